This is an optimization exercise on Yosys and OpenROAD, whose aim is small area, a short achievable clock period and few clock cycles, not a production implementation. Where RTL was checked, it was by simulation tests only, not by an equivalence proof against the original. Runs are listed by start time; runs that overlapped did not see each other's results, and the first one shown may already differ from the original design. The series may have gaps, and a smaller design here may also do less where the tests do not look. For runs 2 to 11, 16, 18, 19, 23, 25, 29 to 33 and 35, only the layout was checked, not whether the RTL still works. Power and IR drop assume default switching activity.

==> design/flow/design.v <==
package tagctrl_pkg;
  typedef struct packed {
    logic [32-1:0] addr;
    logic                       write;
    logic [64-1:0] wdata;
    logic                       tag;
  } tagctrl_req_t;
  typedef struct packed {
    logic [32-1:0]    addr;
    logic                          write;
    logic [64-1:0]    wdata;
    logic                          tag;          
    logic [8-1:0] tag_idx;
    logic                          err;          
    logic                          stored_tag;   
  } tagctrl_desc_t;
  typedef struct packed {
    logic [32-$clog2(64/8)-1:0] word_addr;
    logic                                                 write;
    logic [64-1:0]                           wdata;
  } tagctrl_mem_req_t;
  typedef struct packed {
    logic [64-1:0] rdata;
  } tagctrl_mem_rsp_t;
  localparam int unsigned DescW   = 32 + 1 + 64 + 1 + 8 + 2;
  localparam int unsigned MemRspW = 64;
  typedef struct packed {
    logic [64-1:0] rdata;
    logic                       tag;
    logic                       write;
    logic                       err;
  } tagctrl_rsp_t;
endpackage
`timescale 1ns/1ps
module tagctrl_stream_fifo #(
  parameter int unsigned Width     = 1,
  parameter int unsigned Depth     = 4
) (
  input  logic     clk_i,
  input  logic     reset_i,
  input  logic     valid_i,
  output logic     ready_o,
  input  logic [Width-1:0] data_i,
  output logic     valid_o,
  input  logic     ready_i,
  output logic [Width-1:0] data_o
);
  localparam int unsigned PtrW = (Depth > 1) ? $clog2(Depth) : 1;
  localparam int unsigned CntW = $clog2(Depth + 1);
  logic [Width-1:0]    mem_q [Depth];
  logic [PtrW-1:0]     wr_ptr_q, rd_ptr_q;
  logic [CntW-1:0]     count_q;
  logic                empty, push, pop;
  assign empty   = (count_q == '0);
  assign ready_o = (count_q != CntW'(Depth));
  assign valid_o = !empty || valid_i;
  assign data_o  = empty ? data_i : mem_q[rd_ptr_q];
  assign push = valid_i && ready_o && !(empty && ready_i);
  assign pop  = !empty && ready_i;
  always_ff @(posedge clk_i) begin
    if (reset_i) begin
      wr_ptr_q <= '0;
      rd_ptr_q <= '0;
      count_q  <= '0;
    end else begin
      if (push) begin
        wr_ptr_q <= (wr_ptr_q == PtrW'(Depth - 1)) ? '0 : wr_ptr_q + 1'b1;
      end
      if (pop) begin
        rd_ptr_q <= (rd_ptr_q == PtrW'(Depth - 1)) ? '0 : rd_ptr_q + 1'b1;
      end
      if (push && !pop) begin
        count_q <= count_q + 1'b1;
      end else if (pop && !push) begin
        count_q <= count_q - 1'b1;
      end
    end
  end
  always_ff @(posedge clk_i) begin
    if (push) begin
      mem_q[wr_ptr_q] <= data_i;
    end
  end
endmodule
`timescale 1ns/1ps
module tagctrl_decode (
  input  logic                      clk_i,
  input  logic                      reset_i,
  input  logic                      req_valid_i,
  input  tagctrl_pkg::tagctrl_req_t req_i,
  output logic                      req_ready_o,
  output logic                      desc_valid_o,
  output tagctrl_pkg::tagctrl_desc_t desc_o,
  input  logic                      desc_ready_i
);
  localparam int unsigned AddrW        = 32;
  localparam int unsigned TagIdxW      = 8;
  localparam int unsigned GranuleBytes = 128 / 8;
  localparam logic [AddrW-1:0] RegionBase = 32'h8000_0000;
  localparam logic [AddrW-1:0] RegionLen  = AddrW'(4096);
  tagctrl_pkg::tagctrl_desc_t desc_d, desc_q;
  logic                       valid_q;
  logic [AddrW-1:0]           offset;
  logic                       in_region;
  always_comb begin
    offset    = req_i.addr - RegionBase;
    in_region = (offset < RegionLen);
    desc_d       = '0;
    desc_d.addr  = req_i.addr;
    desc_d.write = req_i.write;
    desc_d.wdata = req_i.wdata;
    desc_d.tag   = req_i.tag;
    desc_d.err   = !in_region;
    if (in_region) begin
      desc_d.tag_idx = TagIdxW'(offset / GranuleBytes);
    end
  end
  assign req_ready_o = !valid_q || desc_ready_i;
  always_ff @(posedge clk_i) begin
    if (reset_i) begin
      valid_q <= 1'b0;
    end else if (req_ready_o) begin
      valid_q <= req_valid_i;
    end
  end
  always_ff @(posedge clk_i) begin
    if (req_valid_i && req_ready_o) begin
      desc_q <= desc_d;
    end
  end
  assign desc_valid_o = valid_q;
  assign desc_o       = desc_q;
endmodule
`timescale 1ns/1ps
module tagctrl_tag_store (
  input  logic                       clk_i,
  input  logic                       reset_i,
  input  logic                       desc_valid_i,
  input  tagctrl_pkg::tagctrl_desc_t desc_i,
  output logic                       desc_ready_o,
  output logic                       desc_valid_o,
  output tagctrl_pkg::tagctrl_desc_t desc_o,
  input  logic                       desc_ready_i
);
  localparam int unsigned NumTags = (4096 / (128 / 8));
  logic [NumTags-1:0]         tags_q;
  tagctrl_pkg::tagctrl_desc_t desc_q;
  logic                       valid_q;
  logic                       accept;
  logic                       is_read, is_write;
  assign desc_ready_o = !valid_q || desc_ready_i;
  assign accept       = desc_valid_i && desc_ready_o;
  assign is_read  = !desc_i.err && !desc_i.write;
  assign is_write = !desc_i.err && desc_i.write;
  always_ff @(posedge clk_i) begin
    if (reset_i) begin
      valid_q <= 1'b0;
      tags_q  <= '0;
    end else begin
      if (desc_ready_o) begin
        valid_q <= desc_valid_i;
      end
      if (accept && is_write) begin
        tags_q[desc_i.tag_idx] <= desc_i.tag;
      end
    end
  end
  always_ff @(posedge clk_i) begin
    if (accept) begin
      desc_q            <= desc_i;
      desc_q.stored_tag <= is_read ? tags_q[desc_i.tag_idx] : 1'b0;
    end
  end
  assign desc_valid_o = valid_q;
  assign desc_o       = desc_q;
endmodule
`timescale 1ns/1ps
module tagctrl_mem_issue (
  input  logic                          desc_valid_i,
  input  tagctrl_pkg::tagctrl_desc_t    desc_i,
  output logic                          desc_ready_o,
  output logic                          mem_req_valid_o,
  output tagctrl_pkg::tagctrl_mem_req_t mem_req_o,
  input  logic                          mem_req_ready_i,
  output logic                          fifo_valid_o,
  output tagctrl_pkg::tagctrl_desc_t    fifo_desc_o,
  input  logic                          fifo_ready_i
);
  localparam int unsigned AddrW    = 32;
  localparam int unsigned WordOffW = $clog2(64 / 8);
  logic needs_mem;
  logic mem_ok;
  assign needs_mem = !desc_i.err;
  assign mem_ok    = !needs_mem || mem_req_ready_i;
  assign mem_req_valid_o = desc_valid_i && needs_mem && fifo_ready_i;
  assign fifo_valid_o = desc_valid_i && mem_ok;
  assign desc_ready_o = fifo_ready_i && mem_ok;
  always_comb begin
    mem_req_o           = '0;
    mem_req_o.word_addr = desc_i.addr[AddrW-1:WordOffW];
    mem_req_o.write     = desc_i.write;
    mem_req_o.wdata     = desc_i.wdata;
  end
  assign fifo_desc_o = desc_i;
endmodule
`timescale 1ns/1ps
module tagctrl_resp_merge (
  input  logic                          desc_valid_i,
  input  tagctrl_pkg::tagctrl_desc_t    desc_i,
  output logic                          desc_ready_o,
  input  logic                          mem_valid_i,
  input  tagctrl_pkg::tagctrl_mem_rsp_t mem_i,
  output logic                          mem_ready_o,
  output logic                          rsp_valid_o,
  output tagctrl_pkg::tagctrl_rsp_t     rsp_o,
  input  logic                          rsp_ready_i
);
  logic is_read;
  logic done;
  assign is_read = !desc_i.write && !desc_i.err;
  assign rsp_valid_o = desc_valid_i && (!is_read || mem_valid_i);
  assign done        = rsp_valid_o && rsp_ready_i;
  assign desc_ready_o = done;
  assign mem_ready_o  = done && is_read;
  always_comb begin
    rsp_o       = '0;
    rsp_o.write = desc_i.write;
    rsp_o.err   = desc_i.err;
    if (is_read) begin
      rsp_o.rdata = mem_i.rdata;
      rsp_o.tag   = desc_i.stored_tag;
    end
  end
endmodule
`timescale 1ns/1ps
module tagctrl_top (
  input  logic                          clk_i,
  input  logic                          reset_i,
  input  logic                          req_valid_i,
  input  logic [31:0]                   req_addr_i,
  input  logic                          req_write_i,
  input  logic [63:0]                   req_wdata_i,
  input  logic                          req_tag_i,
  output logic                          req_ready_o,
  output logic                          rsp_valid_o,
  output logic [63:0]                   rsp_rdata_o,
  output logic                          rsp_tag_o,
  output logic                          rsp_write_o,
  output logic                          rsp_err_o,
  input  logic                          rsp_ready_i,
  output logic                          mem_req_valid_o,
  output logic [28:0]                   mem_req_addr_o,
  output logic                          mem_req_write_o,
  output logic [63:0]                   mem_req_wdata_o,
  input  logic                          mem_req_ready_i,
  input  logic                          mem_rsp_valid_i,
  input  logic [63:0]                   mem_rsp_rdata_i
);
  tagctrl_pkg::tagctrl_req_t     req_i;
  tagctrl_pkg::tagctrl_rsp_t     rsp_o;
  tagctrl_pkg::tagctrl_mem_req_t mem_req_o;
  tagctrl_pkg::tagctrl_mem_rsp_t mem_rsp_i;
  assign req_i.addr      = req_addr_i;
  assign req_i.write     = req_write_i;
  assign req_i.wdata     = req_wdata_i;
  assign req_i.tag       = req_tag_i;
  assign rsp_rdata_o     = rsp_o.rdata;
  assign rsp_tag_o       = rsp_o.tag;
  assign rsp_write_o     = rsp_o.write;
  assign rsp_err_o       = rsp_o.err;
  assign mem_req_addr_o  = mem_req_o.word_addr;
  assign mem_req_write_o = mem_req_o.write;
  assign mem_req_wdata_o = mem_req_o.wdata;
  assign mem_rsp_i.rdata = mem_rsp_rdata_i;
  tagctrl_pkg::tagctrl_desc_t    dec_desc;
  logic                          dec_valid, dec_ready;
  tagctrl_pkg::tagctrl_desc_t    ts_desc;
  logic                          ts_valid, ts_ready;
  tagctrl_pkg::tagctrl_desc_t    push_desc;
  logic                          push_valid, push_ready;
  tagctrl_pkg::tagctrl_desc_t    head_desc;
  logic                          head_desc_valid, head_desc_ready;
  tagctrl_pkg::tagctrl_mem_rsp_t head_rdata;
  logic                          head_rdata_valid, head_rdata_ready;
  tagctrl_decode i_decode (
    .clk_i        (clk_i),
    .reset_i      (reset_i),
    .req_valid_i  (req_valid_i),
    .req_i        (req_i),
    .req_ready_o  (req_ready_o),
    .desc_valid_o (dec_valid),
    .desc_o       (dec_desc),
    .desc_ready_i (dec_ready)
  );
  tagctrl_tag_store i_tag_store (
    .clk_i        (clk_i),
    .reset_i      (reset_i),
    .desc_valid_i (dec_valid),
    .desc_i       (dec_desc),
    .desc_ready_o (dec_ready),
    .desc_valid_o (ts_valid),
    .desc_o       (ts_desc),
    .desc_ready_i (ts_ready)
  );
  tagctrl_mem_issue i_mem_issue (
    .desc_valid_i    (ts_valid),
    .desc_i          (ts_desc),
    .desc_ready_o    (ts_ready),
    .mem_req_valid_o (mem_req_valid_o),
    .mem_req_o       (mem_req_o),
    .mem_req_ready_i (mem_req_ready_i),
    .fifo_valid_o    (push_valid),
    .fifo_desc_o     (push_desc),
    .fifo_ready_i    (push_ready)
  );
  tagctrl_stream_fifo #(
    .Width (tagctrl_pkg::DescW)
  ) i_desc_fifo (
    .clk_i   (clk_i),
    .reset_i (reset_i),
    .valid_i (push_valid),
    .ready_o (push_ready),
    .data_i  (push_desc),
    .valid_o (head_desc_valid),
    .ready_i (head_desc_ready),
    .data_o  (head_desc)
  );
  tagctrl_stream_fifo #(
    .Width (tagctrl_pkg::MemRspW)
  ) i_rdata_fifo (
    .clk_i   (clk_i),
    .reset_i (reset_i),
    .valid_i (mem_rsp_valid_i),
    .ready_o (),
    .data_i  (mem_rsp_i),
    .valid_o (head_rdata_valid),
    .ready_i (head_rdata_ready),
    .data_o  (head_rdata)
  );
  tagctrl_resp_merge i_resp_merge (
    .desc_valid_i (head_desc_valid),
    .desc_i       (head_desc),
    .desc_ready_o (head_desc_ready),
    .mem_valid_i  (head_rdata_valid),
    .mem_i        (head_rdata),
    .mem_ready_o  (head_rdata_ready),
    .rsp_valid_o  (rsp_valid_o),
    .rsp_o        (rsp_o),
    .rsp_ready_i  (rsp_ready_i)
  );
endmodule
==> design/flow/run.sh <==
#!/bin/bash
# synth_recipe.tcl (not shown) runs the flow's synth.tcl, then flattens the netlist and writes it again
# the make line also repeats each setting of config.mk as NAME=value (left out here)
make -C /OpenROAD-flow-scripts/flow DESIGN_CONFIG=/design/flow/config.mk WORK_HOME=/design/flow/orfs CLKGATE_MAP_FILE= SYNTH_SCRIPT=/design/flow/synth_recipe.tcl finish
==> design/flow/config.mk <==
export PLATFORM = sky130hd
export DESIGN_NAME = tagctrl_top
export DESIGN_NICKNAME = tagctrl_top
export VERILOG_FILES = /design/flow/design.v
export SDC_FILE = /design/flow/constraint.sdc
export NUM_CORES = 4
export LEC_CHECK = 0
export CAP_MARGIN = 20
export CORE_MARGIN = 2
export CORE_UTILIZATION = 40
export SLEW_MARGIN = 20
==> design/flow/constraint.sdc <==
create_clock -name core_clock -period 5.0 [get_ports {clk_i}]
set_input_delay 1.0000 -clock core_clock [delete_from_list [all_inputs] [get_ports {clk_i}]]
set_output_delay 1.0000 -clock core_clock [all_outputs]
set_load 0.01 [all_outputs]
==> results of run 1 <==
==> per-layer routing <==
layer	vias up	wire length [µm]	track usage
met1	10840	37100	0.2960
li1	9658	-	-
met5	-	27	0
met2	1058	43990	0.3748
met4	4	4866	0.1164
met3	269	7499	0.04495
==> cell usage in the layout, fill, tap and decap left out, types with 5 or more instances in the layout <==
cell type	netlist	layout
o211ai_1	8	8
mux2i_1	49	49
buf_12	0	10
dfxtp_1	276	274
nor4_4	9	9
o22ai_1	9	9
nor2_1	51	49
nand3_1	74	74
clkbuf_8	0	5
o221ai_1	11	11
edfxtp_1	468	468
nor2b_1	5	5
mux4_2	120	120
nand4_1	17	17
and2_1	21	16
clkinvlp_4	0	5
buf_4	94	62
clkinv_1	0	14
inv_1	18	18
clkbuf_1	121	12
o21ai_0	267	264
clkdlybuf4s50_1	0	327
clkbuf_16	0	83
nor3_2	6	8
nand2_1	351	350
ha_1	16	16
nor4_1	12	11
nor3_1	19	17
xor2_1	5	5
bufinv_16	0	7
a21oi_1	339	337
nand2b_1	7	7
or3_1	9	8
clkinv_2	0	18
==> state kept, by name, summed over array words and instances (netlist names), 2 cells and up, named ones only <==
register               count
i_rdata_fifo.count_q       3
i_desc_fifo.rd_ptr_q       2
i_rdata_fifo.wr_ptr_q      2
i_decode.desc_q          104
i_rdata_fifo.mem_q       256
i_tag_store.tags_q       256
i_tag_store.desc_q        96
i_desc_fifo.count_q        3
i_rdata_fifo.rd_ptr_q      2
i_desc_fifo.wr_ptr_q       2
i_desc_fifo.mem_q         12
==> cell type report <==
| class | instances | area (µm²) | share of cell area |
|---|---|---|---|
| Timing Repair Buffer | 400 | 3953 | 0.1050 |
| Clock inverter | 52 | 511.7 | 0.01359 |
| Sequential cell | 744 | 19580 | 0.5200 |
| Antenna cell | 2 | 5.005 | 0.0001329 |
| Clock buffer | 100 | 2182 | 0.05794 |
| Multi-Input combinational cell | 1476 | 10060 | 0.2670 |
| Tap cell | 1040 | 1301 | 0.03455 |
| Inverter | 18 | 67.56 | 0.001794 |
==> power groups by stage <==
stage / Combinational [W] / Sequential [W] / Clock, W
after floorplan: 0.00103 / 0.00712 / 0
after global placement: 0.00174 / 0.00712 / 0
after detailed placement: 0.00177 / 0.00715 / 0
after CTS: 0.00178 / 0.00702 / 0.00609
after global routing: 0.00191 / 0.00704 / 0.00632
final: 0.00175 / 0.00701 / 0.00598
==> final timing paths <==
| kind | from | endpoint | slack, ns |
|---|---|---|---|
| max | flop | rsp_rdata_o[28] | 0.44 |
| min | i_decode.desc_q[103]$_DFFE_PP_ | i_tag_store.desc_q[103]$_DFFE_PP_ | 0.41 |
| max reg2reg | flop | i_rdata_fifo.count_q[2]$_SDFFE_PP0P_ | 1.15 |
| min reg2reg | i_decode.desc_q[103]$_DFFE_PP_ | i_tag_store.desc_q[103]$_DFFE_PP_ | 0.41 |
==> metrics by stage <==
stage / hold slack, ns / instances / worst slack [ns]
6_report: 0.4144 / 3832 / 0.4387
5_1_grt: 0.4188 / 3831 / 0.1853
4_1_cts: 0.4152 / 3830 / 0.1607
3_5_place_dp: 0.4045 / 3678 / 0.8505
3_3_place_gp: 0.4001 / 3678 / 0.9026
2_1_floorplan: 0.4003 / 2509 / 0.7078
==> worst max-delay path, delay by kind of cell, from the launching register on <==
kind	cells	cell delay, ns
buf+inv	2	0.93
mux	2	0.99
compound gates	1	0.20
flops	1	0.43
simple gates	1	0.37
==> kinds of logic after synthesis <==
family,count (synthesis),synth area share
flip-flops,744,0.6293
XOR/XNOR,9,0.003016
AO/OA/AOI/OAI,675,0.1156
multiplexers,169,0.1026
AND/OR/NAND/NOR,605,0.09213
buffers and inverters,289,0.04963
adder cells (fa/ha/maj),18,0.007721
==> repair_timing <==
item / CTS / global route
setup endpoints to repair: 0 / 9
resized for setup: 0 / 1
hold endpoints to repair: 0 / 0
==> flow_summary.json, run 1 <==
{
  "status": "finished clean",
  "crit_arrival_ns": 3.56,
  "hold_depth": 0,
  "setup_violations": 0,
  "area_growth_pct": 21.04,
  "die_width_um": 282.9,
  "cts.sinks": 744,
  "synthTopCellsByCount": "edfxtp_1, nand2_1, a21oi_1",
  "p_int_w": 0.01104,
  "fin_nets": 2908,
  "timing.final.crit_share": 0.9123,
  "fmax_ghz": 0.2192,
  "timing.slew.headroom": 0.2690,
  "cpMaxStageDelayCell": "clkdlybuf4s50_1",
  "synthFlopType": "edfxtp_1",
  "power_switching_share": 0.2512,
  "dieArea_mm2": 0.08003,
  "r2r_cells": 12,
  "cts_tree": "built",
  "ys_seq_area_frac": 0.6293,
  "grt_max_degree": 135,
  "drcViolationCount": 0,
  "finalMaxSlewViolations": 0,
  "start_util": 0.4029,
  "synth_area_mm2": 0.03111,
  "power_density_mw_per_mm2": 391.4,
  "p_sw_w": 0.003703,
  "ys_types": 69,
  "critPathMaxStageDelay_ns": 0.56,
  "synth_edf_count": 468,
  "drt_pass1_iterations": 6,
  "ant_nets": 0,
  "path_cells": "mux4_2 > mux2i_1 > nand2_4 > buf_4 > a21oi_1 > clkdlybuf4s50_1",
  "final_util": 0.4877,
  "wl_per_cell_um": 24.40,
  "fin_skew_ns": 0.02175,
  "cts-root-buf": "clkbuf_16",
  "finalPower_w": 0.01474,
  "htreeDepth": 3,
  "worstMarginPinSlew_ns": 1.097,
  "portBuffers": 328,
  "seq_power_share": 0.476,
  "vias": 21830,
  "clock_path_buffers": 3,
  "clk_latency_ns": 0.63,
  "avgSynthCellArea_um2": 12.40,
  "holdBufCountCts": 0,
  "drv_cap": 0,
  "cts_made_buffers": 82,
  "rows": 102,
  "leakage_nw": 11.98,
  "drt-total-wl_um": 93480,
  "hp-class": "flop to flop",
  "synth_area_leaders": "edfxtp_1, dfxtp_1, mux4_2, a21oi_1, o21ai_0",
  "crit_type": "flop to output pin",
  "coreArea_mm2": 0.07721,
  "hpwl_um": 59870,
  "cp-end-kind": "output pin",
  "grt_pass1_wl_um": 136800,
  "clk_pin_slew_ns": 0.06,
  "min_period_ns": 4.561,
  "grt_util_all_layers": 0.2310,
  "critPathMaxFanout": 39,
  "overflow": 0,
  "synth_top_area_frac": 0.4517,
  "yosysWarnings": 6,
  "first_iter_violations": 2374,
  "cts_setup_buffers": 0,
  "p_clk_frac": 0.406,
  "ys_async_sr_fraction": 0,
  "cp-start-kind": "flop",
  "viasPerCell": 5.695,
  "rsz0062_at_grt": "no",
  "finalHoldViolCount": 0,
  "final_area_mm2": 0.03766,
  "antenna_found_initial": 4,
  "yosysMostFrequentCell": "edfxtp_1",
  "drive_gt1_frac": 0.1319,
  "fillCellCount": 6745,
  "io-pin-count": 332,
  "comb_power_share": 0.119,
  "grt_pass1_vias": 21540,
  "ys_ff_latch": 744,
  "placedInstanceArea_mm2": 0.03495,
  "finalSetupTns_ns": 0,
  "syn_inst": 2509,
  "worst_ir_drop_vdd_mv": 0.2713,
  "chipHeight_um": 282.9,
  "worstPathRequired_ns": 4.00,
  "gp_congestion": 0.9349,
  "synth_top_cell_by_area": "edfxtp_1"
}
Testbench counts, summed over its fixed seeds: cycles 19,760.
==> run 2, diff against run 1 <==
--- a/design/flow/design.v
+++ b/design/flow/design.v
@@ -234,5 +234,8 @@
 endmodule
 `timescale 1ns/1ps
-module tagctrl_top (
+module tagctrl_top #(
+  parameter int unsigned RdDepth = 4,    
+  parameter int unsigned DqDepth = 8     
+) (
   input  logic                          clk_i,
   input  logic                          reset_i,
@@ -257,95 +260,193 @@
   input  logic [63:0]                   mem_rsp_rdata_i
 );
-  tagctrl_pkg::tagctrl_req_t     req_i;
-  tagctrl_pkg::tagctrl_rsp_t     rsp_o;
-  tagctrl_pkg::tagctrl_mem_req_t mem_req_o;
-  tagctrl_pkg::tagctrl_mem_rsp_t mem_rsp_i;
-  assign req_i.addr      = req_addr_i;
-  assign req_i.write     = req_write_i;
-  assign req_i.wdata     = req_wdata_i;
-  assign req_i.tag       = req_tag_i;
-  assign rsp_rdata_o     = rsp_o.rdata;
-  assign rsp_tag_o       = rsp_o.tag;
-  assign rsp_write_o     = rsp_o.write;
-  assign rsp_err_o       = rsp_o.err;
-  assign mem_req_addr_o  = mem_req_o.word_addr;
-  assign mem_req_write_o = mem_req_o.write;
-  assign mem_req_wdata_o = mem_req_o.wdata;
-  assign mem_rsp_i.rdata = mem_rsp_rdata_i;
-  tagctrl_pkg::tagctrl_desc_t    dec_desc;
-  logic                          dec_valid, dec_ready;
-  tagctrl_pkg::tagctrl_desc_t    ts_desc;
-  logic                          ts_valid, ts_ready;
-  tagctrl_pkg::tagctrl_desc_t    push_desc;
-  logic                          push_valid, push_ready;
-  tagctrl_pkg::tagctrl_desc_t    head_desc;
-  logic                          head_desc_valid, head_desc_ready;
-  tagctrl_pkg::tagctrl_mem_rsp_t head_rdata;
-  logic                          head_rdata_valid, head_rdata_ready;
-  tagctrl_decode i_decode (
-    .clk_i        (clk_i),
-    .reset_i      (reset_i),
-    .req_valid_i  (req_valid_i),
-    .req_i        (req_i),
-    .req_ready_o  (req_ready_o),
-    .desc_valid_o (dec_valid),
-    .desc_o       (dec_desc),
-    .desc_ready_i (dec_ready)
-  );
-  tagctrl_tag_store i_tag_store (
-    .clk_i        (clk_i),
-    .reset_i      (reset_i),
-    .desc_valid_i (dec_valid),
-    .desc_i       (dec_desc),
-    .desc_ready_o (dec_ready),
-    .desc_valid_o (ts_valid),
-    .desc_o       (ts_desc),
-    .desc_ready_i (ts_ready)
-  );
-  tagctrl_mem_issue i_mem_issue (
-    .desc_valid_i    (ts_valid),
-    .desc_i          (ts_desc),
-    .desc_ready_o    (ts_ready),
-    .mem_req_valid_o (mem_req_valid_o),
-    .mem_req_o       (mem_req_o),
-    .mem_req_ready_i (mem_req_ready_i),
-    .fifo_valid_o    (push_valid),
-    .fifo_desc_o     (push_desc),
-    .fifo_ready_i    (push_ready)
-  );
-  tagctrl_stream_fifo #(
-    .Width (tagctrl_pkg::DescW)
-  ) i_desc_fifo (
-    .clk_i   (clk_i),
-    .reset_i (reset_i),
-    .valid_i (push_valid),
-    .ready_o (push_ready),
-    .data_i  (push_desc),
-    .valid_o (head_desc_valid),
-    .ready_i (head_desc_ready),
-    .data_o  (head_desc)
-  );
-  tagctrl_stream_fifo #(
-    .Width (tagctrl_pkg::MemRspW)
-  ) i_rdata_fifo (
-    .clk_i   (clk_i),
-    .reset_i (reset_i),
-    .valid_i (mem_rsp_valid_i),
-    .ready_o (),
-    .data_i  (mem_rsp_i),
-    .valid_o (head_rdata_valid),
-    .ready_i (head_rdata_ready),
-    .data_o  (head_rdata)
-  );
-  tagctrl_resp_merge i_resp_merge (
-    .desc_valid_i (head_desc_valid),
-    .desc_i       (head_desc),
-    .desc_ready_o (head_desc_ready),
-    .mem_valid_i  (head_rdata_valid),
-    .mem_i        (head_rdata),
-    .mem_ready_o  (head_rdata_ready),
-    .rsp_valid_o  (rsp_valid_o),
-    .rsp_o        (rsp_o),
-    .rsp_ready_i  (rsp_ready_i)
-  );
+  localparam int unsigned DqPtrW = $clog2(DqDepth);
+  localparam int unsigned RdPtrW = (RdDepth > 1) ? $clog2(RdDepth) : 1;
+  localparam int unsigned CntW   = $clog2(DqDepth + 1);
+  localparam int unsigned CrW    = $clog2(RdDepth + 1);
+  logic        rdy_q;                  
+  logic        sv_q;                   
+  logic [28:0] s_a;
+  logic        s_w, s_t, s_iw;
+  logic [63:0] s_d;
+  logic        hv_q;                   
+  logic [28:0] h_a;
+  logic        h_w, h_t, h_iw;
+  logic [63:0] h_d;
+  logic        mv_q;                   
+  logic        take, in_iw, h_leave, h_free;
+  logic        n_v, n_iw, n_w;         
+  logic        rd_wait;                
+  logic        grant;
+  logic        mv_d;
+  assign in_iw = (req_addr_i[31:12] == 20'h80000);
+  assign take  = req_valid_i && rdy_q;
+  assign h_leave = hv_q && (!h_iw || (mv_q && mem_req_ready_i));
+  assign h_free  = !hv_q || h_leave;
+  always_comb begin
+    if (sv_q) begin
+      n_v  = 1'b1;
+      n_iw = s_iw;
+      n_w  = s_w;
+    end else begin
+      n_v  = take;
+      n_iw = in_iw;
+      n_w  = req_write_i;
+    end
+  end
+  logic [CrW-1:0] cr_q;                
+  logic           release_rd;
+  assign rd_wait = h_free ? (n_v && n_iw && !n_w) : (hv_q && h_iw && !h_w && !mv_q);
+  assign grant   = rd_wait && ((cr_q < CrW'(RdDepth)) || release_rd);
+  always_comb begin
+    if (h_free) mv_d = n_v && n_iw && (n_w || grant);
+    else        mv_d = mv_q || grant;
+  end
+  always_ff @(posedge clk_i) begin
+    if (reset_i) begin
+      cr_q <= '0;
+    end else if (grant && !release_rd) begin
+      cr_q <= cr_q + 1'b1;
+    end else if (release_rd && !grant) begin
+      cr_q <= cr_q - 1'b1;
+    end
+  end
+  logic [255:0] tags_q;
+  logic         h_tag;
+  always_ff @(posedge clk_i) begin
+    if (reset_i) begin
+      tags_q <= '0;
+    end else if (hv_q && h_iw && h_w) begin
+      tags_q[h_a[8:1]] <= h_t;
+    end
+  end
+  assign h_tag = tags_q[h_a[8:1]];
+  logic [DqDepth-1:0] dv_q;
+  logic [DqDepth-1:0] de_q, dw_q, dt_q;   
+  logic [DqPtrW-1:0]  dwp_q, drp_q;
+  logic [CntW-1:0]    tot_q;              
+  logic               d_push, d_pop;
+  logic               dh_v, dh_e, dh_w, dh_t, dh_rd;
+  assign d_push = h_leave;
+  assign dh_v   = dv_q[drp_q];
+  assign dh_e   = de_q[drp_q];
+  assign dh_w   = dw_q[drp_q];
+  assign dh_t   = dt_q[drp_q];
+  assign dh_rd  = !dh_e && !dh_w;
+  always_ff @(posedge clk_i) begin
+    for (int k = 0; k < DqDepth; k++) begin
+      if (!dv_q[k]) begin
+        de_q[k] <= !h_iw;
+        dw_q[k] <= h_w;
+        dt_q[k] <= h_iw && !h_w && h_tag;
+      end
+    end
+  end
+  logic [63:0]        rd_mem [RdDepth];
+  logic [RdDepth-1:0] fv_q;
+  logic [RdPtrW-1:0]  fwp_q, frp_q;
+  logic               f_ne, f_push, f_pop;
+  assign f_ne = fv_q[frp_q];
+  always_ff @(posedge clk_i) begin
+    for (int k = 0; k < RdDepth; k++) begin
+      if (!fv_q[k]) rd_mem[k] <= mem_rsp_rdata_i;
+    end
+  end
+  logic        ov_q;
+  logic [63:0] o_rdata;
+  logic        o_tag, o_write, o_err;
+  logic        o_free, o_load, o_next;
+  assign o_free     = !ov_q || rsp_ready_i;
+  assign o_next     = dh_v && (!dh_rd || f_ne || mem_rsp_valid_i);
+  assign o_load     = o_free && o_next;
+  assign d_pop      = o_load;
+  assign release_rd = o_load && dh_rd;
+  assign f_pop      = release_rd && f_ne;
+  assign f_push     = mem_rsp_valid_i && !(release_rd && !f_ne);
+  always_ff @(posedge clk_i) begin
+    if (o_free) begin
+      o_rdata <= !dh_rd ? 64'd0 : (f_ne ? rd_mem[frp_q] : mem_rsp_rdata_i);
+      o_tag   <= dh_t;
+      o_write <= dh_w;
+      o_err   <= dh_e;
+    end
+  end
+  logic           sv_d;
+  logic [CntW-1:0] tot_d;
+  assign sv_d  = sv_q ? !h_free : (take && !h_free);
+  assign tot_d = tot_q + CntW'(take) - CntW'(o_load);
+  always_ff @(posedge clk_i) begin
+    if (reset_i) begin
+      rdy_q <= 1'b1;
+      sv_q  <= 1'b0;
+      hv_q  <= 1'b0;
+      mv_q  <= 1'b0;
+      ov_q  <= 1'b0;
+      tot_q <= '0;
+      dv_q  <= '0;
+      dwp_q <= '0;
+      drp_q <= '0;
+      fv_q  <= '0;
+      fwp_q <= '0;
+      frp_q <= '0;
+    end else begin
+      rdy_q <= !sv_d && (tot_d < CntW'(DqDepth));
+      sv_q  <= sv_d;
+      if (h_free) hv_q <= n_v;
+      mv_q  <= mv_d;
+      if (o_free) ov_q <= o_next;
+      tot_q <= tot_d;
+      if (d_push) begin
+        dv_q[dwp_q] <= 1'b1;
+        dwp_q       <= (dwp_q == DqPtrW'(DqDepth - 1)) ? '0 : dwp_q + 1'b1;
+      end
+      if (d_pop) begin
+        dv_q[drp_q] <= 1'b0;
+        drp_q       <= (drp_q == DqPtrW'(DqDepth - 1)) ? '0 : drp_q + 1'b1;
+      end
+      if (f_push) begin
+        fv_q[fwp_q] <= 1'b1;
+        fwp_q       <= (fwp_q == RdPtrW'(RdDepth - 1)) ? '0 : fwp_q + 1'b1;
+      end
+      if (f_pop) begin
+        fv_q[frp_q] <= 1'b0;
+        frp_q       <= (frp_q == RdPtrW'(RdDepth - 1)) ? '0 : frp_q + 1'b1;
+      end
+    end
+  end
+  always_ff @(posedge clk_i) begin
+    if (!sv_q) begin
+      s_a  <= req_addr_i[31:3];
+      s_w  <= req_write_i;
+      s_d  <= req_wdata_i;
+      s_t  <= req_tag_i;
+      s_iw <= in_iw;
+    end
+  end
+  always_ff @(posedge clk_i) begin
+    if (h_free) begin
+      if (sv_q) begin
+        h_a  <= s_a;
+        h_w  <= s_w;
+        h_d  <= s_d;
+        h_t  <= s_t;
+        h_iw <= s_iw;
+      end else begin
+        h_a  <= req_addr_i[31:3];
+        h_w  <= req_write_i;
+        h_d  <= req_wdata_i;
+        h_t  <= req_tag_i;
+        h_iw <= in_iw;
+      end
+    end
+  end
+  assign req_ready_o     = rdy_q;
+  assign mem_req_valid_o = mv_q;
+  assign mem_req_addr_o  = h_a;
+  assign mem_req_write_o = h_w;
+  assign mem_req_wdata_o = h_d;
+  assign rsp_valid_o     = ov_q;
+  assign rsp_rdata_o     = o_rdata;
+  assign rsp_tag_o       = o_tag;
+  assign rsp_write_o     = o_write;
+  assign rsp_err_o       = o_err;
 endmodule
==> run 2 against run 1 <==
- still clean
- clock-buffer cell count is 27 higher
- wire length fell by 0.70%
- synthesized cell count is 9.5% higher
- fmax grew 17%
- register-to-register slack worse by 0.06 ns
- clock skew fell by 0.0033 ns
- synthesized area up 5.6%
- global-route usage fell by 1.8 points
==> flow_summary.json, run 2 <==
{
  "status": "finished clean",
  "finalMaxSlewViolations": 0,
  "clock_path_buffers": 3,
  "synth_top_area_frac": 0.4050,
  "placedInstanceArea_mm2": 0.03712,
  "place_inst": 3998,
  "holdBufCountCts": 0,
  "start_util": 0.4019,
  "drive_gt1_frac": 0.1247,
  "cts_setup_buffers": 0,
  "yosysWarnings": 2,
  "synth_area_mm2": 0.03285,
  "clk_pin_slew_ns": 0.06,
  "synth_area_leaders": "edfxtp_1, dfxtp_1, a21oi_1, nand2_1, o21ai_0",
  "setup_violations": 0,
  "drt-total-wl_um": 92830,
  "synthTopCellsByCount": "nand2_1, edfxtp_1, dfxtp_1",
  "cts_resized": 0,
  "ys_types": 73,
  "cp-start-kind": "flop",
  "synthFlopType": "edfxtp_1",
  "fillCellCount": 7129,
  "drv_cap": 0,
  "cts.sinks": 829,
  "holdPathEnd": "s_a[2]$_DFF_P_",
  "htreeDepth": 3,
  "crit_type": "flop to flop",
  "drcViolationCount": 0,
  "hpwl_um": 57480,
  "crit_arrival_ns": 4.40,
  "cts-root-buf": "clkbuf_16",
  "grt_max_degree": 152,
  "reg_top3": "rd_mem: 256 flops, tags_q: 256 flops",
  "antenna_found_initial": 3,
  "cp-end-kind": "flop",
  "final_util": 0.4902,
  "avgSynthCellArea_um2": 11.96,
  "synth_edf_count": 443,
  "gp_congestion": 0.8933,
  "syn_inst": 2747,
  "synth_top_cell_by_area": "edfxtp_1",
  "overflow": 0,
  "final_cells": 4169,
  "r2r_start": "drp_q[0]$_SDFFE_PP0N_",
  "hold_depth": 1,
  "drt_pass1_iterations": 6,
  "worstPathRequired_ns": 5.49,
  "critPathMaxFanout": 14,
  "fin_skew_ns": 0.01846,
  "min_period_ns": 3.907,
  "area_growth_pct": 21.96,
  "rsz0062_at_grt": "no",
  "viasPerCell": 5.624,
  "grt_pass1_vias": 23610,
  "final_area_mm2": 0.04006,
  "finalSetupTns_ns": 0,
  "worst_ir_drop_vdd_mv": 0.2708,
  "ys_ff_latch": 829,
  "timing.slew.headroom": 0.2444,
  "ys_async_sr_fraction": 0,
  "chipHeight_um": 290.6,
  "r2r-end": "tot_q[2]$_SDFF_PP0_",
  "coreArea_mm2": 0.08172,
  "fin_nets": 3222,
  "power_density_mw_per_mm2": 375.8,
  "ant_nets": 0,
  "die_width_um": 290.6,
  "cts_tree": "built",
  "worstHoldStart": "s_a[2]$_DFF_P_",
  "finalHoldViolCount": 0,
  "rows": 105,
  "yosysMostFrequentCell": "nand2_1",
  "leakage_nw": 13.83,
  "fmax_ghz": 0.2560,
  "most-common-layout-cells": "nand2_1, edfxtp_1, dfxtp_1, a21oi_1, clkdlybuf4s50_1",
  "dieArea_mm2": 0.08442,
  "first_iter_violations": 2441,
  "timing.final.crit_share": 0.7813,
  "grt_pass1_wl_um": 140300,
  "grt_util_all_layers": 0.2131,
  "regToRegSetupSlack_ns": 1.09,
  "ys_seq_area_frac": 0.6403,
  "wl_per_cell_um": 22.27,
  "worstMarginPinSlew_ns": 1.133,
  "cts_made_buffers": 89,
  "hp-class": "flop to flop",
  "portBuffers": 328,
  "clk_latency_ns": 0.65,
  "vias": 23450,
  "io-pin-count": 332,
  "r2r_cells": 12
}
-- run 2: cell count changes after synthesis, sizes merged, moves of 19 or more --
cell    delta
a211oi    +53
a222oi    +64
buf       -81
dfxtp    +110
edfxtp    -25
mux2     +102
mux4      -69
nand2     +93
nand3     -46
nor2      +19
-- run 2: layout make-up --
| cell class | instances | area [µm²] | area share |
|---|---|---|---|
| sequential | 829 | 21030 | 0.5251 |
| multi-input combinational | 1690 | 10950 | 0.2734 |
| timing repair buffer | 376 | 3710 | 0.09261 |
| clock buffer | 127 | 2511 | 0.06269 |
| tap | 1070 | 1339 | 0.03342 |
| clock inverter | 39 | 374.1 | 0.009339 |
| inverter | 35 | 131.4 | 0.003280 |
| antenna | 3 | 7.507 | 0.0001874 |
-- run 2: stage by stage --
| step | hold slack [ns] | setup slack [ns] | total power (W) |
|---|---|---|---|
| CTS | 0.4699 | 1.057 | 0.01520 |
| global route | 0.4839 | 0.7718 | 0.01559 |
| finish | 0.4695 | 1.093 | 0.01505 |
| detailed placement | 0.4568 | 0.5413 | 0.008774 |
| global placement | 0.4520 | 0.4873 | 0.008738 |
| floorplan | 0.4439 | 0.1566 | 0.008252 |
-- run 2: logic make-up (layout without fill, tap and decap cells) --
logic type                 count (synthesis)  in the layout  synth area share
adders and majority gates                 33             33           0.01303
AOI/OAI and AO/OA                        816            816            0.1459
muxes                                    209            209           0.08712
DFF                                      829            829            0.6403
and+or+nand+nor                          621            621           0.07958
other                                      0              3                 0
xor gates and xnor gates                  11             11          0.003390
buffers and inverters                    228            577           0.03074
-- run 2: power breakdown --
group | switching [W] | internal (W)
Sequential | 0.000114 | 0.00749
Clock | 0.00270 | 0.00373
Combinational | 0.000572 | 0.000452
-- run 2: worst max path at each step --
stage	from	to	slack [ns]	cells after the start
detailed placement	req_addr_i[23]	cr_q[2]$_SDFFE_PP0P_	0.54	13
finish	drp_q[0]$_SDFFE_PP0N_	tot_q[2]$_SDFF_PP0_	1.09	12
floorplan	rsp_ready_i	cr_q[2]$_SDFFE_PP0P_	0.16	11
CTS	drp_q[0]$_SDFFE_PP0N_	tot_q[2]$_SDFF_PP0_	1.06	12
global route	drp_q[0]$_SDFFE_PP0N_	rdy_q$_SDFF_PP1_	0.77	14
global placement	req_addr_i[23]	cr_q[2]$_SDFFE_PP0P_	0.49	13
-- run 2: worst max-delay path, cell delays in order, from the launching register on --
cell and delay [ns]:
dfxtp_1 0.76, mux4_2 0.62, nor3_2 0.24, a21oi_4 0.13, o31ai_1 0.35, nand2b_1 0.38, inv_2 0.10, ha_1 0.29
inv_1 0.04, ha_1 0.20, fa_1 0.41, xnor2_1 0.16, nor2_1 0.05
-- run 2: per-layer routing --
layer | up-vias | wire (µm) | track usage
met5 | - | 0 | 0
met4 | 0 | 3312 | 0.08846
met3 | 201 | 8300 | 0.05445
met2 | 1072 | 44000 | 0.3473
met1 | 11450 | 37210 | 0.2706
li1 | 10720 | - | -
==> run 3, diff against run 2 <==
--- a/design/flow/config.mk
+++ b/design/flow/config.mk
@@ -8,4 +8,5 @@
 export CAP_MARGIN = 20
 export CORE_MARGIN = 2
-export CORE_UTILIZATION = 40
+export CORE_UTILIZATION = 55
+export SETUP_SLACK_MARGIN = 3.0
 export SLEW_MARGIN = 20
==> run 3 against run 2 <==
- via count rose by 26%
- register-to-register slack worse by 0.24 ns
- critical path type unchanged
- worst hold slack worse by 0.012 ns
- largest cell class unchanged
- first-iteration DRC count grew 96%
==> flow_summary.json, run 3 <==
{
  "r2r_start": "h_a[2]$_DFFE_PN_",
  "finalMaxSlewViolations": 0,
  "cp-start-kind": "flop",
  "comb_power_share": 0.097,
  "drcViolationCount": 0,
  "viasPerCell": 6.986,
  "worstMarginPinSlew_ns": 1.388,
  "avgSynthCellArea_um2": 11.96,
  "yosys.area_share.simple": 0.07958,
  "finalSetupTns_ns": 0,
  "synthTopCellsByCount": "nand2_1, edfxtp_1, dfxtp_1",
  "crit_arrival_ns": 4.57,
  "area_growth_pct": 42.47,
  "critPathMaxFanout": 14,
  "synth_comb_area_leader": "compound AO/OA/AOI/OAI gates",
  "die_width_um": 248.4,
  "rsz0062_at_grt": "yes",
  "clk_latency_ns": 0.70,
  "hp-class": "flop to flop",
  "status": "finished clean",
  "regToRegSetupSlack_ns": 0.85,
  "timing.slew.headroom": 0.07485,
  "clk_pin_slew_ns": 0.07,
  "power_switching_share": 0.2416,
  "grt_pass1_wl_um": 177300,
  "chipHeight_um": 248.4,
  "gp_congestion": 0.9091,
  "hold_depth": 2,
  "overflow": 0,
  "holdPathEnd": "tags_q[161]$_SDFFE_PP0P_",
  "syn_inst": 2747,
  "drv_cap": 0,
  "antenna_found_initial": 9,
  "most-common-layout-cells": "edfxtp_1, dfxtp_1, nand2_1, a21oi_1, a21oi_2",
  "holdBufCountCts": 0,
  "p_clk_frac": 0.409,
  "synth_edf_count": 443,
  "grt_util_all_layers": 0.3978,
  "start_util": 0.5565,
  "cts-root-buf": "clkbuf_16",
  "grt_max_degree": 138,
  "synth_area_leaders": "edfxtp_1, dfxtp_1, a21oi_1, nand2_1, o21ai_0",
  "synth_top_cell_by_area": "edfxtp_1",
  "cpMaxStageDelayCell": "o221ai_1",
  "wl_per_cell_um": 33.59,
  "hpwl_um": 55740,
  "fillCellCount": 3244,
  "synth-adder-area-share": 0.01303,
  "synth_area_mm2": 0.03285,
  "crit_type": "flop to flop",
  "rows": 89,
  "portBuffers": 328,
  "worst_ir_drop_vdd_mv": 0.3700,
  "fin_nets": 3561,
  "fin_skew_ns": 0.06124,
  "cp-end-kind": "flop",
  "critPathMaxStageDelay_ns": 1.17,
  "finalHoldViolCount": 0,
  "clock_path_buffers": 3,
  "power_density_mw_per_mm2": 328.8,
  "r2r-end": "dt_q[7]$_DFFE_PN_",
  "seq_power_share": 0.494,
  "ys_seq_area_frac": 0.6403,
  "place_inst": 3692,
  "cts_made_buffers": 83,
  "io-pin-count": 332,
  "p_sw_w": 0.003717,
  "yosysMostFrequentCell": "nand2_1",
  "drt_pass1_iterations": 28,
  "ys_ff_latch": 829,
  "path_cells": "buf_12 > buf_16 > or3b_1 > o221ai_1 > a211oi_1 > o311ai_4 > nand2_2 > o221ai_4",
  "fmax_ghz": 0.2409,
  "ys_types": 73,
  "final_cells": 4213,
  "r2r_cells": 8,
  "cts_tree": "built",
  "min_period_ns": 4.151,
  "grt_pass1_vias": 26880,
  "cts.sinks": 829,
  "reg_top3": "rd_mem: 256 flops, tags_q: 256 flops",
  "yosysWarnings": 2,
  "timing.final.crit_share": 0.8302,
  "ys_async_sr_fraction": 0,
  "final_common_cell": "edfxtp_1",
  "synthFlopType": "edfxtp_1",
  "p_int_w": 0.01167,
  "worstHoldStart": "tags_q[161]$_SDFFE_PP0P_",
  "setup_violations": 0,
  "ant_nets": 0,
  "coreArea_mm2": 0.05902,
  "synth-xor-area-share": 0.003390,
  "worstPathRequired_ns": 5.42,
  "first_iter_violations": 4789,
  "vias": 29430,
  "drt-total-wl_um": 141500,
  "synth_top_area_frac": 0.4050,
  "dieArea_mm2": 0.06169,
  "synth_compound_area_frac": 0.1459,
  "drive_gt1_frac": 0.4345,
  "htreeDepth": 3,
  "leakage_nw": 17.59,
  "synthMuxAreaShare": 0.08712
}
[run 3: cell count changes in the layout (fill, tap and decap cells not counted), moves of 45 or more]
cell	before	now
o21ai_2	1	132
nand2_4	0	58
clkdlybuf4s50_1	327	143
o21ai_1	6	68
buf_4	43	134
buf_2	0	136
a21oi_2	0	151
a21oi_1	352	188
nand2_1	443	317
buf_6	0	128
buf_12	5	76
o21ai_0	275	77
nor2_4	1	46
nand2_2	1	67
[run 3: metrics by stage]
stage / setup slack [ns] / utilization / hold slack, ns / total power, W / area, µm²
floorplan: 1.247 / - / 0.4439 / 0.008329 / 33950
global placement: 0.7835 / 0.6333 / 0.4510 / 0.008808 / 37380
detailed placement: 0.7234 / 0.6333 / 0.4563 / 0.008845 / 37380
CTS: 1.969 / 0.7425 / 0.4589 / 0.01507 / 43820
global route: 1.016 / 0.7926 / 0.4659 / 0.01572 / 46780
finish: 0.8491 / 0.7929 / 0.4579 / 0.01539 / 46800
[run 3: layout make-up]
class	count	area (µm²)	area share
antenna	11	27.53	0.0005882
clock inverter	27	252.7	0.005401
multi-input combinational	1720	14430	0.3084
timing repair buffer	691	7441	0.1590
sequential	829	21060	0.4500
clock buffer	127	2455	0.05246
inverter	35	162.7	0.003476
tap	773	967.2	0.02067
[run 3: power by group through the flow]
stage	logic [W]	registers, W	clock network (W)
floorplan	0.000569	0.00776	0
global placement	0.00108	0.00773	0
detailed placement	0.00110	0.00775	0
CTS	0.00125	0.00759	0.00622
global route	0.00155	0.00762	0.00655
finish	0.00149	0.00760	0.00630
[run 3: critical path, delay by kind of cell (launching register included)]
kind,cells,cell delay (ns)
AO/OA/AOI/OAI,4,2.27
AND/OR/NAND/NOR,2,0.81
flip-flops,1,0.43
buffers and inverters,2,0.38
[run 3: what timing repair did]
action	4_1_cts	5_1_grt
gates resized for setup	1194	505
endpoints found under the setup margin	736	540
cloned	50	15
setup buffers	207	84
pin swaps	185	222
[run 3: logic make-up (layout without fill, tap and decap cells)]
group           Yosys count  in the layout
compound gates          816            816
simple gates            621            651
mux                     209            209
buf+inv                 228            880
other cells               0             11
xor+xnor                 11             11
fa+ha+maj                33             33
flops                   829            829
[run 3: worst max path at each step]
| stage | cells after the start | slack [ns] | from | endpoint |
|---|---|---|---|---|
| after floorplan | 10 | 1.25 | mem_req_ready_i | cr_q[2]$_SDFFE_PP0P_ |
| after global placement | 13 | 0.78 | req_addr_i[20] | cr_q[2]$_SDFFE_PP0P_ |
| after detailed placement | 13 | 0.72 | req_addr_i[20] | cr_q[2]$_SDFFE_PP0P_ |
| after CTS | 11 | 1.97 | drp_q[0]$_SDFFE_PP0N_ | cr_q[2]$_SDFFE_PP0P_ |
| after global routing | 10 | 1.02 | h_a[1]$_DFFE_PN_ | dt_q[7]$_DFFE_PN_ |
| final | 8 | 0.85 | h_a[2]$_DFFE_PN_ | dt_q[7]$_DFFE_PN_ |
[run 3: routing by layer]
metal,vias up,routed length (µm),global-route usage
met5,-,784,0.02782
met4,23,14180,0.2507
met3,1126,21090,0.1841
met2,2637,60880,0.5922
met1,14130,44580,0.4637
li1,11520,-,-
==> run 4, diff against run 3 <==
--- a/design/flow/design.v
+++ b/design/flow/design.v
@@ -260,8 +260,5 @@
   input  logic [63:0]                   mem_rsp_rdata_i
 );
-  localparam int unsigned DqPtrW = $clog2(DqDepth);
   localparam int unsigned RdPtrW = (RdDepth > 1) ? $clog2(RdDepth) : 1;
-  localparam int unsigned CntW   = $clog2(DqDepth + 1);
-  localparam int unsigned CrW    = $clog2(RdDepth + 1);
   logic        rdy_q;                  
   logic        sv_q;                   
@@ -270,16 +267,19 @@
   logic [63:0] s_d;
   logic        hv_q;                   
-  logic [28:0] h_a;
-  logic        h_w, h_t, h_iw;
+  logic [28:0] h_a;                    
   logic [63:0] h_d;
+  logic        h_w;
+  logic [7:0]  h_idx;                  
+  logic        h_t, h_iw, h_wc;        
   logic        mv_q;                   
   logic        take, in_iw, h_leave, h_free;
   logic        n_v, n_iw, n_w;         
-  logic        rd_wait;                
-  logic        grant;
-  logic        mv_d;
+  logic        rd_wait, grant, cr_ok, mv_d;
+  logic [DqDepth-1:0] qv_q;            
+  logic               q_push, q_pop, q_space, q_space_d;
   assign in_iw = (req_addr_i[31:12] == 20'h80000);
   assign take  = req_valid_i && rdy_q;
-  assign h_leave = hv_q && (!h_iw || (mv_q && mem_req_ready_i));
+  assign q_space = !qv_q[DqDepth-1];
+  assign h_leave = hv_q && (h_iw ? (mv_q && mem_req_ready_i) : q_space);
   assign h_free  = !hv_q || h_leave;
   always_comb begin
@@ -294,11 +294,17 @@
     end
   end
-  logic [CrW-1:0] cr_q;                
-  logic           release_rd;
-  assign rd_wait = h_free ? (n_v && n_iw && !n_w) : (hv_q && h_iw && !h_w && !mv_q);
-  assign grant   = rd_wait && ((cr_q < CrW'(RdDepth)) || release_rd);
   always_comb begin
-    if (h_free) mv_d = n_v && n_iw && (n_w || grant);
-    else        mv_d = mv_q || grant;
+    if (q_push && !q_pop)      q_space_d = !qv_q[DqDepth-2];
+    else if (q_pop && !q_push) q_space_d = 1'b1;
+    else                       q_space_d = !qv_q[DqDepth-1];
+  end
+  logic [RdDepth-1:0] cr_q;            
+  logic               release_rd;
+  assign cr_ok   = !cr_q[RdDepth-1] || release_rd;
+  assign rd_wait = h_free ? (n_v && n_iw && !n_w) : (hv_q && h_iw && !h_wc && !mv_q);
+  assign grant   = rd_wait && cr_ok && q_space_d;
+  always_comb begin
+    if (h_free) mv_d = n_v && n_iw && q_space_d && (n_w || cr_ok);
+    else        mv_d = mv_q || (hv_q && h_iw && q_space_d && (h_wc || cr_ok));
   end
   always_ff @(posedge clk_i) begin
@@ -306,7 +312,7 @@
       cr_q <= '0;
     end else if (grant && !release_rd) begin
-      cr_q <= cr_q + 1'b1;
+      cr_q <= {cr_q[RdDepth-2:0], 1'b1};
     end else if (release_rd && !grant) begin
-      cr_q <= cr_q - 1'b1;
+      cr_q <= {1'b0, cr_q[RdDepth-1:1]};
     end
   end
@@ -316,27 +322,37 @@
     if (reset_i) begin
       tags_q <= '0;
-    end else if (hv_q && h_iw && h_w) begin
-      tags_q[h_a[8:1]] <= h_t;
+    end else if (hv_q && h_iw && h_wc) begin
+      tags_q[h_idx] <= h_t;
     end
   end
-  assign h_tag = tags_q[h_a[8:1]];
-  logic [DqDepth-1:0] dv_q;
-  logic [DqDepth-1:0] de_q, dw_q, dt_q;   
-  logic [DqPtrW-1:0]  dwp_q, drp_q;
-  logic [CntW-1:0]    tot_q;              
-  logic               d_push, d_pop;
+  assign h_tag = tags_q[h_idx];
+  logic [DqDepth-1:0] qe_q, qw_q, qt_q;   
+  logic               new_e, new_w, new_t;
   logic               dh_v, dh_e, dh_w, dh_t, dh_rd;
-  assign d_push = h_leave;
-  assign dh_v   = dv_q[drp_q];
-  assign dh_e   = de_q[drp_q];
-  assign dh_w   = dw_q[drp_q];
-  assign dh_t   = dt_q[drp_q];
-  assign dh_rd  = !dh_e && !dh_w;
+  assign q_push = h_leave;
+  assign new_e  = !h_iw;
+  assign new_w  = h_wc;
+  assign new_t  = h_iw && !h_wc && h_tag;
+  assign dh_v  = qv_q[0];
+  assign dh_e  = qe_q[0];
+  assign dh_w  = qw_q[0];
+  assign dh_t  = qt_q[0];
+  assign dh_rd = !dh_e && !dh_w;
   always_ff @(posedge clk_i) begin
     for (int k = 0; k < DqDepth; k++) begin
-      if (!dv_q[k]) begin
-        de_q[k] <= !h_iw;
-        dw_q[k] <= h_w;
-        dt_q[k] <= h_iw && !h_w && h_tag;
+      if (q_pop) begin
+        if (k < DqDepth - 1 && qv_q[k+1]) begin
+          qe_q[k] <= qe_q[k+1];
+          qw_q[k] <= qw_q[k+1];
+          qt_q[k] <= qt_q[k+1];
+        end else begin
+          qe_q[k] <= new_e;
+          qw_q[k] <= new_w;
+          qt_q[k] <= new_t;
+        end
+      end else if (!qv_q[k]) begin
+        qe_q[k] <= new_e;
+        qw_q[k] <= new_w;
+        qt_q[k] <= new_t;
       end
     end
@@ -345,6 +361,6 @@
   logic [RdDepth-1:0] fv_q;
   logic [RdPtrW-1:0]  fwp_q, frp_q;
-  logic               f_ne, f_push, f_pop;
-  assign f_ne = fv_q[frp_q];
+  logic               f_ne_q;          
+  logic               f_push, f_pop;
   always_ff @(posedge clk_i) begin
     for (int k = 0; k < RdDepth; k++) begin
@@ -357,13 +373,13 @@
   logic        o_free, o_load, o_next;
   assign o_free     = !ov_q || rsp_ready_i;
-  assign o_next     = dh_v && (!dh_rd || f_ne || mem_rsp_valid_i);
+  assign o_next     = dh_v && (!dh_rd || f_ne_q || mem_rsp_valid_i);
   assign o_load     = o_free && o_next;
-  assign d_pop      = o_load;
+  assign q_pop      = o_load;
   assign release_rd = o_load && dh_rd;
-  assign f_pop      = release_rd && f_ne;
-  assign f_push     = mem_rsp_valid_i && !(release_rd && !f_ne);
+  assign f_pop      = release_rd && f_ne_q;
+  assign f_push     = mem_rsp_valid_i && !(release_rd && !f_ne_q);
   always_ff @(posedge clk_i) begin
     if (o_free) begin
-      o_rdata <= !dh_rd ? 64'd0 : (f_ne ? rd_mem[frp_q] : mem_rsp_rdata_i);
+      o_rdata <= !dh_rd ? 64'd0 : (f_ne_q ? rd_mem[frp_q] : mem_rsp_rdata_i);
       o_tag   <= dh_t;
       o_write <= dh_w;
@@ -371,37 +387,26 @@
     end
   end
-  logic           sv_d;
-  logic [CntW-1:0] tot_d;
-  assign sv_d  = sv_q ? !h_free : (take && !h_free);
-  assign tot_d = tot_q + CntW'(take) - CntW'(o_load);
+  logic sv_d;
+  assign sv_d = sv_q ? !h_free : (take && !h_free);
   always_ff @(posedge clk_i) begin
     if (reset_i) begin
-      rdy_q <= 1'b1;
-      sv_q  <= 1'b0;
-      hv_q  <= 1'b0;
-      mv_q  <= 1'b0;
-      ov_q  <= 1'b0;
-      tot_q <= '0;
-      dv_q  <= '0;
-      dwp_q <= '0;
-      drp_q <= '0;
-      fv_q  <= '0;
-      fwp_q <= '0;
-      frp_q <= '0;
+      rdy_q  <= 1'b1;
+      sv_q   <= 1'b0;
+      hv_q   <= 1'b0;
+      mv_q   <= 1'b0;
+      ov_q   <= 1'b0;
+      qv_q   <= '0;
+      fv_q   <= '0;
+      fwp_q  <= '0;
+      frp_q  <= '0;
+      f_ne_q <= 1'b0;
     end else begin
-      rdy_q <= !sv_d && (tot_d < CntW'(DqDepth));
+      rdy_q <= !sv_d;
       sv_q  <= sv_d;
       if (h_free) hv_q <= n_v;
       mv_q  <= mv_d;
       if (o_free) ov_q <= o_next;
-      tot_q <= tot_d;
-      if (d_push) begin
-        dv_q[dwp_q] <= 1'b1;
-        dwp_q       <= (dwp_q == DqPtrW'(DqDepth - 1)) ? '0 : dwp_q + 1'b1;
-      end
-      if (d_pop) begin
-        dv_q[drp_q] <= 1'b0;
-        drp_q       <= (drp_q == DqPtrW'(DqDepth - 1)) ? '0 : drp_q + 1'b1;
-      end
+      if (q_push && !q_pop)      qv_q <= {qv_q[DqDepth-2:0], 1'b1};
+      else if (q_pop && !q_push) qv_q <= {1'b0, qv_q[DqDepth-1:1]};
       if (f_push) begin
         fv_q[fwp_q] <= 1'b1;
@@ -412,4 +417,6 @@
         frp_q       <= (frp_q == RdPtrW'(RdDepth - 1)) ? '0 : frp_q + 1'b1;
       end
+      if (f_pop) f_ne_q <= fv_q[(frp_q == RdPtrW'(RdDepth - 1)) ? '0 : frp_q + 1'b1] || f_push;
+      else       f_ne_q <= f_ne_q || f_push;
     end
   end
@@ -426,15 +433,19 @@
     if (h_free) begin
       if (sv_q) begin
-        h_a  <= s_a;
-        h_w  <= s_w;
-        h_d  <= s_d;
-        h_t  <= s_t;
-        h_iw <= s_iw;
+        h_a   <= s_a;
+        h_idx <= s_a[8:1];
+        h_w   <= s_w;
+        h_wc  <= s_w;
+        h_d   <= s_d;
+        h_t   <= s_t;
+        h_iw  <= s_iw;
       end else begin
-        h_a  <= req_addr_i[31:3];
-        h_w  <= req_write_i;
-        h_d  <= req_wdata_i;
-        h_t  <= req_tag_i;
-        h_iw <= in_iw;
+        h_a   <= req_addr_i[31:3];
+        h_idx <= req_addr_i[11:4];
+        h_w   <= req_write_i;
+        h_wc  <= req_write_i;
+        h_d   <= req_wdata_i;
+        h_t   <= req_tag_i;
+        h_iw  <= in_iw;
       end
     end
--- a/design/flow/config.mk
+++ b/design/flow/config.mk
@@ -9,4 +9,4 @@
 export CORE_MARGIN = 2
 export CORE_UTILIZATION = 55
-export SETUP_SLACK_MARGIN = 3.0
+export SETUP_SLACK_MARGIN = 2.8
 export SLEW_MARGIN = 20
==> run 4 against run 3 <==
- combinational power decreased by 33%
- die area decreased by 1.1%
- synthesized area decreased by 1.1%
- clock skew decreased by 0.018 ns
- via count decreased by 10%
- power decreased by 4.1%
- still clean on timing, DRC and antenna
- largest power group unchanged
- critical endpoint is now tags_q[4]$_SDFFE_PP0P_
- fmax increased by 31%
- clock-buffer cell count decreased by 5
- critical path depth increased by 4
- utilization decreased by 5.3 points
==> flow_summary.json, run 4 <==
{
  "status": "finished clean",
  "yosysWarnings": 6,
  "rows": 89,
  "fmax_ghz": 0.3149,
  "crit_type": "flop to flop",
  "wl_per_cell_um": 27.75,
  "setup_violations": 0,
  "antenna_found_initial": 10,
  "drt_pass1_iterations": 9,
  "grt_pass1_vias": 24750,
  "ys_ff_latch": 821,
  "holdBufCountCts": 0,
  "r2r_cells": 12,
  "final_area_mm2": 0.04342,
  "worst_ir_drop_vdd_mv": 0.3868,
  "grt_util_all_layers": 0.3451,
  "final_util": 0.7399,
  "hpwl_um": 53670,
  "synthTopCellsByCount": "edfxtp_1, dfxtp_1, nand2_1",
  "synth_edf_count": 422,
  "min_period_ns": 3.176,
  "cp-end-kind": "flop",
  "cp-start-kind": "flop",
  "finalHoldViolCount": 0,
  "holdWs_ns": 0.4218,
  "r2r-end": "tags_q[4]$_SDFFE_PP0P_",
  "io-pin-count": 332,
  "synth_top_cell_by_area": "edfxtp_1",
  "placedInstanceArea_mm2": 0.03646,
  "synth_area_mm2": 0.03248,
  "syn_inst": 2744,
  "yosysMostFrequentCell": "edfxtp_1",
  "chipHeight_um": 247.0,
  "final_common_cell": "edfxtp_1",
  "leakage_nw": 15.90,
  "portBuffers": 328,
  "clk_latency_ns": 0.66,
  "ys_async_sr_fraction": 0,
  "die_width_um": 247.0,
  "critPathMaxStageDelay_ns": 0.59,
  "reg_top3": "rd_mem: 256 flops, tags_q: 256 flops",
  "cts.sinks": 821,
  "avgSynthCellArea_um2": 11.84,
  "gp_congestion": 0.9377,
  "grt_pass1_wl_um": 156500,
  "worstMarginPinSlew_ns": 1.057,
  "worstHoldStart": "qt_q[0]$_DFFE_PP_",
  "power_density_mw_per_mm2": 339.8,
  "drv_cap": 0,
  "vias": 26430,
  "ys_types": 68,
  "hold_depth": 0,
  "dieArea_mm2": 0.06101,
  "coreArea_mm2": 0.05869,
  "htreeDepth": 3,
  "start_util": 0.5534,
  "drt-total-wl_um": 112500,
  "grt_max_degree": 129,
  "path_cells": "buf_12 > or4_4 > o31a_1 > buf_6 > or3_4 > buf_12 > buf_6 > nor2_4 > buf_6 > clkbuf_16 > nand3_1 > a21oi_1",
  "overflow": 0,
  "rsz0062_at_grt": "yes",
  "finalMaxSlewViolations": 0,
  "clock_path_buffers": 3,
  "crit_top_cell": "buf_6",
  "most-common-layout-cells": "edfxtp_1, dfxtp_1, nand2_1, a21oi_1",
  "cts_tree": "built",
  "hp-class": "flop to flop",
  "first_iter_violations": 3576,
  "drive_gt1_frac": 0.3582,
  "synth_area_leaders": "edfxtp_1, dfxtp_1, a21oi_1, o21ai_0, nand2_1",
  "fin_skew_ns": 0.04296,
  "timing.final.crit_share": 0.6352,
  "timing.slew.headroom": 0.2950,
  "finalSetupTns_ns": 0,
  "synth_top_area_frac": 0.3902,
  "critPathMaxFanout": 5,
  "viasPerCell": 6.518,
  "cpMaxStageDelayCell": "or4_4",
  "area_growth_pct": 33.70,
  "fin_nets": 3392,
  "cts_made_buffers": 84,
  "ys_seq_area_frac": 0.6362,
  "synthFlopType": "edfxtp_1",
  "holdPathEnd": "o_tag$_DFFE_PP_",
  "ant_nets": 0,
  "r2r_start": "h_idx[4]$_DFFE_PN_",
  "worstPathRequired_ns": 5.56,
  "cts-root-buf": "clkbuf_16",
  "regToRegSetupSlack_ns": 1.82,
  "clk_pin_slew_ns": 0.07,
  "drcViolationCount": 0,
  "crit_arrival_ns": 3.73
}
==> run 4: cell types whose count changed in the layout (fill, tap and decap cells not counted), moves of 45 or more <==
cell     previous run  this run
buf_4             134        86
a21oi_2           151        74
nor2_1             25       111
nand3_1            13        65
buf_6             128        83
nand2_1           317       260
o21ai_0            77       123
==> run 4: layout make-up <==
type	instances	area [µm²]
multi-input cells	1728	13400
clock inverters	33	325.3
repair buffers	554	5515
diodes	7	17.52
clock buffers	122	2442
inverters	17	80.08
flip-flops and latches	821	20670
fillers	3817	15260
well taps	773	967.2
==> run 4: worst max-delay path: cells and delay by family, from the launching register on <==
family                 cells  cell delay, ns
buffers and inverters      6            0.89
and+or+nand+nor            4            1.19
AOI/OAI and AO/OA          2            0.51
DFF                        1            0.49
==> run 4: worst max path at each step <==
stage	from	end	slack, ns
detailed placement	mem_rsp_valid_i	cr_q[1]$_SDFFE_PP0P_	1.03
floorplan	rsp_ready_i	cr_q[1]$_SDFFE_PP0P_	1.59
global placement	mem_rsp_valid_i	cr_q[1]$_SDFFE_PP0P_	1.14
global route	h_idx[4]$_DFFE_PN_	tags_q[8]$_SDFFE_PP0P_	1.81
finish	h_idx[4]$_DFFE_PN_	tags_q[4]$_SDFFE_PP0P_	1.82
CTS	h_idx[4]$_DFFE_PN_	tags_q[121]$_SDFFE_PP0P_	2.02
==> run 4: where the power goes <==
part / switching [W] / internal, W
clock: 0.00262 / 0.00370
sequential: 0.0000805 / 0.00735
combinational: 0.000583 / 0.000415
==> run 4: what timing repair did <==
| action | in CTS | in global routing |
|---|---|---|
| endpoints found under the hold margin | 0 | 0 |
| pin swaps | 187 | 128 |
| setup buffers | 133 | 39 |
| endpoints found under the setup margin | 599 | 515 |
| cloned | 35 | 8 |
| gates resized for setup | 1171 | 258 |
==> run 4: layer usage <==
metal,global-route usage,up-vias,part of all wire,wire (µm)
li1,-,11210,-,-
met1,0.4579,12830,0.37,41270
met2,0.5105,1828,0.44,49030
met3,0.1241,548,0.14,15400
met4,0.1510,12,0.060,6768
met5,0.001634,-,0.00060,68
==> run 4: cell families (layout without fill, tap and decap cells) <==
group,count (synthesis),count (layout),synth area share
mux,249,249,0.1024
flops,821,821,0.6362
compound gates,766,766,0.1354
simple gates,668,691,0.08857
other cells,0,7,0
buf+inv,218,726,0.02920
xor+xnor,4,4,0.001310
fa+ha+maj,18,18,0.006935
==> run 4: metrics by stage <==
stage	setup slack, ns	cells	total power [W]
after CTS	2.017	4001	0.01470
after detailed placement	1.028	3678	0.008392
after floorplan	1.595	2744	0.007977
after global placement	1.136	3678	0.008367
final	1.824	4055	0.01476
after global routing	1.808	4052	0.01513
==> run 5, diff against run 4 <==
--- a/design/flow/config.mk
+++ b/design/flow/config.mk
@@ -11,2 +11,3 @@
 export SETUP_SLACK_MARGIN = 2.8
 export SLEW_MARGIN = 20
+export TNS_END_PERCENT = 5
==> run 5 against run 4 <==
- die area did not move
- clock power is 4.1% lower
- sequential share of layout area is 2.0 points higher
- design area fell by 4.1%
- power decreased by 1.9%
- non-clock buffer count shrank 66
- combinational power down 3.0%
- sequential cell count unchanged
- critical endpoint is now tags_q[1]$_SDFFE_PP0P_
==> flow_summary.json, run 5 <==
{
  "status": "finished clean",
  "drive_gt1_frac": 0.1934,
  "drcViolationCount": 0,
  "drt_pass1_iterations": 6,
  "io-pin-count": 332,
  "cp-end-kind": "flop",
  "htreeDepth": 3,
  "chipHeight_um": 247.0,
  "overflow": 0,
  "placedInstanceArea_mm2": 0.03631,
  "rows": 89,
  "worstHoldStart": "qt_q[0]$_DFFE_PP_",
  "cts_made_buffers": 83,
  "portBuffers": 328,
  "regArea_mm2": 0.02067,
  "leakage_nw": 14.65,
  "cts.sinks": 821,
  "drt-total-wl_um": 100100,
  "reg_top3": "rd_mem: 256 flops, tags_q: 256 flops",
  "clock_path_buffers": 3,
  "coreArea_mm2": 0.05869,
  "finalHoldViolCount": 0,
  "ant_nets": 0,
  "gp_congestion": 0.9239,
  "finalMaxSlewViolations": 0,
  "grt_max_degree": 135,
  "yosysMostFrequentCell": "edfxtp_1",
  "multi_input_area_mm2": 0.01197,
  "finalSetupTns_ns": 0,
  "grt_util_all_layers": 0.3073,
  "most-common-layout-cells": "edfxtp_1, dfxtp_1, nand2_1, clkdlybuf4s50_1, a21oi_1",
  "synthTopCellsByCount": "edfxtp_1, dfxtp_1, nand2_1",
  "clk_pin_slew_ns": 0.06,
  "synth_edf_count": 422,
  "area_growth_pct": 28.26,
  "ys_seq_area_frac": 0.6362,
  "grt_pass1_vias": 23780,
  "r2r-end": "tags_q[1]$_SDFFE_PP0P_",
  "rsz0062_at_grt": "yes",
  "worstPathRequired_ns": 5.45,
  "yosysWarnings": 6,
  "synth_top_area_frac": 0.3902,
  "crit_type": "flop to flop",
  "avgSynthCellArea_um2": 11.84,
  "cp-start-kind": "flop",
  "start_util": 0.5534,
  "ys_ff_latch": 821,
  "r2r_cells": 11,
  "r2r_start": "h_idx[0]$_DFFE_PN_",
  "wl_per_cell_um": 25.23,
  "worst_ir_drop_vdd_mv": 0.3234,
  "viasPerCell": 6.256,
  "holdBufCountCts": 0,
  "holdPathEnd": "o_tag$_DFFE_PP_",
  "hold_depth": 0,
  "critPathMaxFanout": 8,
  "grt_pass1_wl_um": 142600,
  "final_area_mm2": 0.04166,
  "fillCellCount": 3984,
  "vias": 24830,
  "synth_area_mm2": 0.03248,
  "dieArea_mm2": 0.06101,
  "hpwl_um": 52960,
  "fmax_ghz": 0.3492,
  "synthFlopType": "edfxtp_1",
  "power_density_mw_per_mm2": 347.4,
  "first_iter_violations": 2629,
  "synth_area_leaders": "edfxtp_1, dfxtp_1, a21oi_1, o21ai_0, nand2_1",
  "die_width_um": 247.0,
  "timing.final.crit_share": 0.5727,
  "syn_inst": 2744,
  "final_common_cell": "edfxtp_1",
  "crit_arrival_ns": 3.32,
  "antenna_found_initial": 5,
  "cts-root-buf": "clkbuf_16",
  "clk_latency_ns": 0.64,
  "regToRegSetupSlack_ns": 2.14,
  "cts_tree": "built",
  "setup_violations": 0,
  "hp-class": "flop to flop",
  "fin_nets": 3313,
  "timing.slew.headroom": 0.2866,
  "ys_async_sr_fraction": 0,
  "ys_types": 68,
  "synth_top_cell_by_area": "edfxtp_1",
  "drv_cap": 0,
  "min_period_ns": 2.864,
  "fin_skew_ns": 0.02402,
  "worstMarginPinSlew_ns": 1.070
}
run 5: layer usage:
| layer | vias to the layer above | track usage | part of all wire |
|---|---|---|---|
| met3 | 282 | 0.08661 | 0.10 |
| met1 | 12250 | 0.4081 | 0.39 |
| met5 | - | 0 | 0.00031 |
| li1 | 10990 | - | - |
| met4 | 6 | 0.1054 | 0.039 |
| met2 | 1306 | 0.4859 | 0.47 |
run 5: worst max-delay path by stage:
stage	startpoint	to	slack, ns	depth (start not counted)
6_report	h_idx[0]$_DFFE_PN_	tags_q[1]$_SDFFE_PP0P_	2.14	11
5_1_grt	h_idx[0]$_DFFE_PN_	tags_q[1]$_SDFFE_PP0P_	2.08	11
4_1_cts	h_idx[6]$_DFFE_PN_	mem_req_addr_o[7]	2.25	1
3_5_place_dp	mem_rsp_valid_i	cr_q[0]$_SDFFE_PP0P_	0.92	12
3_3_place_gp	mem_rsp_valid_i	cr_q[1]$_SDFFE_PP0P_	0.99	12
2_1_floorplan	rsp_ready_i	cr_q[1]$_SDFFE_PP0P_	1.59	13
run 5: critical path: stages (launching register included):
cell and delay, ns:
edfxtp_1 0.41, buf_6 0.18, buf_12 0.14, buf_16 0.14, nor2_4 0.10, buf_4 0.15
xor2_1 0.09, o31a_1 0.37, nor2_1 0.39, nand2_1 0.37, o21ai_0 0.28, a21oi_1 0.09
run 5: cells by family after synthesis:
family	count (synthesis)	share of synthesized area
xor gates and xnor gates	4	0.001310
AOI/OAI and AO/OA	766	0.1354
muxes	249	0.1024
buffers and inverters	218	0.02920
adders and majority gates	18	0.006935
and+or+nand+nor	668	0.08857
DFF	821	0.6362
run 5: power breakdown:
| part | internal (W) | total, W | switching (W) |
|---|---|---|---|
| clock network | 0.00349 | 0.00607 | 0.00258 |
| registers | 0.00735 | 0.00744 | 0.0000838 |
| logic | 0.000433 | 0.000968 | 0.000536 |
| total | 0.0113 | 0.0145 | 0.00320 |
run 5: cell type report:
type                            count  area share
Clock inverter                     34    0.006969
Clock buffer                      119     0.05653
Multi-Input combinational cell   1716      0.2872
Timing Repair Buffer              488      0.1281
Inverter                           17    0.001622
Tap cell                          773     0.02322
Antenna cell                        1  0.00006007
Sequential cell                   821      0.4962
run 5: through the flow:
stage               instances  power [W]  hold slack (ns)    util  setup slack (ns)
floorplan                2744   0.007958           0.4003       -             1.595
global placement         3683   0.008352           0.4315  0.6187            0.9932
detailed placement       3683   0.008379           0.4126  0.6187            0.9185
CTS                      3935    0.01449           0.4502  0.6960             2.252
global route             3969    0.01489           0.4591  0.7098             2.085
finish                   3969    0.01447           0.4433  0.7098             2.136
run 5: what timing repair did:
item | 4_1_cts | 5_1_grt
pin swaps | 43 | 41
setup buffers | 79 | 26
endpoints found under the setup margin | 644 | 661
resized for setup | 225 | 80
gates cloned | 20 | 7
==> run 6, diff against run 5 <==
==> design/flow/flow/run.sh (new file) <==
#!/bin/bash
# The standard layout (standard.sh, standard synthesis included) with two
# make settings changed:
#  - delay cells are added to the don't-use list, so the port buffers and timing
#    repair use ordinary buffers instead of slow delay buffers;
#  - timing repair may swap a cell for one of another footprint.
# Everything else (floorplan, power grid, tap cells, placement, CTS, routing) is
# the standard flow. The make output goes to flow_make.log in the work folder.
set -euo pipefail
PLATFORM_DONT_USE="sky130_fd_sc_hd__probe_p_8 sky130_fd_sc_hd__probec_p_8 sky130_fd_sc_hd__lpflow_bleeder_1 sky130_fd_sc_hd__lpflow_clkbufkapwr_1 sky130_fd_sc_hd__lpflow_clkbufkapwr_16 sky130_fd_sc_hd__lpflow_clkbufkapwr_2 sky130_fd_sc_hd__lpflow_clkbufkapwr_4 sky130_fd_sc_hd__lpflow_clkbufkapwr_8 sky130_fd_sc_hd__lpflow_clkinvkapwr_1 sky130_fd_sc_hd__lpflow_clkinvkapwr_16 sky130_fd_sc_hd__lpflow_clkinvkapwr_2 sky130_fd_sc_hd__lpflow_clkinvkapwr_4 sky130_fd_sc_hd__lpflow_clkinvkapwr_8 sky130_fd_sc_hd__lpflow_decapkapwr_12 sky130_fd_sc_hd__lpflow_decapkapwr_3 sky130_fd_sc_hd__lpflow_decapkapwr_4 sky130_fd_sc_hd__lpflow_decapkapwr_6 sky130_fd_sc_hd__lpflow_decapkapwr_8 sky130_fd_sc_hd__lpflow_inputiso0n_1 sky130_fd_sc_hd__lpflow_inputiso0p_1 sky130_fd_sc_hd__lpflow_inputiso1n_1 sky130_fd_sc_hd__lpflow_inputiso1p_1 sky130_fd_sc_hd__lpflow_inputisolatch_1 sky130_fd_sc_hd__lpflow_isobufsrc_1 sky130_fd_sc_hd__lpflow_isobufsrc_16 sky130_fd_sc_hd__lpflow_isobufsrc_2 sky130_fd_sc_hd__lpflow_isobufsrc_4 sky130_fd_sc_hd__lpflow_isobufsrc_8 sky130_fd_sc_hd__lpflow_isobufsrckapwr_16 sky130_fd_sc_hd__lpflow_lsbuf_lh_hl_isowell_tap_1 sky130_fd_sc_hd__lpflow_lsbuf_lh_hl_isowell_tap_2 sky130_fd_sc_hd__lpflow_lsbuf_lh_hl_isowell_tap_4 sky130_fd_sc_hd__lpflow_lsbuf_lh_isowell_4 sky130_fd_sc_hd__lpflow_lsbuf_lh_isowell_tap_1 sky130_fd_sc_hd__lpflow_lsbuf_lh_isowell_tap_2 sky130_fd_sc_hd__lpflow_lsbuf_lh_isowell_tap_4"
DELAY_CELLS="sky130_fd_sc_hd__clkdlybuf4s15_1 sky130_fd_sc_hd__clkdlybuf4s15_2 sky130_fd_sc_hd__clkdlybuf4s18_1 sky130_fd_sc_hd__clkdlybuf4s18_2 sky130_fd_sc_hd__clkdlybuf4s25_1 sky130_fd_sc_hd__clkdlybuf4s25_2 sky130_fd_sc_hd__clkdlybuf4s50_1 sky130_fd_sc_hd__clkdlybuf4s50_2 sky130_fd_sc_hd__dlygate4sd1_1 sky130_fd_sc_hd__dlygate4sd2_1 sky130_fd_sc_hd__dlygate4sd3_1 sky130_fd_sc_hd__dlymetal6s2s_1 sky130_fd_sc_hd__dlymetal6s4s_1 sky130_fd_sc_hd__dlymetal6s6s_1"
bash standard.sh "DONT_USE_CELLS=$PLATFORM_DONT_USE $DELAY_CELLS" MATCH_CELL_FOOTPRINT=0 finish > flow_make.log 2>&1
==> design/flow/standard.sh (new file) <==
#!/bin/bash
# synth_recipe.tcl (not shown) runs the flow's synth.tcl, then flattens the netlist and writes it again
# the make line also repeats each setting of config.mk as NAME=value (left out here)
make -C /OpenROAD-flow-scripts/flow DESIGN_CONFIG=/design/flow/config.mk WORK_HOME=/design/flow/orfs CLKGATE_MAP_FILE= SYNTH_SCRIPT=/design/flow/synth_recipe.tcl "${@:-finish}"
removed: design/flow/run.sh
==> run 6 against run 5 <==
- still clean on timing, DRC and antenna
- synthesized cell count unchanged
- design area down 6.7%
- worst hold slack got worse by 0.010 ns
- clock power increased by 1%
- fmax shrank 4.0%
- via count decreased by 1.2%
- critical path depth stayed put
- critical path type unchanged
==> flow_summary.json, run 6 <==
{
  "rsz0062_at_grt": "yes",
  "r2r-end": "tags_q[32]$_SDFFE_PP0P_",
  "critPathMaxFanout": 16,
  "clk_latency_ns": 0.65,
  "finalMaxSlewViolations": 0,
  "holdBufCountCts": 0,
  "coreArea_mm2": 0.05803,
  "cts_tree": "built",
  "ys_ff_latch": 821,
  "place_inst": 3681,
  "final_common_cell": "edfxtp_1",
  "synth_top_cell_by_area": "edfxtp_1",
  "synthTopCellsByCount": "edfxtp_1, dfxtp_1, nand2_1",
  "io-pin-count": 332,
  "overflow": 0,
  "cts.sinks": 821,
  "synthFlopType": "edfxtp_1",
  "yosysWarnings": 6,
  "fmax_ghz": 0.3351,
  "chipHeight_um": 246.8,
  "synth_area_mm2": 0.03241,
  "synth_edf_count": 422,
  "fin_skew_ns": 0.03387,
  "cp-start-kind": "flop",
  "cts_made_buffers": 83,
  "status": "finished clean",
  "leakage_nw": 13.34,
  "synth_top_area_frac": 0.3909,
  "cp-end-kind": "flop",
  "drt-total-wl_um": 95770,
  "worstHoldStart": "qt_q[0]$_DFFE_PP_",
  "worst_ir_drop_vdd_mv": 0.3208,
  "min_period_ns": 2.984,
  "rows": 88,
  "power_density_mw_per_mm2": 368.2,
  "holdPathEnd": "o_tag$_DFFE_PP_",
  "ys_types": 67,
  "finalPower_w": 0.01431,
  "crit_type": "flop to flop",
  "timing.final.crit_share": 0.5969,
  "r2r_cells": 11,
  "grt_pass1_wl_um": 136300,
  "hp-class": "flop to flop",
  "reg_top3": "rd_mem: 256 flops, tags_q: 256 flops",
  "hpwl_um": 51830,
  "final_cells": 3950,
  "grt_util_all_layers": 0.2922,
  "path_cells": "buf_6 > or4_4 > o31a_1 > or3_4 > buf_8 > clkbuf_2 > nor2_4 > buf_8 > clkbuf_16 > nand4_1 > a21oi_1",
  "path_delay_family": "simple AND/OR/NAND/NOR gates",
  "setup_violations": 0,
  "crit_top_cell": "buf_8",
  "fin_nets": 3305,
  "avgSynthCellArea_um2": 11.81,
  "timing.slew.headroom": 0.2570,
  "critPathMaxStageDelay_ns": 0.53,
  "dieArea_mm2": 0.06089,
  "ys_async_sr_fraction": 0,
  "cts-root-buf": "clkbuf_16",
  "worstPathRequired_ns": 5.56,
  "r2r_start": "h_idx[0]$_DFFE_PN_",
  "drcViolationCount": 0,
  "yosysMostFrequentCell": "edfxtp_1",
  "clock_path_buffers": 3,
  "first_iter_violations": 2683,
  "drt_pass1_iterations": 7,
  "gp_congestion": 0.8817,
  "synth_area_leaders": "edfxtp_1, dfxtp_1, a21oi_1, o21ai_0, nand2_1",
  "finalHoldViolCount": 0,
  "antenna_cells": 0,
  "final_util": 0.6699,
  "wl_per_cell_um": 24.24,
  "grt_pass1_vias": 23600,
  "drv_cap": 0,
  "ant_nets": 0,
  "portBuffers": 328,
  "ys_seq_area_frac": 0.6374,
  "syn_inst": 2744,
  "vias": 24520,
  "worstMarginPinSlew_ns": 1.114,
  "htreeDepth": 3,
  "regToRegSetupSlack_ns": 2.02,
  "cpMaxStageDelayCell": "or4_4",
  "antenna_found_initial": 6,
  "most-common-layout-cells": "edfxtp_1, dfxtp_1, buf_1, nand2_1, a21oi_1",
  "viasPerCell": 6.208,
  "die_width_um": 246.8,
  "drive_gt1_frac": 0.1733,
  "area_growth_pct": 19.92,
  "start_util": 0.5586,
  "critPathBufInv": 5,
  "clk_pin_slew_ns": 0.06,
  "grt_max_degree": 91,
  "hold_depth": 0,
  "crit_arrival_ns": 3.55,
  "finalSetupTns_ns": 0
}
run 6: changes by cell type in the layout (fill, tap and decap cells not counted), sizes merged, moves of 3 or more:
cell	before	now
clkbuf	127	142
buf	151	459
dlymetal6s2s	12	0
clkdlybuf4s50	303	0
inv	21	18
bufbuf	3	0
dlygate4sd2	10	0
run 6: kinds of logic (layout without fill, tap and decap cells):
| group | after synthesis | in the layout | share of synthesized area |
|---|---|---|---|
| XOR/XNOR | 4 | 4 | 0.001313 |
| AO/OA/AOI/OAI | 766 | 766 | 0.1356 |
| flip-flops | 821 | 821 | 0.6374 |
| multiplexers | 249 | 249 | 0.1026 |
| adder cells (fa/ha/maj) | 18 | 18 | 0.006948 |
| buffers and inverters | 218 | 650 | 0.02775 |
| AND/OR/NAND/NOR | 668 | 677 | 0.08847 |
run 6: worst max path at each step:
stage / start / endpoint / slack [ns] / cells after the start
CTS: h_idx[4]$_DFFE_PN_ / tags_q[107]$_SDFFE_PP0P_ / 2.19 / 7
floorplan: rsp_ready_i / cr_q[2]$_SDFFE_PP0P_ / 1.68 / 13
detailed placement: h_idx[0]$_DFFE_PN_ / tags_q[128]$_SDFFE_PP0P_ / 1.02 / 10
global placement: h_idx[0]$_DFFE_PN_ / tags_q[128]$_SDFFE_PP0P_ / 1.08 / 10
global route: h_idx[0]$_DFFE_PN_ / tags_q[15]$_SDFFE_PP0P_ / 2.00 / 14
finish: h_idx[0]$_DFFE_PN_ / tags_q[32]$_SDFFE_PP0P_ / 2.02 / 11
run 6: repair_timing:
item | CTS | global route
setup buffers | 42 | 52
setup endpoints to repair | 483 | 495
cloned | 8 | 15
gates resized for setup | 173 | 127
pin swaps | 25 | 35
run 6: where the power goes:
part / switching (W) / internal (W)
Clock: 0.00258 / 0.00355
Sequential: 0.0000880 / 0.00735
Combinational: 0.000499 / 0.000241
run 6: cell type report:
class	count	area [µm²]
tap	765	957.2
timing repair buffer	482	2709
multi-input combinational	1714	11760
clock buffer	119	2395
inverter	17	71.32
fill	4302	19150
clock inverter	32	307.8
sequential	821	20670
run 6: through the flow:
| stage | cell area [µm²] | hold slack (ns) | worst slack [ns] |
|---|---|---|---|
| global placement | 34180 | 0.4080 | 1.084 |
| global route | 38870 | 0.4543 | 2.004 |
| detailed placement | 34180 | 0.4225 | 1.017 |
| floorplan | 32510 | 0.4003 | 1.683 |
| CTS | 37880 | 0.4401 | 2.189 |
| finish | 38870 | 0.4333 | 2.016 |
run 6: per-layer routing:
layer | part of all wire | global-route usage | wire [µm]
met1 | 0.38 | 0.3729 | 36620
met2 | 0.48 | 0.4873 | 45880
met3 | 0.096 | 0.06957 | 9155
met4 | 0.042 | 0.1054 | 4044
met5 | 0.00068 | 0 | 65
run 6: worst register-to-register path, stage by stage, from the launching register on:
cell,delay (ns)
edfxtp_1,0.41
buf_6,0.18
or4_4,0.53
o31a_1,0.27
or3_4,0.46
buf_8,0.17
clkbuf_2,0.14
nor2_4,0.13
buf_8,0.15
clkbuf_16,0.20
nand4_1,0.11
a21oi_1,0.16
==> run 7, diff against run 6 <==
--- a/design/flow/design.v
+++ b/design/flow/design.v
@@ -236,5 +236,5 @@
 module tagctrl_top #(
   parameter int unsigned RdDepth = 4,    
-  parameter int unsigned DqDepth = 8     
+  parameter int unsigned DqDepth = 10    
 ) (
   input  logic                          clk_i,
@@ -294,9 +294,5 @@
     end
   end
-  always_comb begin
-    if (q_push && !q_pop)      q_space_d = !qv_q[DqDepth-2];
-    else if (q_pop && !q_push) q_space_d = 1'b1;
-    else                       q_space_d = !qv_q[DqDepth-1];
-  end
+  assign q_space_d = !qv_q[DqDepth-2];
   logic [RdDepth-1:0] cr_q;            
   logic               release_rd;
@@ -319,9 +315,31 @@
   logic [255:0] tags_q;
   logic         h_tag;
+  logic [15:0]  h_whi, h_lo;
+  logic [7:0]   n_idx;
+  logic [15:0]  n_whi, n_lo;
+  assign n_idx = sv_q ? s_a[8:1] : req_addr_i[11:4];
+  always_comb begin
+    for (int j = 0; j < 16; j++) begin
+      n_whi[j] = n_v && n_iw && n_w && (n_idx[7:4] == 4'(j));
+      n_lo[j]  = (n_idx[3:0] == 4'(j));
+    end
+  end
   always_ff @(posedge clk_i) begin
     if (reset_i) begin
-      tags_q <= '0;
-    end else if (hv_q && h_iw && h_wc) begin
-      tags_q[h_idx] <= h_t;
+      h_whi <= '0;
+    end else if (h_free) begin
+      h_whi <= n_whi;
+    end
+  end
+  always_ff @(posedge clk_i) begin
+    if (h_free) h_lo <= n_lo;
+  end
+  always_ff @(posedge clk_i) begin
+    for (int i = 0; i < 256; i++) begin
+      if (reset_i) begin
+        tags_q[i] <= 1'b0;
+      end else if (h_whi[i/16] && h_lo[i%16]) begin
+        tags_q[i] <= h_t;
+      end
     end
   end
@@ -431,8 +449,14 @@
   end
   always_ff @(posedge clk_i) begin
+    if (reset_i) begin
+      h_idx <= '0;
+    end else if (h_free) begin
+      h_idx <= n_idx;
+    end
+  end
+  always_ff @(posedge clk_i) begin
     if (h_free) begin
       if (sv_q) begin
         h_a   <= s_a;
-        h_idx <= s_a[8:1];
         h_w   <= s_w;
         h_wc  <= s_w;
@@ -442,5 +466,4 @@
       end else begin
         h_a   <= req_addr_i[31:3];
-        h_idx <= req_addr_i[11:4];
         h_w   <= req_write_i;
         h_wc  <= req_write_i;
==> run 7 against run 6 <==
- sequential cell count grew 48
- worst hold slack gained 0.0065 ns
- cell count grew 7.0%
- clock power grew 15%
- synthesized cell count grew 12%
- worst setup slack gained 0.45 ns
- synthesized area grew 6.8%
- still clean
==> flow_summary.json, run 7 <==
{
  "clock_path_buffers": 3,
  "synth_area_leaders": "edfxtp_1, dfxtp_1, nand2_1, nand3_1, a21oi_1",
  "cts_tree": "built",
  "clk_pin_slew_ns": 0.06,
  "synth_edf_count": 438,
  "hp-class": "flop to flop",
  "coreArea_mm2": 0.06194,
  "fin_skew_ns": 0.02096,
  "p_clk_frac": 0.452,
  "syn_inst": 3079,
  "overflow": 0,
  "portBuffers": 328,
  "synthTopCellsByCount": "nand2_1, edfxtp_1, dfxtp_1",
  "ys_types": 57,
  "chipHeight_um": 254.8,
  "rsz0062_at_grt": "yes",
  "power_density_mw_per_mm2": 388.8,
  "htreeDepth": 3,
  "antenna_found_initial": 9,
  "synth_top_area_frac": 0.3801,
  "drt_pass1_iterations": 6,
  "most-common-layout-cells": "nand2_1, edfxtp_1, dfxtp_1, buf_1, nand3_1",
  "crit_arrival_ns": 2.93,
  "synth_area_mm2": 0.03460,
  "grt_pass1_vias": 23750,
  "power_switching_share": 0.2181,
  "pre_cts_ws_ns": 1.456,
  "synth-adder-area-share": 0.004700,
  "yosysWarnings": 6,
  "cts-root-buf": "clkbuf_16",
  "fillCellCount": 4905,
  "worstMarginPinSlew_ns": 1.208,
  "worst_ir_drop_vdd_mv": 0.3071,
  "crit_type": "flop to flop",
  "vias": 24760,
  "drcViolationCount": 0,
  "dieArea_mm2": 0.06494,
  "cp-start-kind": "flop",
  "ys_async_sr_fraction": 0,
  "drt-total-wl_um": 90650,
  "p_sw_w": 0.003395,
  "synth_comb_area_leader": "simple AND/OR/NAND/NOR gates",
  "timing.slew.headroom": 0.1949,
  "die_width_um": 254.8,
  "leakage_nw": 13.51,
  "clk_latency_ns": 0.66,
  "synth_top_cell_by_area": "edfxtp_1",
  "finalMaxSlewViolations": 0,
  "drive_gt1_frac": 0.1330,
  "comb_power_share": 0.043,
  "start_util": 0.5587,
  "synthMuxAreaShare": 0.09755,
  "area_growth_pct": 15.71,
  "synth_compound_area_frac": 0.09227,
  "setup_ws_ns": 2.462,
  "final_common_cell": "nand2_1",
  "rows": 91,
  "timing.final.crit_share": 0.5076,
  "p_int_w": 0.01217,
  "fmax_ghz": 0.3940,
  "holdBufCountCts": 0,
  "cts_made_buffers": 89,
  "finalHoldViolCount": 0,
  "cts.sinks": 869,
  "synthFlopType": "edfxtp_1",
  "ys_seq_area_frac": 0.6294,
  "hpwl_um": 51850,
  "fin_nets": 3495,
  "antenna_cells": 0,
  "gp_congestion": 0.8447,
  "yosysMostFrequentCell": "nand2_1",
  "ant_nets": 0,
  "yosys.area_share.simple": 0.1388,
  "cp-end-kind": "flop",
  "status": "finished clean",
  "grt_util_all_layers": 0.2745,
  "finalSetupTns_ns": 0,
  "min_period_ns": 2.538,
  "wl_per_cell_um": 21.44,
  "avgSynthCellArea_um2": 11.24,
  "io-pin-count": 332,
  "setup_violations": 0,
  "synth-xor-area-share": 0,
  "grt_max_degree": 239,
  "grt_pass1_wl_um": 137400,
  "critPathMaxFanout": 6,
  "worstPathRequired_ns": 5.39,
  "first_iter_violations": 2475,
  "drv_cap": 0,
  "ys_ff_latch": 869,
  "reg_top3": "rd_mem: 256 flops, tags_q: 256 flops",
  "viasPerCell": 5.858,
  "seq_power_share": 0.506
}
==> run 7: cell count changes in the layout (fill, tap and decap cells not counted), moves of 16 or more <==
cell | before | now
nand3_1 | 76 | 305
edfxtp_1 | 422 | 438
a21oi_1 | 273 | 299
o21ai_1 | 51 | 2
o21ai_0 | 259 | 71
dfxtp_2 | 0 | 18
o21ai_2 | 21 | 1
nor2_1 | 120 | 136
nor2_4 | 28 | 0
nand2_1 | 339 | 624
buf_6 | 39 | 13
==> run 7: final timing paths <==
path / from / to / slack [ns] / depth (start not counted)
hold / removal: qt_q[0]$_DFFE_PP_ / o_tag$_DFFE_PP_ / 0.44 / 0
setup reg to reg: h_idx[0]$_SDFFE_PP0N_ / qt_q[0]$_DFFE_PP_ / 2.46 / 11
hold reg to reg: qt_q[0]$_DFFE_PP_ / o_tag$_DFFE_PP_ / 0.44 / 0
setup / recovery: h_idx[0]$_SDFFE_PP0N_ / qt_q[0]$_DFFE_PP_ / 2.46 / 11
==> run 7: logic make-up after synthesis <==
kind of cell	after synthesis
simple gates	1128
flops	869
compound gates	521
fa+ha+maj	13
mux	243
buf+inv	305
==> run 7: final cells by class <==
class                           instances  area, µm²  share of cell area
Sequential cell                       869      21830              0.5451
Multi-Input combinational cell       1909      11940              0.2981
Clock buffer                          114       2392             0.05975
Timing Repair Buffer                  423       2001             0.04997
Tap cell                              837       1047             0.02616
Clock inverter                         53      729.5             0.01822
Inverter                               22      108.9            0.002719
==> run 7: layer usage <==
metal / vias up / global-route usage / part of all wire
li1: 11540 / - / -
met1: 12220 / 0.3551 / 0.40
met2: 802 / 0.4715 / 0.51
met3: 183 / 0.04861 / 0.061
met4: 16 / 0.08622 / 0.029
met5: - / 0 / 0.0013
==> run 7: through the flow <==
stage               hold slack (ns)  cells  utilization  power, W  area [µm²]
detailed placement           0.4112   4005       0.5821  0.008631       36050
floorplan                    0.4003   3079            -  0.008369       34690
CTS                          0.4410   4216       0.6417   0.01568       39740
global placement             0.4160   4004       0.5816  0.008604       36030
global route                 0.4607   4227       0.6464   0.01602       40040
finish                       0.4397   4227       0.6464   0.01557       40040
==> run 7: power groups by stage <==
stage	Sequential (W)	Clock (W)	Combinational, W
floorplan	0.00799	0	0.000376
global placement	0.00802	0	0.000581
detailed placement	0.00804	0	0.000595
CTS	0.00787	0.00716	0.000653
global route	0.00790	0.00741	0.000721
finish	0.00787	0.00703	0.000664
==> run 7: what timing repair did <==
item | in CTS | in global routing
setup buffers | 39 | 11
endpoints found under the setup margin | 385 | 597
gates cloned | 5 | 0
pin swaps | 13 | 23
gates resized for setup | 84 | 54
endpoints found under the hold margin | 0 | 0
==> run 7: worst max-delay path, stage by stage, from the launching register on <==
cell,delay (ns)
dfxtp_4,0.38
buf_12,0.14
buf_8,0.13
mux4_2,0.53
o22a_1,0.23
o22ai_2,0.15
o41ai_2,0.10
nand4b_1,0.20
clkbuf_2,0.14
buf_6,0.15
nand3_2,0.06
nand2_1,0.06
==> run 8, diff against run 7 <==
--- a/design/flow/design.v
+++ b/design/flow/design.v
@@ -273,4 +273,5 @@
   logic        h_t, h_iw, h_wc;        
   logic        mv_q;                   
+  logic        h_cr;                   
   logic        take, in_iw, h_leave, h_free;
   logic        n_v, n_iw, n_w;         
@@ -281,5 +282,5 @@
   assign take  = req_valid_i && rdy_q;
   assign q_space = !qv_q[DqDepth-1];
-  assign h_leave = hv_q && (h_iw ? (mv_q && mem_req_ready_i) : q_space);
+  assign h_leave = hv_q && (h_iw ? (mv_q && mem_req_ready_i) : (q_space && (h_wc || h_cr)));
   assign h_free  = !hv_q || h_leave;
   always_comb begin
@@ -298,9 +299,13 @@
   logic               release_rd;
   assign cr_ok   = !cr_q[RdDepth-1] || release_rd;
-  assign rd_wait = h_free ? (n_v && n_iw && !n_w) : (hv_q && h_iw && !h_wc && !mv_q);
+  assign rd_wait = h_free ? (n_v && !n_w) : (hv_q && !h_wc && !h_cr);
   assign grant   = rd_wait && cr_ok && q_space_d;
   always_comb begin
-    if (h_free) mv_d = n_v && n_iw && q_space_d && (n_w || cr_ok);
-    else        mv_d = mv_q || (hv_q && h_iw && q_space_d && (h_wc || cr_ok));
+    if (h_free) mv_d = n_v && n_iw && (n_w ? q_space_d : grant);
+    else        mv_d = mv_q || (hv_q && h_iw && (h_wc ? q_space_d : grant));
+  end
+  always_ff @(posedge clk_i) begin
+    if (h_free) h_cr <= grant;
+    else        h_cr <= h_cr || grant;
   end
   always_ff @(posedge clk_i) begin
@@ -394,7 +399,7 @@
   assign o_load     = o_free && o_next;
   assign q_pop      = o_load;
-  assign release_rd = o_load && dh_rd;
-  assign f_pop      = release_rd && f_ne_q;
-  assign f_push     = mem_rsp_valid_i && !(release_rd && !f_ne_q);
+  assign release_rd = o_load && !dh_w;
+  assign f_pop      = o_load && dh_rd && f_ne_q;
+  assign f_push     = mem_rsp_valid_i && !(o_load && dh_rd && !f_ne_q);
   always_ff @(posedge clk_i) begin
     if (o_free) begin
--- a/design/flow/config.mk
+++ b/design/flow/config.mk
@@ -9,4 +9,6 @@
 export CORE_MARGIN = 2
 export CORE_UTILIZATION = 55
+export CTS_CLUSTER_DIAMETER = 100
+export CTS_CLUSTER_SIZE = 24
 export SETUP_SLACK_MARGIN = 2.8
 export SLEW_MARGIN = 20
==> run 8 against run 7 <==
- still clean on timing, DRC and antenna
- cell count is 1.4% lower
- sequential cell count is 1 higher
- synthesized area is 0.40% lower
- clock power is 45% lower
- first-iteration DRC count is 5.6% lower
- critical path depth stayed put
- global-route usage is 0.98 points lower
- utilization is 2.3 points lower
- design area is 3.8% lower
- sequential share of layout area is 2.2 points higher
- critical path type unchanged
==> flow_summary.json, run 8 <==
{
  "cts.sinks": 870,
  "worstPathRequired_ns": 5.36,
  "cts_made_buffers": 42,
  "worstMarginPinSlew_ns": 1.098,
  "ys_ff_latch": 870,
  "r2r_start": "h_idx[0]$_SDFFE_PP0N_",
  "synth_top_area_frac": 0.3816,
  "area_growth_pct": 11.77,
  "yosysWarnings": 6,
  "rows": 91,
  "grt_pass1_wl_um": 132900,
  "grt_pass1_vias": 23190,
  "htreeDepth": 2,
  "dieArea_mm2": 0.06468,
  "power_density_mw_per_mm2": 340.6,
  "yosysMostFrequentCell": "nand2_1",
  "crit_type": "flop to flop",
  "drt-total-wl_um": 88910,
  "finalMaxSlewViolations": 0,
  "rsz0062_at_grt": "yes",
  "worst_ir_drop_vdd_mv": 0.2644,
  "overflow": 0,
  "synth_edf_count": 438,
  "crit_arrival_ns": 3.19,
  "viasPerCell": 5.875,
  "finalPower_w": 0.01312,
  "drive_gt1_frac": 0.1172,
  "leakage_nw": 12.70,
  "ys_async_sr_fraction": 0,
  "cp-end-kind": "flop",
  "vias": 24490,
  "finalHoldViolCount": 0,
  "syn_inst": 3077,
  "finalSetupTns_ns": 0,
  "clk_latency_ns": 0.60,
  "min_period_ns": 2.829,
  "hpwl_um": 52740,
  "most-common-layout-cells": "nand2_1, edfxtp_1, dfxtp_1, buf_1, a21oi_1",
  "drv_cap": 0,
  "coreArea_mm2": 0.06183,
  "grt_max_degree": 153,
  "fin_skew_ns": 0.01568,
  "reg_top3": "rd_mem: 256 flops, tags_q: 256 flops",
  "ant_nets": 0,
  "hp-class": "flop to flop",
  "wl_per_cell_um": 21.33,
  "final_area_mm2": 0.03852,
  "placedInstanceArea_mm2": 0.03613,
  "fin_nets": 3483,
  "timing.slew.headroom": 0.2677,
  "ys_types": 55,
  "final_util": 0.6231,
  "drcViolationCount": 0,
  "synthFlopType": "edfxtp_1",
  "crit_start": "h_idx[0]$_SDFFE_PP0N_",
  "cts-root-buf": "clkbuf_16",
  "synth_area_leaders": "edfxtp_1, dfxtp_1, nand2_1, a21oi_1, mux4_2",
  "status": "finished clean",
  "final_common_cell": "nand2_1",
  "gp_congestion": 0.8156,
  "clk_pin_slew_ns": 0.10,
  "critPathMaxFanout": 7,
  "synth_top_cell_by_area": "edfxtp_1",
  "portBuffers": 328,
  "start_util": 0.5575,
  "fmax_ghz": 0.3534,
  "grt_util_all_layers": 0.2646,
  "synth_area_mm2": 0.03447,
  "io-pin-count": 332,
  "cts_tree": "built",
  "timing.final.crit_share": 0.5659,
  "drt_pass1_iterations": 7,
  "die_width_um": 254.3,
  "clock_path_buffers": 3,
  "synthTopCellsByCount": "nand2_1, edfxtp_1, dfxtp_1",
  "antenna_found_initial": 5,
  "holdBufCountCts": 0,
  "cp-start-kind": "flop",
  "worstHoldStart": "qt_q[0]$_DFFE_PP_",
  "avgSynthCellArea_um2": 11.20,
  "chipHeight_um": 254.3,
  "ys_seq_area_frac": 0.6325,
  "fillCellCount": 5019,
  "first_iter_violations": 2336,
  "setup_violations": 0
}
## run 8: cell count changes after synthesis, moves of 6 or more
cell / delta
buf_6: -7
a21oi_1: +9
nand3b_1: -9
nor2_1: +7
nand3b_2: -6
buf_1: -7
a22oi_2: -6
clkbuf_1: +18
nand3_1: -22
or3_1: +9
## run 8: final cells by class
cell class,count,area (µm²),share of cell area
Inverter,22,98.84,0.002566
Antenna cell,2,5.005,0.0001299
Clock inverter,2,28.78,0.0007471
Timing Repair Buffer,458,2355,0.06113
Timing Repair inverter,1,8.758,0.0002274
Clock buffer,69,1174,0.03047
Multi-Input combinational cell,1907,11960,0.3104
Tap cell,837,1047,0.02719
Sequential cell,870,21850,0.5672
## run 8: what timing repair did
item | CTS | global route
resized for setup | 88 | 83
setup endpoints to repair | 342 | 526
setup buffers | 35 | 38
pin swaps | 15 | 23
gates cloned | 0 | 4
## run 8: cells by family after synthesis
kind of cell | count (synthesis) | synth area share
compound gates | 541 | 0.09569
fa+ha+maj | 13 | 0.004719
buf+inv | 300 | 0.03412
flops | 870 | 0.6325
mux | 244 | 0.09776
simple gates | 1109 | 0.1352
## run 8: worst max-delay path, cell delays in order (launching register included)
cell     delay, ns
dfxtp_4       0.40
buf_12        0.17
buf_6         0.13
mux4_2        0.50
mux2_4        0.29
o22a_4        0.26
nand3_4       0.07
nand3_4       0.07
nor4_4        0.23
buf_6         0.16
nor2_2        0.05
mux2_4        0.26
## run 8: metrics by stage
step                      std cells  hold WS [ns]  setup WS (ns)
final                          4168        0.4437          2.171
after global routing           4167        0.4511          2.106
after detailed placement       4017        0.4201          1.233
after global placement         4012        0.4153          1.344
after floorplan                3077        0.4003          1.982
after CTS                      4123        0.4449          2.191
## run 8: per-layer routing
metal  part of all wire  track usage  vias to the layer above
li1                   -            -                    11480
met2               0.48       0.4320                      796
met5            0.00043            0                        -
met4              0.019      0.06790                        6
met3              0.078      0.05746                       92
met1               0.42       0.3612                    12120
## run 8: final timing paths
| path | end | slack, ns | cells past startpoint |
|---|---|---|---|
| min reg2reg | o_tag$_DFFE_PP_ | 0.44 | 0 |
| max reg2reg | qt_q[0]$_DFFE_PP_ | 2.17 | 11 |
| min | o_tag$_DFFE_PP_ | 0.44 | 0 |
| max | qt_q[0]$_DFFE_PP_ | 2.17 | 11 |
## run 8: power by group
group          internal [W]  leakage (nW)  switching [W]
sequential          0.00787          8.24       0.000211
clock               0.00164         0.575        0.00222
combinational      0.000407          3.89       0.000768
total               0.00992          12.7        0.00320
==> run 9, diff against run 8 <==
--- a/design/flow/design.v
+++ b/design/flow/design.v
@@ -235,5 +235,5 @@
 `timescale 1ns/1ps
 module tagctrl_top #(
-  parameter int unsigned RdDepth = 4,    
+  parameter int unsigned RdDepth = 5,    
   parameter int unsigned DqDepth = 10    
 ) (
==> run 9 against run 8 <==
- critical path type unchanged
- first-iteration DRC count is 25% higher
- clock skew increased by 0.012 ns
- synthesized area increased by 7.4%
- sequential cell count grew 68
- synthesized cell count grew 5.8%
- combinational power shrank 8%
- largest power group unchanged
==> flow_summary.json, run 9 <==
{
  "coreArea_mm2": 0.06692,
  "multi_input_area_mm2": 0.01223,
  "yosysWarnings": 6,
  "start_util": 0.5534,
  "largest_register_ffs": 320,
  "met1_length_um": 40850,
  "drt_pass1_iterations": 6,
  "timing.final.crit_share": 0.5564,
  "chipHeight_um": 263.5,
  "status": "finished clean",
  "finalPower_w": 0.01397,
  "grt_pass1_wl_um": 146200,
  "rows": 95,
  "top_layer_used": "met5",
  "finalHoldViolCount": 0,
  "cts.sinks": 938,
  "synth_edf_count": 502,
  "ys_types": 58,
  "worst_ir_drop_vdd_mv": 0.3183,
  "setup_ws_ns": 2.218,
  "final_area_mm2": 0.04054,
  "p_sw_w": 0.003385,
  "drcViolationCount": 0,
  "reg_top3": "rd_mem: 320 flops, tags_q: 256 flops",
  "ant_nets": 0,
  "grt_util_all_layers": 0.2691,
  "portBuffers": 328,
  "fin_nets": 3609,
  "final_util": 0.6057,
  "ys_seq_area_frac": 0.6427,
  "power_density_mw_per_mm2": 344.5,
  "worstMarginPinSlew_ns": 1.115,
  "final_common_cell": "nand2_1",
  "die_width_um": 263.5,
  "setup_violations": 0,
  "fin_skew_ns": 0.02740,
  "clk_latency_ns": 0.64,
  "clock_path_buffers": 3,
  "critPathMaxFanout": 4,
  "hpwl_um": 55350,
  "synth_area_leaders": "edfxtp_1, dfxtp_1, nand2_1, a21oi_1, nand3_1",
  "vias": 25970,
  "synth_area_mm2": 0.03703,
  "most-common-layout-cells": "nand2_1, edfxtp_1, dfxtp_1, a21oi_1, buf_1",
  "overflow": 0,
  "wl_met3_um": 8076,
  "clk_pin_slew_ns": 0.10,
  "wl_per_cell_um": 22.14,
  "io-pin-count": 332,
  "cts_made_buffers": 45,
  "regArea_mm2": 0.02385,
  "synthTopCellsByCount": "nand2_1, edfxtp_1, dfxtp_1",
  "crit_arrival_ns": 3.16,
  "rsz0062_at_grt": "yes",
  "drv_cap": 0,
  "placedInstanceArea_mm2": 0.03855,
  "p_int_w": 0.01058,
  "finalSetupTns_ns": 0,
  "htreeDepth": 2,
  "seq_power_share": 0.626,
  "grt_max_degree": 257,
  "cts_tree": "built",
  "avgSynthCellArea_um2": 11.37,
  "cp-end-kind": "flop",
  "synth_top_area_frac": 0.4071,
  "grt_pass1_vias": 24750,
  "viasPerCell": 5.993,
  "dieArea_mm2": 0.06942,
  "drive_gt1_frac": 0.09633,
  "gp_congestion": 0.7966,
  "yosysMostFrequentCell": "nand2_1",
  "leakage_nw": 12.90,
  "drt-total-wl_um": 95960,
  "hp-class": "flop to flop",
  "cts-root-buf": "clkbuf_16",
  "first_iter_violations": 2928,
  "fillCellCount": 5434,
  "cp-start-kind": "flop",
  "finalMaxSlewViolations": 0,
  "min_period_ns": 2.782,
  "area_growth_pct": 9.457,
  "top_register": "rd_mem",
  "comb_power_share": 0.077,
  "synth_top_cell_by_area": "edfxtp_1",
  "met2WireLength_um": 44790,
  "antenna_found_initial": 6,
  "timing.slew.headroom": 0.2568,
  "power_switching_share": 0.2424,
  "holdBufCountCts": 0,
  "ys_async_sr_fraction": 0,
  "fmax_ghz": 0.3594,
  "crit_type": "flop to flop",
  "worstPathRequired_ns": 5.38,
  "p_clk_frac": 0.297,
  "syn_inst": 3257,
  "ys_ff_latch": 938,
  "pre_cts_ws_ns": 1.350,
  "synthFlopType": "edfxtp_1"
}
[run 9: changes by cell type after synthesis, moves of 60 or more]
cell / previous run / this run
mux2i_1: 88 / 24
o211ai_1: 11 / 73
nand2b_1: 7 / 69
o21ai_0: 71 / 4
edfxtp_1: 438 / 502
nand3_1: 286 / 346
a21oi_1: 310 / 373
[run 9: logic make-up after synthesis]
group,synth area share
buf+inv,0.03412
compound gates,0.1026
mux,0.07298
fa+ha+maj,0.005068
simple gates,0.1424
flops,0.6427
[run 9: layout make-up]
class	count	area share
inverter	26	0.002716
sequential	938	0.5883
timing repair buffer	415	0.04818
tap	873	0.02695
clock inverter	5	0.001543
multi-input combinational	2000	0.3017
clock buffer	73	0.03037
antenna	4	0.0002469
[run 9: repair_timing]
item | in CTS | in global routing
cloned | 3 | 1
pin swaps | 8 | 10
endpoints found under the setup margin | 413 | 374
resized for setup | 65 | 47
setup buffers | 28 | 7
[run 9: per-stage QoR]
step | std cells | hold slack (ns)
after floorplan | 3257 | 0.4003
after global placement | 4212 | 0.4069
after detailed placement | 4212 | 0.4045
after CTS | 4321 | 0.4234
after global routing | 4333 | 0.4397
final | 4334 | 0.4187
[run 9: critical path, cell delays in order, from the launching register on]
cell     delay (ns)
dfxtp_4        0.42
buf_8          0.14
buf_8          0.12
mux4_2         0.54
o22ai_2        0.17
o21ai_2        0.08
a22oi_2        0.40
a41oi_4        0.22
and2_4         0.20
mux2_4         0.25
[run 9: final timing paths]
check / start / end / slack, ns / cells past startpoint
max reg2reg: h_idx[0]$_SDFFE_PP0N_ / qt_q[0]$_DFFE_PP_ / 2.22 / 9
min reg2reg: qt_q[0]$_DFFE_PP_ / o_tag$_DFFE_PP_ / 0.42 / 0
max: h_idx[0]$_SDFFE_PP0N_ / qt_q[0]$_DFFE_PP_ / 2.22 / 9
min: qt_q[0]$_DFFE_PP_ / o_tag$_DFFE_PP_ / 0.42 / 0
[run 9: layer usage]
metal | global-route usage | up-vias
met2 | 0.4266 | 1003
met3 | 0.05537 | 132
met5 | 0 | -
met1 | 0.3809 | 12720
met4 | 0.06811 | 6
li1 | - | 12110
[run 9: power by group through the flow]
stage               Combinational [W]  Clock [W]  Sequential, W
floorplan                    0.000614          0        0.00884
global placement             0.000932          0        0.00894
detailed placement           0.000951          0        0.00896
CTS                           0.00105    0.00425        0.00875
global route                  0.00116    0.00450        0.00879
finish                        0.00108    0.00414        0.00875
==> run 10, diff against run 9 <==
--- a/design/flow/design.v
+++ b/design/flow/design.v
@@ -235,5 +235,5 @@
 `timescale 1ns/1ps
 module tagctrl_top #(
-  parameter int unsigned RdDepth = 5,    
+  parameter int unsigned RdDepth = 4,    
   parameter int unsigned DqDepth = 10    
 ) (
@@ -270,5 +270,4 @@
   logic [63:0] h_d;
   logic        h_w;
-  logic [7:0]  h_idx;                  
   logic        h_t, h_iw, h_wc;        
   logic        mv_q;                   
@@ -320,11 +319,13 @@
   logic [255:0] tags_q;
   logic         h_tag;
-  logic [15:0]  h_whi, h_lo;
+  logic [15:0]  h_whi, h_rhi, h_lo;
   logic [7:0]   n_idx;
-  logic [15:0]  n_whi, n_lo;
+  logic [15:0]  n_whi, n_rhi, n_lo;
+  logic [15:0]  grp_tag;
   assign n_idx = sv_q ? s_a[8:1] : req_addr_i[11:4];
   always_comb begin
     for (int j = 0; j < 16; j++) begin
       n_whi[j] = n_v && n_iw && n_w && (n_idx[7:4] == 4'(j));
+      n_rhi[j] = n_iw && !n_w && (n_idx[7:4] == 4'(j));
       n_lo[j]  = (n_idx[3:0] == 4'(j));
     end
@@ -338,5 +339,8 @@
   end
   always_ff @(posedge clk_i) begin
-    if (h_free) h_lo <= n_lo;
+    if (h_free) begin
+      h_lo  <= n_lo;
+      h_rhi <= n_rhi;
+    end
   end
   always_ff @(posedge clk_i) begin
@@ -349,5 +353,10 @@
     end
   end
-  assign h_tag = tags_q[h_idx];
+  always_comb begin
+    for (int j = 0; j < 16; j++) begin
+      grp_tag[j] = |(tags_q[16*j +: 16] & h_lo);
+    end
+  end
+  assign h_tag = |(grp_tag & h_rhi);
   logic [DqDepth-1:0] qe_q, qw_q, qt_q;   
   logic               new_e, new_w, new_t;
@@ -356,5 +365,5 @@
   assign new_e  = !h_iw;
   assign new_w  = h_wc;
-  assign new_t  = h_iw && !h_wc && h_tag;
+  assign new_t  = h_tag;
   assign dh_v  = qv_q[0];
   assign dh_e  = qe_q[0];
@@ -453,11 +462,4 @@
     end
   end
-  always_ff @(posedge clk_i) begin
-    if (reset_i) begin
-      h_idx <= '0;
-    end else if (h_free) begin
-      h_idx <= n_idx;
-    end
-  end
   always_ff @(posedge clk_i) begin
     if (h_free) begin
==> run 10 against run 9 <==
- utilization up 1.8 points
- via count down 3.9%
- clock skew down 0.0010 ns
- critical endpoint is now qt_q[7]$_DFF_P_
- sequential cell count down 60
- largest cell class unchanged
==> flow_summary.json, run 10 <==
{
  "chipHeight_um": 253.4,
  "drt-total-wl_um": 87750,
  "ys_seq_area_frac": 0.6467,
  "crit_arrival_ns": 3.41,
  "worstPathRequired_ns": 5.49,
  "grt_max_degree": 124,
  "viasPerCell": 5.809,
  "first_iter_violations": 2509,
  "fin_nets": 3610,
  "overflow": 0,
  "crit_type": "flop to flop",
  "area_growth_pct": 12.28,
  "cts.sinks": 878,
  "portBuffers": 328,
  "timing.slew.headroom": 0.2520,
  "synthTopCellsByCount": "nand2_1, edfxtp_1, dfxtp_1",
  "synth_area_leaders": "edfxtp_1, dfxtp_1, nand2_1, a21oi_1, nand3_1",
  "cts_tree": "built",
  "regArea_mm2": 0.02215,
  "worstHoldStart": "tags_q[109]$_SDFFE_PP0P_",
  "cts-root-buf": "clkbuf_16",
  "clk_pin_slew_ns": 0.10,
  "synth_area_mm2": 0.03421,
  "gp_congestion": 0.8143,
  "start_util": 0.5553,
  "rows": 91,
  "finalHoldViolCount": 0,
  "ant_nets": 0,
  "synthFlopType": "edfxtp_1",
  "grt_pass1_vias": 23550,
  "die_width_um": 253.4,
  "io-pin-count": 332,
  "critPathMaxFanout": 13,
  "r2r_cells": 11,
  "antenna_found_initial": 0,
  "cp-start-kind": "flop",
  "power_switching_share": 0.2390,
  "synth_top_cell_by_area": "edfxtp_1",
  "holdPathEnd": "tags_q[109]$_SDFFE_PP0P_",
  "fillCellCount": 4971,
  "drive_gt1_frac": 0.1009,
  "power_density_mw_per_mm2": 343.3,
  "comb_power_share": 0.089,
  "r2r-end": "qt_q[7]$_DFF_P_",
  "status": "finished clean",
  "syn_inst": 3154,
  "yosysMostFrequentCell": "nand2_1",
  "coreArea_mm2": 0.06160,
  "clk_latency_ns": 0.62,
  "dieArea_mm2": 0.06420,
  "regToRegSetupSlack_ns": 2.08,
  "p_clk_frac": 0.299,
  "reg_top3": "rd_mem: 256 flops, tags_q: 256 flops",
  "drt_pass1_iterations": 6,
  "cp-end-kind": "flop",
  "placedInstanceArea_mm2": 0.03585,
  "grt_util_all_layers": 0.2646,
  "hold_depth": 2,
  "grt_pass1_wl_um": 132800,
  "holdWs_ns": 0.4573,
  "fin_skew_ns": 0.02638,
  "synth_top_area_frac": 0.3986,
  "ys_types": 45,
  "r2r_start": "h_lo[0]$_DFFE_PN_",
  "setup_ws_ns": 2.085,
  "hp-class": "flop to flop",
  "worst_ir_drop_vdd_mv": 0.3389,
  "p_int_w": 0.01003,
  "cts_made_buffers": 42,
  "synth_edf_count": 454,
  "leakage_nw": 12.90,
  "p_sw_w": 0.003151,
  "ys_ff_latch": 878,
  "rsz0062_at_grt": "yes",
  "drcViolationCount": 0,
  "avgSynthCellArea_um2": 10.85,
  "worstMarginPinSlew_ns": 1.122,
  "finalPower_w": 0.01319,
  "vias": 24970,
  "final_area_mm2": 0.03841,
  "most-common-layout-cells": "nand2_1, edfxtp_1, dfxtp_1, buf_1, a21oi_1",
  "final_common_cell": "nand2_1",
  "min_period_ns": 2.915,
  "fmax_ghz": 0.3430,
  "clock_path_buffers": 3,
  "drv_cap": 0,
  "seq_power_share": 0.612,
  "wl_per_cell_um": 20.42,
  "htreeDepth": 2,
  "yosysWarnings": 6,
  "multi_input_area_mm2": 0.01127,
  "ys_async_sr_fraction": 0,
  "hpwl_um": 49870,
  "finalMaxSlewViolations": 0,
  "pre_cts_ws_ns": 1.185,
  "setup_violations": 0,
  "timing.final.crit_share": 0.5830
}
run 10: changes by cell type in the layout (fill, tap and decap cells not counted), sizes merged, moves of 48 or more:
cell	before	now
a21oi	374	297
a22oi	8	96
buf	407	492
edfxtp	502	454
mux2i	24	82
mux4	64	1
nand2b	69	17
nand3	346	281
nor2	90	143
o211ai	75	10
o21ai	9	79
run 10: how the worst max path moves through the flow:
stage	startpoint	end	slack, ns
3_5_place_dp	h_lo[3]$_DFFE_PN_	qt_q[2]$_DFF_P_	1.18
6_report	h_lo[0]$_DFFE_PN_	qt_q[7]$_DFF_P_	2.08
3_3_place_gp	h_lo[6]$_DFFE_PN_	qt_q[2]$_DFF_P_	1.09
5_1_grt	h_lo[3]$_DFFE_PN_	qt_q[8]$_DFF_P_	2.05
4_1_cts	h_lo[3]$_DFFE_PN_	qt_q[8]$_DFF_P_	2.17
2_1_floorplan	h_wc$_DFFE_PN_	cr_q[1]$_SDFFE_PP0P_	-0.30
run 10: cell families after synthesis:
kind of cell | after synthesis | synth area share
mux | 173 | 0.05428
simple gates | 1156 | 0.1416
fa+ha+maj | 13 | 0.004755
buf+inv | 310 | 0.03592
compound gates | 624 | 0.1168
flops | 878 | 0.6467
run 10: power groups by stage:
| stage | Combinational (W) | Sequential [W] | Clock, W |
|---|---|---|---|
| after global placement | 0.000867 | 0.00833 | 0 |
| after detailed placement | 0.000890 | 0.00835 | 0 |
| final | 0.00117 | 0.00807 | 0.00395 |
| after floorplan | 0.000550 | 0.00827 | 0 |
| after global routing | 0.00125 | 0.00811 | 0.00428 |
| after CTS | 0.00113 | 0.00809 | 0.00405 |
run 10: final cells by class:
| type | count | share of cell area |
|---|---|---|
| flip-flops and latches | 878 | 0.5766 |
| inverters | 23 | 0.002476 |
| multi-input cells | 1967 | 0.2934 |
| repair inverters | 2 | 0.0002606 |
| clock buffers | 74 | 0.03271 |
| clock inverters | 1 | 0.0002280 |
| diodes | 1 | 0.00006515 |
| repair buffers | 515 | 0.06704 |
| well taps | 837 | 0.02727 |
run 10: per-layer routing:
metal  up-vias  GRT usage  routed length, µm  part of all wire
li1      11830          -                  -                 -
met1     12310     0.3600              37870              0.43
met2       710     0.4446              42840              0.49
met3       119    0.03988               4937             0.056
met4         0    0.06847               2099             0.024
met5         -          0                  0                 0
run 10: per-stage QoR:
step	util	std cells	setup TNS [ns]
after floorplan	-	3154	-1.390
after global placement	0.5820	4097	0
after detailed placement	0.5820	4097	0
after CTS	0.6191	4263	0
after global routing	0.6235	4297	0
final	0.6235	4298	0
run 10: repair_timing:
item,4_1_cts,5_1_grt
setup buffers,88,32
pin swaps,26,13
gates resized for setup,99,22
setup endpoints to repair,459,519
hold buffers,0,0
cloned,3,2
run 10: critical path, stage by stage, from the launching register on:
cell	delay, ns
edfxtp_1	0.42
buf_1	0.16
buf_6	0.17
buf_1	0.16
a22oi_2	0.21
nand4_1	0.20
o31a_1	0.36
a2111oi_4	0.22
buf_6	0.16
and4_4	0.38
nand2b_4	0.08
a32o_1	0.25
==> run 11, diff against run 10 <==
--- a/design/flow/design.v
+++ b/design/flow/design.v
@@ -236,5 +236,5 @@
 module tagctrl_top #(
   parameter int unsigned RdDepth = 4,    
-  parameter int unsigned DqDepth = 10    
+  parameter int unsigned DqDepth = 11    
 ) (
   input  logic                          clk_i,
@@ -280,5 +280,5 @@
   assign in_iw = (req_addr_i[31:12] == 20'h80000);
   assign take  = req_valid_i && rdy_q;
-  assign q_space = !qv_q[DqDepth-1];
+  assign q_space = q_space_d;
   assign h_leave = hv_q && (h_iw ? (mv_q && mem_req_ready_i) : (q_space && (h_wc || h_cr)));
   assign h_free  = !hv_q || h_leave;
@@ -294,5 +294,5 @@
     end
   end
-  assign q_space_d = !qv_q[DqDepth-2];
+  assign q_space_d = !qv_q[DqDepth-3];
   logic [RdDepth-1:0] cr_q;            
   logic               release_rd;
@@ -318,15 +318,16 @@
   end
   logic [255:0] tags_q;
-  logic         h_tag;
-  logic [15:0]  h_whi, h_rhi, h_lo;
+  logic         h_tag, h_tag_q;
+  logic [15:0]  h_whi, h_wlo, h_rhi, h_rlo;
   logic [7:0]   n_idx;
-  logic [15:0]  n_whi, n_rhi, n_lo;
+  logic [15:0]  n_whi, n_wlo, n_rhi, n_rlo;
   logic [15:0]  grp_tag;
   assign n_idx = sv_q ? s_a[8:1] : req_addr_i[11:4];
   always_comb begin
     for (int j = 0; j < 16; j++) begin
-      n_whi[j] = n_v && n_iw && n_w && (n_idx[7:4] == 4'(j));
+      n_whi[j] = n_v && (n_idx[7:4] == 4'(j));
+      n_wlo[j] = n_iw && n_w && (n_idx[3:0] == 4'(j));
       n_rhi[j] = n_iw && !n_w && (n_idx[7:4] == 4'(j));
-      n_lo[j]  = (n_idx[3:0] == 4'(j));
+      n_rlo[j] = (n_idx[3:0] == 4'(j));
     end
   end
@@ -340,6 +341,7 @@
   always_ff @(posedge clk_i) begin
     if (h_free) begin
-      h_lo  <= n_lo;
+      h_wlo <= n_wlo;
       h_rhi <= n_rhi;
+      h_rlo <= n_rlo;
     end
   end
@@ -348,5 +350,5 @@
       if (reset_i) begin
         tags_q[i] <= 1'b0;
-      end else if (h_whi[i/16] && h_lo[i%16]) begin
+      end else if (h_whi[i/16] && h_wlo[i%16]) begin
         tags_q[i] <= h_t;
       end
@@ -355,15 +357,27 @@
   always_comb begin
     for (int j = 0; j < 16; j++) begin
-      grp_tag[j] = |(tags_q[16*j +: 16] & h_lo);
+      grp_tag[j] = |(tags_q[16*j +: 16] & h_rlo);
     end
   end
   assign h_tag = |(grp_tag & h_rhi);
+  always_ff @(posedge clk_i) begin
+    h_tag_q <= h_tag;
+  end
   logic [DqDepth-1:0] qe_q, qw_q, qt_q;   
   logic               new_e, new_w, new_t;
   logic               dh_v, dh_e, dh_w, dh_t, dh_rd;
-  assign q_push = h_leave;
-  assign new_e  = !h_iw;
-  assign new_w  = h_wc;
-  assign new_t  = h_tag;
+  logic               p_v, p_e, p_w;      
+  always_ff @(posedge clk_i) begin
+    if (reset_i) p_v <= 1'b0;
+    else         p_v <= h_leave;
+  end
+  always_ff @(posedge clk_i) begin
+    p_e <= !h_iw;
+    p_w <= h_wc;
+  end
+  assign q_push = p_v;
+  assign new_e  = p_e;
+  assign new_w  = p_w;
+  assign new_t  = h_tag_q;
   assign dh_v  = qv_q[0];
   assign dh_e  = qe_q[0];
==> run 11 against run 10 <==
- clock-buffer cell count grew 3
- die area grew 1.7%
- utilization shrank 1.0 points
- worst hold slack gained 0.0028 ns
- non-clock buffer count shrank 68
- sequential power grew 5.2%
- clock skew grew 0.0072 ns
- register-to-register slack gained 0.51 ns
- wire length grew 7.8%
- via count grew 1.4%
- critical endpoint is now h_tag_q$_DFF_P_
==> flow_summary.json, run 11 <==
{
  "crit_arrival_ns": 2.88,
  "hp-class": "flop to flop",
  "synth_area_leaders": "edfxtp_1, dfxtp_1, nand2_1, nand3_1, a21oi_1",
  "fin_nets": 3576,
  "status": "finished clean",
  "yosysWarnings": 6,
  "drv_cap": 0,
  "p_clk_frac": 0.291,
  "clk_latency_ns": 0.63,
  "ant_nets": 0,
  "synth_area_mm2": 0.03480,
  "leakage_nw": 12.94,
  "setup_violations": 0,
  "syn_inst": 3178,
  "power_density_mw_per_mm2": 356.2,
  "crit_start": "h_rlo[0]$_DFFE_PN_",
  "worstHoldStart": "tags_q[255]$_SDFFE_PP0P_",
  "synthFlopType": "edfxtp_1",
  "fmax_ghz": 0.4149,
  "crit_type": "flop to flop",
  "grt_util_all_layers": 0.2777,
  "final_util": 0.6134,
  "avgSynthCellArea_um2": 10.95,
  "critPathMaxFanout": 8,
  "busiest_layer": "met2",
  "yosysMostFrequentCell": "nand2_1",
  "io-pin-count": 332,
  "p_int_w": 0.01030,
  "viasPerCell": 5.919,
  "drive_gt1_frac": 0.08664,
  "seq_power_share": 0.619,
  "timing.slew.headroom": 0.2135,
  "cp-start-kind": "flop",
  "htreeDepth": 2,
  "finalPower_w": 0.01373,
  "grt_max_degree": 140,
  "chipHeight_um": 255.6,
  "synth_top_cell_by_area": "edfxtp_1",
  "clk_pin_slew_ns": 0.10,
  "use_met1": 0.3711,
  "grtUsageMet2": 0.4567,
  "ys_ff_latch": 902,
  "holdBufCountCts": 0,
  "met3_usage": 0.05179,
  "min_period_ns": 2.410,
  "power_switching_share": 0.2501,
  "synth_top_area_frac": 0.4055,
  "p_sw_w": 0.003434,
  "worstMarginPinSlew_ns": 1.180,
  "area_growth_pct": 10.77,
  "fin_skew_ns": 0.03361,
  "most-common-layout-cells": "nand2_1, edfxtp_1, dfxtp_1, buf_1, nand3_1",
  "portBuffers": 328,
  "cts_made_buffers": 43,
  "synth_edf_count": 470,
  "ys_async_sr_fraction": 0,
  "ys_seq_area_frac": 0.6540,
  "cts.sinks": 902,
  "finalHoldViolCount": 0,
  "drt-total-wl_um": 94560,
  "worstPathRequired_ns": 5.47,
  "synthTopCellsByCount": "nand2_1, edfxtp_1, dfxtp_1",
  "overflow": 0,
  "hpwl_um": 53870,
  "clock_path_buffers": 3,
  "gp_congestion": 0.8932,
  "drt_pass1_iterations": 6,
  "start_util": 0.5538,
  "comb_power_share": 0.090,
  "rsz0062_at_grt": "yes",
  "cp-end-kind": "flop",
  "grt_pass1_vias": 24270,
  "grt_pass1_wl_um": 141300,
  "rows": 92,
  "coreArea_mm2": 0.06285,
  "drcViolationCount": 0,
  "finalMaxSlewViolations": 0,
  "r2r_start": "h_rlo[0]$_DFFE_PN_",
  "worst_ir_drop_vdd_mv": 0.2634,
  "timing.final.crit_share": 0.4820,
  "cts-root-buf": "clkbuf_16",
  "vias": 25320,
  "dieArea_mm2": 0.06531,
  "wl_per_cell_um": 22.10,
  "antenna_found_initial": 3,
  "first_iter_violations": 2635,
  "final_common_cell": "nand2_1",
  "die_width_um": 255.6,
  "ys_types": 49,
  "reg_top3": "rd_mem: 256 flops, tags_q: 256 flops",
  "cts_tree": "built"
}
run 11: metal layers:
layer | wire length (µm) | up-vias
li1 | - | 11780
met1 | 39010 | 12480
met2 | 45610 | 895
met3 | 6887 | 165
met4 | 2910 | 2
met5 | 131 | -
run 11: repair_timing:
item                                    4_1_cts  5_1_grt
gates resized for setup                      83       32
cloned                                        2        0
setup buffers                                50       10
pin swaps                                    22        7
endpoints found under the setup margin      579      313
run 11: cell type report:
class,instances,area (µm²)
fill,5243,24300
clock buffer,77,1246
clock inverter,1,11.26
tap,846,1059
inverter,21,85.08
multi-input combinational,1980,11160
antenna,4,10.01
sequential,902,22780
timing repair buffer,447,2208
run 11: power groups by stage:
stage          Clock (W)  Combinational [W]  Sequential (W)
3_3_place_gp           0           0.000939         0.00878
2_1_floorplan          0           0.000633         0.00859
6_report         0.00400            0.00123         0.00849
5_1_grt          0.00435            0.00131         0.00854
3_5_place_dp           0           0.000975         0.00878
4_1_cts          0.00409            0.00118         0.00851
run 11: per-stage QoR:
stage	setup TNS (ns)	std cells	hold slack, ns	setup WS, ns	cell area, µm²
2_1_floorplan	-7.597	3178	0.4003	-0.5644	34840
3_3_place_gp	0	4126	0.4412	1.464	36370
3_5_place_dp	0	4128	0.4210	1.469	36410
4_1_cts	0	4258	0.4602	2.636	38240
5_1_grt	0	4277	0.4740	2.572	38550
6_report	0	4278	0.4601	2.590	38550
run 11: cell families (layout without fill, tap and decap cells):
kind of cell / count (synthesis) / count (layout) / share of synthesized area
flops: 902 / 902 / 0.6540
fa+ha+maj: 13 / 13 / 0.004674
mux: 179 / 179 / 0.05518
buf+inv: 298 / 546 / 0.03369
simple gates: 1174 / 1176 / 0.1397
compound gates: 612 / 612 / 0.1127
other cells: 0 / 4 / 0
run 11: final timing paths:
| check | end | slack [ns] | depth (start not counted) |
|---|---|---|---|
| worst max-delay path | h_tag_q$_DFF_P_ | 2.59 | 8 |
| worst min-delay path | tags_q[255]$_SDFFE_PP0P_ | 0.46 | 2 |
| worst max register to register | h_tag_q$_DFF_P_ | 2.59 | 8 |
| worst min register to register | tags_q[255]$_SDFFE_PP0P_ | 0.46 | 2 |
run 11: worst max-delay path: stages, from the launching register on:
cell,delay [ns]
edfxtp_1,0.39
buf_6,0.16
buf_12,0.16
a22o_1,0.24
a221oi_2,0.18
nand4_1,0.25
a22oi_2,0.23
nand3_2,0.12
or4_4,0.54
==> run 12, diff against run 11 <==
--- a/design/flow/design.v
+++ b/design/flow/design.v
@@ -235,5 +235,5 @@
 `timescale 1ns/1ps
 module tagctrl_top #(
-  parameter int unsigned RdDepth = 4,    
+  parameter int unsigned RdDepth = 5,    
   parameter int unsigned DqDepth = 11    
 ) (
==> run 12 against run 11 <==
- highest routed layer unchanged
- sequential power increased by 7.8%
- worst setup slack better by 0.046 ns
- clock power grew 5.8%
- critical path type unchanged
- cell count rose by 6.0%
- clock skew fell by 0.012 ns
==> flow_summary.json, run 12 <==
{
  "largest_register_ffs": 320,
  "clk_pin_slew_ns": 0.09,
  "worstPathRequired_ns": 5.49,
  "power_density_mw_per_mm2": 351.4,
  "chipHeight_um": 264.4,
  "die_width_um": 264.4,
  "synth_area_mm2": 0.03729,
  "fmax_ghz": 0.4230,
  "cts.sinks": 970,
  "ys_async_sr_fraction": 0,
  "synthTopCellsByCount": "nand2_1, edfxtp_1, dfxtp_1",
  "dieArea_mm2": 0.06991,
  "clk_latency_ns": 0.62,
  "worstMarginPinSlew_ns": 1.153,
  "synthFlopType": "edfxtp_1",
  "rows": 95,
  "grt_pass1_vias": 26000,
  "grt_util_all_layers": 0.2914,
  "area_growth_pct": 11.53,
  "ys_seq_area_frac": 0.6640,
  "coreArea_mm2": 0.06716,
  "setup_violations": 0,
  "ant_nets": 0,
  "synth_area_leaders": "edfxtp_1, dfxtp_1, nand2_1, a21oi_1, nand3_1",
  "cp-start-kind": "flop",
  "drt_pass1_iterations": 9,
  "synth_top_cell_by_area": "edfxtp_1",
  "final_cells": 4536,
  "regArea_mm2": 0.02479,
  "cts_tree": "built",
  "vias": 27390,
  "yosysMostFrequentCell": "nand2_1",
  "finalSetupTns_ns": 0,
  "gp_congestion": 0.8658,
  "htreeDepth": 2,
  "synth_top_area_frac": 0.4300,
  "status": "finished clean",
  "drive_gt1_frac": 0.09396,
  "ys_types": 46,
  "first_iter_violations": 3085,
  "reg_top3": "rd_mem: 320 flops, tags_q: 256 flops",
  "fin_nets": 3808,
  "cp-end-kind": "flop",
  "rsz0062_at_grt": "yes",
  "overflow": 0,
  "start_util": 0.5553,
  "finalMaxSlewViolations": 0,
  "leakage_nw": 13.53,
  "crit_type": "flop to flop",
  "drv_cap": 0,
  "clock_path_buffers": 3,
  "place_inst": 4326,
  "worst_ir_drop_vdd_mv": 0.3402,
  "drcViolationCount": 0,
  "min_period_ns": 2.364,
  "fillCellCount": 5426,
  "timing.final.crit_share": 0.4729,
  "avgSynthCellArea_um2": 11.08,
  "ys_ff_latch": 970,
  "most-common-layout-cells": "nand2_1, edfxtp_1, dfxtp_1, buf_1, a21oi_1",
  "hpwl_um": 57730,
  "timing.slew.headroom": 0.2314,
  "hp-class": "flop to flop",
  "antenna_found_initial": 3,
  "io-pin-count": 332,
  "finalHoldViolCount": 0,
  "drt-total-wl_um": 104200,
  "synth_edf_count": 534,
  "holdWs_ns": 0.4302,
  "grt_max_degree": 149,
  "crit_arrival_ns": 2.85,
  "viasPerCell": 6.039,
  "cts-root-buf": "clkbuf_16",
  "top_register": "rd_mem",
  "fin_skew_ns": 0.02182,
  "holdBufCountCts": 0,
  "finalPower_w": 0.01462,
  "cts_made_buffers": 46,
  "syn_inst": 3367,
  "yosysWarnings": 6,
  "portBuffers": 328,
  "final_common_cell": "nand2_1",
  "multi_input_area_mm2": 0.01176,
  "critPathMaxFanout": 7,
  "wl_per_cell_um": 22.97,
  "grt_pass1_wl_um": 157200
}
==> run 12: cell count changes in the layout (fill, tap and decap cells not counted), sizes merged, moves of 7 or more <==
cell    delta
edfxtp    +64
mux2i     -65
a22oi     +11
nand2      +7
a21oi     +70
nand2b    +64
o211ai    +65
nor3       +7
o21ai     -60
clkbuf    +15
nand3     +58
nor2      -50
buf       +37
==> run 12: per-layer routing <==
layer | vias to the layer above | share of wire | global-route usage
li1 | 12650 | - | -
met1 | 13490 | 0.41 | 0.3946
met2 | 1088 | 0.50 | 0.4962
met3 | 162 | 0.074 | 0.04013
met4 | 2 | 0.024 | 0.07740
met5 | - | 0.00012 | 0
==> run 12: path summary, 6_finish.rpt <==
check	from	to	slack, ns	cells past startpoint
setup reg to reg	h_rlo[1]$_DFFE_PN_	h_tag_q$_DFF_P_	2.64	8
hold / removal	qt_q[0]$_DFFE_PP_	o_tag$_DFFE_PP_	0.43	0
setup / recovery	h_rlo[1]$_DFFE_PN_	h_tag_q$_DFF_P_	2.64	8
hold reg to reg	qt_q[0]$_DFFE_PP_	o_tag$_DFFE_PP_	0.43	0
==> run 12: layout make-up <==
type                       instances  area share
antenna                            2   0.0001203
clock buffer                      80     0.03125
clock inverter                     2   0.0006016
inverter                          23    0.002256
multi-input combinational       2090      0.2828
sequential                       970      0.5960
tap                              873     0.02626
timing repair buffer             496     0.06079
==> run 12: repair_timing <==
| item | CTS | global route |
|---|---|---|
| pin swaps | 22 | 26 |
| setup buffers | 85 | 21 |
| gates resized for setup | 121 | 53 |
| setup endpoints to repair | 493 | 476 |
| cloned | 16 | 0 |
==> run 12: cell families after synthesis <==
group	share of synthesized area
flip-flops	0.6640
buffers and inverters	0.03237
multiplexers	0.03345
adder cells (fa/ha/maj)	0.004361
AND/OR/NAND/NOR	0.1473
AO/OA/AOI/OAI	0.1185
==> run 12: through the flow <==
stage | utilization | cell area [µm²] | setup WS (ns)
finish | 0.6194 | 41600 | 2.636
global route | 0.6193 | 41590 | 2.619
CTS | 0.6131 | 41180 | 2.678
detailed placement | 0.5786 | 38860 | 1.430
global placement | 0.5780 | 38820 | 1.470
floorplan | - | 37330 | -0.6683
==> run 12: critical path: stages, from the launching register on <==
cell and delay, ns:
edfxtp_1 0.41, buf_2 0.17, buf_6 0.12, buf_4 0.19, a22oi_1 0.22, nand4_1 0.22
o21ai_2 0.24, nand4_1 0.11, or4_4 0.56
==> run 12: report_power, final <==
part | switching, W | internal [W] | total [W]
sequential | 0.000278 | 0.00888 | 0.00915
combinational | 0.000893 | 0.000340 | 0.00123
clock | 0.00243 | 0.00180 | 0.00423
total | 0.00360 | 0.0110 | 0.0146
Testbench counts for the RTL of run 12, summed over its fixed seeds: cycles 14,856.
==> run 13, diff against run 12 <==
--- a/design/flow/design.v
+++ b/design/flow/design.v
@@ -235,5 +235,5 @@
 `timescale 1ns/1ps
 module tagctrl_top #(
-  parameter int unsigned RdDepth = 5,    
+  parameter int unsigned RdDepth = 4,    
   parameter int unsigned DqDepth = 11    
 ) (
@@ -318,15 +318,15 @@
   end
   logic [255:0] tags_q;
-  logic         h_tag, h_tag_q;
   logic [15:0]  h_whi, h_wlo, h_rhi, h_rlo;
   logic [7:0]   n_idx;
   logic [15:0]  n_whi, n_wlo, n_rhi, n_rlo;
-  logic [15:0]  grp_tag;
+  logic [15:0]  w_grp;                 
+  logic [15:0]  grp_tag_q;             
   assign n_idx = sv_q ? s_a[8:1] : req_addr_i[11:4];
   always_comb begin
     for (int j = 0; j < 16; j++) begin
-      n_whi[j] = n_v && (n_idx[7:4] == 4'(j));
-      n_wlo[j] = n_iw && n_w && (n_idx[3:0] == 4'(j));
-      n_rhi[j] = n_iw && !n_w && (n_idx[7:4] == 4'(j));
+      n_whi[j] = n_v && n_w && (n_idx[7:4] == 4'(j));
+      n_wlo[j] = (n_idx[3:0] == 4'(j));
+      n_rhi[j] = !n_w && (n_idx[7:4] == 4'(j));
       n_rlo[j] = (n_idx[3:0] == 4'(j));
     end
@@ -341,5 +341,4 @@
   always_ff @(posedge clk_i) begin
     if (h_free) begin
-      h_wlo <= n_wlo;
       h_rhi <= n_rhi;
       h_rlo <= n_rlo;
@@ -347,21 +346,25 @@
   end
   always_ff @(posedge clk_i) begin
+    if (reset_i) begin
+      h_wlo <= '0;
+    end else if (h_free) begin
+      h_wlo <= n_wlo;
+    end
+  end
+  assign w_grp = h_whi & {16{h_iw}};
+  always_ff @(posedge clk_i) begin
     for (int i = 0; i < 256; i++) begin
       if (reset_i) begin
         tags_q[i] <= 1'b0;
-      end else if (h_whi[i/16] && h_wlo[i%16]) begin
+      end else if (w_grp[i/16] && h_wlo[i%16]) begin
         tags_q[i] <= h_t;
       end
     end
   end
-  always_comb begin
+  always_ff @(posedge clk_i) begin
     for (int j = 0; j < 16; j++) begin
-      grp_tag[j] = |(tags_q[16*j +: 16] & h_rlo);
+      grp_tag_q[j] <= h_rhi[j] && |(tags_q[16*j +: 16] & h_rlo);
     end
   end
-  assign h_tag = |(grp_tag & h_rhi);
-  always_ff @(posedge clk_i) begin
-    h_tag_q <= h_tag;
-  end
   logic [DqDepth-1:0] qe_q, qw_q, qt_q;   
   logic               new_e, new_w, new_t;
@@ -379,5 +382,5 @@
   assign new_e  = p_e;
   assign new_w  = p_w;
-  assign new_t  = h_tag_q;
+  assign new_t  = !p_e && !p_w && |grp_tag_q;
   assign dh_v  = qv_q[0];
   assign dh_e  = qe_q[0];
@@ -426,5 +429,10 @@
   assign f_push     = mem_rsp_valid_i && !(o_load && dh_rd && !f_ne_q);
   always_ff @(posedge clk_i) begin
-    if (o_free) begin
+    if (reset_i) begin
+      o_rdata <= '0;
+      o_tag   <= 1'b0;
+      o_write <= 1'b0;
+      o_err   <= 1'b0;
+    end else if (o_free) begin
       o_rdata <= !dh_rd ? 64'd0 : (f_ne_q ? rd_mem[frp_q] : mem_rsp_rdata_i);
       o_tag   <= dh_t;
@@ -477,17 +485,28 @@
   end
   always_ff @(posedge clk_i) begin
+    if (reset_i) begin
+      h_a <= '0;
+      h_w <= 1'b0;
+      h_d <= '0;
+    end else if (h_free) begin
+      if (sv_q) begin
+        h_a <= s_a;
+        h_w <= s_w;
+        h_d <= s_d;
+      end else begin
+        h_a <= req_addr_i[31:3];
+        h_w <= req_write_i;
+        h_d <= req_wdata_i;
+      end
+    end
+  end
+  always_ff @(posedge clk_i) begin
     if (h_free) begin
       if (sv_q) begin
-        h_a   <= s_a;
-        h_w   <= s_w;
         h_wc  <= s_w;
-        h_d   <= s_d;
         h_t   <= s_t;
         h_iw  <= s_iw;
       end else begin
-        h_a   <= req_addr_i[31:3];
-        h_w   <= req_write_i;
         h_wc  <= req_write_i;
-        h_d   <= req_wdata_i;
         h_t   <= req_tag_i;
         h_iw  <= in_iw;
==> design/flow/config.mk (replaced) <==
export PLATFORM = sky130hd
export DESIGN_NAME = tagctrl_top
export DESIGN_NICKNAME = tagctrl_top
export VERILOG_FILES = /design/flow/design.v
export SDC_FILE = /design/flow/constraint.sdc
export NUM_CORES = 4
export LEC_CHECK = 0
export CAP_MARGIN = 40
export CORE_MARGIN = 2
export CORE_UTILIZATION = 55
export CTS_CLUSTER_DIAMETER = 100
export CTS_CLUSTER_SIZE = 24
export SETUP_SLACK_MARGIN = 3.0
export SLEW_MARGIN = 40
export TNS_END_PERCENT = 10
==> run 13 against run 12 <==
- still clean on timing, DRC and antenna
- worst hold slack better by 0.029 ns
- global-route usage rose by 0.39 points
- combinational power fell by 11%
- non-clock buffer count fell by 34
- critical path type unchanged
- highest routed layer unchanged
==> flow_summary.json, run 13 <==
{
  "status": "finished clean",
  "chipHeight_um": 257.8,
  "synth_top_cell_by_area": "dfxtp_1",
  "ys_async_sr_fraction": 0,
  "drt_pass1_iterations": 8,
  "synth_area_mm2": 0.03542,
  "portBuffers": 328,
  "synth_compound_area_frac": 0.1338,
  "gp_congestion": 0.8163,
  "start_util": 0.5524,
  "fin_skew_ns": 0.02061,
  "ys_seq_area_frac": 0.6020,
  "io-pin-count": 332,
  "cts.sinks": 918,
  "grt_max_degree": 136,
  "ys_ff_latch": 918,
  "setup_ws_ns": 2.813,
  "vias": 27870,
  "die_width_um": 257.8,
  "coreArea_mm2": 0.06412,
  "synth_comb_area_leader": "simple AND/OR/NAND/NOR gates",
  "fin_nets": 3925,
  "final_cells": 4631,
  "critPathBufInv": 2,
  "synth-xor-area-share": 0,
  "overflow": 0,
  "cts_tree": "built",
  "cp-start-kind": "flop",
  "place_inst": 4466,
  "drcViolationCount": 0,
  "drv_cap": 0,
  "reg_top3": "rd_mem: 256 flops, tags_q: 256 flops",
  "htreeDepth": 2,
  "clk_latency_ns": 0.62,
  "first_iter_violations": 2980,
  "grt_pass1_wl_um": 154600,
  "drive_gt1_frac": 0.1188,
  "holdBufCountCts": 0,
  "hp-class": "flop to flop",
  "synth_area_leaders": "dfxtp_1, edfxtp_1, nand2_1, a21oi_1, nand3_1",
  "grt_util_all_layers": 0.2954,
  "synth-adder-area-share": 0.004593,
  "path_cells": "buf_8 > mux2i_1 > inv_1 > or3_1 > nor2_1",
  "wl_per_cell_um": 22.37,
  "clock_path_buffers": 3,
  "setup_violations": 0,
  "critPathMaxStageDelay_ns": 0.58,
  "synthMuxAreaShare": 0.04494,
  "ant_nets": 0,
  "area_growth_pct": 11.44,
  "worstPathRequired_ns": 5.47,
  "synthTopCellsByCount": "nand2_1, dfxtp_1, nor2_1",
  "antenna_found_initial": 11,
  "grt_pass1_vias": 26760,
  "final_util": 0.6156,
  "viasPerCell": 6.017,
  "cts_made_buffers": 44,
  "yosysWarnings": 6,
  "drt-total-wl_um": 103600,
  "leakage_nw": 13.58,
  "clk_pin_slew_ns": 0.10,
  "dieArea_mm2": 0.06644,
  "timing.final.crit_share": 0.4374,
  "cts-root-buf": "clkbuf_16",
  "yosys.area_share.simple": 0.1726,
  "cpMaxStageDelayCell": "mux2i_1",
  "worstMarginPinSlew_ns": 0.8670,
  "rows": 93,
  "final_common_cell": "nand2_1",
  "fmax_ghz": 0.4572,
  "finalPower_w": 0.01346,
  "power_density_mw_per_mm2": 341.1,
  "hpwl_um": 59810,
  "worst_ir_drop_vdd_mv": 0.3306,
  "synth_top_area_frac": 0.3527,
  "synthFlopType": "dfxtp_1",
  "timing.slew.headroom": 0.4220,
  "avgSynthCellArea_um2": 9.871,
  "critPathMaxFanout": 6,
  "cp-end-kind": "flop",
  "finalMaxSlewViolations": 0,
  "finalSetupTns_ns": 0,
  "finalHoldViolCount": 0,
  "crit_type": "flop to flop",
  "path_delay_family": "simple AND/OR/NAND/NOR gates",
  "ys_types": 59,
  "yosysMostFrequentCell": "nand2_1",
  "synth_edf_count": 294,
  "most-common-layout-cells": "nand2_1, dfxtp_1, nor2_1, a21oi_1, edfxtp_1",
  "pre_cts_ws_ns": 1.655,
  "min_period_ns": 2.187,
  "syn_inst": 3588,
  "rsz0062_at_grt": "yes",
  "crit_arrival_ns": 2.65
}
-- run 13: per-stage QoR --
stage	hold WS (ns)	cell area [µm²]
CTS	0.4598	38840
floorplan	0.3942	35590
finish	0.4590	39470
global placement	0.4318	36710
global route	0.4773	39470
detailed placement	0.4401	37090
-- run 13: timing repair --
action                     in CTS  in global routing
setup endpoints to repair     618                659
resized for setup             179                 93
cloned                          4                 10
pin swaps                       7                 82
setup buffers                  25                 48
hold endpoints to repair        0                  0
-- run 13: path summary, 6_finish.rpt --
check | startpoint | to | slack, ns | cells after the start
worst min register to register | o_tag$_SDFFE_PP0P_ | o_tag$_SDFFE_PP0P_ | 0.46 | 2
worst max register to register | sv_q$_SDFF_PP0_ | h_rhi[0]$_DFFE_PN_ | 2.81 | 5
worst min-delay path | o_tag$_SDFFE_PP0P_ | o_tag$_SDFFE_PP0P_ | 0.46 | 2
worst max-delay path | sv_q$_SDFF_PP0_ | h_rhi[0]$_DFFE_PN_ | 2.81 | 5
-- run 13: layout make-up --
| cell class | instances | area [µm²] |
|---|---|---|
| clock inverter | 3 | 37.54 |
| tap | 855 | 1070 |
| clock buffer | 71 | 1224 |
| fill | 5330 | 24640 |
| timing repair inverter | 1 | 8.758 |
| sequential | 918 | 21390 |
| inverter | 22 | 132.6 |
| antenna | 4 | 10.01 |
| multi-input combinational | 2295 | 12870 |
| timing repair buffer | 462 | 2720 |
-- run 13: logic make-up (layout without fill, tap and decap cells) --
family | count (synthesis) | after routing
AOI/OAI and AO/OA | 700 | 702
adders and majority gates | 13 | 13
buffers and inverters | 377 | 559
DFF | 918 | 918
muxes | 141 | 141
other | 0 | 4
and+or+nand+nor | 1439 | 1439
-- run 13: tightest hold or removal path, cell delays in order, from the launching register on --
cell and delay (ns):
dfxtp_1 0.32, nand2_1 0.05, a21oi_1 0.05
-- run 13: per-layer routing --
layer,global-route usage,part of all wire,vias up
met5,0,0.00092,-
met1,0.3684,0.39,13680
met3,0.05163,0.068,234
met4,0.1126,0.036,14
met2,0.5127,0.50,908
li1,-,-,13030
-- run 13: where the power goes --
| part | leakage, nW | total, W | internal [W] | switching, W |
|---|---|---|---|---|
| Combinational | 4.75 | 0.00109 | 0.000349 | 0.000745 |
| Sequential | 8.22 | 0.00831 | 0.00806 | 0.000246 |
| Clock | 0.604 | 0.00407 | 0.00171 | 0.00235 |
| Total | 13.6 | 0.0135 | 0.0101 | 0.00335 |
Testbench counts for the RTL of run 13, summed over its fixed seeds: cycles 15,847.
==> run 14, diff against run 13 <==
==> design/flow/config.mk (replaced) <==
export PLATFORM = sky130hd
export DESIGN_NAME = tagctrl_top
export DESIGN_NICKNAME = tagctrl_top
export VERILOG_FILES = /design/flow/design.v
export SDC_FILE = /design/flow/constraint.sdc
export NUM_CORES = 4
export LEC_CHECK = 0
export CAP_MARGIN = 20
export CORE_MARGIN = 2
export CORE_UTILIZATION = 55
export CTS_CLUSTER_DIAMETER = 100
export CTS_CLUSTER_SIZE = 24
export SETUP_SLACK_MARGIN = 2.9
export SLEW_MARGIN = 20
export TNS_END_PERCENT = 5
==> run 14 against run 13 <==
- critical endpoint is now fv_q[1]$_SDFF_PP0_
- non-clock buffer count shrank 28
- synthesized cell count is the same
- critical path type unchanged
- clock skew is 0.0028 ns higher
- largest cell class unchanged
- register-to-register slack lost 0.06 ns
- die area stayed put
==> flow_summary.json, run 14 <==
{
  "status": "finished clean",
  "cp-start-kind": "flop",
  "met2WireLength_um": 51910,
  "wl_met3_um": 7619,
  "io-pin-count": 332,
  "drt-total-wl_um": 104100,
  "hold_depth": 2,
  "grt_pass1_vias": 26450,
  "timing.final.crit_share": 0.4490,
  "setup_violations": 0,
  "coreArea_mm2": 0.06412,
  "ys_ff_latch": 918,
  "htreeDepth": 2,
  "min_period_ns": 2.245,
  "final_cells": 4604,
  "clk_latency_ns": 0.63,
  "synth_top_cell_by_area": "dfxtp_1",
  "cts_made_buffers": 44,
  "synth_edf_count": 294,
  "avgSynthCellArea_um2": 9.871,
  "cts-root-buf": "clkbuf_16",
  "place_inst": 4456,
  "antenna_found_initial": 9,
  "synth_area_mm2": 0.03542,
  "crit_arrival_ns": 2.71,
  "drv_cap": 0,
  "start_util": 0.5524,
  "ys_seq_area_frac": 0.6020,
  "chipHeight_um": 257.8,
  "final_common_cell": "nand2_1",
  "hpwl_um": 57550,
  "ys_async_sr_fraction": 0,
  "met1_length_um": 41190,
  "cts_tree": "built",
  "worstHoldStart": "h_whi[0]$_SDFFE_PP0N_",
  "worst_ir_drop_vdd_mv": 0.4473,
  "grt_util_all_layers": 0.2986,
  "power_density_mw_per_mm2": 345.5,
  "grt_max_degree": 134,
  "crit_type": "flop to flop",
  "finalPower_w": 0.01340,
  "dieArea_mm2": 0.06644,
  "synth_area_leaders": "dfxtp_1, edfxtp_1, nand2_1, a21oi_1, nand3_1",
  "synthTopCellsByCount": "nand2_1, dfxtp_1, nor2_1",
  "wl_per_cell_um": 22.61,
  "top_layer_used": "met5",
  "worstPathRequired_ns": 5.47,
  "clock_path_buffers": 3,
  "seq_power_share": 0.622,
  "gp_congestion": 0.8383,
  "worstMarginPinSlew_ns": 1.223,
  "finalMaxSlewViolations": 0,
  "syn_inst": 3588,
  "r2r_start": "qw_q[0]$_DFFE_PP_",
  "hp-class": "flop to flop",
  "timing.slew.headroom": 0.1845,
  "clk_pin_slew_ns": 0.10,
  "holdPathEnd": "h_whi[0]$_SDFFE_PP0N_",
  "most-common-layout-cells": "nand2_1, dfxtp_1, buf_1, nor2_1, a21oi_1",
  "first_iter_violations": 3315,
  "p_sw_w": 0.003326,
  "p_int_w": 0.01007,
  "synth_top_area_frac": 0.3527,
  "vias": 27840,
  "holdWs_ns": 0.4526,
  "yosysMostFrequentCell": "nand2_1",
  "reg_top3": "rd_mem: 256 flops, tags_q: 256 flops",
  "finalSetupTns_ns": 0,
  "power_switching_share": 0.2483,
  "fillCellCount": 5409,
  "critPathMaxFanout": 17,
  "cts.sinks": 918,
  "ant_nets": 0,
  "r2r_cells": 5,
  "synthFlopType": "dfxtp_1",
  "drt_pass1_iterations": 7,
  "die_width_um": 257.8,
  "fin_skew_ns": 0.02338,
  "rows": 93,
  "overflow": 0,
  "leakage_nw": 13.01,
  "drive_gt1_frac": 0.08146,
  "drcViolationCount": 0,
  "viasPerCell": 6.046,
  "regToRegSetupSlack_ns": 2.76,
  "cp-end-kind": "flop",
  "p_clk_frac": 0.302,
  "finalHoldViolCount": 0,
  "fin_nets": 3901,
  "fmax_ghz": 0.4455,
  "yosysWarnings": 6,
  "portBuffers": 328,
  "grt_pass1_wl_um": 155100,
  "comb_power_share": 0.076,
  "rsz0062_at_grt": "yes",
  "ys_types": 59,
  "crit_start": "qw_q[0]$_DFFE_PP_",
  "area_growth_pct": 9.475,
  "r2r-end": "fv_q[1]$_SDFF_PP0_"
}
## run 14: logic make-up (layout without fill, tap and decap cells)
group	after synthesis	in the layout	synth area share
DFF	918	918	0.6020
buffers and inverters	377	528	0.04207
other	0	5	0
and+or+nand+nor	1439	1442	0.1726
muxes	141	141	0.04494
adders and majority gates	13	13	0.004593
AOI/OAI and AO/OA	700	702	0.1338
## run 14: final cells by class
| class | count | area (µm²) | share of cell area |
|---|---|---|---|
| diodes | 5 | 12.51 | 0.0003227 |
| clock buffers | 66 | 1205 | 0.03108 |
| clock inverters | 4 | 42.54 | 0.001097 |
| inverters | 22 | 128.9 | 0.003324 |
| multi-input cells | 2298 | 12870 | 0.3321 |
| flip-flops and latches | 918 | 21350 | 0.5507 |
| well taps | 855 | 1070 | 0.02759 |
| repair buffers | 434 | 2068 | 0.05334 |
| repair inverters | 2 | 20.02 | 0.0005163 |
## run 14: worst max-delay path by stage
stage / slack [ns] / cells past startpoint / endpoint
global placement: 1.50 / 7 / h_d[23]$_SDFFE_PP0N_
floorplan: 2.33 / 11 / qv_q[9]$_SDFFE_PP0P_
finish: 2.76 / 5 / fv_q[1]$_SDFF_PP0_
detailed placement: 1.41 / 7 / h_d[47]$_SDFFE_PP0N_
CTS: 2.78 / 5 / h_rhi[0]$_DFFE_PN_
global route: 2.67 / 5 / fv_q[1]$_SDFF_PP0_
## run 14: per-layer routing
metal | global-route usage | vias up
met5 | 0 | -
met4 | 0.09891 | 8
met3 | 0.05006 | 211
met2 | 0.5191 | 1081
met1 | 0.3793 | 13550
li1 | - | 12990
## run 14: worst max-delay path: stages (launching register included)
cell and delay, ns:
edfxtp_1 0.41, buf_1 0.18, nor2_2 0.45, and3_4 0.54, nor2b_1 0.36, a211oi_1 0.14
## run 14: metrics by stage
step / utilization / area (µm²) / setup WS [ns]
after floorplan: - / 35480 / 2.334
after global placement: 0.5720 / 36670 / 1.497
after detailed placement: 0.5724 / 36700 / 1.406
after CTS: 0.5969 / 38270 / 2.785
after global routing: 0.6046 / 38770 / 2.671
final: 0.6047 / 38770 / 2.755
## run 14: power by group through the flow
stage	clock (W)	combinational, W	sequential (W)
6_report	0.00404	0.00101	0.00834
4_1_cts	0.00412	0.000974	0.00834
3_3_place_gp	0	0.000887	0.00851
3_5_place_dp	0	0.000918	0.00852
5_1_grt	0.00436	0.00109	0.00837
2_1_floorplan	0	0.000604	0.00838
## run 14: repair_timing
| item | in CTS | in global routing |
|---|---|---|
| setup endpoints to repair | 749 | 562 |
| resized for setup | 56 | 53 |
| setup buffers | 20 | 40 |
| cloned | 6 | 5 |
| hold buffers | 0 | 0 |
| pin swaps | 8 | 29 |
==> run 15, diff against run 14 <==
==> design/flow/config.mk (replaced) <==
export PLATFORM = sky130hd
export DESIGN_NAME = tagctrl_top
export DESIGN_NICKNAME = tagctrl_top
export VERILOG_FILES = /design/flow/design.v
export SDC_FILE = /design/flow/constraint.sdc
export NUM_CORES = 4
export LEC_CHECK = 0
export CAP_MARGIN = 40
export CORE_MARGIN = 2
export CORE_UTILIZATION = 70
export CTS_CLUSTER_DIAMETER = 100
export CTS_CLUSTER_SIZE = 24
export PLACE_DENSITY = 0.72
export SETUP_SLACK_MARGIN = 3.0
export SLEW_MARGIN = 40
export TNS_END_PERCENT = 10
==> run 15 against run 14 <==
- critical path depth is the same
- fmax grew 2.4%
- critical path type unchanged
- cell count shrank 3.7%
- highest routed layer unchanged
==> flow_summary.json, run 15 <==
{
  "status": "finished clean",
  "leakage_nw": 13.29,
  "drv_cap": 0,
  "finalHoldViolCount": 0,
  "cts_tree": "built",
  "start_util": 0.7074,
  "finalMaxSlewViolations": 0,
  "htreeDepth": 2,
  "first_iter_violations": 4013,
  "final_common_cell": "nand2_1",
  "holdBufCountCts": 0,
  "r2r_cells": 5,
  "hp-class": "flop to flop",
  "vias": 28480,
  "place_inst": 4280,
  "worstPathRequired_ns": 5.53,
  "ant_nets": 0,
  "min_period_ns": 2.193,
  "rsz0062_at_grt": "yes",
  "crit_start": "h_rlo[15]$_DFFE_PN_",
  "cts_made_buffers": 44,
  "avgSynthCellArea_um2": 9.871,
  "grt_pass1_vias": 26880,
  "ys_types": 59,
  "synthFlopType": "dfxtp_1",
  "ys_async_sr_fraction": 0,
  "cts-root-buf": "clkbuf_16",
  "grt_pass1_wl_um": 146500,
  "reg_top3": "rd_mem: 256 flops, tags_q: 256 flops",
  "area_growth_pct": 9.990,
  "dieArea_mm2": 0.05241,
  "synth_top_cell_by_area": "dfxtp_1",
  "die_width_um": 228.9,
  "multi_input_area_mm2": 0.01293,
  "cts.sinks": 918,
  "timing.slew.headroom": 0.4341,
  "timing.final.crit_share": 0.4385,
  "wl_per_cell_um": 22.08,
  "portBuffers": 328,
  "hpwl_um": 56310,
  "fmax_ghz": 0.4561,
  "worstHoldStart": "h_rhi[0]$_DFFE_PN_",
  "grt_max_degree": 191,
  "most-common-layout-cells": "nand2_1, dfxtp_1, nor2_1, buf_1, a21oi_1",
  "rows": 82,
  "regArea_mm2": 0.02138,
  "coreArea_mm2": 0.05007,
  "crit_arrival_ns": 2.72,
  "synth_edf_count": 294,
  "drive_gt1_frac": 0.1008,
  "chipHeight_um": 228.9,
  "r2r_start": "h_rlo[15]$_DFFE_PN_",
  "grt_util_all_layers": 0.3518,
  "yosysWarnings": 6,
  "synthTopCellsByCount": "nand2_1, dfxtp_1, nor2_1",
  "fillCellCount": 3358,
  "drt_pass1_iterations": 9,
  "crit_type": "flop to flop",
  "synth_area_leaders": "dfxtp_1, edfxtp_1, nand2_1, a21oi_1, nand3_1",
  "overflow": 0,
  "ys_ff_latch": 918,
  "io-pin-count": 332,
  "fin_skew_ns": 0.02997,
  "cp-end-kind": "flop",
  "synth_top_area_frac": 0.3527,
  "drcViolationCount": 0,
  "worst_ir_drop_vdd_mv": 0.3626,
  "holdPathEnd": "grp_tag_q[0]$_DFF_P_",
  "clk_latency_ns": 0.63,
  "clock_path_buffers": 3,
  "final_cells": 4435,
  "regToRegSetupSlack_ns": 2.81,
  "ys_seq_area_frac": 0.6020,
  "yosysMostFrequentCell": "nand2_1",
  "drt-total-wl_um": 97910,
  "viasPerCell": 6.422,
  "gp_congestion": 0.8591,
  "synth_area_mm2": 0.03542,
  "critPathMaxFanout": 10,
  "r2r-end": "grp_tag_q[13]$_DFF_P_",
  "final_util": 0.7781,
  "setup_violations": 0,
  "syn_inst": 3588,
  "fin_nets": 3910,
  "holdWs_ns": 0.4496,
  "finalPower_w": 0.01343,
  "power_density_mw_per_mm2": 344.6,
  "finalSetupTns_ns": 0,
  "clk_pin_slew_ns": 0.10,
  "worstMarginPinSlew_ns": 0.8489,
  "cp-start-kind": "flop",
  "hold_depth": 1,
  "antenna_found_initial": 4
}
run 15: cell counts after synthesis:
Identical to the previous run, type by type.
run 15: repair_timing:
| item | 4_1_cts | 5_1_grt |
|---|---|---|
| setup endpoints to repair | 536 | 619 |
| gates cloned | 3 | 6 |
| setup buffers | 19 | 46 |
| resized for setup | 65 | 104 |
| hold endpoints to repair | 0 | 0 |
| pin swaps | 5 | 22 |
run 15: critical path, stage by stage, from the launching register on:
cell      delay (ns)
edfxtp_1        0.71
buf_1           0.42
a22o_1          0.28
a221oi_1        0.26
nand3_1         0.21
o21a_1          0.23
run 15: worst max-delay path by stage:
| stage | cells after the start | slack [ns] | endpoint |
|---|---|---|---|
| after floorplan | 11 | 2.33 | qv_q[9]$_SDFFE_PP0P_ |
| after global placement | 7 | 1.75 | mv_q$_SDFF_PP0_ |
| after detailed placement | 7 | 1.72 | mv_q$_SDFF_PP0_ |
| after CTS | 1 | 2.81 | rsp_rdata_o[54] |
| after global routing | 6 | 2.74 | qe_q[1]$_DFF_P_ |
| final | 5 | 2.81 | grp_tag_q[13]$_DFF_P_ |
run 15: layout make-up:
type | instances | area share
flip-flops and latches | 918 | 0.5488
multi-input cells | 2295 | 0.3318
repair buffers | 446 | 0.06128
clock buffers | 74 | 0.03170
well taps | 672 | 0.02158
inverters | 22 | 0.003212
clock inverters | 3 | 0.0009635
repair inverters | 2 | 0.0004497
diodes | 3 | 0.0001927
run 15: kinds of logic (layout without fill, tap and decap cells):
family | after synthesis | in the layout | share of synthesized area
other | 0 | 3 | 0
AND/OR/NAND/NOR | 1439 | 1439 | 0.1726
multiplexers | 141 | 141 | 0.04494
buffers and inverters | 377 | 547 | 0.04207
AO/OA/AOI/OAI | 700 | 702 | 0.1338
adder cells (fa/ha/maj) | 13 | 13 | 0.004593
flip-flops | 918 | 918 | 0.6020
run 15: power breakdown:
part / switching [W] / internal [W]
clock network: 0.00232 / 0.00172
logic: 0.000728 / 0.000336
registers: 0.000257 / 0.00806
run 15: metal layers:
layer / track usage / vias to the layer above / wire length (µm) / share of wire
li1: - / 13000 / - / -
met1: 0.4374 / 13670 / 35750 / 0.37
met2: 0.6067 / 1526 / 48810 / 0.50
met3: 0.06013 / 290 / 9124 / 0.093
met4: 0.1518 / 2 / 4202 / 0.043
met5: 0 / - / 14 / 0.00014
run 15: stage by stage:
step | setup WS [ns] | area, µm²
6_report | 2.807 | 38960
5_1_grt | 2.740 | 38950
3_3_place_gp | 1.753 | 36490
4_1_cts | 2.812 | 38310
2_1_floorplan | 2.334 | 35590
3_5_place_dp | 1.720 | 36740
==> run 16, diff against run 15 <==
--- a/design/flow/design.v
+++ b/design/flow/design.v
@@ -235,5 +235,5 @@
 `timescale 1ns/1ps
 module tagctrl_top #(
-  parameter int unsigned RdDepth = 4,    
+  parameter int unsigned RdDepth = 5,    
   parameter int unsigned DqDepth = 11    
 ) (
==> design/flow/config.mk (replaced) <==
export PLATFORM = sky130hd
export DESIGN_NAME = tagctrl_top
export DESIGN_NICKNAME = tagctrl_top
export VERILOG_FILES = /design/flow/design.v
export SDC_FILE = /design/flow/constraint.sdc
export NUM_CORES = 4
export LEC_CHECK = 0
export CAP_MARGIN = 20
export CORE_MARGIN = 2
export CORE_UTILIZATION = 55
export CTS_CLUSTER_DIAMETER = 100
export CTS_CLUSTER_SIZE = 24
export SETUP_SLACK_MARGIN = 2.9
export SLEW_MARGIN = 20
export TNS_END_PERCENT = 5
==> run 16 against run 15 <==
- power increased by 9.7%
- critical path type unchanged
- combinational power grew 24%
- worst setup slack got worse by 0.33 ns
- clock power rose by 8.2%
- design area rose by 6.5%
- critical path depth up 5
- sequential power increased by 8.8%
==> flow_summary.json, run 16 <==
{
  "status": "finished clean",
  "power_density_mw_per_mm2": 355.0,
  "critPathMaxStageDelay_ns": 0.48,
  "power_switching_share": 0.2554,
  "cts.sinks": 986,
  "vias": 29590,
  "timing.slew.headroom": 0.2342,
  "gp_congestion": 0.8347,
  "cp-end-kind": "flop",
  "drcViolationCount": 0,
  "antenna_found_initial": 12,
  "comb_power_share": 0.089,
  "die_width_um": 267.4,
  "finalHoldViolCount": 0,
  "io-pin-count": 332,
  "p_clk_frac": 0.297,
  "hpwl_um": 61940,
  "p_int_w": 0.01097,
  "path_delay_family": "compound AO/OA/AOI/OAI gates",
  "overflow": 0,
  "ys_ff_latch": 986,
  "fin_nets": 4126,
  "crit_top_cell": "nor2_1",
  "ys_async_sr_fraction": 0,
  "use_met1": 0.4153,
  "viasPerCell": 6.024,
  "worstPathRequired_ns": 5.48,
  "start_util": 0.5564,
  "largest_register_ffs": 320,
  "chipHeight_um": 267.4,
  "syn_inst": 3835,
  "most-common-layout-cells": "nand2_1, dfxtp_1, a21oi_1, edfxtp_1, buf_1",
  "synth_area_mm2": 0.03816,
  "busiest_layer": "met2",
  "cp-start-kind": "flop",
  "first_iter_violations": 3350,
  "synth_edf_count": 358,
  "yosysMostFrequentCell": "nand2_1",
  "synth_top_area_frac": 0.3294,
  "ant_nets": 0,
  "reg_top3": "rd_mem: 320 flops, tags_q: 256 flops",
  "min_period_ns": 2.523,
  "crit_arrival_ns": 3.00,
  "cpMaxStageDelayCell": "edfxtp_1",
  "ys_types": 51,
  "clk_pin_slew_ns": 0.10,
  "rows": 96,
  "drt-total-wl_um": 110700,
  "wl_per_cell_um": 22.54,
  "finalMaxSlewViolations": 0,
  "clk_latency_ns": 0.63,
  "worstMarginPinSlew_ns": 1.149,
  "synthTopCellsByCount": "nand2_1, dfxtp_1, a21oi_1",
  "drive_gt1_frac": 0.07121,
  "grt_util_all_layers": 0.3002,
  "yosysWarnings": 6,
  "finalSetupTns_ns": 0,
  "worst_ir_drop_vdd_mv": 0.3466,
  "placedInstanceArea_mm2": 0.03951,
  "clock_path_buffers": 3,
  "seq_power_share": 0.614,
  "grtUsageMet2": 0.4788,
  "cts_tree": "built",
  "avgSynthCellArea_um2": 9.951,
  "final_common_cell": "nand2_1",
  "area_growth_pct": 8.714,
  "rsz0062_at_grt": "yes",
  "crit_type": "flop to flop",
  "ys_seq_area_frac": 0.6111,
  "drt_pass1_iterations": 7,
  "htreeDepth": 2,
  "leakage_nw": 13.73,
  "grt_pass1_vias": 27580,
  "synth_top_cell_by_area": "dfxtp_1",
  "cts_made_buffers": 47,
  "setup_violations": 0,
  "holdWs_ns": 0.4579,
  "final_area_mm2": 0.04149,
  "drv_cap": 0,
  "top_register": "rd_mem",
  "hp-class": "flop to flop",
  "fin_skew_ns": 0.02556,
  "path_cells": "buf_6 > o311a_4 > or3_1 > a22o_1 > nor2_1 > ha_2 > mux2i_1 > nor2_1 > a21oi_1 > nor2_1",
  "timing.final.crit_share": 0.5046,
  "portBuffers": 328,
  "grt_max_degree": 257,
  "dieArea_mm2": 0.07151,
  "synthFlopType": "dfxtp_1",
  "synth_area_leaders": "dfxtp_1, edfxtp_1, nand2_1, a21oi_1, nand3_1",
  "critPathBufInv": 1,
  "critPathMaxFanout": 5,
  "p_sw_w": 0.003762,
  "fmax_ghz": 0.3964,
  "cts-root-buf": "clkbuf_16",
  "coreArea_mm2": 0.06859,
  "met3_usage": 0.05645,
  "grt_pass1_wl_um": 165300,
  "holdBufCountCts": 0
}
run 16: kinds of logic (layout without fill, tap and decap cells):
group,count (synthesis),in the layout,share of synthesized area
muxes,128,128,0.03652
adders and majority gates,13,13,0.004262
and+or+nand+nor,1486,1488,0.1658
DFF,986,986,0.6111
other,0,8,0
AOI/OAI and AO/OA,830,832,0.1413
buffers and inverters,392,527,0.04098
run 16: worst paths after layout:
check | from | end | slack (ns) | cells after the start
worst max-delay path | h_iw$_DFFE_PN_ | cr_q[3]$_SDFFE_PP0P_ | 2.48 | 10
worst min-delay path | o_rdata[48]$_SDFFE_PP0P_ | o_rdata[48]$_SDFFE_PP0P_ | 0.46 | 2
worst max register to register | h_iw$_DFFE_PN_ | cr_q[3]$_SDFFE_PP0P_ | 2.48 | 10
worst min register to register | o_rdata[48]$_SDFFE_PP0P_ | o_rdata[48]$_SDFFE_PP0P_ | 0.46 | 2
run 16: metrics by stage:
stage	utilization	total power [W]	instances	setup WS, ns
final	0.6049	0.01473	4913	2.477
after global routing	0.6048	0.01521	4910	2.433
after CTS	0.6020	0.01474	4884	2.529
after detailed placement	0.5761	0.01043	4771	1.365
after global placement	0.5757	0.01037	4770	1.395
after floorplan	-	0.009897	3835	2.321
run 16: layer usage:
metal | vias up | part of all wire
met5 | - | 0.00074
met4 | 12 | 0.028
met3 | 184 | 0.082
met2 | 1141 | 0.47
met1 | 14490 | 0.42
li1 | 13770 | -
run 16: worst reg2reg max path, cell delays in order (launching register included):
cell	delay (ns)
edfxtp_1	0.48
buf_6	0.16
o311a_4	0.31
or3_1	0.34
a22o_1	0.20
nor2_1	0.12
ha_2	0.27
mux2i_1	0.25
nor2_1	0.07
a21oi_1	0.11
nor2_1	0.06
run 16: power by group through the flow:
stage                     clock network, W  registers, W  logic (W)
after global placement                   0       0.00922    0.00115
after CTS                          0.00444       0.00904    0.00126
after global routing               0.00470       0.00909    0.00142
final                              0.00437       0.00905    0.00131
after floorplan                          0       0.00909   0.000807
after detailed placement                 0       0.00924    0.00119
run 16: what timing repair did:
| item | CTS | global route |
|---|---|---|
| setup buffers | 28 | 16 |
| setup endpoints to repair | 795 | 772 |
| pin swaps | 7 | 3 |
| resized for setup | 72 | 10 |
| endpoints found under the hold margin | 0 | 0 |
| gates cloned | 7 | 1 |
run 16: final cells by class:
class                      count  area [µm²]
inverter                      27       127.6
fill                        5812       27100
timing repair inverter         1       8.758
clock buffer                  77        1331
multi-input combinational   2461       13490
tap                          931        1165
clock inverter                 1       30.03
antenna                        8       20.02
sequential                   986       23360
timing repair buffer         421        1961
==> run 17, diff against run 16 <==
--- a/design/flow/design.v
+++ b/design/flow/design.v
@@ -235,6 +235,6 @@
 `timescale 1ns/1ps
 module tagctrl_top #(
-  parameter int unsigned RdDepth = 5,    
-  parameter int unsigned DqDepth = 11    
+  parameter int unsigned RdDepth = 4,    
+  parameter int unsigned DqDepth = 10    
 ) (
   input  logic                          clk_i,
@@ -296,6 +296,8 @@
   assign q_space_d = !qv_q[DqDepth-3];
   logic [RdDepth-1:0] cr_q;            
-  logic               release_rd;
-  assign cr_ok   = !cr_q[RdDepth-1] || release_rd;
+  logic               release_rd;      
+  logic               release_err;     
+  assign release_err = h_leave && !h_iw && !h_wc;
+  assign cr_ok   = !cr_q[RdDepth-1] || release_rd || release_err;
   assign rd_wait = h_free ? (n_v && !n_w) : (hv_q && !h_wc && !h_cr);
   assign grant   = rd_wait && cr_ok && q_space_d;
@@ -311,8 +313,12 @@
     if (reset_i) begin
       cr_q <= '0;
-    end else if (grant && !release_rd) begin
-      cr_q <= {cr_q[RdDepth-2:0], 1'b1};
-    end else if (release_rd && !grant) begin
-      cr_q <= {1'b0, cr_q[RdDepth-1:1]};
+    end else begin
+      case ({grant, release_rd, release_err})
+        3'b100:         cr_q <= {cr_q[RdDepth-2:0], 1'b1};
+        3'b010, 3'b001: cr_q <= {1'b0, cr_q[RdDepth-1:1]};
+        3'b011:         cr_q <= {2'b00, cr_q[RdDepth-1:2]};
+        3'b111:         cr_q <= {1'b0, cr_q[RdDepth-1:1]};
+        default:        cr_q <= cr_q;
+      endcase
     end
   end
@@ -425,5 +431,5 @@
   assign o_load     = o_free && o_next;
   assign q_pop      = o_load;
-  assign release_rd = o_load && !dh_w;
+  assign release_rd = o_load && dh_rd;
   assign f_pop      = o_load && dh_rd && f_ne_q;
   assign f_push     = mem_rsp_valid_i && !(o_load && dh_rd && !f_ne_q);
==> run 17 against run 16 <==
- still clean on timing, DRC and antenna
- synthesized area is 5.8% lower
- critical path depth is 6 lower
- synthesized cell count is 4.0% lower
- cell count is 4.6% lower
- sequential power is 7.2% lower
- die area is 5.7% lower
- power is 7.7% lower
- via count is 5.1% lower
- utilization is 0.30 points higher
- critical endpoint is now tags_q[21]$_SDFFE_PP0P_
- highest routed layer unchanged
==> flow_summary.json, run 17 <==
{
  "p_clk_frac": 0.297,
  "final_common_cell": "nand2_1",
  "synth_area_leaders": "dfxtp_1, edfxtp_1, nand2_1, mux2_2, nand3_1",
  "critPathMaxFanout": 19,
  "grt_util_all_layers": 0.2922,
  "hpwl_um": 56660,
  "worstPathRequired_ns": 5.46,
  "holdWs_ns": 0.4486,
  "portBuffers": 328,
  "crit_type": "flop to flop",
  "p_sw_w": 0.003462,
  "ys_async_sr_fraction": 0,
  "ant_nets": 0,
  "finalMaxSlewViolations": 0,
  "coreArea_mm2": 0.06458,
  "drt_pass1_iterations": 6,
  "ys_seq_area_frac": 0.5909,
  "seq_power_share": 0.618,
  "critPathMaxStageDelay_ns": 1.02,
  "most-common-layout-cells": "nand2_1, dfxtp_1, buf_1, nand3_1, nor2_1",
  "finalPower_w": 0.01360,
  "yosysWarnings": 6,
  "final_cells": 4687,
  "die_width_um": 259.7,
  "grt_max_degree": 176,
  "vias": 28090,
  "synthFlopType": "dfxtp_1",
  "synth_top_area_frac": 0.3453,
  "start_util": 0.5566,
  "htreeDepth": 2,
  "cts_made_buffers": 44,
  "overflow": 0,
  "synth_edf_count": 294,
  "cp-start-kind": "flop",
  "io-pin-count": 332,
  "timing.slew.headroom": 0.1956,
  "grt_pass1_vias": 26100,
  "fmax_ghz": 0.4375,
  "rows": 93,
  "clk_latency_ns": 0.62,
  "area_growth_pct": 9.224,
  "drcViolationCount": 0,
  "dieArea_mm2": 0.06742,
  "path_cells": "buf_1 > nand2_1 > nand2_1 > a21oi_1",
  "power_switching_share": 0.2547,
  "rsz0062_at_grt": "yes",
  "avgSynthCellArea_um2": 9.768,
  "ys_ff_latch": 914,
  "critPathBufInv": 1,
  "ys_types": 68,
  "synth_area_mm2": 0.03595,
  "hp-class": "flop to flop",
  "crit_arrival_ns": 2.74,
  "min_period_ns": 2.286,
  "clock_path_buffers": 3,
  "power_density_mw_per_mm2": 346.3,
  "multi_input_area_mm2": 0.01336,
  "viasPerCell": 5.994,
  "antenna_found_initial": 11,
  "grt_pass1_wl_um": 153500,
  "fin_skew_ns": 0.03554,
  "chipHeight_um": 259.7,
  "leakage_nw": 13.13,
  "synthTopCellsByCount": "nand2_1, dfxtp_1, nand3_1",
  "setup_violations": 0,
  "cpMaxStageDelayCell": "dfxtp_1",
  "cts_tree": "built",
  "fin_nets": 3975,
  "regArea_mm2": 0.02127,
  "status": "finished clean",
  "crit_top_cell": "nand2_1",
  "drv_cap": 0,
  "finalHoldViolCount": 0,
  "synth_top_cell_by_area": "dfxtp_1",
  "clk_pin_slew_ns": 0.10,
  "fillCellCount": 5545,
  "place_inst": 4541,
  "worstMarginPinSlew_ns": 1.207,
  "first_iter_violations": 3313,
  "cp-end-kind": "flop",
  "p_int_w": 0.01013,
  "comb_power_share": 0.086,
  "reg_top3": "rd_mem: 256 flops, tags_q: 256 flops",
  "timing.final.crit_share": 0.4571,
  "syn_inst": 3680,
  "drt-total-wl_um": 103800,
  "gp_congestion": 0.8478,
  "worst_ir_drop_vdd_mv": 0.3107,
  "wl_per_cell_um": 22.14,
  "yosysMostFrequentCell": "nand2_1",
  "finalSetupTns_ns": 0,
  "cts-root-buf": "clkbuf_16",
  "final_util": 0.6080,
  "drive_gt1_frac": 0.09236,
  "path_delay_family": "flip-flops",
  "cts.sinks": 914
}
==> run 17: cell types whose count changed in the layout (fill, tap and decap cells not counted), moves of 13 or more <==
cell,change
a22oi_1,-65
a21oi_1,-64
a222oi_1,+64
a41o_1,-64
edfxtp_1,-64
mux2_2,+53
nand2_1,-53
nor2_1,+45
o21ai_1,+41
a22o_1,-22
o21ai_0,-22
buf_1,-13
==> run 17: stage by stage <==
step	worst slack [ns]	cell area (µm²)
after detailed placement	1.467	37100
after global placement	1.576	37100
after CTS	2.784	38640
after global routing	2.670	39260
final	2.714	39260
after floorplan	2.570	35980
==> run 17: area by class of cell <==
cell class,count,area share
Timing Repair Buffer,420,0.05395
Multi-Input combinational cell,2385,0.3402
Tap cell,855,0.02725
Sequential cell,914,0.5418
Antenna cell,10,0.0006373
Inverter,29,0.004079
Clock buffer,71,0.03117
Clock inverter,2,0.0006373
Timing Repair inverter,1,0.0002231
==> run 17: power groups by stage <==
stage | Combinational [W] | Clock [W] | Sequential, W
floorplan | 0.000758 | 0 | 0.00840
global route | 0.00127 | 0.00437 | 0.00844
detailed placement | 0.00109 | 0 | 0.00857
finish | 0.00116 | 0.00403 | 0.00840
global placement | 0.00106 | 0 | 0.00856
CTS | 0.00114 | 0.00410 | 0.00840
==> run 17: final timing paths <==
kind / start / end / slack, ns / cells past startpoint
max: h_wlo[5]$_SDFFE_PP0N_ / tags_q[21]$_SDFFE_PP0P_ / 2.71 / 4
min: h_whi[9]$_SDFFE_PP0N_ / h_whi[9]$_SDFFE_PP0N_ / 0.45 / 2
max reg2reg: h_wlo[5]$_SDFFE_PP0N_ / tags_q[21]$_SDFFE_PP0P_ / 2.71 / 4
min reg2reg: h_whi[9]$_SDFFE_PP0N_ / h_whi[9]$_SDFFE_PP0N_ / 0.45 / 2
==> run 17: cell families after synthesis <==
family / Yosys count / synth area share
fa+ha+maj: 12 / 0.004177
mux: 185 / 0.05733
buf+inv: 384 / 0.04406
flops: 914 / 0.5909
simple gates: 1474 / 0.1756
compound gates: 711 / 0.1280
==> run 17: layer usage <==
layer | part of all wire | track usage | vias to the layer above | wire length [µm]
met3 | 0.076 | 0.04308 | 191 | 7889
met1 | 0.41 | 0.3971 | 13630 | 42970
met4 | 0.033 | 0.09850 | 6 | 3412
met5 | 0.00037 | 0 | - | 38
met2 | 0.48 | 0.4805 | 1088 | 49470
li1 | - | - | 13180 | -
==> run 17: tightest hold or removal path: stages (launching register included) <==
cell,delay (ns)
dfxtp_1,0.32
nand2_1,0.05
o21ai_1,0.05
==> run 17: repair_timing <==
action,CTS,global route
hold buffers,0,0
pin swaps,7,44
gates cloned,3,7
resized for setup,62,77
setup buffers,17,35
endpoints found under the setup margin,812,702
Testbench counts for the RTL of run 17, summed over its fixed seeds: cycles 15,692.
==> run 18, diff against run 17 <==
--- a/design/flow/design.v
+++ b/design/flow/design.v
@@ -374,4 +374,5 @@
   end
   logic [DqDepth-1:0] qe_q, qw_q, qt_q;   
+  logic [DqDepth-1:0] qwp_q, qrp_q;       
   logic               new_e, new_w, new_t;
   logic               dh_v, dh_e, dh_w, dh_t, dh_rd;
@@ -390,21 +391,11 @@
   assign new_t  = !p_e && !p_w && |grp_tag_q;
   assign dh_v  = qv_q[0];
-  assign dh_e  = qe_q[0];
-  assign dh_w  = qw_q[0];
-  assign dh_t  = qt_q[0];
+  assign dh_e  = |(qe_q & qrp_q);
+  assign dh_w  = |(qw_q & qrp_q);
+  assign dh_t  = |(qt_q & qrp_q);
   assign dh_rd = !dh_e && !dh_w;
   always_ff @(posedge clk_i) begin
     for (int k = 0; k < DqDepth; k++) begin
-      if (q_pop) begin
-        if (k < DqDepth - 1 && qv_q[k+1]) begin
-          qe_q[k] <= qe_q[k+1];
-          qw_q[k] <= qw_q[k+1];
-          qt_q[k] <= qt_q[k+1];
-        end else begin
-          qe_q[k] <= new_e;
-          qw_q[k] <= new_w;
-          qt_q[k] <= new_t;
-        end
-      end else if (!qv_q[k]) begin
+      if (qwp_q[k] && p_v) begin
         qe_q[k] <= new_e;
         qw_q[k] <= new_w;
@@ -413,4 +404,13 @@
     end
   end
+  always_ff @(posedge clk_i) begin
+    if (reset_i) begin
+      qwp_q <= DqDepth'(1);
+      qrp_q <= DqDepth'(1);
+    end else begin
+      if (q_push) qwp_q <= {qwp_q[DqDepth-2:0], qwp_q[DqDepth-1]};
+      if (q_pop)  qrp_q <= {qrp_q[DqDepth-2:0], qrp_q[DqDepth-1]};
+    end
+  end
   logic [63:0]        rd_mem [RdDepth];
   logic [RdDepth-1:0] fv_q;
==> design/flow/config.mk (replaced) <==
export PLATFORM = sky130hd
export DESIGN_NAME = tagctrl_top
export DESIGN_NICKNAME = tagctrl_top
export VERILOG_FILES = /design/flow/design.v
export SDC_FILE = /design/flow/constraint.sdc
export NUM_CORES = 4
export LEC_CHECK = 0
export CAP_MARGIN = 40
export CORE_MARGIN = 2
export CORE_UTILIZATION = 70
export CTS_CLUSTER_DIAMETER = 100
export CTS_CLUSTER_SIZE = 24
export PLACE_DENSITY = 0.72
export SETUP_SLACK_MARGIN = 3.0
export SLEW_MARGIN = 40
export TNS_END_PERCENT = 10
==> run 18 against run 17 <==
- still clean on timing, DRC and antenna
- synthesized area is 0.97% higher
- wire length is 1.9% higher
- combinational power rose by 15%
- via count grew 4.9%
- synthesized cell count shrank 0.79%
- critical path type unchanged
==> flow_summary.json, run 18 <==
{
  "drcViolationCount": 0,
  "io-pin-count": 332,
  "synth_edf_count": 321,
  "chipHeight_um": 231.7,
  "hp-class": "flop to flop",
  "portBuffers": 328,
  "finalHoldViolCount": 0,
  "synth_area_leaders": "dfxtp_1, edfxtp_1, nand2_1, mux2_2, a21oi_1",
  "vias": 29470,
  "reg_top3": "rd_mem: 256 flops, tags_q: 256 flops",
  "pre_cts_ws_ns": 1.675,
  "comb_power_share": 0.096,
  "final_area_mm2": 0.04007,
  "final_util": 0.7811,
  "timing.final.crit_share": 0.4618,
  "finalMaxSlewViolations": 0,
  "timing.slew.headroom": 0.3713,
  "fmax_ghz": 0.4331,
  "fin_nets": 3975,
  "drt-total-wl_um": 105800,
  "syn_inst": 3651,
  "fillCellCount": 3312,
  "viasPerCell": 6.538,
  "status": "finished clean",
  "gp_congestion": 0.8411,
  "avgSynthCellArea_um2": 9.941,
  "multi_input_area_mm2": 0.01335,
  "overflow": 0,
  "cts-root-buf": "clkbuf_16",
  "p_int_w": 0.01038,
  "p_sw_w": 0.003560,
  "drt_pass1_iterations": 7,
  "worst_ir_drop_vdd_mv": 0.3211,
  "grt_pass1_wl_um": 157500,
  "r2r_cells": 9,
  "die_width_um": 231.7,
  "cts_made_buffers": 44,
  "cp-start-kind": "flop",
  "crit_type": "flop to flop",
  "setup_violations": 0,
  "regArea_mm2": 0.02198,
  "clk_pin_slew_ns": 0.10,
  "setup_ws_ns": 2.691,
  "seq_power_share": 0.615,
  "ys_async_sr_fraction": 0,
  "cp-end-kind": "flop",
  "ys_types": 56,
  "first_iter_violations": 4244,
  "worstPathRequired_ns": 5.54,
  "synth_top_cell_by_area": "dfxtp_1",
  "crit_arrival_ns": 2.85,
  "power_switching_share": 0.2553,
  "start_util": 0.7075,
  "drive_gt1_frac": 0.1149,
  "grt_pass1_vias": 27870,
  "hold_depth": 2,
  "critPathMaxFanout": 8,
  "placedInstanceArea_mm2": 0.03774,
  "grt_max_degree": 159,
  "synth_top_area_frac": 0.3381,
  "yosysWarnings": 2,
  "coreArea_mm2": 0.05130,
  "clk_latency_ns": 0.62,
  "power_density_mw_per_mm2": 348.0,
  "cts.sinks": 934,
  "synth_area_mm2": 0.03630,
  "clock_path_buffers": 3,
  "fin_skew_ns": 0.02818,
  "ys_seq_area_frac": 0.6037,
  "dieArea_mm2": 0.05369,
  "cts_tree": "built",
  "hpwl_um": 60080,
  "wl_per_cell_um": 23.47,
  "drv_cap": 0,
  "ant_nets": 0,
  "p_clk_frac": 0.290,
  "finalSetupTns_ns": 0,
  "synthFlopType": "dfxtp_1",
  "antenna_found_initial": 10,
  "area_growth_pct": 10.40,
  "min_period_ns": 2.309,
  "htreeDepth": 2,
  "ys_ff_latch": 934,
  "holdWs_ns": 0.4583,
  "leakage_nw": 13.53,
  "worstMarginPinSlew_ns": 0.9431,
  "synthTopCellsByCount": "dfxtp_1, nand2_1, nor2_1",
  "rows": 83,
  "final_common_cell": "nand2_1",
  "grt_util_all_layers": 0.3793,
  "rsz0062_at_grt": "yes",
  "most-common-layout-cells": "nand2_1, dfxtp_1, nor2_1, edfxtp_1, buf_1",
  "yosysMostFrequentCell": "dfxtp_1"
}
-- run 18: cell count changes in the layout (fill, tap and decap cells not counted), sizes merged, moves of 12 or more --
cell    delta
edfxtp    +27
and2      +12
nor2      +39
nand3     -51
clkbuf    +25
o21ai     -15
nand2     -39
a22oi     +22
-- run 18: logic make-up (layout without fill, tap and decap cells) --
group,Yosys count,after routing,share of synthesized area
simple gates,1437,1438,0.1682
buf+inv,373,539,0.03957
other cells,0,7,0
fa+ha+maj,12,12,0.004137
mux,183,183,0.05602
flops,934,934,0.6037
compound gates,712,714,0.1284
-- run 18: power by group through the flow --
stage / combinational [W] / sequential [W] / clock, W
finish: 0.00133 / 0.00857 / 0.00404
global route: 0.00141 / 0.00860 / 0.00430
CTS: 0.00127 / 0.00856 / 0.00403
detailed placement: 0.00118 / 0.00873 / 0
global placement: 0.00105 / 0.00876 / 0
floorplan: 0.000765 / 0.00859 / 0
-- run 18: metal layers --
metal / up-vias / wire length [µm] / track usage
met4: 6 / 4029 / 0.1512
met5: - / 44 / 0
li1: 13160 / - / -
met1: 14220 / 39550 / 0.5024
met3: 290 / 12210 / 0.08509
met2: 1790 / 49960 / 0.6098
-- run 18: repair_timing --
action / CTS / global route
setup endpoints to repair: 752 / 608
gates cloned: 14 / 2
setup buffers: 43 / 5
pin swaps: 47 / 18
hold buffers: 0 / 0
resized for setup: 133 / 26
-- run 18: path summary, 6_finish.rpt --
path                             end                    start  slack (ns)
min          tags_q[47]$_SDFFE_PP0P_  tags_q[47]$_SDFFE_PP0P_        0.46
max reg2reg  o_rdata[1]$_SDFFE_PP0P_        qw_q[0]$_DFFE_PP_        2.69
min reg2reg  tags_q[47]$_SDFFE_PP0P_  tags_q[47]$_SDFFE_PP0P_        0.46
max          o_rdata[1]$_SDFFE_PP0P_        qw_q[0]$_DFFE_PP_        2.69
-- run 18: cell type report --
| type | count | share of cell area |
|---|---|---|
| timing repair inverter | 1 | 0.0002810 |
| timing repair buffer | 440 | 0.06220 |
| antenna | 7 | 0.0004371 |
| inverter | 27 | 0.003466 |
| tap | 680 | 0.02123 |
| clock buffer | 71 | 0.03079 |
| sequential | 934 | 0.5485 |
| multi-input combinational | 2347 | 0.3331 |
-- run 18: metrics by stage --
step | cells | power (W)
finish | 4507 | 0.01394
global route | 4506 | 0.01431
CTS | 4493 | 0.01385
detailed placement | 4365 | 0.009908
global placement | 4342 | 0.009808
floorplan | 3651 | 0.009356
-- run 18: worst max-delay path, stage by stage, from the launching register on --
cell	delay (ns)
edfxtp_1	0.41
a22oi_2	0.21
nand2_2	0.12
or4_4	0.61
buf_6	0.15
nor2_4	0.15
buf_2	0.16
buf_12	0.14
a22oi_1	0.07
nor2_1	0.20
==> run 19, diff against run 18 <==
--- a/design/flow/config.mk
+++ b/design/flow/config.mk
@@ -6,5 +6,5 @@
 export NUM_CORES = 4
 export LEC_CHECK = 0
-export CAP_MARGIN = 40
+export CAP_MARGIN = 50
 export CORE_MARGIN = 2
 export CORE_UTILIZATION = 70
@@ -13,4 +13,4 @@
 export PLACE_DENSITY = 0.72
 export SETUP_SLACK_MARGIN = 3.0
-export SLEW_MARGIN = 40
+export SLEW_MARGIN = 75
 export TNS_END_PERCENT = 10
==> run 19 against run 18 <==
- still clean
- combinational power is 33% higher
- clock power is 1% higher
- fmax is 3.7% lower
- power is 2.7% higher
- cell count is 3.9% higher
- synthesized area stayed put
- largest power group unchanged
- highest routed layer unchanged
==> flow_summary.json, run 19 <==
{
  "cts-root-buf": "clkbuf_16",
  "crit_top_cell": "buf_6",
  "htreeDepth": 2,
  "ys_seq_area_frac": 0.6037,
  "grt_util_all_layers": 0.3843,
  "avgSynthCellArea_um2": 9.941,
  "yosysWarnings": 2,
  "dieArea_mm2": 0.05369,
  "portBuffers": 328,
  "reg_top3": "rd_mem: 256 flops, tags_q: 256 flops",
  "r2r_cells": 9,
  "synth_area_leaders": "dfxtp_1, edfxtp_1, nand2_1, mux2_2, a21oi_1",
  "place_inst": 4489,
  "area_growth_pct": 19.22,
  "holdPathEnd": "tags_q[52]$_SDFFE_PP0P_",
  "fmax_ghz": 0.4170,
  "grt_pass1_wl_um": 160600,
  "critPathMaxFanout": 5,
  "worstPathRequired_ns": 5.52,
  "worstMarginPinSlew_ns": 0.4259,
  "drcViolationCount": 0,
  "wl_per_cell_um": 24.16,
  "drive_gt1_frac": 0.1917,
  "crit_start": "qe_q[1]$_DFFE_PP_",
  "min_period_ns": 2.398,
  "synth_edf_count": 321,
  "drt_pass1_iterations": 7,
  "finalPower_w": 0.01432,
  "clock_path_buffers": 3,
  "overflow": 0,
  "coreArea_mm2": 0.05130,
  "regToRegSetupSlack_ns": 2.60,
  "clk_pin_slew_ns": 0.10,
  "crit_type": "flop to flop",
  "cp-end-kind": "flop",
  "yosysMostFrequentCell": "dfxtp_1",
  "status": "finished clean",
  "r2r-end": "frp_q[1]$_SDFFE_PP0P_",
  "hp-class": "flop to flop",
  "cts.sinks": 934,
  "setup_violations": 0,
  "power_density_mw_per_mm2": 331.0,
  "timing.slew.headroom": 0.7152,
  "timing.final.crit_share": 0.4796,
  "grt_max_degree": 62,
  "finalHoldViolCount": 0,
  "cts_made_buffers": 44,
  "most-common-layout-cells": "dfxtp_1, nand2_1, nor2_1, buf_1, edfxtp_1",
  "worst_ir_drop_vdd_mv": 0.3702,
  "rsz0062_at_grt": "yes",
  "cp-start-kind": "flop",
  "io-pin-count": 332,
  "ys_ff_latch": 934,
  "syn_inst": 3651,
  "crit_arrival_ns": 2.92,
  "critPathMaxStageDelay_ns": 0.55,
  "final_common_cell": "dfxtp_1",
  "final_util": 0.8435,
  "ys_async_sr_fraction": 0,
  "gp_congestion": 0.8411,
  "synth_top_cell_by_area": "dfxtp_1",
  "cpMaxStageDelayCell": "or4_4",
  "drt-total-wl_um": 113200,
  "die_width_um": 231.7,
  "start_util": 0.7075,
  "chipHeight_um": 231.7,
  "ant_nets": 0,
  "leakage_nw": 14.81,
  "first_iter_violations": 4572,
  "finalMaxSlewViolations": 0,
  "final_cells": 4685,
  "finalSetupTns_ns": 0,
  "viasPerCell": 6.649,
  "path_cells": "a22oi_2 > nand3_2 > buf_6 > or4_4 > buf_6 > nor3_4 > clkbuf_4 > mux2i_2 > nor2_1",
  "holdWs_ns": 0.4594,
  "synthTopCellsByCount": "dfxtp_1, nand2_1, nor2_1",
  "hpwl_um": 69620,
  "rows": 83,
  "clk_latency_ns": 0.63,
  "hold_depth": 2,
  "r2r_start": "qe_q[1]$_DFFE_PP_",
  "synth_top_area_frac": 0.3381,
  "drv_cap": 0,
  "ys_types": 56,
  "synthFlopType": "dfxtp_1",
  "fin_skew_ns": 0.01479,
  "worstHoldStart": "tags_q[52]$_SDFFE_PP0P_",
  "fin_nets": 4148,
  "grt_pass1_vias": 28710,
  "antenna_found_initial": 8,
  "synth_area_mm2": 0.03630,
  "vias": 31150,
  "cts_tree": "built"
}
-- run 19: cell counts after synthesis --
Identical to the previous run, type by type.
-- run 19: what timing repair did --
item / in CTS / in global routing
setup buffers: 40 / 19
endpoints found under the setup margin: 419 / 616
hold endpoints to repair: 0 / 0
hold buffers: 0 / 0
resized for setup: 79 / 248
cloned: 11 / 40
pin swaps: 26 / 181
-- run 19: worst max path at each step --
stage                                  endpoint  slack [ns]  cells after the start
final                     frp_q[1]$_SDFFE_PP0P_        2.60                      9
after global routing      frp_q[1]$_SDFFE_PP0P_        2.55                      9
after CTS                  cr_q[1]$_SDFFE_PP0P_        2.71                      7
after detailed placement  h_whi[5]$_SDFFE_PP0N_        2.04                     10
after global placement     qv_q[8]$_SDFFE_PP0P_        1.73                      9
after floorplan            cr_q[1]$_SDFFE_PP0P_        2.63                      6
-- run 19: routing by layer --
layer	up-vias	GRT usage	wire length (µm)
met5	-	0	28
met4	4	0.1779	5772
met3	468	0.07281	12380
met2	2186	0.6211	53940
met1	14910	0.5048	41080
li1	13590	-	-
-- run 19: cell families after synthesis --
| family | after synthesis | share of synthesized area |
|---|---|---|
| simple gates | 1437 | 0.1682 |
| flops | 934 | 0.6037 |
| compound gates | 712 | 0.1284 |
| buf+inv | 373 | 0.03957 |
| mux | 183 | 0.05602 |
| fa+ha+maj | 12 | 0.004137 |
-- run 19: metrics by stage --
stage	setup slack, ns	instance area [µm²]
floorplan	2.634	36410
global placement	1.729	37370
detailed placement	2.040	39900
CTS	2.707	41950
global route	2.555	43260
finish	2.602	43270
-- run 19: report_power, final --
| group | switching [W] | internal (W) |
|---|---|---|
| registers | 0.000217 | 0.00825 |
| clock network | 0.00237 | 0.00172 |
| logic | 0.00112 | 0.000648 |
| total | 0.00371 | 0.0106 |
-- run 19: area by class of cell --
cell class / count / area, µm²
multi-input combinational: 2379 / 14350
clock buffer: 72 / 1237
timing repair buffer: 582 / 4629
fill: 2758 / 8029
inverter: 27 / 165.2
sequential: 934 / 22000
tap: 680 / 850.8
clock inverter: 2 / 17.52
antenna: 9 / 22.52
-- run 19: critical path, delay by kind of cell, from the launching register on --
family / cells / cell delay, ns
buffers and inverters: 3 / 0.54
AO/OA/AOI/OAI: 1 / 0.22
AND/OR/NAND/NOR: 4 / 0.91
flip-flops: 1 / 0.38
multiplexers: 1 / 0.25
==> run 20, diff against run 19 <==
--- a/design/flow/design.v
+++ b/design/flow/design.v
@@ -374,5 +374,4 @@
   end
   logic [DqDepth-1:0] qe_q, qw_q, qt_q;   
-  logic [DqDepth-1:0] qwp_q, qrp_q;       
   logic               new_e, new_w, new_t;
   logic               dh_v, dh_e, dh_w, dh_t, dh_rd;
@@ -391,11 +390,21 @@
   assign new_t  = !p_e && !p_w && |grp_tag_q;
   assign dh_v  = qv_q[0];
-  assign dh_e  = |(qe_q & qrp_q);
-  assign dh_w  = |(qw_q & qrp_q);
-  assign dh_t  = |(qt_q & qrp_q);
+  assign dh_e  = qe_q[0];
+  assign dh_w  = qw_q[0];
+  assign dh_t  = qt_q[0];
   assign dh_rd = !dh_e && !dh_w;
   always_ff @(posedge clk_i) begin
     for (int k = 0; k < DqDepth; k++) begin
-      if (qwp_q[k] && p_v) begin
+      if (q_pop) begin
+        if (k < DqDepth - 1 && qv_q[k+1]) begin
+          qe_q[k] <= qe_q[k+1];
+          qw_q[k] <= qw_q[k+1];
+          qt_q[k] <= qt_q[k+1];
+        end else begin
+          qe_q[k] <= new_e;
+          qw_q[k] <= new_w;
+          qt_q[k] <= new_t;
+        end
+      end else if (!qv_q[k]) begin
         qe_q[k] <= new_e;
         qw_q[k] <= new_w;
@@ -404,13 +413,4 @@
     end
   end
-  always_ff @(posedge clk_i) begin
-    if (reset_i) begin
-      qwp_q <= DqDepth'(1);
-      qrp_q <= DqDepth'(1);
-    end else begin
-      if (q_push) qwp_q <= {qwp_q[DqDepth-2:0], qwp_q[DqDepth-1]};
-      if (q_pop)  qrp_q <= {qrp_q[DqDepth-2:0], qrp_q[DqDepth-1]};
-    end
-  end
   logic [63:0]        rd_mem [RdDepth];
   logic [RdDepth-1:0] fv_q;
--- a/design/flow/config.mk
+++ b/design/flow/config.mk
@@ -6,5 +6,5 @@
 export NUM_CORES = 4
 export LEC_CHECK = 0
-export CAP_MARGIN = 50
+export CAP_MARGIN = 40
 export CORE_MARGIN = 2
 export CORE_UTILIZATION = 70
@@ -13,4 +13,4 @@
 export PLACE_DENSITY = 0.72
 export SETUP_SLACK_MARGIN = 3.0
-export SLEW_MARGIN = 75
+export SLEW_MARGIN = 40
 export TNS_END_PERCENT = 10
==> run 20 against run 19 <==
- still clean on timing, DRC and antenna
- via count shrank 6.5%
- sequential power fell by 0.9%
- worst setup slack better by 0.26 ns
- sequential cell count shrank 20
- utilization is 6.2 points lower
- fmax increased by 12%
- global-route usage down 2.4 points
- register-to-register slack improved by 0.30 ns
- power is 3.7% lower
- sequential share of layout area rose by 2.9 points
- worst hold slack lost 0.0079 ns
- cell count is 2.9% lower
- critical endpoint is now mem_req_write_o
- largest cell class unchanged
- highest routed layer unchanged
==> flow_summary.json, run 20 <==
{
  "status": "finished clean",
  "worstMarginPinSlew_ns": 0.9054,
  "coreArea_mm2": 0.05099,
  "avgSynthCellArea_um2": 9.768,
  "viasPerCell": 6.403,
  "cts.sinks": 914,
  "yosysWarnings": 6,
  "final_util": 0.7811,
  "hp-class": "flop to flop",
  "rsz0062_at_grt": "yes",
  "fmax_ghz": 0.4674,
  "timing.final.crit_share": 0.4279,
  "dieArea_mm2": 0.05318,
  "cp-start-kind": "flop",
  "vias": 29130,
  "cts-root-buf": "clkbuf_16",
  "rows": 83,
  "grt_pass1_vias": 27470,
  "use_met1": 0.4734,
  "drt-total-wl_um": 100800,
  "holdWs_ns": 0.4514,
  "ys_seq_area_frac": 0.5909,
  "cts_tree": "built",
  "grtUsageMet2": 0.5862,
  "worst_ir_drop_vdd_mv": 0.3813,
  "met3_usage": 0.07436,
  "worstPathRequired_ns": 4.00,
  "overflow": 0,
  "leakage_nw": 13.80,
  "cpMaxStageDelayCell": "dfxtp_1",
  "cts_made_buffers": 44,
  "antenna_found_initial": 12,
  "portBuffers": 328,
  "path_delay_family": "flip-flops",
  "synthFlopType": "dfxtp_1",
  "regToRegSetupSlack_ns": 2.90,
  "fin_skew_ns": 0.02445,
  "multi_input_area_mm2": 0.01338,
  "power_density_mw_per_mm2": 346.5,
  "hpwl_um": 59280,
  "syn_inst": 3680,
  "most-common-layout-cells": "nand2_1, dfxtp_1, nand3_1, nor2_1, a21oi_1",
  "cp-end-kind": "output pin",
  "drive_gt1_frac": 0.1564,
  "io-pin-count": 332,
  "synth_area_mm2": 0.03595,
  "crit_type": "flop to output pin",
  "fillCellCount": 3390,
  "crit_arrival_ns": 1.14,
  "finalMaxSlewViolations": 0,
  "final_area_mm2": 0.03983,
  "gp_congestion": 0.8591,
  "drv_cap": 0,
  "synthTopCellsByCount": "nand2_1, dfxtp_1, nand3_1",
  "finalSetupTns_ns": 0,
  "critPathMaxFanout": 2,
  "busiest_layer": "met2",
  "wl_per_cell_um": 22.17,
  "grt_pass1_wl_um": 150500,
  "min_period_ns": 2.140,
  "clk_latency_ns": 0.63,
  "setup_violations": 0,
  "die_width_um": 230.6,
  "drt_pass1_iterations": 9,
  "path_cells": "buf_4",
  "placedInstanceArea_mm2": 0.03725,
  "chipHeight_um": 230.6,
  "synth_area_leaders": "dfxtp_1, edfxtp_1, nand2_1, mux2_2, nand3_1",
  "clk_pin_slew_ns": 0.10,
  "ant_nets": 0,
  "drcViolationCount": 0,
  "synth_top_area_frac": 0.3453,
  "area_growth_pct": 10.80,
  "timing.slew.headroom": 0.3964,
  "yosysMostFrequentCell": "nand2_1",
  "htreeDepth": 2,
  "start_util": 0.7050,
  "grt_util_all_layers": 0.3605,
  "ys_ff_latch": 914,
  "grt_max_degree": 147,
  "critPathBufInv": 1,
  "critPathMaxStageDelay_ns": 0.36,
  "first_iter_violations": 4180,
  "ys_types": 68,
  "synth_top_cell_by_area": "dfxtp_1",
  "regArea_mm2": 0.02140,
  "synth_edf_count": 294,
  "final_common_cell": "nand2_1",
  "finalHoldViolCount": 0,
  "clock_path_buffers": 3,
  "reg_top3": "rd_mem: 256 flops, tags_q: 256 flops",
  "fin_nets": 4015,
  "ys_async_sr_fraction": 0
}
==> run 20: cell count changes in the layout (fill, tap and decap cells not counted), moves of 52 or more <==
cell / previous run / this run
a21oi_1: 250 / 309
a21oi_2: 53 / 1
buf_1: 354 / 232
clkbuf_2: 18 / 77
dfxtp_1: 587 / 517
dfxtp_2: 5 / 92
nand2_1: 495 / 646
nand2_2: 110 / 0
nand3_1: 262 / 327
==> run 20: metrics by stage <==
stage / setup WS, ns / cells / total power, W
after floorplan: 2.573 / 3680 / 0.009172
after global placement: 1.627 / 4368 / 0.009595
after detailed placement: 1.573 / 4384 / 0.009692
after CTS: 2.830 / 4499 / 0.01366
after global routing: 2.804 / 4547 / 0.01417
final: 2.860 / 4549 / 0.01380
==> run 20: layout make-up <==
class | count | share of cell area
flip-flops and latches | 914 | 0.5372
diodes | 8 | 0.0005026
multi-input cells | 2386 | 0.3359
repair buffers | 458 | 0.06854
clock inverters | 2 | 0.001162
clock buffers | 70 | 0.03116
inverters | 29 | 0.003738
well taps | 680 | 0.02136
repair inverters | 2 | 0.0004398
==> run 20: final timing paths <==
kind / start / endpoint / cells past startpoint
setup / recovery: h_w$_SDFFE_PP0N_ / mem_req_write_o / 1
hold / removal: h_whi[11]$_SDFFE_PP0N_ / h_whi[11]$_SDFFE_PP0N_ / 2
setup reg to reg: ov_q$_SDFFE_PP0P_ / qe_q[2]$_DFF_P_ / 7
hold reg to reg: h_whi[11]$_SDFFE_PP0N_ / h_whi[11]$_SDFFE_PP0N_ / 2
==> run 20: timing repair <==
action,4_1_cts,5_1_grt
cloned,6,0
pin swaps,9,10
gates resized for setup,174,291
endpoints found under the hold margin,0,0
setup buffers,37,40
hold buffers,0,0
endpoints found under the setup margin,764,592
==> run 20: cells by family (layout without fill, tap and decap cells) <==
family,Yosys count,in the layout,share of synthesized area
and+or+nand+nor,1474,1476,0.1756
DFF,914,914,0.5909
AOI/OAI and AO/OA,711,713,0.1280
buffers and inverters,384,561,0.04406
muxes,185,185,0.05733
adders and majority gates,12,12,0.004177
other,0,8,0
==> run 20: metal layers <==
layer	wire [µm]	up-vias
li1	-	13240
met1	37930	13990
met2	47870	1622
met3	11190	268
met4	3782	10
met5	66	-
==> run 20: power by group <==
part	internal (W)	total, W	switching, W
Clock	0.00174	0.00407	0.00233
Combinational	0.000474	0.00136	0.000883
Sequential	0.00807	0.00838	0.000304
Total	0.0103	0.0138	0.00352
Testbench counts for the RTL of run 20, summed over its fixed seeds: cycles 15,692.
==> run 21, diff against run 20 <==
--- a/design/flow/config.mk
+++ b/design/flow/config.mk
@@ -6,4 +6,5 @@
 export NUM_CORES = 4
 export LEC_CHECK = 0
+export ABC_AREA = 1
 export CAP_MARGIN = 40
 export CORE_MARGIN = 2
==> run 21 against run 20 <==
- still clean
- critical path depth unchanged
- die area down 1.1%
- sequential power is 6.3% higher
- global-route usage fell by 2.2 points
- highest routed layer unchanged
==> flow_summary.json, run 21 <==
{
  "status": "finished clean",
  "gp_congestion": 0.8568,
  "seq_power_share": 0.585,
  "placedInstanceArea_mm2": 0.03687,
  "holdWs_ns": 0.4240,
  "cp-start-kind": "flop",
  "yosysMostFrequentCell": "nand2_1",
  "first_iter_violations": 3422,
  "reg_top3": "rd_mem: 256 flops, tags_q: 256 flops",
  "rsz0062_at_grt": "yes",
  "ant_nets": 0,
  "setup_ws_ns": 2.867,
  "power_switching_share": 0.2918,
  "grt_pass1_wl_um": 143800,
  "hpwl_um": 54570,
  "regArea_mm2": 0.02133,
  "synth_edf_count": 294,
  "synth-adder-area-share": 0.004224,
  "fin_nets": 4214,
  "synth_compound_area_frac": 0.1983,
  "cts_tree": "built",
  "final_area_mm2": 0.03922,
  "p_sw_w": 0.004442,
  "min_period_ns": 2.133,
  "drv_cap": 0,
  "synth_area_leaders": "dfxtp_1, edfxtp_1, nand2_1, a21oi_1, o21ai_0",
  "leakage_nw": 13.55,
  "critPathBufInv": 1,
  "start_util": 0.7085,
  "setup_violations": 0,
  "drive_gt1_frac": 0.1253,
  "area_growth_pct": 10.33,
  "die_width_um": 229.3,
  "p_clk_frac": 0.262,
  "power_density_mw_per_mm2": 388.2,
  "final_common_cell": "nand2_1",
  "vias": 29470,
  "worstPathRequired_ns": 4.00,
  "synth_comb_area_leader": "compound AO/OA/AOI/OAI gates",
  "grt_max_degree": 139,
  "drt-total-wl_um": 94670,
  "cts.sinks": 914,
  "finalHoldViolCount": 0,
  "fillCellCount": 3332,
  "fmax_ghz": 0.4687,
  "ys_seq_area_frac": 0.5976,
  "coreArea_mm2": 0.05017,
  "worst_ir_drop_vdd_mv": 0.3706,
  "portBuffers": 328,
  "finalSetupTns_ns": 0,
  "grt_util_all_layers": 0.3387,
  "critPathMaxFanout": 2,
  "dieArea_mm2": 0.05260,
  "grt_pass1_vias": 27560,
  "cp-end-kind": "output pin",
  "clock_path_buffers": 3,
  "synthTopCellsByCount": "nand2_1, dfxtp_1, a21oi_1",
  "rows": 82,
  "yosys.area_share.simple": 0.1350,
  "cts_made_buffers": 44,
  "holdBufCountCts": 0,
  "finalMaxSlewViolations": 0,
  "syn_inst": 3861,
  "crit_type": "flop to output pin",
  "fin_skew_ns": 0.02256,
  "synthFlopType": "dfxtp_1",
  "ys_types": 44,
  "overflow": 0,
  "htreeDepth": 2,
  "ys_ff_latch": 914,
  "most-common-layout-cells": "nand2_1, dfxtp_1, a21oi_1, o21ai_0, edfxtp_1",
  "final_util": 0.7816,
  "cpMaxStageDelayCell": "dfxtp_2",
  "drcViolationCount": 0,
  "crit_arrival_ns": 1.13,
  "io-pin-count": 332,
  "synth_top_area_frac": 0.3492,
  "drt_pass1_iterations": 6,
  "clk_pin_slew_ns": 0.09,
  "synth-xor-area-share": 0,
  "timing.final.crit_share": 0.4267,
  "timing.slew.headroom": 0.4109,
  "ys_async_sr_fraction": 0,
  "critPathMaxStageDelay_ns": 0.39,
  "yosysWarnings": 6,
  "viasPerCell": 6.222,
  "antenna_found_initial": 4,
  "clk_latency_ns": 0.60,
  "cts-root-buf": "clkbuf_16",
  "path_cells": "buf_4",
  "p_int_w": 0.01078,
  "multi_input_area_mm2": 0.01224,
  "synthMuxAreaShare": 0,
  "worstMarginPinSlew_ns": 0.8825,
  "chipHeight_um": 229.3,
  "synth_top_cell_by_area": "dfxtp_1",
  "path_delay_family": "flip-flops",
  "comb_power_share": 0.153,
  "wl_per_cell_um": 19.98,
  "avgSynthCellArea_um2": 9.206,
  "pre_cts_ws_ns": 1.865,
  "hp-class": "flop to flop",
  "synth_area_mm2": 0.03554
}
[run 21: cell count changes after synthesis, sizes merged, moves of 64 or more]
cell	before	now
a21oi	310	472
nor3	104	1
nor2	331	77
nand2	646	784
a222oi	64	0
inv	28	291
nand3	332	160
o21ai	88	429
mux2	154	0
or2	1	93
a22oi	156	1
[run 21: area by class of cell]
class / count / share of cell area
tap: 672 / 0.02144
clock buffer: 73 / 0.03140
clock inverter: 1 / 0.0007657
multi-input combinational: 2356 / 0.3120
antenna: 3 / 0.0001914
inverter: 300 / 0.03085
sequential: 914 / 0.5439
timing repair inverter: 3 / 0.0004467
timing repair buffer: 415 / 0.05899
[run 21: what timing repair did]
| item | in CTS | in global routing |
|---|---|---|
| resized for setup | 313 | 42 |
| endpoints found under the setup margin | 793 | 617 |
| cloned | 5 | 7 |
| pin swaps | 8 | 6 |
| setup buffers | 28 | 22 |
[run 21: metrics by stage]
stage               power [W]  std cells
floorplan             0.01029       3861
global placement      0.01095       4590
detailed placement    0.01108       4594
CTS                   0.01509       4701
global route          0.01578       4735
finish                0.01522       4737
[run 21: power by group through the flow]
stage	Combinational (W)	Sequential, W	Clock, W
after floorplan	0.00142	0.00888	0
after CTS	0.00220	0.00888	0.00400
after global placement	0.00193	0.00902	0
after detailed placement	0.00202	0.00906	0
after global routing	0.00253	0.00897	0.00428
final	0.00233	0.00891	0.00399
[run 21: cell families (layout without fill, tap and decap cells)]
group                      Yosys count  in the layout
AOI/OAI and AO/OA                 1210           1210
and+or+nand+nor                   1129           1134
buffers and inverters              596            792
other                                0              3
adders and majority gates           12             12
DFF                                914            914
[run 21: final timing paths]
check | startpoint | to | slack, ns | cells past startpoint
hold / removal | h_wc$_DFFE_PN_ | p_w$_DFF_P_ | 0.42 | 0
setup reg to reg | h_rlo[0]$_DFFE_PN_ | grp_tag_q[11]$_DFF_P_ | 2.88 | 4
setup / recovery | ov_q$_SDFFE_PP0P_ | rsp_valid_o | 2.87 | 1
hold reg to reg | h_wc$_DFFE_PN_ | p_w$_DFF_P_ | 0.42 | 0
[run 21: layer usage]
metal  track usage  vias to the layer above  part of all wire
li1              -                    13580                 -
met1        0.4477                    14090              0.39
met2        0.5705                     1575              0.48
met3       0.04880                      222             0.095
met4        0.1260                        2             0.031
met5             0                        -           0.00014
==> run 22, diff against run 21 <==
--- a/design/flow/design.v
+++ b/design/flow/design.v
@@ -263,9 +263,9 @@
   logic        rdy_q;                  
   logic        sv_q;                   
-  logic [28:0] s_a;
+  logic [8:0]  s_a;                    
   logic        s_w, s_t, s_iw;
   logic [63:0] s_d;
   logic        hv_q;                   
-  logic [28:0] h_a;                    
+  logic [8:0]  h_a;                    
   logic [63:0] h_d;
   logic        h_w;
@@ -483,5 +483,5 @@
   always_ff @(posedge clk_i) begin
     if (!sv_q) begin
-      s_a  <= req_addr_i[31:3];
+      s_a  <= req_addr_i[11:3];
       s_w  <= req_write_i;
       s_d  <= req_wdata_i;
@@ -501,5 +501,5 @@
         h_d <= s_d;
       end else begin
-        h_a <= req_addr_i[31:3];
+        h_a <= req_addr_i[11:3];
         h_w <= req_write_i;
         h_d <= req_wdata_i;
@@ -522,5 +522,5 @@
   assign req_ready_o     = rdy_q;
   assign mem_req_valid_o = mv_q;
-  assign mem_req_addr_o  = h_a;
+  assign mem_req_addr_o  = {20'h80000, h_a};
   assign mem_req_write_o = h_w;
   assign mem_req_wdata_o = h_d;
==> run 22 against run 21 <==
- still clean on timing, DRC and antenna
- register-to-register slack got worse by 0.04 ns
- worst setup slack lost 0.039 ns
- die area down 2.6%
- sequential cell count shrank 40
- sequential share of layout area rose by 0.13 points
- worst hold slack improved by 0.028 ns
- utilization shrank 1.3 points
- via count is 2.8% lower
- first-iteration DRC count down 19%
- critical endpoint is now rsp_rdata_o[4]
==> flow_summary.json, run 22 <==
{
  "area_growth_pct": 8.413,
  "cts_tree": "built",
  "cts.sinks": 874,
  "p_clk_frac": 0.297,
  "grt_max_degree": 208,
  "ys_types": 45,
  "seq_power_share": 0.615,
  "crit_cells": 1,
  "fillCellCount": 3476,
  "worst_ir_drop_vdd_mv": 0.3462,
  "ys_ff_latch": 874,
  "drt_pass1_iterations": 7,
  "synth_area_leaders": "dfxtp_1, edfxtp_1, nand2_1, a21oi_1, o21ai_0",
  "synth_edf_count": 294,
  "setup_violations": 0,
  "fin_skew_ns": 0.03070,
  "hpwl_um": 54600,
  "leakage_nw": 12.76,
  "synthTopCellsByCount": "nand2_1, dfxtp_1, a21oi_1",
  "reg_top3": "rd_mem: 256 flops, tags_q: 256 flops",
  "power_density_mw_per_mm2": 349.0,
  "cts-root-buf": "clkbuf_16",
  "top_layer_used": "met4",
  "min_period_ns": 2.173,
  "r2r_cells": 4,
  "viasPerCell": 6.149,
  "finalHoldViolCount": 0,
  "rsz0062_at_grt": "yes",
  "placedInstanceArea_mm2": 0.03579,
  "final_common_cell": "nand2_1",
  "timing.final.crit_share": 0.4345,
  "holdBufCountCts": 0,
  "cts_made_buffers": 42,
  "clock_path_buffers": 3,
  "rows": 81,
  "grt_pass1_wl_um": 139600,
  "most-common-layout-cells": "nand2_1, dfxtp_1, a21oi_1, o21ai_0, buf_1",
  "p_sw_w": 0.003321,
  "drcViolationCount": 0,
  "worstPathRequired_ns": 4.00,
  "wl_per_cell_um": 19.78,
  "synthFlopType": "dfxtp_1",
  "grt_util_all_layers": 0.3443,
  "met2WireLength_um": 45790,
  "met1_length_um": 34630,
  "drive_gt1_frac": 0.07291,
  "gp_congestion": 0.8621,
  "io-pin-count": 332,
  "crit_arrival_ns": 1.17,
  "htreeDepth": 2,
  "finalSetupTns_ns": 0,
  "comb_power_share": 0.088,
  "start_util": 0.7087,
  "syn_inst": 3820,
  "regArea_mm2": 0.02046,
  "drt-total-wl_um": 92170,
  "clk_pin_slew_ns": 0.10,
  "antenna_found_initial": 3,
  "power_switching_share": 0.2536,
  "coreArea_mm2": 0.04885,
  "synth_top_cell_by_area": "dfxtp_1",
  "hold_depth": 1,
  "crit_type": "flop to output pin",
  "avgSynthCellArea_um2": 9.063,
  "worstMarginPinSlew_ns": 0.9245,
  "synth_area_mm2": 0.03462,
  "critPathBufInv": 1,
  "path_delay_family": "flip-flops",
  "multi_input_area_mm2": 0.01219,
  "ant_nets": 0,
  "portBuffers": 308,
  "first_iter_violations": 2774,
  "overflow": 0,
  "critPathMaxStageDelay_ns": 0.38,
  "synth_top_area_frac": 0.3354,
  "ys_async_sr_fraction": 0,
  "hp-class": "flop to flop",
  "chipHeight_um": 226.4,
  "cp-start-kind": "flop",
  "holdWs_ns": 0.4517,
  "fmax_ghz": 0.4603,
  "ys_seq_area_frac": 0.5904,
  "wl_met3_um": 8206,
  "finalPower_w": 0.01310,
  "p_int_w": 0.009777,
  "dieArea_mm2": 0.05125,
  "grt_pass1_vias": 27060,
  "final_area_mm2": 0.03753,
  "yosysWarnings": 6,
  "drv_cap": 0,
  "path_cells": "buf_1",
  "clk_latency_ns": 0.63,
  "finalMaxSlewViolations": 0,
  "status": "finished clean",
  "timing.slew.headroom": 0.3837,
  "vias": 28650,
  "fin_nets": 4141,
  "die_width_um": 226.4,
  "critPathMaxFanout": 2,
  "yosysMostFrequentCell": "nand2_1",
  "cpMaxStageDelayCell": "dfxtp_1",
  "cp-end-kind": "output pin"
}
==> run 22: cell count changes in the layout (fill, tap and decap cells not counted), sizes merged, moves of 22 or more <==
cell | previous run | this run
o22ai | 56 | 34
dfxtp | 620 | 580
o21ai | 429 | 357
buf | 280 | 365
clkbuf | 208 | 99
nand2 | 785 | 878
inv | 284 | 226
nand3 | 163 | 208
==> run 22: cell families (layout without fill, tap and decap cells) <==
| group | after synthesis | in the layout | share of synthesized area |
|---|---|---|---|
| adder cells (fa/ha/maj) | 12 | 12 | 0.004337 |
| buffers and inverters | 553 | 703 | 0.06469 |
| AND/OR/NAND/NOR | 1270 | 1273 | 0.1536 |
| other | 2 | 24 | 0.0002169 |
| AO/OA/AOI/OAI | 1109 | 1109 | 0.1868 |
| flip-flops | 874 | 874 | 0.5904 |
==> run 22: area by class of cell <==
| type | count | share of cell area |
|---|---|---|
| clock buffer | 73 | 0.03280 |
| tap | 664 | 0.02213 |
| multi-input combinational | 2414 | 0.3247 |
| timing repair buffer | 391 | 0.04980 |
| sequential | 874 | 0.5452 |
| antenna | 4 | 0.0002667 |
| clock inverter | 1 | 0.0004333 |
| inverter | 238 | 0.02470 |
==> run 22: timing repair <==
action / 4_1_cts / 5_1_grt
pin swaps: 3 / 6
gates resized for setup: 18 / 40
endpoints found under the setup margin: 691 / 486
setup buffers: 14 / 30
gates cloned: 3 / 0
==> run 22: worst reg2reg max path: stages (launching register included) <==
cell and delay (ns):
edfxtp_1 0.60, clkbuf_2 0.38, a221oi_1 0.70, nand3_1 0.18
o21a_1 0.21
==> run 22: metal layers <==
layer	vias up	global-route usage
met2	1409	0.6010
met4	0	0.1505
met5	-	0
li1	13290	-
met1	13700	0.4209
met3	241	0.05831
==> run 22: path summary, 6_finish.rpt <==
path	slack, ns	end	from
max	2.83	rsp_rdata_o[4]	o_rdata[4]$_SDFFE_PP0P_
min	0.45	grp_tag_q[1]$_DFF_P_	h_rhi[1]$_DFFE_PN_
max reg2reg	2.84	grp_tag_q[1]$_DFF_P_	h_rlo[10]$_DFFE_PN_
min reg2reg	0.45	grp_tag_q[1]$_DFF_P_	h_rhi[1]$_DFFE_PN_
==> run 22: power groups by stage <==
stage | combinational (W) | sequential [W] | clock (W)
6_report | 0.00116 | 0.00806 | 0.00388
5_1_grt | 0.00126 | 0.00809 | 0.00416
3_5_place_dp | 0.00104 | 0.00822 | 0
3_3_place_gp | 0.000993 | 0.00820 | 0
4_1_cts | 0.00109 | 0.00805 | 0.00392
2_1_floorplan | 0.000719 | 0.00810 | 0
==> run 22: per-stage QoR <==
step / setup WS (ns) / cells / utilization
final: 2.827 / 4659 / 0.7684
after global routing: 2.793 / 4658 / 0.7683
after CTS: 2.795 / 4621 / 0.7614
after detailed placement: 1.468 / 4530 / 0.7326
after global placement: 1.631 / 4525 / 0.7295
after floorplan: 2.678 / 3838 / -
Testbench counts for the RTL of run 22, summed over its fixed seeds: cycles 15,692.
==> run 23, diff against run 22 <==
--- a/design/flow/design.v
+++ b/design/flow/design.v
@@ -324,44 +324,28 @@
   end
   logic [255:0] tags_q;
-  logic [15:0]  h_whi, h_wlo, h_rhi, h_rlo;
+  logic [7:0]   h_idx;                 
+  logic [15:0]  h_hi, h_lo;
   logic [7:0]   n_idx;
-  logic [15:0]  n_whi, n_wlo, n_rhi, n_rlo;
+  logic         h_wr, h_rd;            
   logic [15:0]  w_grp;                 
   logic [15:0]  grp_tag_q;             
   assign n_idx = sv_q ? s_a[8:1] : req_addr_i[11:4];
-  always_comb begin
-    for (int j = 0; j < 16; j++) begin
-      n_whi[j] = n_v && n_w && (n_idx[7:4] == 4'(j));
-      n_wlo[j] = (n_idx[3:0] == 4'(j));
-      n_rhi[j] = !n_w && (n_idx[7:4] == 4'(j));
-      n_rlo[j] = (n_idx[3:0] == 4'(j));
-    end
-  end
   always_ff @(posedge clk_i) begin
-    if (reset_i) begin
-      h_whi <= '0;
-    end else if (h_free) begin
-      h_whi <= n_whi;
-    end
+    if (h_free) h_idx <= n_idx;
   end
-  always_ff @(posedge clk_i) begin
-    if (h_free) begin
-      h_rhi <= n_rhi;
-      h_rlo <= n_rlo;
-    end
-  end
-  always_ff @(posedge clk_i) begin
-    if (reset_i) begin
-      h_wlo <= '0;
-    end else if (h_free) begin
-      h_wlo <= n_wlo;
+  always_comb begin
+    for (int j = 0; j < 16; j++) begin
+      h_hi[j] = (h_idx[7:4] == 4'(j));
+      h_lo[j] = (h_idx[3:0] == 4'(j));
     end
   end
-  assign w_grp = h_whi & {16{h_iw}};
+  assign h_wr  = hv_q && h_iw && h_wc;
+  assign h_rd  = h_iw && !h_wc;
+  assign w_grp = h_hi & {16{h_wr}};
   always_ff @(posedge clk_i) begin
     for (int i = 0; i < 256; i++) begin
       if (reset_i) begin
         tags_q[i] <= 1'b0;
-      end else if (w_grp[i/16] && h_wlo[i%16]) begin
+      end else if (w_grp[i/16] && h_lo[i%16]) begin
         tags_q[i] <= h_t;
       end
@@ -370,5 +354,5 @@
   always_ff @(posedge clk_i) begin
     for (int j = 0; j < 16; j++) begin
-      grp_tag_q[j] <= h_rhi[j] && |(tags_q[16*j +: 16] & h_rlo);
+      grp_tag_q[j] <= h_rd && h_hi[j] && |(tags_q[16*j +: 16] & h_lo);
     end
   end
==> run 23 against run 22 <==
- still clean
- clock power decreased by 5.7%
- design area decreased by 2.6%
- power decreased by 3.9%
- critical path depth increased by 6
- sequential share of layout area decreased by 2.3 points
- sequential power decreased by 7.6%
- worst hold slack got worse by 0.00057 ns
- clock skew decreased by 0.0043 ns
- utilization increased by 3.4 points
- largest cell class unchanged
- largest power group unchanged
==> flow_summary.json, run 23 <==
{
  "grt_pass1_wl_um": 138100,
  "cp-start-kind": "flop",
  "setup_violations": 0,
  "chipHeight_um": 219.5,
  "met1_length_um": 34470,
  "path_cells": "nand2_1 > nor2_4 > buf_4 > nand2_2 > clkinv_2 > nand3_1 > a21oi_1",
  "p_clk_frac": 0.291,
  "rows": 78,
  "critPathMaxFanout": 21,
  "r2r_cells": 7,
  "grt_util_all_layers": 0.3634,
  "synth_area_leaders": "dfxtp_1, edfxtp_1, a21oi_1, o21ai_0, nand2_1",
  "cp-end-kind": "flop",
  "gp_congestion": 0.8749,
  "start_util": 0.7132,
  "setup_ws_ns": 2.815,
  "yosys.area_share.simple": 0.1123,
  "clock_path_buffers": 3,
  "antenna_found_initial": 2,
  "synthFlopType": "dfxtp_1",
  "seq_power_share": 0.592,
  "synth_compound_area_frac": 0.2251,
  "leakage_nw": 12.57,
  "cts-root-buf": "clkbuf_16",
  "portBuffers": 308,
  "first_iter_violations": 3916,
  "crit_arrival_ns": 2.67,
  "finalMaxSlewViolations": 0,
  "p_sw_w": 0.003343,
  "overflow": 0,
  "final_common_cell": "a21oi_1",
  "avgSynthCellArea_um2": 9.232,
  "grt_pass1_vias": 26310,
  "io-pin-count": 332,
  "power_density_mw_per_mm2": 344.2,
  "die_width_um": 219.5,
  "area_growth_pct": 12.52,
  "synth_area_mm2": 0.03251,
  "synth_edf_count": 270,
  "syn_inst": 3521,
  "holdPathEnd": "h_w$_SDFFE_PP0N_",
  "ys_seq_area_frac": 0.5869,
  "critPathBufInv": 2,
  "cts_tree": "built",
  "finalHoldViolCount": 0,
  "ys_async_sr_fraction": 0,
  "worstHoldStart": "h_w$_SDFFE_PP0N_",
  "viasPerCell": 6.450,
  "power_switching_share": 0.2656,
  "min_period_ns": 2.185,
  "synth-adder-area-share": 0.004619,
  "pre_cts_ws_ns": 1.772,
  "grt_max_degree": 155,
  "critPathMaxStageDelay_ns": 0.47,
  "drive_gt1_frac": 0.1177,
  "path_delay_family": "simple AND/OR/NAND/NOR gates",
  "clk_pin_slew_ns": 0.10,
  "r2r_start": "hv_q$_SDFFE_PP0N_",
  "drv_cap": 0,
  "synth_comb_area_leader": "compound AO/OA/AOI/OAI gates",
  "ant_nets": 0,
  "met2WireLength_um": 44780,
  "p_int_w": 0.009245,
  "hpwl_um": 51370,
  "holdBufCountCts": 0,
  "synthTopCellsByCount": "a21oi_1, dfxtp_1, o21ai_0",
  "synth_top_area_frac": 0.3375,
  "yosysWarnings": 6,
  "most-common-layout-cells": "a21oi_1, dfxtp_1, o21ai_0, nand2_1, buf_1",
  "finalSetupTns_ns": 0,
  "worstPathRequired_ns": 5.48,
  "fin_nets": 3963,
  "dieArea_mm2": 0.04818,
  "comb_power_share": 0.117,
  "worst_ir_drop_vdd_mv": 0.3246,
  "synth_top_cell_by_area": "dfxtp_1",
  "clk_latency_ns": 0.61,
  "drt-total-wl_um": 94900,
  "regToRegSetupSlack_ns": 2.81,
  "reg_top3": "rd_mem: 256 flops, tags_q: 256 flops",
  "cts_made_buffers": 40,
  "ys_types": 40,
  "vias": 28430,
  "drcViolationCount": 0,
  "cpMaxStageDelayCell": "dfxtp_4",
  "crit_type": "flop to flop",
  "coreArea_mm2": 0.04558,
  "synth-xor-area-share": 0,
  "worstMarginPinSlew_ns": 0.8050,
  "hp-class": "flop to flop",
  "synthMuxAreaShare": 0,
  "r2r-end": "tags_q[234]$_SDFFE_PP0P_",
  "rsz0062_at_grt": "yes",
  "hold_depth": 2,
  "top_layer_used": "met5",
  "fin_skew_ns": 0.02637,
  "drt_pass1_iterations": 8,
  "wl_per_cell_um": 21.53,
  "cts.sinks": 818,
  "status": "finished clean",
  "wl_met3_um": 10570,
  "ys_ff_latch": 818,
  "timing.slew.headroom": 0.4633,
  "fmax_ghz": 0.4577,
  "timing.final.crit_share": 0.4370,
  "htreeDepth": 2
}
[run 23: changes by cell type after synthesis, moves of 15 or more]
cell	change
clkbuf_1	-36
dfxtp_1	-32
nor2_1	-31
edfxtp_1	-24
o21ai_0	+168
or2_2	+16
a21oi_1	+69
nand2_1	-457
inv_1	+30
o31ai_1	-15
inv_2	+19
o21ai_1	+23
[run 23: logic make-up (layout without fill, tap and decap cells)]
family / Yosys count / in the layout
AOI/OAI and AO/OA: 1322 / 1322
adders and majority gates: 12 / 12
buffers and inverters: 564 / 824
DFF: 818 / 818
other: 2 / 23
and+or+nand+nor: 803 / 809
[run 23: how the worst max path moves through the flow]
stage                            from                       end  slack (ns)  cells past startpoint
floorplan             mem_rsp_valid_i      qv_q[7]$_SDFFE_PP0P_        2.92                     11
global placement      mem_req_ready_i           mv_q$_SDFF_PP0_        1.53                      8
detailed placement    mem_req_ready_i           mv_q$_SDFF_PP0_        1.77                      8
CTS                 ov_q$_SDFFE_PP0P_               rsp_valid_o        2.75                      1
global route        hv_q$_SDFFE_PP0N_  tags_q[234]$_SDFFE_PP0P_        2.79                      7
finish              hv_q$_SDFFE_PP0N_  tags_q[234]$_SDFFE_PP0P_        2.81                      7
[run 23: layout make-up]
cell class | instances | area (µm²)
multi-input cells | 2163 | 11740
inverters | 274 | 1226
well taps | 600 | 750.7
flip-flops and latches | 818 | 19100
clock inverters | 2 | 46.29
repair inverters | 4 | 36.28
clock buffers | 62 | 1126
repair buffers | 482 | 2546
diodes | 3 | 7.507
fillers | 2973 | 9001
[run 23: repair_timing]
item	in CTS	in global routing
pin swaps	3	29
cloned	5	7
setup buffers	19	108
resized for setup	73	193
endpoints found under the setup margin	691	538
[run 23: tightest hold or removal path: stages (launching register included)]
cell and delay [ns]:
dfxtp_1 0.32, nand2_1 0.06, nand2_1 0.04
[run 23: per-stage QoR]
step	hold WS, ns	cells	utilization	total power (W)	cell area [µm²]
detailed placement	0.4342	4201	0.7417	0.008800	33800
global route	0.4722	4405	0.8023	0.01294	36570
floorplan	0.4184	3539	-	0.008340	32700
CTS	0.4519	4289	0.7749	0.01239	35320
finish	0.4511	4408	0.8025	0.01259	36580
global placement	0.4314	4192	0.7367	0.008725	33580
[run 23: routing by layer]
layer,up-vias,global-route usage
met5,-,0
li1,12800,-
met4,4,0.1930
met1,13450,0.4539
met2,1782,0.6083
met3,398,0.06018
[run 23: power groups by stage]
stage	sequential, W	combinational, W	clock, W
5_1_grt	0.00748	0.00157	0.00389
3_3_place_gp	0.00757	0.00115	0
2_1_floorplan	0.00759	0.000751	0
3_5_place_dp	0.00759	0.00121	0
4_1_cts	0.00744	0.00128	0.00367
6_report	0.00745	0.00148	0.00366
==> run 24, diff against run 23 <==
--- a/design/flow/design.v
+++ b/design/flow/design.v
@@ -324,18 +324,21 @@
   end
   logic [255:0] tags_q;
-  logic [7:0]   h_idx;                 
   logic [15:0]  h_hi, h_lo;
   logic [7:0]   n_idx;
+  logic [15:0]  n_hi, n_lo;
   logic         h_wr, h_rd;            
   logic [15:0]  w_grp;                 
   logic [15:0]  grp_tag_q;             
   assign n_idx = sv_q ? s_a[8:1] : req_addr_i[11:4];
-  always_ff @(posedge clk_i) begin
-    if (h_free) h_idx <= n_idx;
-  end
   always_comb begin
     for (int j = 0; j < 16; j++) begin
-      h_hi[j] = (h_idx[7:4] == 4'(j));
-      h_lo[j] = (h_idx[3:0] == 4'(j));
+      n_hi[j] = (n_idx[7:4] == 4'(j));
+      n_lo[j] = (n_idx[3:0] == 4'(j));
+    end
+  end
+  always_ff @(posedge clk_i) begin
+    if (h_free) begin
+      h_hi <= n_hi;
+      h_lo <= n_lo;
     end
   end
==> run 24 against run 23 <==
- still clean on timing, DRC and antenna
- synthesized cell count decreased by 2.0%
- first-iteration DRC count decreased by 8.5%
- die area increased by 2.0%
- global-route usage decreased by 0.12 points
- combinational power increased by 13%
- utilization decreased by 1.9 points
- design area about the same
- sequential share of layout area increased by 2.1 points
- non-clock buffer count decreased by 52
- worst setup slack improved by 0.029 ns
- largest cell class unchanged
- largest power group unchanged
==> flow_summary.json, run 24 <==
{
  "holdBufCountCts": 0,
  "place_inst": 4137,
  "ys_ff_latch": 842,
  "area_growth_pct": 10.18,
  "fillCellCount": 3023,
  "synth_top_area_frac": 0.3307,
  "grt_util_all_layers": 0.3622,
  "grt_pass1_wl_um": 142500,
  "synthTopCellsByCount": "dfxtp_1, a21oi_1, o21ai_0",
  "cts_tree": "built",
  "synthFlopType": "dfxtp_1",
  "clock_path_buffers": 3,
  "drcViolationCount": 0,
  "worstPathRequired_ns": 4.00,
  "rsz0062_at_grt": "yes",
  "cts-root-buf": "clkbuf_16",
  "cts.sinks": 842,
  "finalMaxSlewViolations": 0,
  "gp_congestion": 0.8593,
  "ant_nets": 0,
  "clk_latency_ns": 0.62,
  "synth_edf_count": 294,
  "antenna_found_initial": 3,
  "hp-class": "flop to flop",
  "drt_pass1_iterations": 19,
  "finalSetupTns_ns": 0,
  "status": "finished clean",
  "cts_made_buffers": 41,
  "dieArea_mm2": 0.04915,
  "critPathMaxStageDelay_ns": 0.36,
  "vias": 28090,
  "finalHoldViolCount": 0,
  "ys_async_sr_fraction": 0,
  "start_util": 0.7110,
  "fin_skew_ns": 0.03232,
  "overflow": 0,
  "worstMarginPinSlew_ns": 0.9236,
  "reg_top3": "rd_mem: 256 flops, tags_q: 256 flops",
  "final_common_cell": "a21oi_1",
  "chipHeight_um": 221.7,
  "ys_seq_area_frac": 0.5969,
  "hpwl_um": 53210,
  "clk_pin_slew_ns": 0.09,
  "min_period_ns": 2.156,
  "fmax_ghz": 0.4639,
  "synth_area_leaders": "dfxtp_1, edfxtp_1, a21oi_1, o21ai_0, nand2_1",
  "die_width_um": 221.7,
  "drt-total-wl_um": 93740,
  "avgSynthCellArea_um2": 9.609,
  "crit_arrival_ns": 1.16,
  "cp-start-kind": "flop",
  "drv_cap": 0,
  "first_iter_violations": 3585,
  "final_cells": 4278,
  "critPathBufInv": 1,
  "yosysMostFrequentCell": "dfxtp_1",
  "path_cells": "buf_1",
  "syn_inst": 3452,
  "crit_type": "flop to output pin",
  "coreArea_mm2": 0.04665,
  "portBuffers": 308,
  "viasPerCell": 6.566,
  "wl_per_cell_um": 21.91,
  "grt_max_degree": 145,
  "timing.slew.headroom": 0.3836,
  "leakage_nw": 12.98,
  "io-pin-count": 332,
  "fin_nets": 3824,
  "htreeDepth": 2,
  "synth_area_mm2": 0.03317,
  "rows": 79,
  "cp-end-kind": "output pin",
  "worst_ir_drop_vdd_mv": 0.3554,
  "drive_gt1_frac": 0.1003,
  "critPathMaxFanout": 2,
  "path_delay_family": "flip-flops",
  "timing.final.crit_share": 0.4311,
  "most-common-layout-cells": "a21oi_1, dfxtp_1, o21ai_0, nand2_1, buf_1",
  "yosysWarnings": 6,
  "cpMaxStageDelayCell": "dfxtp_1",
  "power_density_mw_per_mm2": 360.3,
  "synth_top_cell_by_area": "dfxtp_1",
  "ys_types": 46,
  "setup_violations": 0,
  "grt_pass1_vias": 26630
}
## run 24: worst min-delay path, stage by stage, from the launching register on
cell     delay, ns
dfxtp_1       0.32
nand2_1       0.06
a21oi_1       0.05
## run 24: power by group
group          total, W  internal (W)  switching [W]
Clock           0.00375       0.00162        0.00212
Combinational   0.00167      0.000392        0.00127
Sequential      0.00775       0.00753       0.000222
## run 24: layout make-up
type                       instances  area (µm²)  area share
tap                              607       759.5     0.02078
clock inverter                     2       38.79    0.001061
inverter                         168       709.4     0.01941
antenna                            3       7.507   0.0002054
timing repair buffer             430        2386     0.06528
clock buffer                      65        1159     0.03170
multi-input combinational       2161       11650      0.3189
sequential                       842       19830      0.5427
## run 24: worst paths after layout
path                             from                  endpoint  slack [ns]  cells after the start
max           o_rdata[0]$_SDFFE_PP0P_            rsp_rdata_o[0]        2.84                      1
min          o_rdata[23]$_SDFFE_PP0P_  o_rdata[23]$_SDFFE_PP0P_        0.47                      2
max reg2reg         h_lo[7]$_DFFE_PN_      grp_tag_q[5]$_DFF_P_        2.91                      5
min reg2reg  o_rdata[23]$_SDFFE_PP0P_  o_rdata[23]$_SDFFE_PP0P_        0.47                      2
## run 24: timing repair
item | CTS | global route
resized for setup | 84 | 77
setup buffers | 15 | 48
pin swaps | 2 | 8
gates cloned | 2 | 3
setup endpoints to repair | 678 | 454
## run 24: per-layer routing
| layer | up-vias | wire [µm] | track usage |
|---|---|---|---|
| li1 | 12620 | - | - |
| met1 | 13400 | 35480 | 0.4878 |
| met2 | 1806 | 44070 | 0.5814 |
| met3 | 267 | 10520 | 0.06626 |
| met4 | 0 | 3662 | 0.1541 |
| met5 | - | 0 | 0 |
## run 24: stage by stage
| step | hold slack (ns) | utilization | total power, W | setup WS, ns | area, µm² |
|---|---|---|---|---|---|
| global route | 0.4855 | 0.7833 | 0.01353 | 2.825 | 36550 |
| global placement | 0.4336 | 0.7318 | 0.009253 | 1.778 | 34140 |
| floorplan | 0.4184 | - | 0.008724 | 2.802 | 33340 |
| CTS | 0.4694 | 0.7715 | 0.01300 | 2.852 | 35990 |
| finish | 0.4697 | 0.7834 | 0.01317 | 2.844 | 36550 |
| detailed placement | 0.4397 | 0.7395 | 0.009375 | 1.734 | 34500 |
## run 24: cells by family after synthesis
| kind of cell | Yosys count | share of synthesized area |
|---|---|---|
| AOI/OAI and AO/OA | 1316 | 0.2236 |
| adders and majority gates | 12 | 0.004526 |
| buffers and inverters | 469 | 0.05997 |
| DFF | 842 | 0.5969 |
| muxes | 1 | 0.0003018 |
| other | 2 | 0.0002264 |
| and+or+nand+nor | 810 | 0.1145 |
Testbench counts for the RTL of run 24, summed over its fixed seeds: cycles 15,692.
==> run 25, diff against run 24 <==
--- a/design/flow/design.v
+++ b/design/flow/design.v
@@ -235,6 +235,6 @@
 `timescale 1ns/1ps
 module tagctrl_top #(
-  parameter int unsigned RdDepth = 4,    
-  parameter int unsigned DqDepth = 10    
+  parameter int unsigned RdDepth = 5,    
+  parameter int unsigned DqDepth = 11    
 ) (
   input  logic                          clk_i,
==> run 25 against run 24 <==
- power is 8.1% higher
- clock power is 7.2% higher
- cell count is 10% higher
- largest cell class unchanged
- highest routed layer is now met5
==> flow_summary.json, run 25 <==
{
  "pre_cts_ws_ns": 1.408,
  "synth_area_mm2": 0.03611,
  "yosysMostFrequentCell": "nand2_1",
  "cts_made_buffers": 44,
  "viasPerCell": 6.507,
  "worst_ir_drop_vdd_mv": 0.5015,
  "ys_types": 46,
  "most-common-layout-cells": "nand2_1, dfxtp_1, o21ai_0, a21oi_1, edfxtp_1",
  "avgSynthCellArea_um2": 9.490,
  "cts-root-buf": "clkbuf_16",
  "io-pin-count": 332,
  "path_delay_family": "flip-flops",
  "antenna_found_initial": 10,
  "synth_top_cell_by_area": "dfxtp_1",
  "area_growth_pct": 10.71,
  "hp-class": "flop to flop",
  "cpMaxStageDelayCell": "dfxtp_1",
  "grt_pass1_vias": 29060,
  "htreeDepth": 2,
  "ys_ff_latch": 914,
  "fin_nets": 4180,
  "grt_pass1_wl_um": 159600,
  "vias": 30680,
  "setup_ws_ns": 2.857,
  "grt_max_degree": 116,
  "crit_arrival_ns": 1.14,
  "clk_pin_slew_ns": 0.09,
  "synth_area_leaders": "dfxtp_1, edfxtp_1, nand2_1, o21ai_0, a21oi_1",
  "drt-total-wl_um": 107300,
  "critPathMaxStageDelay_ns": 0.37,
  "rsz0062_at_grt": "yes",
  "grt_util_all_layers": 0.3822,
  "clock_path_buffers": 3,
  "fmax_ghz": 0.4666,
  "ys_seq_area_frac": 0.6060,
  "fin_skew_ns": 0.03004,
  "cts_tree": "built",
  "first_iter_violations": 4539,
  "clk_latency_ns": 0.63,
  "cts.sinks": 914,
  "portBuffers": 308,
  "crit_type": "flop to output pin",
  "finalSetupTns_ns": 0,
  "yosysWarnings": 6,
  "largest_register_ffs": 320,
  "synth_edf_count": 358,
  "rows": 83,
  "gp_congestion": 0.8729,
  "cp-start-kind": "flop",
  "critPathMaxFanout": 2,
  "drive_gt1_frac": 0.1406,
  "coreArea_mm2": 0.05120,
  "fillCellCount": 3428,
  "overflow": 0,
  "power_density_mw_per_mm2": 356.0,
  "status": "finished clean",
  "ys_async_sr_fraction": 0,
  "synthFlopType": "dfxtp_1",
  "timing.slew.headroom": 0.3788,
  "min_period_ns": 2.143,
  "ant_nets": 0,
  "worstMarginPinSlew_ns": 0.9308,
  "syn_inst": 3805,
  "final_common_cell": "nand2_1",
  "top_register": "rd_mem",
  "setup_violations": 0,
  "seq_power_share": 0.593,
  "reg_top3": "rd_mem: 320 flops, tags_q: 256 flops",
  "chipHeight_um": 231.1,
  "start_util": 0.7053,
  "p_int_w": 0.01032,
  "finalMaxSlewViolations": 0,
  "power_switching_share": 0.2747,
  "leakage_nw": 14.76,
  "dieArea_mm2": 0.05342,
  "synth_top_area_frac": 0.3082,
  "die_width_um": 231.1,
  "critPathBufInv": 1,
  "wl_per_cell_um": 22.75,
  "drv_cap": 0,
  "path_cells": "clkbuf_2",
  "drcViolationCount": 0,
  "p_sw_w": 0.003910,
  "synthTopCellsByCount": "nand2_1, dfxtp_1, o21ai_0",
  "timing.final.crit_share": 0.4287,
  "cp-end-kind": "output pin",
  "p_clk_frac": 0.283,
  "worstPathRequired_ns": 4.00,
  "finalHoldViolCount": 0,
  "comb_power_share": 0.124,
  "hpwl_um": 59180,
  "drt_pass1_iterations": 7
}
[run 25: cell types whose count changed after synthesis, moves of 66 or more]
cell / before / now
a21oi_1: 541 / 423
nand4_1: 7 / 76
nand3_1: 264 / 345
nand2_1: 356 / 703
a22o_1: 94 / 23
o21ai_0: 522 / 456
[run 25: cell type report]
| type | count | area (µm²) | share of cell area |
|---|---|---|---|
| timing repair buffer | 434 | 2581 | 0.06457 |
| timing repair inverter | 1 | 11.26 | 0.0002817 |
| multi-input combinational | 2428 | 12480 | 0.3123 |
| clock inverter | 3 | 55.05 | 0.001377 |
| sequential | 914 | 22000 | 0.5504 |
| inverter | 176 | 770.7 | 0.01928 |
| clock buffer | 69 | 1195 | 0.02989 |
| tap | 680 | 850.8 | 0.02128 |
| antenna | 10 | 25.02 | 0.0006259 |
[run 25: logic make-up after synthesis]
logic type / after synthesis / share of synthesized area
and+or+nand+nor: 1319 / 0.1661
DFF: 914 / 0.6060
AOI/OAI and AO/OA: 1070 / 0.1659
adders and majority gates: 13 / 0.004505
buffers and inverters: 486 / 0.05710
muxes: 1 / 0.0002772
other: 2 / 0.0002080
[run 25: what timing repair did]
item                       4_1_cts  5_1_grt
setup buffers                   43       29
hold buffers                     0        0
pin swaps                        7        2
resized for setup               70      362
cloned                           7        2
setup endpoints to repair      794      793
[run 25: worst paths after layout]
check,startpoint,to,slack (ns),depth (start not counted)
hold / removal,o_rdata[10]$_SDFFE_PP0P_,o_rdata[10]$_SDFFE_PP0P_,0.47,2
hold reg to reg,o_rdata[10]$_SDFFE_PP0P_,o_rdata[10]$_SDFFE_PP0P_,0.47,2
setup / recovery,o_rdata[36]$_SDFFE_PP0P_,rsp_rdata_o[36],2.86,1
setup reg to reg,h_lo[4]$_DFFE_PN_,grp_tag_q[12]$_DFF_P_,2.91,5
[run 25: per-layer routing]
metal | up-vias | track usage | share of wire
met3 | 376 | 0.08120 | 0.11
met1 | 14750 | 0.4916 | 0.37
met5 | - | 0 | 0.00035
met2 | 1841 | 0.6219 | 0.48
li1 | 13710 | - | -
met4 | 6 | 0.1806 | 0.046
[run 25: power by group through the flow]
stage	sequential, W	clock (W)	combinational (W)
finish	0.00844	0.00402	0.00177
global route	0.00848	0.00427	0.00185
CTS	0.00846	0.00402	0.00156
detailed placement	0.00863	0	0.00149
global placement	0.00861	0	0.00141
floorplan	0.00857	0	0.000893
[run 25: through the flow]
| step | hold slack, ns | utilization | power (W) | area, µm² | cells |
|---|---|---|---|---|---|
| 3_5_place_dp | 0.4450 | 0.7297 | 0.01012 | 37360 | 4549 |
| 4_1_cts | 0.4670 | 0.7660 | 0.01403 | 39220 | 4671 |
| 6_report | 0.4707 | 0.7809 | 0.01423 | 39980 | 4715 |
| 2_1_floorplan | 0.4184 | - | 0.009468 | 36310 | 3823 |
| 3_3_place_gp | 0.4409 | 0.7264 | 0.01002 | 37190 | 4542 |
| 5_1_grt | 0.4825 | 0.7805 | 0.01461 | 39960 | 4708 |
==> run 26, diff against run 25 <==
--- a/design/flow/design.v
+++ b/design/flow/design.v
@@ -235,6 +235,6 @@
 `timescale 1ns/1ps
 module tagctrl_top #(
-  parameter int unsigned RdDepth = 5,    
-  parameter int unsigned DqDepth = 11    
+  parameter int unsigned RdDepth = 4,    
+  parameter int unsigned DqDepth = 10    
 ) (
   input  logic                          clk_i,
--- a/design/flow/config.mk
+++ b/design/flow/config.mk
@@ -11,5 +11,5 @@
 export CORE_UTILIZATION = 70
 export CTS_CLUSTER_DIAMETER = 100
-export CTS_CLUSTER_SIZE = 24
+export CTS_CLUSTER_SIZE = 30
 export PLACE_DENSITY = 0.72
 export SETUP_SLACK_MARGIN = 3.0
==> run 26 against run 25 <==
- critical endpoint is now rsp_valid_o
- largest cell class unchanged
- synthesized cell count fell by 9.3%
- clock skew rose by 0.0072 ns
- largest power group unchanged
- utilization fell by 0.56 points
- sequential share of layout area fell by 0.23 points
==> flow_summary.json, run 26 <==
{
  "status": "finished clean",
  "grt_max_degree": 145,
  "drcViolationCount": 0,
  "rsz0062_at_grt": "yes",
  "pre_cts_ws_ns": 1.734,
  "min_period_ns": 2.193,
  "fin_nets": 3794,
  "most-common-layout-cells": "a21oi_1, dfxtp_1, o21ai_0, nand2_1, buf_1",
  "wl_per_cell_um": 21.83,
  "holdBufCountCts": 0,
  "critPathMaxStageDelay_ns": 0.41,
  "regArea_mm2": 0.01982,
  "first_iter_violations": 3620,
  "portBuffers": 308,
  "hp-class": "flop to flop",
  "critPathMaxFanout": 2,
  "crit_cells": 1,
  "htreeDepth": 2,
  "finalHoldViolCount": 0,
  "ys_types": 46,
  "rows": 79,
  "die_width_um": 221.7,
  "critPathBufInv": 1,
  "finalSetupTns_ns": 0,
  "fin_skew_ns": 0.03720,
  "start_util": 0.7110,
  "r2r_cells": 5,
  "ys_async_sr_fraction": 0,
  "multi_input_area_mm2": 0.01164,
  "clock_path_buffers": 3,
  "synth_edf_count": 294,
  "synthFlopType": "dfxtp_1",
  "clk_latency_ns": 0.59,
  "coreArea_mm2": 0.04665,
  "power_density_mw_per_mm2": 355.2,
  "fillCellCount": 3126,
  "yosysMostFrequentCell": "dfxtp_1",
  "placedInstanceArea_mm2": 0.03450,
  "regToRegSetupSlack_ns": 2.85,
  "cp-end-kind": "output pin",
  "grt_pass1_wl_um": 141100,
  "timing.slew.headroom": 0.3950,
  "ant_nets": 0,
  "area_growth_pct": 9.037,
  "crit_start": "ov_q$_SDFFE_PP0P_",
  "vias": 27840,
  "avgSynthCellArea_um2": 9.609,
  "yosysWarnings": 6,
  "synthTopCellsByCount": "dfxtp_1, a21oi_1, o21ai_0",
  "io-pin-count": 332,
  "setup_violations": 0,
  "viasPerCell": 6.556,
  "hpwl_um": 53210,
  "worst_ir_drop_vdd_mv": 0.3384,
  "syn_inst": 3452,
  "overflow": 0,
  "synth_area_leaders": "dfxtp_1, edfxtp_1, a21oi_1, o21ai_0, nand2_1",
  "drive_gt1_frac": 0.09243,
  "synth_top_area_frac": 0.3307,
  "antenna_found_initial": 3,
  "cp-start-kind": "flop",
  "r2r_start": "h_lo[10]$_DFFE_PN_",
  "path_delay_family": "flip-flops",
  "cpMaxStageDelayCell": "dfxtp_2",
  "leakage_nw": 12.77,
  "crit_type": "flop to output pin",
  "crit_arrival_ns": 1.19,
  "gp_congestion": 0.8593,
  "drt-total-wl_um": 92700,
  "worstPathRequired_ns": 4.00,
  "holdWs_ns": 0.4707,
  "setup_ws_ns": 2.807,
  "worstMarginPinSlew_ns": 0.9074,
  "drt_pass1_iterations": 20,
  "finalMaxSlewViolations": 0,
  "timing.final.crit_share": 0.4386,
  "endpoint": "rsp_valid_o",
  "grt_pass1_vias": 26340,
  "synth_area_mm2": 0.03317,
  "cts.sinks": 842,
  "chipHeight_um": 221.7,
  "ys_seq_area_frac": 0.5969,
  "final_area_mm2": 0.03617,
  "ys_ff_latch": 842,
  "synth_top_cell_by_area": "dfxtp_1",
  "finalPower_w": 0.01285,
  "grt_util_all_layers": 0.3591,
  "path_cells": "buf_1",
  "dieArea_mm2": 0.04915,
  "reg_top3": "rd_mem: 256 flops, tags_q: 256 flops",
  "clk_pin_slew_ns": 0.11,
  "final_common_cell": "a21oi_1",
  "drv_cap": 0,
  "cts_made_buffers": 34,
  "fmax_ghz": 0.4560,
  "cts_tree": "built",
  "cts-root-buf": "clkbuf_16",
  "r2r-end": "grp_tag_q[9]$_DFF_P_"
}
## run 26: cell count changes after synthesis, moves of 10 or more
cell / before / now
a22o_1: 23 / 94
inv_1: 152 / 142
nor2_1: 76 / 66
a21oi_1: 423 / 541
nand4_1: 76 / 7
o221ai_1: 64 / 0
o211ai_1: 1 / 65
edfxtp_1: 358 / 294
nand3_1: 345 / 264
buf_2: 44 / 34
o21ai_1: 18 / 7
o21ai_0: 456 / 522
nand2_1: 703 / 356
## run 26: through the flow
| step | utilization | std cells |
|---|---|---|
| 2_1_floorplan | - | 3470 |
| 3_3_place_gp | 0.7318 | 4122 |
| 3_5_place_dp | 0.7395 | 4137 |
| 4_1_cts | 0.7685 | 4215 |
| 5_1_grt | 0.7752 | 4244 |
| 6_report | 0.7753 | 4246 |
## run 26: repair_timing
action                                  CTS  global route
pin swaps                                 3             4
setup buffers                            19            23
gates cloned                              2             2
endpoints found under the setup margin  672           462
resized for setup                        78            43
## run 26: cell type report
type,instances,share of cell area
Inverter,168,0.02006
Multi-Input combinational cell,2161,0.3217
Tap cell,607,0.02100
Timing Repair Buffer,405,0.05988
Sequential cell,842,0.5481
Clock inverter,1,0.0008302
Antenna cell,4,0.0002767
Clock buffer,56,0.02757
Timing Repair inverter,2,0.0005535
## run 26: report_power, final
part           internal, W  leakage [nW]  switching [W]
clock network      0.00141         0.490        0.00206
registers          0.00753          7.58       0.000240
logic             0.000368          4.70        0.00124
total              0.00931          12.8        0.00354
## run 26: kinds of logic (layout without fill, tap and decap cells)
| family | count (synthesis) | after routing | synth area share |
|---|---|---|---|
| flops | 842 | 842 | 0.5969 |
| mux | 1 | 1 | 0.0003018 |
| other cells | 2 | 24 | 0.0002264 |
| simple gates | 810 | 812 | 0.1145 |
| fa+ha+maj | 12 | 12 | 0.004526 |
| compound gates | 1316 | 1316 | 0.2236 |
| buf+inv | 469 | 632 | 0.05997 |
## run 26: metal layers
layer / vias to the layer above / share of wire / track usage
met5: - / 0.00017 / 0
met4: 2 / 0.046 / 0.1637
met3: 289 / 0.10 / 0.05407
met2: 1688 / 0.47 / 0.5813
met1: 13300 / 0.38 / 0.4826
li1: 12560 / - / -
## run 26: worst min path at each step
stage	end	cells past startpoint	slack (ns)	from
global placement	s_t$_DFF_P_	2	0.43	s_t$_DFF_P_
floorplan	s_t$_DFF_P_	2	0.42	s_t$_DFF_P_
finish	o_rdata[23]$_SDFFE_PP0P_	2	0.47	o_rdata[23]$_SDFFE_PP0P_
global route	o_rdata[18]$_SDFFE_PP0P_	2	0.49	o_rdata[18]$_SDFFE_PP0P_
CTS	s_t$_DFF_P_	2	0.47	s_t$_DFF_P_
detailed placement	s_t$_DFF_P_	2	0.44	s_t$_DFF_P_
Testbench counts for the RTL of run 26, summed over its fixed seeds: cycles 15,692.
==> run 27, diff against run 26 <==
--- a/design/flow/design.v
+++ b/design/flow/design.v
@@ -346,10 +346,13 @@
   assign h_rd  = h_iw && !h_wc;
   assign w_grp = h_hi & {16{h_wr}};
+  logic [15:0] t_grp, t_lo;
+  logic        t_val;
+  assign t_grp = w_grp | {16{reset_i}};
+  assign t_lo  = h_lo | {16{reset_i}};
+  assign t_val = h_t && !reset_i;
   always_ff @(posedge clk_i) begin
     for (int i = 0; i < 256; i++) begin
-      if (reset_i) begin
-        tags_q[i] <= 1'b0;
-      end else if (w_grp[i/16] && h_lo[i%16]) begin
-        tags_q[i] <= h_t;
+      if (t_grp[i/16] && t_lo[i%16]) begin
+        tags_q[i] <= t_val;
       end
     end
--- a/design/flow/config.mk
+++ b/design/flow/config.mk
@@ -11,5 +11,5 @@
 export CORE_UTILIZATION = 70
 export CTS_CLUSTER_DIAMETER = 100
-export CTS_CLUSTER_SIZE = 30
+export CTS_CLUSTER_SIZE = 24
 export PLACE_DENSITY = 0.72
 export SETUP_SLACK_MARGIN = 3.0
==> run 27 against run 26 <==
- non-clock buffer count fell by 20
- highest routed layer unchanged
- fmax rose by 4.1%
- worst hold slack got worse by 0.0019 ns
- design area barely moved
- critical path depth did not move
- worst setup slack improved by 0.086 ns
- combinational power rose by 8%
- first-iteration DRC count fell by 26%
- utilization rose by 2.0 points
==> flow_summary.json, run 27 <==
{
  "worstHoldStart": "o_rdata[39]$_SDFFE_PP0P_",
  "clk_pin_slew_ns": 0.09,
  "yosysWarnings": 6,
  "coreArea_mm2": 0.04548,
  "most-common-layout-cells": "edfxtp_1, nand2_1, nor2_1, a21oi_1, o21ai_0",
  "syn_inst": 2859,
  "ys_async_sr_fraction": 0,
  "reg_top3": "rd_mem: 256 flops, tags_q: 256 flops",
  "setup_ws_ns": 2.893,
  "critPathMaxStageDelay_ns": 0.36,
  "power_density_mw_per_mm2": 383.0,
  "path_cells": "clkbuf_2",
  "cts.sinks": 842,
  "yosysMostFrequentCell": "edfxtp_1",
  "rsz0062_at_grt": "yes",
  "first_iter_violations": 2663,
  "overflow": 0,
  "crit_cells": 1,
  "ys_types": 42,
  "worstMarginPinSlew_ns": 0.7891,
  "rows": 78,
  "drt-total-wl_um": 81220,
  "min_period_ns": 2.107,
  "chipHeight_um": 219.0,
  "htreeDepth": 2,
  "pre_cts_ws_ns": 1.826,
  "worstPathRequired_ns": 4.00,
  "holdPathEnd": "o_rdata[39]$_SDFFE_PP0P_",
  "gp_congestion": 0.8421,
  "clk_latency_ns": 0.61,
  "critPathMaxFanout": 2,
  "holdWs_ns": 0.4688,
  "r2r_start": "frp_q[0]$_SDFFE_PP0P_",
  "place_inst": 3616,
  "ant_nets": 0,
  "cpMaxStageDelayCell": "dfxtp_1",
  "viasPerCell": 6.191,
  "portBuffers": 308,
  "ys_ff_latch": 842,
  "ys_seq_area_frac": 0.6909,
  "drv_cap": 0,
  "die_width_um": 219.0,
  "regArea_mm2": 0.02247,
  "wl_per_cell_um": 21.84,
  "finalPower_w": 0.01386,
  "path_delay_family": "flip-flops",
  "dieArea_mm2": 0.04797,
  "r2r_cells": 7,
  "cp-end-kind": "output pin",
  "synth_edf_count": 550,
  "timing.slew.headroom": 0.4727,
  "finalSetupTns_ns": 0,
  "hpwl_um": 46810,
  "io-pin-count": 332,
  "hp-class": "flop to flop",
  "cts_made_buffers": 41,
  "fin_nets": 3271,
  "drive_gt1_frac": 0.1517,
  "antenna_found_initial": 1,
  "drt_pass1_iterations": 6,
  "status": "finished clean",
  "avgSynthCellArea_um2": 11.32,
  "final_common_cell": "edfxtp_1",
  "area_growth_pct": 11.77,
  "synth_top_area_frac": 0.5103,
  "multi_input_area_mm2": 0.008872,
  "synthFlopType": "edfxtp_1",
  "vias": 23020,
  "timing.final.crit_share": 0.4214,
  "cp-start-kind": "flop",
  "final_cells": 3718,
  "hold_depth": 2,
  "fillCellCount": 2817,
  "crit_type": "flop to output pin",
  "synth_area_mm2": 0.03236,
  "regToRegSetupSlack_ns": 2.94,
  "drcViolationCount": 0,
  "setup_violations": 0,
  "fin_skew_ns": 0.02543,
  "leakage_nw": 13.50,
  "grt_max_degree": 160,
  "worst_ir_drop_vdd_mv": 0.3545,
  "synth_top_cell_by_area": "edfxtp_1",
  "cts_tree": "built",
  "fmax_ghz": 0.4746,
  "grt_pass1_vias": 21730,
  "start_util": 0.7116,
  "critPathBufInv": 1,
  "finalMaxSlewViolations": 0,
  "synth_area_leaders": "edfxtp_1, dfxtp_1, nand2_1, a21oi_1, o21ai_0",
  "grt_util_all_layers": 0.3275,
  "crit_arrival_ns": 1.11,
  "antenna_cells": 0,
  "cts-root-buf": "clkbuf_16",
  "clock_path_buffers": 3,
  "r2r-end": "o_rdata[60]$_SDFFE_PP0P_",
  "finalHoldViolCount": 0,
  "synthTopCellsByCount": "edfxtp_1, nand2_1, nor2_1",
  "grt_pass1_wl_um": 120300
}
-- run 27: changes by cell type after synthesis, sizes merged, moves of 4 or more --
cell / before / now
nand3: 267 / 11
a22o: 94 / 79
a21oi: 542 / 303
o21ai: 531 / 276
nor2: 74 / 340
buf: 81 / 85
clkinv: 8 / 2
edfxtp: 294 / 550
clkbuf: 220 / 131
inv: 160 / 129
nand2: 374 / 402
dfxtp: 548 / 292
-- run 27: cell type report --
type,instances,share of cell area
well taps,600,0.02075
clock inverters,2,0.001072
flip-flops and latches,842,0.6213
inverters,131,0.01435
repair buffers,385,0.06496
clock buffers,68,0.03234
multi-input cells,1690,0.2453
-- run 27: kinds of logic after synthesis --
kind of cell | share of synthesized area
compound gates | 0.1511
fa+ha+maj | 0.004639
buf+inv | 0.04496
flops | 0.6909
mux | 0.0003093
other cells | 0.0002321
simple gates | 0.1078
-- run 27: stage by stage --
step	utilization	cell area (µm²)
6_report	0.7954	36170
5_1_grt	0.7954	36170
4_1_cts	0.7794	35450
3_5_place_dp	0.7491	34070
3_3_place_gp	0.7411	33710
2_1_floorplan	-	32460
-- run 27: worst max path at each step --
stage	to	startpoint	slack (ns)
floorplan	tags_q[0]$_DFFE_PP_	reset_i	1.10
global placement	tags_q[87]$_DFFE_PP_	reset_i	1.81
detailed placement	qv_q[3]$_SDFFE_PP0P_	rsp_ready_i	1.83
CTS	mem_req_wdata_o[42]	h_d[42]$_SDFFE_PP0N_	2.84
global route	o_rdata[60]$_SDFFE_PP0P_	frp_q[0]$_SDFFE_PP0P_	2.85
finish	mem_req_wdata_o[35]	h_d[35]$_SDFFE_PP0N_	2.89
-- run 27: repair_timing --
item / in CTS / in global routing
resized for setup: 61 / 361
cloned: 2 / 1
setup endpoints to repair: 662 / 520
hold buffers: 0 / 0
pin swaps: 5 / 1
setup buffers: 6 / 22
-- run 27: layer usage --
metal,global-route usage,routed length [µm],share of wire
met5,0,13,0.00016
met4,0.1068,2512,0.031
met3,0.05419,7746,0.095
met2,0.5559,40220,0.50
met1,0.4348,30720,0.38
-- run 27: power by group --
group / switching (W) / internal [W]
logic: 0.00121 / 0.000530
clock network: 0.00210 / 0.00163
registers: 0.000283 / 0.00810
total: 0.00359 / 0.0103
Testbench counts for the RTL of run 27, summed over its fixed seeds: cycles 15,692.
==> run 28, diff against run 27 <==
--- a/design/flow/config.mk
+++ b/design/flow/config.mk
@@ -7,5 +7,5 @@
 export LEC_CHECK = 0
 export ABC_AREA = 1
-export CAP_MARGIN = 40
+export CAP_MARGIN = 20
 export CORE_MARGIN = 2
 export CORE_UTILIZATION = 70
@@ -14,4 +14,4 @@
 export PLACE_DENSITY = 0.72
 export SETUP_SLACK_MARGIN = 3.0
-export SLEW_MARGIN = 40
+export SLEW_MARGIN = 20
 export TNS_END_PERCENT = 10
==> run 28 against run 27 <==
- still clean
- clock skew up 0.0013 ns
- global-route usage up 1.2 points
- combinational power down 6%
- fmax shrank 4.4%
- clock power is essentially flat
- worst setup slack worse by 0.096 ns
- critical path type unchanged
- critical endpoint is now mem_req_wdata_o[14]
==> flow_summary.json, run 28 <==
{
  "status": "finished clean",
  "ys_seq_area_frac": 0.6909,
  "die_width_um": 219.0,
  "htreeDepth": 2,
  "overflow": 0,
  "worst_ir_drop_vdd_mv": 0.3328,
  "cts.sinks": 842,
  "crit_arrival_ns": 1.20,
  "synth_top_area_frac": 0.5103,
  "cts_made_buffers": 41,
  "grt_max_degree": 81,
  "cts-root-buf": "clkbuf_16",
  "leakage_nw": 12.91,
  "grt_pass1_vias": 22030,
  "hp-class": "flop to flop",
  "power_switching_share": 0.2605,
  "power_density_mw_per_mm2": 388.8,
  "critPathBufInv": 1,
  "dieArea_mm2": 0.04797,
  "cp-end-kind": "output pin",
  "hold_depth": 2,
  "io-pin-count": 332,
  "avgSynthCellArea_um2": 11.32,
  "synth_edf_count": 550,
  "drcViolationCount": 0,
  "p_sw_w": 0.003590,
  "reg_top3": "rd_mem: 256 flops, tags_q: 256 flops",
  "worstPathRequired_ns": 4.00,
  "min_period_ns": 2.203,
  "timing.final.crit_share": 0.4406,
  "most-common-layout-cells": "edfxtp_1, nand2_1, nor2_1, buf_1",
  "hpwl_um": 45760,
  "cpMaxStageDelayCell": "dfxtp_1",
  "path_delay_family": "flip-flops",
  "finalSetupTns_ns": 0,
  "first_iter_violations": 2547,
  "yosysWarnings": 6,
  "holdBufCountCts": 0,
  "antenna_found_initial": 1,
  "critPathMaxFanout": 2,
  "fillCellCount": 2951,
  "cts_tree": "built",
  "drive_gt1_frac": 0.08486,
  "regToRegSetupSlack_ns": 2.83,
  "ant_nets": 0,
  "cp-start-kind": "flop",
  "r2r-end": "grp_tag_q[5]$_DFF_P_",
  "crit_type": "flop to output pin",
  "clock_path_buffers": 3,
  "finalMaxSlewViolations": 0,
  "vias": 23090,
  "synthTopCellsByCount": "edfxtp_1, nand2_1, nor2_1",
  "seq_power_share": 0.609,
  "grt_util_all_layers": 0.3392,
  "area_growth_pct": 9.518,
  "path_cells": "buf_1",
  "gp_congestion": 0.8421,
  "r2r_start": "h_lo[10]$_DFFE_PN_",
  "wl_per_cell_um": 22.26,
  "final_util": 0.7794,
  "p_clk_frac": 0.273,
  "grt_pass1_wl_um": 123400,
  "chipHeight_um": 219.0,
  "clk_pin_slew_ns": 0.10,
  "start_util": 0.7116,
  "drv_cap": 0,
  "synth_area_mm2": 0.03236,
  "syn_inst": 2859,
  "ys_types": 42,
  "fin_nets": 3262,
  "setup_violations": 0,
  "ys_ff_latch": 842,
  "viasPerCell": 6.221,
  "rsz0062_at_grt": "yes",
  "fmax_ghz": 0.4539,
  "comb_power_share": 0.119,
  "synth_area_leaders": "edfxtp_1, dfxtp_1, nand2_1, a21oi_1, o21ai_0",
  "rows": 78,
  "finalHoldViolCount": 0,
  "timing.slew.headroom": 0.2376,
  "holdPathEnd": "o_rdata[51]$_SDFFE_PP0P_",
  "coreArea_mm2": 0.04548,
  "yosysMostFrequentCell": "edfxtp_1",
  "synth_top_cell_by_area": "edfxtp_1",
  "r2r_cells": 5,
  "critPathMaxStageDelay_ns": 0.35,
  "portBuffers": 308,
  "drt_pass1_iterations": 6,
  "worstMarginPinSlew_ns": 1.144,
  "fin_skew_ns": 0.02671,
  "p_int_w": 0.01019,
  "drt-total-wl_um": 82610,
  "worstHoldStart": "o_rdata[51]$_SDFFE_PP0P_",
  "clk_latency_ns": 0.61,
  "ys_async_sr_fraction": 0,
  "antenna_cells": 0,
  "synthFlopType": "edfxtp_1",
  "final_common_cell": "edfxtp_1"
}
==> run 28: cell count changes in the layout (fill, tap and decap cells not counted), moves of 3 or more <==
| cell | change |
|---|---|
| nor2_2 | +3 |
| buf_1 | +117 |
| dfxtp_1 | +80 |
| dfxtp_2 | -80 |
| nor2_4 | -5 |
| buf_4 | -14 |
| buf_8 | +3 |
| clkbuf_2 | -68 |
| buf_6 | -42 |
| buf_16 | -7 |
==> run 28: worst max-delay path by stage <==
stage                           end  slack, ns  cells after the start                 start
5_1_grt          mem_req_wdata_o[4]       2.75                      1   h_d[4]$_SDFFE_PP0N_
2_1_floorplan   tags_q[0]$_DFFE_PP_       1.10                      3               reset_i
6_report        mem_req_wdata_o[14]       2.80                      1  h_d[14]$_SDFFE_PP0N_
3_3_place_gp   tags_q[87]$_DFFE_PP_       1.81                      4               reset_i
4_1_cts         mem_req_wdata_o[46]       2.76                      1  h_d[46]$_SDFFE_PP0N_
3_5_place_dp   tags_q[88]$_DFFE_PP_       1.70                      4               reset_i
==> run 28: logic make-up (layout without fill, tap and decap cells) <==
logic type / Yosys count / in the layout / synth area share
AND/OR/NAND/NOR: 846 / 847 / 0.1078
multiplexers: 1 / 1 / 0.0003093
buffers and inverters: 347 / 580 / 0.04496
other: 2 / 20 / 0.0002321
flip-flops: 842 / 842 / 0.6909
adder cells (fa/ha/maj): 12 / 12 / 0.004639
AO/OA/AOI/OAI: 809 / 809 / 0.1511
==> run 28: power by group through the flow <==
stage | sequential [W] | combinational [W] | clock [W]
after floorplan | 0.00845 | 0.000979 | 0
after global placement | 0.00849 | 0.00149 | 0
after detailed placement | 0.00853 | 0.00156 | 0
after CTS | 0.00838 | 0.00160 | 0.00377
after global routing | 0.00844 | 0.00178 | 0.00400
final | 0.00839 | 0.00163 | 0.00375
==> run 28: repair_timing <==
item                                    CTS  global route
pin swaps                                 3             0
endpoints found under the setup margin  925           788
resized for setup                        53            17
setup buffers                            21             5
gates cloned                              2             2
==> run 28: layout make-up <==
type / count / area, µm² / area share
repair buffers: 375 / 1738 / 0.04903
clock inverters: 2 / 38.79 / 0.001094
flip-flops and latches: 842 / 22370 / 0.6312
well taps: 600 / 750.7 / 0.02118
clock buffers: 70 / 1177 / 0.03322
inverters: 131 / 518.0 / 0.01461
multi-input cells: 1689 / 8835 / 0.2493
repair inverters: 2 / 13.76 / 0.0003883
==> run 28: routing by layer <==
layer | share of wire | global-route usage | up-vias | wire (µm)
met5 | 0.00015 | 0 | - | 12
met4 | 0.033 | 0.1144 | 2 | 2747
met3 | 0.10 | 0.05946 | 175 | 8594
met2 | 0.50 | 0.5799 | 1241 | 40950
met1 | 0.37 | 0.4428 | 11180 | 30300
li1 | - | - | 10490 | -
==> run 28: per-stage QoR <==
stage                     instances  setup slack (ns)  total power (W)  area (µm²)  hold slack, ns
after global placement         3605             1.805         0.009988       33710          0.4320
after floorplan                2877             1.103         0.009432       32460          0.4184
after detailed placement       3608             1.702          0.01009       33800          0.4522
after global routing           3711             2.754          0.01422       35440          0.4882
after CTS                      3703             2.764          0.01376       35350          0.4697
final                          3711             2.797          0.01378       35440          0.4688
==> run 29, diff against run 28 <==
--- a/design/flow/design.v
+++ b/design/flow/design.v
@@ -424,4 +424,13 @@
   assign f_pop      = o_load && dh_rd && f_ne_q;
   assign f_push     = mem_rsp_valid_i && !(o_load && dh_rd && !f_ne_q);
+  logic [RdDepth-1:0] o_sel_f;
+  logic               o_sel_m;
+  logic [63:0]        o_data;
+  always_comb begin
+    for (int k = 0; k < RdDepth; k++) o_sel_f[k] = dh_rd && f_ne_q && (frp_q == RdPtrW'(k));
+    o_sel_m = dh_rd && !f_ne_q;
+    o_data  = {64{o_sel_m}} & mem_rsp_rdata_i;
+    for (int k = 0; k < RdDepth; k++) o_data = o_data | ({64{o_sel_f[k]}} & rd_mem[k]);
+  end
   always_ff @(posedge clk_i) begin
     if (reset_i) begin
@@ -431,5 +440,5 @@
       o_err   <= 1'b0;
     end else if (o_free) begin
-      o_rdata <= !dh_rd ? 64'd0 : (f_ne_q ? rd_mem[frp_q] : mem_rsp_rdata_i);
+      o_rdata <= o_data;
       o_tag   <= dh_t;
       o_write <= dh_w;
--- a/design/flow/config.mk
+++ b/design/flow/config.mk
@@ -7,5 +7,5 @@
 export LEC_CHECK = 0
 export ABC_AREA = 1
-export CAP_MARGIN = 20
+export CAP_MARGIN = 40
 export CORE_MARGIN = 2
 export CORE_UTILIZATION = 70
@@ -14,4 +14,4 @@
 export PLACE_DENSITY = 0.72
 export SETUP_SLACK_MARGIN = 3.0
-export SLEW_MARGIN = 20
+export SLEW_MARGIN = 40
 export TNS_END_PERCENT = 10
==> run 29 against run 28 <==
- fmax rose by 3.0%
- die area down 0.63%
- global-route usage grew 0.093 points
- synthesized area decreased by 0.65%
- sequential share of layout area down 0.54 points
- sequential power barely moved
- power increased by 0.61%
- wire length rose by 0.54%
- worst setup slack improved by 0.063 ns
- via count grew 0.59%
- critical path depth unchanged
- clock power about the same
==> flow_summary.json, run 29 <==
{
  "synth_top_area_frac": 0.5136,
  "regArea_mm2": 0.02240,
  "first_iter_violations": 2726,
  "cp-start-kind": "flop",
  "fillCellCount": 2888,
  "viasPerCell": 6.226,
  "drt_pass1_iterations": 8,
  "portBuffers": 308,
  "finalMaxSlewViolations": 0,
  "seq_power_share": 0.605,
  "hp-class": "flop to flop",
  "gp_congestion": 0.8466,
  "crit_type": "flop to output pin",
  "drv_cap": 0,
  "io-pin-count": 332,
  "p_clk_frac": 0.272,
  "synth_area_mm2": 0.03215,
  "r2r_start": "h_lo[2]$_DFFE_PN_",
  "crit_arrival_ns": 1.14,
  "finalHoldViolCount": 0,
  "ys_seq_area_frac": 0.6954,
  "worst_ir_drop_vdd_mv": 0.3416,
  "ys_async_sr_fraction": 0,
  "crit_cells": 1,
  "yosysWarnings": 6,
  "antenna_found_initial": 3,
  "final_common_cell": "edfxtp_1",
  "wl_per_cell_um": 22.27,
  "clock_path_buffers": 3,
  "cts_made_buffers": 41,
  "min_period_ns": 2.140,
  "yosysMostFrequentCell": "edfxtp_1",
  "worstMarginPinSlew_ns": 0.8816,
  "start_util": 0.7085,
  "synth_area_leaders": "edfxtp_1, dfxtp_1, o21ai_0, nand2_1, nor2_1",
  "r2r-end": "grp_tag_q[9]$_DFF_P_",
  "ys_ff_latch": 842,
  "power_switching_share": 0.2606,
  "synthTopCellsByCount": "edfxtp_1, nand2_1, nor2_1",
  "cpMaxStageDelayCell": "dfxtp_1",
  "drt-total-wl_um": 83060,
  "path_cells": "buf_1",
  "finalSetupTns_ns": 0,
  "synth_edf_count": 550,
  "hpwl_um": 48300,
  "grt_max_degree": 111,
  "grt_pass1_wl_um": 123400,
  "critPathMaxFanout": 2,
  "fin_skew_ns": 0.01988,
  "cts_tree": "built",
  "overflow": 0,
  "coreArea_mm2": 0.04538,
  "fmax_ghz": 0.4673,
  "critPathBufInv": 1,
  "fin_nets": 3277,
  "area_growth_pct": 11.30,
  "power_density_mw_per_mm2": 387.4,
  "endpoint": "rsp_rdata_o[40]",
  "status": "finished clean",
  "chipHeight_um": 218.3,
  "setup_violations": 0,
  "syn_inst": 2818,
  "rows": 78,
  "cts.sinks": 842,
  "p_int_w": 0.01025,
  "path_delay_family": "flip-flops",
  "worstPathRequired_ns": 4.00,
  "most-common-layout-cells": "edfxtp_1, nand2_1, nor2_1, o21ai_0, dfxtp_1",
  "synthFlopType": "edfxtp_1",
  "p_sw_w": 0.003613,
  "r2r_cells": 5,
  "die_width_um": 218.3,
  "clk_latency_ns": 0.61,
  "clk_pin_slew_ns": 0.09,
  "critPathMaxStageDelay_ns": 0.34,
  "cp-end-kind": "output pin",
  "comb_power_share": 0.122,
  "htreeDepth": 2,
  "finalPower_w": 0.01386,
  "grt_util_all_layers": 0.3402,
  "leakage_nw": 13.37,
  "regToRegSetupSlack_ns": 2.87,
  "avgSynthCellArea_um2": 11.41,
  "crit_start": "o_rdata[40]$_SDFFE_PP0P_",
  "dieArea_mm2": 0.04767,
  "ys_types": 42,
  "drive_gt1_frac": 0.1177,
  "timing.final.crit_share": 0.4280,
  "holdBufCountCts": 0,
  "reg_top3": "rd_mem: 256 flops, tags_q: 256 flops",
  "vias": 23220,
  "drcViolationCount": 0,
  "synth_top_cell_by_area": "edfxtp_1",
  "cts-root-buf": "clkbuf_16",
  "ant_nets": 0,
  "rsz0062_at_grt": "yes",
  "grt_pass1_vias": 22170,
  "multi_input_area_mm2": 0.008667,
  "timing.slew.headroom": 0.4123
}
## run 29: cell type report
type,count,area share
inverters,175,0.01912
repair buffers,409,0.05740
clock inverters,2,0.001084
clock buffers,72,0.03311
flip-flops and latches,842,0.6258
diodes,3,0.0002098
well taps,600,0.02098
repair inverters,1,0.0001398
multi-input cells,1626,0.2422
## run 29: how the worst min path moves through the flow
stage	from	end	slack (ns)	cells past startpoint
after floorplan	h_wc$_DFFE_PN_	p_w$_DFF_P_	0.41	0
after global placement	s_t$_DFF_P_	s_t$_DFF_P_	0.44	2
after detailed placement	s_t$_DFF_P_	s_t$_DFF_P_	0.45	2
after CTS	s_t$_DFF_P_	s_t$_DFF_P_	0.47	2
after global routing	h_w$_SDFFE_PP0N_	h_w$_SDFFE_PP0N_	0.50	2
final	s_t$_DFF_P_	s_t$_DFF_P_	0.47	2
## run 29: per-stage QoR
stage	setup slack [ns]	hold slack (ns)	instance area, µm²	util	std cells
floorplan	0.9877	0.4121	32260	-	2836
global placement	1.769	0.4374	33630	0.7411	3596
detailed placement	1.945	0.4491	33740	0.7436	3598
CTS	2.806	0.4721	35280	0.7773	3693
global route	2.825	0.4980	35790	0.7886	3730
finish	2.860	0.4688	35790	0.7886	3730
## run 29: timing repair
item,in CTS,in global routing
resized for setup,51,177
gates cloned,8,1
setup buffers,13,32
setup endpoints to repair,910,611
pin swaps,7,3
## run 29: cell families (layout without fill, tap and decap cells)
group,Yosys count,after routing,synth area share
AOI/OAI and AO/OA,703,703,0.1333
adders and majority gates,13,13,0.005059
and+or+nand+nor,874,882,0.1147
DFF,842,842,0.6954
buffers and inverters,376,659,0.04883
muxes,8,8,0.002490
other,2,23,0.0002336
## run 29: power groups by stage
stage	Combinational (W)	Sequential [W]	Clock [W]
3_3_place_gp	0.00147	0.00851	0
5_1_grt	0.00183	0.00844	0.00401
4_1_cts	0.00159	0.00839	0.00377
6_report	0.00170	0.00839	0.00377
2_1_floorplan	0.000964	0.00845	0
3_5_place_dp	0.00155	0.00853	0
## run 29: layer usage
metal	up-vias	share of wire	wire (µm)	GRT usage
met5	-	0	0	0
met4	0	0.042	3452	0.1474
met3	248	0.10	8414	0.06653
met2	1340	0.48	39990	0.5525
met1	11230	0.38	31200	0.4515
li1	10410	-	-	-
==> run 30, diff against run 29 <==
--- a/design/flow/config.mk
+++ b/design/flow/config.mk
@@ -15,3 +15,3 @@
 export SETUP_SLACK_MARGIN = 3.0
 export SLEW_MARGIN = 40
-export TNS_END_PERCENT = 10
+export TNS_END_PERCENT = 30
==> run 30 against run 29 <==
- design area increased by 3.0%
- die area did not move
- still clean
- highest routed layer unchanged
- clock power about the same
==> flow_summary.json, run 30 <==
{
  "viasPerCell": 6.225,
  "ys_ff_latch": 842,
  "coreArea_mm2": 0.04538,
  "fmax_ghz": 0.4766,
  "worst_ir_drop_vdd_mv": 0.3322,
  "htreeDepth": 2,
  "final_common_cell": "edfxtp_1",
  "finalMaxSlewViolations": 0,
  "critPathMaxFanout": 2,
  "crit_type": "flop to output pin",
  "synthTopCellsByCount": "edfxtp_1, nand2_1, nor2_1",
  "synth_top_cell_by_area": "edfxtp_1",
  "most-common-layout-cells": "edfxtp_1, nand2_1, nor2_1, o21ai_0, buf_1",
  "dieArea_mm2": 0.04767,
  "ys_async_sr_fraction": 0,
  "drive_gt1_frac": 0.1716,
  "yosysMostFrequentCell": "edfxtp_1",
  "endpoint": "rsp_valid_o",
  "path_cells": "buf_6",
  "finalHoldViolCount": 0,
  "hold_depth": 2,
  "finalPower_w": 0.01403,
  "clk_latency_ns": 0.60,
  "hp-class": "flop to flop",
  "rsz0062_at_grt": "yes",
  "grt_max_degree": 111,
  "min_period_ns": 2.098,
  "clk_pin_slew_ns": 0.10,
  "crit_arrival_ns": 1.10,
  "place_inst": 3598,
  "drv_cap": 0,
  "drt-total-wl_um": 84760,
  "rows": 78,
  "area_growth_pct": 14.67,
  "antenna_found_initial": 3,
  "synth_edf_count": 550,
  "fin_nets": 3296,
  "chipHeight_um": 218.3,
  "vias": 23340,
  "final_cells": 3749,
  "ant_nets": 0,
  "cts.sinks": 842,
  "grt_pass1_vias": 22180,
  "power_density_mw_per_mm2": 380.5,
  "status": "finished clean",
  "cp-end-kind": "output pin",
  "timing.final.crit_share": 0.4196,
  "worstPathRequired_ns": 4.00,
  "critPathMaxStageDelay_ns": 0.37,
  "cts_made_buffers": 41,
  "r2r_start": "h_iw$_DFFE_PN_",
  "leakage_nw": 13.84,
  "cpMaxStageDelayCell": "dfxtp_4",
  "path_delay_family": "flip-flops",
  "worstMarginPinSlew_ns": 0.8092,
  "setup_violations": 0,
  "fillCellCount": 2674,
  "crit_start": "ov_q$_SDFFE_PP0P_",
  "start_util": 0.7085,
  "drcViolationCount": 0,
  "synth_area_leaders": "edfxtp_1, dfxtp_1, o21ai_0, nand2_1, nor2_1",
  "r2r-end": "h_a[3]$_SDFFE_PP0N_",
  "cts_tree": "built",
  "drt_pass1_iterations": 7,
  "ys_seq_area_frac": 0.6954,
  "cts-root-buf": "clkbuf_16",
  "crit_cells": 1,
  "synthFlopType": "edfxtp_1",
  "cp-start-kind": "flop",
  "syn_inst": 2818,
  "portBuffers": 308,
  "multi_input_area_mm2": 0.008652,
  "regToRegSetupSlack_ns": 2.96,
  "grt_util_all_layers": 0.3406,
  "die_width_um": 218.3,
  "regArea_mm2": 0.02255,
  "hpwl_um": 48300,
  "critPathBufInv": 1,
  "clock_path_buffers": 3,
  "first_iter_violations": 2803,
  "io-pin-count": 332,
  "reg_top3": "rd_mem: 256 flops, tags_q: 256 flops",
  "synth_top_area_frac": 0.5136,
  "finalSetupTns_ns": 0,
  "timing.slew.headroom": 0.4599,
  "ys_types": 42,
  "wl_per_cell_um": 22.61,
  "yosysWarnings": 6,
  "avgSynthCellArea_um2": 11.41,
  "fin_skew_ns": 0.01623,
  "r2r_cells": 6,
  "synth_area_mm2": 0.03215,
  "overflow": 0,
  "grt_pass1_wl_um": 123600,
  "gp_congestion": 0.8466
}
## run 30: metrics by stage
stage               hold slack (ns)  setup WS (ns)  utilization  cell area [µm²]
global route                 0.5271          2.792       0.8125            36870
finish                       0.4685          2.902       0.8125            36870
global placement             0.4374          1.769       0.7411            33630
CTS                          0.4721          2.806       0.7782            35320
floorplan                    0.4121         0.9877            -            32260
detailed placement           0.4491          1.945       0.7436            33740
## run 30: power by group
part | leakage, nW | internal [W] | total [W] | switching [W]
Combinational | 5.20 | 0.000619 | 0.00182 | 0.00120
Clock | 0.580 | 0.00164 | 0.00378 | 0.00214
Sequential | 8.06 | 0.00811 | 0.00843 | 0.000315
## run 30: worst min-delay path by stage
stage / end / start / slack, ns
global route: cr_q[0]$_SDFFE_PP0P_ / cr_q[2]$_SDFFE_PP0P_ / 0.53
global placement: s_t$_DFF_P_ / s_t$_DFF_P_ / 0.44
CTS: s_t$_DFF_P_ / s_t$_DFF_P_ / 0.47
finish: s_t$_DFF_P_ / s_t$_DFF_P_ / 0.47
floorplan: p_w$_DFF_P_ / h_wc$_DFFE_PN_ / 0.41
detailed placement: s_t$_DFF_P_ / s_t$_DFF_P_ / 0.45
## run 30: logic make-up after synthesis
logic type,share of synthesized area
AO/OA/AOI/OAI,0.1333
buffers and inverters,0.04883
adder cells (fa/ha/maj),0.005059
flip-flops,0.6954
AND/OR/NAND/NOR,0.1147
other,0.0002336
multiplexers,0.002490
## run 30: repair_timing
item | CTS | global route
endpoints found under the setup margin | 910 | 600
pin swaps | 7 | 1
gates resized for setup | 58 | 702
hold buffers | 0 | 0
gates cloned | 8 | 1
setup buffers | 16 | 48
## run 30: final cells by class
cell class / instances / area share
diodes: 3 / 0.0002036
clock buffers: 72 / 0.03213
clock inverters: 2 / 0.001052
inverters: 175 / 0.01863
multi-input cells: 1626 / 0.2346
flip-flops and latches: 842 / 0.6115
well taps: 600 / 0.02036
repair buffers: 428 / 0.08127
repair inverters: 1 / 0.0002036
## run 30: routing by layer
metal	vias to the layer above	GRT usage	share of wire	wire, µm
met5	-	0	0	0
met4	0	0.1478	0.043	3663
met3	271	0.06569	0.10	8580
met2	1382	0.5530	0.48	40960
met1	11240	0.4528	0.37	31560
li1	10450	-	-	-
==> run 31, diff against run 30 <==
--- a/design/flow/design.v
+++ b/design/flow/design.v
@@ -348,7 +348,11 @@
   logic [15:0] t_grp, t_lo;
   logic        t_val;
-  assign t_grp = w_grp | {16{reset_i}};
-  assign t_lo  = h_lo | {16{reset_i}};
-  assign t_val = h_t && !reset_i;
+  logic        rst_q;
+  always_ff @(posedge clk_i) begin
+    rst_q <= reset_i;
+  end
+  assign t_grp = w_grp | {16{rst_q}};
+  assign t_lo  = h_lo | {16{rst_q}};
+  assign t_val = h_t && !rst_q;
   always_ff @(posedge clk_i) begin
     for (int i = 0; i < 256; i++) begin
--- a/design/flow/config.mk
+++ b/design/flow/config.mk
@@ -15,3 +15,3 @@
 export SETUP_SLACK_MARGIN = 3.0
 export SLEW_MARGIN = 40
-export TNS_END_PERCENT = 30
+export TNS_END_PERCENT = 10
==> run 31 against run 30 <==
- die area about the same
- fmax down 1.8%
- utilization down 2.2 points
- global-route usage is 0.22 points higher
- critical path depth up 2
- wire length down 1.0%
- sequential cell count increased by 1
==> flow_summary.json, run 31 <==
{
  "r2r_start": "h_lo[7]$_DFFE_PN_",
  "yosys.area_share.simple": 0.1298,
  "worst_ir_drop_vdd_mv": 0.4607,
  "grt_util_all_layers": 0.3428,
  "r2r_cells": 3,
  "cts_made_buffers": 41,
  "cts.sinks": 843,
  "power_switching_share": 0.2614,
  "synth-xor-area-share": 0,
  "synth_top_cell_by_area": "edfxtp_1",
  "synth_comb_area_leader": "simple AND/OR/NAND/NOR gates",
  "critPathMaxStageDelay_ns": 0.69,
  "grt_max_degree": 178,
  "critPathBufInv": 1,
  "cts-root-buf": "clkbuf_16",
  "cp-end-kind": "flop",
  "vias": 23120,
  "portBuffers": 308,
  "cp-start-kind": "flop",
  "finalMaxSlewViolations": 0,
  "status": "finished clean",
  "viasPerCell": 6.141,
  "avgSynthCellArea_um2": 11.31,
  "chipHeight_um": 218.4,
  "regToRegSetupSlack_ns": 2.86,
  "clock_path_buffers": 3,
  "area_growth_pct": 11.58,
  "ys_seq_area_frac": 0.6957,
  "ys_types": 37,
  "grt_pass1_vias": 22180,
  "clk_pin_slew_ns": 0.09,
  "syn_inst": 2844,
  "path_delay_family": "flip-flops",
  "synth_edf_count": 550,
  "drv_cap": 0,
  "holdWs_ns": 0.4796,
  "rows": 78,
  "drt-total-wl_um": 83910,
  "cpMaxStageDelayCell": "edfxtp_1",
  "final_util": 0.7910,
  "r2r-end": "tags_q[119]$_DFFE_PP_",
  "most-common-layout-cells": "edfxtp_1, nand2_1, nor2_1, o21ai_0, dfxtp_1",
  "comb_power_share": 0.123,
  "fin_nets": 3313,
  "synthMuxAreaShare": 0.002489,
  "rsz0062_at_grt": "yes",
  "pre_cts_ws_ns": 1.714,
  "synth-adder-area-share": 0.005056,
  "synthTopCellsByCount": "edfxtp_1, nand2_1, nor2_1",
  "worstPathRequired_ns": 5.34,
  "drive_gt1_frac": 0.1420,
  "crit_start": "h_lo[7]$_DFFE_PN_",
  "setup_violations": 0,
  "finalHoldViolCount": 0,
  "finalSetupTns_ns": 0,
  "path_cells": "nor2_2 > clkbuf_2 > nor2_1",
  "endpoint": "tags_q[119]$_DFFE_PP_",
  "ys_async_sr_fraction": 0,
  "p_sw_w": 0.003630,
  "crit_cells": 3,
  "yosysWarnings": 6,
  "cts_tree": "built",
  "power_density_mw_per_mm2": 386.9,
  "die_width_um": 218.4,
  "worstMarginPinSlew_ns": 0.9130,
  "p_int_w": 0.01026,
  "holdBufCountCts": 0,
  "clk_latency_ns": 0.60,
  "synthFlopType": "edfxtp_1",
  "start_util": 0.7089,
  "synth_top_area_frac": 0.5134,
  "setup_ws_ns": 2.863,
  "gp_congestion": 0.8484,
  "fmax_ghz": 0.4680,
  "crit_type": "flop to flop",
  "hold_depth": 2,
  "final_common_cell": "edfxtp_1",
  "overflow": 0,
  "ant_nets": 0,
  "timing.slew.headroom": 0.3913,
  "seq_power_share": 0.606,
  "dieArea_mm2": 0.04769,
  "synth_area_mm2": 0.03217,
  "fillCellCount": 2856,
  "synth_area_leaders": "edfxtp_1, dfxtp_1, nand2_1, o21ai_0, nor2_1",
  "drt_pass1_iterations": 6,
  "leakage_nw": 13.69,
  "ys_ff_latch": 843,
  "hp-class": "flop to flop",
  "p_clk_frac": 0.272,
  "fin_skew_ns": 0.02180,
  "critPathMaxFanout": 9,
  "finalPower_w": 0.01389,
  "coreArea_mm2": 0.04538,
  "antenna_found_initial": 3,
  "min_period_ns": 2.137,
  "drcViolationCount": 0,
  "first_iter_violations": 2657,
  "htreeDepth": 2,
  "crit_arrival_ns": 2.48,
  "io-pin-count": 332,
  "hpwl_um": 47600,
  "reg_top3": "rd_mem: 256 flops, tags_q: 256 flops",
  "wl_per_cell_um": 22.29,
  "timing.final.crit_share": 0.4273,
  "synth_compound_area_frac": 0.1224,
  "grt_pass1_wl_um": 124200,
  "yosysMostFrequentCell": "edfxtp_1"
}
## run 31: cell count changes after synthesis, sizes merged, moves of 25 or more
| cell | delta |
|---|---|
| a221oi | +34 |
| nand2 | +78 |
| a41oi | -36 |
| o21ai | -40 |
| inv | -37 |
| a31oi | +35 |
| clkbuf | +25 |
| a21oi | -33 |
| nand3 | +38 |
## run 31: worst min-delay path by stage
stage,from,endpoint,slack [ns]
after floorplan,h_wc$_DFFE_PN_,p_w$_DFF_P_,0.41
after global placement,s_t$_DFF_P_,s_t$_DFF_P_,0.43
after detailed placement,s_t$_DFF_P_,s_t$_DFF_P_,0.45
after CTS,cr_q[2]$_SDFFE_PP0P_,cr_q[3]$_SDFFE_PP0P_,0.48
after global routing,cr_q[2]$_SDFFE_PP0P_,cr_q[3]$_SDFFE_PP0P_,0.52
final,s_t$_DFF_P_,s_t$_DFF_P_,0.48
## run 31: power by group through the flow
stage,clock (W),sequential [W],combinational (W)
floorplan,0,0.00845,0.000979
global placement,0,0.00854,0.00144
detailed placement,0,0.00858,0.00150
CTS,0.00379,0.00842,0.00156
global route,0.00401,0.00846,0.00185
finish,0.00377,0.00841,0.00171
## run 31: layer usage
metal | global-route usage | vias up | routed length [µm]
met5 | 0 | - | 13
met4 | 0.1256 | 2 | 2864
li1 | - | 10510 | -
met1 | 0.4522 | 11200 | 31410
met2 | 0.5690 | 1203 | 41290
met3 | 0.06806 | 207 | 8334
## run 31: stage by stage
step / cells / instance area [µm²]
6_report: 3765 / 35890
5_1_grt: 3763 / 35890
2_1_floorplan: 2862 / 32260
3_5_place_dp: 3612 / 33680
4_1_cts: 3700 / 35250
3_3_place_gp: 3612 / 33580
## run 31: cells by family (layout without fill, tap and decap cells)
family,count (synthesis),in the layout
flops,843,843
fa+ha+maj,13,13
mux,8,8
compound gates,642,642
buf+inv,344,635
simple gates,992,1000
other cells,2,24
## run 31: repair_timing
| action | in CTS | in global routing |
|---|---|---|
| setup buffers | 10 | 57 |
| gates cloned | 6 | 3 |
| pin swaps | 5 | 12 |
| gates resized for setup | 130 | 164 |
| setup endpoints to repair | 906 | 707 |
## run 31: cell type report
cell class,instances,area (µm²),share of cell area
repair buffers,424,2121,0.05908
well taps,600,750.7,0.02091
multi-input cells,1683,8798,0.2451
clock inverters,2,38.79,0.001081
clock buffers,70,1177,0.03280
inverters,138,550.5,0.01534
flip-flops and latches,843,22440,0.6252
repair inverters,1,5.005,0.0001394
diodes,4,10.01,0.0002789
## run 31: worst min-delay path: cells and delay by family, from the launching register on
kind,cells,cell delay [ns]
DFF,1,0.31
and+or+nand+nor,2,0.12
==> run 32, diff against run 31 <==
--- a/design/flow/design.v
+++ b/design/flow/design.v
@@ -327,5 +327,5 @@
   logic [7:0]   n_idx;
   logic [15:0]  n_hi, n_lo;
-  logic         h_wr, h_rd;            
+  logic         h_wq, h_rd;            
   logic [15:0]  w_grp;                 
   logic [15:0]  grp_tag_q;             
@@ -338,25 +338,22 @@
   end
   always_ff @(posedge clk_i) begin
-    if (h_free) begin
+    if (reset_i) begin
+      h_hi <= '1;
+      h_lo <= '1;
+      h_wq <= 1'b1;
+      h_t  <= 1'b0;
+    end else if (h_free) begin
       h_hi <= n_hi;
       h_lo <= n_lo;
+      h_wq <= n_v && n_iw && n_w;
+      h_t  <= sv_q ? s_t : req_tag_i;
     end
   end
-  assign h_wr  = hv_q && h_iw && h_wc;
   assign h_rd  = h_iw && !h_wc;
-  assign w_grp = h_hi & {16{h_wr}};
-  logic [15:0] t_grp, t_lo;
-  logic        t_val;
-  logic        rst_q;
-  always_ff @(posedge clk_i) begin
-    rst_q <= reset_i;
-  end
-  assign t_grp = w_grp | {16{rst_q}};
-  assign t_lo  = h_lo | {16{rst_q}};
-  assign t_val = h_t && !rst_q;
+  assign w_grp = h_hi & {16{h_wq}};
   always_ff @(posedge clk_i) begin
     for (int i = 0; i < 256; i++) begin
-      if (t_grp[i/16] && t_lo[i%16]) begin
-        tags_q[i] <= t_val;
+      if (w_grp[i/16] && h_lo[i%16]) begin
+        tags_q[i] <= h_t;
       end
     end
@@ -514,9 +511,7 @@
       if (sv_q) begin
         h_wc  <= s_w;
-        h_t   <= s_t;
         h_iw  <= s_iw;
       end else begin
         h_wc  <= req_write_i;
-        h_t   <= req_tag_i;
         h_iw  <= in_iw;
       end
==> run 32 against run 31 <==
- global-route usage grew 1.2 points
- clock skew is essentially flat
- clock power is essentially flat
- cell count grew 1.0%
- critical endpoint is now rsp_rdata_o[25]
- highest routed layer unchanged
==> flow_summary.json, run 32 <==
{
  "synthTopCellsByCount": "edfxtp_1, nand2_1, dfxtp_1",
  "cp-start-kind": "flop",
  "holdBufCountCts": 0,
  "coreArea_mm2": 0.04548,
  "cts-root-buf": "clkbuf_16",
  "synth_edf_count": 517,
  "grt_pass1_wl_um": 128400,
  "critPathBufInv": 1,
  "crit_arrival_ns": 1.14,
  "area_growth_pct": 11.24,
  "met1_length_um": 32680,
  "rsz0062_at_grt": "yes",
  "clock_path_buffers": 3,
  "top_layer_used": "met5",
  "syn_inst": 2902,
  "portBuffers": 308,
  "grt_pass1_vias": 22840,
  "finalHoldViolCount": 0,
  "met2WireLength_um": 41430,
  "crit_type": "flop to output pin",
  "htreeDepth": 2,
  "cpMaxStageDelayCell": "dfxtp_1",
  "cts_tree": "built",
  "fillCellCount": 2889,
  "min_period_ns": 2.138,
  "setup_violations": 0,
  "overflow": 0,
  "worstMarginPinSlew_ns": 0.8868,
  "finalMaxSlewViolations": 0,
  "grt_max_degree": 144,
  "start_util": 0.7101,
  "worstPathRequired_ns": 4.00,
  "clk_latency_ns": 0.62,
  "wl_per_cell_um": 22.99,
  "wl_met3_um": 9847,
  "ant_nets": 0,
  "drv_cap": 0,
  "hold_depth": 2,
  "cts_made_buffers": 41,
  "ys_types": 44,
  "holdWs_ns": 0.4862,
  "power_density_mw_per_mm2": 383.8,
  "finalSetupTns_ns": 0,
  "die_width_um": 218.8,
  "cp-end-kind": "output pin",
  "ys_seq_area_frac": 0.6829,
  "fmax_ghz": 0.4676,
  "yosysWarnings": 6,
  "synth_top_area_frac": 0.4808,
  "yosysMostFrequentCell": "edfxtp_1",
  "reg_top3": "rd_mem: 256 flops, tags_q: 256 flops",
  "chipHeight_um": 218.8,
  "synth_top_cell_by_area": "edfxtp_1",
  "antenna_found_initial": 18,
  "gp_congestion": 0.8192,
  "crit_cells": 1,
  "dieArea_mm2": 0.04787,
  "clk_pin_slew_ns": 0.10,
  "vias": 23880,
  "leakage_nw": 13.47,
  "hp-class": "flop to flop",
  "final_common_cell": "edfxtp_1",
  "worst_ir_drop_vdd_mv": 0.3738,
  "regArea_mm2": 0.02209,
  "synth_area_leaders": "edfxtp_1, dfxtp_1, o21ai_0, nand2_1, nor2_1",
  "io-pin-count": 332,
  "critPathMaxFanout": 2,
  "synthFlopType": "edfxtp_1",
  "r2r_cells": 4,
  "grt_util_all_layers": 0.3545,
  "timing.final.crit_share": 0.4277,
  "drt-total-wl_um": 87470,
  "synth_area_mm2": 0.03229,
  "drcViolationCount": 0,
  "drive_gt1_frac": 0.1277,
  "first_iter_violations": 3042,
  "viasPerCell": 6.277,
  "most-common-layout-cells": "edfxtp_1, nand2_1, o21ai_0, dfxtp_1, nor2_1",
  "path_delay_family": "flip-flops",
  "avgSynthCellArea_um2": 11.13,
  "cts.sinks": 843,
  "status": "finished clean",
  "final_util": 0.7899,
  "hpwl_um": 50390,
  "multi_input_area_mm2": 0.008768,
  "critPathMaxStageDelay_ns": 0.37,
  "timing.slew.headroom": 0.4088,
  "path_cells": "buf_4",
  "rows": 78,
  "drt_pass1_iterations": 8,
  "ys_async_sr_fraction": 0,
  "fin_nets": 3337,
  "ys_ff_latch": 843,
  "fin_skew_ns": 0.02147
}
run 32: timing repair:
| action | in CTS | in global routing |
|---|---|---|
| endpoints found under the setup margin | 391 | 603 |
| setup buffers | 12 | 30 |
| cloned | 8 | 5 |
| gates resized for setup | 252 | 68 |
| pin swaps | 5 | 6 |
run 32: worst paths after layout:
| path | startpoint | slack (ns) | to |
|---|---|---|---|
| setup / recovery | o_rdata[25]$_SDFFE_PP0P_ | 2.86 | rsp_rdata_o[25] |
| hold reg to reg | qt_q[0]$_DFFE_PP_ | 0.49 | o_tag$_SDFFE_PP0P_ |
| setup reg to reg | h_lo[3]$_SDFFE_PP1N_ | 2.87 | grp_tag_q[2]$_DFF_P_ |
| hold / removal | qt_q[0]$_DFFE_PP_ | 0.49 | o_tag$_SDFFE_PP0P_ |
run 32: routing by layer:
layer  GRT usage  vias to the layer above
met1      0.4751                    11610
li1            -                    10660
met3     0.08732                      220
met5           0                        -
met4      0.1500                        4
met2      0.5586                     1382
run 32: logic make-up (layout without fill, tap and decap cells):
family,after synthesis,in the layout,share of synthesized area
compound gates,704,704,0.1338
fa+ha+maj,13,13,0.005037
buf+inv,405,665,0.05196
flops,843,843,0.6829
other cells,2,37,0.0002326
simple gates,935,942,0.1261
run 32: final cells by class:
cell class,count,area share
tap,600,0.02090
inverter,194,0.02358
timing repair inverter,2,0.0004528
multi-input combinational,1679,0.2441
sequential,843,0.6148
antenna,17,0.001184
clock inverter,4,0.001985
timing repair buffer,395,0.06141
clock buffer,70,0.03159
run 32: per-stage QoR:
| step | setup WS (ns) | instance area, µm² | total power, W | std cells |
|---|---|---|---|---|
| floorplan | 2.511 | 32370 | 0.009387 | 2920 |
| global placement | 1.756 | 33540 | 0.009889 | 3651 |
| detailed placement | 1.703 | 33660 | 0.009999 | 3657 |
| CTS | 2.862 | 35370 | 0.01369 | 3751 |
| global route | 2.833 | 35910 | 0.01421 | 3798 |
| finish | 2.862 | 35920 | 0.01379 | 3804 |
run 32: power breakdown:
group / total [W] / switching [W] / internal [W]
Combinational: 0.00171 / 0.00120 / 0.000511
Clock: 0.00375 / 0.00216 / 0.00159
Sequential: 0.00832 / 0.000270 / 0.00805
Total: 0.0138 / 0.00364 / 0.0101
==> run 33, diff against run 32 <==
--- a/design/flow/config.mk
+++ b/design/flow/config.mk
@@ -13,5 +13,5 @@
 export CTS_CLUSTER_SIZE = 24
 export PLACE_DENSITY = 0.72
-export SETUP_SLACK_MARGIN = 3.0
+export SETUP_SLACK_MARGIN = 3.1
 export SLEW_MARGIN = 40
-export TNS_END_PERCENT = 10
+export TNS_END_PERCENT = 15
==> run 33 against run 32 <==
- sequential share of layout area decreased by 1.5 points
- wire length rose by 8.2%
- critical path depth is 3 higher
- global-route usage about the same
- non-clock buffer count rose by 40
- first-iteration DRC count up 8.3%
- critical endpoint is now grp_tag_q[2]$_DFF_P_
- clock skew is 0.0013 ns higher
- power up 0.98%
- synthesized area did not move
- worst setup slack got worse by 0.047 ns
- via count grew 3.5%
==> flow_summary.json, run 33 <==
{
  "power_density_mw_per_mm2": 377.8,
  "cts-root-buf": "clkbuf_16",
  "drcViolationCount": 0,
  "synthFlopType": "edfxtp_1",
  "grt_max_degree": 144,
  "syn_inst": 2902,
  "drive_gt1_frac": 0.1545,
  "fin_nets": 3386,
  "cts_tree": "built",
  "antenna_found_initial": 18,
  "cp-start-kind": "flop",
  "synth_edf_count": 517,
  "ys_types": 44,
  "clk_latency_ns": 0.62,
  "cpMaxStageDelayCell": "buf_1",
  "first_iter_violations": 3293,
  "hpwl_um": 50390,
  "grt_util_all_layers": 0.3544,
  "critPathMaxStageDelay_ns": 0.76,
  "path_delay_family": "buffers and inverters",
  "worstPathRequired_ns": 5.52,
  "vias": 24700,
  "yosysWarnings": 6,
  "critPathMaxFanout": 10,
  "area_growth_pct": 14.11,
  "ys_seq_area_frac": 0.6829,
  "rsz0062_at_grt": "yes",
  "ant_nets": 0,
  "dieArea_mm2": 0.04787,
  "drt_pass1_iterations": 5,
  "synthTopCellsByCount": "edfxtp_1, nand2_1, dfxtp_1",
  "worst_ir_drop_vdd_mv": 0.3747,
  "cts_made_buffers": 41,
  "chipHeight_um": 218.8,
  "status": "finished clean",
  "wl_per_cell_um": 24.57,
  "final_common_cell": "edfxtp_1",
  "synth_area_leaders": "edfxtp_1, dfxtp_1, o21ai_0, nand2_1, nor2_1",
  "grt_pass1_vias": 22820,
  "drv_cap": 0,
  "yosysMostFrequentCell": "edfxtp_1",
  "clk_pin_slew_ns": 0.10,
  "cp-end-kind": "flop",
  "worstMarginPinSlew_ns": 0.9458,
  "holdWs_ns": 0.4908,
  "ys_async_sr_fraction": 0,
  "crit_arrival_ns": 2.70,
  "rows": 78,
  "path_cells": "buf_1 > a22o_1 > a221oi_1 > a41oi_1",
  "timing.final.crit_share": 0.4371,
  "portBuffers": 308,
  "drt-total-wl_um": 94640,
  "most-common-layout-cells": "edfxtp_1, nand2_1, o21ai_0, dfxtp_1, nor2_1",
  "ys_ff_latch": 843,
  "avgSynthCellArea_um2": 11.13,
  "crit_type": "flop to flop",
  "viasPerCell": 6.413,
  "hp-class": "flop to flop",
  "coreArea_mm2": 0.04548,
  "min_period_ns": 2.186,
  "holdBufCountCts": 0,
  "start_util": 0.7101,
  "setup_violations": 0,
  "fin_skew_ns": 0.02276,
  "timing.slew.headroom": 0.3694,
  "leakage_nw": 13.85,
  "cts.sinks": 843,
  "synth_top_cell_by_area": "edfxtp_1",
  "overflow": 0,
  "clock_path_buffers": 3,
  "reg_top3": "rd_mem: 256 flops, tags_q: 256 flops",
  "htreeDepth": 2,
  "fmax_ghz": 0.4576,
  "synth_top_area_frac": 0.4808,
  "finalHoldViolCount": 0,
  "gp_congestion": 0.8192,
  "synth_area_mm2": 0.03229,
  "io-pin-count": 332,
  "finalMaxSlewViolations": 0,
  "grt_pass1_wl_um": 128400,
  "critPathBufInv": 1,
  "die_width_um": 218.8,
  "finalSetupTns_ns": 0
}
==> run 33: cell count changes in the layout (fill, tap and decap cells not counted), moves of 5 or more <==
cell | before | now
o21ai_0 | 310 | 297
a41oi_1 | 77 | 57
o21ai_2 | 9 | 17
dfxtp_1 | 304 | 296
buf_6 | 19 | 36
a21oi_1 | 173 | 168
dfxtp_2 | 19 | 27
o21ai_1 | 2 | 7
a41oi_2 | 0 | 20
a21oi_2 | 1 | 6
clkbuf_16 | 45 | 51
==> run 33: cell type report <==
class | instances | area (µm²)
well taps | 600 | 750.7
inverters | 194 | 854.6
fillers | 2710 | 8631
clock inverters | 4 | 71.32
diodes | 16 | 40.04
clock buffers | 70 | 1135
multi-input cells | 1680 | 9036
repair inverters | 10 | 86.33
repair buffers | 435 | 2778
flip-flops and latches | 843 | 22100
==> run 33: where the power goes <==
group          internal (W)  leakage, nW  switching (W)
Sequential          0.00805         7.85       0.000279
Clock               0.00159        0.569        0.00219
Combinational      0.000546         5.43        0.00126
==> run 33: worst reg2reg max path, delay by kind of cell (launching register included) <==
family	cells	cell delay, ns
buf+inv	1	0.77
flops	1	0.66
compound gates	3	0.66
==> run 33: worst paths after layout <==
path	from	to	slack [ns]	cells after the start
min	qt_q[0]$_DFFE_PP_	o_tag$_SDFFE_PP0P_	0.49	2
max	h_lo[3]$_SDFFE_PP1N_	grp_tag_q[2]$_DFF_P_	2.81	4
min reg2reg	qt_q[0]$_DFFE_PP_	o_tag$_SDFFE_PP0P_	0.49	2
max reg2reg	h_lo[3]$_SDFFE_PP1N_	grp_tag_q[2]$_DFF_P_	2.81	4
==> run 33: cell families after synthesis <==
group,synth area share
buffers and inverters,0.05196
AO/OA/AOI/OAI,0.1338
flip-flops,0.6829
adder cells (fa/ha/maj),0.005037
AND/OR/NAND/NOR,0.1261
other,0.0002326
==> run 33: what timing repair did <==
action	4_1_cts	5_1_grt
pin swaps	5	25
setup buffers	14	58
resized for setup	255	224
setup endpoints to repair	649	672
gates cloned	8	24
==> run 33: layer usage <==
metal,track usage,part of all wire
met2,0.5575,0.47
met4,0.1511,0.041
met1,0.4768,0.36
met3,0.08524,0.13
met5,0,0.00026
==> run 33: stage by stage <==
stage,std cells,total power (W),worst slack (ns),instance area [µm²],utilization
final,3852,0.01392,2.814,36850,0.8102
after global routing,3847,0.01432,2.808,36840,0.8099
after CTS,3753,0.01370,2.862,35390,0.7783
after detailed placement,3657,0.009999,1.703,33660,0.7401
after global placement,3651,0.009889,1.756,33540,0.7375
after floorplan,2920,0.009387,2.511,32370,-
==> run 34, diff against run 33 <==
--- a/design/flow/design.v
+++ b/design/flow/design.v
@@ -260,5 +260,4 @@
   input  logic [63:0]                   mem_rsp_rdata_i
 );
-  localparam int unsigned RdPtrW = (RdDepth > 1) ? $clog2(RdDepth) : 1;
   logic        rdy_q;                  
   logic        sv_q;                   
@@ -406,5 +405,5 @@
   logic [63:0]        rd_mem [RdDepth];
   logic [RdDepth-1:0] fv_q;
-  logic [RdPtrW-1:0]  fwp_q, frp_q;
+  logic [RdDepth-1:0] fwp_q, frp_q;     
   logic               f_ne_q;          
   logic               f_push, f_pop;
@@ -429,5 +428,5 @@
   logic [63:0]        o_data;
   always_comb begin
-    for (int k = 0; k < RdDepth; k++) o_sel_f[k] = dh_rd && f_ne_q && (frp_q == RdPtrW'(k));
+    for (int k = 0; k < RdDepth; k++) o_sel_f[k] = dh_rd && f_ne_q && frp_q[k];
     o_sel_m = dh_rd && !f_ne_q;
     o_data  = {64{o_sel_m}} & mem_rsp_rdata_i;
@@ -458,6 +457,6 @@
       qv_q   <= '0;
       fv_q   <= '0;
-      fwp_q  <= '0;
-      frp_q  <= '0;
+      fwp_q  <= RdDepth'(1);
+      frp_q  <= RdDepth'(1);
       f_ne_q <= 1'b0;
     end else begin
@@ -470,12 +469,11 @@
       else if (q_pop && !q_push) qv_q <= {1'b0, qv_q[DqDepth-1:1]};
       if (f_push) begin
-        fv_q[fwp_q] <= 1'b1;
-        fwp_q       <= (fwp_q == RdPtrW'(RdDepth - 1)) ? '0 : fwp_q + 1'b1;
+        fwp_q <= {fwp_q[RdDepth-2:0], fwp_q[RdDepth-1]};
       end
       if (f_pop) begin
-        fv_q[frp_q] <= 1'b0;
-        frp_q       <= (frp_q == RdPtrW'(RdDepth - 1)) ? '0 : frp_q + 1'b1;
+        frp_q <= {frp_q[RdDepth-2:0], frp_q[RdDepth-1]};
       end
-      if (f_pop) f_ne_q <= fv_q[(frp_q == RdPtrW'(RdDepth - 1)) ? '0 : frp_q + 1'b1] || f_push;
+      fv_q <= (fv_q | (fwp_q & {RdDepth{f_push}})) & ~(frp_q & {RdDepth{f_pop}});
+      if (f_pop) f_ne_q <= |(fv_q & {frp_q[RdDepth-2:0], frp_q[RdDepth-1]}) || f_push;
       else       f_ne_q <= f_ne_q || f_push;
     end
--- a/design/flow/config.mk
+++ b/design/flow/config.mk
@@ -13,5 +13,5 @@
 export CTS_CLUSTER_SIZE = 24
 export PLACE_DENSITY = 0.72
-export SETUP_SLACK_MARGIN = 3.1
+export SETUP_SLACK_MARGIN = 3.0
 export SLEW_MARGIN = 40
-export TNS_END_PERCENT = 15
+export TNS_END_PERCENT = 10
==> run 34 against run 33 <==
- sequential share of layout area up 2.6 points
- clock-buffer cell count down 1
- synthesized area fell by 0.90%
- first-iteration DRC count is 19% lower
- critical path depth down 3
- global-route usage shrank 1.3 points
==> flow_summary.json, run 34 <==
{
  "crit_arrival_ns": 1.12,
  "io-pin-count": 332,
  "ys_types": 40,
  "ys_ff_latch": 847,
  "worstPathRequired_ns": 4.00,
  "ant_nets": 0,
  "htreeDepth": 2,
  "start_util": 0.7067,
  "coreArea_mm2": 0.04528,
  "first_iter_violations": 2659,
  "power_density_mw_per_mm2": 384.8,
  "fin_skew_ns": 0.02334,
  "rows": 78,
  "viasPerCell": 6.213,
  "pre_cts_ws_ns": 1.914,
  "cts_tree": "built",
  "finalHoldViolCount": 0,
  "most-common-layout-cells": "edfxtp_1, nand2_1, dfxtp_1, nor2_1, o21ai_0",
  "ys_seq_area_frac": 0.6915,
  "holdWs_ns": 0.4743,
  "area_growth_pct": 10.69,
  "critPathMaxStageDelay_ns": 0.36,
  "clk_latency_ns": 0.61,
  "grt_pass1_wl_um": 123800,
  "path_delay_family": "flip-flops",
  "setup_ws_ns": 2.877,
  "clk_pin_slew_ns": 0.09,
  "synth_top_cell_by_area": "edfxtp_1",
  "cts.sinks": 847,
  "p_clk_frac": 0.269,
  "synth_edf_count": 517,
  "timing.slew.headroom": 0.3944,
  "status": "finished clean",
  "rsz0062_at_grt": "yes",
  "reg_top3": "rd_mem: 256 flops, tags_q: 256 flops",
  "cp-end-kind": "output pin",
  "p_int_w": 0.01011,
  "final_util": 0.7823,
  "drv_cap": 0,
  "cp-start-kind": "flop",
  "yosysWarnings": 6,
  "chipHeight_um": 217.8,
  "fillCellCount": 2945,
  "fin_nets": 3312,
  "portBuffers": 308,
  "synth_area_mm2": 0.03200,
  "hp-class": "flop to flop",
  "synth_top_area_frac": 0.4851,
  "cpMaxStageDelayCell": "dfxtp_1",
  "final_common_cell": "edfxtp_1",
  "clock_path_buffers": 3,
  "path_cells": "clkbuf_2",
  "finalMaxSlewViolations": 0,
  "dieArea_mm2": 0.04745,
  "grt_max_degree": 176,
  "critPathMaxFanout": 2,
  "crit_type": "flop to output pin",
  "vias": 23430,
  "cts_made_buffers": 41,
  "min_period_ns": 2.123,
  "seq_power_share": 0.611,
  "gp_congestion": 0.8765,
  "fmax_ghz": 0.4710,
  "drt_pass1_iterations": 7,
  "hpwl_um": 47500,
  "finalSetupTns_ns": 0,
  "power_switching_share": 0.2586,
  "die_width_um": 217.8,
  "leakage_nw": 13.47,
  "grt_pass1_vias": 22310,
  "timing.final.crit_share": 0.4246,
  "syn_inst": 2894,
  "drt-total-wl_um": 83350,
  "setup_violations": 0,
  "grt_util_all_layers": 0.3416,
  "worst_ir_drop_vdd_mv": 0.4323,
  "synthFlopType": "edfxtp_1",
  "synthTopCellsByCount": "edfxtp_1, nand2_1, dfxtp_1",
  "avgSynthCellArea_um2": 11.06,
  "antenna_found_initial": 6,
  "cts-root-buf": "clkbuf_16",
  "yosysMostFrequentCell": "edfxtp_1",
  "place_inst": 3653,
  "drive_gt1_frac": 0.1082,
  "worstMarginPinSlew_ns": 0.9084,
  "wl_per_cell_um": 22.10,
  "critPathBufInv": 1,
  "final_cells": 3771,
  "p_sw_w": 0.003525,
  "overflow": 0,
  "comb_power_share": 0.120,
  "ys_async_sr_fraction": 0,
  "drcViolationCount": 0,
  "synth_area_leaders": "edfxtp_1, dfxtp_1, nand2_1, o21ai_0, nor2_1"
}
[run 34: cell types whose count changed after synthesis, moves of 11 or more]
cell / before / now
a21oi_1: 173 / 133
or2_2: 78 / 67
nand2_1: 402 / 497
ha_1: 13 / 1
o21ai_0: 310 / 281
a41oi_1: 77 / 47
a31oi_1: 1 / 32
inv_1: 165 / 133
nand3_1: 108 / 123
a22o_1: 46 / 26
a221oi_1: 57 / 92
[run 34: stage by stage]
step	area, µm²	total power [W]
global placement	33300	0.009878
finish	35430	0.01363
global route	35430	0.01409
CTS	34960	0.01356
floorplan	32080	0.009368
detailed placement	33460	0.009985
[run 34: power groups by stage]
stage               clock network, W  logic, W  registers (W)
floorplan                          0  0.000919        0.00845
global placement                   0   0.00141        0.00847
detailed placement                 0   0.00150        0.00848
CTS                          0.00370   0.00154        0.00833
global route                 0.00393   0.00178        0.00838
finish                       0.00367   0.00163        0.00833
[run 34: cell type report]
type,instances,area [µm²],area share
Antenna cell,1,2.502,0.00007064
Clock buffer,69,1131,0.03193
Clock inverter,1,20.02,0.0005651
Inverter,155,636.9,0.01798
Multi-Input combinational cell,1703,8605,0.2429
Sequential cell,847,22160,0.6256
Tap cell,600,750.7,0.02119
Timing Repair Buffer,393,2103,0.05937
Timing Repair inverter,2,13.76,0.0003885
[run 34: logic make-up (layout without fill, tap and decap cells)]
group                      after synthesis  in the layout  synth area share
other                                    2             21         0.0002347
and+or+nand+nor                       1029           1033            0.1352
adders and majority gates                1              1         0.0003909
DFF                                    847            847            0.6915
muxes                                    8              8          0.002502
AOI/OAI and AO/OA                      641            641            0.1231
buffers and inverters                  366            620           0.04703
[run 34: what timing repair did]
item / CTS / global route
endpoints found under the hold margin: 0 / 0
pin swaps: 4 / 6
setup endpoints to repair: 467 / 439
hold buffers: 0 / 0
gates resized for setup: 54 / 169
setup buffers: 16 / 19
cloned: 6 / 3
[run 34: final timing paths]
| check | startpoint | to | slack (ns) | cells past startpoint |
|---|---|---|---|---|
| min reg2reg | fwp_q[2]$_SDFFE_PP0N_ | fwp_q[2]$_SDFFE_PP0N_ | 0.47 | 2 |
| max | o_rdata[45]$_SDFFE_PP0P_ | rsp_rdata_o[45] | 2.88 | 1 |
| min | fwp_q[2]$_SDFFE_PP0N_ | fwp_q[2]$_SDFFE_PP0N_ | 0.47 | 2 |
| max reg2reg | h_lo[7]$_SDFFE_PP1N_ | grp_tag_q[5]$_DFF_P_ | 2.88 | 5 |
[run 34: metal layers]
| metal | global-route usage | vias up | wire length (µm) |
|---|---|---|---|
| met5 | 0 | - | 56 |
| met4 | 0.1451 | 10 | 2982 |
| met3 | 0.07085 | 221 | 8356 |
| met2 | 0.5592 | 1204 | 40420 |
| met1 | 0.4477 | 11380 | 31530 |
| li1 | - | 10620 | - |
[run 34: worst register-to-register path: stages (launching register included)]
cell,delay (ns)
dfxtp_1,0.62
buf_1,0.70
a22o_1,0.24
a221oi_1,0.05
nand4_1,0.27
and3_1,0.18
Testbench counts for the RTL of run 34, summed over its fixed seeds: cycles 15,692.
==> run 35, diff against run 34 <==
--- a/design/flow/design.v
+++ b/design/flow/design.v
@@ -324,4 +324,5 @@
   logic [255:0] tags_q;
   logic [15:0]  h_hi, h_lo;
+  logic [15:0]  h_rlo;                 
   logic [7:0]   n_idx;
   logic [15:0]  n_hi, n_lo;
@@ -337,4 +338,8 @@
   end
   always_ff @(posedge clk_i) begin
+    if (reset_i)     h_rlo <= '0;
+    else if (h_free) h_rlo <= n_lo;
+  end
+  always_ff @(posedge clk_i) begin
     if (reset_i) begin
       h_hi <= '1;
@@ -360,5 +365,5 @@
   always_ff @(posedge clk_i) begin
     for (int j = 0; j < 16; j++) begin
-      grp_tag_q[j] <= h_rd && h_hi[j] && |(tags_q[16*j +: 16] & h_lo);
+      grp_tag_q[j] <= h_rd && h_hi[j] && |(tags_q[16*j +: 16] & h_rlo);
     end
   end
==> run 35 against run 34 <==
- still clean on timing, DRC and antenna
- global-route usage up 0.066 points
- worst setup slack got worse by 0.076 ns
- synthesized cell count rose by 2.3%
- cell count is 1.9% higher
- first-iteration DRC count rose by 3.7%
- clock skew is 0.0023 ns lower
- wire length increased by 2.1%
- critical endpoint is now qv_q[0]$_SDFFE_PP0P_
- largest cell class unchanged
- largest power group unchanged
- highest routed layer unchanged
==> flow_summary.json, run 35 <==
{
  "status": "finished clean",
  "clk_pin_slew_ns": 0.10,
  "critPathMaxStageDelay_ns": 0.22,
  "rows": 79,
  "crit_top_cell": "nor2_1",
  "drt_pass1_iterations": 5,
  "finalSetupTns_ns": 0,
  "ys_seq_area_frac": 0.6877,
  "finalPower_w": 0.01367,
  "final_area_mm2": 0.03602,
  "critPathBufInv": 5,
  "final_common_cell": "edfxtp_1",
  "grt_util_all_layers": 0.3422,
  "reg_top3": "rd_mem: 256 flops, tags_q: 256 flops",
  "placedInstanceArea_mm2": 0.03401,
  "power_density_mw_per_mm2": 379.5,
  "timing.slew.headroom": 0.4126,
  "syn_inst": 2962,
  "gp_congestion": 0.8313,
  "final_cells": 3841,
  "ys_types": 45,
  "critPathMaxFanout": 9,
  "ant_nets": 0,
  "chipHeight_um": 220.0,
  "cts_made_buffers": 41,
  "die_width_um": 220.0,
  "drcViolationCount": 0,
  "path_cells": "clkbuf_4 > or2_4 > buf_4 > nand3_4 > buf_12 > buf_4 > ha_4 > buf_6 > nor2_1 > nor2_1 > a21oi_1 > nor2_1",
  "yosysWarnings": 6,
  "htreeDepth": 2,
  "coreArea_mm2": 0.04626,
  "drv_cap": 0,
  "antenna_found_initial": 7,
  "min_period_ns": 2.199,
  "fmax_ghz": 0.4547,
  "finalMaxSlewViolations": 0,
  "first_iter_violations": 2758,
  "worst_ir_drop_vdd_mv": 0.3707,
  "grt_max_degree": 145,
  "yosysMostFrequentCell": "edfxtp_1",
  "crit_arrival_ns": 2.69,
  "setup_violations": 0,
  "clk_latency_ns": 0.61,
  "leakage_nw": 13.33,
  "synth_top_area_frac": 0.4755,
  "dieArea_mm2": 0.04838,
  "fin_skew_ns": 0.02104,
  "area_growth_pct": 10.35,
  "regToRegSetupSlack_ns": 2.85,
  "ys_ff_latch": 863,
  "synthFlopType": "edfxtp_1",
  "cts-root-buf": "clkbuf_16",
  "grt_pass1_wl_um": 125600,
  "clock_path_buffers": 3,
  "start_util": 0.7057,
  "hpwl_um": 48030,
  "cp-end-kind": "flop",
  "synth_edf_count": 517,
  "synth_area_leaders": "edfxtp_1, dfxtp_1, nand2_1, o21ai_0, nor2_1",
  "cts.sinks": 863,
  "finalHoldViolCount": 0,
  "regArea_mm2": 0.02249,
  "viasPerCell": 6.181,
  "cts_tree": "built",
  "overflow": 0,
  "avgSynthCellArea_um2": 11.02,
  "timing.final.crit_share": 0.4398,
  "crit_type": "primary input to flop",
  "rsz0062_at_grt": "yes",
  "drive_gt1_frac": 0.1090,
  "most-common-layout-cells": "edfxtp_1, nand2_1, dfxtp_1, o21ai_0, nor2_1",
  "cpMaxStageDelayCell": "a21oi_1",
  "wl_per_cell_um": 22.16,
  "worstPathRequired_ns": 5.49,
  "fin_nets": 3369,
  "cp-start-kind": "primary input",
  "worstMarginPinSlew_ns": 0.8757,
  "io-pin-count": 332,
  "fillCellCount": 2981,
  "synth_top_cell_by_area": "edfxtp_1",
  "multi_input_area_mm2": 0.008790,
  "ys_async_sr_fraction": 0,
  "vias": 23740,
  "grt_pass1_vias": 22630,
  "synthTopCellsByCount": "edfxtp_1, nand2_1, dfxtp_1",
  "place_inst": 3710,
  "path_delay_family": "buffers and inverters",
  "portBuffers": 308,
  "hp-class": "flop to flop",
  "drt-total-wl_um": 85110,
  "synth_area_mm2": 0.03265
}
[run 35: what timing repair did]
item                                    4_1_cts  5_1_grt
endpoints found under the setup margin      427      383
setup buffers                                10       32
hold buffers                                  0        0
gates cloned                                  9        2
resized for setup                           159       39
pin swaps                                     3       11
[run 35: cell families after synthesis]
kind of cell / synth area share
flops: 0.6877
fa+ha+maj: 0.0003832
buf+inv: 0.05074
simple gates: 0.1294
other cells: 0.0002300
compound gates: 0.1315
[run 35: area by class of cell]
type	instances	area share
well taps	607	0.02108
clock buffers	71	0.03279
inverters	191	0.02285
diodes	4	0.0002779
multi-input cells	1720	0.2440
flip-flops and latches	863	0.6242
repair inverters	4	0.0009378
repair buffers	379	0.05310
clock inverters	2	0.0007294
[run 35: path summary, 6_finish.rpt]
| check | from | end | depth (start not counted) |
|---|---|---|---|
| min reg2reg | h_w$_SDFFE_PP0N_ | h_w$_SDFFE_PP0N_ | 2 |
| max reg2reg | qw_q[0]$_DFFE_PP_ | qv_q[0]$_SDFFE_PP0P_ | 12 |
| min | h_w$_SDFFE_PP0N_ | h_w$_SDFFE_PP0N_ | 2 |
| max | rsp_ready_i | qv_q[0]$_SDFFE_PP0P_ | 12 |
[run 35: worst register-to-register path, cell delays in order, from the launching register on]
cell and delay [ns]:
edfxtp_1 0.45, nor2_4 0.09, buf_6 0.14, nand3_4 0.08
nand3_4 0.10, buf_12 0.16, buf_4 0.14, ha_4 0.19
buf_6 0.15, nor2_1 0.16, nor2_1 0.08, a21oi_1 0.22
nor2_1 0.08
[run 35: layer usage]
metal,GRT usage,vias up,share of wire
met5,0,-,0.00049
met4,0.1629,6,0.046
met3,0.06749,259,0.094
met2,0.5723,1222,0.49
met1,0.4313,11490,0.37
li1,-,10760,-
[run 35: through the flow]
stage | hold WS [ns] | util | worst slack (ns)
floorplan | 0.4292 | - | 2.538
global placement | 0.4412 | 0.7319 | 1.474
detailed placement | 0.4451 | 0.7352 | 1.386
CTS | 0.4697 | 0.7711 | 2.861
global route | 0.5142 | 0.7788 | 2.741
finish | 0.4716 | 0.7788 | 2.801
[run 35: power by group]
part / leakage (nW) / switching [W] / internal, W / total [W]
Combinational: 4.73 / 0.00102 / 0.000410 / 0.00143
Sequential: 8.02 / 0.000278 / 0.00819 / 0.00846
Clock: 0.580 / 0.00212 / 0.00166 / 0.00378
Total: 13.3 / 0.00342 / 0.0103 / 0.0137
==> run 36, diff against run 35 <==
--- a/design/flow/design.v
+++ b/design/flow/design.v
@@ -324,5 +324,4 @@
   logic [255:0] tags_q;
   logic [15:0]  h_hi, h_lo;
-  logic [15:0]  h_rlo;                 
   logic [7:0]   n_idx;
   logic [15:0]  n_hi, n_lo;
@@ -338,8 +337,4 @@
   end
   always_ff @(posedge clk_i) begin
-    if (reset_i)     h_rlo <= '0;
-    else if (h_free) h_rlo <= n_lo;
-  end
-  always_ff @(posedge clk_i) begin
     if (reset_i) begin
       h_hi <= '1;
@@ -365,5 +360,5 @@
   always_ff @(posedge clk_i) begin
     for (int j = 0; j < 16; j++) begin
-      grp_tag_q[j] <= h_rd && h_hi[j] && |(tags_q[16*j +: 16] & h_rlo);
+      grp_tag_q[j] <= h_rd && h_hi[j] && |(tags_q[16*j +: 16] & h_lo);
     end
   end
--- a/design/flow/config.mk
+++ b/design/flow/config.mk
@@ -14,4 +14,4 @@
 export PLACE_DENSITY = 0.72
 export SETUP_SLACK_MARGIN = 3.0
-export SLEW_MARGIN = 40
+export SLEW_MARGIN = 60
 export TNS_END_PERCENT = 10
==> run 36 against run 35 <==
- design area is 0.59% lower
- sequential cell count fell by 16
- global-route usage grew 0.056 points
- sequential share of layout area fell by 0.25 points
- fmax is 5.0% higher
- worst hold slack better by 0.0031 ns
- critical endpoint is now grp_tag_q[5]$_DFF_P_
- largest cell class unchanged
- largest power group unchanged
==> flow_summary.json, run 36 <==
{
  "most-common-layout-cells": "edfxtp_1, nand2_1, nor2_1, o21ai_0, dfxtp_1",
  "finalMaxSlewViolations": 0,
  "synth_top_area_frac": 0.4851,
  "coreArea_mm2": 0.04528,
  "min_period_ns": 2.095,
  "setup_violations": 0,
  "r2r_start": "h_lo[15]$_SDFFE_PP1N_",
  "die_width_um": 217.8,
  "status": "finished clean",
  "syn_inst": 2894,
  "area_growth_pct": 11.90,
  "setup_ws_ns": 2.905,
  "timing.final.crit_share": 0.4190,
  "crit_start": "h_lo[15]$_SDFFE_PP1N_",
  "finalSetupTns_ns": 0,
  "drt-total-wl_um": 83380,
  "synthTopCellsByCount": "edfxtp_1, nand2_1, dfxtp_1",
  "fillCellCount": 2877,
  "timing.slew.headroom": 0.5957,
  "synth_area_mm2": 0.03200,
  "ys_types": 40,
  "drive_gt1_frac": 0.1563,
  "crit_type": "flop to flop",
  "htreeDepth": 2,
  "gp_congestion": 0.8765,
  "power_density_mw_per_mm2": 381.8,
  "fmax_ghz": 0.4773,
  "avgSynthCellArea_um2": 11.06,
  "wl_per_cell_um": 22.12,
  "fin_nets": 3312,
  "ys_async_sr_fraction": 0,
  "yosysMostFrequentCell": "edfxtp_1",
  "fin_skew_ns": 0.02423,
  "ys_seq_area_frac": 0.6915,
  "final_area_mm2": 0.03581,
  "grt_pass1_wl_um": 124200,
  "cp-end-kind": "flop",
  "grt_pass1_vias": 22290,
  "worstHoldStart": "cr_q[2]$_SDFFE_PP0P_",
  "io-pin-count": 332,
  "clock_path_buffers": 3,
  "pre_cts_ws_ns": 1.910,
  "hp-class": "flop to flop",
  "start_util": 0.7067,
  "cts.sinks": 847,
  "finalHoldViolCount": 0,
  "vias": 23330,
  "final_util": 0.7908,
  "first_iter_violations": 2739,
  "antenna_found_initial": 8,
  "critPathMaxFanout": 11,
  "chipHeight_um": 217.8,
  "cts_made_buffers": 41,
  "rows": 78,
  "yosysWarnings": 6,
  "drcViolationCount": 0,
  "rsz0062_at_grt": "yes",
  "final_common_cell": "edfxtp_1",
  "drt_pass1_iterations": 8,
  "reg_top3": "rd_mem: 256 flops, tags_q: 256 flops",
  "grt_util_all_layers": 0.3428,
  "worst_ir_drop_vdd_mv": 0.3756,
  "worstPathRequired_ns": 5.50,
  "cp-start-kind": "flop",
  "cts-root-buf": "clkbuf_16",
  "placedInstanceArea_mm2": 0.03367,
  "cts_tree": "built",
  "hpwl_um": 48590,
  "leakage_nw": 13.80,
  "synth_area_leaders": "edfxtp_1, dfxtp_1, nand2_1, o21ai_0, nor2_1",
  "synthFlopType": "edfxtp_1",
  "worstMarginPinSlew_ns": 0.6065,
  "viasPerCell": 6.187,
  "ant_nets": 0,
  "clk_pin_slew_ns": 0.10,
  "overflow": 0,
  "crit_arrival_ns": 2.60,
  "synth_top_cell_by_area": "edfxtp_1",
  "dieArea_mm2": 0.04745,
  "drv_cap": 0,
  "ys_ff_latch": 847,
  "clk_latency_ns": 0.60,
  "multi_input_area_mm2": 0.008626,
  "synth_edf_count": 517,
  "grt_max_degree": 85,
  "regArea_mm2": 0.02227,
  "finalPower_w": 0.01367,
  "portBuffers": 308
}
## run 36: changes by cell type after synthesis, moves of 12 or more
cell | previous run | this run
dfxtp_1 | 346 | 330
a41oi_1 | 79 | 47
o21ai_0 | 306 | 281
a21oi_1 | 161 | 133
a221oi_1 | 63 | 92
inv_1 | 161 | 133
nor2_1 | 290 | 302
nand3_1 | 89 | 123
or2_0 | 21 | 5
a31oi_1 | 2 | 32
## run 36: cell type report
cell class,instances,area share
tap,600,0.02096
inverter,155,0.01782
timing repair buffer,393,0.06586
timing repair inverter,3,0.0006289
clock buffer,67,0.03138
clock inverter,1,0.0005590
sequential,847,0.6218
antenna,2,0.0001398
multi-input combinational,1702,0.2409
## run 36: logic make-up (layout without fill, tap and decap cells)
family / after synthesis / count (layout) / synth area share
simple gates: 1029 / 1032 / 0.1352
flops: 847 / 847 / 0.6915
compound gates: 641 / 641 / 0.1231
buf+inv: 366 / 619 / 0.04703
mux: 8 / 8 / 0.002502
other cells: 2 / 22 / 0.0002347
fa+ha+maj: 1 / 1 / 0.0003909
## run 36: power by group
part | leakage [nW] | switching [W] | total [W] | internal, W
combinational | 5.33 | 0.00116 | 0.00167 | 0.000510
sequential | 7.92 | 0.000271 | 0.00834 | 0.00807
clock | 0.546 | 0.00209 | 0.00365 | 0.00156
total | 13.8 | 0.00352 | 0.0137 | 0.0101
## run 36: worst paths after layout
| kind | cells past startpoint | slack, ns | to |
|---|---|---|---|
| min reg2reg | 2 | 0.47 | cr_q[3]$_SDFFE_PP0P_ |
| max reg2reg | 5 | 2.90 | grp_tag_q[5]$_DFF_P_ |
| max | 5 | 2.90 | grp_tag_q[5]$_DFF_P_ |
| min | 2 | 0.47 | cr_q[3]$_SDFFE_PP0P_ |
## run 36: critical path: stages (launching register included)
cell and delay (ns):
dfxtp_1 0.46, clkbuf_2 0.40, a22o_1 0.30, a221oi_1 0.28, nand4_1 0.30, and3_1 0.24
## run 36: repair_timing
action / 4_1_cts / 5_1_grt
gates resized for setup: 323 / 106
gates cloned: 6 / 3
endpoints found under the hold margin: 0 / 0
setup buffers: 14 / 15
endpoints found under the setup margin: 327 / 289
hold buffers: 0 / 0
pin swaps: 3 / 5
## run 36: metrics by stage
stage	hold WS [ns]	cells
floorplan	0.3935	2912
global placement	0.4487	3647
detailed placement	0.4558	3662
CTS	0.4748	3750
global route	0.4925	3770
finish	0.4747	3770
## run 36: layer usage
metal  share of wire  global-route usage  wire length, µm
met1            0.38              0.4435            31360
met2            0.49              0.5747            40750
met3            0.10             0.07503             8355
met4           0.034              0.1240             2841
met5         0.00090                   0               75
Testbench counts for the RTL of run 36, summed over its fixed seeds: cycles 15,692.
==> run 37, diff against run 36 <==
--- a/design/flow/config.mk
+++ b/design/flow/config.mk
@@ -7,5 +7,5 @@
 export LEC_CHECK = 0
 export ABC_AREA = 1
-export CAP_MARGIN = 40
+export CAP_MARGIN = 60
 export CORE_MARGIN = 2
 export CORE_UTILIZATION = 70
==> run 37 against run 36 <==
- critical path depth unchanged
- still clean on timing, DRC and antenna
- critical path type unchanged
- sequential power about the same
- fmax down 1.1%
- synthesized area unchanged
- synthesized cell count unchanged
- wire length up 0.17%
- highest routed layer unchanged
- clock skew up 0.0013 ns
- register-to-register slack worse by 0.02 ns
==> flow_summary.json, run 37 <==
{
  "worst_ir_drop_vdd_mv": 0.3789,
  "status": "finished clean",
  "start_util": 0.7067,
  "setup_violations": 0,
  "worstMarginPinSlew_ns": 0.6032,
  "gp_congestion": 0.8765,
  "synth_top_area_frac": 0.4851,
  "crit_arrival_ns": 2.62,
  "min_period_ns": 2.118,
  "synth_comb_area_leader": "simple AND/OR/NAND/NOR gates",
  "antenna_found_initial": 8,
  "holdPathEnd": "cr_q[3]$_SDFFE_PP0P_",
  "drt-total-wl_um": 83530,
  "regToRegSetupSlack_ns": 2.88,
  "fmax_ghz": 0.4721,
  "final_area_mm2": 0.03584,
  "cp-end-kind": "flop",
  "power_density_mw_per_mm2": 381.8,
  "cts.sinks": 847,
  "critPathBufInv": 1,
  "htreeDepth": 2,
  "finalSetupTns_ns": 0,
  "yosysMostFrequentCell": "edfxtp_1",
  "yosys.area_share.simple": 0.1352,
  "synth_edf_count": 517,
  "crit_type": "flop to flop",
  "ys_types": 40,
  "most-common-layout-cells": "edfxtp_1, nand2_1, nor2_1, o21ai_0, dfxtp_1",
  "drt_pass1_iterations": 5,
  "hpwl_um": 48590,
  "syn_inst": 2894,
  "synth_top_cell_by_area": "edfxtp_1",
  "worstPathRequired_ns": 5.50,
  "grt_util_all_layers": 0.3428,
  "final_common_cell": "edfxtp_1",
  "ant_nets": 0,
  "grt_pass1_vias": 22290,
  "yosysWarnings": 6,
  "portBuffers": 308,
  "cts_made_buffers": 41,
  "avgSynthCellArea_um2": 11.06,
  "viasPerCell": 6.192,
  "r2r_start": "h_lo[15]$_SDFFE_PP1N_",
  "timing.final.crit_share": 0.4237,
  "setup_ws_ns": 2.882,
  "drcViolationCount": 0,
  "fin_skew_ns": 0.02555,
  "grt_max_degree": 85,
  "clk_pin_slew_ns": 0.10,
  "worstHoldStart": "cr_q[2]$_SDFFE_PP0P_",
  "overflow": 0,
  "synthFlopType": "edfxtp_1",
  "synth-xor-area-share": 0,
  "chipHeight_um": 217.8,
  "rsz0062_at_grt": "yes",
  "grt_pass1_wl_um": 124200,
  "leakage_nw": 13.81,
  "synth-adder-area-share": 0.0003910,
  "drive_gt1_frac": 0.1568,
  "ys_async_sr_fraction": 0,
  "ys_seq_area_frac": 0.6915,
  "wl_per_cell_um": 22.14,
  "die_width_um": 217.8,
  "synthMuxAreaShare": 0.002502,
  "hp-class": "flop to flop",
  "timing.slew.headroom": 0.5979,
  "placedInstanceArea_mm2": 0.03367,
  "path_delay_family": "compound AO/OA/AOI/OAI gates",
  "io-pin-count": 332,
  "drv_cap": 0,
  "critPathMaxStageDelay_ns": 0.47,
  "cpMaxStageDelayCell": "dfxtp_1",
  "reg_top3": "rd_mem: 256 flops, tags_q: 256 flops",
  "finalMaxSlewViolations": 0,
  "finalHoldViolCount": 0,
  "cts_tree": "built",
  "synth_area_leaders": "edfxtp_1, dfxtp_1, nand2_1, o21ai_0, nor2_1",
  "holdBufCountCts": 0,
  "first_iter_violations": 2737,
  "clk_latency_ns": 0.60,
  "r2r-end": "grp_tag_q[5]$_DFF_P_",
  "ys_ff_latch": 847,
  "area_growth_pct": 11.98,
  "rows": 78,
  "cts-root-buf": "clkbuf_16",
  "hold_depth": 2,
  "pre_cts_ws_ns": 1.910,
  "fin_nets": 3314,
  "dieArea_mm2": 0.04745,
  "synth_compound_area_frac": 0.1231,
  "synth_area_mm2": 0.03200,
  "critPathMaxFanout": 11,
  "coreArea_mm2": 0.04528,
  "path_cells": "clkbuf_2 > a22o_1 > a221oi_1 > nand4_1 > and3_1",
  "cp-start-kind": "flop",
  "synthTopCellsByCount": "edfxtp_1, nand2_1, dfxtp_1",
  "vias": 23360,
  "clock_path_buffers": 3,
  "r2r_cells": 5
}
==> run 37: where the power goes <==
part | internal (W) | switching, W | leakage, nW | total (W)
registers | 0.00807 | 0.000271 | 7.92 | 0.00834
clock network | 0.00156 | 0.00210 | 0.546 | 0.00366
logic | 0.000514 | 0.00116 | 5.35 | 0.00168
total | 0.0102 | 0.00353 | 13.8 | 0.0137
==> run 37: layout make-up <==
| cell class | count | area, µm² |
|---|---|---|
| Timing Repair inverter | 3 | 22.52 |
| Timing Repair Buffer | 395 | 2386 |
| Fill cell | 2875 | 9445 |
| Clock buffer | 67 | 1124 |
| Multi-Input combinational cell | 1702 | 8626 |
| Antenna cell | 2 | 5.005 |
| Clock inverter | 1 | 20.02 |
| Tap cell | 600 | 750.7 |
| Sequential cell | 847 | 22270 |
| Inverter | 155 | 638.1 |
==> run 37: per-layer routing <==
metal	global-route usage	share of wire	wire [µm]
met3	0.07503	0.098	8185
met1	0.4435	0.38	31470
met5	0	0.00092	77
met4	0.1240	0.035	2938
met2	0.5747	0.49	40850
==> run 37: what timing repair did <==
item                       in CTS  in global routing
setup buffers                  14                 15
resized for setup             323                106
gates cloned                    6                  3
pin swaps                       3                  5
setup endpoints to repair     327                288
==> run 37: worst max path at each step <==
stage,startpoint,end,slack (ns),cells after the start
after floorplan,rsp_ready_i,qv_q[0]$_SDFFE_PP0P_,2.52,9
after global placement,qw_q[0]$_DFFE_PP_,o_rdata[18]$_SDFFE_PP0P_,1.83,8
after detailed placement,rsp_ready_i,qv_q[8]$_SDFFE_PP0P_,1.91,8
after CTS,h_a[6]$_SDFFE_PP0N_,mem_req_addr_o[6],2.90,1
after global routing,qe_q[0]$_DFFE_PP_,o_rdata[45]$_SDFFE_PP0P_,2.87,11
final,h_lo[15]$_SDFFE_PP1N_,grp_tag_q[5]$_DFF_P_,2.88,5
==> run 37: kinds of logic after synthesis <==
group / Yosys count
other cells: 2
buf+inv: 366
simple gates: 1029
mux: 8
compound gates: 641
flops: 847
fa+ha+maj: 1
==> run 37: worst reg2reg max path: cells and delay by family, from the launching register on <==
family | cells | cell delay (ns)
simple gates | 2 | 0.56
flops | 1 | 0.47
compound gates | 2 | 0.59
buf+inv | 1 | 0.41
==> run 37: through the flow <==
step | power (W) | cells | hold slack (ns) | util
floorplan | 0.009368 | 2912 | 0.3935 | -
global placement | 0.009878 | 3647 | 0.4487 | 0.7354
detailed placement | 0.01000 | 3662 | 0.4558 | 0.7435
CTS | 0.01362 | 3750 | 0.4748 | 0.7830
global route | 0.01412 | 3772 | 0.4925 | 0.7914
finish | 0.01368 | 3772 | 0.4735 | 0.7914

-- re-timing with driven ports --
In the flow no input, the clock included, has a driving cell. The finished layouts below were timed again as built, in two steps. Step 1, drivers: a clkbuf_16 drives clk_i and a buf_2 each remaining input, both assumed. Step 2 also shifts input and output timing later by t, the mid clock arrival at the registers, as if the neighbouring blocks saw the same clock. a / b / c = ideal / step 1 / step 2; a / b = the first two.
run	t, ns	setup slack, ns	latest minus earliest clock arrival (ns)
run 1	0.678	0.439 / 0.377 / 0.752	0.022 / 0.023
run 2	0.703	1.093 / 1.093 / 0.571	0.022 / 0.022
run 3	0.732	0.849 / 0.849 / 0.849	0.063 / 0.063
run 4	0.704	1.824 / 1.824 / 1.824	0.050 / 0.049
run 5	0.691	2.136 / 2.136 / 1.647	0.024 / 0.024
run 6	0.691	2.016 / 2.016 / 1.890	0.036 / 0.037
run 7	0.710	2.462 / 2.462 / 1.796	0.027 / 0.027
run 8	0.657	2.171 / 2.171 / 1.940	0.022 / 0.022
run 9	0.689	2.218 / 2.218 / 1.820	0.038 / 0.039
run 10	0.667	2.085 / 2.085 / 1.876	0.029 / 0.029
run 11	0.682	2.590 / 2.590 / 2.052	0.045 / 0.044
run 12	0.676	2.636 / 2.636 / 2.067	0.022 / 0.022
run 13	0.678	2.813 / 2.770 / 2.254	0.023 / 0.023
run 14	0.680	2.755 / 2.733 / 2.115	0.023 / 0.023
run 15	0.678	2.807 / 2.761 / 2.166	0.039 / 0.039
run 16	0.687	2.477 / 2.477 / 1.866	0.030 / 0.030
run 17	0.669	2.714 / 2.714 / 2.194	0.037 / 0.037
run 18	0.674	2.691 / 2.691 / 2.206	0.029 / 0.029
run 19	0.687	2.602 / 2.602 / 2.068	0.017 / 0.018
run 20	0.670	2.860 / 2.797 / 2.250	0.040 / 0.041
run 21	0.661	2.867 / 2.804 / 2.336	0.034 / 0.034
run 22	0.663	2.827 / 2.769 / 2.257	0.044 / 0.045
run 23	0.658	2.815 / 2.769 / 2.335	0.028 / 0.028
run 24	0.655	2.844 / 2.784 / 2.317	0.047 / 0.047
run 25	0.678	2.857 / 2.793 / 2.218	0.034 / 0.034
run 26	0.639	2.807 / 2.747 / 2.378	0.060 / 0.060
run 27	0.655	2.893 / 2.833 / 2.385	0.032 / 0.032
run 28	0.659	2.797 / 2.734 / 2.216	0.030 / 0.030
run 29	0.641	2.860 / 2.817 / 2.245	0.022 / 0.021
run 30	0.640	2.902 / 2.859 / 2.233	0.020 / 0.020
run 31	0.654	2.863 / 2.817 / 2.432	0.036 / 0.036
run 32	0.666	2.862 / 2.802 / 2.322	0.026 / 0.026
run 33	0.671	2.814 / 2.785 / 2.322	0.028 / 0.028
run 34	0.653	2.877 / 2.817 / 2.372	0.024 / 0.023
run 35	0.659	2.801 / 2.797 / 2.173	0.024 / 0.024
run 36	0.649	2.905 / 2.854 / 2.432	0.031 / 0.031
run 37	0.649	2.882 / 2.853 / 2.434	0.033 / 0.033
After both steps every run listed still meets setup and hold. The setup slack of run 30, which loses most, moves by -0.043 ns with the drivers and by -0.669 ns with both steps.
